Context: an optimization exercise on an open-source flow, tuned for small area, a short achievable clock period and few clock cycles per item. The choices shown serve that exercise and are no tape-out recipe. At most, simulation tests tie the RTL to the original design; equivalence was not proved. Runs are listed by start time; runs that overlapped did not see each other's results, and the first one shown may already differ from the original design. Not every run is shown, and edits may drop behaviour that the tests do not exercise. For runs 7, 10 to 16, 19, 26, 28 to 30, 43 and 44, only the layout was checked, not whether the RTL still works. Power figures rest on the tool's default switching activity, not on a simulated workload.

==> design.v <==
package prefix_add_pkg;
  typedef enum logic [1:0] {
    S_IDLE = 2'd0,
    S_RUN  = 2'd1,
    S_DONE = 2'd2
  } state_t;
  localparam int SLICE_W_DEFAULT = 64;
  function automatic int clog2(input int value);
    int r;
    r = 1;
    for (int i = 1; i < 31; i++) begin
      if ((1 << i) < value) r = i + 1;
    end
    clog2 = r;
  endfunction
endpackage
module prefix_slice_adder #(
  parameter int SLICE_W = 256
) (
  input  logic [SLICE_W-1:0] a,
  input  logic [SLICE_W-1:0] b,
  input  logic               cin,
  output logic [SLICE_W-1:0] sum,
  output logic               cout,
  output logic               c_msb    
);
  localparam int N      = SLICE_W;
  localparam int LEVELS = $clog2(N);
  logic [N-1:0] g [LEVELS+1];
  logic [N-1:0] p [LEVELS+1];
  logic [N-1:0] x;
  logic [N:0]   c;
  assign x = a ^ b;
  assign g[0][0]     = (a[0] & b[0]) | (x[0] & cin);
  assign p[0][0]     = 1'b0;
  assign g[0][N-1:1] = a[N-1:1] & b[N-1:1];
  assign p[0][N-1:1] = x[N-1:1];
  for (genvar l = 0; l < LEVELS; l++) begin : g_lvl
    localparam int D = 1 << l;
    for (genvar i = 0; i < N; i++) begin : g_bit
      if ((i / D) % 2 == 1) begin : g_cell
        localparam int J = (i / D) * D - 1;
        assign g[l+1][i] = g[l][i] | (p[l][i] & g[l][J]);
        assign p[l+1][i] = p[l][i] & p[l][J];
      end else begin : g_pass
        assign g[l+1][i] = g[l][i];
        assign p[l+1][i] = p[l][i];
      end
    end
  end
  assign c[0]   = cin;
  assign c[N:1] = g[LEVELS];
  assign sum    = x ^ c[N-1:0];
  assign cout   = c[N];
  assign c_msb  = c[N-1];
endmodule
module prefix_add_unit (
  input  logic         clk_i,
  input  logic         rst_i,
  input  logic         flush_i,
  input  logic         req_valid_i,
  output logic         req_ready_o,
  input  logic [255:0] req_a_i,
  input  logic [255:0] req_b_i,
  input  logic         req_sub_i,
  input  logic         req_cin_i,
  output logic         resp_valid_o,
  input  logic         resp_ready_i,
  output logic [255:0] resp_sum_o,
  output logic         resp_cout_o,
  output logic         resp_ovf_o,
  output logic         busy_o
);
  localparam int DATA_W = 256;
  logic [DATA_W-1:0] bb;
  logic              cin;
  logic [DATA_W-1:0] sum;
  logic              cout;
  logic              c_msb;
  logic              accept;
  logic              valid_q;
  logic [DATA_W-1:0] sum_q;
  logic              cout_q;
  logic              ovf_q;
  assign bb  = req_sub_i ? ~req_b_i : req_b_i;
  assign cin = req_sub_i | req_cin_i;
  prefix_slice_adder #(
    .SLICE_W (DATA_W)
  ) u_adder (
    .a     (req_a_i),
    .b     (bb),
    .cin   (cin),
    .sum   (sum),
    .cout  (cout),
    .c_msb (c_msb)
  );
  assign req_ready_o = ~flush_i & (~valid_q | resp_ready_i);
  assign accept      = req_valid_i & req_ready_o;
  always_ff @(posedge clk_i) begin
    if (rst_i)        valid_q <= 1'b0;
    else if (accept)  valid_q <= 1'b1;
    else if (flush_i | resp_ready_i) valid_q <= 1'b0;
  end
  always_ff @(posedge clk_i) begin
    if (accept) begin
      sum_q  <= sum;
      cout_q <= cout;
      ovf_q  <= cout ^ c_msb;
    end
  end
  assign resp_valid_o = valid_q;
  assign busy_o       = valid_q;
  assign resp_sum_o   = sum_q;
  assign resp_cout_o  = cout_q;
  assign resp_ovf_o   = ovf_q;
endmodule
==> run.sh <==
#!/bin/bash
# synth_recipe.tcl (not shown) runs the flow's synth.tcl, then flattens the netlist and writes it again
# the make line also repeats each setting of config.mk as NAME=value (left out here)
make -C /OpenROAD-flow-scripts/flow DESIGN_CONFIG=/design/flow/config.mk WORK_HOME=/design/flow/orfs CLKGATE_MAP_FILE= SYNTH_SCRIPT=/design/flow/synth_recipe.tcl finish
==> config.mk <==
export PLATFORM = sky130hd
export DESIGN_NAME = prefix_add_unit
export DESIGN_NICKNAME = prefix_add_unit
export VERILOG_FILES = /design/flow/design.v
export SDC_FILE = /design/flow/constraint.sdc
export NUM_CORES = 4
export LEC_CHECK = 0
export CAP_MARGIN = 20
export CORE_MARGIN = 2
export CORE_UTILIZATION = 30
export SLEW_MARGIN = 20
==> constraint.sdc <==
create_clock -name core_clock -period 5.5 [get_ports {clk_i}]
set_input_delay 1.1000 -clock core_clock [delete_from_list [all_inputs] [get_ports {clk_i}]]
set_output_delay 1.1000 -clock core_clock [all_outputs]
set_load 0.01 [all_outputs]
==> results of run 1 <==
-- state kept, by name, indices dropped and copies added, names as in the netlist --
name,cells
sum_q,256
cout_q,1
valid_q,1
ovf_q,1
-- what timing repair did --
item                                   CTS  global route
endpoints found under the hold margin    0             0
resized for setup                        0             2
setup endpoints to repair                0             7
-- tightest hold or removal path, delay by kind of cell (launching register included) --
family        cells  cell delay [ps]
flops             1              330
simple gates      3              290
-- cells by family after synthesis --
group           after synthesis  share of synthesized area
buf+inv                     133                     0.0235
flops                       259                      0.359
xor+xnor                    451                      0.182
simple gates                455                      0.107
compound gates              559                      0.172
fa+ha+maj                   263                      0.155
mux                           3                    0.00144
-- power by group --
part / switching [mW] / internal (mW)
Sequential: 0.0733 / 2.57
Combinational: 1.83 / 1.88
Clock: 0.994 / 1.40
Total: 2.89 / 5.85
-- synth_stat cells, drive strengths merged (27+ instances only) --
cell type / count / area [sq um]
o21a: 33 / 248
ha: 254 / 3180
o21bai: 39 / 293
buf: 29 / 119
nand2: 83 / 312
xnor2: 120 / 1050
a211oi: 27 / 208
xor2: 331 / 2900
o21ai: 93 / 465
nand3: 40 / 205
nor3: 41 / 215
nand4: 38 / 238
edfxtp: 258 / 7750
nor2: 131 / 492
a21o: 90 / 676
inv: 95 / 357
a21oi: 154 / 774
-- layer usage --
layer / part of all wire / wire length, microns / vias to the layer above
li1: - / - / 9969
met2: 0.50 / 44400 / 715
met4: 0.034 / 3000 / 4
met5: 0.00029 / 26 / -
met1: 0.39 / 35100 / 9755
met3: 0.072 / 6390 / 133
-- final timing paths --
kind | end | cells past startpoint
worst min-delay path | valid_q | 3
worst max register to register | sum_q[86] | 4
worst min register to register | valid_q | 3
worst max-delay path | ovf_q | 16
-- cell type report --
class | count | area (sq um)
clock buffer | 51 | 1060
clock inverter | 15 | 97.6
tap | 950 | 1190
sequential | 259 | 7770
antenna | 12 | 30.0
multi-input combinational | 1731 | 13400
fill | 6668 | 37700
timing repair buffer | 1036 | 9840
inverter | 95 | 357
-- placed cells by master (no fill, tap or decap), types with 17 or more instances in the layout --
cell type and instances:
clkdlybuf4s50_1 778, xor2_1 330, edfxtp_1 258, ha_1 254, buf_4 248, a21oi_1 153
nor2_1 131, xnor2_1 120, inv_1 95, a21o_1 90, o21ai_0 87, nand2_1 83
clkbuf_16 41, nand3_1 39, o21bai_1 39, nor3_1 38, nand4_1 38, o21a_1 33
a211oi_1 26, and4_1 21, and3_1 20, nor2b_1 17, nand2b_1 17
-- stage by stage --
stage / area (sq um) / hold WS, ps / power, mW / instances / setup slack (ps)
after floorplan: 21700 / 630 / 4.63 / 2123 / 111
after global placement: 32500 / 600 / 6.30 / 4071 / -505
after detailed placement: 32500 / 649 / 6.36 / 4071 / -527
after CTS: 33700 / 657 / 8.80 / 4137 / 57.1
after global routing: 33700 / 689 / 9.22 / 4148 / 94.7
final: 33700 / 656 / 8.74 / 4149 / 404
==> impl_metrics.json, run 1 <==
{
  "critPathLaunch": "req_sub_i",
  "drc": 0,
  "fin_setup_tns_ps": 0,
  "gr-usage-met3": 0.0572,
  "worst-path-buf-inv": 3,
  "top_level_ports": 780,
  "worst_setup_path_start_kind": "primary input",
  "power.leakage_nw": 14.0,
  "cts.sinks": 259,
  "fin_crit_sh": 0.927,
  "synth_seq_cells": 259,
  "cp_max_fo": 21,
  "clock-root-buffer": "clkbuf_16",
  "yosys.cell_types.count": 76,
  "port_buffers": 779,
  "slowest_delay_ps": 430,
  "ir_drop_mv": 0.210,
  "synth_area_per_cell_sq_um": 10.2,
  "synth_edf_count": 258,
  "worst_r2r_startpoint": "valid_q",
  "cts_buffers": 39,
  "drv_cap": 0,
  "worst_pin_slew_ps": 969,
  "initial_core_util": 0.303,
  "crit_type": "in2reg",
  "slew_violations": 0,
  "synth_area_sq_um": 21700,
  "cpLargestDelayFamily": "compound AO/OA/AOI/OAI gates",
  "yosysSeqAreaShare": 0.359,
  "grt_pass1_vias": 21400,
  "hpwl_mm": 74.2,
  "layout-drive-gt1-share": 0.106,
  "status": "finished clean",
  "cp_cell_sequence": "buf_8, buf_4, xor2_1, ha_1, a21oi_1, o21ai_0, a221o_1, a221o_1, o211ai_1, a31oi_1, buf_4, o2111ai_1, nand3_2, a32o_1, o41a_1, mux2_1",
  "cts_buffer_depth": 3,
  "nets": 3944,
  "first_iter_violations": 867,
  "postRouteAntennaNets": 0,
  "cp_data_arrival_time_ps": 5380,
  "clock-skew-final_ps": 13.4,
  "min_from": "valid_q",
  "first_pass_iters": 5,
  "synth_fp_nets": 2905,
  "die_height_microns": 273,
  "viasPerCell": 4.96,
  "critPathCaptureType": "register",
  "ys_warn_count": 4,
  "rrSetupSlack_ps": 3230,
  "utilization": 0.472,
  "p_per_area_nw_per_um2": 259,
  "rsz0062_at_grt": "no",
  "grt_util_all_layers": 0.229,
  "antenna_found_initial": 15,
  "drt-total-wl_mm": 89.0,
  "postCtsHoldBufs": 0,
  "post-cts-setup-buffers": 0,
  "fmax_mhz": 196,
  "dieArea_sq_um": 74400,
  "vias": 20600,
  "hold_viol": 0,
  "synth_cells": 2123,
  "min_period_ps": 5100,
  "htreeDepth": 2,
  "clkTransAtPathRegs_ps": 60,
  "die_w_microns": 273,
  "core_area_sq_um": 71500,
  "place_congestion": 0.987,
  "cts_tree": "built",
  "wl_per_cell_microns": 21.4,
  "use_met1": 0.260,
  "ys_async_sr_fraction": 0,
  "grt_pass1_wl_mm": 129,
  "grt_use_met2": 0.414,
  "grt.overflow.total": 0,
  "rows": 98,
  "yosys_most_used_dff": "edfxtp_1",
  "setup_violations": 0,
  "crit_required_ps": 5780,
  "insertion_delay_ps": 550,
  "hp-class": "reg2reg",
  "grt_start_max_net_pins": 60,
  "area_delta_synth_final_pct": 55.8,
  "slowest_stage": "a221o_1",
  "top_usage_layer": "met2",
  "max_slew_margin": 0.354
}
Testbench counts, summed over its fixed seeds: cycles 1,288, items 1,280.
==> inputs of run 2 (changes only) <==
--- a/config.mk
+++ b/config.mk
@@ -5,7 +5,8 @@
 export SDC_FILE = /design/flow/constraint.sdc
 export NUM_CORES = 4
 export LEC_CHECK = 0
+export ABC_CLOCK_PERIOD_IN_PS = 3000
 export CAP_MARGIN = 20
 export CORE_MARGIN = 2
-export CORE_UTILIZATION = 30
+export CORE_UTILIZATION = 50
 export SLEW_MARGIN = 20
==> run 2 against run 1 <==
The flow now stops in I/O pin placement. Synthesized cell count did not move. Synthesized area unchanged.
==> impl_metrics.json, run 2 <==
{
  "die_w_microns": 212,
  "die_height_microns": 212,
  "synthTopCellsByCount": "xor2_1, edfxtp_1, ha_1, a21oi_1, nor2_1",
  "yosys.cell_types.count": 76,
  "stop_stage": "I/O pin placement",
  "synth_area_leaders": "edfxtp_1, ha_1, xor2_1",
  "ys_async_sr_fraction": 0,
  "error": "[ERROR PPL-0024] Number of IO pins (780) exceeds maximum number of available positions (762). Increase the die perimeter from 848.56um to 1060.80um.",
  "yosysTopAreaCell": "edfxtp_1",
  "ys_warn_count": 4,
  "rows": 76,
  "status": "stopped before the end",
  "synth_area_sq_um": 21700,
  "initial_core_util": 0.505,
  "synth_cells": 2123,
  "synth_fp_nets": 2905,
  "synth_area_per_cell_sq_um": 10.2,
  "yosys_most_used_dff": "edfxtp_1",
  "synth_edf_count": 258,
  "synthMostInstantiatedCell": "xor2_1",
  "synth_top_area_frac": 0.358,
  "yosysSeqAreaShare": 0.359,
  "synth_seq_cells": 259
}
run 2: cell counts after synthesis:
Identical to the previous run, type by type.
run 2: logic make-up after synthesis:
| logic type | synth area share |
|---|---|
| AOI/OAI and AO/OA | 0.172 |
| DFF | 0.359 |
| adders and majority gates | 0.155 |
| and+or+nand+nor | 0.107 |
| muxes | 0.00144 |
| xor gates and xnor gates | 0.182 |
| buffers and inverters | 0.0235 |
==> inputs of run 3 (changes only) <==
--- a/config.mk
+++ b/config.mk
@@ -9,4 +9,5 @@
 export CAP_MARGIN = 20
 export CORE_MARGIN = 2
 export CORE_UTILIZATION = 50
+export SETUP_SLACK_MARGIN = 1.5
 export SLEW_MARGIN = 20
==> run 3 against run 2 <==
The run again fails in I/O pin placement. Synthesized area is the same. Synthesized cell count is the same.
==> impl_metrics.json, run 3 <==
{
  "synth_compound_area_frac": 0.172,
  "yosys_most_used_dff": "edfxtp_1",
  "die_height_microns": 212,
  "die_w_microns": 212,
  "ys_warn_count": 4,
  "synth_edf_count": 258,
  "ys_async_sr_fraction": 0,
  "initial_core_util": 0.505,
  "synth_cells": 2123,
  "status": "stopped before the end",
  "synth_area_per_cell_sq_um": 10.2,
  "synth_area_leaders": "edfxtp_1, ha_1, xor2_1",
  "yosysSeqAreaShare": 0.359,
  "stop_stage": "I/O pin placement",
  "error": "[ERROR PPL-0024] Number of IO pins (780) exceeds maximum number of available positions (762). Increase the die perimeter from 848.56um to 1060.80um.",
  "yosys.area_share.xor_xnor": 0.182,
  "rows": 76,
  "yosys.area_share.simple": 0.107,
  "synth_fp_nets": 2905,
  "synth_comb_area_leader": "XOR/XNOR gates",
  "yosysTopAreaCell": "edfxtp_1",
  "synthMostInstantiatedCell": "xor2_1",
  "yosys.cell_types.count": 76,
  "synthTopCellsByCount": "xor2_1, edfxtp_1, ha_1, a21oi_1, nor2_1",
  "synth_adder_area_share": 0.155,
  "synth_seq_cells": 259,
  "synth_top_area_frac": 0.358,
  "synth_mux_area_frac": 0.00144,
  "synth_area_sq_um": 21700
}
==> run 3: cell counts after synthesis <==
Identical to the previous run, type by type.
==> run 3: cell families after synthesis <==
kind of cell | count (synthesis)
mux | 3
buf+inv | 133
compound gates | 559
xor+xnor | 451
fa+ha+maj | 263
flops | 259
simple gates | 455
==> inputs of run 4 (changes only) <==
--- a/config.mk
+++ b/config.mk
@@ -8,6 +8,5 @@
 export ABC_CLOCK_PERIOD_IN_PS = 3000
 export CAP_MARGIN = 20
 export CORE_MARGIN = 2
-export CORE_UTILIZATION = 50
-export SETUP_SLACK_MARGIN = 1.5
+export CORE_UTILIZATION = 30
 export SLEW_MARGIN = 20
==> run 4 against run 3 <==
Synthesized area stayed put. Synthesized cell count stayed put. Now clean on timing, DRC and antenna.
==> impl_metrics.json, run 4 <==
{
  "nets": 3944,
  "yosys.cell_types.count": 76,
  "worst_r2r_startpoint": "valid_q",
  "ir_drop_mv": 0.210,
  "post-cts-setup-buffers": 0,
  "ys_warn_count": 4,
  "core_area_sq_um": 71500,
  "layout_commonest_cell": "clkdlybuf4s50_1",
  "wl_per_cell_microns": 21.4,
  "first_iter_violations": 867,
  "p_per_area_nw_per_um2": 259,
  "fmax_mhz": 196,
  "wl_met2_mm": 44.4,
  "top_register": "sum_q",
  "die_w_microns": 273,
  "hp-class": "reg2reg",
  "synthMostInstantiatedCell": "xor2_1",
  "r2r_end": "sum_q[86]",
  "cp_max_fo": 21,
  "maxUsedRoutingLayer": "met5",
  "die_height_microns": 273,
  "status": "finished clean",
  "rsz0062_at_grt": "no",
  "synth_edf_count": 258,
  "place_congestion": 0.987,
  "synth_seq_cells": 259,
  "first_pass_iters": 5,
  "slew_violations": 0,
  "slowest_stage": "a221o_1",
  "dieArea_sq_um": 74400,
  "synth_top_area_frac": 0.358,
  "max_slew_margin": 0.354,
  "wirelength_met1_mm": 35.1,
  "critPathLaunch": "req_sub_i",
  "yosysTopAreaCell": "edfxtp_1",
  "grt.overflow.total": 0,
  "synth_fp_nets": 2905,
  "cp_cell_sequence": "buf_8, buf_4, xor2_1, ha_1, a21oi_1, o21ai_0, a221o_1, a221o_1, o211ai_1, a31oi_1, buf_4, o2111ai_1, nand3_2, a32o_1, o41a_1, mux2_1",
  "reg2regPathDepth": 4,
  "antenna_found_initial": 15,
  "synth_area_per_cell_sq_um": 10.2,
  "met3_length_mm": 6.39,
  "crit_required_ps": 5780,
  "cts_tree": "built",
  "htreeDepth": 2,
  "min_period_ps": 5100,
  "insertion_delay_ps": 550,
  "port_buffers": 779,
  "hpwl_mm": 74.2,
  "rrSetupSlack_ps": 3230,
  "area_delta_synth_final_pct": 55.8,
  "top_level_ports": 780,
  "grt_pass1_vias": 21400,
  "hold_viol": 0,
  "crit_type": "in2reg",
  "cts.sinks": 259,
  "yosysSeqAreaShare": 0.359,
  "clock-root-buffer": "clkbuf_16",
  "power.leakage_nw": 14.0,
  "cts_buffer_depth": 3,
  "grt_start_max_net_pins": 60,
  "synth_area_leaders": "edfxtp_1, ha_1, xor2_1",
  "yosys_most_used_dff": "edfxtp_1",
  "cpLargestDelayFamily": "compound AO/OA/AOI/OAI gates",
  "drv_cap": 0,
  "dp_slack_ps": -527,
  "postCtsHoldBufs": 0,
  "grt_util_all_layers": 0.229,
  "synth_area_sq_um": 21700,
  "timing.final.ws_setup_ps": 404,
  "initial_core_util": 0.303,
  "worst-path-buf-inv": 3,
  "crit_path_end": "ovf_q",
  "cp.depth": 16,
  "viasPerCell": 4.96,
  "grt_pass1_wl_mm": 129,
  "layout-drive-gt1-share": 0.106,
  "ys_async_sr_fraction": 0,
  "worst_pin_slew_ps": 969,
  "drc": 0,
  "layout_common_cells": "clkdlybuf4s50_1, xor2_1, edfxtp_1",
  "vias": 20600,
  "setup_violations": 0,
  "holdWs_ps": 656,
  "synth_cells": 2123,
  "cts_buffers": 39,
  "largest_reg_flops": 256,
  "cp_data_arrival_time_ps": 5380,
  "clock-skew-final_ps": 13.4,
  "drt-total-wl_mm": 89.0,
  "fin_crit_sh": 0.927,
  "slowest_delay_ps": 430,
  "synthTopCellsByCount": "xor2_1, edfxtp_1, ha_1, a21oi_1, nor2_1",
  "postRouteAntennaNets": 0,
  "worst_setup_path_start_kind": "primary input",
  "clkTransAtPathRegs_ps": 60,
  "rows": 98,
  "cts_resized": 0,
  "critPathCaptureType": "register"
}
==> run 4: cell counts after synthesis <==
No cell type changed its count.
==> run 4: metal layers <==
metal,global-route usage,up-vias
li1,-,9969
met4,0.0805,4
met3,0.0572,133
met1,0.260,9755
met2,0.414,715
met5,0,-
==> run 4: how the worst min path moves through the flow <==
stage	start	to	slack (ps)	cells after the start
after floorplan	valid_q	valid_q	630	3
after global placement	valid_q	valid_q	600	3
after detailed placement	valid_q	valid_q	650	3
after CTS	valid_q	valid_q	660	3
after global routing	valid_q	valid_q	690	3
final	valid_q	valid_q	660	3
==> run 4: logic make-up (layout without fill, tap and decap cells) <==
logic type,Yosys count,count (layout),synth area share
multiplexers,3,3,0.00144
flip-flops,259,259,0.359
AO/OA/AOI/OAI,559,559,0.172
AND/OR/NAND/NOR,455,455,0.107
buffers and inverters,133,1197,0.0235
adder cells (fa/ha/maj),263,263,0.155
XOR/XNOR,451,451,0.182
other,0,12,0
==> run 4: layout make-up <==
type,count,area (sq um)
Antenna cell,12,30.0
Clock buffer,51,1060
Clock inverter,15,97.6
Fill cell,6668,37700
Inverter,95,357
Multi-Input combinational cell,1731,13400
Sequential cell,259,7770
Tap cell,950,1190
Timing Repair Buffer,1036,9840
==> run 4: worst reg2reg max path, cell delays in order, from the launching register on <==
cell and delay (ps):
dfxtp_1 330, nor2b_1 150, nor2_1 120, and2_4 770
buf_12 470
==> run 4: power breakdown <==
group          switching (mW)  internal [mW]  total, mW
clock                   0.994           1.40       2.39
sequential             0.0733           2.57       2.64
combinational            1.83           1.88       3.71
total                    2.89           5.85       8.74
==> run 4: metrics by stage <==
step	cells	area [sq um]	setup TNS [ps]	power (mW)	utilization
2_1_floorplan	2123	21700	0	4.63	-
3_3_place_gp	4071	32500	-16770	6.30	0.455
3_5_place_dp	4071	32500	-19430	6.36	0.455
4_1_cts	4137	33700	0	8.80	0.471
5_1_grt	4148	33700	0	9.22	0.472
6_report	4149	33700	0	8.74	0.472
==> inputs of run 5 (changes only) <==
--- a/config.mk
+++ b/config.mk
@@ -9,4 +9,5 @@
 export CAP_MARGIN = 20
 export CORE_MARGIN = 2
 export CORE_UTILIZATION = 30
+export SETUP_SLACK_MARGIN = 1.5
 export SLEW_MARGIN = 20
==> run 5 against run 4 <==
Still clean. Clock skew increased by 5.5 ps. Synthesized area unchanged. Critical path depth increased by 2. First-iteration DRC count increased by 11%. Register-to-register slack improved by 40 ps. Hold slack got worse by 20 ps. Die area unchanged. Via count increased by 6.2%. Synthesized cell count unchanged. Fmax increased by 11%.
==> impl_metrics.json, run 5 <==
{
  "cts_tree": "built",
  "nets": 4110,
  "hold_viol": 0,
  "cts_buffer_depth": 3,
  "vias": 21900,
  "yosysTopAreaCell": "edfxtp_1",
  "holdWs_ps": 636,
  "timing.final.ws_setup_ps": 924,
  "yosys.cell_types.count": 76,
  "cp_max_fo": 6,
  "p_per_area_nw_per_um2": 250,
  "fin_crit_sh": 0.832,
  "yosys_most_used_dff": "edfxtp_1",
  "multi_input_area_sq_um": 16000,
  "slew_violations": 0,
  "synth_area_leaders": "edfxtp_1, ha_1, xor2_1",
  "place_congestion": 0.944,
  "area_delta_synth_final_pct": 77.5,
  "htreeDepth": 2,
  "pwr-share-clk": 0.236,
  "fin_setup_tns_ps": 0,
  "wl_per_cell_microns": 23.4,
  "ys_warn_count": 4,
  "cts_buffers": 36,
  "combinationalPowerShare": 0.488,
  "synth_area_per_cell_sq_um": 10.2,
  "layout_common_cells": "clkdlybuf4s50_1, xor2_1, buf_4",
  "placed_cell_area_sq_um": 32500,
  "clock-root-buffer": "clkbuf_16",
  "drc": 0,
  "dp_slack_ps": -283,
  "first_pass_iters": 5,
  "synth_seq_cells": 259,
  "ys_async_sr_fraction": 0,
  "min_path_cells": 3,
  "dieArea_sq_um": 74400,
  "synth_fp_nets": 2905,
  "ir_drop_mv": 0.172,
  "hpwl_mm": 79.5,
  "synthTopCellsByCount": "xor2_1, edfxtp_1, ha_1, a21oi_1, nor2_1",
  "p_int_mw": 6.31,
  "grt.overflow.total": 0,
  "grt_util_all_layers": 0.255,
  "reg2regPathDepth": 4,
  "fmax_mhz": 219,
  "final_cell_area_sq_um": 38500,
  "drv_cap": 0,
  "viasPerCell": 5.06,
  "crit_type": "in2reg",
  "grt_pass1_wl_mm": 141,
  "synthMostInstantiatedCell": "xor2_1",
  "port_buffers": 779,
  "worst_r2r_startpoint": "valid_q",
  "drt-total-wl_mm": 101,
  "power.leakage_nw": 15.8,
  "core_area_sq_um": 71500,
  "synth_area_sq_um": 21700,
  "largest_reg_flops": 256,
  "max_slew_margin": 0.372,
  "layout_commonest_cell": "clkdlybuf4s50_1",
  "insertion_delay_ps": 550,
  "top_register": "sum_q",
  "die_w_microns": 273,
  "top_level_ports": 780,
  "worst_pin_slew_ps": 941,
  "min_to": "valid_q",
  "rrSetupSlack_ps": 3270,
  "nFillCells": 6167,
  "cp_data_arrival_time_ps": 4870,
  "yosysSeqAreaShare": 0.359,
  "grt_start_max_net_pins": 56,
  "p_sw_mw": 3.31,
  "clkTransAtPathRegs_ps": 60,
  "critPathCaptureType": "register",
  "p_total_mw": 9.63,
  "worst_setup_path_start_kind": "primary input",
  "postRouteAntennaNets": 0,
  "rows": 98,
  "synth_edf_count": 258,
  "seq_area_sq_um": 7770,
  "first_iter_violations": 959,
  "postCtsHoldBufs": 0,
  "layout-drive-gt1-share": 0.260,
  "hp-class": "reg2reg",
  "min_from": "valid_q",
  "clock-skew-final_ps": 18.9,
  "antenna_found_initial": 27,
  "setup_violations": 0,
  "cts.sinks": 259,
  "synth_cells": 2123,
  "initial_core_util": 0.303,
  "rsz0062_at_grt": "yes",
  "sw_frac_of_total": 0.344,
  "synth_top_area_frac": 0.358,
  "crit_required_ps": 5790,
  "die_height_microns": 273,
  "r2r_end": "sum_q[154]",
  "min_period_ps": 4580,
  "status": "finished clean",
  "seq_power_share": 0.276,
  "grt_pass1_vias": 22700
}
## run 5: cell count changes in the layout (fill, tap and decap cells not counted), sizes merged, moves of 3 or more
cell and change:
clkinv +8, bufbuf +3, dlymetal6s2s +3, clkdlybuf4s50 -34
clkbuf -10, diode +7, buf +164, dlygate4sd2 +30
## run 5: through the flow
step / instances / util
after global placement: 4021 / 0.454
final: 4321 / 0.538
after detailed placement: 4021 / 0.454
after floorplan: 2123 / -
after CTS: 4232 / 0.514
after global routing: 4316 / 0.538
## run 5: logic make-up after synthesis
kind of cell               Yosys count  synth area share
DFF                                259             0.359
muxes                                3           0.00144
buffers and inverters              133            0.0235
xor gates and xnor gates           451             0.182
adders and majority gates          263             0.155
AOI/OAI and AO/OA                  559             0.172
and+or+nand+nor                    455             0.107
## run 5: metal layers
metal	share of wire	vias to the layer above	GRT usage
li1	-	10300	-
met1	0.36	10600	0.267
met2	0.53	754	0.482
met3	0.070	178	0.0648
met4	0.041	18	0.102
met5	0.0012	-	0
## run 5: how the worst max path moves through the flow
stage | end | start | depth (start not counted) | slack [ps]
after floorplan | sum_q[186] | req_sub_i | 17 | 500
after global placement | sum_q[181] | req_sub_i | 17 | -270
after detailed placement | sum_q[181] | req_sub_i | 17 | -280
after CTS | ovf_q | req_sub_i | 15 | 1010
after global routing | sum_q[93] | req_sub_i | 18 | 830
final | sum_q[95] | req_sub_i | 18 | 920
## run 5: power groups by stage
stage	registers [mW]	clock network (mW)	logic (mW)
floorplan	2.78	0	1.92
global placement	2.70	0	3.67
detailed placement	2.69	0	3.71
CTS	2.66	2.32	4.31
global route	2.67	2.39	5.03
finish	2.65	2.28	4.70
## run 5: area by class of cell
| class | count | area share |
|---|---|---|
| tap | 950 | 0.0309 |
| antenna | 19 | 0.00124 |
| multi-input combinational | 1731 | 0.417 |
| inverter | 95 | 0.00927 |
| timing repair buffer | 1205 | 0.311 |
| sequential | 259 | 0.202 |
| clock inverter | 23 | 0.00407 |
| clock buffer | 39 | 0.0243 |
## run 5: worst max-delay path: stages
cell      delay (ps)
buf_16           150
buf_8            140
xnor2_4          130
fa_2             380
fa_2             370
nand2b_4         150
a21o_1           180
a211oi_2         320
buf_4            170
buf_6             80
o211ai_1         270
a21boi_2         280
o21ai_2          110
a21o_1           250
a21o_4           250
a21oi_4          230
o21bai_1          90
nor3b_2          170
## run 5: repair_timing
action	4_1_cts	5_1_grt
pin swaps	225	223
setup endpoints to repair	234	229
setup buffers	142	68
resized for setup	453	230
gates cloned	7	2
==> inputs of run 6 (changes only) <==
--- a/config.mk
+++ b/config.mk
@@ -5,9 +5,8 @@
 export SDC_FILE = /design/flow/constraint.sdc
 export NUM_CORES = 4
 export LEC_CHECK = 0
-export ABC_CLOCK_PERIOD_IN_PS = 3000
+export ABC_AREA = 1
 export CAP_MARGIN = 20
 export CORE_MARGIN = 2
 export CORE_UTILIZATION = 30
-export SETUP_SLACK_MARGIN = 1.5
 export SLEW_MARGIN = 20
==> run 6 against run 5 <==
Still clean on timing, DRC and antenna. Fmax up 2.6%. Clock power up 5%. Flip-flop and latch count is the same. Via count increased by 28%. Synthesized area up 25%. Worst setup slack improved by 120 ps. First-iteration DRC count rose by 75%. Routed wire length grew 4.5%. Non-clock buffer count shrank 350. Sequential share of layout area is 0.26 points higher. Clock skew up 2.1 ps. Critical path type unchanged. Largest power group unchanged. Highest routed layer unchanged.
==> impl_metrics.json, run 6 <==
{
  "min_from": "valid_q",
  "wl_per_cell_microns": 18.1,
  "place_congestion": 0.905,
  "fin_crit_sh": 0.811,
  "nets": 5409,
  "grt_pass1_wl_mm": 158,
  "dp_slack_ps": 453,
  "worst_pin_slew_ps": 859,
  "layout_commonest_cell": "nand2_1",
  "min_path_cells": 4,
  "rsz0062_at_grt": "no",
  "port_buffers": 779,
  "clock-root-buffer": "clkbuf_16",
  "fmax_mhz": 224,
  "largest_reg_flops": 256,
  "postCtsHoldBufs": 0,
  "grt_util_all_layers": 0.220,
  "hold_viol": 0,
  "r2r_end": "sum_q[91]",
  "synth_top_area_frac": 0.285,
  "vias": 27900,
  "synth_cells": 3816,
  "insertion_delay_ps": 560,
  "worst-path-buf-inv": 7,
  "htreeDepth": 2,
  "layout_common_cells": "nand2_1, clkdlybuf4s50_1, inv_1",
  "core_area_sq_um": 89900,
  "yosysSeqAreaShare": 0.286,
  "p_per_area_nw_per_um2": 239,
  "top_register": "sum_q",
  "synthMostInstantiatedCell": "nand2_1",
  "first_pass_iters": 6,
  "placed_cell_area_sq_um": 36800,
  "utilization": 0.422,
  "postRouteAntennaNets": 0,
  "synth_area_leaders": "edfxtp_1, nand2_1, ha_1",
  "clock-skew-final_ps": 21.0,
  "min_period_ps": 4460,
  "yosysTopAreaCell": "edfxtp_1",
  "crit_type": "in2reg",
  "die_height_microns": 305,
  "grt.overflow.total": 0,
  "yosys.cell_types.count": 51,
  "first_iter_violations": 1680,
  "crit_path_frequent_cell": "nand2_1",
  "dieArea_sq_um": 93000,
  "drv_cap": 0,
  "yosys_most_used_dff": "edfxtp_1",
  "die_w_microns": 305,
  "synth_area_sq_um": 27200,
  "setup_violations": 0,
  "synth_seq_cells": 259,
  "hpwl_mm": 86.4,
  "drc": 0,
  "grt_start_max_net_pins": 80,
  "initial_core_util": 0.302,
  "crit_required_ps": 5820,
  "antenna_found_initial": 24,
  "power.leakage_nw": 17.5,
  "status": "finished clean",
  "worst_r2r_startpoint": "valid_q",
  "top_level_ports": 780,
  "cp_max_fo": 24,
  "synth_fp_nets": 4598,
  "cts_buffer_depth": 3,
  "synthTopCellsByCount": "nand2_1, inv_1, xor2_1, nor2_1",
  "cp_data_arrival_time_ps": 4780,
  "hp-class": "reg2reg",
  "final_cell_area_sq_um": 38000,
  "ys_async_sr_fraction": 0,
  "cts_buffers": 39,
  "post-cts-setup-buffers": 0,
  "max_slew_margin": 0.427,
  "viasPerCell": 4.79,
  "slowest_stage": "ha_1",
  "cts_tree": "built",
  "slew_violations": 0,
  "reg2regPathDepth": 5,
  "critPathCaptureType": "register",
  "ys_warn_count": 4,
  "worst_setup_path_start_kind": "primary input",
  "synth_area_per_cell_sq_um": 7.12,
  "timing.final.ws_setup_ps": 1040,
  "rows": 110,
  "ir_drop_mv": 0.176,
  "clkTransAtPathRegs_ps": 50,
  "drt-total-wl_mm": 105,
  "cts.sinks": 259,
  "min_to": "valid_q",
  "cts_resized": 0,
  "area_delta_synth_final_pct": 39.7,
  "cp_cell_sequence": "buf_8, buf_12, buf_4, xor2_1, ha_1, nand2_1, inv_1, nand2_1, nand2_1, nand2_1, nand2_2, nand2_1, nand2_1, a21oi_1, buf_4, nand2_1, nand2_1, nand2_4, buf_12, buf_12, nand2_1, nand2_1, nand2_1, nand2_1",
  "cpLargestDelayFamily": "simple AND/OR/NAND/NOR gates",
  "rrSetupSlack_ps": 3440,
  "p_total_mw": 9.07,
  "layout-drive-gt1-share": 0.0546,
  "synth_edf_count": 258,
  "slowest_delay_ps": 340,
  "grt_pass1_vias": 27200,
  "fin_setup_tns_ps": 0
}
## run 6: how the worst max path moves through the flow
stage | startpoint | end | slack [ps] | cells after the start
finish | req_sub_i | sum_q[193] | 1040 | 24
detailed placement | req_b_i[0] | sum_q[128] | 450 | 20
global placement | req_cin_i | sum_q[128] | 460 | 20
floorplan | resp_ready_i | cout_q | -2600 | 2
global route | req_b_i[0] | sum_q[193] | 810 | 22
CTS | req_b_i[0] | sum_q[129] | 1060 | 20
## run 6: per-layer routing
layer / up-vias / track usage / wire (microns)
li1: 14100 / - / -
met1: 12700 / 0.263 / 43000
met2: 1006 / 0.383 / 50300
met3: 151 / 0.0581 / 8940
met4: 20 / 0.0669 / 3180
met5: - / 0 / 132
## run 6: cells by family (layout without fill, tap and decap cells)
group	after synthesis	after routing	share of synthesized area
simple gates	1968	1968	0.307
flops	259	259	0.286
buf+inv	548	1381	0.0821
other cells	0	10	0
xor+xnor	345	345	0.111
fa+ha+maj	263	263	0.124
compound gates	433	433	0.0908
## run 6: worst min-delay path, stage by stage, from the launching register on
cell	delay, ps
dfxtp_1	320
inv_1	90
nor2_4	60
nor2_1	80
nor3_1	60
## run 6: layout make-up
class	instances	area [sq um]
clock buffers	50	1040
diodes	10	25.0
fillers	9227	51900
multi-input cells	3009	17200
well taps	1176	1470
inverters	463	1740
clock inverters	13	106
flip-flops and latches	259	7770
repair buffers	855	8610
## run 6: metrics by stage
stage | instances | hold slack [ps]
3_5_place_dp | 5762 | 664
5_1_grt | 5829 | 746
4_1_cts | 5825 | 670
2_1_floorplan | 3816 | 637
3_3_place_gp | 5761 | 612
6_report | 5835 | 657
## run 6: power by group
part | internal (mW) | total [mW] | switching, mW
combinational | 1.75 | 4.07 | 2.32
clock | 1.37 | 2.39 | 1.02
sequential | 2.54 | 2.61 | 0.0781
total | 5.66 | 9.07 | 3.41
==> inputs of run 7 (changes only) <==
==> design.v (replaced) <==
package prefix_add_pkg;
  typedef enum logic [1:0] {
    S_IDLE = 2'd0,
    S_RUN  = 2'd1,
    S_DONE = 2'd2
  } state_t;
  localparam int SLICE_W_DEFAULT = 64;
  function automatic int clog2(input int value);
    int r;
    r = 1;
    for (int i = 1; i < 31; i++) begin
      if ((1 << i) < value) r = i + 1;
    end
    clog2 = r;
  endfunction
endpackage
module prefix_block_add #(
  parameter int BLK_W = 16
) (
  input  logic [BLK_W-1:0] a,
  input  logic [BLK_W-1:0] b,
  input  logic             cin,
  output logic [BLK_W-1:0] sum,
  output logic             bg,      
  output logic             bp       
);
  localparam int LEVELS = $clog2(BLK_W);
  logic [BLK_W-1:0] g [LEVELS+1];
  logic [BLK_W-1:0] p [LEVELS+1];
  logic [BLK_W-1:0] x;
  assign x = a ^ b;
  assign g[0][0]         = (a[0] & b[0]) | (x[0] & cin);
  assign p[0][0]         = x[0];
  assign g[0][BLK_W-1:1] = a[BLK_W-1:1] & b[BLK_W-1:1];
  assign p[0][BLK_W-1:1] = x[BLK_W-1:1];
  for (genvar l = 0; l < LEVELS; l++) begin : g_lvl
    localparam int D = 1 << l;
    for (genvar i = 0; i < BLK_W; i++) begin : g_bit
      if ((i / D) % 2 == 1) begin : g_cell
        localparam int J = (i / D) * D - 1;
        assign g[l+1][i] = g[l][i] | (p[l][i] & g[l][J]);
        assign p[l+1][i] = p[l][i] & p[l][J];
      end else begin : g_pass
        assign g[l+1][i] = g[l][i];
        assign p[l+1][i] = p[l][i];
      end
    end
  end
  assign sum = x ^ {g[LEVELS][BLK_W-2:0], cin};
  assign bg  = g[LEVELS][BLK_W-1];
  assign bp  = p[LEVELS][BLK_W-1];
endmodule
module prefix_block_fix #(
  parameter int BLK_W = 16,
  parameter int NBLK  = 16
) (
  input  logic [BLK_W*NBLK-1:0] ls,      
  input  logic [NBLK-1:0]       bg,      
  input  logic [NBLK-1:0]       bp,      
  output logic [BLK_W*NBLK-1:0] sum,
  output logic                  cout
);
  localparam int LV = $clog2(NBLK);
  localparam int LW = $clog2(BLK_W);
  logic [NBLK-1:0] g [LV+1];
  logic [NBLK-1:0] p [LV+1];
  logic [NBLK:0]   cb;                   
  assign g[0] = bg;
  assign p[0] = bp;
  for (genvar l = 0; l < LV; l++) begin : g_lvl
    localparam int D = 1 << l;
    for (genvar i = 0; i < NBLK; i++) begin : g_blk
      if ((i / D) % 2 == 1) begin : g_cell
        localparam int J = (i / D) * D - 1;
        assign g[l+1][i] = g[l][i] | (p[l][i] & g[l][J]);
        assign p[l+1][i] = p[l][i] & p[l][J];
      end else begin : g_pass
        assign g[l+1][i] = g[l][i];
        assign p[l+1][i] = p[l][i];
      end
    end
  end
  assign cb = {g[LV], 1'b0};
  assign cout = cb[NBLK];
  for (genvar k = 0; k < NBLK; k++) begin : g_inc
    logic [BLK_W-1:0] t [LW+1];
    assign t[0] = ls[k*BLK_W +: BLK_W];
    for (genvar l = 0; l < LW; l++) begin : g_lvl
      localparam int D = 1 << l;
      for (genvar i = 0; i < BLK_W; i++) begin : g_bit
        if ((i / D) % 2 == 1) begin : g_cell
          assign t[l+1][i] = t[l][i] & t[l][(i / D) * D - 1];
        end else begin : g_pass
          assign t[l+1][i] = t[l][i];
        end
      end
    end
    assign sum[k*BLK_W +: BLK_W] = ls[k*BLK_W +: BLK_W] ^
                                   ({t[LW][BLK_W-2:0], 1'b1} & {BLK_W{cb[k]}});
  end
endmodule
module prefix_add_unit (
  input  logic         clk_i,
  input  logic         rst_i,
  input  logic         flush_i,
  input  logic         req_valid_i,
  output logic         req_ready_o,
  input  logic [255:0] req_a_i,
  input  logic [255:0] req_b_i,
  input  logic         req_sub_i,
  input  logic         req_cin_i,
  output logic         resp_valid_o,
  input  logic         resp_ready_i,
  output logic [255:0] resp_sum_o,
  output logic         resp_cout_o,
  output logic         resp_ovf_o,
  output logic         busy_o
);
  localparam int DATA_W = 256;
  localparam int BLK_W  = 16;
  localparam int NBLK   = DATA_W / BLK_W;
  logic [DATA_W-1:0] bb;
  logic              cin;
  logic [DATA_W-1:0] ls;
  logic [NBLK-1:0]   bg;
  logic [NBLK-1:0]   bp;
  logic              v1_q;
  logic [DATA_W-1:0] ls_q;
  logic [NBLK-1:0]   bg_q;
  logic [NBLK-1:0]   bp_q;
  logic              p_msb_q;
  logic [DATA_W-1:0] sum;
  logic              cout;
  logic              v2_q;
  logic [DATA_W-1:0] sum_q;
  logic              cout_q;
  logic              ovf_q;
  logic              stall2;
  logic              hold1;
  logic              accept;
  assign bb  = req_sub_i ? ~req_b_i : req_b_i;
  assign cin = req_sub_i | req_cin_i;
  for (genvar k = 0; k < NBLK; k++) begin : g_blk
    prefix_block_add #(
      .BLK_W (BLK_W)
    ) u_add (
      .a   (req_a_i[k*BLK_W +: BLK_W]),
      .b   (bb[k*BLK_W +: BLK_W]),
      .cin ((k == 0) ? cin : 1'b0),
      .sum (ls[k*BLK_W +: BLK_W]),
      .bg  (bg[k]),
      .bp  (bp[k])
    );
  end
  assign stall2      = v2_q & ~resp_ready_i;
  assign hold1       = v1_q & stall2;
  assign req_ready_o = ~flush_i & ~hold1;
  assign accept      = req_valid_i & req_ready_o;
  always_ff @(posedge clk_i) begin
    if (rst_i | flush_i) begin
      v1_q <= 1'b0;
      v2_q <= 1'b0;
    end else begin
      if (!hold1)  v1_q <= accept;
      if (!stall2) v2_q <= v1_q;
    end
  end
  always_ff @(posedge clk_i) begin
    if (!hold1) begin
      ls_q    <= ls;
      bg_q    <= bg;
      bp_q    <= bp;
      p_msb_q <= req_a_i[DATA_W-1] ^ bb[DATA_W-1];
    end
  end
  prefix_block_fix #(
    .BLK_W (BLK_W),
    .NBLK  (NBLK)
  ) u_fix (
    .ls   (ls_q),
    .bg   (bg_q),
    .bp   (bp_q),
    .sum  (sum),
    .cout (cout)
  );
  always_ff @(posedge clk_i) begin
    if (!stall2) begin
      sum_q  <= sum;
      cout_q <= cout;
      ovf_q  <= sum[DATA_W-1] ^ p_msb_q ^ cout;
    end
  end
  assign resp_valid_o = v2_q;
  assign busy_o       = v1_q | v2_q;
  assign resp_sum_o   = sum_q;
  assign resp_cout_o  = cout_q;
  assign resp_ovf_o   = ovf_q;
endmodule
--- a/config.mk
+++ b/config.mk
@@ -5,7 +5,6 @@
 export SDC_FILE = /design/flow/constraint.sdc
 export NUM_CORES = 4
 export LEC_CHECK = 0
-export ABC_AREA = 1
 export CAP_MARGIN = 20
 export CORE_MARGIN = 2
 export CORE_UTILIZATION = 30
==> run 7 against run 6 <==
Flip-flop and latch count grew 289. Synthesized cell count decreased by 30%. Combinational power increased by 22%. Still clean on timing, DRC and antenna. Register-to-register slack worse by 1000 ps. Highest routed layer unchanged. Cell count fell by 14%. Critical path type unchanged. Via count down 17%.
==> impl_metrics.json, run 7 <==
{
  "fmax_mhz": 245,
  "synth_top_area_frac": 0.496,
  "crit_required_ps": 5840,
  "clkTransAtPathRegs_ps": 60,
  "setup_violations": 0,
  "synth_fp_nets": 3543,
  "clock-root-buffer": "clkbuf_16",
  "ys_warn_count": 23,
  "cts_buffers": 69,
  "layout-drive-gt1-share": 0.0461,
  "grt_pass1_wl_mm": 150,
  "postRouteAntennaNets": 0,
  "cp_cell_sequence": "clkdlybuf4s50_1, xnor2_1, fa_1, fa_1, nor2b_1, o21a_1, o21ai_1, a211o_1, a2111oi_0, o21a_1, o31a_1, a21oi_1",
  "synth_edf_count": 546,
  "synth_area_per_cell_sq_um": 12.3,
  "drt-total-wl_mm": 104,
  "critPathCaptureType": "register",
  "port_buffers": 779,
  "viasPerCell": 4.64,
  "ir_drop_mv": 0.183,
  "cts.sinks": 548,
  "yosys.cell_types.count": 67,
  "drv_cap": 0,
  "postCtsHoldBufs": 0,
  "final_cell_area_sq_um": 44900,
  "insertion_delay_ps": 620,
  "yosysSeqAreaShare": 0.498,
  "final_cells": 5004,
  "cp_max_fo": 4,
  "synth_area_sq_um": 33000,
  "ys_async_sr_fraction": 0,
  "yosysTopAreaCell": "edfxtp_1",
  "hpwl_mm": 85.7,
  "synth_cells": 2690,
  "dp_cells": 4870,
  "slowest_stage": "a2111oi_0",
  "grt_pass1_vias": 23700,
  "multi_input_area_sq_um": 15800,
  "first_pass_iters": 5,
  "slew_violations": 0,
  "fin_crit_sh": 0.741,
  "yosys_most_used_dff": "edfxtp_1",
  "rows": 121,
  "p_per_area_nw_per_um2": 363,
  "nets": 4380,
  "synth_area_leaders": "edfxtp_1, xor2_1, ha_1",
  "rsz0062_at_grt": "no",
  "top_level_ports": 780,
  "cts_resized": 0,
  "place_congestion": 0.918,
  "holdWs_ps": 417,
  "hp-class": "reg2reg",
  "dp_slack_ps": 771,
  "worst_setup_path_start_kind": "primary input",
  "drc": 0,
  "initial_core_util": 0.303,
  "p_total_mw": 16.3,
  "hold_viol": 0,
  "worst-path-buf-inv": 1,
  "vias": 23200,
  "synth_seq_cells": 548,
  "seq_area_sq_um": 16400,
  "clock-skew-final_ps": 26.6,
  "timing.final.ws_setup_ps": 1420,
  "die_w_microns": 336,
  "top_regs": "ls_q x256, sum_q x256, bg_q x16",
  "htreeDepth": 3,
  "grt_util_all_layers": 0.180,
  "cpLargestDelayFamily": "compound AO/OA/AOI/OAI gates",
  "cp_data_arrival_time_ps": 4420,
  "die_height_microns": 336,
  "core_area_sq_um": 109000,
  "fin_setup_tns_ps": 0,
  "synthTopCellsByCount": "edfxtp_1, xor2_1, ha_1, xnor2_1, inv_1",
  "worst_pin_slew_ps": 874,
  "post-cts-setup-buffers": 0,
  "grt.overflow.total": 0,
  "cts_buffer_depth": 3,
  "antenna_found_initial": 31,
  "area_delta_synth_final_pct": 36.0,
  "wl_per_cell_microns": 20.8,
  "layout_common_cells": "clkdlybuf4s50_1, edfxtp_1, xor2_1",
  "utilization": 0.412,
  "nFillCells": 10400,
  "power.leakage_nw": 18.2,
  "slowest_delay_ps": 700,
  "min_period_ps": 4080,
  "dieArea_sq_um": 113000,
  "cts_tree": "built",
  "synthMostInstantiatedCell": "edfxtp_1",
  "status": "finished clean",
  "crit_type": "in2reg",
  "grt_start_max_net_pins": 108,
  "first_iter_violations": 1115,
  "max_slew_margin": 0.417,
  "layout_commonest_cell": "clkdlybuf4s50_1",
  "placed_cell_area_sq_um": 42700
}
[run 7: cell count changes after synthesis, moves of 187 or more]
| cell | change |
|---|---|
| a21oi_1 | -207 |
| nand2_1 | -1047 |
| edfxtp_1 | +288 |
| nand3_1 | -187 |
| inv_1 | -268 |
| nor2_1 | -198 |
[run 7: layout make-up]
| class | instances | area share |
|---|---|---|
| sequential | 548 | 0.366 |
| multi-input combinational | 1933 | 0.352 |
| timing repair buffer | 800 | 0.179 |
| clock buffer | 89 | 0.0410 |
| tap | 1414 | 0.0394 |
| inverter | 175 | 0.0147 |
| clock inverter | 31 | 0.00677 |
| antenna | 14 | 0.000780 |
[run 7: kinds of logic after synthesis]
family | Yosys count | share of synthesized area
adder cells (fa/ha/maj) | 334 | 0.141
flip-flops | 548 | 0.498
buffers and inverters | 209 | 0.0239
AO/OA/AOI/OAI | 308 | 0.0639
AND/OR/NAND/NOR | 665 | 0.107
XOR/XNOR | 626 | 0.167
[run 7: worst paths after layout]
check | cells past startpoint | slack, ps | start | endpoint
worst min-delay path | 0 | 420 | ls_q[3] | sum_q[3]
worst min register to register | 0 | 420 | ls_q[3] | sum_q[3]
worst max register to register | 8 | 2440 | bg_q[2] | sum_q[143]
worst max-delay path | 12 | 1420 | req_b_i[0] | ls_q[15]
[run 7: layer usage]
| metal | track usage | part of all wire | routed length [microns] |
|---|---|---|---|
| met1 | 0.199 | 0.38 | 39700 |
| met2 | 0.325 | 0.51 | 52800 |
| met3 | 0.0629 | 0.090 | 9330 |
| met4 | 0.0468 | 0.019 | 1980 |
| met5 | 0 | 0.0018 | 192 |
[run 7: where the power goes]
part | switching, mW | total (mW) | internal [mW] | leakage, nW
sequential | 0.712 | 6.96 | 6.25 | 5.81
combinational | 2.34 | 4.96 | 2.62 | 11.3
clock | 1.80 | 4.40 | 2.60 | 1.05
==> inputs of run 8 (changes only) <==
==> design.v: back to that of run 1 <==
==> flow/run.sh (new file) <==
#!/bin/bash
# Standard ORFS layout, except that the port buffers are the smallest
# buffer cell (buf_1) instead of the cell buffer_ports picks by default.
set -e
echo 'export BUFFER_PORTS_ARGS = -buffer_cell sky130_fd_sc_hd__buf_1' >> "$FLOW_CONFIG"
bash standard.sh > standard.log 2>&1
==> standard.sh (new file) <==
#!/bin/bash
# synth_recipe.tcl (not shown) runs the flow's synth.tcl, then flattens the netlist and writes it again
# the make line also repeats each setting of config.mk as NAME=value (left out here)
make -C /OpenROAD-flow-scripts/flow DESIGN_CONFIG=/design/flow/config.mk WORK_HOME=/design/flow/orfs CLKGATE_MAP_FILE= SYNTH_SCRIPT=/design/flow/synth_recipe.tcl "${@:-finish}"
--- a/config.mk
+++ b/config.mk
@@ -9,3 +9,4 @@
 export CORE_MARGIN = 2
 export CORE_UTILIZATION = 30
 export SLEW_MARGIN = 20
+export BUFFER_PORTS_ARGS = -buffer_cell sky130_fd_sc_hd__buf_1
removed: run.sh
==> run 8 against run 7 <==
Clock skew is 1.1 ps lower. Synthesized cell count is 21% lower. Via count is 13% lower. Highest routed layer unchanged. Die area is 34% lower. Largest cell class is now multi-input gates. Fmax is 22% lower. Flip-flop and latch count is 289 lower. Global-route usage is 2.6 points higher. Register-to-register slack better by 830 ps.
==> impl_metrics.json, run 8 <==
{
  "status": "finished clean",
  "drv_cap": 0,
  "first_pass_iters": 5,
  "port_buffers": 779,
  "drc": 0,
  "dp_cells": 4133,
  "drt-total-wl_mm": 79.9,
  "seq_power_share": 0.318,
  "wl_per_cell_microns": 19.0,
  "power.leakage_nw": 12.2,
  "rows": 98,
  "synth_area_per_cell_sq_um": 10.2,
  "layout-drive-gt1-share": 0.125,
  "grt_pass1_vias": 20200,
  "area_delta_synth_final_pct": 35.5,
  "top_level_ports": 780,
  "reg2regPathDepth": 4,
  "hold_viol": 0,
  "sw_frac_of_total": 0.342,
  "synthTopCellsByCount": "xor2_1, edfxtp_1, ha_1, a21oi_1, nor2_1",
  "p_per_area_nw_per_um2": 283,
  "insertion_delay_ps": 550,
  "synth_cells": 2123,
  "setup_violations": 0,
  "layout_common_cells": "buf_1, xor2_1, buf_4",
  "grt_start_max_net_pins": 62,
  "largest_reg_flops": 256,
  "top_register": "sum_q",
  "clock-skew-final_ps": 25.5,
  "synth_area_sq_um": 21700,
  "crit_required_ps": 5770,
  "cts_buffer_depth": 3,
  "cp_cell_sequence": "clkbuf_4, buf_12, buf_4, xor2_1, ha_1, and4_1, a221o_1, a221o_1, buf_4, o211ai_1, a31oi_2, buf_4, o2111ai_1, nand3_2, a32o_1, o41a_1, mux2_1",
  "dieArea_sq_um": 74400,
  "postCtsHoldBufs": 0,
  "min_period_ps": 5200,
  "crit_type": "in2reg",
  "core_area_sq_um": 71500,
  "final_cells": 4210,
  "cp_data_arrival_time_ps": 5470,
  "vias": 20300,
  "clkTransAtPathRegs_ps": 60,
  "p_int_mw": 5.46,
  "combinationalPowerShare": 0.393,
  "nets": 4004,
  "die_w_microns": 273,
  "yosysTopAreaCell": "edfxtp_1",
  "place_congestion": 0.926,
  "cp_max_fo": 23,
  "synth_seq_cells": 259,
  "yosysSeqAreaShare": 0.359,
  "pwr-share-clk": 0.289,
  "hp-class": "reg2reg",
  "grt_pass1_wl_mm": 117,
  "slowest_delay_ps": 440,
  "yosys_most_used_dff": "edfxtp_1",
  "viasPerCell": 4.82,
  "first_iter_violations": 993,
  "cts_buffers": 37,
  "fmax_mhz": 192,
  "holdWs_ps": 627,
  "initial_core_util": 0.303,
  "grt_util_all_layers": 0.206,
  "synth_area_leaders": "edfxtp_1, ha_1, xor2_1",
  "grt.overflow.total": 0,
  "post-cts-setup-buffers": 0,
  "fin_crit_sh": 0.945,
  "min_path_cells": 3,
  "hpwl_mm": 67.7,
  "yosys.cell_types.count": 76,
  "htreeDepth": 2,
  "cts_tree": "built",
  "clock-root-buffer": "clkbuf_16",
  "critPathCaptureType": "register",
  "synth_edf_count": 258,
  "postRouteAntennaNets": 0,
  "slowest_stage": "o211ai_1",
  "synth_fp_nets": 2905,
  "die_height_microns": 273,
  "slew_violations": 0,
  "rsz0062_at_grt": "no",
  "cts.sinks": 259,
  "ys_warn_count": 4,
  "layout_commonest_cell": "buf_1",
  "worst_setup_path_start_kind": "primary input",
  "ir_drop_mv": 0.170,
  "max_slew_margin": 0.399,
  "antenna_found_initial": 16,
  "worst_pin_slew_ps": 901,
  "synth_top_area_frac": 0.358,
  "p_sw_mw": 2.84,
  "ys_async_sr_fraction": 0,
  "synthMostInstantiatedCell": "xor2_1",
  "crit_path_frequent_cell": "buf_4"
}
[run 8: cell count changes in the layout (fill, tap and decap cells not counted), moves of 86 or more]
cell             before  now
xor2_1              416  330
buf_1                 0  778
clkdlybuf4s50_1     778    0
buf_4                14  311
edfxtp_1            546  258
xnor2_1             209  120
[run 8: per-layer routing]
| metal | vias up | GRT usage | part of all wire |
|---|---|---|---|
| li1 | 10100 | - | - |
| met1 | 9364 | 0.241 | 0.40 |
| met2 | 705 | 0.354 | 0.48 |
| met3 | 152 | 0.0544 | 0.073 |
| met4 | 10 | 0.0872 | 0.042 |
| met5 | - | 0 | 0.00076 |
[run 8: final timing paths]
check / start / to / slack (ps)
setup reg to reg: valid_q / sum_q[193] / 3270
setup / recovery: req_sub_i / ovf_q / 300
hold / removal: valid_q / valid_q / 630
hold reg to reg: valid_q / valid_q / 630
[run 8: cells by family after synthesis]
kind of cell	count (synthesis)	synth area share
flip-flops	259	0.359
multiplexers	3	0.00144
AO/OA/AOI/OAI	559	0.172
buffers and inverters	133	0.0235
XOR/XNOR	451	0.182
adder cells (fa/ha/maj)	263	0.155
AND/OR/NAND/NOR	455	0.107
[run 8: worst max-delay path: cells and delay by family]
kind / cells / cell delay [ps]
XOR/XNOR: 1 / 170
adder cells (fa/ha/maj): 1 / 280
multiplexers: 1 / 320
AO/OA/AOI/OAI: 7 / 2270
AND/OR/NAND/NOR: 2 / 430
buffers and inverters: 5 / 830
[run 8: area by class of cell]
type / instances / area (sq um)
fill: 7189 / 42100
antenna: 10 / 25.0
clock buffer: 45 / 956
tap: 950 / 1190
inverter: 95 / 357
sequential: 259 / 7770
timing repair buffer: 1098 / 5420
multi-input combinational: 1731 / 13400
clock inverter: 22 / 216
[run 8: power by group through the flow]
| stage | logic, mW | registers, mW | clock network [mW] |
|---|---|---|---|
| detailed placement | 3.25 | 2.68 | 0 |
| floorplan | 1.84 | 2.78 | 0 |
| global placement | 3.23 | 2.68 | 0 |
| CTS | 3.27 | 2.64 | 2.49 |
| global route | 3.61 | 2.66 | 2.55 |
| finish | 3.26 | 2.64 | 2.40 |
[run 8: per-stage QoR]
step	setup TNS (ps)	utilization	setup slack, ps	power, mW	cell area (sq um)
6_report	0	0.411	304	8.30	29400
5_1_grt	0	0.411	65.3	8.81	29400
4_1_cts	0	0.410	86.7	8.39	29300
3_5_place_dp	-34200	0.393	-484	5.93	28100
3_3_place_gp	-30980	0.393	-498	5.91	28100
2_1_floorplan	0	-	111	4.63	21700
[run 8: what timing repair did]
action / 4_1_cts / 5_1_grt
endpoints found under the setup margin: 0 / 25
endpoints found under the hold margin: 0 / 0
resized for setup: 0 / 8
Testbench counts for the RTL of run 8, summed over its fixed seeds: cycles 1,288, items 1,280.
==> inputs of run 9 (changes only) <==
--- a/config.mk
+++ b/config.mk
@@ -8,5 +8,6 @@
 export CAP_MARGIN = 20
 export CORE_MARGIN = 2
 export CORE_UTILIZATION = 30
+export SETUP_SLACK_MARGIN = 1.5
 export SLEW_MARGIN = 20
 export BUFFER_PORTS_ARGS = -buffer_cell sky130_fd_sc_hd__buf_1
==> run 9 against run 8 <==
Sequential power hardly changed. Flip-flop and latch count stayed put. Cell count is 2.3% higher. Utilization is 5.3 points higher. Clock skew is 4.2 ps higher. Still clean. Clock power is 2% higher. Die area stayed put. Critical endpoint is now sum_q[250]. Synthesized area stayed put.
==> impl_metrics.json, run 9 <==
{
  "status": "finished clean",
  "drc": 0,
  "core_area_sq_um": 71500,
  "yosysSeqAreaShare": 0.359,
  "p_sw_mw": 3.27,
  "yosys_most_used_dff": "edfxtp_1",
  "ys_async_sr_fraction": 0,
  "hold_viol": 0,
  "ir_drop_mv": 0.175,
  "viasPerCell": 5.01,
  "worst_setup_path_start_kind": "primary input",
  "nets": 4100,
  "first_iter_violations": 1122,
  "final_cells": 4307,
  "die_w_microns": 273,
  "slowest_stage": "a2111oi_4",
  "cp_max_fo": 6,
  "max_slew_margin": 0.396,
  "postCtsHoldBufs": 0,
  "rows": 98,
  "port_buffers": 779,
  "dp_cells": 4035,
  "initial_core_util": 0.303,
  "synth_area_per_cell_sq_um": 10.2,
  "htreeDepth": 2,
  "synth_cells": 2123,
  "synthTopCellsByCount": "xor2_1, edfxtp_1, ha_1, a21oi_1, nor2_1",
  "yosysTopAreaCell": "edfxtp_1",
  "drv_cap": 0,
  "synth_fp_nets": 2905,
  "synthMostInstantiatedCell": "xor2_1",
  "slew_violations": 0,
  "placed_cell_area_sq_um": 27700,
  "synth_area_sq_um": 21700,
  "cp_cell_sequence": "clkbuf_16, buf_12, buf_4, xor2_1, ha_2, and4_1, a2111oi_4, a211oi_2, buf_4, o21a_2, o21ai_2, a31oi_2, buf_6, o2111ai_2, buf_4, nand3_4, buf_6, buf_12, buf_16, and3_4, o41a_1, xor2_1",
  "first_pass_iters": 5,
  "power.leakage_nw": 13.5,
  "wl_per_cell_microns": 21.5,
  "combinationalPowerShare": 0.447,
  "cp_data_arrival_time_ps": 5060,
  "crit_required_ps": 5800,
  "slowest_delay_ps": 340,
  "cts.sinks": 259,
  "hp-class": "reg2reg",
  "postRouteAntennaNets": 0,
  "clock-root-buffer": "clkbuf_16",
  "critPathCaptureType": "register",
  "crit_path_frequent_cell": "buf_4",
  "setup_violations": 0,
  "yosys.cell_types.count": 76,
  "synth_area_leaders": "edfxtp_1, ha_1, xor2_1",
  "die_height_microns": 273,
  "drt-total-wl_mm": 92.4,
  "synth_seq_cells": 259,
  "pwr-share-clk": 0.265,
  "largest_reg_flops": 256,
  "area_delta_synth_final_pct": 52.9,
  "seq_power_share": 0.287,
  "synth_top_area_frac": 0.358,
  "vias": 21600,
  "utilization": 0.463,
  "clkTransAtPathRegs_ps": 60,
  "grt_pass1_wl_mm": 129,
  "layout_common_cells": "buf_1, xor2_1, buf_4",
  "p_per_area_nw_per_um2": 277,
  "crit_type": "in2reg",
  "ys_warn_count": 4,
  "insertion_delay_ps": 560,
  "layout_commonest_cell": "buf_1",
  "fin_crit_sh": 0.867,
  "seq_area_sq_um": 7770,
  "min_period_ps": 4770,
  "dieArea_sq_um": 74400,
  "fmax_mhz": 210,
  "final_cell_area_sq_um": 33100,
  "p_total_mw": 9.18,
  "antenna_found_initial": 22,
  "rsz0062_at_grt": "yes",
  "sw_frac_of_total": 0.356,
  "place_congestion": 0.952,
  "cts_buffer_depth": 3,
  "grt_util_all_layers": 0.231,
  "cts_buffers": 36,
  "top_register": "sum_q",
  "p_int_mw": 5.91,
  "top_level_ports": 780,
  "multi_input_area_sq_um": 15600,
  "grt.overflow.total": 0,
  "grt_pass1_vias": 21500,
  "grt_start_max_net_pins": 88,
  "worst_pin_slew_ps": 899,
  "nFillCells": 6824,
  "cts_tree": "built",
  "layout-drive-gt1-share": 0.249,
  "synth_edf_count": 258,
  "hpwl_mm": 72.6,
  "clock-skew-final_ps": 29.7
}
-- run 9: cell counts after synthesis --
Identical to the previous run, type by type.
-- run 9: timing repair --
action / in CTS / in global routing
setup endpoints to repair: 222 / 234
pin swaps: 211 / 179
setup buffers: 109 / 77
cloned: 8 / 1
gates resized for setup: 344 / 212
-- run 9: metal layers --
layer / GRT usage / routed length [microns] / vias up / part of all wire
li1: - / - / 10200 / -
met1: 0.236 / 32000 / 10200 / 0.35
met2: 0.418 / 46800 / 840 / 0.51
met3: 0.0677 / 7520 / 228 / 0.081
met4: 0.132 / 6010 / 20 / 0.065
met5: 0 / 133 / - / 0.0014
-- run 9: worst paths after layout --
check                 start          to  slack [ps]  cells past startpoint
setup reg to reg    valid_q      cout_q        3290                      4
hold / removal      valid_q     valid_q         640                      3
hold reg to reg     valid_q     valid_q         640                      3
setup / recovery  req_sub_i  sum_q[250]         730                     22
-- run 9: worst max-delay path, delay by kind of cell --
kind	cells	cell delay, ps
AOI/OAI and AO/OA	7	1400
buffers and inverters	9	1350
and+or+nand+nor	3	480
xor gates and xnor gates	2	340
adders and majority gates	1	330
-- run 9: per-stage QoR --
step	TNS [ps]	setup slack [ps]	hold slack [ps]
after floorplan	0	503	630
after global placement	-1030	-151	615
after detailed placement	-1410	-179	632
after CTS	0	776	644
after global routing	0	558	693
final	0	733	637
-- run 9: layout make-up --
type | count | area share
clock buffer | 38 | 0.0287
clock inverter | 28 | 0.00748
inverter | 95 | 0.0108
sequential | 259 | 0.235
antenna | 11 | 0.000831
tap | 950 | 0.0359
timing repair buffer | 1195 | 0.211
multi-input combinational | 1731 | 0.471
-- run 9: cells by family after synthesis --
family	after synthesis	share of synthesized area
adder cells (fa/ha/maj)	263	0.155
buffers and inverters	133	0.0235
flip-flops	259	0.359
AND/OR/NAND/NOR	455	0.107
XOR/XNOR	451	0.182
AO/OA/AOI/OAI	559	0.172
multiplexers	3	0.00144
-- run 9: power groups by stage --
| stage | Combinational, mW | Sequential [mW] | Clock (mW) |
|---|---|---|---|
| after CTS | 3.72 | 2.64 | 2.50 |
| after global routing | 4.43 | 2.65 | 2.56 |
| after detailed placement | 3.25 | 2.68 | 0 |
| after floorplan | 1.92 | 2.78 | 0 |
| final | 4.10 | 2.64 | 2.44 |
| after global placement | 3.23 | 2.68 | 0 |
==> inputs of run 10 (changes only) <==
==> design.v: back to that of run 7 <==
--- a/config.mk
+++ b/config.mk
@@ -8,6 +8,6 @@
 export CAP_MARGIN = 20
 export CORE_MARGIN = 2
 export CORE_UTILIZATION = 30
-export SETUP_SLACK_MARGIN = 1.5
+export SETUP_SLACK_MARGIN = 3.0
 export SLEW_MARGIN = 20
 export BUFFER_PORTS_ARGS = -buffer_cell sky130_fd_sc_hd__buf_1
==> run 10 against run 9 <==
Global-route usage fell by 5.0 points. First-iteration DRC count fell by 3.2%. Synthesized area rose by 53%. Utilization fell by 3.9 points. Largest cell class unchanged. Hold slack got worse by 220 ps. Final area rose by 40%. Register-to-register slack got worse by 540 ps. Cell count rose by 23%.
==> impl_metrics.json, run 10 <==
{
  "synth_comb_area_leader": "XOR/XNOR gates",
  "place_congestion": 0.935,
  "top_level_ports": 780,
  "final_cell_area_sq_um": 46300,
  "hpwl_mm": 83.1,
  "yosys.area_share.xor_xnor": 0.167,
  "yosys.area_share.simple": 0.107,
  "synth_area_per_cell_sq_um": 12.3,
  "grt_pass1_vias": 24900,
  "p_per_area_nw_per_um2": 361,
  "synth_cells": 2690,
  "rrSetupSlack_ps": 2750,
  "grt.overflow.total": 0,
  "layout_commonest_cell": "buf_1",
  "synth_compound_area_frac": 0.0639,
  "power.leakage_nw": 18.4,
  "synth_adder_area_share": 0.141,
  "fmax_mhz": 294,
  "nFillCells": 10300,
  "drv_cap": 0,
  "nets": 4650,
  "synth_top_area_frac": 0.496,
  "min_period_ps": 3400,
  "port_buffers": 779,
  "ys_async_sr_fraction": 0,
  "postRouteAntennaNets": 0,
  "initial_core_util": 0.303,
  "hp-class": "reg2reg",
  "cp_data_arrival_time_ps": 3760,
  "antenna_found_initial": 34,
  "viasPerCell": 4.72,
  "clock-root-buffer": "clkbuf_16",
  "drc": 0,
  "crit_type": "in2reg",
  "top_regs": "ls_q x256, sum_q x256, bg_q x16",
  "grt_start_max_net_pins": 146,
  "cts.sinks": 548,
  "reg2regPathDepth": 12,
  "core_area_sq_um": 109000,
  "layout-drive-gt1-share": 0.245,
  "wl_per_cell_microns": 20.9,
  "hold_viol": 0,
  "critPathLaunch": "req_sub_i",
  "die_height_microns": 336,
  "synth_mux_area_frac": 0,
  "synthMostInstantiatedCell": "edfxtp_1",
  "worst_r2r_startpoint": "bg_q[2]",
  "yosys_most_used_dff": "edfxtp_1",
  "grt_util_all_layers": 0.181,
  "holdWs_ps": 418,
  "crit_path_end": "ls_q[201]",
  "synthTopCellsByCount": "edfxtp_1, xor2_1, ha_1, xnor2_1, inv_1",
  "utilization": 0.425,
  "cts_buffer_depth": 3,
  "synth_fp_nets": 3543,
  "yosysTopAreaCell": "edfxtp_1",
  "first_iter_violations": 1086,
  "slew_violations": 0,
  "drt-total-wl_mm": 110,
  "die_w_microns": 336,
  "grt_pass1_wl_mm": 151,
  "cts_buffers": 69,
  "first_pass_iters": 5,
  "max_slew_margin": 0.299,
  "vias": 24900,
  "critPathCaptureType": "register",
  "synth_area_sq_um": 33000,
  "yosys.cell_types.count": 67,
  "ys_warn_count": 23,
  "synth_seq_cells": 548,
  "worst_setup_path_start_kind": "primary input",
  "placed_cell_area_sq_um": 38000,
  "p_total_mw": 16.7,
  "insertion_delay_ps": 620,
  "htreeDepth": 3,
  "synth_area_leaders": "edfxtp_1, xor2_1, ha_1",
  "cp_max_fo": 5,
  "dieArea_sq_um": 113000,
  "worst_pin_slew_ps": 1050,
  "status": "finished clean",
  "clkTransAtPathRegs_ps": 60,
  "setup_violations": 0,
  "fin_crit_sh": 0.619,
  "rsz0062_at_grt": "yes",
  "area_delta_synth_final_pct": 40.1,
  "layout_common_cells": "buf_1, edfxtp_1, xor2_1",
  "ir_drop_mv": 0.187,
  "yosysSeqAreaShare": 0.498,
  "r2r_end": "sum_q[143]",
  "clock-skew-final_ps": 26.6,
  "crit_required_ps": 5860,
  "rows": 121,
  "cts_tree": "built",
  "fin_setup_tns_ps": 0,
  "synth_edf_count": 546
}
==> run 10: cell types whose count changed in the layout (fill, tap and decap cells not counted), sizes merged, moves of 62 or more <==
cell,previous run,this run
a21oi,154,82
buf,1191,1053
edfxtp,258,546
inv,95,178
nand3,40,102
xnor2,120,210
xor2,331,416
==> run 10: cell type report <==
type | count | area, sq um | area share
tap | 1414 | 1770 | 0.0382
clock buffer | 82 | 1840 | 0.0397
multi-input combinational | 1935 | 18900 | 0.409
timing repair buffer | 1068 | 6090 | 0.131
inverter | 175 | 663 | 0.0143
sequential | 548 | 16400 | 0.355
antenna | 13 | 32.5 | 0.000703
clock inverter | 43 | 551 | 0.0119
==> run 10: how the worst min path moves through the flow <==
stage	from	endpoint	slack, ps	cells past startpoint
finish	ls_q[14]	sum_q[14]	420	0
global route	ls_q[3]	sum_q[3]	420	0
CTS	ls_q[13]	sum_q[13]	420	0
detailed placement	ls_q[3]	sum_q[3]	400	0
global placement	ls_q[3]	sum_q[3]	400	0
floorplan	ls_q[0]	sum_q[0]	400	0
==> run 10: routing by layer <==
metal / part of all wire / vias up / GRT usage
li1: - / 11800 / -
met2: 0.50 / 825 / 0.312
met4: 0.047 / 28 / 0.0948
met3: 0.081 / 255 / 0.0641
met1: 0.37 / 12000 / 0.195
met5: 0.0016 / - / 0
==> run 10: kinds of logic after synthesis <==
group                      count (synthesis)
buffers and inverters                    209
DFF                                      548
xor gates and xnor gates                 626
AOI/OAI and AO/OA                        308
and+or+nand+nor                          665
adders and majority gates                334
==> run 10: through the flow <==
stage | setup WS, ps | cells
global route | 2040 | 5275
finish | 2100 | 5278
detailed placement | 872 | 4871
floorplan | -19.5 | 2690
global placement | 949 | 4871
CTS | 2180 | 5124
==> run 10: critical path: stages <==
cell       delay, ps
clkbuf_16        170
buf_4            160
buf_16           140
buf_4            140
buf_4            150
xor2_2           280
ha_4             260
or2_2            290
a21o_1           180
o41a_1           120
buf_4            160
buf_6            110
fa_2             330
xor2_1           150
==> run 10: what timing repair did <==
| action | 4_1_cts | 5_1_grt |
|---|---|---|
| setup buffers | 120 | 130 |
| gates cloned | 8 | 11 |
| pin swaps | 128 | 220 |
| hold buffers | 0 | 0 |
| endpoints found under the setup margin | 394 | 342 |
| resized for setup | 344 | 421 |
==> run 10: power by group <==
| part | total [mW] | switching (mW) | internal (mW) |
|---|---|---|---|
| clock network | 4.79 | 1.86 | 2.93 |
| logic | 4.88 | 2.72 | 2.16 |
| registers | 7.05 | 0.803 | 6.25 |
--- run 11: outline of the changes from run 10 ---
design.v: 198 -> 4001 lines; modules unchanged: 0
  prefix_gcell: new, 12 lines
  prefix_pcell: new, 11 lines
  prefix_xcell: new, 7 lines
  prefix_pgcell: new, 10 lines
  prefix_pg0cell: new, 11 lines
  prefix_sumcell: new, 9 lines
  prefix_slice_adder: new, 3866 lines, shown in part
  prefix_add_unit: edited, 97 -> 59 lines
  removed: prefix_block_add, prefix_block_fix
==> module prefix_gcell as of run 11 <==
module prefix_gcell #(
  parameter bit IH = 0,
  parameter bit IL = 0,
  parameter bit IO = 0
) (
  input  logic gh,
  input  logic ph,
  input  logic gl,
  output logic go
);
  assign go = ((gh ^ IH) | ((ph ^ IH) & (gl ^ IL))) ^ IO;
endmodule
==> module prefix_pcell as of run 11 <==
module prefix_pcell #(
  parameter bit IA = 0,
  parameter bit IB = 0,
  parameter bit IO = 0
) (
  input  logic pa,
  input  logic pb,
  output logic po
);
  assign po = ((pa ^ IA) & (pb ^ IB)) ^ IO;
endmodule
==> module prefix_xcell as of run 11 <==
module prefix_xcell (
  input  logic a,
  input  logic b,
  output logic x
);
  assign x = a ^ b;
endmodule
==> module prefix_pgcell as of run 11 <==
module prefix_pgcell (
  input  logic a,
  input  logic x,
  input  logic sub,
  output logic gn,
  output logic pn
);
  assign pn = ~(x ^ sub);
  assign gn = ~(a & pn);
endmodule
==> module prefix_pg0cell as of run 11 <==
module prefix_pg0cell (
  input  logic a,
  input  logic x,
  input  logic sub,
  input  logic cin,
  output logic gn,
  output logic pn
);
  assign pn = ~(x ^ sub);
  assign gn = ~((a & pn) | (~pn & cin));
endmodule
==> module prefix_sumcell as of run 11 <==
module prefix_sumcell #(
  parameter bit IC = 0
) (
  input  logic pn,
  input  logic c,
  output logic s
);
  assign s = ~pn ^ c ^ IC;
endmodule
==> module prefix_slice_adder as of run 11, first 98 of 3866 lines <==
module prefix_slice_adder #(
  parameter int SLICE_W = 256
) (
  input  logic [SLICE_W-1:0] a,
  input  logic [SLICE_W-1:0] b,
  input  logic               sub,
  input  logic               cin,
  output logic [SLICE_W-1:0] sum,
  output logic               cout,
  output logic               c_msb    
);
  logic [SLICE_W-1:0] x;
  logic [SLICE_W-1:0] gn;
  logic [SLICE_W-1:0] pn;
  logic g_1_0;
  logic g_3_2;
  logic p_3_2;
  logic g_5_4;
  logic p_5_4;
  logic g_7_6;
  logic p_7_6;
  logic g_9_8;
  logic p_9_8;
  logic g_11_10;
  logic p_11_10;
  logic g_13_12;
  logic p_13_12;
  logic g_15_14;
  logic p_15_14;
  logic g_17_16;
  logic p_17_16;
  logic g_19_18;
  logic p_19_18;
  logic g_21_20;
  logic p_21_20;
  logic g_23_22;
  logic p_23_22;
  logic g_25_24;
  logic p_25_24;
  logic g_27_26;
  logic p_27_26;
  logic g_29_28;
  logic p_29_28;
  logic g_31_30;
  logic p_31_30;
  logic g_33_32;
  logic p_33_32;
  logic g_35_34;
  logic p_35_34;
  logic g_37_36;
  logic p_37_36;
  logic g_39_38;
  logic p_39_38;
  logic g_41_40;
  logic p_41_40;
  logic g_43_42;
  logic p_43_42;
  logic g_45_44;
  logic p_45_44;
  logic g_47_46;
  logic p_47_46;
  logic g_49_48;
  logic p_49_48;
  logic g_51_50;
  logic p_51_50;
  logic g_53_52;
  logic p_53_52;
  logic g_55_54;
  logic p_55_54;
  logic g_57_56;
  logic p_57_56;
  logic g_59_58;
  logic p_59_58;
  logic g_61_60;
  logic p_61_60;
  logic g_63_62;
  logic p_63_62;
  logic g_65_64;
  logic p_65_64;
  logic g_67_66;
  logic p_67_66;
  logic g_69_68;
  logic p_69_68;
  logic g_71_70;
  logic p_71_70;
  logic g_73_72;
  logic p_73_72;
  logic g_75_74;
  logic p_75_74;
  logic g_77_76;
  logic p_77_76;
  logic g_79_78;
  logic p_79_78;
  logic g_81_80;
  logic p_81_80;
  logic g_83_82;
  logic p_83_82;
  logic g_85_84;
==> module prefix_add_unit as of run 11 <==
module prefix_add_unit (
  input  logic         clk_i,
  input  logic         rst_i,
  input  logic         flush_i,
  input  logic         req_valid_i,
  output logic         req_ready_o,
  input  logic [255:0] req_a_i,
  input  logic [255:0] req_b_i,
  input  logic         req_sub_i,
  input  logic         req_cin_i,
  output logic         resp_valid_o,
  input  logic         resp_ready_i,
  output logic [255:0] resp_sum_o,
  output logic         resp_cout_o,
  output logic         resp_ovf_o,
  output logic         busy_o
);
  localparam int DATA_W = 256;
  logic              cin;
  logic [DATA_W-1:0] sum;
  logic              cout;
  logic              c_msb;
  logic              accept;
  logic              valid_q;
  logic [DATA_W-1:0] sum_q;
  logic              cout_q;
  logic              ovf_q;
  assign cin = req_sub_i | req_cin_i;
  prefix_slice_adder #(
    .SLICE_W (DATA_W)
  ) u_adder (
    .a     (req_a_i),
    .b     (req_b_i),
    .sub   (req_sub_i),
    .cin   (cin),
    .sum   (sum),
    .cout  (cout),
    .c_msb (c_msb)
  );
  assign req_ready_o = ~flush_i & (~valid_q | resp_ready_i);
  assign accept      = req_valid_i & req_ready_o;
  always_ff @(posedge clk_i) begin
    if (rst_i)        valid_q <= 1'b0;
    else if (accept)  valid_q <= 1'b1;
    else if (flush_i | resp_ready_i) valid_q <= 1'b0;
  end
  always_ff @(posedge clk_i) begin
    if (accept) begin
      sum_q  <= sum;
      cout_q <= cout;
      ovf_q  <= cout ^ c_msb;
    end
  end
  assign resp_valid_o = valid_q;
  assign busy_o       = valid_q;
  assign resp_sum_o   = sum_q;
  assign resp_cout_o  = cout_q;
  assign resp_ovf_o   = ovf_q;
endmodule
--- a/flow/run.sh
+++ b/flow/run.sh
@@ -3,4 +3,5 @@
 # buffer cell (buf_1) instead of the cell buffer_ports picks by default.
 set -e
 echo 'export BUFFER_PORTS_ARGS = -buffer_cell sky130_fd_sc_hd__buf_1' >> "$FLOW_CONFIG"
+echo "export ABC_LOAD_IN_FF = 1" >> "$FLOW_CONFIG"
 bash standard.sh > standard.log 2>&1
--- a/config.mk
+++ b/config.mk
@@ -8,6 +8,8 @@
 export CAP_MARGIN = 20
 export CORE_MARGIN = 2
 export CORE_UTILIZATION = 30
-export SETUP_SLACK_MARGIN = 3.0
 export SLEW_MARGIN = 20
+export SYNTH_HIERARCHICAL = 1
+export SYNTH_MINIMUM_KEEP_SIZE = 0
 export BUFFER_PORTS_ARGS = -buffer_cell sky130_fd_sc_hd__buf_1
+export ABC_LOAD_IN_FF = 1
==> run 11 against run 10 <==
First-iteration DRC count grew 92%. Register-to-register slack improved by 750 ps. Sequential share of layout area shrank 11 points. Worst setup slack got worse by 1200 ps. Power down 40%. Clock power is about 50% lower. Global-route usage up 9.9 points. Critical path depth is 1 higher. Critical endpoint is now sum_q[207].
==> impl_metrics.json, run 11 <==
{
  "synth_area_leaders": "edfxtp_1, a21oi_2, xor2_1",
  "port_buffers": 779,
  "ir_drop_mv": 0.183,
  "dp_cells": 5223,
  "grt.overflow.total": 0,
  "fin_setup_tns_ps": 0,
  "yosysSeqAreaShare": 0.301,
  "synth_edf_count": 258,
  "synth_top_area_frac": 0.300,
  "p_total_mw": 10.1,
  "htreeDepth": 2,
  "core_area_sq_um": 85100,
  "post-cts-setup-buffers": 0,
  "synth_area_per_cell_sq_um": 8.03,
  "clkTransAtPathRegs_ps": 50,
  "utilization": 0.377,
  "multi_input_area_sq_um": 17500,
  "nets": 4637,
  "cts_buffers": 37,
  "drc": 0,
  "cts_resized": 0,
  "yosys_most_used_dff": "edfxtp_1",
  "grt_util_all_layers": 0.280,
  "p_per_area_nw_per_um2": 315,
  "synthTopCellsByCount": "nand2_1, o21ai_1, nor2_1, a21oi_2, xor2_1",
  "largest_reg_flops": 256,
  "slowest_delay_ps": 690,
  "crit_required_ps": 5780,
  "nFillCells": 9186,
  "status": "finished clean",
  "hpwl_mm": 114,
  "cts_tree": "built",
  "ys_async_sr_fraction": 0,
  "slowest_stage": "a21boi_1",
  "final_cell_area_sq_um": 32100,
  "cp_max_fo": 27,
  "antenna_found_initial": 5,
  "hold_viol": 0,
  "max_slew_margin": 0.366,
  "layout-drive-gt1-share": 0.128,
  "synth_area_sq_um": 25800,
  "cp_data_arrival_time_ps": 4860,
  "cts_buffer_depth": 3,
  "min_period_ps": 4580,
  "placed_cell_area_sq_um": 30900,
  "postRouteAntennaNets": 0,
  "rsz0062_at_grt": "no",
  "final_cells": 5290,
  "area_delta_synth_final_pct": 24.3,
  "synth_seq_cells": 259,
  "synthMostInstantiatedCell": "nand2_1",
  "critPathCaptureType": "register",
  "worst-path-buf-inv": 4,
  "postCtsHoldBufs": 0,
  "cpLargestDelayFamily": "compound AO/OA/AOI/OAI gates",
  "cp_cell_sequence": "clkbuf_4, buf_12, buf_4, xnor2_1, o21ai_1, a21oi_2, o21ai_1, a21oi_2, o21ai_1, a21oi_2, a21boi_1, inv_1, a21o_1, a21boi_1, xor2_1",
  "drt-total-wl_mm": 130,
  "yosysTopAreaCell": "edfxtp_1",
  "slew_violations": 0,
  "insertion_delay_ps": 550,
  "layout_commonest_cell": "buf_1",
  "rows": 107,
  "yosys.cell_types.count": 18,
  "clock-skew-final_ps": 15.9,
  "crit_type": "in2reg",
  "top_register": "sum_q",
  "vias": 27200,
  "layout_common_cells": "buf_1, nand2_1, o21ai_1",
  "top_level_ports": 780,
  "synth_cells": 3213,
  "synth_fp_nets": 3732,
  "grt_pass1_vias": 26500,
  "worst_setup_path_start_kind": "primary input",
  "fin_crit_sh": 0.833,
  "grt_pass1_wl_mm": 181,
  "power.leakage_nw": 10.5,
  "setup_violations": 0,
  "drv_cap": 0,
  "ys_warn_count": 7,
  "wl_per_cell_microns": 24.5,
  "fmax_mhz": 218,
  "initial_core_util": 0.303,
  "die_w_microns": 297,
  "first_iter_violations": 2088,
  "worst_pin_slew_ps": 951,
  "die_height_microns": 297,
  "clock-root-buffer": "clkbuf_16",
  "viasPerCell": 5.14,
  "seq_area_sq_um": 7770,
  "grt_start_max_net_pins": 124,
  "hp-class": "reg2reg",
  "first_pass_iters": 7,
  "cts.sinks": 259,
  "dieArea_sq_um": 88300,
  "place_congestion": 1.03
}
-- run 11: cell families after synthesis --
kind of cell,share of synthesized area
flops,0.301
compound gates,0.267
simple gates,0.151
mux,0.000388
xor+xnor,0.261
buf+inv,0.0191
-- run 11: tightest hold or removal path, delay by kind of cell, from the launching register on --
kind,cells,cell delay (ps)
simple gates,1,140
compound gates,1,150
flops,1,320
-- run 11: worst paths after layout --
check / slack, ps / cells after the start / start / endpoint
min reg2reg: 660 / 2 / valid_q / valid_q
max reg2reg: 3500 / 3 / valid_q / sum_q[187]
max: 920 / 15 / req_sub_i / sum_q[207]
min: 660 / 2 / valid_q / valid_q
-- run 11: per-module statistics from Yosys, one instance, submodules excluded, excerpt --
module,times used,flops+latches,cells
prefix_pg0cell,1,0,2
prefix_xcell,256,0,1
prefix_add_unit,1,259,267
prefix_pgcell,255,0,2
-- run 11: cell type report --
type	count	share of cell area
Antenna cell	5	0.000390
Clock buffer	44	0.0306
Clock inverter	18	0.00601
Inverter	129	0.0151
Multi-Input combinational cell	2824	0.547
Sequential cell	259	0.242
Tap cell	1144	0.0446
Timing Repair Buffer	867	0.114
-- run 11: metrics by stage --
step                      setup WS (ps)  hold slack [ps]
after floorplan                   -2570              671
after global placement              464              665
after detailed placement            488              653
after CTS                          1070              661
after global routing                800              691
final                               917              658
-- run 11: routing by layer --
layer / global-route usage / part of all wire / vias up
met5: 0 / 0 / -
met3: 0.0406 / 0.059 / 177
met1: 0.361 / 0.43 / 13100
li1: - / - / 12800
met2: 0.479 / 0.48 / 1098
met4: 0.0907 / 0.035 / 0
-- run 11: report_power, final --
part           total (mW)  switching, mW  internal, mW
registers            2.72         0.0883          2.63
clock network        2.41          0.963          1.45
logic                4.97           3.37          1.60
total                10.1           4.43          5.68
==> inputs of run 12 (changes only) <==
==> flow/run.sh (replaced) <==
#!/bin/bash
# Standard ORFS layout, except that the port buffers are the smallest
# buffer cell (buf_1) instead of the cell buffer_ports picks by default.
set -e
echo 'export BUFFER_PORTS_ARGS = -buffer_cell sky130_fd_sc_hd__buf_1' >> "$FLOW_CONFIG"
bash standard.sh > standard.log 2>&1
--- a/config.mk
+++ b/config.mk
@@ -12,4 +12,3 @@
 export SYNTH_HIERARCHICAL = 1
 export SYNTH_MINIMUM_KEEP_SIZE = 0
 export BUFFER_PORTS_ARGS = -buffer_cell sky130_fd_sc_hd__buf_1
-export ABC_LOAD_IN_FF = 1
==> run 12 against run 11 <==
Synthesized area did not move. Cell count is the same. Clock power hardly changed. Fmax is the same. Highest routed layer unchanged.
==> impl_metrics.json, run 12 <==
{
  "crit_path_end": "sum_q[207]",
  "die_height_microns": 297,
  "ys_async_sr_fraction": 0,
  "cts_buffer_depth": 3,
  "fin_setup_tns_ps": 0,
  "clock-skew-final_ps": 15.9,
  "synthTopCellsByCount": "nand2_1, o21ai_1, nor2_1, a21oi_2, xor2_1",
  "initial_core_util": 0.303,
  "synth_area_leaders": "edfxtp_1, a21oi_2, xor2_1",
  "port_buffers": 779,
  "synth_cells": 3213,
  "yosys_most_used_dff": "edfxtp_1",
  "dp_slack_ps": 488,
  "grt_pass1_vias": 26500,
  "grt_util_all_layers": 0.280,
  "cts_tree": "built",
  "grt_start_max_net_pins": 124,
  "place_congestion": 1.03,
  "slew_violations": 0,
  "cpLargestDelayFamily": "compound AO/OA/AOI/OAI gates",
  "ys_warn_count": 7,
  "cp_data_arrival_time_ps": 4860,
  "fmax_mhz": 218,
  "max_slew_margin": 0.366,
  "first_pass_iters": 7,
  "dp_cells": 5223,
  "grt.overflow.total": 0,
  "dieArea_sq_um": 88300,
  "worst-path-buf-inv": 4,
  "area_delta_synth_final_pct": 24.3,
  "clock-root-buffer": "clkbuf_16",
  "cts_buffers": 37,
  "p_per_area_nw_per_um2": 315,
  "rrSetupSlack_ps": 3500,
  "critPathLaunch": "req_sub_i",
  "synth_edf_count": 258,
  "top_level_ports": 780,
  "post-cts-setup-buffers": 0,
  "ir_drop_mv": 0.183,
  "cp_max_fo": 27,
  "postCtsHoldBufs": 0,
  "final_cell_area_sq_um": 32100,
  "die_w_microns": 297,
  "layout-drive-gt1-share": 0.128,
  "hold_viol": 0,
  "worst_pin_slew_ps": 951,
  "top_register": "sum_q",
  "placed_cell_area_sq_um": 30900,
  "synthMostInstantiatedCell": "nand2_1",
  "insertion_delay_ps": 550,
  "cp_cell_sequence": "clkbuf_4, buf_12, buf_4, xnor2_1, o21ai_1, a21oi_2, o21ai_1, a21oi_2, o21ai_1, a21oi_2, a21boi_1, inv_1, a21o_1, a21boi_1, xor2_1",
  "critPathCaptureType": "register",
  "rows": 107,
  "core_area_sq_um": 85100,
  "wl_per_cell_microns": 24.5,
  "slowest_delay_ps": 690,
  "viasPerCell": 5.14,
  "power.leakage_nw": 10.5,
  "crit_type": "in2reg",
  "yosys.cell_types.count": 18,
  "reg2regPathDepth": 3,
  "status": "finished clean",
  "slowest_stage": "a21boi_1",
  "drv_cap": 0,
  "fin_crit_sh": 0.833,
  "utilization": 0.377,
  "antenna_found_initial": 5,
  "timing.final.ws_setup_ps": 917,
  "rsz0062_at_grt": "no",
  "crit_required_ps": 5780,
  "yosysSeqAreaShare": 0.301,
  "hp-class": "reg2reg",
  "htreeDepth": 2,
  "layout_commonest_cell": "buf_1",
  "yosysTopAreaCell": "edfxtp_1",
  "hpwl_mm": 114,
  "worst_r2r_startpoint": "valid_q",
  "synth_area_sq_um": 25800,
  "synth_fp_nets": 3732,
  "largest_reg_flops": 256,
  "synth_seq_cells": 259,
  "r2r_end": "sum_q[187]",
  "nets": 4637,
  "grt_pass1_wl_mm": 181,
  "worst_setup_path_start_kind": "primary input",
  "cts_resized": 0,
  "final_cells": 5290,
  "synth_top_area_frac": 0.300,
  "drc": 0,
  "synth_area_per_cell_sq_um": 8.03,
  "cp.depth": 15,
  "postRouteAntennaNets": 0,
  "cts.sinks": 259,
  "first_iter_violations": 2088,
  "vias": 27200,
  "setup_violations": 0,
  "min_period_ps": 4580,
  "clkTransAtPathRegs_ps": 50,
  "layout_common_cells": "buf_1, nand2_1, o21ai_1",
  "drt-total-wl_mm": 130
}
[run 12: cell counts after synthesis]
Identical to the previous run, type by type.
[run 12: how the worst min path moves through the flow]
stage / cells past startpoint / start / end / slack [ps]
CTS: 2 / valid_q / valid_q / 660
detailed placement: 2 / valid_q / valid_q / 650
finish: 2 / valid_q / valid_q / 660
floorplan: 2 / valid_q / valid_q / 670
global placement: 2 / valid_q / valid_q / 670
global route: 2 / valid_q / valid_q / 690
[run 12: area by class of cell]
class / count / area [sq um]
antenna: 5 / 12.5
timing repair buffer: 867 / 3650
fill: 9186 / 53100
tap: 1144 / 1430
multi-input combinational: 2824 / 17500
clock buffer: 44 / 982
inverter: 129 / 484
sequential: 259 / 7770
clock inverter: 18 / 193
[run 12: cell families after synthesis]
| group | synth area share |
|---|---|
| compound gates | 0.267 |
| simple gates | 0.151 |
| xor+xnor | 0.261 |
| mux | 0.000388 |
| flops | 0.301 |
| buf+inv | 0.0191 |
[run 12: modules after synthesis, one instance, submodules excluded, a selection]
module | times used | cells | cell area (sq um) | flops+latches
prefix_add_unit | 1 | 267 | 7830 | 259
prefix_xcell | 256 | 1 | 8.76 | 0
prefix_pg0cell | 1 | 2 | 26.3 | 0
prefix_pgcell | 255 | 2 | 12.5 | 0
[run 12: layer usage]
layer  vias up  part of all wire  track usage
li1      12800                 -            -
met1     13100              0.43        0.361
met2      1098              0.48        0.479
met3       177             0.059       0.0406
met4         0             0.035       0.0907
met5         -                 0            0
[run 12: worst min-delay path: stages (launching register included)]
cell and delay, ps:
dfxtp_1 320, nor2b_4 140, o21a_1 150
[run 12: power breakdown]
| group | switching [mW] | leakage, nW | internal, mW | total (mW) |
|---|---|---|---|---|
| Clock | 0.963 | 0.566 | 1.45 | 2.41 |
| Combinational | 3.37 | 7.54 | 1.60 | 4.97 |
| Sequential | 0.0883 | 2.42 | 2.63 | 2.72 |
| Total | 4.43 | 10.5 | 5.68 | 10.1 |
[run 12: per-stage QoR]
stage          hold WS (ps)  total power, mW
4_1_cts                 661             10.1
2_1_floorplan           671             5.72
3_5_place_dp            653             7.66
3_3_place_gp            665             7.64
5_1_grt                 691             10.6
6_report                658             10.1
==> inputs of run 13 (changes only) <==
--- a/config.mk
+++ b/config.mk
@@ -8,6 +8,7 @@
 export CAP_MARGIN = 20
 export CORE_MARGIN = 2
 export CORE_UTILIZATION = 30
+export SETUP_SLACK_MARGIN = 1.5
 export SLEW_MARGIN = 20
 export SYNTH_HIERARCHICAL = 1
 export SYNTH_MINIMUM_KEEP_SIZE = 0
==> run 13 against run 12 <==
Power increased by 0.53%. Largest power group unchanged. Global-route usage decreased by 0.29 points. Critical path type unchanged. Sequential share of layout area decreased by 0.96 points. Synthesized cell count unchanged. Non-clock buffer count decreased by 1.
==> impl_metrics.json, run 13 <==
{
  "holdWs_ps": 706,
  "synth_seq_cells": 259,
  "drt-total-wl_mm": 129,
  "cts_buffer_depth": 3,
  "cts_buffers": 36,
  "ys_async_sr_fraction": 0,
  "slew_violations": 0,
  "nFillCells": 9076,
  "die_w_microns": 297,
  "final_cell_area_sq_um": 33400,
  "min_from": "valid_q",
  "antenna_found_initial": 7,
  "timing.final.ws_setup_ps": 1500,
  "synth_fp_nets": 3732,
  "cpLargestDelayFamily": "simple AND/OR/NAND/NOR gates",
  "setup_violations": 0,
  "initial_core_util": 0.303,
  "layout_commonest_cell": "buf_1",
  "htreeDepth": 2,
  "slowest_delay_ps": 390,
  "clock-skew-final_ps": 18.3,
  "grt_pass1_vias": 26500,
  "insertion_delay_ps": 560,
  "layout-drive-gt1-share": 0.184,
  "yosys.cell_types.count": 18,
  "ys_warn_count": 7,
  "synth_area_per_cell_sq_um": 8.03,
  "largest_reg_flops": 256,
  "rsz0062_at_grt": "yes",
  "hp-class": "reg2reg",
  "grt_util_all_layers": 0.277,
  "yosysTopAreaCell": "edfxtp_1",
  "synth_cells": 3213,
  "rrSetupSlack_ps": 3410,
  "maxUsedRoutingLayer": "met5",
  "synthTopCellsByCount": "nand2_1, o21ai_1, nor2_1, a21oi_2, xor2_1",
  "area_delta_synth_final_pct": 29.4,
  "hold_viol": 0,
  "synth_top_area_frac": 0.300,
  "worst_setup_path_start_kind": "primary input",
  "power.leakage_nw": 11.1,
  "slowest_stage": "nor2_1",
  "vias": 27100,
  "clkTransAtPathRegs_ps": 60,
  "max_slew_margin": 0.333,
  "port_buffers": 779,
  "status": "finished clean",
  "grt_pass1_wl_mm": 179,
  "grt_start_max_net_pins": 132,
  "met3_length_mm": 7.57,
  "die_height_microns": 297,
  "cts_tree": "built",
  "ir_drop_mv": 0.184,
  "first_pass_iters": 5,
  "critPathCaptureType": "register",
  "fin_crit_sh": 0.728,
  "hpwl_mm": 113,
  "synth_edf_count": 258,
  "min_to": "valid_q",
  "drc": 0,
  "wl_per_cell_microns": 24.4,
  "wirelength_met1_mm": 54.6,
  "drv_cap": 0,
  "wl_met2_mm": 62.1,
  "nets": 4635,
  "yosys_most_used_dff": "edfxtp_1",
  "p_per_area_nw_per_um2": 304,
  "postRouteAntennaNets": 0,
  "synth_area_sq_um": 25800,
  "cp_data_arrival_time_ps": 4290,
  "viasPerCell": 5.13,
  "rows": 107,
  "fmax_mhz": 250,
  "first_iter_violations": 2050,
  "crit_type": "in2reg",
  "dieArea_sq_um": 88300,
  "worst_pin_slew_ps": 1000,
  "postCtsHoldBufs": 0,
  "worst_r2r_startpoint": "valid_q",
  "grt.overflow.total": 0,
  "worst-path-buf-inv": 3,
  "min_path_cells": 2,
  "r2r_end": "sum_q[186]",
  "fin_setup_tns_ps": 0,
  "placed_cell_area_sq_um": 30800,
  "cp_cell_sequence": "clkbuf_16, buf_12, buf_4, xnor2_1, nor2_1, nand2_1, nor2_1, nand2_1, nor2_1, nand2_1, o21ai_1, a21o_1, a21boi_1, xor2_1",
  "cp_max_fo": 20,
  "top_register": "sum_q",
  "layout_common_cells": "buf_1, nand2_1, o21ai_1",
  "yosysSeqAreaShare": 0.301,
  "synthMostInstantiatedCell": "nand2_1",
  "top_level_ports": 780,
  "synth_area_leaders": "edfxtp_1, a21oi_2, xor2_1",
  "dp_slack_ps": 118,
  "core_area_sq_um": 85100,
  "cts.sinks": 259,
  "reg2regPathDepth": 4,
  "clock-root-buffer": "clkbuf_16",
  "place_congestion": 1.01,
  "crit_required_ps": 5790,
  "min_period_ps": 4000
}
run 13: cell counts after synthesis:
Identical to the previous run, type by type.
run 13: cells by family after synthesis:
kind of cell              Yosys count  synth area share
muxes                               1          0.000388
buffers and inverters             130            0.0191
DFF                               259             0.301
AOI/OAI and AO/OA                1025             0.267
and+or+nand+nor                  1029             0.151
xor gates and xnor gates          769             0.261
run 13: power breakdown:
group | switching [mW] | internal [mW]
combinational | 3.46 | 1.72
clock | 0.952 | 1.32
sequential | 0.0874 | 2.63
total | 4.50 | 5.66
run 13: area by class of cell:
cell class | count | area [sq um] | share of cell area
multi-input combinational | 2824 | 18900 | 0.566
sequential | 259 | 7770 | 0.233
timing repair buffer | 866 | 3720 | 0.111
tap | 1144 | 1430 | 0.0429
clock buffer | 44 | 952 | 0.0285
inverter | 129 | 484 | 0.0145
clock inverter | 16 | 131 | 0.00394
antenna | 5 | 12.5 | 0.000375
run 13: worst max-delay path by stage:
| stage | from | endpoint | depth (start not counted) |
|---|---|---|---|
| after global placement | req_sub_i | sum_q[247] | 14 |
| final | req_sub_i | sum_q[243] | 14 |
| after CTS | req_sub_i | sum_q[161] | 14 |
| after detailed placement | req_sub_i | sum_q[247] | 14 |
| after global routing | req_sub_i | sum_q[249] | 15 |
| after floorplan | req_valid_i | cout_q | 1 |
run 13: layer usage:
metal | GRT usage | vias to the layer above
met1 | 0.356 | 13100
li1 | - | 12800
met4 | 0.0938 | 4
met3 | 0.0398 | 206
met2 | 0.474 | 1021
met5 | 0 | -
run 13: timing repair:
action,CTS,global route
setup buffers,1,10
endpoints found under the setup margin,171,94
pin swaps,0,7
gates resized for setup,75,201
run 13: stage by stage:
step	total power [mW]	utilization	cells
6_report	10.2	0.392	5287
5_1_grt	10.6	0.392	5287
4_1_cts	9.99	0.378	5272
3_5_place_dp	7.61	0.362	5211
3_3_place_gp	7.59	0.362	5211
2_1_floorplan	5.73	-	3213
run 13: tightest hold or removal path, stage by stage, from the launching register on:
cell and delay, ps:
dfxtp_1 340, nor2b_4 150, o21a_1 170
run 13: Yosys stat by module (local to each module, per instance), excerpt:
module,copies in the design,cell area [sq um],flip-flops and latches,cells
prefix_pg0cell,1,26.3,0,2
prefix_add_unit,1,7830,259,267
prefix_xcell,256,8.76,0,1
prefix_pgcell,255,12.5,0,2
==> run 14: too many edits to list; what changed since run 13 <==
design.v: 4001 -> 2717 lines; modules unchanged: 7
  prefix_slice_adder: edited, 3866 -> 2582 lines, shown in part
==> module prefix_slice_adder as of run 14, first 98 of 2582 lines <==
module prefix_slice_adder #(
  parameter int SLICE_W = 256
) (
  input  logic [SLICE_W-1:0] a,
  input  logic [SLICE_W-1:0] b,
  input  logic               sub,
  input  logic               cin,
  output logic [SLICE_W-1:0] sum,
  output logic               cout,
  output logic               c_msb    
);
  logic [SLICE_W-1:0] x;
  logic [SLICE_W-1:0] gn;
  logic [SLICE_W-1:0] pn;
  logic g_1_0;
  logic g_3_2;
  logic p_3_2;
  logic g_5_4;
  logic p_5_4;
  logic g_7_6;
  logic p_7_6;
  logic g_9_8;
  logic p_9_8;
  logic g_11_10;
  logic p_11_10;
  logic g_13_12;
  logic p_13_12;
  logic g_15_14;
  logic p_15_14;
  logic g_17_16;
  logic p_17_16;
  logic g_19_18;
  logic p_19_18;
  logic g_21_20;
  logic p_21_20;
  logic g_23_22;
  logic p_23_22;
  logic g_25_24;
  logic p_25_24;
  logic g_27_26;
  logic p_27_26;
  logic g_29_28;
  logic p_29_28;
  logic g_31_30;
  logic p_31_30;
  logic g_33_32;
  logic p_33_32;
  logic g_35_34;
  logic p_35_34;
  logic g_37_36;
  logic p_37_36;
  logic g_39_38;
  logic p_39_38;
  logic g_41_40;
  logic p_41_40;
  logic g_43_42;
  logic p_43_42;
  logic g_45_44;
  logic p_45_44;
  logic g_47_46;
  logic p_47_46;
  logic g_49_48;
  logic p_49_48;
  logic g_51_50;
  logic p_51_50;
  logic g_53_52;
  logic p_53_52;
  logic g_55_54;
  logic p_55_54;
  logic g_57_56;
  logic p_57_56;
  logic g_59_58;
  logic p_59_58;
  logic g_61_60;
  logic p_61_60;
  logic g_63_62;
  logic p_63_62;
  logic g_65_64;
  logic p_65_64;
  logic g_67_66;
  logic p_67_66;
  logic g_69_68;
  logic p_69_68;
  logic g_71_70;
  logic p_71_70;
  logic g_73_72;
  logic p_73_72;
  logic g_75_74;
  logic p_75_74;
  logic g_77_76;
  logic p_77_76;
  logic g_79_78;
  logic p_79_78;
  logic g_81_80;
  logic p_81_80;
  logic g_83_82;
  logic p_83_82;
  logic g_85_84;
==> run 14 against run 13 <==
Clock power increased by 3%. Synthesized cell count shrank 20%. Critical path depth grew 2. Die area down 13%. Global-route usage shrank 4.5 points. Critical path type unchanged.
==> impl_metrics.json, run 14 <==
{
  "power.leakage_nw": 11.2,
  "hpwl_mm": 78.8,
  "viasPerCell": 4.91,
  "layout_common_cells": "buf_1, nand2_1, xor2_1",
  "setup_violations": 0,
  "fin_crit_sh": 0.712,
  "min_period_ps": 3920,
  "fmax_mhz": 255,
  "cts_buffers": 37,
  "clock-skew-final_ps": 21.2,
  "crit_type": "in2reg",
  "layout-drive-gt1-share": 0.192,
  "synth_area_sq_um": 22400,
  "yosys.cell_types.count": 18,
  "largest_reg_flops": 256,
  "postRouteAntennaNets": 0,
  "grt.overflow.total": 0,
  "postCtsHoldBufs": 0,
  "antenna_found_initial": 10,
  "core_area_sq_um": 74100,
  "grt_pass1_vias": 21600,
  "ys_warn_count": 7,
  "wl_per_cell_microns": 21.3,
  "rows": 100,
  "hold_viol": 0,
  "yosysTopAreaCell": "edfxtp_1",
  "synth_seq_cells": 259,
  "cp_cell_sequence": "clkbuf_16, buf_16, buf_4, xnor2_2, o21ai_1, a21oi_2, o21ai_1, a21oi_2, o21ai_1, a21oi_2, o21ai_4, a21oi_4, inv_1, a21o_1, a21boi_1, xor2_1",
  "synth_cells": 2569,
  "max_slew_margin": 0.458,
  "rsz0062_at_grt": "yes",
  "slew_violations": 0,
  "synth_edf_count": 258,
  "die_w_microns": 277,
  "worst_pin_slew_ps": 813,
  "status": "finished clean",
  "worst_setup_path_start_kind": "primary input",
  "ir_drop_mv": 0.158,
  "drv_cap": 0,
  "synthTopCellsByCount": "nand2_1, xor2_1, xnor2_1, o21ai_1, nor2_1",
  "clock-root-buffer": "clkbuf_16",
  "cp_data_arrival_time_ps": 4200,
  "synth_top_area_frac": 0.346,
  "ys_async_sr_fraction": 0,
  "p_per_area_nw_per_um2": 302,
  "drt-total-wl_mm": 95.8,
  "initial_core_util": 0.302,
  "yosysSeqAreaShare": 0.347,
  "first_iter_violations": 1172,
  "fin_setup_tns_ps": 0,
  "synthMostInstantiatedCell": "nand2_1",
  "grt_pass1_wl_mm": 133,
  "drc": 0,
  "grt_start_max_net_pins": 118,
  "area_delta_synth_final_pct": 38.0,
  "synth_fp_nets": 3088,
  "nets": 4008,
  "nFillCells": 7468,
  "synth_area_per_cell_sq_um": 8.71,
  "clkTransAtPathRegs_ps": 60,
  "grt_util_all_layers": 0.232,
  "htreeDepth": 2,
  "place_congestion": 0.918,
  "top_register": "sum_q",
  "cts_tree": "built",
  "cp_max_fo": 18,
  "yosys_most_used_dff": "edfxtp_1",
  "critPathCaptureType": "register",
  "port_buffers": 779,
  "p_total_mw": 9.31,
  "utilization": 0.417,
  "top_level_ports": 780,
  "hp-class": "reg2reg",
  "slowest_stage": "a21oi_2",
  "dieArea_sq_um": 76800,
  "crit_required_ps": 5790,
  "first_pass_iters": 5,
  "insertion_delay_ps": 550,
  "slowest_delay_ps": 340,
  "cts.sinks": 259,
  "layout_commonest_cell": "buf_1",
  "die_height_microns": 277,
  "vias": 22100,
  "synth_area_leaders": "edfxtp_1, xor2_1, xnor2_1",
  "cts_buffer_depth": 3
}
run 14: cell types whose count changed after synthesis, sizes merged:
cell	before	now
a21oi	385	225
o21ai	512	352
a21o	42	52
nand2	597	426
inv	129	127
nor2	429	279
a21boi	85	74
run 14: cells by family after synthesis:
family,synth area share
AND/OR/NAND/NOR,0.120
XOR/XNOR,0.301
AO/OA/AOI/OAI,0.209
buffers and inverters,0.0216
flip-flops,0.347
multiplexers,0.000447
run 14: worst max-delay path: cells and delay by family:
kind	cells	cell delay (ps)
xor+xnor	2	350
compound gates	10	2070
buf+inv	4	630
run 14: per-module statistics from Yosys, one instance, submodules excluded, a selection:
module,cells inside,flip-flops and latches,cell area (sq um),times used
prefix_pgcell,2,0,12.5,255
prefix_add_unit,267,259,7830,1
prefix_xcell,1,0,8.76,256
prefix_pg0cell,2,0,26.3,1
run 14: layer usage:
layer / vias to the layer above / part of all wire / routed length [microns] / global-route usage
li1: 10500 / - / - / -
met1: 10600 / 0.41 / 39500 / 0.283
met2: 773 / 0.49 / 47400 / 0.406
met3: 160 / 0.056 / 5370 / 0.0393
met4: 4 / 0.037 / 3550 / 0.0936
met5: - / 0.00028 / 27 / 0
run 14: layout make-up:
class / count / area [sq um] / area share
multi-input combinational: 2182 / 16100 / 0.523
timing repair buffer: 882 / 4130 / 0.134
clock buffer: 46 / 970 / 0.0314
inverter: 127 / 477 / 0.0154
tap: 969 / 1210 / 0.0393
clock inverter: 16 / 163 / 0.00527
sequential: 259 / 7770 / 0.252
antenna: 8 / 20.0 / 0.000648
run 14: worst paths after layout:
kind / depth (start not counted) / startpoint / endpoint / slack (ps)
max: 16 / req_sub_i / sum_q[239] / 1580
min reg2reg: 2 / valid_q / valid_q / 670
max reg2reg: 3 / valid_q / sum_q[152] / 3660
min: 2 / valid_q / valid_q / 670
run 14: timing repair:
item / CTS / global route
setup buffers: 18 / 22
resized for setup: 63 / 270
endpoints found under the setup margin: 135 / 123
gates cloned: 3 / 11
hold endpoints to repair: 0 / 0
pin swaps: 9 / 27
run 14: metrics by stage:
step,worst slack [ps],hold WS [ps],instances,cell area [sq um]
after global placement,400,648,4365,27100
after global routing,1420,691,4489,30900
final,1580,667,4489,30900
after floorplan,-2570,671,2569,22500
after detailed placement,361,655,4365,27100
after CTS,1480,668,4448,28800
run 14: where the power goes:
part           total [mW]  switching (mW)  internal (mW)
logic                4.29            2.65           1.64
registers            2.70          0.0722           2.62
clock network        2.33           0.941           1.39
==> inputs of run 15 (changes only) <==
--- a/config.mk
+++ b/config.mk
@@ -8,7 +8,7 @@
 export CAP_MARGIN = 20
 export CORE_MARGIN = 2
 export CORE_UTILIZATION = 30
-export SETUP_SLACK_MARGIN = 1.5
+export SETUP_SLACK_MARGIN = 2.5
 export SLEW_MARGIN = 20
 export SYNTH_HIERARCHICAL = 1
 export SYNTH_MINIMUM_KEEP_SIZE = 0
==> run 15 against run 14 <==
Final area rose by 26%. Utilization rose by 11 points. Still clean. Clock power barely moved. Via count rose by 8.2%. Die area did not move. Largest cell class unchanged. Worst setup slack improved by 87 ps. Critical path depth rose by 2. Combinational power rose by 42%.
==> impl_metrics.json, run 15 <==
{
  "status": "finished clean",
  "initial_core_util": 0.302,
  "cts_buffers": 36,
  "worst_setup_path_start_kind": "primary input",
  "wirelength_met1_mm": 42.6,
  "worst-path-buf-inv": 6,
  "critPathCaptureType": "register",
  "p_total_mw": 11.1,
  "synth_cells": 2569,
  "layout-drive-gt1-share": 0.403,
  "crit_type": "in2reg",
  "cp_max_fo": 8,
  "synthMostInstantiatedCell": "nand2_1",
  "clock-root-buffer": "clkbuf_16",
  "slew_violations": 0,
  "cpLargestDelayFamily": "compound AO/OA/AOI/OAI gates",
  "pwr-share-clk": 0.210,
  "placed_cell_area_sq_um": 27900,
  "fin_setup_tns_ps": 0,
  "hpwl_mm": 80.0,
  "insertion_delay_ps": 550,
  "die_height_microns": 277,
  "layout_commonest_cell": "buf_1",
  "p_int_mw": 6.60,
  "final_cell_area_sq_um": 38700,
  "slowest_stage": "a21boi_4",
  "grt_pass1_wl_mm": 152,
  "area_delta_synth_final_pct": 73.2,
  "postRouteAntennaNets": 0,
  "final_cells": 4735,
  "p_sw_mw": 4.52,
  "synthTopCellsByCount": "nand2_1, xor2_1, xnor2_1, o21ai_1, nor2_1",
  "yosys_most_used_dff": "edfxtp_1",
  "cts.sinks": 259,
  "place_congestion": 0.979,
  "timing.final.ws_setup_ps": 1670,
  "synth_top_area_frac": 0.346,
  "sw_frac_of_total": 0.407,
  "cts_buffer_depth": 3,
  "grt_util_all_layers": 0.264,
  "fin_crit_sh": 0.696,
  "ys_warn_count": 7,
  "setup_violations": 0,
  "synth_fp_nets": 3088,
  "port_buffers": 779,
  "ir_drop_mv": 0.174,
  "synth_area_sq_um": 22400,
  "p_per_area_nw_per_um2": 287,
  "hold_viol": 0,
  "dp_slack_ps": 479,
  "vias": 23900,
  "combinationalPowerShare": 0.547,
  "drt-total-wl_mm": 109,
  "ys_async_sr_fraction": 0,
  "fmax_mhz": 261,
  "largest_reg_flops": 256,
  "grt.overflow.total": 0,
  "first_pass_iters": 5,
  "rrSetupSlack_ps": 3320,
  "synth_seq_cells": 259,
  "dieArea_sq_um": 76800,
  "grt_start_max_net_pins": 131,
  "first_iter_violations": 1207,
  "utilization": 0.523,
  "clock-skew-final_ps": 7.77,
  "synth_area_leaders": "edfxtp_1, xor2_1, xnor2_1",
  "viasPerCell": 5.04,
  "cts_tree": "built",
  "rows": 100,
  "seq_power_share": 0.243,
  "dp_cells": 4343,
  "crit_required_ps": 5790,
  "hp-class": "reg2reg",
  "grt_pass1_vias": 24300,
  "max_slew_margin": 0.384,
  "wl_per_cell_microns": 23.0,
  "drc": 0,
  "htreeDepth": 2,
  "rsz0062_at_grt": "yes",
  "nets": 4249,
  "maxUsedRoutingLayer": "met4",
  "synth_edf_count": 258,
  "cp_cell_sequence": "clkbuf_16, buf_16, buf_16, buf_16, xnor2_4, nand2_1, o21ai_1, a21oi_2, o21ai_2, a21oi_2, o21ai_2, a21oi_2, a21boi_4, inv_1, a21o_1, buf_4, a21boi_2, xor2_1",
  "synth_area_per_cell_sq_um": 8.71,
  "worst_pin_slew_ps": 925,
  "antenna_found_initial": 10,
  "wl_met2_mm": 54.5,
  "yosysTopAreaCell": "edfxtp_1",
  "holdWs_ps": 688,
  "die_w_microns": 277,
  "cp_data_arrival_time_ps": 4120,
  "top_level_ports": 780,
  "clkTransAtPathRegs_ps": 60,
  "layout_common_cells": "buf_1, xor2_1, nand2_1",
  "nFillCells": 6464,
  "met3_length_mm": 6.10,
  "top_register": "sum_q",
  "slowest_delay_ps": 310,
  "drv_cap": 0,
  "yosys.cell_types.count": 18,
  "min_period_ps": 3830,
  "yosysSeqAreaShare": 0.347,
  "core_area_sq_um": 74100,
  "power.leakage_nw": 14.1
}
run 15: cell counts after synthesis:
Identical to the previous run, type by type.
run 15: logic make-up (layout without fill, tap and decap cells):
group	count (synthesis)	count (layout)	share of synthesized area
mux	1	1	0.000447
buf+inv	128	1314	0.0216
compound gates	704	704	0.209
simple gates	708	708	0.120
xor+xnor	769	769	0.301
flops	259	259	0.347
other cells	0	11	0
run 15: path summary, 6_finish.rpt:
path	startpoint	to	depth (start not counted)
max	req_sub_i	sum_q[249]	18
min	valid_q	valid_q	2
max reg2reg	valid_q	sum_q[178]	3
min reg2reg	valid_q	valid_q	2
run 15: worst register-to-register path, stage by stage, from the launching register on:
cell and delay (ps):
dfxtp_1 330, nor2b_4 150, nor3b_4 520, buf_12 520
run 15: power groups by stage:
stage	Sequential, mW	Combinational [mW]	Clock [mW]
floorplan	2.87	2.52	0
global placement	2.74	3.93	0
detailed placement	2.74	3.95	0
CTS	2.70	5.32	2.37
global route	2.73	6.43	2.45
finish	2.71	6.08	2.33
run 15: area by class of cell:
| cell class | instances | area (sq um) | share of cell area |
|---|---|---|---|
| Antenna cell | 11 | 27.5 | 0.000710 |
| Clock buffer | 43 | 958 | 0.0247 |
| Clock inverter | 20 | 163 | 0.00420 |
| Inverter | 127 | 477 | 0.0123 |
| Multi-Input combinational cell | 2182 | 21300 | 0.551 |
| Sequential cell | 259 | 7770 | 0.200 |
| Tap cell | 969 | 1210 | 0.0313 |
| Timing Repair Buffer | 1124 | 6800 | 0.176 |
run 15: repair_timing:
action	CTS	global route
hold buffers	0	0
pin swaps	194	142
endpoints found under the hold margin	0	0
resized for setup	871	410
setup buffers	217	83
cloned	15	3
setup endpoints to repair	244	238
run 15: per-layer routing:
metal | GRT usage | vias up
met5 | 0 | -
met4 | 0.108 | 0
met3 | 0.0448 | 262
met2 | 0.470 | 934
met1 | 0.315 | 11600
li1 | - | 11000
run 15: per-module statistics from Yosys, one instance, submodules excluded, excerpt:
module | area, sq um | copies in the design | cells
prefix_add_unit | 7830 | 1 | 267
prefix_pg0cell | 26.3 | 1 | 2
prefix_pgcell | 12.5 | 255 | 2
prefix_xcell | 8.76 | 256 | 1
==> run 16: too many edits to list; what changed since run 15 <==
design.v: 2717 -> 2201 lines; modules unchanged: 7
  prefix_slice_adder: edited, 2582 -> 2066 lines, shown in part
==> module prefix_slice_adder as of run 16, first 98 of 2066 lines <==
module prefix_slice_adder #(
  parameter int SLICE_W = 256
) (
  input  logic [SLICE_W-1:0] a,
  input  logic [SLICE_W-1:0] b,
  input  logic               sub,
  input  logic               cin,
  output logic [SLICE_W-1:0] sum,
  output logic               cout,
  output logic               c_msb    
);
  logic [SLICE_W-1:0] x;
  logic [SLICE_W-1:0] gn;
  logic [SLICE_W-1:0] pn;
  logic g_1_0;
  logic g_3_2;
  logic p_3_2;
  logic g_5_4;
  logic p_5_4;
  logic g_7_6;
  logic p_7_6;
  logic g_9_8;
  logic p_9_8;
  logic g_11_10;
  logic p_11_10;
  logic g_13_12;
  logic p_13_12;
  logic g_15_14;
  logic p_15_14;
  logic g_17_16;
  logic p_17_16;
  logic g_19_18;
  logic p_19_18;
  logic g_21_20;
  logic p_21_20;
  logic g_23_22;
  logic p_23_22;
  logic g_25_24;
  logic p_25_24;
  logic g_27_26;
  logic p_27_26;
  logic g_29_28;
  logic p_29_28;
  logic g_31_30;
  logic p_31_30;
  logic g_33_32;
  logic p_33_32;
  logic g_35_34;
  logic p_35_34;
  logic g_37_36;
  logic p_37_36;
  logic g_39_38;
  logic p_39_38;
  logic g_41_40;
  logic p_41_40;
  logic g_43_42;
  logic p_43_42;
  logic g_45_44;
  logic p_45_44;
  logic g_47_46;
  logic p_47_46;
  logic g_49_48;
  logic p_49_48;
  logic g_51_50;
  logic p_51_50;
  logic g_53_52;
  logic p_53_52;
  logic g_55_54;
  logic p_55_54;
  logic g_57_56;
  logic p_57_56;
  logic g_59_58;
  logic p_59_58;
  logic g_61_60;
  logic p_61_60;
  logic g_63_62;
  logic p_63_62;
  logic g_65_64;
  logic p_65_64;
  logic g_67_66;
  logic p_67_66;
  logic g_69_68;
  logic p_69_68;
  logic g_71_70;
  logic p_71_70;
  logic g_73_72;
  logic p_73_72;
  logic g_75_74;
  logic p_75_74;
  logic g_77_76;
  logic p_77_76;
  logic g_79_78;
  logic p_79_78;
  logic g_81_80;
  logic p_81_80;
  logic g_83_82;
  logic p_83_82;
  logic g_85_84;
==> run 16 against run 15 <==
Largest power group unchanged. Routed wire length is 19% lower. Critical path depth up 3. Final area decreased by 11%. Still clean on timing, DRC and antenna. Via count fell by 13%. Synthesized area down 6.1%. Flip-flop and latch count stayed put. Global-route usage is 3.7 points lower. Critical path type unchanged. Highest routed layer unchanged. Clock skew grew 9.1 ps. Clock power is 3% higher.
==> impl_metrics.json, run 16 <==
{
  "place_congestion": 0.917,
  "fmax_mhz": 257,
  "die_height_microns": 269,
  "cp_cell_sequence": "clkbuf_16, buf_16, buf_16, xnor2_4, nand2_2, o21ai_2, a21oi_2, o21ai_2, a21oi_2, a21boi_4, inv_2, a21o_4, a21boi_4, inv_1, a21o_1, a21boi_2, inv_1, a21o_1, a21boi_2, buf_4, xor2_1",
  "cts_tree": "built",
  "top_register": "sum_q",
  "dieArea_sq_um": 72100,
  "rows": 97,
  "cp_max_fo": 8,
  "synth_cells": 2313,
  "layout_commonest_cell": "buf_1",
  "p_per_area_nw_per_um2": 292,
  "cp_data_arrival_time_ps": 4160,
  "cts_buffer_depth": 3,
  "largest_reg_flops": 256,
  "die_w_microns": 269,
  "grt_start_max_net_pins": 142,
  "hpwl_mm": 65.8,
  "ys_async_sr_fraction": 0,
  "drv_cap": 0,
  "hp-class": "reg2reg",
  "clock-root-buffer": "clkbuf_16",
  "slowest_stage": "a21boi_4",
  "synth_edf_count": 258,
  "yosys.cell_types.count": 18,
  "dp_cells": 4061,
  "final_cell_area_sq_um": 34500,
  "core_area_sq_um": 69700,
  "port_buffers": 779,
  "grt_util_all_layers": 0.227,
  "holdWs_ps": 704,
  "utilization": 0.495,
  "crit_type": "in2reg",
  "cts_buffers": 35,
  "synth_area_sq_um": 21000,
  "synthMostInstantiatedCell": "xor2_1",
  "ir_drop_mv": 0.177,
  "critPathCaptureType": "register",
  "worst_pin_slew_ps": 1040,
  "p_total_mw": 10.1,
  "max_slew_margin": 0.309,
  "ys_warn_count": 7,
  "rsz0062_at_grt": "yes",
  "insertion_delay_ps": 540,
  "postRouteAntennaNets": 0,
  "synth_top_area_frac": 0.369,
  "final_cells": 4354,
  "slowest_delay_ps": 230,
  "synth_area_leaders": "edfxtp_1, xor2_1, xnor2_1",
  "cts.sinks": 259,
  "yosysSeqAreaShare": 0.370,
  "grt.overflow.total": 0,
  "synth_seq_cells": 259,
  "top_level_ports": 780,
  "drc": 0,
  "synth_area_per_cell_sq_um": 9.08,
  "nets": 3904,
  "clock-skew-final_ps": 16.9,
  "layout_common_cells": "buf_1, xor2_1, nand2_1",
  "hold_viol": 0,
  "vias": 20800,
  "postCtsHoldBufs": 0,
  "setup_violations": 0,
  "first_pass_iters": 5,
  "yosys_most_used_dff": "edfxtp_1",
  "status": "finished clean",
  "grt_pass1_wl_mm": 123,
  "layout-drive-gt1-share": 0.323,
  "synth_fp_nets": 2832,
  "fin_crit_sh": 0.708,
  "clkTransAtPathRegs_ps": 60,
  "drt-total-wl_mm": 88.3,
  "viasPerCell": 4.77,
  "crit_required_ps": 5760,
  "first_iter_violations": 1050,
  "worst_setup_path_start_kind": "primary input",
  "yosysTopAreaCell": "edfxtp_1",
  "area_delta_synth_final_pct": 64.2,
  "synthTopCellsByCount": "xor2_1, xnor2_1, nand2_1, o21ai_1, edfxtp_1",
  "min_period_ps": 3890,
  "placed_cell_area_sq_um": 26100,
  "slew_violations": 0,
  "power.leakage_nw": 12.9,
  "antenna_found_initial": 3,
  "grt_pass1_vias": 20700,
  "wl_per_cell_microns": 20.3,
  "initial_core_util": 0.302,
  "htreeDepth": 2
}
==> run 16: layer usage <==
layer	wire (microns)	GRT usage
met2	45000	0.405
met4	3470	0.0883
met1	34500	0.266
met5	0	0
met3	5250	0.0481
==> run 16: cell type report <==
class | count | area [sq um]
fillers | 6331 | 35200
multi-input cells | 1924 | 18000
flip-flops and latches | 259 | 7770
repair buffers | 1036 | 5840
well taps | 940 | 1180
clock buffers | 45 | 956
inverters | 129 | 484
clock inverters | 17 | 209
diodes | 4 | 10.0
==> run 16: per-module statistics from Yosys (local to each module, per instance), excerpt <==
module,flip-flops and latches,cells
prefix_pgcell,0,2
prefix_xcell,0,1
prefix_add_unit,259,267
prefix_pg0cell,0,2
==> run 16: critical path: cells and delay by family <==
kind	cells	cell delay [ps]
AND/OR/NAND/NOR	1	110
AO/OA/AOI/OAI	11	1890
XOR/XNOR	2	210
buffers and inverters	7	810
==> run 16: through the flow <==
| stage | setup WS (ps) | TNS [ps] |
|---|---|---|
| 6_report | 1610 | 0 |
| 5_1_grt | 1460 | 0 |
| 4_1_cts | 1690 | 0 |
| 3_5_place_dp | 199 | 0 |
| 3_3_place_gp | 176 | 0 |
| 2_1_floorplan | -2570 | -663430 |
==> run 16: cells by family after synthesis <==
group	share of synthesized area
flops	0.370
xor+xnor	0.321
simple gates	0.104
buf+inv	0.0234
mux	0.000477
compound gates	0.181
==> run 16: worst paths after layout <==
| kind | from | end | slack, ps | depth (start not counted) |
|---|---|---|---|---|
| worst min-delay path | valid_q | valid_q | 700 | 2 |
| worst min register to register | valid_q | valid_q | 700 | 2 |
| worst max register to register | valid_q | sum_q[197] | 3400 | 3 |
| worst max-delay path | req_sub_i | sum_q[255] | 1610 | 21 |
==> run 16: power by group <==
group          internal [mW]  switching (mW)  leakage [nW]
sequential              2.62          0.0760          2.42
combinational           2.18            2.78          9.89
clock                   1.46           0.940         0.565
total                   6.27            3.80          12.9
==> run 16: timing repair <==
action / CTS / global route
pin swaps: 112 / 84
cloned: 14 / 1
setup buffers: 134 / 78
gates resized for setup: 602 / 270
endpoints found under the setup margin: 245 / 238
==> run 17: too many edits to list; what changed since run 16 <==
design.v: 2201 -> 2975 lines; modules unchanged: 6
  prefix_gcell: edited, 12 -> 12 lines
  prefix_invcell: new, 6 lines
  prefix_slice_adder: edited, 2066 -> 2834 lines, shown in part
==> module prefix_gcell as of run 17 <==
module prefix_gcell #(
  parameter bit IH = 0,
  parameter bit IL = 0,
  parameter bit IO = 0
) (
  input  logic gh,
  input  logic ph,
  input  logic gl,
  output logic go
);
  assign go = ((gh ^ IH) | ((ph ^ IL) & (gl ^ IL))) ^ IO;
endmodule
==> module prefix_invcell as of run 17 <==
module prefix_invcell (
  input  logic a,
  output logic y
);
  assign y = ~a;
endmodule
==> module prefix_slice_adder, changes in run 17, first 94 of 2290 lines <==
@@ -395,514 +395,898 @@
   logic g_255_252;
   logic p_255_252;
   logic g_7_0;
+  logic g_11_4;
+  logic p_11_4;
   logic g_15_8;
   logic p_15_8;
+  logic g_19_12;
+  logic p_19_12;
   logic g_23_16;
   logic p_23_16;
+  logic g_27_20;
+  logic p_27_20;
   logic g_31_24;
   logic p_31_24;
+  logic g_35_28;
+  logic p_35_28;
   logic g_39_32;
   logic p_39_32;
+  logic g_43_36;
+  logic p_43_36;
   logic g_47_40;
   logic p_47_40;
+  logic g_51_44;
+  logic p_51_44;
   logic g_55_48;
   logic p_55_48;
+  logic g_59_52;
+  logic p_59_52;
   logic g_63_56;
   logic p_63_56;
+  logic g_67_60;
+  logic p_67_60;
   logic g_71_64;
   logic p_71_64;
+  logic g_75_68;
+  logic p_75_68;
   logic g_79_72;
   logic p_79_72;
+  logic g_83_76;
+  logic p_83_76;
   logic g_87_80;
   logic p_87_80;
+  logic g_91_84;
+  logic p_91_84;
   logic g_95_88;
   logic p_95_88;
+  logic g_99_92;
+  logic p_99_92;
   logic g_103_96;
   logic p_103_96;
+  logic g_107_100;
+  logic p_107_100;
   logic g_111_104;
   logic p_111_104;
+  logic g_115_108;
+  logic p_115_108;
   logic g_119_112;
   logic p_119_112;
+  logic g_123_116;
+  logic p_123_116;
   logic g_127_120;
   logic p_127_120;
+  logic g_131_124;
+  logic p_131_124;
   logic g_135_128;
   logic p_135_128;
+  logic g_139_132;
+  logic p_139_132;
   logic g_143_136;
   logic p_143_136;
+  logic g_147_140;
+  logic p_147_140;
   logic g_151_144;
   logic p_151_144;
+  logic g_155_148;
+  logic p_155_148;
   logic g_159_152;
   logic p_159_152;
+  logic g_163_156;
+  logic p_163_156;
   logic g_167_160;
   logic p_167_160;
+  logic g_171_164;
+  logic p_171_164;
   logic g_175_168;
   logic p_175_168;
+  logic g_179_172;
+  logic p_179_172;
   logic g_183_176;
   logic p_183_176;
+  logic g_187_180;
+  logic p_187_180;
--- a/config.mk
+++ b/config.mk
@@ -8,7 +8,7 @@
 export CAP_MARGIN = 20
 export CORE_MARGIN = 2
 export CORE_UTILIZATION = 30
-export SETUP_SLACK_MARGIN = 2.5
+export SETUP_SLACK_MARGIN = 1.5
 export SLEW_MARGIN = 20
 export SYNTH_HIERARCHICAL = 1
 export SYNTH_MINIMUM_KEEP_SIZE = 0
==> run 17 against run 16 <==
Die area increased by 7.7%. Non-clock buffer count decreased by 192. Largest power group unchanged. Synthesized cell count increased by 11%. Still clean on timing, DRC and antenna. Final area decreased by 14%.
==> impl_metrics.json, run 17 <==
{
  "fmax_mhz": 250,
  "max_slew_margin": 0.370,
  "synth_edf_count": 258,
  "cts.sinks": 259,
  "crit_required_ps": 5790,
  "dp_cells": 4366,
  "die_w_microns": 279,
  "rows": 100,
  "utilization": 0.399,
  "cts_buffer_depth": 3,
  "wl_per_cell_microns": 21.6,
  "place_congestion": 0.994,
  "antenna_found_initial": 7,
  "worst_pin_slew_ps": 945,
  "slew_violations": 0,
  "layout_common_cells": "buf_1, nand2_1, xor2_1",
  "ys_async_sr_fraction": 0,
  "min_from": "valid_q",
  "worst_setup_path_start_kind": "primary input",
  "nets": 3968,
  "slowest_stage": "xor2_2",
  "placed_cell_area_sq_um": 27300,
  "ys_warn_count": 7,
  "layout_commonest_cell": "buf_1",
  "cts_buffers": 35,
  "min_period_ps": 3990,
  "clock-root-buffer": "clkbuf_16",
  "core_area_sq_um": 74600,
  "synth_fp_nets": 3088,
  "rsz0062_at_grt": "yes",
  "drv_cap": 0,
  "synth_seq_cells": 259,
  "hp-class": "reg2reg",
  "layout-drive-gt1-share": 0.172,
  "crit_type": "in2reg",
  "p_total_mw": 9.07,
  "initial_core_util": 0.304,
  "drc": 0,
  "ir_drop_mv": 0.151,
  "postRouteAntennaNets": 0,
  "first_iter_violations": 1208,
  "synth_area_leaders": "edfxtp_1, xor2_1, xnor2_1",
  "dieArea_sq_um": 77700,
  "clkTransAtPathRegs_ps": 60,
  "area_delta_synth_final_pct": 31.4,
  "critPathCaptureType": "register",
  "grt_pass1_vias": 21300,
  "worst_r2r_startpoint": "valid_q",
  "grt_pass1_wl_mm": 135,
  "final_cells": 4448,
  "yosysSeqAreaShare": 0.343,
  "critPathLaunch": "req_a_i[82]",
  "yosys_most_used_dff": "edfxtp_1",
  "vias": 21700,
  "cts_tree": "built",
  "largest_reg_flops": 256,
  "port_buffers": 779,
  "synth_area_sq_um": 22600,
  "htreeDepth": 2,
  "slowest_delay_ps": 310,
  "clock-skew-final_ps": 13.7,
  "grt_util_all_layers": 0.233,
  "hpwl_mm": 80.7,
  "synthMostInstantiatedCell": "nand2_1",
  "hold_viol": 0,
  "cp_cell_sequence": "buf_1, xor2_2, xnor2_1, nor2_1, nand2_2, nor2_2, nand2_1, nor2_1, nand2_1, o21ai_1, a21oi_2, o21bai_1, a21boi_2, xor2_1",
  "cp_data_arrival_time_ps": 4280,
  "fin_crit_sh": 0.726,
  "die_height_microns": 279,
  "synth_cells": 2569,
  "dp_slack_ps": 135,
  "top_register": "sum_q",
  "drt-total-wl_mm": 96.0,
  "p_per_area_nw_per_um2": 305,
  "synthTopCellsByCount": "nand2_1, xor2_1, xnor2_1, o21ai_1, nor2_1",
  "status": "finished clean",
  "grt.overflow.total": 0,
  "yosys.cell_types.count": 18,
  "final_cell_area_sq_um": 29800,
  "first_pass_iters": 6,
  "power.leakage_nw": 9.98,
  "synth_area_per_cell_sq_um": 8.82,
  "cp_max_fo": 4,
  "viasPerCell": 4.87,
  "grt_start_max_net_pins": 143,
  "top_level_ports": 780,
  "synth_top_area_frac": 0.342,
  "setup_violations": 0,
  "timing.final.ws_setup_ps": 1510,
  "insertion_delay_ps": 550,
  "yosysTopAreaCell": "edfxtp_1"
}
run 17: cell types whose count changed after synthesis, sizes merged:
| cell | previous run | this run |
|---|---|---|
| a21oi | 160 | 225 |
| nand2 | 372 | 426 |
| o21bai | 0 | 52 |
| inv | 129 | 127 |
| o21ai | 287 | 352 |
| a21o | 42 | 0 |
| a21boi | 85 | 74 |
| nor2 | 204 | 279 |
run 17: logic make-up after synthesis:
kind of cell,count (synthesis),synth area share
muxes,1,0.000442
AOI/OAI and AO/OA,704,0.219
buffers and inverters,128,0.0214
xor gates and xnor gates,769,0.298
DFF,259,0.343
and+or+nand+nor,708,0.118
run 17: per-stage QoR:
step,setup TNS [ps],hold slack [ps]
global route,0,700
floorplan,-663430,671
finish,0,674
CTS,0,680
global placement,0,653
detailed placement,0,669
run 17: cell type report:
cell class                      instances  area (sq um)
Clock inverter                         23           199
Sequential cell                       259          7770
Timing Repair Buffer                  844          3660
Inverter                              127           477
Tap cell                              969          1210
Fill cell                            7727         44800
Multi-Input combinational cell       2182         15500
Antenna cell                            6          15.0
Clock buffer                           38           887
run 17: modules after synthesis, one instance, submodules excluded, a selection:
module | cells inside | cell area (sq um) | flip-flops and latches
prefix_xcell | 1 | 8.76 | 0
prefix_add_unit | 267 | 7830 | 259
prefix_pg0cell | 2 | 26.3 | 0
prefix_pgcell | 2 | 12.5 | 0
prefix_invcell | 1 | 3.75 | 0
run 17: repair_timing:
item / in CTS / in global routing
resized for setup: 47 / 165
cloned: 1 / 4
setup endpoints to repair: 183 / 107
setup buffers: 6 / 4
hold buffers: 0 / 0
pin swaps: 3 / 4
endpoints found under the hold margin: 0 / 0
run 17: worst max-delay path: cells and delay by family:
kind	cells	cell delay, ps
AO/OA/AOI/OAI	4	880
buffers and inverters	1	260
AND/OR/NAND/NOR	6	1350
XOR/XNOR	3	670
run 17: where the power goes:
part	internal, mW	switching (mW)	total (mW)
Sequential	2.62	0.0731	2.70
Combinational	1.52	2.60	4.12
Clock	1.31	0.952	2.26
Total	5.45	3.62	9.07
run 17: path summary, 6_finish.rpt:
check | end | slack [ps] | cells past startpoint
setup / recovery | sum_q[219] | 1510 | 14
hold / removal | valid_q | 670 | 2
setup reg to reg | sum_q[189] | 3570 | 3
hold reg to reg | valid_q | 670 | 2
run 17: routing by layer:
| layer | GRT usage | share of wire |
|---|---|---|
| met3 | 0.0387 | 0.058 |
| met2 | 0.421 | 0.50 |
| met1 | 0.284 | 0.41 |
| met4 | 0.0649 | 0.028 |
| met5 | 0 | 0.00014 |
Testbench counts for the RTL of run 17, summed over its fixed seeds: cycles 1,288, items 1,280.
--- run 18: outline of the changes from run 17 ---
design.v: 2975 -> 2461 lines; modules unchanged: 8
  prefix_slice_adder: edited, 2834 -> 2320 lines, shown in part
==> module prefix_slice_adder as of run 18, first 98 of 2320 lines <==
module prefix_slice_adder #(
  parameter int SLICE_W = 256
) (
  input  logic [SLICE_W-1:0] a,
  input  logic [SLICE_W-1:0] b,
  input  logic               sub,
  input  logic               cin,
  output logic [SLICE_W-1:0] sum,
  output logic               cout,
  output logic               c_msb    
);
  logic [SLICE_W-1:0] x;
  logic [SLICE_W-1:0] gn;
  logic [SLICE_W-1:0] pn;
  logic g_1_0;
  logic g_3_2;
  logic p_3_2;
  logic g_5_4;
  logic p_5_4;
  logic g_7_6;
  logic p_7_6;
  logic g_9_8;
  logic p_9_8;
  logic g_11_10;
  logic p_11_10;
  logic g_13_12;
  logic p_13_12;
  logic g_15_14;
  logic p_15_14;
  logic g_17_16;
  logic p_17_16;
  logic g_19_18;
  logic p_19_18;
  logic g_21_20;
  logic p_21_20;
  logic g_23_22;
  logic p_23_22;
  logic g_25_24;
  logic p_25_24;
  logic g_27_26;
  logic p_27_26;
  logic g_29_28;
  logic p_29_28;
  logic g_31_30;
  logic p_31_30;
  logic g_33_32;
  logic p_33_32;
  logic g_35_34;
  logic p_35_34;
  logic g_37_36;
  logic p_37_36;
  logic g_39_38;
  logic p_39_38;
  logic g_41_40;
  logic p_41_40;
  logic g_43_42;
  logic p_43_42;
  logic g_45_44;
  logic p_45_44;
  logic g_47_46;
  logic p_47_46;
  logic g_49_48;
  logic p_49_48;
  logic g_51_50;
  logic p_51_50;
  logic g_53_52;
  logic p_53_52;
  logic g_55_54;
  logic p_55_54;
  logic g_57_56;
  logic p_57_56;
  logic g_59_58;
  logic p_59_58;
  logic g_61_60;
  logic p_61_60;
  logic g_63_62;
  logic p_63_62;
  logic g_65_64;
  logic p_65_64;
  logic g_67_66;
  logic p_67_66;
  logic g_69_68;
  logic p_69_68;
  logic g_71_70;
  logic p_71_70;
  logic g_73_72;
  logic p_73_72;
  logic g_75_74;
  logic p_75_74;
  logic g_77_76;
  logic p_77_76;
  logic g_79_78;
  logic p_79_78;
  logic g_81_80;
  logic p_81_80;
  logic g_83_82;
  logic p_83_82;
  logic g_85_84;
==> run 18 against run 17 <==
Still clean. Routed wire length decreased by 15%. Count of clock-buffer cells in the layout increased by 7. Via count decreased by 11%. Die area decreased by 5.8%.
==> impl_metrics.json, run 18 <==
{
  "cp_cell_sequence": "clkbuf_16, buf_16, buf_4, xnor2_1, nand2_1, o21ai_1, a21oi_2, o21ai_4, a21oi_2, o21ai_1, a21oi_2, o21ai_1, a21oi_4, o21ai_2, a21oi_2, o21ai_1, xnor2_1",
  "nFillCells": 7113,
  "synth_area_leaders": "edfxtp_1, xor2_1, xnor2_1",
  "grt.overflow.total": 0,
  "status": "finished clean",
  "slowest_delay_ps": 350,
  "layout-drive-gt1-share": 0.178,
  "ir_drop_mv": 0.186,
  "synth_area_per_cell_sq_um": 9.22,
  "placed_cell_area_sq_um": 26000,
  "power.leakage_nw": 9.97,
  "area_delta_synth_final_pct": 34.9,
  "synth_cells": 2313,
  "setup_violations": 0,
  "htreeDepth": 2,
  "max_slew_margin": 0.474,
  "die_w_microns": 271,
  "port_buffers": 779,
  "cts_buffer_depth": 3,
  "wl_per_cell_microns": 19.7,
  "ys_warn_count": 7,
  "clock-skew-final_ps": 16.0,
  "min_period_ps": 3950,
  "postRouteAntennaNets": 0,
  "viasPerCell": 4.63,
  "synth_top_area_frac": 0.363,
  "layout_common_cells": "buf_1, xor2_1, nand2_1",
  "grt_pass1_wl_mm": 116,
  "top_register": "sum_q",
  "yosysTopAreaCell": "edfxtp_1",
  "vias": 19300,
  "crit_type": "in2reg",
  "synth_edf_count": 258,
  "holdWs_ps": 673,
  "cts_tree": "built",
  "clkTransAtPathRegs_ps": 60,
  "die_height_microns": 271,
  "multi_input_area_sq_um": 14500,
  "combinationalPowerShare": 0.429,
  "initial_core_util": 0.304,
  "slew_violations": 0,
  "grt_start_max_net_pins": 112,
  "drv_cap": 0,
  "top_level_ports": 780,
  "hpwl_mm": 68.1,
  "cp_max_fo": 16,
  "ys_async_sr_fraction": 0,
  "synth_fp_nets": 2832,
  "worst_pin_slew_ps": 790,
  "cts.sinks": 259,
  "fmax_mhz": 253,
  "core_area_sq_um": 70100,
  "clock-root-buffer": "clkbuf_16",
  "critPathCaptureType": "register",
  "yosys_most_used_dff": "edfxtp_1",
  "first_pass_iters": 5,
  "antenna_found_initial": 7,
  "seq_area_sq_um": 7770,
  "place_congestion": 0.916,
  "rsz0062_at_grt": "yes",
  "synthTopCellsByCount": "xor2_1, xnor2_1, nand2_1, o21ai_1, edfxtp_1",
  "cp_data_arrival_time_ps": 4200,
  "p_per_area_nw_per_um2": 306,
  "pwr-share-clk": 0.265,
  "synthMostInstantiatedCell": "xor2_1",
  "yosys.cell_types.count": 18,
  "nets": 3713,
  "layout_commonest_cell": "buf_1",
  "largest_reg_flops": 256,
  "yosysSeqAreaShare": 0.364,
  "sw_frac_of_total": 0.377,
  "utilization": 0.410,
  "slowest_stage": "xnor2_1",
  "synth_seq_cells": 259,
  "hold_viol": 0,
  "synth_area_sq_um": 21300,
  "cts_buffers": 35,
  "rows": 97,
  "dieArea_sq_um": 73200,
  "p_sw_mw": 3.32,
  "grt_pass1_vias": 19000,
  "drc": 0,
  "crit_required_ps": 5760,
  "grt_util_all_layers": 0.211,
  "insertion_delay_ps": 540,
  "fin_crit_sh": 0.718,
  "fin_setup_tns_ps": 0,
  "first_iter_violations": 915,
  "hp-class": "reg2reg",
  "seq_power_share": 0.306,
  "worst_setup_path_start_kind": "primary input",
  "drt-total-wl_mm": 82.0,
  "final_cell_area_sq_um": 28800,
  "p_int_mw": 5.49
}
## run 18: cell count changes in the layout (fill, tap and decap cells not counted), sizes merged, moves of 10 or more
cell	change
nor2	-75
a21oi	-65
o21ai	-65
nand2	-54
a21boi	+11
o21bai	-10
## run 18: through the flow
stage / setup slack, ps / power, mW / cells
after floorplan: -2570 / 5.07 / 2313
after global placement: 181 / 6.20 / 4081
after detailed placement: 155 / 6.23 / 4081
after CTS: 1420 / 8.75 / 4153
after global routing: 1440 / 9.31 / 4164
final: 1550 / 8.81 / 4166
## run 18: area by class of cell
cell class / count / area share
clock inverter: 17 / 0.00644
timing repair buffer: 845 / 0.127
multi-input combinational: 1924 / 0.505
inverter: 129 / 0.0168
antenna: 7 / 0.000609
clock buffer: 45 / 0.0332
sequential: 259 / 0.270
tap: 940 / 0.0409
## run 18: modules after synthesis, one instance, submodules excluded, excerpt
| module | cells inside | flops+latches |
|---|---|---|
| prefix_pgcell | 2 | 0 |
| prefix_add_unit | 267 | 259 |
| prefix_xcell | 1 | 0 |
| prefix_invcell | 1 | 0 |
| prefix_pg0cell | 2 | 0 |
## run 18: metal layers
metal,GRT usage,up-vias,wire (microns)
met5,0,-,13
met4,0.0875,2,3260
met3,0.0431,131,4720
met1,0.249,8961,33100
li1,-,9533,-
met2,0.372,674,40900
## run 18: what timing repair did
item,in CTS,in global routing
setup endpoints to repair,169,88
gates cloned,2,0
pin swaps,6,12
hold buffers,0,0
resized for setup,111,151
setup buffers,8,6
## run 18: power groups by stage
stage	logic [mW]	registers [mW]	clock network [mW]
6_report	3.77	2.69	2.34
5_1_grt	4.10	2.71	2.49
4_1_cts	3.64	2.70	2.41
3_5_place_dp	3.49	2.73	0
3_3_place_gp	3.47	2.73	0
2_1_floorplan	2.21	2.87	0
## run 18: final timing paths
check | startpoint | to | slack, ps | cells past startpoint
max | req_sub_i | sum_q[223] | 1550 | 17
min | valid_q | valid_q | 670 | 2
max reg2reg | valid_q | sum_q[111] | 3390 | 3
min reg2reg | valid_q | valid_q | 670 | 2
## run 18: critical path: cells and delay by family
family	cells	cell delay, ps
xor gates and xnor gates	2	510
and+or+nand+nor	1	120
buffers and inverters	3	580
AOI/OAI and AO/OA	11	1870
## run 18: cells by family after synthesis
kind of cell,after synthesis,synth area share
buffers and inverters,130,0.0231
AND/OR/NAND/NOR,579,0.103
XOR/XNOR,769,0.316
multiplexers,1,0.000469
flip-flops,259,0.364
AO/OA/AOI/OAI,575,0.193
Testbench counts for the RTL of run 18, summed over its fixed seeds: cycles 1,288, items 1,280.
==> run 19: too many edits to list; what changed since run 18 <==
design.v: 2461 -> 2263 lines; modules unchanged: 8
  prefix_slice_adder: edited, 2320 -> 2122 lines, shown in part
==> module prefix_slice_adder, changes in run 19, first 94 of 1412 lines <==
@@ -458,293 +458,194 @@
   logic g_255_248;
   logic p_255_248;
   logic g_15_0;
-  logic g_23_8;
-  logic p_23_8;
   logic g_31_16;
   logic p_31_16;
-  logic g_39_24;
-  logic p_39_24;
   logic g_47_32;
   logic p_47_32;
-  logic g_55_40;
-  logic p_55_40;
   logic g_63_48;
   logic p_63_48;
-  logic g_71_56;
-  logic p_71_56;
   logic g_79_64;
   logic p_79_64;
-  logic g_87_72;
-  logic p_87_72;
   logic g_95_80;
   logic p_95_80;
-  logic g_103_88;
-  logic p_103_88;
   logic g_111_96;
   logic p_111_96;
-  logic g_119_104;
-  logic p_119_104;
   logic g_127_112;
   logic p_127_112;
-  logic g_135_120;
-  logic p_135_120;
   logic g_143_128;
   logic p_143_128;
-  logic g_151_136;
-  logic p_151_136;
   logic g_159_144;
   logic p_159_144;
-  logic g_167_152;
-  logic p_167_152;
   logic g_175_160;
   logic p_175_160;
-  logic g_183_168;
-  logic p_183_168;
   logic g_191_176;
   logic p_191_176;
-  logic g_199_184;
-  logic p_199_184;
   logic g_207_192;
   logic p_207_192;
-  logic g_215_200;
-  logic p_215_200;
   logic g_223_208;
   logic p_223_208;
-  logic g_231_216;
-  logic p_231_216;
   logic g_239_224;
   logic p_239_224;
-  logic g_247_232;
-  logic p_247_232;
   logic g_255_240;
   logic p_255_240;
-  logic pi_23_8;
-  logic g_23_0;
   logic g_31_0;
-  logic g_39_8;
-  logic p_39_8;
   logic g_47_16;
   logic p_47_16;
-  logic g_55_24;
-  logic p_55_24;
   logic g_63_32;
   logic p_63_32;
-  logic g_71_40;
-  logic p_71_40;
   logic g_79_48;
   logic p_79_48;
-  logic g_87_56;
-  logic p_87_56;
   logic g_95_64;
   logic p_95_64;
-  logic g_103_72;
-  logic p_103_72;
   logic g_111_80;
   logic p_111_80;
-  logic g_119_88;
-  logic p_119_88;
   logic g_127_96;
   logic p_127_96;
-  logic g_135_104;
-  logic p_135_104;
   logic g_143_112;
==> run 19 against run 18 <==
Clock skew shrank 6.2 ps. Flip-flop and latch count unchanged. Sequential power about the same. Worst setup slack got worse by 39 ps. Synthesized cell count is 4.3% lower. Combinational power hardly changed. First-iteration DRC count is 19% higher. Fmax down 0.99%. Final area grew 1.2%. Via count shrank 2.2%. Routed wire length shrank 7.6%. Critical path type unchanged. Largest cell class unchanged.
==> impl_metrics.json, run 19 <==
{
  "synth_fp_nets": 2732,
  "vias": 18900,
  "hpwl_mm": 60.4,
  "slew_violations": 0,
  "ir_drop_mv": 0.217,
  "max_slew_margin": 0.367,
  "hp-class": "reg2reg",
  "synthMostInstantiatedCell": "xor2_1",
  "ys_warn_count": 7,
  "worst_setup_path_start_kind": "primary input",
  "crit_required_ps": 5780,
  "setup_violations": 0,
  "die_w_microns": 267,
  "clock-root-buffer": "clkbuf_16",
  "slowest_delay_ps": 300,
  "rsz0062_at_grt": "yes",
  "yosysSeqAreaShare": 0.374,
  "crit_path_frequent_cell": "a21oi_4",
  "cts_buffer_depth": 3,
  "synth_seq_cells": 259,
  "cts_tree": "built",
  "synth_area_per_cell_sq_um": 9.39,
  "dieArea_sq_um": 71400,
  "drt-total-wl_mm": 75.7,
  "multi_input_area_sq_um": 14700,
  "synthTopCellsByCount": "xor2_1, xnor2_1, nand2_1, o21ai_1, edfxtp_1",
  "seq_area_sq_um": 7770,
  "fin_setup_tns_ps": 0,
  "p_total_mw": 8.62,
  "grt_util_all_layers": 0.198,
  "worst_pin_slew_ps": 948,
  "first_pass_iters": 5,
  "insertion_delay_ps": 530,
  "grt.overflow.total": 0,
  "port_buffers": 779,
  "postRouteAntennaNets": 0,
  "core_area_sq_um": 68600,
  "nets": 3635,
  "cts_buffers": 35,
  "synth_cells": 2213,
  "top_level_ports": 780,
  "layout-drive-gt1-share": 0.197,
  "initial_core_util": 0.303,
  "layout_commonest_cell": "buf_1",
  "cpLargestDelayFamily": "compound AO/OA/AOI/OAI gates",
  "dp_slack_ps": 44.3,
  "wl_per_cell_microns": 18.6,
  "min_period_ps": 3990,
  "final_cell_area_sq_um": 29100,
  "ys_async_sr_fraction": 0,
  "synth_area_sq_um": 20800,
  "grt_pass1_vias": 18400,
  "viasPerCell": 4.64,
  "area_delta_synth_final_pct": 40.1,
  "yosys.cell_types.count": 18,
  "timing.final.ws_setup_ps": 1510,
  "crit_type": "in2reg",
  "drc": 0,
  "first_iter_violations": 1088,
  "synth_edf_count": 258,
  "hold_viol": 0,
  "clock-skew-final_ps": 9.89,
  "power.leakage_nw": 10.5,
  "cp_data_arrival_time_ps": 4270,
  "worst-path-buf-inv": 4,
  "nFillCells": 6754,
  "place_congestion": 0.929,
  "drv_cap": 0,
  "htreeDepth": 2,
  "clkTransAtPathRegs_ps": 60,
  "die_height_microns": 267,
  "synth_top_area_frac": 0.373,
  "slowest_stage": "bufbuf_16",
  "status": "finished clean",
  "cp_cell_sequence": "clkbuf_16, bufbuf_16, xnor2_4, mux2i_4, o21ai_2, a21oi_4, o21ai_4, a21oi_4, buf_6, o21bai_4, a21boi_4, o21bai_4, buf_12, a21oi_4, o21ai_4, a21oi_4, o21ai_2, xor2_1",
  "layout_common_cells": "buf_1, xor2_1, nand2_1",
  "rows": 96,
  "fin_crit_sh": 0.725,
  "cts.sinks": 259,
  "p_per_area_nw_per_um2": 296,
  "grt_pass1_wl_mm": 107,
  "top_register": "sum_q",
  "critPathCaptureType": "register",
  "yosysTopAreaCell": "edfxtp_1",
  "fmax_mhz": 251,
  "grt_start_max_net_pins": 96,
  "largest_reg_flops": 256,
  "synth_area_leaders": "edfxtp_1, xor2_1, xnor2_1",
  "postCtsHoldBufs": 0,
  "cp_max_fo": 6,
  "utilization": 0.425,
  "antenna_found_initial": 4,
  "yosys_most_used_dff": "edfxtp_1",
  "placed_cell_area_sq_um": 25400
}
==> run 19: cell types whose count changed after synthesis <==
cell	before	now
o21bai_1	42	44
inv_1	129	127
nor2_1	204	182
a21boi_2	85	82
nand2_1	372	345
a21oi_2	160	136
o21ai_1	287	263
==> run 19: cell families (layout without fill, tap and decap cells) <==
family	after synthesis	after routing	share of synthesized area
xor gates and xnor gates	769	769	0.324
and+or+nand+nor	530	530	0.0967
AOI/OAI and AO/OA	526	526	0.181
DFF	259	259	0.374
buffers and inverters	128	1054	0.0233
muxes	1	1	0.000482
other	0	3	0
==> run 19: final cells by class <==
cell class / instances / area share
Sequential cell: 259 / 0.267
Multi-Input combinational cell: 1826 / 0.503
Clock inverter: 18 / 0.00266
Inverter: 127 / 0.0164
Timing Repair Buffer: 867 / 0.138
Tap cell: 931 / 0.0400
Antenna cell: 3 / 0.000258
Clock buffer: 42 / 0.0324
==> run 19: worst paths after layout <==
kind,startpoint,to,slack (ps),cells past startpoint
worst max-delay path,req_sub_i,ovf_q,1510,18
worst min-delay path,valid_q,valid_q,700,2
worst max register to register,valid_q,sum_q[193],3220,3
worst min register to register,valid_q,valid_q,700,2
==> run 19: what timing repair did <==
| action | in CTS | in global routing |
|---|---|---|
| gates resized for setup | 147 | 186 |
| endpoints found under the setup margin | 153 | 80 |
| cloned | 4 | 3 |
| pin swaps | 26 | 32 |
| setup buffers | 30 | 23 |
==> run 19: through the flow <==
step,hold slack (ps),instances
3_3_place_gp,680,3950
3_5_place_dp,681,3950
4_1_cts,693,4044
2_1_floorplan,671,2213
6_report,699,4073
5_1_grt,722,4072
==> run 19: power by group <==
group	internal (mW)	total (mW)	switching, mW
Combinational	1.56	3.80	2.23
Sequential	2.62	2.70	0.0731
Clock	1.21	2.12	0.909
==> run 19: layer usage <==
layer | GRT usage | vias to the layer above | part of all wire
met5 | 0 | - | 0.00028
met4 | 0.0623 | 4 | 0.030
met3 | 0.0395 | 119 | 0.061
met2 | 0.351 | 645 | 0.50
met1 | 0.240 | 8872 | 0.41
li1 | - | 9244 | -
==> run 19: modules after synthesis (local to each module, per instance), excerpt <==
module / cells inside / flops+latches / times used
prefix_add_unit: 267 / 259 / 1
prefix_invcell: 1 / 0 / 126
prefix_pg0cell: 2 / 0 / 1
prefix_pgcell: 2 / 0 / 255
prefix_xcell: 1 / 0 / 256
==> run 19: worst reg2reg max path: cells and delay by family, from the launching register on <==
kind                   cells  cell delay, ps
DFF                        1             340
and+or+nand+nor            2             920
buffers and inverters      1             430
==> inputs of run 20 (changes only) <==
==> design.v: back to that of run 18 <==
--- a/config.mk
+++ b/config.mk
@@ -8,6 +8,7 @@
 export CAP_MARGIN = 20
 export CORE_MARGIN = 2
 export CORE_UTILIZATION = 30
+export PLACE_DENSITY = 0.8
 export SETUP_SLACK_MARGIN = 1.5
 export SLEW_MARGIN = 20
 export SYNTH_HIERARCHICAL = 1
==> run 20 against run 19 <==
Routed wire length grew 12%. Sequential share of layout area grew 0.12 points. Worst setup slack gained 21 ps. Hold slack lost 20 ps. Largest cell class unchanged.
==> impl_metrics.json, run 20 <==
{
  "status": "finished clean",
  "placed_cell_area_sq_um": 26000,
  "grt_util_all_layers": 0.213,
  "worst_setup_path_start_kind": "primary input",
  "grt.overflow.total": 0,
  "p_per_area_nw_per_um2": 301,
  "p_total_mw": 8.74,
  "setup_violations": 0,
  "synth_edf_count": 258,
  "combinationalPowerShare": 0.443,
  "cp_max_fo": 4,
  "seq_power_share": 0.310,
  "synth_area_leaders": "edfxtp_1, xor2_1, xnor2_1",
  "grt_pass1_wl_mm": 118,
  "initial_core_util": 0.304,
  "min_path_cells": 2,
  "power.leakage_nw": 10.2,
  "grt_pass1_vias": 20000,
  "postCtsHoldBufs": 0,
  "hp-class": "reg2reg",
  "p_int_mw": 5.39,
  "vias": 20000,
  "worst_pin_slew_ps": 865,
  "crit_type": "in2reg",
  "rows": 97,
  "cts_buffers": 35,
  "top_level_ports": 780,
  "drc": 0,
  "cts.sinks": 259,
  "dieArea_sq_um": 73200,
  "top_register": "sum_q",
  "postRouteAntennaNets": 0,
  "p_sw_mw": 3.35,
  "htreeDepth": 2,
  "hpwl_mm": 67.8,
  "synth_seq_cells": 259,
  "rrSetupSlack_ps": 3370,
  "reg2regPathDepth": 4,
  "area_delta_synth_final_pct": 36.0,
  "holdWs_ps": 679,
  "slowest_delay_ps": 490,
  "largest_reg_flops": 256,
  "use_met1": 0.243,
  "pwr-share-clk": 0.246,
  "layout_commonest_cell": "buf_1",
  "rsz0062_at_grt": "yes",
  "place_congestion": 0.962,
  "synth_fp_nets": 2832,
  "sw_frac_of_total": 0.383,
  "antenna_found_initial": 9,
  "drv_cap": 0,
  "fin_crit_sh": 0.721,
  "yosysSeqAreaShare": 0.364,
  "synth_area_per_cell_sq_um": 9.22,
  "seq_area_sq_um": 7770,
  "utilization": 0.413,
  "port_buffers": 779,
  "die_height_microns": 271,
  "die_w_microns": 271,
  "dp_cells": 4078,
  "top_usage_layer": "met2",
  "final_cells": 4174,
  "cp_data_arrival_time_ps": 4240,
  "fin_setup_tns_ps": 0,
  "max_slew_margin": 0.423,
  "clkTransAtPathRegs_ps": 50,
  "hold_viol": 0,
  "worst_r2r_startpoint": "valid_q",
  "timing.final.ws_setup_ps": 1540,
  "critPathCaptureType": "register",
  "ys_async_sr_fraction": 0,
  "first_pass_iters": 5,
  "layout_common_cells": "buf_1, xor2_1, nand2_1",
  "cts_tree": "built",
  "synthMostInstantiatedCell": "xor2_1",
  "cp_cell_sequence": "buf_1, xor2_1, xnor2_2, nand2_1, o21ai_1, a21oi_2, o21ai_2, a21oi_2, o21ai_2, a21oi_2, o21ai_2, a21oi_4, o21ai_2, a21oi_2, o21ai_1, xnor2_1",
  "critPathLaunch": "req_a_i[165]",
  "slew_violations": 0,
  "first_iter_violations": 1065,
  "yosys.cell_types.count": 18,
  "ir_drop_mv": 0.184,
  "drt-total-wl_mm": 84.7,
  "gr-usage-met3": 0.0399,
  "wl_per_cell_microns": 20.3,
  "dp_slack_ps": 53.0,
  "nets": 3724,
  "viasPerCell": 4.79,
  "yosys_most_used_dff": "edfxtp_1",
  "ys_warn_count": 7,
  "synth_top_area_frac": 0.363,
  "crit_required_ps": 5780,
  "clock-skew-final_ps": 19.0,
  "multi_input_area_sq_um": 14700,
  "final_cell_area_sq_um": 29000,
  "nFillCells": 6838,
  "cts_buffer_depth": 3,
  "min_period_ps": 3960,
  "yosysTopAreaCell": "edfxtp_1",
  "core_area_sq_um": 70100,
  "slowest_stage": "xor2_1",
  "insertion_delay_ps": 540,
  "layout-drive-gt1-share": 0.187,
  "synth_cells": 2313,
  "synth_area_sq_um": 21300,
  "grt_start_max_net_pins": 121,
  "fmax_mhz": 252,
  "grt_use_met2": 0.379,
  "min_from": "valid_q",
  "clock-root-buffer": "clkbuf_16",
  "synthTopCellsByCount": "xor2_1, xnor2_1, nand2_1, o21ai_1, edfxtp_1"
}
==> run 20: cell count changes after synthesis, sizes merged <==
| cell | before | now |
|---|---|---|
| nand2 | 345 | 372 |
| nor2 | 182 | 204 |
| inv | 127 | 129 |
| o21bai | 44 | 42 |
| a21oi | 136 | 160 |
| a21boi | 82 | 85 |
| o21ai | 263 | 287 |
==> run 20: routing by layer <==
metal  wire length [microns]  vias to the layer above  share of wire
met5                       0                        -              0
met3                    5210                      167          0.062
li1                        -                     9550              -
met4                    4180                        0          0.049
met1                   33000                     9456           0.39
met2                   42300                      808           0.50
==> run 20: cells by family after synthesis <==
| group | Yosys count | share of synthesized area |
|---|---|---|
| AOI/OAI and AO/OA | 575 | 0.193 |
| and+or+nand+nor | 579 | 0.103 |
| buffers and inverters | 130 | 0.0231 |
| xor gates and xnor gates | 769 | 0.316 |
| muxes | 1 | 0.000469 |
| DFF | 259 | 0.364 |
==> run 20: final timing paths <==
kind / to
setup / recovery: sum_q[183]
hold / removal: valid_q
setup reg to reg: sum_q[84]
hold reg to reg: valid_q
==> run 20: worst max-delay path, delay by kind of cell <==
kind / cells / cell delay (ps)
xor gates and xnor gates: 3 / 850
AOI/OAI and AO/OA: 11 / 1910
buffers and inverters: 1 / 240
and+or+nand+nor: 1 / 130
==> run 20: Yosys stat by module, one instance, submodules excluded, a selection <==
| module | flip-flops and latches | cells |
|---|---|---|
| prefix_add_unit | 259 | 267 |
| prefix_pgcell | 0 | 2 |
| prefix_pg0cell | 0 | 2 |
| prefix_xcell | 0 | 1 |
| prefix_invcell | 0 | 1 |
==> run 20: area by class of cell <==
class | instances | area share
Antenna cell | 9 | 0.000777
Clock buffer | 44 | 0.0328
Clock inverter | 13 | 0.00324
Inverter | 129 | 0.0167
Multi-Input combinational cell | 1924 | 0.506
Sequential cell | 259 | 0.268
Tap cell | 940 | 0.0406
Timing Repair Buffer | 856 | 0.132
==> run 20: timing repair <==
action	in CTS	in global routing
setup buffers	14	10
endpoints found under the setup margin	166	77
cloned	2	4
hold endpoints to repair	0	0
gates resized for setup	114	180
pin swaps	11	11
==> run 20: power by group through the flow <==
| stage | Combinational, mW | Sequential, mW | Clock, mW |
|---|---|---|---|
| after floorplan | 2.21 | 2.87 | 0 |
| after global placement | 3.42 | 2.74 | 0 |
| after detailed placement | 3.49 | 2.75 | 0 |
| after CTS | 3.67 | 2.71 | 2.22 |
| after global routing | 4.18 | 2.73 | 2.28 |
| final | 3.87 | 2.71 | 2.15 |
Testbench counts for the RTL of run 20, summed over its fixed seeds: cycles 1,288, items 1,280.
==> inputs of run 21 (changes only) <==
--- a/config.mk
+++ b/config.mk
@@ -8,8 +8,7 @@
 export CAP_MARGIN = 20
 export CORE_MARGIN = 2
 export CORE_UTILIZATION = 30
-export PLACE_DENSITY = 0.8
-export SETUP_SLACK_MARGIN = 1.5
+export SETUP_SLACK_MARGIN = 2.0
 export SLEW_MARGIN = 20
 export SYNTH_HIERARCHICAL = 1
 export SYNTH_MINIMUM_KEEP_SIZE = 0
==> run 21 against run 20 <==
Still clean. Clock power barely moved. Die area did not move. Cell count rose by 1.8%. First-iteration DRC count rose by 20%. Via count rose by 1.7%. Register-to-register slack got worse by 30 ps.
==> impl_metrics.json, run 21 <==
{
  "wl_per_cell_microns": 20.5,
  "synth_area_sq_um": 21300,
  "nets": 3805,
  "utilization": 0.470,
  "drc": 0,
  "clock-skew-final_ps": 10.9,
  "rsz0062_at_grt": "yes",
  "insertion_delay_ps": 530,
  "drt-total-wl_mm": 87.2,
  "top_register": "sum_q",
  "synthMostInstantiatedCell": "xor2_1",
  "cts_buffer_depth": 3,
  "synth_area_per_cell_sq_um": 9.22,
  "cp_data_arrival_time_ps": 3920,
  "crit_type": "in2reg",
  "drv_cap": 0,
  "setup_violations": 0,
  "clock-root-buffer": "clkbuf_16",
  "yosysSeqAreaShare": 0.364,
  "grt_util_all_layers": 0.217,
  "viasPerCell": 4.78,
  "worst_pin_slew_ps": 905,
  "hpwl_mm": 66.7,
  "min_period_ps": 3650,
  "power.leakage_nw": 11.7,
  "n_antenna_cell": 0,
  "first_iter_violations": 1273,
  "top_level_ports": 780,
  "grt_pass1_vias": 19900,
  "yosys.cell_types.count": 18,
  "critPathCaptureType": "register",
  "synth_top_area_frac": 0.363,
  "worst_setup_path_start_kind": "primary input",
  "synth_area_leaders": "edfxtp_1, xor2_1, xnor2_1",
  "synth_edf_count": 258,
  "hold_viol": 0,
  "postCtsHoldBufs": 0,
  "max_slew_margin": 0.397,
  "core_area_sq_um": 70100,
  "cts.sinks": 259,
  "ys_warn_count": 7,
  "vias": 20300,
  "cp_max_fo": 7,
  "synth_cells": 2313,
  "largest_reg_flops": 256,
  "layout_common_cells": "buf_1, xor2_1, nand2_1",
  "dieArea_sq_um": 73200,
  "grt_pass1_wl_mm": 120,
  "slowest_stage": "xnor2_2",
  "rows": 97,
  "grt.overflow.total": 0,
  "fmax_mhz": 274,
  "slowest_delay_ps": 290,
  "area_delta_synth_final_pct": 54.5,
  "first_pass_iters": 5,
  "p_per_area_nw_per_um2": 288,
  "port_buffers": 779,
  "initial_core_util": 0.304,
  "postRouteAntennaNets": 0,
  "yosysTopAreaCell": "edfxtp_1",
  "grt_start_max_net_pins": 127,
  "place_congestion": 0.915,
  "synth_fp_nets": 2832,
  "status": "finished clean",
  "die_w_microns": 271,
  "dp_slack_ps": 351,
  "crit_required_ps": 5770,
  "clkTransAtPathRegs_ps": 60,
  "htreeDepth": 2,
  "slew_violations": 0,
  "hp-class": "reg2reg",
  "layout_commonest_cell": "buf_1",
  "cpLargestDelayFamily": "compound AO/OA/AOI/OAI gates",
  "yosys_most_used_dff": "edfxtp_1",
  "worst-path-buf-inv": 5,
  "layout-drive-gt1-share": 0.313,
  "timing.final.ws_setup_ps": 1850,
  "ys_async_sr_fraction": 0,
  "synthTopCellsByCount": "xor2_1, xnor2_1, nand2_1, o21ai_1, edfxtp_1",
  "fin_crit_sh": 0.664,
  "die_height_microns": 271,
  "cts_tree": "built",
  "synth_seq_cells": 259,
  "ir_drop_mv": 0.179,
  "cts_buffers": 36,
  "antenna_found_initial": 0,
  "cp_cell_sequence": "clkbuf_16, buf_16, buf_12, xnor2_2, nor2_2, a21oi_2, o21ai_4, a21oi_4, o21ai_2, buf_4, a21oi_4, o21ai_2, o21bai_4, buf_4, a21oi_2, o21ai_1, xnor2_1"
}
## run 21: timing repair
item / in CTS / in global routing
endpoints found under the setup margin: 237 / 149
setup buffers: 48 / 58
pin swaps: 36 / 118
gates cloned: 5 / 7
resized for setup: 316 / 451
## run 21: worst paths after layout
check / cells past startpoint / slack (ps) / from / end
hold reg to reg: 2 / 660 / valid_q / valid_q
setup reg to reg: 3 / 3340 / valid_q / sum_q[207]
setup / recovery: 17 / 1850 / req_sub_i / sum_q[155]
hold / removal: 2 / 660 / valid_q / valid_q
## run 21: logic make-up (layout without fill, tap and decap cells)
family / after synthesis / count (layout) / synth area share
xor+xnor: 769 / 769 / 0.316
mux: 1 / 1 / 0.000469
simple gates: 579 / 579 / 0.103
buf+inv: 130 / 1127 / 0.0231
flops: 259 / 259 / 0.364
compound gates: 575 / 575 / 0.193
## run 21: tightest hold or removal path, stage by stage, from the launching register on
cell	delay, ps
dfxtp_1	320
nor2b_4	140
o21a_1	160
## run 21: metrics by stage
stage | power [mW] | setup TNS [ps] | hold slack [ps] | instances | instance area, sq um
after global placement | 6.28 | 0 | 649 | 4070 | 26300
after detailed placement | 6.30 | 0 | 653 | 4070 | 26300
final | 9.48 | 0 | 664 | 4250 | 32900
after CTS | 8.94 | 0 | 665 | 4185 | 29800
after floorplan | 5.19 | -663430 | 671 | 2313 | 21900
after global routing | 9.97 | 0 | 689 | 4250 | 32900
## run 21: per-module statistics from Yosys, one instance, submodules excluded, a selection
| module | times used | cell area [sq um] | cells inside |
|---|---|---|---|
| prefix_add_unit | 1 | 7830 | 267 |
| prefix_invcell | 127 | 3.75 | 1 |
| prefix_pg0cell | 1 | 26.3 | 2 |
| prefix_pgcell | 255 | 12.5 | 2 |
| prefix_xcell | 256 | 8.76 | 1 |
## run 21: power by group
| group | switching [mW] | leakage [nW] | internal, mW |
|---|---|---|---|
| logic | 2.68 | 8.81 | 1.94 |
| clock network | 0.924 | 0.514 | 1.22 |
| registers | 0.0796 | 2.42 | 2.63 |
## run 21: layer usage
| layer | wire, microns | up-vias | global-route usage |
|---|---|---|---|
| met5 | 0 | - | 0 |
| met3 | 5280 | 158 | 0.0422 |
| met2 | 44900 | 758 | 0.389 |
| met4 | 3430 | 0 | 0.0778 |
| li1 | - | 9679 | - |
| met1 | 33600 | 9735 | 0.255 |
## run 21: area by class of cell
class	instances	area, sq um
fill	6609	37200
clock inverter	20	101
sequential	259	7770
timing repair buffer	936	4780
multi-input combinational	1924	17700
clock buffer	42	945
inverter	129	484
tap	940	1180
==> inputs of run 22 (changes only) <==
--- a/config.mk
+++ b/config.mk
@@ -8,7 +8,7 @@
 export CAP_MARGIN = 20
 export CORE_MARGIN = 2
 export CORE_UTILIZATION = 30
-export SETUP_SLACK_MARGIN = 2.0
+export SETUP_SLACK_MARGIN = 1.7
 export SLEW_MARGIN = 20
 export SYNTH_HIERARCHICAL = 1
 export SYNTH_MINIMUM_KEEP_SIZE = 0
==> run 22 against run 21 <==
Utilization decreased by 3.8 points. Sequential share of layout area increased by 2.1 points. Combinational power decreased by 12%. Critical path type unchanged. Largest cell class unchanged. Highest routed layer unchanged.
==> impl_metrics.json, run 22 <==
{
  "yosysTopAreaCell": "edfxtp_1",
  "setup_violations": 0,
  "ir_drop_mv": 0.158,
  "synthTopCellsByCount": "xor2_1, xnor2_1, nand2_1, o21ai_1, edfxtp_1",
  "critPathCaptureType": "register",
  "antenna_found_initial": 5,
  "min_period_ps": 3770,
  "dieArea_sq_um": 73200,
  "p_total_mw": 8.91,
  "top_level_ports": 780,
  "pwr-share-clk": 0.243,
  "yosys.area_share.xor_xnor": 0.316,
  "worst_pin_slew_ps": 939,
  "cp_data_arrival_time_ps": 4040,
  "port_buffers": 779,
  "insertion_delay_ps": 540,
  "sw_frac_of_total": 0.383,
  "slew_violations": 0,
  "grt.overflow.total": 0,
  "layout-drive-gt1-share": 0.228,
  "p_sw_mw": 3.41,
  "grt_util_all_layers": 0.208,
  "ys_async_sr_fraction": 0,
  "yosys_most_used_dff": "edfxtp_1",
  "slowest_stage": "xnor2_4",
  "min_from": "valid_q",
  "hp-class": "reg2reg",
  "synth_area_sq_um": 21300,
  "rsz0062_at_grt": "yes",
  "crit_path_frequent_cell": "a21oi_2",
  "hpwl_mm": 66.3,
  "min_to": "valid_q",
  "clkTransAtPathRegs_ps": 50,
  "die_height_microns": 271,
  "fmax_mhz": 265,
  "rows": 97,
  "vias": 19800,
  "cts_buffer_depth": 3,
  "reg2regPathDepth": 4,
  "area_delta_synth_final_pct": 41.9,
  "cp_cell_sequence": "clkbuf_16, clkbuf_16, xnor2_4, nand2_1, o21ai_2, a21oi_2, o21ai_4, a21oi_2, o21ai_1, a21oi_2, o21ai_2, a21oi_4, o21ai_4, a21oi_2, buf_4, xor2_1",
  "p_per_area_nw_per_um2": 294,
  "yosys.area_share.simple": 0.103,
  "synth_area_per_cell_sq_um": 9.22,
  "slowest_delay_ps": 300,
  "postCtsHoldBufs": 0,
  "wl_per_cell_microns": 20.1,
  "die_w_microns": 271,
  "min_path_cells": 2,
  "max_slew_margin": 0.373,
  "crit_required_ps": 5780,
  "top_register": "sum_q",
  "synth_adder_area_share": 0,
  "largest_reg_flops": 256,
  "synth_compound_area_frac": 0.193,
  "worst_r2r_startpoint": "valid_q",
  "cp_max_fo": 11,
  "ys_warn_count": 7,
  "yosys.cell_types.count": 18,
  "seq_area_sq_um": 7770,
  "crit_type": "in2reg",
  "initial_core_util": 0.304,
  "power.leakage_nw": 10.7,
  "grt_pass1_vias": 19100,
  "cts_tree": "built",
  "viasPerCell": 4.73,
  "first_pass_iters": 5,
  "first_iter_violations": 1145,
  "htreeDepth": 2,
  "core_area_sq_um": 70100,
  "grt_start_max_net_pins": 81,
  "synth_edf_count": 258,
  "r2r_end": "sum_q[209]",
  "postRouteAntennaNets": 0,
  "drt-total-wl_mm": 84.1,
  "synth_top_area_frac": 0.363,
  "holdWs_ps": 679,
  "fin_crit_sh": 0.685,
  "layout_common_cells": "buf_1, xor2_1, nand2_1",
  "clock-skew-final_ps": 13.3,
  "layout_commonest_cell": "buf_1",
  "grt_pass1_wl_mm": 115,
  "cts.sinks": 259,
  "cts_buffers": 36,
  "yosysSeqAreaShare": 0.364,
  "synthMostInstantiatedCell": "xor2_1",
  "synth_fp_nets": 2832,
  "combinationalPowerShare": 0.454,
  "synth_comb_area_leader": "XOR/XNOR gates",
  "seq_power_share": 0.303,
  "synth_mux_area_frac": 0.000469,
  "nFillCells": 6924,
  "worst_setup_path_start_kind": "primary input",
  "clock-root-buffer": "clkbuf_16",
  "drc": 0,
  "nets": 3742,
  "hold_viol": 0,
  "drv_cap": 0,
  "status": "finished clean",
  "synth_area_leaders": "edfxtp_1, xor2_1, xnor2_1",
  "multi_input_area_sq_um": 15600,
  "rrSetupSlack_ps": 3270,
  "synth_cells": 2313,
  "p_int_mw": 5.50,
  "synth_seq_cells": 259,
  "place_congestion": 0.922
}
-- run 22: cell counts after synthesis --
Identical to the previous run, type by type.
-- run 22: worst max path at each step --
stage,startpoint,endpoint
floorplan,req_valid_i,cout_q
global placement,req_sub_i,sum_q[175]
detailed placement,req_sub_i,sum_q[175]
CTS,req_sub_i,sum_q[159]
global route,req_sub_i,sum_q[167]
finish,req_sub_i,sum_q[238]
-- run 22: power by group through the flow --
stage / sequential [mW] / combinational (mW) / clock (mW)
2_1_floorplan: 2.87 / 2.23 / 0
3_3_place_gp: 2.74 / 3.45 / 0
3_5_place_dp: 2.74 / 3.48 / 0
4_1_cts: 2.70 / 3.72 / 2.22
5_1_grt: 2.72 / 4.38 / 2.29
6_report: 2.70 / 4.05 / 2.16
-- run 22: cells by family after synthesis --
logic type | after synthesis
XOR/XNOR | 769
multiplexers | 1
AND/OR/NAND/NOR | 579
buffers and inverters | 130
AO/OA/AOI/OAI | 575
flip-flops | 259
-- run 22: area by class of cell --
type	count	area share
diodes	6	0.000496
clock buffers	44	0.0315
flip-flops and latches	259	0.257
multi-input cells	1924	0.517
inverters	129	0.0160
repair buffers	873	0.136
clock inverters	14	0.00285
well taps	940	0.0389
-- run 22: per-module statistics from Yosys (local to each module, per instance), excerpt --
| module | cell area [sq um] | times used |
|---|---|---|
| prefix_xcell | 8.76 | 256 |
| prefix_pg0cell | 26.3 | 1 |
| prefix_pgcell | 12.5 | 255 |
| prefix_add_unit | 7830 | 1 |
| prefix_invcell | 3.75 | 127 |
-- run 22: critical path, delay by kind of cell --
family / cells / cell delay (ps)
buffers and inverters: 3 / 570
xor gates and xnor gates: 2 / 450
and+or+nand+nor: 1 / 190
AOI/OAI and AO/OA: 10 / 1710
-- run 22: through the flow --
step / area, sq um / utilization / TNS, ps / instances / worst slack (ps)
4_1_cts: 28300 / 0.403 / 0 / 4151 / 1620
2_1_floorplan: 21500 / - / -663430 / 2313 / -2570
6_report: 30300 / 0.431 / 0 / 4189 / 1730
5_1_grt: 30300 / 0.431 / 0 / 4188 / 1590
3_5_place_dp: 26000 / 0.371 / 0 / 4073 / 366
3_3_place_gp: 26000 / 0.371 / 0 / 4073 / 378
-- run 22: what timing repair did --
action	in CTS	in global routing
setup buffers	17	20
cloned	3	12
pin swaps	12	41
setup endpoints to repair	184	119
gates resized for setup	184	264
hold endpoints to repair	0	0
-- run 22: layer usage --
metal / wire [microns] / vias up / track usage / share of wire
met1: 32800 / 9291 / 0.243 / 0.39
met5: 0 / - / 0 / 0
met4: 3280 / 0 / 0.0816 / 0.039
met3: 5500 / 152 / 0.0453 / 0.065
li1: - / 9606 / - / -
met2: 42500 / 763 / 0.371 / 0.51
==> inputs of run 23 (changes only) <==
--- a/flow/run.sh
+++ b/flow/run.sh
@@ -3,4 +3,5 @@
 # buffer cell (buf_1) instead of the cell buffer_ports picks by default.
 set -e
 echo 'export BUFFER_PORTS_ARGS = -buffer_cell sky130_fd_sc_hd__buf_1' >> "$FLOW_CONFIG"
+echo "export RECOVER_POWER = 50" >> "$FLOW_CONFIG"
 bash standard.sh > standard.log 2>&1
--- a/config.mk
+++ b/config.mk
@@ -8,8 +8,9 @@
 export CAP_MARGIN = 20
 export CORE_MARGIN = 2
 export CORE_UTILIZATION = 30
-export SETUP_SLACK_MARGIN = 1.7
+export SETUP_SLACK_MARGIN = 1.6
 export SLEW_MARGIN = 20
 export SYNTH_HIERARCHICAL = 1
 export SYNTH_MINIMUM_KEEP_SIZE = 0
 export BUFFER_PORTS_ARGS = -buffer_cell sky130_fd_sc_hd__buf_1
+export RECOVER_POWER = 50
==> run 23 against run 22 <==
Now fails the layout checks on max-capacitance violations, max-slew violations. Utilization is 1.6 points lower. Critical path depth is 12 lower. Worst setup slack worse by 670 ps. Clock power is 9.7% higher. Routed wire length is 3.9% lower. Final area is 3.8% lower. First-iteration DRC count is 14% lower. Via count is 1.5% lower. Sequential power hardly changed. Cell count hardly changed. Power is 0.22% lower. Global-route usage is 0.23 points lower.
==> impl_metrics.json, run 23 <==
{
  "clock-skew-final_ps": 12.9,
  "clkTransAtPathRegs_ps": 60,
  "synth_area_sq_um": 21300,
  "vias": 19500,
  "slew_violations": 260,
  "port_buffers": 779,
  "cp_data_arrival_time_ps": 4500,
  "combinationalPowerShare": 0.428,
  "power.leakage_nw": 10.2,
  "drt-total-wl_mm": 80.8,
  "fmax_mhz": 225,
  "area_delta_synth_final_pct": 36.5,
  "clock-root-buffer": "clkbuf_16",
  "r2r_end": "sum_q[201]",
  "holdWs_ps": 702,
  "first_iter_violations": 985,
  "min_from": "valid_q",
  "p_sw_mw": 3.30,
  "drc": 0,
  "crit_type": "in2reg",
  "synth_top_area_frac": 0.363,
  "wl_per_cell_microns": 19.3,
  "worst_setup_path_start_kind": "primary input",
  "grt_util_all_layers": 0.206,
  "cts_buffer_depth": 3,
  "cts_buffers": 35,
  "hp-class": "reg2reg",
  "layout-drive-gt1-share": 0.190,
  "grt_pass1_vias": 19000,
  "htreeDepth": 2,
  "synth_fp_nets": 2832,
  "hold_viol": 0,
  "ys_async_sr_fraction": 0,
  "layout_commonest_cell": "buf_1",
  "yosys.cell_types.count": 18,
  "die_height_microns": 271,
  "rrSetupSlack_ps": 1260,
  "p_per_area_nw_per_um2": 305,
  "synth_cells": 2313,
  "largest_reg_flops": 256,
  "status": "finished with violations",
  "insertion_delay_ps": 540,
  "dp_slack_ps": 132,
  "synth_edf_count": 258,
  "dieArea_sq_um": 73200,
  "drv_cap": 2,
  "timing.final.ws_setup_ps": 1060,
  "reg2regPathDepth": 3,
  "crit_required_ps": 5560,
  "viasPerCell": 4.66,
  "grt.overflow.total": 0,
  "nets": 3742,
  "placed_cell_area_sq_um": 26000,
  "sw_frac_of_total": 0.371,
  "max_slew_margin": -1.60,
  "fin_crit_sh": 0.807,
  "synth_area_leaders": "edfxtp_1, xor2_1, xnor2_1",
  "worst_pin_slew_ps": 3890,
  "cts_tree": "built",
  "layout_common_cells": "buf_1, xor2_1, nand2_1",
  "min_period_ps": 4440,
  "grt_pass1_wl_mm": 114,
  "synthMostInstantiatedCell": "xor2_1",
  "initial_core_util": 0.304,
  "ir_drop_mv": 0.193,
  "top_level_ports": 780,
  "postRouteAntennaNets": 0,
  "rsz0062_at_grt": "yes",
  "ys_warn_count": 7,
  "cts.sinks": 259,
  "synth_area_per_cell_sq_um": 9.22,
  "place_congestion": 0.925,
  "core_area_sq_um": 70100,
  "critPathCaptureType": "register",
  "synthTopCellsByCount": "xor2_1, xnor2_1, nand2_1, o21ai_1, edfxtp_1",
  "min_to": "valid_q",
  "die_w_microns": 271,
  "cp_max_fo": 139,
  "grt_start_max_net_pins": 140,
  "top_register": "sum_q",
  "rows": 97,
  "pwr-share-clk": 0.266,
  "final_cells": 4188,
  "min_path_cells": 2,
  "p_total_mw": 8.89,
  "p_int_mw": 5.59,
  "yosysTopAreaCell": "edfxtp_1",
  "worst_r2r_startpoint": "valid_q",
  "synth_seq_cells": 259,
  "yosys_most_used_dff": "edfxtp_1",
  "so_faults": "max-capacitance violations, max-slew violations",
  "postCtsHoldBufs": 0,
  "nFillCells": 7064,
  "critPathLaunch": "resp_ready_i",
  "yosysSeqAreaShare": 0.364,
  "dp_cells": 4075,
  "antenna_found_initial": 8,
  "first_pass_iters": 7,
  "seq_power_share": 0.306,
  "hpwl_mm": 65.9,
  "setup_violations": 0,
  "final_cell_area_sq_um": 29100
}
run 23: cell count changes in the layout (fill, tap and decap cells not counted), moves of 6 or more:
cell	previous run	this run
buf_4	54	73
buf_6	14	2
nand2_1	352	362
nand2_2	19	10
nor2_1	125	142
nor2_2	47	36
nor2_4	32	26
o21ai_1	215	231
o21ai_4	26	14
xnor2_1	227	302
xnor2_2	138	78
xnor2_4	19	4
run 23: worst max-delay path: stages:
cell and delay [ps]:
buf_1 70, nor2b_1 70, nor3b_1 320, clkbuf_2 2630
run 23: layout make-up:
cell class,count,area (sq um),area share
flip-flops and latches,259,7770,0.267
diodes,3,7.51,0.000258
multi-input cells,1924,14600,0.501
clock inverters,16,201,0.00692
inverters,129,484,0.0166
repair buffers,874,3960,0.136
well taps,940,1180,0.0404
clock buffers,43,948,0.0326
run 23: power by group through the flow:
stage | registers (mW) | logic (mW) | clock network [mW]
after floorplan | 2.87 | 2.22 | 0
after global placement | 2.74 | 3.44 | 0
after detailed placement | 2.74 | 3.46 | 0
after CTS | 2.71 | 3.66 | 2.43
after global routing | 2.74 | 4.15 | 2.49
final | 2.72 | 3.81 | 2.37
run 23: per-stage QoR:
step,utilization,setup TNS [ps]
final,0.415,0
after global routing,0.415,0
after CTS,0.401,0
after detailed placement,0.371,0
after global placement,0.371,0
after floorplan,-,-663430
run 23: logic make-up (layout without fill, tap and decap cells):
family | after synthesis | in the layout | share of synthesized area
DFF | 259 | 259 | 0.364
other | 0 | 3 | 0
AOI/OAI and AO/OA | 575 | 575 | 0.193
and+or+nand+nor | 579 | 579 | 0.103
buffers and inverters | 130 | 1062 | 0.0231
xor gates and xnor gates | 769 | 769 | 0.316
muxes | 1 | 1 | 0.000469
run 23: modules after synthesis, one instance, submodules excluded, excerpt:
module           flops+latches  cells inside  copies in the design
prefix_pg0cell               0             2                     1
prefix_invcell               0             1                   127
prefix_add_unit            259           267                     1
prefix_pgcell                0             2                   255
prefix_xcell                 0             1                   256
run 23: repair_timing:
action / in CTS / in global routing
setup endpoints to repair: 157 / 101
hold endpoints to repair: 0 / 0
setup buffers: 19 / 25
cloned: 2 / 5
pin swaps: 11 / 28
resized for setup: 153 / 133
run 23: worst max-delay path by stage:
| stage | endpoint | cells past startpoint |
|---|---|---|
| CTS | sum_q[207] | 16 |
| finish | sum_q[201] | 4 |
| detailed placement | sum_q[247] | 18 |
| global placement | sum_q[247] | 18 |
| floorplan | cout_q | 1 |
| global route | sum_q[88] | 4 |
run 23: layer usage:
| layer | wire length, microns | vias up | GRT usage | part of all wire |
|---|---|---|---|---|
| met3 | 5460 | 122 | 0.0498 | 0.068 |
| met5 | 55 | - | 0 | 0.00068 |
| met1 | 32700 | 9125 | 0.244 | 0.41 |
| met4 | 2270 | 10 | 0.0628 | 0.028 |
| li1 | - | 9607 | - | - |
| met2 | 40300 | 650 | 0.367 | 0.50 |
==> inputs of run 24 (changes only) <==
==> flow/run.sh (replaced) <==
#!/bin/bash
# Standard ORFS layout, except that the port buffers are the smallest
# buffer cell (buf_1) instead of the cell buffer_ports picks by default.
set -e
echo 'export BUFFER_PORTS_ARGS = -buffer_cell sky130_fd_sc_hd__buf_1' >> "$FLOW_CONFIG"
bash standard.sh > standard.log 2>&1
--- a/config.mk
+++ b/config.mk
@@ -6,11 +6,11 @@
 export NUM_CORES = 4
 export LEC_CHECK = 0
 export CAP_MARGIN = 20
+export CORE_ASPECT_RATIO = 0.28
 export CORE_MARGIN = 2
-export CORE_UTILIZATION = 30
+export CORE_UTILIZATION = 50
 export SETUP_SLACK_MARGIN = 1.6
 export SLEW_MARGIN = 20
 export SYNTH_HIERARCHICAL = 1
 export SYNTH_MINIMUM_KEEP_SIZE = 0
 export BUFFER_PORTS_ARGS = -buffer_cell sky130_fd_sc_hd__buf_1
-export RECOVER_POWER = 50
==> run 24 against run 23 <==
Power shrank 6.1%. First-iteration DRC count increased by 59%. Global-route usage is 9.5 points higher. Flip-flop and latch count unchanged. Critical endpoint is now ovf_q. Synthesized area did not move. Clock skew is essentially flat. Highest routed layer unchanged. The run now finishes clean. Critical path depth grew 12.
==> impl_metrics.json, run 24 <==
{
  "fmax_mhz": 253,
  "placed_cell_area_sq_um": 25500,
  "first_pass_iters": 5,
  "drv_cap": 0,
  "yosysTopAreaCell": "edfxtp_1",
  "cts_tree": "built",
  "synthMostInstantiatedCell": "xor2_1",
  "slowest_delay_ps": 350,
  "clock-root-buffer": "clkbuf_16",
  "rows": 39,
  "grt_use_met2": 0.468,
  "clock-skew-final_ps": 12.7,
  "pwr-share-clk": 0.215,
  "grt_util_all_layers": 0.301,
  "slew_violations": 0,
  "drt-total-wl_mm": 71.5,
  "fin_setup_tns_ps": 0,
  "reg2regPathDepth": 3,
  "insertion_delay_ps": 560,
  "hp-class": "reg2reg",
  "p_per_area_nw_per_um2": 291,
  "hpwl_mm": 57.8,
  "p_sw_mw": 3.21,
  "layout_common_cells": "buf_1, xor2_1, nand2_1",
  "synth_area_sq_um": 21300,
  "grt.overflow.total": 0,
  "max_slew_margin": 0.389,
  "vias": 19700,
  "use_met1": 0.427,
  "die_w_microns": 394,
  "worst_setup_path_start_kind": "primary input",
  "synth_fp_nets": 2832,
  "worst-path-buf-inv": 6,
  "antenna_found_initial": 5,
  "area_delta_synth_final_pct": 34.2,
  "drc": 0,
  "power.leakage_nw": 10.2,
  "synth_top_area_frac": 0.363,
  "layout_commonest_cell": "buf_1",
  "cp_max_fo": 21,
  "layout-drive-gt1-share": 0.203,
  "synth_area_leaders": "edfxtp_1, xor2_1, xnor2_1",
  "synth_edf_count": 258,
  "yosysSeqAreaShare": 0.364,
  "cts_buffer_depth": 3,
  "worst_pin_slew_ps": 917,
  "yosys_most_used_dff": "edfxtp_1",
  "hold_viol": 0,
  "seq_power_share": 0.322,
  "fin_crit_sh": 0.718,
  "ir_drop_mv": 0.223,
  "top_usage_layer": "met2",
  "min_path_cells": 2,
  "p_total_mw": 8.34,
  "top_level_ports": 780,
  "cts_buffers": 24,
  "postRouteAntennaNets": 0,
  "nFillCells": 3450,
  "htreeDepth": 1,
  "combinationalPowerShare": 0.463,
  "die_height_microns": 113,
  "synthTopCellsByCount": "xor2_1, xnor2_1, nand2_1, o21ai_1, edfxtp_1",
  "critPathCaptureType": "register",
  "viasPerCell": 5.19,
  "first_iter_violations": 1571,
  "dieArea_sq_um": 44700,
  "cpLargestDelayFamily": "compound AO/OA/AOI/OAI gates",
  "core_area_sq_um": 41300,
  "ys_async_sr_fraction": 0,
  "ys_warn_count": 7,
  "status": "finished clean",
  "setup_violations": 0,
  "rsz0062_at_grt": "yes",
  "synth_area_per_cell_sq_um": 9.22,
  "grt_start_max_net_pins": 127,
  "grt_pass1_vias": 18300,
  "cp.depth": 16,
  "wl_per_cell_microns": 18.9,
  "top_register": "sum_q",
  "crit_type": "in2reg",
  "cp_data_arrival_time_ps": 4260,
  "crit_path_frequent_cell": "o21ai_4",
  "grt_pass1_wl_mm": 104,
  "final_cell_area_sq_um": 28600,
  "cts.sinks": 259,
  "slowest_stage": "xnor2_1",
  "nets": 3722,
  "yosys.cell_types.count": 18,
  "clkTransAtPathRegs_ps": 70,
  "crit_required_ps": 5810,
  "port_buffers": 779,
  "sw_frac_of_total": 0.385,
  "cp_cell_sequence": "clkbuf_16, buf_12, buf_16, xnor2_1, nor2_1, a21oi_2, o21ai_4, buf_12, a21oi_4, o21ai_4, a21oi_4, o21ai_4, buf_4, a21oi_2, inv_1, xor2_1",
  "gr-usage-met3": 0.0782,
  "p_int_mw": 5.13,
  "synth_seq_cells": 259,
  "synth_cells": 2313,
  "min_period_ps": 3950,
  "place_congestion": 1.01,
  "largest_reg_flops": 256,
  "initial_core_util": 0.516
}
[run 24: cell counts after synthesis]
No cell type changed its count.
[run 24: stage by stage]
step	cells	utilization	worst slack (ps)	hold WS, ps
finish	3790	0.693	1550	670
global route	3789	0.693	1440	710
CTS	3761	0.652	1550	672
detailed placement	3707	0.617	267	660
global placement	3707	0.617	339	669
floorplan	2313	-	-2570	671
[run 24: layout make-up]
| cell class | count | area [sq um] | share of cell area |
|---|---|---|---|
| Antenna cell | 1 | 2.50 | 0.0000874 |
| Clock buffer | 26 | 629 | 0.0220 |
| Clock inverter | 12 | 140 | 0.00490 |
| Inverter | 129 | 484 | 0.0169 |
| Multi-Input combinational cell | 1924 | 15000 | 0.524 |
| Sequential cell | 259 | 7770 | 0.271 |
| Tap cell | 574 | 718 | 0.0251 |
| Timing Repair Buffer | 865 | 3890 | 0.136 |
[run 24: cell families (layout without fill, tap and decap cells)]
| group | after synthesis | in the layout | share of synthesized area |
|---|---|---|---|
| buf+inv | 130 | 1032 | 0.0231 |
| flops | 259 | 259 | 0.364 |
| mux | 1 | 1 | 0.000469 |
| simple gates | 579 | 579 | 0.103 |
| compound gates | 575 | 575 | 0.193 |
| xor+xnor | 769 | 769 | 0.316 |
| other cells | 0 | 1 | 0 |
[run 24: tightest hold or removal path: cells and delay by family (launching register included)]
kind,cells,cell delay [ps]
DFF,1,330
AOI/OAI and AO/OA,1,160
and+or+nand+nor,1,140
[run 24: final timing paths]
| kind | slack (ps) | to | start |
|---|---|---|---|
| worst max-delay path | 1550 | ovf_q | req_sub_i |
| worst min-delay path | 670 | valid_q | valid_q |
| worst max register to register | 3500 | sum_q[229] | valid_q |
| worst min register to register | 670 | valid_q | valid_q |
[run 24: power by group through the flow]
stage / registers, mW / logic (mW) / clock network [mW]
floorplan: 2.87 / 2.22 / 0
global placement: 2.73 / 3.32 / 0
detailed placement: 2.73 / 3.36 / 0
CTS: 2.69 / 3.51 / 1.82
global route: 2.71 / 4.16 / 1.90
finish: 2.69 / 3.86 / 1.79
[run 24: what timing repair did]
item,CTS,global route
hold buffers,0,0
pin swaps,8,20
setup endpoints to repair,168,107
resized for setup,102,250
setup buffers,15,23
gates cloned,1,5
endpoints found under the hold margin,0,0
[run 24: Yosys stat by module (local to each module, per instance), excerpt]
module / cells inside / flops+latches / area, sq um
prefix_invcell: 1 / 0 / 3.75
prefix_add_unit: 267 / 259 / 7830
prefix_xcell: 1 / 0 / 8.76
prefix_pgcell: 2 / 0 / 12.5
prefix_pg0cell: 2 / 0 / 26.3
[run 24: layer usage]
metal / wire (microns) / share of wire / up-vias
met5: 55 / 0.00077 / -
met1: 31800 / 0.44 / 9389
met3: 6210 / 0.087 / 90
li1: - / - / 9546
met2: 32200 / 0.45 / 646
met4: 1280 / 0.018 / 8
==> inputs of run 25 (changes only) <==
--- a/config.mk
+++ b/config.mk
@@ -6,9 +6,10 @@
 export NUM_CORES = 4
 export LEC_CHECK = 0
 export CAP_MARGIN = 20
-export CORE_ASPECT_RATIO = 0.28
+export CORE_ASPECT_RATIO = 0.33
 export CORE_MARGIN = 2
-export CORE_UTILIZATION = 50
+export CORE_UTILIZATION = 45
+export CTS_BUF_LIST = sky130_fd_sc_hd__clkbuf_4 sky130_fd_sc_hd__clkbuf_8
 export SETUP_SLACK_MARGIN = 1.6
 export SLEW_MARGIN = 20
 export SYNTH_HIERARCHICAL = 1
==> run 25 against run 24 <==
First-iteration DRC count decreased by 12%. Flip-flop and latch count unchanged. Still clean on timing, DRC and antenna. Clock skew increased by 17 ps. Count of clock-buffer cells in the layout grew 31. Hold slack lost 10 ps. Via count down 1.1%. Combinational power is 5.2% lower. Largest power group unchanged. Power decreased by 3.7%. Sequential share of layout area is 0.66 points higher. Non-clock buffer count is 27 lower. Synthesized cell count did not move.
==> impl_metrics.json, run 25 <==
{
  "dp_slack_ps": 274,
  "p_total_mw": 8.03,
  "htreeDepth": 2,
  "synth_area_per_cell_sq_um": 9.22,
  "rsz0062_at_grt": "yes",
  "cp_cell_sequence": "clkbuf_16, bufbuf_16, xnor2_2, nand2_1, o21ai_1, a21oi_2, o21ai_1, a21oi_2, o21ai_1, a21oi_2, a21boi_4, o21bai_4, a21boi_2, o21bai_2, a21boi_2, xor2_1",
  "yosysTopAreaCell": "edfxtp_1",
  "drv_cap": 0,
  "drc": 0,
  "crit_type": "in2reg",
  "top_register": "sum_q",
  "status": "finished clean",
  "cp_max_fo": 21,
  "yosys.cell_types.count": 18,
  "viasPerCell": 5.05,
  "slowest_stage": "bufbuf_16",
  "slowest_delay_ps": 340,
  "power.leakage_nw": 9.89,
  "die_w_microns": 383,
  "insertion_delay_ps": 590,
  "port_buffers": 779,
  "worst-path-buf-inv": 2,
  "rows": 45,
  "timing.final.ws_setup_ps": 1610,
  "synth_top_area_frac": 0.363,
  "layout_commonest_cell": "buf_1",
  "placed_cell_area_sq_um": 25500,
  "grt_pass1_wl_mm": 103,
  "first_pass_iters": 5,
  "cts_tree": "built",
  "cpLargestDelayFamily": "compound AO/OA/AOI/OAI gates",
  "synth_fp_nets": 2832,
  "nFillCells": 4252,
  "critPathCaptureType": "register",
  "grt_start_max_net_pins": 147,
  "maxUsedRoutingLayer": "met4",
  "cts_buffer_depth": 3,
  "synthTopCellsByCount": "xor2_1, xnor2_1, nand2_1, o21ai_1, edfxtp_1",
  "core_area_sq_um": 46300,
  "clkTransAtPathRegs_ps": 80,
  "postRouteAntennaNets": 0,
  "layout-drive-gt1-share": 0.178,
  "synthMostInstantiatedCell": "xor2_1",
  "hold_viol": 0,
  "postCtsHoldBufs": 0,
  "wirelength_met1_mm": 32.5,
  "layout_common_cells": "buf_1, xor2_1, nand2_1",
  "nets": 3711,
  "holdWs_ps": 660,
  "synth_area_sq_um": 21300,
  "slew_violations": 0,
  "hp-class": "reg2reg",
  "clock-root-buffer": "clkbuf_8",
  "die_height_microns": 129,
  "worst_pin_slew_ps": 1060,
  "vias": 19500,
  "utilization": 0.603,
  "ir_drop_mv": 0.150,
  "setup_violations": 0,
  "yosysSeqAreaShare": 0.364,
  "worst_setup_path_start_kind": "primary input",
  "synth_area_leaders": "edfxtp_1, xor2_1, xnor2_1",
  "min_period_ps": 3890,
  "grt.overflow.total": 0,
  "synth_cells": 2313,
  "ys_warn_count": 7,
  "p_per_area_nw_per_um2": 287,
  "antenna_found_initial": 1,
  "cts.sinks": 259,
  "met3_length_mm": 4.16,
  "largest_reg_flops": 256,
  "wl_met2_mm": 33.3,
  "grt_util_all_layers": 0.272,
  "crit_required_ps": 5820,
  "dieArea_sq_um": 49400,
  "wl_per_cell_microns": 18.5,
  "drt-total-wl_mm": 71.3,
  "cts_buffers": 40,
  "area_delta_synth_final_pct": 31.1,
  "final_cell_area_sq_um": 27900,
  "max_slew_margin": 0.293,
  "grt_pass1_vias": 18200,
  "top_level_ports": 780,
  "cp_data_arrival_time_ps": 4210,
  "ys_async_sr_fraction": 0,
  "place_congestion": 0.935,
  "clock-skew-final_ps": 29.9,
  "fin_crit_sh": 0.707,
  "initial_core_util": 0.460,
  "synth_seq_cells": 259,
  "synth_edf_count": 258,
  "first_iter_violations": 1384,
  "hpwl_mm": 57.8,
  "fmax_mhz": 257,
  "yosys_most_used_dff": "edfxtp_1"
}
[run 25: path summary, 6_finish.rpt]
kind | slack (ps) | endpoint | start | depth (start not counted)
worst max-delay path | 1610 | sum_q[255] | req_sub_i | 16
worst min-delay path | 660 | valid_q | valid_q | 2
worst max register to register | 3450 | sum_q[196] | valid_q | 3
worst min register to register | 660 | valid_q | valid_q | 2
[run 25: metrics by stage]
| step | instances | setup TNS (ps) |
|---|---|---|
| floorplan | 2313 | -663430 |
| global placement | 3763 | 0 |
| detailed placement | 3763 | 0 |
| CTS | 3845 | 0 |
| global route | 3856 | 0 |
| finish | 3858 | 0 |
[run 25: layout make-up]
cell class	count	area, sq um	area share
multi-input cells	1924	14600	0.521
flip-flops and latches	259	7770	0.278
repair buffers	838	3590	0.128
well taps	634	793	0.0284
clock buffers	57	697	0.0249
inverters	129	484	0.0173
clock inverters	14	60.1	0.00215
diodes	3	7.51	0.000269
[run 25: repair_timing]
action / CTS / global route
setup buffers: 9 / 8
hold endpoints to repair: 0 / 0
resized for setup: 67 / 175
gates cloned: 2 / 2
setup endpoints to repair: 142 / 65
pin swaps: 6 / 11
[run 25: power breakdown]
group	switching [mW]	internal (mW)	leakage [nW]
Clock	0.870	0.816	0.401
Sequential	0.0671	2.62	2.42
Combinational	2.21	1.45	7.06
[run 25: per-module statistics from Yosys (local to each module, per instance), a selection]
module	cell area, sq um	flops+latches	cells inside	copies in the design
prefix_invcell	3.75	0	1	127
prefix_add_unit	7830	259	267	1
prefix_pg0cell	26.3	0	2	1
prefix_pgcell	12.5	0	2	255
prefix_xcell	8.76	0	1	256
[run 25: per-layer routing]
layer,up-vias,track usage
met5,-,0
met4,0,0.0607
met3,90,0.0468
met2,556,0.442
met1,9289,0.383
li1,9529,-
[run 25: cells by family after synthesis]
kind of cell | after synthesis | share of synthesized area
muxes | 1 | 0.000469
xor gates and xnor gates | 769 | 0.316
AOI/OAI and AO/OA | 575 | 0.193
and+or+nand+nor | 579 | 0.103
DFF | 259 | 0.364
buffers and inverters | 130 | 0.0231
[run 25: worst min-delay path, cell delays in order, from the launching register on]
cell and delay (ps):
dfxtp_1 320, nor2b_4 140, o21a_1 160
==> inputs of run 26 (changes only) <==
--- a/design.v
+++ b/design.v
@@ -94,6 +94,8 @@
   logic [SLICE_W-1:0] x;
   logic [SLICE_W-1:0] gn;
   logic [SLICE_W-1:0] pn;
+  logic               subn;
+  logic [SLICE_W/16-1:0] subq;
   logic g_1_0;
   logic g_3_2;
   logic p_3_2;
@@ -1117,10 +1119,14 @@
   for (genvar i = 0; i < SLICE_W; i++) begin : g_x
     prefix_xcell u_x (.a(a[i]), .b(b[i]), .x(x[i]));
   end
+  prefix_invcell u_subn (.a(sub), .y(subn));
+  for (genvar k = 0; k < SLICE_W / 16; k++) begin : g_sub
+    prefix_invcell u_sub (.a(subn), .y(subq[k]));
+  end
   for (genvar i = 1; i < SLICE_W; i++) begin : g_pg
-    prefix_pgcell u_pg (.a(a[i]), .x(x[i]), .sub(sub), .gn(gn[i]), .pn(pn[i]));
+    prefix_pgcell u_pg (.a(a[i]), .x(x[i]), .sub(subq[i / 16]), .gn(gn[i]), .pn(pn[i]));
   end
-  prefix_pg0cell u_pg0 (.a(a[0]), .x(x[0]), .sub(sub), .cin(cin), .gn(gn[0]), .pn(pn[0]));
+  prefix_pg0cell u_pg0 (.a(a[0]), .x(x[0]), .sub(subq[0]), .cin(cin), .gn(gn[0]), .pn(pn[0]));
   prefix_gcell #(.IH(1), .IL(1), .IO(0)) u_g_1_0 (.gh(gn[1]), .ph(pn[1]), .gl(gn[0]), .go(g_1_0));
   prefix_gcell #(.IH(1), .IL(1), .IO(0)) u_g_3_2 (.gh(gn[3]), .ph(pn[3]), .gl(gn[2]), .go(g_3_2));
   prefix_pcell #(.IA(1), .IB(1), .IO(0)) u_p_3_2 (.pa(pn[3]), .pb(pn[2]), .po(p_3_2));
--- a/config.mk
+++ b/config.mk
@@ -9,7 +9,6 @@
 export CORE_ASPECT_RATIO = 0.33
 export CORE_MARGIN = 2
 export CORE_UTILIZATION = 45
-export CTS_BUF_LIST = sky130_fd_sc_hd__clkbuf_4 sky130_fd_sc_hd__clkbuf_8
 export SETUP_SLACK_MARGIN = 1.6
 export SLEW_MARGIN = 20
 export SYNTH_HIERARCHICAL = 1
==> run 26 against run 25 <==
Still clean. First-iteration DRC count fell by 6.9%. Register-to-register slack improved by 50 ps. Count of clock-buffer cells in the layout shrank 30. Hold slack worse by 2.9 ps. Cell count increased by 3.0%. Clock power rose by 15%. Combinational power rose by 25%. Critical path depth rose by 4. Critical path type unchanged. Largest cell class unchanged. Largest power group unchanged. Synthesized cell count up 0.73%. Global-route usage increased by 0.51 points. Highest routed layer is now met5. Final area is 16% higher.
==> impl_metrics.json, run 26 <==
{
  "htreeDepth": 1,
  "drv_cap": 0,
  "worst_pin_slew_ps": 1130,
  "setup_violations": 0,
  "top_register": "sum_q",
  "status": "finished clean",
  "fin_crit_sh": 0.725,
  "power.leakage_nw": 11.7,
  "postCtsHoldBufs": 0,
  "slowest_stage": "nor2_4",
  "drc": 0,
  "layout_commonest_cell": "buf_1",
  "yosys.cell_types.count": 18,
  "fmax_mhz": 251,
  "vias": 20400,
  "crit_type": "in2reg",
  "antenna_found_initial": 2,
  "yosys_most_used_dff": "edfxtp_1",
  "min_period_ps": 3990,
  "yosysTopAreaCell": "edfxtp_1",
  "clock-root-buffer": "clkbuf_16",
  "area_delta_synth_final_pct": 51.4,
  "clkTransAtPathRegs_ps": 70,
  "layout_common_cells": "buf_1, xor2_1, nand2_1",
  "synthMostInstantiatedCell": "xor2_1",
  "sw_frac_of_total": 0.384,
  "wl_per_cell_microns": 19.1,
  "cts_buffers": 25,
  "first_pass_iters": 7,
  "dieArea_sq_um": 49600,
  "viasPerCell": 5.12,
  "rsz0062_at_grt": "yes",
  "ys_warn_count": 7,
  "synth_fp_nets": 2849,
  "fin_setup_tns_ps": 0,
  "synth_cells": 2330,
  "cp_cell_sequence": "buf_8, clkinvlp_4, buf_12, buf_6, clkinvlp_4, buf_12, xnor2_4, nor2_2, nand2_2, nor2_4, nand2_4, nor2_4, nand2_1, nor2_1, inv_1, o21bai_4, a21boi_2, o21bai_2, a21boi_2, xor2_1",
  "crit_required_ps": 5810,
  "p_total_mw": 9.22,
  "grt_util_all_layers": 0.277,
  "nFillCells": 3686,
  "rows": 45,
  "core_area_sq_um": 46400,
  "initial_core_util": 0.461,
  "grt_pass1_vias": 19000,
  "grt.overflow.total": 0,
  "insertion_delay_ps": 570,
  "final_cells": 3972,
  "worst_setup_path_start_kind": "primary input",
  "place_congestion": 0.943,
  "largest_reg_flops": 256,
  "ys_async_sr_fraction": 0,
  "postRouteAntennaNets": 0,
  "slowest_delay_ps": 320,
  "ir_drop_mv": 0.190,
  "max_slew_margin": 0.250,
  "pwr-share-clk": 0.211,
  "yosysSeqAreaShare": 0.363,
  "synth_area_per_cell_sq_um": 9.18,
  "seq_power_share": 0.292,
  "clock-skew-final_ps": 19.6,
  "synth_seq_cells": 259,
  "hpwl_mm": 57.4,
  "synth_area_sq_um": 21400,
  "cp_data_arrival_time_ps": 4300,
  "layout-drive-gt1-share": 0.304,
  "slew_violations": 0,
  "combinationalPowerShare": 0.497,
  "drt-total-wl_mm": 75.8,
  "synth_edf_count": 258,
  "p_sw_mw": 3.54,
  "hp-class": "reg2reg",
  "cts.sinks": 259,
  "dp_cells": 3761,
  "top_level_ports": 780,
  "synth_top_area_frac": 0.362,
  "grt_pass1_wl_mm": 106,
  "p_int_mw": 5.67,
  "first_iter_violations": 1289,
  "holdWs_ps": 657,
  "hold_viol": 0,
  "die_height_microns": 129,
  "port_buffers": 779,
  "cts_tree": "built",
  "utilization": 0.698,
  "grt_start_max_net_pins": 141,
  "synth_area_leaders": "edfxtp_1, xor2_1, xnor2_1",
  "die_w_microns": 384,
  "nets": 3837,
  "critPathCaptureType": "register",
  "cp_max_fo": 8,
  "synthTopCellsByCount": "xor2_1, xnor2_1, nand2_1, o21ai_1, edfxtp_1",
  "p_per_area_nw_per_um2": 285,
  "cts_buffer_depth": 3
}
[run 26: layer usage]
layer	up-vias	global-route usage	share of wire
met3	100	0.0424	0.055
li1	9795	-	-
met2	524	0.470	0.49
met4	2	0.0547	0.020
met1	9929	0.380	0.43
met5	-	0	0.00017
[run 26: layout make-up]
cell class,instances,area [sq um],area share
clock inverter,19,235,0.00727
sequential,259,7770,0.240
antenna,1,2.50,0.0000773
inverter,146,604,0.0187
timing repair buffer,962,4880,0.151
clock buffer,27,633,0.0196
tap,634,793,0.0245
multi-input combinational,1924,17500,0.539
[run 26: power by group through the flow]
stage / clock (mW) / sequential, mW / combinational, mW
after floorplan: 0 / 2.87 / 2.38
after global placement: 0 / 2.73 / 3.40
after detailed placement: 0 / 2.73 / 3.45
after CTS: 1.97 / 2.69 / 3.81
after global routing: 2.06 / 2.71 / 4.90
final: 1.95 / 2.69 / 4.58
[run 26: final timing paths]
check                  from  slack, ps         end  cells past startpoint
setup reg to reg    valid_q       3500  sum_q[151]                      3
setup / recovery  req_sub_i       1510  sum_q[255]                     20
hold reg to reg     valid_q        660     valid_q                      2
hold / removal      valid_q        660     valid_q                      2
[run 26: timing repair]
action	in CTS	in global routing
cloned	1	2
setup buffers	72	89
pin swaps	29	152
gates resized for setup	234	444
setup endpoints to repair	198	165
[run 26: worst max-delay path: cells and delay by family]
kind            cells  cell delay [ps]
simple gates        7             1160
compound gates      4              650
buf+inv             7             1020
xor+xnor            2              330
[run 26: cell families (layout without fill, tap and decap cells)]
logic type	after synthesis	after routing	share of synthesized area
xor+xnor	769	769	0.315
other cells	0	1	0
simple gates	579	579	0.103
flops	259	259	0.363
buf+inv	147	1154	0.0260
compound gates	575	575	0.193
mux	1	1	0.000468
[run 26: per-stage QoR]
stage	setup slack (ps)	area, sq um
3_3_place_gp	243	26100
3_5_place_dp	105	26100
4_1_cts	1480	28900
5_1_grt	1390	32400
6_report	1510	32400
2_1_floorplan	-2570	22200
[run 26: modules after synthesis, one instance, submodules excluded, a selection]
module / flip-flops and latches / cells
prefix_xcell: 0 / 1
prefix_invcell: 0 / 1
prefix_add_unit: 259 / 267
prefix_pg0cell: 0 / 2
prefix_pgcell: 0 / 2
==> inputs of run 27 (changes only) <==
--- a/design.v
+++ b/design.v
@@ -94,8 +94,6 @@
   logic [SLICE_W-1:0] x;
   logic [SLICE_W-1:0] gn;
   logic [SLICE_W-1:0] pn;
-  logic               subn;
-  logic [SLICE_W/16-1:0] subq;
   logic g_1_0;
   logic g_3_2;
   logic p_3_2;
@@ -1119,14 +1117,10 @@
   for (genvar i = 0; i < SLICE_W; i++) begin : g_x
     prefix_xcell u_x (.a(a[i]), .b(b[i]), .x(x[i]));
   end
-  prefix_invcell u_subn (.a(sub), .y(subn));
-  for (genvar k = 0; k < SLICE_W / 16; k++) begin : g_sub
-    prefix_invcell u_sub (.a(subn), .y(subq[k]));
-  end
   for (genvar i = 1; i < SLICE_W; i++) begin : g_pg
-    prefix_pgcell u_pg (.a(a[i]), .x(x[i]), .sub(subq[i / 16]), .gn(gn[i]), .pn(pn[i]));
+    prefix_pgcell u_pg (.a(a[i]), .x(x[i]), .sub(sub), .gn(gn[i]), .pn(pn[i]));
   end
-  prefix_pg0cell u_pg0 (.a(a[0]), .x(x[0]), .sub(subq[0]), .cin(cin), .gn(gn[0]), .pn(pn[0]));
+  prefix_pg0cell u_pg0 (.a(a[0]), .x(x[0]), .sub(sub), .cin(cin), .gn(gn[0]), .pn(pn[0]));
   prefix_gcell #(.IH(1), .IL(1), .IO(0)) u_g_1_0 (.gh(gn[1]), .ph(pn[1]), .gl(gn[0]), .go(g_1_0));
   prefix_gcell #(.IH(1), .IL(1), .IO(0)) u_g_3_2 (.gh(gn[3]), .ph(pn[3]), .gl(gn[2]), .go(g_3_2));
   prefix_pcell #(.IA(1), .IB(1), .IO(0)) u_p_3_2 (.pa(pn[3]), .pb(pn[2]), .po(p_3_2));
==> run 27 against run 26 <==
Final area down 13%. Worst setup slack better by 110 ps. Clock power down 8%. Power down 11%. Combinational power down about 20%. Synthesized area down 0.30%. Sequential share of layout area up 3.7 points. Flip-flop and latch count unchanged. Clock skew down 8.2 ps. Still clean on timing, DRC and antenna. Via count down 4.6%. Highest routed layer is now met4. Non-clock buffer count down 121. Die area down 0.30%. Critical endpoint is now sum_q[135].
==> impl_metrics.json, run 27 <==
{
  "first_pass_iters": 6,
  "hp-class": "reg2reg",
  "htreeDepth": 1,
  "port_buffers": 779,
  "dp_slack_ps": 274,
  "synthMostInstantiatedCell": "xor2_1",
  "yosys_most_used_dff": "edfxtp_1",
  "area_delta_synth_final_pct": 31.4,
  "seq_power_share": 0.329,
  "grt.overflow.total": 0,
  "place_congestion": 0.935,
  "p_int_mw": 5.04,
  "vias": 19400,
  "status": "finished clean",
  "clock-root-buffer": "clkbuf_16",
  "sw_frac_of_total": 0.382,
  "layout_common_cells": "buf_1, xor2_1, nand2_1",
  "rows": 45,
  "slowest_delay_ps": 420,
  "synth_area_per_cell_sq_um": 9.22,
  "fin_setup_tns_ps": 0,
  "drc": 0,
  "cts_buffers": 25,
  "largest_reg_flops": 256,
  "synth_cells": 2313,
  "ys_async_sr_fraction": 0,
  "layout_commonest_cell": "buf_1",
  "initial_core_util": 0.460,
  "cts_tree": "built",
  "synth_top_area_frac": 0.363,
  "dieArea_sq_um": 49400,
  "crit_type": "in2reg",
  "synth_fp_nets": 2832,
  "cpLargestDelayFamily": "compound AO/OA/AOI/OAI gates",
  "die_height_microns": 129,
  "die_w_microns": 383,
  "worst_pin_slew_ps": 1080,
  "p_per_area_nw_per_um2": 291,
  "cts_buffer_depth": 3,
  "max_slew_margin": 0.280,
  "clock-skew-final_ps": 11.4,
  "fmax_mhz": 258,
  "synthTopCellsByCount": "xor2_1, xnor2_1, nand2_1, o21ai_1, edfxtp_1",
  "yosysSeqAreaShare": 0.364,
  "critPathCaptureType": "register",
  "synth_area_leaders": "edfxtp_1, xor2_1, xnor2_1",
  "synth_edf_count": 258,
  "ir_drop_mv": 0.210,
  "yosysTopAreaCell": "edfxtp_1",
  "p_sw_mw": 3.12,
  "timing.final.ws_setup_ps": 1620,
  "postRouteAntennaNets": 0,
  "insertion_delay_ps": 560,
  "power.leakage_nw": 9.91,
  "slowest_stage": "bufbuf_16",
  "drv_cap": 0,
  "synth_area_sq_um": 21300,
  "wl_per_cell_microns": 18.5,
  "slew_violations": 0,
  "hpwl_mm": 57.8,
  "min_period_ps": 3880,
  "pwr-share-clk": 0.220,
  "grt_util_all_layers": 0.269,
  "combinationalPowerShare": 0.450,
  "cp_data_arrival_time_ps": 4190,
  "crit_path_frequent_cell": "o21ai_4",
  "top_register": "sum_q",
  "rsz0062_at_grt": "yes",
  "antenna_found_initial": 1,
  "yosys.cell_types.count": 18,
  "first_iter_violations": 1313,
  "top_level_ports": 780,
  "cp_max_fo": 21,
  "crit_required_ps": 5810,
  "cts.sinks": 259,
  "hold_viol": 0,
  "setup_violations": 0,
  "fin_crit_sh": 0.705,
  "viasPerCell": 5.07,
  "synth_seq_cells": 259,
  "drt-total-wl_mm": 70.9,
  "worst_setup_path_start_kind": "primary input",
  "grt_pass1_vias": 18100,
  "grt_pass1_wl_mm": 102,
  "cp_cell_sequence": "clkbuf_16, bufbuf_16, xnor2_1, nor2_1, nand2_1, o21ai_4, a21oi_4, o21ai_4, a21oi_4, o21ai_4, a21boi_2, o21bai_1, a21boi_2, xor2_1",
  "worst-path-buf-inv": 2,
  "grt_start_max_net_pins": 147,
  "core_area_sq_um": 46300,
  "clkTransAtPathRegs_ps": 70,
  "ys_warn_count": 7,
  "nets": 3699,
  "layout-drive-gt1-share": 0.176
}
-- run 27: changes by cell type after synthesis --
cell   before  now
inv_1     146  129
-- run 27: Yosys stat by module, one instance, submodules excluded, a selection --
module | times used | cell area (sq um)
prefix_add_unit | 1 | 7830
prefix_pg0cell | 1 | 26.3
prefix_pgcell | 255 | 12.5
prefix_xcell | 256 | 8.76
prefix_invcell | 127 | 3.75
-- run 27: through the flow --
step | hold slack [ps] | area, sq um | util | total power [mW] | instances
floorplan | 671 | 21500 | - | 5.08 | 2313
global placement | 652 | 25500 | 0.551 | 6.03 | 3763
detailed placement | 657 | 25500 | 0.551 | 6.07 | 3763
CTS | 667 | 26700 | 0.577 | 7.96 | 3815
global route | 689 | 28000 | 0.605 | 8.63 | 3832
finish | 660 | 28000 | 0.605 | 8.16 | 3833
-- run 27: area by class of cell --
class,count,area [sq um]
fill,4206,18300
inverter,129,484
multi-input combinational,1924,14600
sequential,259,7770
antenna,2,5.00
clock buffer,36,687
timing repair buffer,841,3620
clock inverter,8,91.3
tap,634,793
-- run 27: logic make-up (layout without fill, tap and decap cells) --
| group | after synthesis | after routing | synth area share |
|---|---|---|---|
| xor gates and xnor gates | 769 | 769 | 0.316 |
| muxes | 1 | 1 | 0.000469 |
| AOI/OAI and AO/OA | 575 | 575 | 0.193 |
| buffers and inverters | 130 | 1014 | 0.0231 |
| other | 0 | 2 | 0 |
| DFF | 259 | 259 | 0.364 |
| and+or+nand+nor | 579 | 579 | 0.103 |
-- run 27: what timing repair did --
item	CTS	global route
pin swaps	5	17
endpoints found under the setup margin	151	104
gates cloned	2	2
setup buffers	6	14
hold buffers	0	0
gates resized for setup	59	192
-- run 27: path summary, 6_finish.rpt --
path / from / to / slack, ps / depth (start not counted)
worst max register to register: valid_q / sum_q[200] / 3450 / 3
worst min register to register: valid_q / valid_q / 660 / 2
worst min-delay path: valid_q / valid_q / 660 / 2
worst max-delay path: req_sub_i / sum_q[135] / 1620 / 14
-- run 27: metal layers --
| layer | routed length, microns | vias to the layer above | GRT usage |
|---|---|---|---|
| met3 | 4440 | 95 | 0.0453 |
| met4 | 1580 | 0 | 0.0621 |
| met1 | 31800 | 9232 | 0.377 |
| met5 | 0 | - | 0 |
| met2 | 33200 | 583 | 0.440 |
| li1 | - | 9505 | - |
-- run 27: worst reg2reg max path, stage by stage (launching register included) --
cell and delay [ps]:
dfxtp_1 320, nor2b_4 140, nor3b_4 350, buf_12 490
-- run 27: power by group through the flow --
stage | Clock [mW] | Sequential [mW] | Combinational [mW]
CTS | 1.83 | 2.69 | 3.44
global placement | 0 | 2.73 | 3.30
global route | 1.92 | 2.71 | 4.00
detailed placement | 0 | 2.73 | 3.34
finish | 1.80 | 2.69 | 3.67
floorplan | 0 | 2.87 | 2.22
Testbench counts for the RTL of run 27, summed over its fixed seeds: cycles 1,288, items 1,280.
==> run 28: too many edits to list; what changed since run 27 <==
design.v: 2461 -> 3143 lines; modules unchanged: 8
  prefix_slice_adder: edited, 2320 -> 3002 lines, shown in part
==> module prefix_slice_adder as of run 28, first 98 of 3002 lines <==
module prefix_slice_adder #(
  parameter int SLICE_W = 256
) (
  input  logic [SLICE_W-1:0] a,
  input  logic [SLICE_W-1:0] b,
  input  logic               sub,
  input  logic               cin,
  output logic [SLICE_W-1:0] sum,
  output logic               cout,
  output logic               c_msb    
);
  logic [SLICE_W-1:0] x;
  logic [SLICE_W-1:0] gn;
  logic [SLICE_W-1:0] pn;
  logic g_1_0;
  logic g_3_2;
  logic p_3_2;
  logic g_5_4;
  logic p_5_4;
  logic g_7_6;
  logic p_7_6;
  logic g_9_8;
  logic p_9_8;
  logic g_11_10;
  logic p_11_10;
  logic g_13_12;
  logic p_13_12;
  logic g_15_14;
  logic p_15_14;
  logic g_17_16;
  logic p_17_16;
  logic g_19_18;
  logic p_19_18;
  logic g_21_20;
  logic p_21_20;
  logic g_23_22;
  logic p_23_22;
  logic g_25_24;
  logic p_25_24;
  logic g_27_26;
  logic p_27_26;
  logic g_29_28;
  logic p_29_28;
  logic g_31_30;
  logic p_31_30;
  logic g_33_32;
  logic p_33_32;
  logic g_35_34;
  logic p_35_34;
  logic g_37_36;
  logic p_37_36;
  logic g_39_38;
  logic p_39_38;
  logic g_41_40;
  logic p_41_40;
  logic g_43_42;
  logic p_43_42;
  logic g_45_44;
  logic p_45_44;
  logic g_47_46;
  logic p_47_46;
  logic g_49_48;
  logic p_49_48;
  logic g_51_50;
  logic p_51_50;
  logic g_53_52;
  logic p_53_52;
  logic g_55_54;
  logic p_55_54;
  logic g_57_56;
  logic p_57_56;
  logic g_59_58;
  logic p_59_58;
  logic g_61_60;
  logic p_61_60;
  logic g_63_62;
  logic p_63_62;
  logic g_65_64;
  logic p_65_64;
  logic g_67_66;
  logic p_67_66;
  logic g_69_68;
  logic p_69_68;
  logic g_71_70;
  logic p_71_70;
  logic g_73_72;
  logic p_73_72;
  logic g_75_74;
  logic p_75_74;
  logic g_77_76;
  logic p_77_76;
  logic g_79_78;
  logic p_79_78;
  logic g_81_80;
  logic p_81_80;
  logic g_83_82;
  logic p_83_82;
  logic g_85_84;
==> run 28 against run 27 <==
Still clean on timing, DRC and antenna. Highest routed layer is now met5. Sequential share of layout area down 1.2 points. Via count grew 11%. Fmax shrank 0.38%. Critical endpoint is now sum_q[203]. Largest cell class unchanged.
==> impl_metrics.json, run 28 <==
{
  "dieArea_sq_um": 53800,
  "cp_max_fo": 23,
  "worst_setup_path_start_kind": "primary input",
  "ys_async_sr_fraction": 0,
  "die_height_microns": 135,
  "yosysSeqAreaShare": 0.334,
  "die_w_microns": 400,
  "p_sw_mw": 3.33,
  "multi_input_area_sq_um": 15300,
  "synth_edf_count": 258,
  "place_congestion": 0.912,
  "grt.overflow.total": 0,
  "clkTransAtPathRegs_ps": 70,
  "synth_area_leaders": "edfxtp_1, xor2_1, xnor2_1",
  "core_area_sq_um": 50500,
  "rows": 47,
  "final_cells": 4239,
  "ir_drop_mv": 0.182,
  "hp-class": "reg2reg",
  "status": "finished clean",
  "synth_area_sq_um": 23200,
  "grt_start_max_net_pins": 98,
  "combinationalPowerShare": 0.465,
  "worst_r2r_startpoint": "valid_q",
  "nets": 4045,
  "sw_frac_of_total": 0.391,
  "wl_per_cell_microns": 18.0,
  "holdWs_ps": 677,
  "reg2regPathDepth": 3,
  "antenna_found_initial": 12,
  "pwr-share-clk": 0.218,
  "nFillCells": 4689,
  "slew_violations": 0,
  "hpwl_mm": 62.0,
  "hold_viol": 0,
  "p_per_area_nw_per_um2": 290,
  "cts_buffers": 27,
  "vias": 21500,
  "synth_cells": 2654,
  "postRouteAntennaNets": 0,
  "rsz0062_at_grt": "yes",
  "critPathLaunch": "req_sub_i",
  "initial_core_util": 0.460,
  "yosys_most_used_dff": "edfxtp_1",
  "area_delta_synth_final_pct": 26.2,
  "layout-drive-gt1-share": 0.141,
  "cp_data_arrival_time_ps": 4190,
  "first_pass_iters": 6,
  "clock-root-buffer": "clkbuf_16",
  "insertion_delay_ps": 570,
  "crit_type": "in2reg",
  "viasPerCell": 5.07,
  "yosys.cell_types.count": 18,
  "p_int_mw": 5.18,
  "top_register": "sum_q",
  "postCtsHoldBufs": 0,
  "first_iter_violations": 1373,
  "dp_cells": 4164,
  "crit_required_ps": 5800,
  "synth_area_per_cell_sq_um": 8.76,
  "htreeDepth": 1,
  "ys_warn_count": 7,
  "layout_common_cells": "buf_1, nand2_1, xor2_1",
  "drt-total-wl_mm": 76.4,
  "cts_tree": "built",
  "grt_util_all_layers": 0.271,
  "synth_fp_nets": 3173,
  "synthTopCellsByCount": "nand2_1, xor2_1, xnor2_1, o21ai_1, nor2_1",
  "layout_commonest_cell": "buf_1",
  "min_period_ps": 3890,
  "fin_crit_sh": 0.707,
  "grt_pass1_wl_mm": 113,
  "synthMostInstantiatedCell": "nand2_1",
  "grt_pass1_vias": 20600,
  "drv_cap": 0,
  "drc": 0,
  "synth_seq_cells": 259,
  "cts_buffer_depth": 3,
  "largest_reg_flops": 256,
  "setup_violations": 0,
  "max_slew_margin": 0.541,
  "critPathCaptureType": "register",
  "clock-skew-final_ps": 12.3,
  "seq_area_sq_um": 7770,
  "seq_power_share": 0.316,
  "top_level_ports": 780,
  "port_buffers": 779,
  "yosysTopAreaCell": "edfxtp_1",
  "power.leakage_nw": 10.4,
  "min_from": "valid_q",
  "cts.sinks": 259,
  "fmax_mhz": 257,
  "synth_top_area_frac": 0.333,
  "worst_pin_slew_ps": 688,
  "min_path_cells": 2
}
-- run 28: cell families (layout without fill, tap and decap cells) --
group / Yosys count / after routing / synth area share
xor gates and xnor gates: 769 / 769 / 0.290
and+or+nand+nor: 703 / 703 / 0.114
AOI/OAI and AO/OA: 699 / 699 / 0.224
DFF: 259 / 259 / 0.334
buffers and inverters: 223 / 1112 / 0.0362
muxes: 1 / 1 / 0.000431
other: 0 / 10 / 0
-- run 28: per-module statistics from Yosys (local to each module, per instance), excerpt --
module	cells	copies in the design	cell area [sq um]	flops+latches
prefix_pg0cell	2	1	26.3	0
prefix_xcell	1	256	8.76	0
prefix_pgcell	2	255	12.5	0
prefix_invcell	1	220	3.75	0
prefix_add_unit	267	1	7830	259
-- run 28: worst max-delay path, stage by stage --
cell and delay (ps):
clkbuf_16 210, buf_16 220, xnor2_1 390, o21ai_1 210
a21oi_2 250, o21ai_1 110, buf_4 170, a21oi_2 150
o21ai_1 150, a21oi_2 160, a21boi_2 510, o21bai_4 100
buf_12 170, a21boi_2 130, xor2_1 80
-- run 28: layer usage --
metal	global-route usage	part of all wire
met3	0.0531	0.062
met4	0.0906	0.032
met2	0.438	0.46
met5	0	0.00034
met1	0.364	0.44
-- run 28: worst paths after layout --
| kind | endpoint | slack [ps] |
|---|---|---|
| setup / recovery | sum_q[203] | 1610 |
| hold / removal | valid_q | 680 |
| setup reg to reg | sum_q[192] | 3550 |
| hold reg to reg | valid_q | 680 |
-- run 28: cell type report --
| class | count | share of cell area |
|---|---|---|
| clock buffer | 29 | 0.0233 |
| timing repair buffer | 844 | 0.128 |
| antenna | 10 | 0.000853 |
| sequential | 259 | 0.265 |
| tap | 686 | 0.0293 |
| clock inverter | 17 | 0.00452 |
| multi-input combinational | 2172 | 0.521 |
| inverter | 222 | 0.0284 |
-- run 28: what timing repair did --
action,4_1_cts,5_1_grt
endpoints found under the setup margin,166,139
gates cloned,3,0
resized for setup,24,67
pin swaps,7,4
setup buffers,8,8
-- run 28: power groups by stage --
stage	Sequential [mW]	Clock, mW	Combinational (mW)
global route	2.71	1.97	4.31
finish	2.69	1.86	3.96
global placement	2.73	0	3.66
CTS	2.69	1.90	3.83
detailed placement	2.73	0	3.72
floorplan	2.87	0	2.51
-- run 28: per-stage QoR --
step / cell area (sq um) / setup WS (ps) / setup TNS, ps / util / power, mW
floorplan: 23400 / -2570 / -663430 / - / 5.38
global placement: 27600 / 592 / 0 / 0.547 / 6.40
detailed placement: 27600 / 481 / 0 / 0.547 / 6.45
CTS: 28800 / 1640 / 0 / 0.570 / 8.43
global route: 29300 / 1470 / 0 / 0.580 / 8.99
finish: 29300 / 1610 / 0 / 0.581 / 8.50
==> run 29: too many edits to list; what changed since run 28 <==
design.v: 3143 -> 3355 lines; modules unchanged: 8
  prefix_slice_adder: edited, 3002 -> 3214 lines, shown in part
==> module prefix_slice_adder, changes in run 29, first 94 of 3097 lines <==
@@ -395,309 +395,614 @@
   logic g_255_252;
   logic p_255_252;
   logic g_7_0;
+  logic g_11_4;
+  logic p_11_4;
   logic g_15_8;
   logic p_15_8;
+  logic g_19_12;
+  logic p_19_12;
   logic g_23_16;
   logic p_23_16;
+  logic g_27_20;
+  logic p_27_20;
   logic g_31_24;
   logic p_31_24;
+  logic g_35_28;
+  logic p_35_28;
   logic g_39_32;
   logic p_39_32;
+  logic g_43_36;
+  logic p_43_36;
   logic g_47_40;
   logic p_47_40;
+  logic g_51_44;
+  logic p_51_44;
   logic g_55_48;
   logic p_55_48;
+  logic g_59_52;
+  logic p_59_52;
   logic g_63_56;
   logic p_63_56;
+  logic g_67_60;
+  logic p_67_60;
   logic g_71_64;
   logic p_71_64;
+  logic g_75_68;
+  logic p_75_68;
   logic g_79_72;
   logic p_79_72;
+  logic g_83_76;
+  logic p_83_76;
   logic g_87_80;
   logic p_87_80;
+  logic g_91_84;
+  logic p_91_84;
   logic g_95_88;
   logic p_95_88;
+  logic g_99_92;
+  logic p_99_92;
   logic g_103_96;
   logic p_103_96;
+  logic g_107_100;
+  logic p_107_100;
   logic g_111_104;
   logic p_111_104;
+  logic g_115_108;
+  logic p_115_108;
   logic g_119_112;
   logic p_119_112;
+  logic g_123_116;
+  logic p_123_116;
   logic g_127_120;
   logic p_127_120;
+  logic g_131_124;
+  logic p_131_124;
   logic g_135_128;
   logic p_135_128;
+  logic g_139_132;
+  logic p_139_132;
   logic g_143_136;
   logic p_143_136;
+  logic g_147_140;
+  logic p_147_140;
   logic g_151_144;
   logic p_151_144;
+  logic g_155_148;
+  logic p_155_148;
   logic g_159_152;
   logic p_159_152;
+  logic g_163_156;
+  logic p_163_156;
   logic g_167_160;
   logic p_167_160;
+  logic g_171_164;
+  logic p_171_164;
   logic g_175_168;
   logic p_175_168;
+  logic g_179_172;
+  logic p_179_172;
   logic g_183_176;
   logic p_183_176;
+  logic g_187_180;
+  logic p_187_180;
==> run 29 against run 28 <==
Combinational power up 18%. Still clean. Largest power group unchanged. Via count rose by 10%. Hold slack gained 1.5 ps. Largest cell class unchanged. Clock power rose by 6%.
==> impl_metrics.json, run 29 <==
{
  "utilization": 0.604,
  "cts_buffer_depth": 3,
  "cts.sinks": 259,
  "wl_per_cell_microns": 22.3,
  "clock-root-buffer": "clkbuf_16",
  "cts_buffers": 26,
  "drt-total-wl_mm": 98.0,
  "holdWs_ps": 678,
  "hpwl_mm": 81.1,
  "drv_cap": 0,
  "synthTopCellsByCount": "nand2_1, xor2_1, xnor2_1, o21ai_1, nor2_1",
  "min_path_cells": 2,
  "p_per_area_nw_per_um2": 297,
  "postRouteAntennaNets": 0,
  "setup_violations": 0,
  "vias": 23700,
  "cts_tree": "built",
  "synth_cells": 2760,
  "slowest_stage": "xnor2_1",
  "worst-path-buf-inv": 6,
  "top_register": "sum_q",
  "crit_required_ps": 5820,
  "rows": 48,
  "ir_drop_mv": 0.222,
  "yosys.cell_types.count": 18,
  "grt.overflow.total": 0,
  "place_congestion": 0.996,
  "fmax_mhz": 251,
  "area_delta_synth_final_pct": 32.4,
  "cp.depth": 17,
  "final_cells": 4394,
  "htreeDepth": 1,
  "synth_area_per_cell_sq_um": 8.64,
  "antenna_found_initial": 6,
  "worst_pin_slew_ps": 1040,
  "die_height_microns": 136,
  "status": "finished clean",
  "max_slew_margin": 0.308,
  "drc": 0,
  "p_total_mw": 9.36,
  "ys_async_sr_fraction": 0,
  "slew_violations": 0,
  "crit_path_frequent_cell": "buf_12",
  "cp_data_arrival_time_ps": 4310,
  "dp_cells": 4308,
  "power.leakage_nw": 11.2,
  "grt_util_all_layers": 0.335,
  "reg2regPathDepth": 3,
  "yosysTopAreaCell": "edfxtp_1",
  "nets": 4189,
  "slowest_delay_ps": 370,
  "hp-class": "reg2reg",
  "synth_top_area_frac": 0.325,
  "first_iter_violations": 2382,
  "crit_type": "in2reg",
  "synth_edf_count": 258,
  "yosys_most_used_dff": "edfxtp_1",
  "clock-skew-final_ps": 14.5,
  "synth_seq_cells": 259,
  "viasPerCell": 5.39,
  "multi_input_area_sq_um": 17300,
  "nFillCells": 4732,
  "initial_core_util": 0.456,
  "layout-drive-gt1-share": 0.222,
  "hold_viol": 0,
  "largest_reg_flops": 256,
  "rsz0062_at_grt": "yes",
  "seq_area_sq_um": 7770,
  "grt_pass1_wl_mm": 136,
  "cpLargestDelayFamily": "compound AO/OA/AOI/OAI gates",
  "min_period_ps": 3990,
  "yosysSeqAreaShare": 0.326,
  "top_level_ports": 780,
  "port_buffers": 779,
  "die_w_microns": 405,
  "layout_common_cells": "buf_1, nand2_1, xor2_1",
  "worst_setup_path_start_kind": "primary input",
  "synthMostInstantiatedCell": "nand2_1",
  "grt_start_max_net_pins": 137,
  "cp_max_fo": 21,
  "critPathCaptureType": "register",
  "layout_commonest_cell": "buf_1",
  "first_pass_iters": 6,
  "grt_pass1_vias": 21700,
  "core_area_sq_um": 52300,
  "dieArea_sq_um": 55100,
  "synth_fp_nets": 3279,
  "cp_cell_sequence": "clkbuf_16, buf_16, buf_16, xnor2_1, nand2_1, o21ai_2, a21oi_4, buf_12, o21ai_4, buf_12, a21boi_4, o21bai_2, a21boi_2, o21bai_2, buf_12, a21boi_2, xor2_1",
  "synth_area_leaders": "edfxtp_1, xor2_1, xnor2_1",
  "insertion_delay_ps": 590,
  "fin_crit_sh": 0.725,
  "ys_warn_count": 7,
  "postCtsHoldBufs": 0,
  "clkTransAtPathRegs_ps": 70,
  "synth_area_sq_um": 23800
}
run 29: cell count changes in the layout (fill, tap and decap cells not counted), moves of 13 or more:
| cell | before | now |
|---|---|---|
| xnor2_2 | 34 | 112 |
| nor2_2 | 13 | 51 |
| nand2_1 | 434 | 459 |
| xnor2_1 | 347 | 271 |
| nand2_2 | 0 | 30 |
| a21oi_2 | 167 | 202 |
| inv_1 | 222 | 192 |
| buf_4 | 44 | 81 |
| o21ai_2 | 15 | 72 |
| a21oi_4 | 10 | 23 |
| o21bai_1 | 78 | 43 |
| nor2_1 | 250 | 203 |
| nor2_4 | 3 | 25 |
run 29: cell families (layout without fill, tap and decap cells):
logic type,after synthesis,count (layout),share of synthesized area
DFF,259,259,0.326
AOI/OAI and AO/OA,767,767,0.238
buffers and inverters,193,1122,0.0305
xor gates and xnor gates,769,769,0.283
muxes,1,1,0.000420
other,0,5,0
and+or+nand+nor,771,771,0.122
run 29: where the power goes:
part	leakage, nW	switching, mW	internal (mW)	total [mW]
combinational	8.33	2.94	1.75	4.69
sequential	2.42	0.0685	2.62	2.69
clock	0.417	0.918	1.06	1.98
run 29: cell type report:
| cell class | count | area share |
|---|---|---|
| timing repair buffer | 883 | 0.129 |
| inverter | 192 | 0.0228 |
| multi-input combinational | 2308 | 0.547 |
| clock inverter | 17 | 0.00630 |
| tap | 700 | 0.0277 |
| clock buffer | 30 | 0.0211 |
| sequential | 259 | 0.246 |
| antenna | 5 | 0.000396 |
run 29: final timing paths:
kind                            startpoint    endpoint  slack (ps)
worst min register to register     valid_q     valid_q         680
worst max-delay path             req_sub_i  sum_q[251]        1510
worst min-delay path               valid_q     valid_q         680
worst max register to register     valid_q  sum_q[107]        3510
run 29: metal layers:
layer | GRT usage | vias up | wire [microns]
li1 | - | 11100 | -
met1 | 0.496 | 11500 | 45500
met2 | 0.450 | 1017 | 38700
met3 | 0.143 | 80 | 12700
met4 | 0.0468 | 2 | 1130
met5 | 0 | - | 13
run 29: worst min-delay path: cells and delay by family (launching register included):
family	cells	cell delay, ps
AOI/OAI and AO/OA	1	160
DFF	1	330
and+or+nand+nor	1	150
run 29: what timing repair did:
action | 4_1_cts | 5_1_grt
gates resized for setup | 89 | 294
setup buffers | 10 | 20
pin swaps | 11 | 17
endpoints found under the setup margin | 179 | 150
gates cloned | 2 | 2
run 29: stage by stage:
stage                     setup TNS, ps  worst slack (ps)  instance area (sq um)
after global routing                  0              1470                  31600
after global placement                0               464                  28400
after detailed placement              0               431                  28400
after CTS                             0              1510                  29800
final                                 0              1510                  31600
after floorplan                 -663430             -2570                  23900
run 29: Yosys stat by module (local to each module, per instance), excerpt:
module,copies in the design,flip-flops and latches
prefix_add_unit,1,259
prefix_invcell,190,0
prefix_xcell,256,0
prefix_pgcell,255,0
prefix_pg0cell,1,0
==> inputs of run 30 (changes only) <==
==> design.v: back to that of run 28 <==
--- a/config.mk
+++ b/config.mk
@@ -9,7 +9,7 @@
 export CORE_ASPECT_RATIO = 0.33
 export CORE_MARGIN = 2
 export CORE_UTILIZATION = 45
-export SETUP_SLACK_MARGIN = 1.6
+export SETUP_SLACK_MARGIN = 2.0
 export SLEW_MARGIN = 20
 export SYNTH_HIERARCHICAL = 1
 export SYNTH_MINIMUM_KEEP_SIZE = 0
==> run 30 against run 29 <==
Still clean on timing, DRC and antenna. Final area is 4.3% higher. First-iteration DRC count is 42% lower. Critical path depth stayed put. Fmax is 12% higher. Register-to-register slack worse by 150 ps. Power is 0.11% lower. Global-route usage is 5.3 points lower.
==> impl_metrics.json, run 30 <==
{
  "ys_async_sr_fraction": 0,
  "ys_warn_count": 7,
  "power.leakage_nw": 11.8,
  "nFillCells": 4300,
  "nets": 4084,
  "grt_pass1_wl_mm": 117,
  "cp_max_fo": 8,
  "rsz0062_at_grt": "yes",
  "rows": 47,
  "vias": 22100,
  "synth_area_per_cell_sq_um": 8.76,
  "layout_commonest_cell": "buf_1",
  "ir_drop_mv": 0.212,
  "cts_tree": "built",
  "antenna_found_initial": 5,
  "dp_slack_ps": 344,
  "pwr-share-clk": 0.215,
  "hpwl_mm": 61.1,
  "min_to": "valid_q",
  "clock-root-buffer": "clkbuf_16",
  "fin_setup_tns_ps": 0,
  "dp_cells": 4149,
  "synth_seq_cells": 259,
  "yosys.cell_types.count": 18,
  "yosys_most_used_dff": "edfxtp_1",
  "p_per_area_nw_per_um2": 284,
  "drt-total-wl_mm": 80.6,
  "crit_required_ps": 5790,
  "min_path_cells": 2,
  "synth_top_area_frac": 0.333,
  "worst_r2r_startpoint": "valid_q",
  "p_total_mw": 9.35,
  "top_level_ports": 780,
  "timing.final.ws_setup_ps": 1940,
  "setup_violations": 0,
  "rrSetupSlack_ps": 3360,
  "top_register": "sum_q",
  "port_buffers": 779,
  "clock-skew-final_ps": 16.3,
  "initial_core_util": 0.460,
  "yosysSeqAreaShare": 0.334,
  "dieArea_sq_um": 53800,
  "die_w_microns": 400,
  "cts_buffer_depth": 3,
  "wl_per_cell_microns": 18.8,
  "place_congestion": 0.924,
  "max_slew_margin": 0.445,
  "grt_pass1_vias": 21100,
  "first_iter_violations": 1376,
  "first_pass_iters": 5,
  "grt_util_all_layers": 0.282,
  "grt_start_max_net_pins": 95,
  "postRouteAntennaNets": 0,
  "area_delta_synth_final_pct": 41.7,
  "min_period_ps": 3560,
  "seq_power_share": 0.288,
  "synth_cells": 2654,
  "critPathCaptureType": "register",
  "largest_reg_flops": 256,
  "synth_area_sq_um": 23200,
  "fmax_mhz": 281,
  "synth_edf_count": 258,
  "slew_violations": 0,
  "layout_common_cells": "buf_1, nand2_1, xor2_1",
  "synth_fp_nets": 3173,
  "status": "finished clean",
  "hold_viol": 0,
  "sw_frac_of_total": 0.393,
  "synthTopCellsByCount": "nand2_1, xor2_1, xnor2_1, o21ai_1, nor2_1",
  "combinationalPowerShare": 0.497,
  "min_from": "valid_q",
  "reg2regPathDepth": 4,
  "htreeDepth": 1,
  "synthMostInstantiatedCell": "nand2_1",
  "worst_pin_slew_ps": 832,
  "p_int_mw": 5.68,
  "grt.overflow.total": 0,
  "drc": 0,
  "holdWs_ps": 687,
  "crit_type": "in2reg",
  "hp-class": "reg2reg",
  "final_cells": 4280,
  "critPathLaunch": "req_sub_i",
  "cp_data_arrival_time_ps": 3860,
  "worst_setup_path_start_kind": "primary input",
  "yosysTopAreaCell": "edfxtp_1",
  "die_height_microns": 135,
  "cts.sinks": 259,
  "drv_cap": 0,
  "insertion_delay_ps": 580,
  "viasPerCell": 5.16,
  "core_area_sq_um": 50500,
  "r2r_end": "sum_q[247]",
  "synth_area_leaders": "edfxtp_1, xor2_1, xnor2_1",
  "layout-drive-gt1-share": 0.250,
  "cts_buffers": 26,
  "p_sw_mw": 3.67,
  "fin_crit_sh": 0.648,
  "clkTransAtPathRegs_ps": 70
}
-- run 30: changes by cell type after synthesis --
cell | previous run | this run
nand2_1 | 489 | 434
o21ai_1 | 351 | 301
a21oi_2 | 225 | 177
o21bai_1 | 52 | 87
inv_1 | 192 | 222
nor2_1 | 279 | 266
a21boi_2 | 138 | 133
xnor2_1 | 382 | 380
xor2_1 | 386 | 388
-- run 30: logic make-up (layout without fill, tap and decap cells) --
kind of cell,count (synthesis),count (layout),share of synthesized area
other,0,9,0
DFF,259,259,0.334
muxes,1,1,0.000431
and+or+nand+nor,703,703,0.114
buffers and inverters,223,1154,0.0362
AOI/OAI and AO/OA,699,699,0.224
xor gates and xnor gates,769,769,0.290
-- run 30: power groups by stage --
| stage | Sequential (mW) | Combinational (mW) | Clock, mW |
|---|---|---|---|
| after global routing | 2.71 | 5.02 | 2.12 |
| after CTS | 2.70 | 4.26 | 2.05 |
| after global placement | 2.74 | 3.70 | 0 |
| final | 2.69 | 4.65 | 2.01 |
| after detailed placement | 2.74 | 3.76 | 0 |
| after floorplan | 2.87 | 2.59 | 0 |
-- run 30: critical path, cell delays in order --
cell       delay, ps
clkbuf_16        170
buf_16           180
buf_16           190
buf_16           190
xnor2_4          150
nand2_1          100
o21ai_2           80
a21oi_2          210
o21ai_4          110
a21oi_2          220
o21ai_2          130
a21oi_2          190
a21boi_4         280
o21bai_4         100
buf_12           150
a21boi_2         140
xor2_1            80
-- run 30: per-stage QoR --
stage	instance area (sq um)	util
floorplan	23700	-
global placement	27800	0.550
detailed placement	27800	0.550
CTS	31200	0.617
global route	32900	0.652
finish	32900	0.652
-- run 30: per-module statistics from Yosys, one instance, submodules excluded, excerpt --
module           cell area, sq um  copies in the design
prefix_add_unit              7830                     1
prefix_invcell               3.75                   220
prefix_pg0cell               26.3                     1
prefix_pgcell                12.5                   255
prefix_xcell                 8.76                   256
-- run 30: what timing repair did --
item	CTS	global route
setup buffers	44	22
pin swaps	45	54
gates resized for setup	302	273
gates cloned	8	0
hold buffers	0	0
setup endpoints to repair	239	187
-- run 30: cell type report --
cell class	instances	area (sq um)	area share
clock buffer	29	683	0.0207
tap	686	858	0.0261
sequential	259	7770	0.236
clock inverter	19	219	0.00665
timing repair buffer	884	4360	0.133
multi-input combinational	2172	18200	0.552
antenna	9	22.5	0.000684
inverter	222	833	0.0253
-- run 30: routing by layer --
metal | part of all wire | global-route usage
met3 | 0.064 | 0.0553
met4 | 0.030 | 0.0900
met5 | 0.00016 | 0
met1 | 0.43 | 0.376
met2 | 0.48 | 0.463
-- run 30: worst max-delay path by stage --
stage                             to
after floorplan               cout_q
after global placement    sum_q[158]
after detailed placement       ovf_q
after CTS                      ovf_q
after global routing      sum_q[231]
final                     sum_q[247]
==> inputs of run 31 (changes only) <==
==> design.v: back to that of run 18 <==
--- a/config.mk
+++ b/config.mk
@@ -9,7 +9,7 @@
 export CORE_ASPECT_RATIO = 0.33
 export CORE_MARGIN = 2
 export CORE_UTILIZATION = 45
-export SETUP_SLACK_MARGIN = 2.0
+export SETUP_SLACK_MARGIN = 1.3
 export SLEW_MARGIN = 20
 export SYNTH_HIERARCHICAL = 1
 export SYNTH_MINIMUM_KEEP_SIZE = 0
==> run 31 against run 30 <==
Final area fell by 18%. Sequential share of layout area is 5.2 points higher. Global-route usage is 1.1 points lower. Clock skew up 1.5 ps. Cell count shrank 11%. Synthesized area shrank 8.2%. First-iteration DRC count shrank 14%. Via count is 12% lower. Die area is 8.1% lower. Power decreased by 14%. Critical path type unchanged.
==> impl_metrics.json, run 31 <==
{
  "status": "finished clean",
  "largest_reg_flops": 256,
  "hold_viol": 0,
  "place_congestion": 0.946,
  "max_slew_margin": 0.375,
  "hp-class": "reg2reg",
  "clkTransAtPathRegs_ps": 70,
  "combinationalPowerShare": 0.436,
  "worst_setup_path_start_kind": "primary input",
  "clock-skew-final_ps": 17.8,
  "met3_length_mm": 5.04,
  "core_area_sq_um": 46300,
  "insertion_delay_ps": 560,
  "vias": 19300,
  "drc": 0,
  "final_cells": 3820,
  "htreeDepth": 1,
  "seq_power_share": 0.333,
  "antenna_found_initial": 2,
  "layout_commonest_cell": "buf_1",
  "dp_cells": 3766,
  "synth_area_sq_um": 21300,
  "pwr-share-clk": 0.231,
  "area_delta_synth_final_pct": 26.4,
  "initial_core_util": 0.460,
  "maxUsedRoutingLayer": "met5",
  "cts.sinks": 259,
  "postCtsHoldBufs": 0,
  "grt_start_max_net_pins": 135,
  "crit_required_ps": 5800,
  "first_pass_iters": 5,
  "slew_violations": 0,
  "cts_buffers": 25,
  "rsz0062_at_grt": "yes",
  "utilization": 0.582,
  "n_antenna_cell": 0,
  "synth_edf_count": 258,
  "critPathCaptureType": "register",
  "dieArea_sq_um": 49400,
  "nFillCells": 4353,
  "layout-drive-gt1-share": 0.131,
  "cp_max_fo": 22,
  "yosysSeqAreaShare": 0.364,
  "hpwl_mm": 58.0,
  "top_level_ports": 780,
  "top_register": "sum_q",
  "yosys_most_used_dff": "edfxtp_1",
  "die_height_microns": 129,
  "cts_tree": "built",
  "crit_type": "in2reg",
  "drv_cap": 0,
  "synth_top_area_frac": 0.363,
  "fmax_mhz": 246,
  "p_per_area_nw_per_um2": 299,
  "grt_util_all_layers": 0.270,
  "synth_area_leaders": "edfxtp_1, xor2_1, xnor2_1",
  "synth_fp_nets": 2832,
  "p_int_mw": 5.00,
  "synthMostInstantiatedCell": "xor2_1",
  "wl_per_cell_microns": 18.5,
  "wirelength_met1_mm": 32.3,
  "fin_setup_tns_ps": 0,
  "sw_frac_of_total": 0.380,
  "fin_crit_sh": 0.738,
  "synth_seq_cells": 259,
  "holdWs_ps": 666,
  "grt_pass1_vias": 18200,
  "setup_violations": 0,
  "ys_warn_count": 7,
  "drt-total-wl_mm": 70.6,
  "ys_async_sr_fraction": 0,
  "rows": 45,
  "die_w_microns": 383,
  "viasPerCell": 5.06,
  "min_period_ps": 4060,
  "layout_common_cells": "buf_1, xor2_1, nand2_1",
  "clock-root-buffer": "clkbuf_16",
  "yosys.cell_types.count": 18,
  "grt.overflow.total": 0,
  "synth_area_per_cell_sq_um": 9.22,
  "postRouteAntennaNets": 0,
  "synth_cells": 2313,
  "first_iter_violations": 1186,
  "p_sw_mw": 3.06,
  "nets": 3686,
  "ir_drop_mv": 0.204,
  "grt_pass1_wl_mm": 102,
  "cts_buffer_depth": 3,
  "yosysTopAreaCell": "edfxtp_1",
  "wl_met2_mm": 31.9,
  "synthTopCellsByCount": "xor2_1, xnor2_1, nand2_1, o21ai_1, edfxtp_1",
  "power.leakage_nw": 9.26,
  "port_buffers": 779,
  "cp_data_arrival_time_ps": 4360,
  "worst_pin_slew_ps": 937
}
-- run 31: cells by family (layout without fill, tap and decap cells) --
logic type / Yosys count / count (layout) / synth area share
AOI/OAI and AO/OA: 575 / 575 / 0.193
xor gates and xnor gates: 769 / 769 / 0.316
buffers and inverters: 130 / 1003 / 0.0231
DFF: 259 / 259 / 0.364
muxes: 1 / 1 / 0.000469
and+or+nand+nor: 579 / 579 / 0.103
-- run 31: final cells by class --
type,instances,area [sq um],share of cell area
clock inverters,17,180,0.00668
multi-input cells,1924,13600,0.504
inverters,129,484,0.0180
clock buffers,29,641,0.0238
well taps,634,793,0.0294
flip-flops and latches,259,7770,0.288
repair buffers,828,3500,0.130
-- run 31: path summary, 6_finish.rpt --
path / startpoint / to / slack, ps / cells after the start
max: req_sub_i / sum_q[231] / 1440 / 17
min: valid_q / valid_q / 670 / 2
max reg2reg: valid_q / sum_q[52] / 3540 / 3
min reg2reg: valid_q / valid_q / 670 / 2
-- run 31: worst max-delay path, cell delays in order --
cell	delay (ps)
buf_6	170
clkbuf_16	260
xnor2_1	360
nand2_1	120
o21ai_1	190
a21oi_2	70
o21ai_2	350
a21oi_2	110
o21ai_1	310
a21oi_2	120
a21boi_4	190
o21bai_1	170
buf_4	250
a21boi_2	110
o21bai_2	200
a21boi_2	80
xor2_1	160
-- run 31: power by group through the flow --
stage	logic (mW)	registers, mW	clock network [mW]
finish	3.51	2.69	1.86
global route	3.84	2.71	1.97
CTS	3.40	2.69	1.89
detailed placement	3.35	2.73	0
global placement	3.31	2.73	0
floorplan	2.19	2.87	0
-- run 31: per-stage QoR --
stage | setup WS, ps | power [mW] | cell area, sq um
4_1_cts | 1270 | 7.98 | 26500
6_report | 1440 | 8.06 | 27000
3_5_place_dp | 414 | 6.08 | 25500
2_1_floorplan | -2570 | 5.06 | 21400
3_3_place_gp | 478 | 6.04 | 25500
5_1_grt | 1290 | 8.51 | 27000
-- run 31: layer usage --
metal | vias to the layer above | GRT usage
li1 | 9482 | -
met1 | 9267 | 0.374
met3 | 82 | 0.0643
met5 | - | 0
met2 | 510 | 0.436
met4 | 2 | 0.0521
-- run 31: timing repair --
action	in CTS	in global routing
endpoints found under the setup margin	52	88
setup buffers	1	4
gates cloned	1	2
resized for setup	32	76
pin swaps	2	3
-- run 31: per-module statistics from Yosys, one instance, submodules excluded, a selection --
module / cells inside / times used
prefix_add_unit: 267 / 1
prefix_invcell: 1 / 127
prefix_pgcell: 2 / 255
prefix_xcell: 1 / 256
prefix_pg0cell: 2 / 1
Testbench counts for the RTL of run 31, summed over its fixed seeds: cycles 1,288, items 1,280.
==> inputs of run 32 (changes only) <==
--- a/config.mk
+++ b/config.mk
@@ -9,7 +9,7 @@
 export CORE_ASPECT_RATIO = 0.33
 export CORE_MARGIN = 2
 export CORE_UTILIZATION = 45
-export SETUP_SLACK_MARGIN = 1.3
+export SETUP_SLACK_MARGIN = 1.8
 export SLEW_MARGIN = 20
 export SYNTH_HIERARCHICAL = 1
 export SYNTH_MINIMUM_KEEP_SIZE = 0
==> run 32 against run 31 <==
Utilization grew 7.4 points. Sequential share of layout area shrank 3.3 points. Largest cell class unchanged. Clock skew is essentially flat. Via count grew 3.8%. Critical endpoint is now ovf_q. Largest power group unchanged.
==> impl_metrics.json, run 32 <==
{
  "layout-drive-gt1-share": 0.248,
  "worst_setup_path_start_kind": "primary input",
  "wl_per_cell_microns": 19.3,
  "port_buffers": 779,
  "multi_input_area_sq_um": 16200,
  "synth_cells": 2313,
  "antenna_found_initial": 1,
  "synth_top_area_frac": 0.363,
  "hpwl_mm": 58.2,
  "utilization": 0.656,
  "slowest_stage": "xnor2_1",
  "yosysTopAreaCell": "edfxtp_1",
  "hold_viol": 0,
  "status": "finished clean",
  "drc": 0,
  "clock-skew-final_ps": 17.8,
  "hp-class": "reg2reg",
  "worst_pin_slew_ps": 765,
  "postCtsHoldBufs": 0,
  "fin_setup_tns_ps": 0,
  "crit_required_ps": 5830,
  "rsz0062_at_grt": "yes",
  "insertion_delay_ps": 570,
  "setup_violations": 0,
  "final_cells": 3886,
  "yosysSeqAreaShare": 0.364,
  "ys_async_sr_fraction": 0,
  "crit_type": "in2reg",
  "power.leakage_nw": 11.0,
  "place_congestion": 0.906,
  "drt-total-wl_mm": 75.2,
  "layout_common_cells": "buf_1, xor2_1, nand2_1",
  "synth_fp_nets": 2832,
  "cp_cell_sequence": "clkbuf_16, clkbuf_16, xnor2_1, nor2_1, nand2_1, nor2_4, a21oi_2, o21ai_2, a21oi_2, a21boi_4, o21bai_4, a21boi_4, o21bai_2, a21boi_2, inv_1, xor2_1",
  "worst-path-buf-inv": 3,
  "slowest_delay_ps": 380,
  "ir_drop_mv": 0.221,
  "yosys_most_used_dff": "edfxtp_1",
  "grt.overflow.total": 0,
  "drv_cap": 0,
  "area_delta_synth_final_pct": 42.5,
  "dp_cells": 3745,
  "dp_slack_ps": 266,
  "grt_pass1_vias": 18700,
  "p_per_area_nw_per_um2": 284,
  "cts_buffer_depth": 3,
  "grt_util_all_layers": 0.276,
  "nets": 3748,
  "synth_edf_count": 258,
  "grt_start_max_net_pins": 114,
  "rows": 45,
  "synth_area_per_cell_sq_um": 9.22,
  "cts_tree": "built",
  "synth_seq_cells": 259,
  "timing.final.ws_setup_ps": 1830,
  "htreeDepth": 1,
  "grt_pass1_wl_mm": 105,
  "critPathCaptureType": "register",
  "synth_area_leaders": "edfxtp_1, xor2_1, xnor2_1",
  "dieArea_sq_um": 49400,
  "viasPerCell": 5.17,
  "cts.sinks": 259,
  "cts_buffers": 26,
  "first_pass_iters": 5,
  "clkTransAtPathRegs_ps": 70,
  "fmax_mhz": 272,
  "min_period_ps": 3670,
  "first_iter_violations": 1301,
  "core_area_sq_um": 46300,
  "synth_area_sq_um": 21300,
  "clock-root-buffer": "clkbuf_16",
  "die_height_microns": 129,
  "synthMostInstantiatedCell": "xor2_1",
  "cp_data_arrival_time_ps": 4000,
  "top_level_ports": 780,
  "largest_reg_flops": 256,
  "layout_commonest_cell": "buf_1",
  "top_register": "sum_q",
  "postRouteAntennaNets": 0,
  "seq_area_sq_um": 7770,
  "p_total_mw": 8.64,
  "cp_max_fo": 15,
  "initial_core_util": 0.460,
  "cpLargestDelayFamily": "compound AO/OA/AOI/OAI gates",
  "ys_warn_count": 7,
  "nFillCells": 3958,
  "max_slew_margin": 0.490,
  "slew_violations": 0,
  "synthTopCellsByCount": "xor2_1, xnor2_1, nand2_1, o21ai_1, edfxtp_1",
  "yosys.cell_types.count": 18,
  "die_w_microns": 383,
  "fin_crit_sh": 0.668,
  "vias": 20100
}
==> run 32: changes by cell type in the layout (fill, tap and decap cells not counted), moves of 12 or more <==
cell | before | now
nor2_1 | 177 | 121
nor2_4 | 9 | 32
xnor2_4 | 0 | 33
nand2_1 | 372 | 347
o21ai_2 | 27 | 54
xnor2_1 | 369 | 197
buf_4 | 35 | 74
o21ai_1 | 256 | 203
xnor2_2 | 15 | 154
nand2_2 | 0 | 24
nor2_2 | 18 | 51
o21ai_4 | 4 | 30
clkbuf_16 | 27 | 39
o21bai_1 | 30 | 18
==> run 32: layout make-up <==
| cell class | instances | share of cell area |
|---|---|---|
| Antenna cell | 4 | 0.000329 |
| Clock buffer | 38 | 0.0243 |
| Multi-Input combinational cell | 1924 | 0.534 |
| Inverter | 129 | 0.0159 |
| Tap cell | 634 | 0.0261 |
| Timing Repair Buffer | 889 | 0.142 |
| Sequential cell | 259 | 0.256 |
| Clock inverter | 9 | 0.00226 |
==> run 32: layer usage <==
metal,global-route usage,vias up,routed length [microns]
met5,0,-,0
met4,0.0537,0,1380
met3,0.0346,95,3950
met1,0.392,9793,34400
met2,0.456,576,35500
li1,-,9617,-
==> run 32: final timing paths <==
kind / startpoint / end / slack (ps) / depth (start not counted)
hold / removal: valid_q / valid_q / 670 / 2
setup reg to reg: valid_q / sum_q[247] / 3400 / 3
hold reg to reg: valid_q / valid_q / 670 / 2
setup / recovery: req_sub_i / ovf_q / 1830 / 16
==> run 32: kinds of logic (layout without fill, tap and decap cells) <==
logic type | Yosys count | count (layout) | synth area share
compound gates | 575 | 575 | 0.193
xor+xnor | 769 | 769 | 0.316
buf+inv | 130 | 1065 | 0.0231
flops | 259 | 259 | 0.364
mux | 1 | 1 | 0.000469
other cells | 0 | 4 | 0
simple gates | 579 | 579 | 0.103
==> run 32: through the flow <==
stage                     hold WS (ps)  instance area, sq um
after floorplan                    671                 21600
after global placement             663                 25600
after detailed placement           670                 25600
after CTS                          680                 27500
after global routing               682                 30400
final                              671                 30400
==> run 32: worst min-delay path, delay by kind of cell (launching register included) <==
family	cells	cell delay [ps]
compound gates	1	160
flops	1	330
simple gates	1	140
==> run 32: per-module statistics from Yosys, one instance, submodules excluded, a selection <==
module           flops+latches  area, sq um  cells  times used
prefix_invcell               0         3.75      1         127
prefix_add_unit            259         7830    267           1
prefix_pg0cell               0         26.3      2           1
prefix_xcell                 0         8.76      1         256
prefix_pgcell                0         12.5      2         255
==> run 32: power by group <==
part / internal (mW) / total [mW] / switching (mW)
clock: 0.975 / 1.81 / 0.837
combinational: 1.72 / 4.14 / 2.42
sequential: 2.62 / 2.69 / 0.0696
==> run 32: what timing repair did <==
| action | in CTS | in global routing |
|---|---|---|
| gates cloned | 1 | 13 |
| setup buffers | 35 | 41 |
| resized for setup | 134 | 379 |
| pin swaps | 23 | 61 |
| setup endpoints to repair | 221 | 138 |
==> inputs of run 33 (changes only) <==
--- a/config.mk
+++ b/config.mk
@@ -9,7 +9,7 @@
 export CORE_ASPECT_RATIO = 0.33
 export CORE_MARGIN = 2
 export CORE_UTILIZATION = 45
-export SETUP_SLACK_MARGIN = 1.8
+export SETUP_SLACK_MARGIN = 1.0
 export SLEW_MARGIN = 20
 export SYNTH_HIERARCHICAL = 1
 export SYNTH_MINIMUM_KEEP_SIZE = 0
==> run 33 against run 32 <==
Synthesized area is the same. Worst setup slack lost 710 ps. Clock skew grew 0.65 ps. Power shrank 7.9%. Still clean. Die area is the same. Hold slack lost 5.3 ps. Global-route usage shrank 0.27 points. Highest routed layer is now met5. Largest cell class unchanged. Final area shrank 13%.
==> impl_metrics.json, run 33 <==
{
  "use_met1": 0.385,
  "min_period_ps": 4380,
  "top_level_ports": 780,
  "cp.depth": 19,
  "final_cells": 3827,
  "synth_area_leaders": "edfxtp_1, xor2_1, xnor2_1",
  "final_cell_area_sq_um": 26500,
  "cp_max_fo": 17,
  "min_path_cells": 2,
  "cts.sinks": 259,
  "synth_fp_nets": 2832,
  "dp_cells": 3774,
  "antenna_found_initial": 7,
  "crit_required_ps": 5780,
  "synth_seq_cells": 259,
  "setup_violations": 0,
  "synth_cells": 2313,
  "reg2regPathDepth": 3,
  "rows": 45,
  "place_congestion": 0.926,
  "port_buffers": 779,
  "ys_async_sr_fraction": 0,
  "die_w_microns": 383,
  "worst-path-buf-inv": 5,
  "slowest_delay_ps": 310,
  "fin_crit_sh": 0.796,
  "yosys_most_used_dff": "edfxtp_1",
  "fin_setup_tns_ps": 0,
  "cts_buffer_depth": 3,
  "synth_area_per_cell_sq_um": 9.22,
  "layout_commonest_cell": "buf_1",
  "core_area_sq_um": 46300,
  "cp_data_arrival_time_ps": 4660,
  "clkTransAtPathRegs_ps": 70,
  "hp-class": "reg2reg",
  "layout-drive-gt1-share": 0.112,
  "hold_viol": 0,
  "power.leakage_nw": 9.11,
  "max_slew_margin": 0.439,
  "cts_buffers": 25,
  "synth_area_sq_um": 21300,
  "cts_tree": "built",
  "clock-root-buffer": "clkbuf_16",
  "synth_edf_count": 258,
  "crit_type": "in2reg",
  "worst_setup_path_start_kind": "primary input",
  "yosysTopAreaCell": "edfxtp_1",
  "utilization": 0.572,
  "status": "finished clean",
  "wl_per_cell_microns": 18.6,
  "layout_common_cells": "buf_1, xor2_1, xnor2_1",
  "viasPerCell": 5.06,
  "cpLargestDelayFamily": "compound AO/OA/AOI/OAI gates",
  "synth_top_area_frac": 0.363,
  "grt_util_all_layers": 0.273,
  "slowest_stage": "o21ai_2",
  "synthMostInstantiatedCell": "xor2_1",
  "ys_warn_count": 7,
  "slew_violations": 0,
  "p_per_area_nw_per_um2": 300,
  "grt_pass1_vias": 18100,
  "postCtsHoldBufs": 0,
  "area_delta_synth_final_pct": 24.3,
  "grt.overflow.total": 0,
  "yosysSeqAreaShare": 0.364,
  "gr-usage-met3": 0.0490,
  "yosys.cell_types.count": 18,
  "grt_pass1_wl_mm": 103,
  "grt_use_met2": 0.432,
  "cp_cell_sequence": "buf_6, buf_12, buf_4, xnor2_2, nand2_1, o21ai_1, a21oi_2, o21ai_1, buf_4, a21oi_2, o21ai_1, a21oi_2, o21ai_2, o21bai_1, buf_4, a21boi_2, o21bai_1, a21boi_2, xor2_1",
  "critPathCaptureType": "register",
  "dp_slack_ps": 359,
  "dieArea_sq_um": 49400,
  "ir_drop_mv": 0.203,
  "nets": 3687,
  "grt_start_max_net_pins": 115,
  "top_register": "sum_q",
  "drv_cap": 0,
  "worst_pin_slew_ps": 836,
  "drt-total-wl_mm": 71.1,
  "insertion_delay_ps": 560,
  "first_pass_iters": 7,
  "synthTopCellsByCount": "xor2_1, xnor2_1, nand2_1, o21ai_1, edfxtp_1",
  "hpwl_mm": 59.2,
  "fmax_mhz": 228,
  "initial_core_util": 0.460,
  "vias": 19400,
  "first_iter_violations": 1359,
  "clock-skew-final_ps": 18.4,
  "post-cts-setup-buffers": 0,
  "timing.final.ws_setup_ps": 1120,
  "placed_cell_area_sq_um": 25500,
  "largest_reg_flops": 256,
  "postRouteAntennaNets": 0,
  "die_height_microns": 129,
  "top_usage_layer": "met2",
  "rsz0062_at_grt": "yes",
  "drc": 0,
  "htreeDepth": 1
}
==> run 33: worst paths after layout <==
kind | start | end | slack, ps
setup reg to reg | valid_q | sum_q[80] | 3370
setup / recovery | req_sub_i | sum_q[255] | 1120
hold reg to reg | valid_q | valid_q | 670
hold / removal | valid_q | valid_q | 670
==> run 33: through the flow <==
| step | total power [mW] | hold WS [ps] |
|---|---|---|
| detailed placement | 6.09 | 658 |
| CTS | 7.95 | 670 |
| global placement | 6.04 | 654 |
| finish | 7.95 | 666 |
| floorplan | 5.05 | 671 |
| global route | 8.41 | 694 |
==> run 33: power by group <==
group	switching, mW	internal, mW
Sequential	0.0719	2.62
Clock	0.829	1.02
Combinational	2.11	1.30
==> run 33: cell type report <==
class	count	area, sq um
fillers	4360	19800
repair buffers	829	3430
inverters	129	484
diodes	7	17.5
clock inverters	13	139
well taps	634	793
multi-input cells	1924	13200
flip-flops and latches	259	7770
clock buffers	32	682
==> run 33: logic make-up (layout without fill, tap and decap cells) <==
family          after synthesis  count (layout)  share of synthesized area
simple gates                579             579                      0.103
buf+inv                     130            1003                     0.0231
xor+xnor                    769             769                      0.316
flops                       259             259                      0.364
compound gates              575             575                      0.193
mux                           1               1                   0.000469
other cells                   0               7                          0
==> run 33: worst min-delay path, stage by stage (launching register included) <==
cell	delay [ps]
dfxtp_1	320
nor2b_4	140
o21a_1	160
==> run 33: metal layers <==
layer  wire length [microns]  vias to the layer above
li1                        -                     9515
met1                   32600                     9154
met2                   32000                      584
met3                    4590                      107
met4                    1920                        4
met5                      24                        -
==> run 33: Yosys stat by module (local to each module, per instance), a selection <==
| module | times used | cell area [sq um] | cells inside |
|---|---|---|---|
| prefix_add_unit | 1 | 7830 | 267 |
| prefix_invcell | 127 | 3.75 | 1 |
| prefix_pg0cell | 1 | 26.3 | 2 |
| prefix_pgcell | 255 | 12.5 | 2 |
| prefix_xcell | 256 | 8.76 | 1 |
==> run 33: timing repair <==
item | CTS | global route
hold endpoints to repair | 0 | 0
gates resized for setup | 2 | 23
gates cloned | 0 | 1
endpoints found under the setup margin | 3 | 31
==> inputs of run 34 (changes only) <==
--- a/config.mk
+++ b/config.mk
@@ -9,7 +9,7 @@
 export CORE_ASPECT_RATIO = 0.33
 export CORE_MARGIN = 2
 export CORE_UTILIZATION = 45
-export SETUP_SLACK_MARGIN = 1.0
+export SETUP_SLACK_MARGIN = 0.6
 export SLEW_MARGIN = 20
 export SYNTH_HIERARCHICAL = 1
 export SYNTH_MINIMUM_KEEP_SIZE = 0
==> run 34 against run 33 <==
Via count shrank 0.78%. Critical endpoint unchanged. Clock skew down 6.7 ps. Worst setup slack got worse by 150 ps. Power decreased by 0.46%. First-iteration DRC count is 17% lower. Die area unchanged.
==> impl_metrics.json, run 34 <==
{
  "initial_core_util": 0.460,
  "grt_util_all_layers": 0.269,
  "cp_data_arrival_time_ps": 4840,
  "cts_tree": "built",
  "synth_area_per_cell_sq_um": 9.22,
  "synthTopCellsByCount": "xor2_1, xnor2_1, nand2_1, o21ai_1, edfxtp_1",
  "rsz0062_at_grt": "no",
  "yosysTopAreaCell": "edfxtp_1",
  "drv_cap": 0,
  "worst_pin_slew_ps": 935,
  "synth_area_sq_um": 21300,
  "worst_r2r_startpoint": "valid_q",
  "post-cts-setup-buffers": 0,
  "slew_violations": 0,
  "min_period_ps": 4530,
  "layout_commonest_cell": "buf_1",
  "grt_pass1_vias": 18000,
  "yosys_most_used_dff": "edfxtp_1",
  "cts.sinks": 259,
  "synthMostInstantiatedCell": "xor2_1",
  "postRouteAntennaNets": 0,
  "die_height_microns": 129,
  "rrSetupSlack_ps": 3230,
  "first_pass_iters": 5,
  "vias": 19200,
  "status": "finished clean",
  "die_w_microns": 383,
  "r2r_end": "sum_q[207]",
  "cts_buffers": 26,
  "critPathCaptureType": "register",
  "final_cell_area_sq_um": 26300,
  "clock-skew-final_ps": 11.8,
  "worst_setup_path_start_kind": "primary input",
  "synth_area_leaders": "edfxtp_1, xor2_1, xnor2_1",
  "final_cells": 3829,
  "grt.overflow.total": 0,
  "drc": 0,
  "viasPerCell": 5.02,
  "crit_type": "in2reg",
  "critPathLaunch": "req_sub_i",
  "reg2regPathDepth": 3,
  "cts_resized": 0,
  "largest_reg_flops": 256,
  "htreeDepth": 1,
  "synth_top_area_frac": 0.363,
  "core_area_sq_um": 46300,
  "wl_per_cell_microns": 18.2,
  "drt-total-wl_mm": 69.6,
  "nets": 3691,
  "clock-root-buffer": "clkbuf_16",
  "synth_cells": 2313,
  "dp_cells": 3778,
  "hold_viol": 0,
  "cts_buffer_depth": 3,
  "antenna_found_initial": 2,
  "hp-class": "reg2reg",
  "top_register": "sum_q",
  "synth_edf_count": 258,
  "ys_async_sr_fraction": 0,
  "hpwl_mm": 58.5,
  "p_per_area_nw_per_um2": 301,
  "yosysSeqAreaShare": 0.364,
  "area_delta_synth_final_pct": 23.6,
  "setup_violations": 0,
  "fin_crit_sh": 0.823,
  "dieArea_sq_um": 49400,
  "cp_max_fo": 53,
  "grt_pass1_wl_mm": 101,
  "synth_seq_cells": 259,
  "synth_fp_nets": 2832,
  "crit_path_end": "sum_q[255]",
  "yosys.cell_types.count": 18,
  "postCtsHoldBufs": 0,
  "layout-drive-gt1-share": 0.107,
  "placed_cell_area_sq_um": 25500,
  "fmax_mhz": 221,
  "power.leakage_nw": 9.04,
  "first_iter_violations": 1123,
  "grt_start_max_net_pins": 95,
  "ys_warn_count": 7,
  "max_slew_margin": 0.376,
  "port_buffers": 779,
  "insertion_delay_ps": 570,
  "place_congestion": 0.932,
  "ir_drop_mv": 0.219,
  "clkTransAtPathRegs_ps": 70,
  "utilization": 0.569,
  "crit_required_ps": 5810,
  "holdWs_ps": 657,
  "top_level_ports": 780,
  "rows": 45,
  "layout_common_cells": "buf_1, xor2_1, xnor2_1"
}
[run 34: critical path, stage by stage]
cell      delay [ps]
buf_4            370
buf_12           270
buf_12           320
xnor2_1          250
nand2_1          110
o21ai_1          240
a21oi_2           90
o21ai_1          540
a21oi_2          120
o21ai_1          190
a21oi_2           80
o21ai_1           70
o21bai_1         130
buf_4            230
a21boi_2          90
o21bai_1         250
a21boi_2         100
xor2_1           160
[run 34: kinds of logic after synthesis]
family                    count (synthesis)  synth area share
and+or+nand+nor                         579             0.103
DFF                                     259             0.364
AOI/OAI and AO/OA                       575             0.193
buffers and inverters                   130            0.0231
muxes                                     1          0.000469
xor gates and xnor gates                769             0.316
[run 34: final cells by class]
class | instances | area (sq um)
Tap cell | 634 | 793
Inverter | 129 | 484
Fill cell | 4418 | 20000
Timing Repair Buffer | 832 | 3390
Sequential cell | 259 | 7770
Multi-Input combinational cell | 1924 | 13100
Clock buffer | 30 | 687
Clock inverter | 18 | 145
Antenna cell | 3 | 7.51
[run 34: how the worst min path moves through the flow]
| stage | from | endpoint | slack [ps] | cells after the start |
|---|---|---|---|---|
| after floorplan | valid_q | valid_q | 670 | 2 |
| after global placement | valid_q | valid_q | 650 | 2 |
| after detailed placement | valid_q | valid_q | 650 | 2 |
| after CTS | valid_q | valid_q | 660 | 2 |
| after global routing | valid_q | valid_q | 670 | 2 |
| final | valid_q | valid_q | 660 | 2 |
[run 34: per-stage QoR]
stage | worst slack, ps | total power, mW | setup TNS, ps
CTS | 930 | 7.94 | 0
floorplan | -2570 | 5.05 | -663430
global placement | 346 | 6.04 | 0
detailed placement | 322 | 6.07 | 0
finish | 971 | 7.92 | 0
global route | 643 | 8.38 | 0
[run 34: Yosys stat by module, one instance, submodules excluded, a selection]
module | flops+latches | copies in the design
prefix_xcell | 0 | 256
prefix_invcell | 0 | 127
prefix_pgcell | 0 | 255
prefix_pg0cell | 0 | 1
prefix_add_unit | 259 | 1
[run 34: layer usage]
layer  wire [microns]  GRT usage
met1            32500      0.377
met2            30500      0.416
met3             4440     0.0599
met4             2130     0.0848
met5                0          0
[run 34: power by group]
group / total (mW) / switching (mW) / internal, mW / leakage [nW]
clock network: 1.86 / 0.866 / 0.992 / 0.406
registers: 2.68 / 0.0651 / 2.62 / 2.42
logic: 3.37 / 2.08 / 1.29 / 6.21
--- run 35: outline of the changes from run 34 ---
design.v: 2461 -> 2271 lines; modules unchanged: 8
  prefix_slice_adder: edited, 2320 -> 2130 lines, shown in part
==> module prefix_slice_adder, changes in run 35, first 95 of 1762 lines <==
@@ -458,293 +458,198 @@
   logic g_255_248;
   logic p_255_248;
   logic g_15_0;
-  logic g_23_8;
-  logic p_23_8;
   logic g_31_16;
   logic p_31_16;
-  logic g_39_24;
-  logic p_39_24;
   logic g_47_32;
   logic p_47_32;
-  logic g_55_40;
-  logic p_55_40;
   logic g_63_48;
   logic p_63_48;
-  logic g_71_56;
-  logic p_71_56;
   logic g_79_64;
   logic p_79_64;
-  logic g_87_72;
-  logic p_87_72;
   logic g_95_80;
   logic p_95_80;
-  logic g_103_88;
-  logic p_103_88;
   logic g_111_96;
   logic p_111_96;
-  logic g_119_104;
-  logic p_119_104;
   logic g_127_112;
   logic p_127_112;
-  logic g_135_120;
-  logic p_135_120;
   logic g_143_128;
   logic p_143_128;
-  logic g_151_136;
-  logic p_151_136;
   logic g_159_144;
   logic p_159_144;
-  logic g_167_152;
-  logic p_167_152;
   logic g_175_160;
   logic p_175_160;
-  logic g_183_168;
-  logic p_183_168;
   logic g_191_176;
   logic p_191_176;
-  logic g_199_184;
-  logic p_199_184;
   logic g_207_192;
   logic p_207_192;
-  logic g_215_200;
-  logic p_215_200;
   logic g_223_208;
   logic p_223_208;
-  logic g_231_216;
-  logic p_231_216;
   logic g_239_224;
   logic p_239_224;
-  logic g_247_232;
-  logic p_247_232;
   logic g_255_240;
   logic p_255_240;
-  logic pi_23_8;
+  logic pi_23_16;
   logic g_23_0;
   logic g_31_0;
-  logic g_39_8;
-  logic p_39_8;
-  logic g_47_16;
-  logic p_47_16;
-  logic g_55_24;
-  logic p_55_24;
+  logic pi_55_48;
+  logic g_55_32;
+  logic p_55_32;
   logic g_63_32;
   logic p_63_32;
-  logic g_71_40;
-  logic p_71_40;
-  logic g_79_48;
-  logic p_79_48;
-  logic g_87_56;
-  logic p_87_56;
+  logic pi_87_80;
+  logic g_87_64;
+  logic p_87_64;
   logic g_95_64;
   logic p_95_64;
-  logic g_103_72;
-  logic p_103_72;
-  logic g_111_80;
-  logic p_111_80;
-  logic g_119_88;
--- a/config.mk
+++ b/config.mk
@@ -9,7 +9,7 @@
 export CORE_ASPECT_RATIO = 0.33
 export CORE_MARGIN = 2
 export CORE_UTILIZATION = 45
-export SETUP_SLACK_MARGIN = 0.6
+export SETUP_SLACK_MARGIN = 1.3
 export SLEW_MARGIN = 20
 export SYNTH_HIERARCHICAL = 1
 export SYNTH_MINIMUM_KEEP_SIZE = 0
==> run 35 against run 34 <==
Count of clock-buffer cells in the layout up 4. Non-clock buffer count shrank 1. Combinational power about the same. Sequential power about the same. Worst setup slack gained 390 ps. First-iteration DRC count down 16%. Routed wire length down 11%. Synthesized cell count is 4.2% lower. Fmax increased by 9.4%. Largest cell class unchanged. Largest power group unchanged.
==> impl_metrics.json, run 35 <==
{
  "grt_start_max_net_pins": 120,
  "cts_tree": "built",
  "synth_top_area_frac": 0.372,
  "ys_warn_count": 7,
  "hold_viol": 0,
  "max_slew_margin": 0.447,
  "cts_buffer_depth": 3,
  "insertion_delay_ps": 560,
  "grt_pass1_vias": 17200,
  "rsz0062_at_grt": "yes",
  "synth_seq_cells": 259,
  "min_path_cells": 2,
  "synth_area_leaders": "edfxtp_1, xor2_1, xnor2_1",
  "dieArea_sq_um": 48200,
  "first_iter_violations": 946,
  "slew_violations": 0,
  "fmax_mhz": 241,
  "top_register": "sum_q",
  "hpwl_mm": 48.6,
  "ys_async_sr_fraction": 0,
  "largest_reg_flops": 256,
  "final_cell_area_sq_um": 26700,
  "layout_common_cells": "buf_1, xor2_1, xnor2_1, nand2_1, edfxtp_1",
  "core_area_sq_um": 45800,
  "area_delta_synth_final_pct": 28.4,
  "dp_cells": 3647,
  "crit_type": "in2reg",
  "first_pass_iters": 6,
  "p_per_area_nw_per_um2": 293,
  "nets": 3595,
  "worst_setup_path_start_kind": "primary input",
  "cp_cell_sequence": "buf_1, xor2_4, xnor2_2, mux2i_2, o21ai_2, a21oi_4, o21ai_4, a21oi_4, o21ai_4, a21oi_4, o21ai_4, buf_4, clkbuf_16, a21oi_4, o21ai_4, a21oi_2, o21ai_2, xor2_1",
  "final_cells": 3729,
  "postRouteAntennaNets": 0,
  "grt.overflow.total": 0,
  "p_total_mw": 7.83,
  "synth_area_sq_um": 20800,
  "cp_data_arrival_time_ps": 4450,
  "setup_violations": 0,
  "grt_pass1_wl_mm": 90.7,
  "die_height_microns": 128,
  "antenna_found_initial": 4,
  "initial_core_util": 0.455,
  "htreeDepth": 1,
  "clkTransAtPathRegs_ps": 70,
  "viasPerCell": 4.91,
  "reg2regPathDepth": 3,
  "synthMostInstantiatedCell": "xor2_1",
  "min_period_ps": 4140,
  "yosysSeqAreaShare": 0.373,
  "worst_pin_slew_ps": 830,
  "clock-root-buffer": "clkbuf_16",
  "synthTopCellsByCount": "xor2_1, xnor2_1, nand2_1, o21ai_1, edfxtp_1",
  "cts.sinks": 259,
  "slowest_stage": "a21oi_4",
  "die_w_microns": 378,
  "drv_cap": 0,
  "yosys.cell_types.count": 18,
  "slowest_delay_ps": 330,
  "placed_cell_area_sq_um": 25000,
  "drt-total-wl_mm": 62.3,
  "hp-class": "reg2reg",
  "yosys_most_used_dff": "edfxtp_1",
  "vias": 18300,
  "crit_required_ps": 5800,
  "synth_edf_count": 258,
  "cts_buffers": 26,
  "synth_fp_nets": 2736,
  "cp_max_fo": 9,
  "wl_per_cell_microns": 16.7,
  "yosysTopAreaCell": "edfxtp_1",
  "fin_crit_sh": 0.753,
  "clock-skew-final_ps": 15.2,
  "postCtsHoldBufs": 0,
  "place_congestion": 0.929,
  "ir_drop_mv": 0.174,
  "critPathCaptureType": "register",
  "power.leakage_nw": 9.37,
  "synth_cells": 2217,
  "top_level_ports": 780,
  "status": "finished clean",
  "drc": 0,
  "rows": 45,
  "layout_commonest_cell": "buf_1",
  "grt_util_all_layers": 0.240,
  "layout-drive-gt1-share": 0.131,
  "port_buffers": 779,
  "synth_area_per_cell_sq_um": 9.39
}
==> run 35: cell types whose count changed in the layout (fill, tap and decap cells not counted), moves of 10 or more <==
cell / delta
a21oi_2: -39
a21oi_4: +14
buf_4: -16
nand2_1: -28
nor2_1: -29
o21ai_1: -58
o21ai_2: +25
o21bai_1: -10
o21bai_2: +13
xnor2_1: -39
xnor2_2: +39
==> run 35: modules after synthesis, one instance, submodules excluded, a selection <==
module	area, sq um	flip-flops and latches
prefix_pg0cell	26.3	0
prefix_pgcell	12.5	0
prefix_xcell	8.76	0
prefix_invcell	3.75	0
prefix_add_unit	7830	259
==> run 35: path summary, 6_finish.rpt <==
kind | slack (ps) | endpoint | from
min reg2reg | 670 | valid_q | valid_q
min | 670 | valid_q | valid_q
max | 1360 | ovf_q | req_b_i[0]
max reg2reg | 3330 | sum_q[158] | valid_q
==> run 35: kinds of logic (layout without fill, tap and decap cells) <==
kind of cell | Yosys count | count (layout) | synth area share
xor gates and xnor gates | 769 | 769 | 0.324
and+or+nand+nor | 530 | 530 | 0.0966
AOI/OAI and AO/OA | 526 | 527 | 0.182
DFF | 259 | 259 | 0.373
buffers and inverters | 132 | 1007 | 0.0240
muxes | 1 | 1 | 0.000481
other | 0 | 2 | 0
==> run 35: power breakdown <==
group / switching [mW] / internal [mW] / leakage [nW]
Clock: 0.820 / 0.942 / 0.377
Combinational: 2.00 / 1.38 / 6.57
Sequential: 0.0653 / 2.62 / 2.42
==> run 35: critical path, delay by kind of cell <==
family                    cells  cell delay [ps]
AOI/OAI and AO/OA            11             1930
xor gates and xnor gates      3              580
buffers and inverters         3              510
muxes                         1              300
==> run 35: metrics by stage <==
stage	worst slack, ps	setup TNS [ps]	hold WS, ps	util
2_1_floorplan	-2570	-663430	671	-
3_3_place_gp	418	0	665	0.545
3_5_place_dp	337	0	665	0.545
4_1_cts	1290	0	678	0.567
5_1_grt	1270	0	715	0.583
6_report	1360	0	674	0.584
==> run 35: cell type report <==
| cell class | instances | area, sq um |
|---|---|---|
| Fill cell | 4282 | 19100 |
| Inverter | 131 | 492 |
| Multi-Input combinational cell | 1827 | 13300 |
| Timing Repair Buffer | 831 | 3590 |
| Sequential cell | 259 | 7770 |
| Antenna cell | 2 | 5.00 |
| Tap cell | 634 | 793 |
| Clock inverter | 11 | 78.8 |
| Clock buffer | 34 | 702 |
==> run 35: what timing repair did <==
action / 4_1_cts / 5_1_grt
setup endpoints to repair: 125 / 82
setup buffers: 4 / 24
pin swaps: 3 / 27
gates cloned: 3 / 4
endpoints found under the hold margin: 0 / 0
gates resized for setup: 17 / 80
==> run 35: metal layers <==
layer  track usage  vias up  part of all wire
li1              -     9151                 -
met5             0        -           0.00040
met2         0.427      437              0.49
met1         0.297     8563              0.42
met4        0.0827        4             0.036
met3        0.0392      141             0.045
Testbench counts for the RTL of run 35, summed over its fixed seeds: cycles 1,288, items 1,280.
==> inputs of run 36 (changes only) <==
--- a/config.mk
+++ b/config.mk
@@ -9,7 +9,7 @@
 export CORE_ASPECT_RATIO = 0.33
 export CORE_MARGIN = 2
 export CORE_UTILIZATION = 45
-export SETUP_SLACK_MARGIN = 1.3
+export SETUP_SLACK_MARGIN = 1.9
 export SLEW_MARGIN = 20
 export SYNTH_HIERARCHICAL = 1
 export SYNTH_MINIMUM_KEEP_SIZE = 0
==> run 36 against run 35 <==
Utilization increased by 6.5 points. Critical endpoint is now sum_q[191]. Synthesized cell count stayed put. Sequential power barely moved. Routed wire length rose by 11%.
==> impl_metrics.json, run 36 <==
{
  "setup_violations": 0,
  "yosys_most_used_dff": "edfxtp_1",
  "ys_async_sr_fraction": 0,
  "die_w_microns": 378,
  "synthTopCellsByCount": "xor2_1, xnor2_1, nand2_1, o21ai_1, edfxtp_1",
  "grt_util_all_layers": 0.263,
  "min_period_ps": 3710,
  "cp_data_arrival_time_ps": 3990,
  "grt_use_met2": 0.468,
  "hp-class": "reg2reg",
  "insertion_delay_ps": 540,
  "drt-total-wl_mm": 69.0,
  "htreeDepth": 1,
  "viasPerCell": 4.99,
  "cts_buffer_depth": 3,
  "synth_area_leaders": "edfxtp_1, xor2_1, xnor2_1",
  "min_path_cells": 2,
  "layout_common_cells": "buf_1, xor2_1, nand2_1",
  "synth_fp_nets": 2736,
  "use_met1": 0.343,
  "fmax_mhz": 270,
  "top_level_ports": 780,
  "grt.overflow.total": 0,
  "critPathCaptureType": "register",
  "p_total_mw": 8.40,
  "dieArea_sq_um": 48200,
  "synth_top_area_frac": 0.372,
  "grt_pass1_vias": 17700,
  "min_from": "valid_q",
  "initial_core_util": 0.455,
  "vias": 18900,
  "yosysSeqAreaShare": 0.373,
  "status": "finished clean",
  "crit_required_ps": 5790,
  "grt_pass1_wl_mm": 98.0,
  "postRouteAntennaNets": 0,
  "p_per_area_nw_per_um2": 283,
  "layout_commonest_cell": "buf_1",
  "dp_cells": 3647,
  "multi_input_area_sq_um": 15500,
  "area_delta_synth_final_pct": 42.6,
  "reg2regPathDepth": 3,
  "max_slew_margin": 0.334,
  "core_area_sq_um": 45800,
  "cts.sinks": 259,
  "cp_max_fo": 5,
  "largest_reg_flops": 256,
  "final_cells": 3780,
  "drv_cap": 0,
  "ir_drop_mv": 0.140,
  "wl_per_cell_microns": 18.2,
  "antenna_found_initial": 5,
  "clkTransAtPathRegs_ps": 70,
  "power.leakage_nw": 10.7,
  "synth_seq_cells": 259,
  "top_usage_layer": "met2",
  "gr-usage-met3": 0.0319,
  "synthMostInstantiatedCell": "xor2_1",
  "place_congestion": 0.965,
  "synth_area_per_cell_sq_um": 9.39,
  "clock-skew-final_ps": 6.15,
  "drc": 0,
  "cts_buffers": 25,
  "worst_pin_slew_ps": 999,
  "synth_cells": 2217,
  "crit_type": "in2reg",
  "top_register": "sum_q",
  "yosys.cell_types.count": 18,
  "slew_violations": 0,
  "nets": 3645,
  "rrSetupSlack_ps": 3290,
  "nFillCells": 3860,
  "yosysTopAreaCell": "edfxtp_1",
  "rsz0062_at_grt": "yes",
  "postCtsHoldBufs": 0,
  "synth_edf_count": 258,
  "rows": 45,
  "die_height_microns": 128,
  "fin_crit_sh": 0.674,
  "r2r_end": "sum_q[247]",
  "grt_start_max_net_pins": 78,
  "hpwl_mm": 51.1,
  "worst_setup_path_start_kind": "primary input",
  "hold_viol": 0,
  "ys_warn_count": 7,
  "layout-drive-gt1-share": 0.220,
  "cts_tree": "built",
  "seq_area_sq_um": 7770,
  "synth_area_sq_um": 20800,
  "port_buffers": 779,
  "worst_r2r_startpoint": "valid_q",
  "clock-root-buffer": "clkbuf_16",
  "first_pass_iters": 5,
  "first_iter_violations": 1063,
  "min_to": "valid_q"
}
[run 36: final cells by class]
class	instances	share of cell area
multi-input combinational	1827	0.523
sequential	259	0.262
timing repair buffer	882	0.146
tap	634	0.0267
clock buffer	33	0.0221
inverter	131	0.0166
clock inverter	10	0.00329
antenna	4	0.000337
[run 36: Yosys stat by module, one instance, submodules excluded, excerpt]
| module | cells inside | flops+latches | times used |
|---|---|---|---|
| prefix_add_unit | 267 | 259 | 1 |
| prefix_invcell | 1 | 0 | 130 |
| prefix_pg0cell | 2 | 0 | 1 |
| prefix_pgcell | 2 | 0 | 255 |
| prefix_xcell | 1 | 0 | 256 |
[run 36: worst max-delay path, stage by stage]
cell,delay (ps)
buf_8,100
xor2_4,180
xnor2_4,200
mux2i_4,320
o21ai_4,90
a21oi_4,200
o21ai_4,80
a21oi_4,190
o21ai_4,90
a21oi_4,250
o21ai_4,100
buf_12,150
clkbuf_16,180
a21boi_4,240
o21ai_4,100
a21oi_2,170
o21ai_1,90
xnor2_1,140
[run 36: metrics by stage]
step / instance area (sq um) / hold slack (ps) / util / TNS [ps] / setup slack [ps]
2_1_floorplan: 21200 / 671 / - / -663430 / -2570
3_3_place_gp: 25100 / 654 / 0.549 / 0 / 615
3_5_place_dp: 25100 / 660 / 0.549 / 0 / 577
4_1_cts: 28000 / 673 / 0.611 / 0 / 1850
5_1_grt: 29700 / 710 / 0.648 / 0 / 1680
6_report: 29700 / 677 / 0.648 / 0 / 1790
[run 36: what timing repair did]
action | 4_1_cts | 5_1_grt
setup buffers | 25 | 42
cloned | 12 | 7
pin swaps | 30 | 56
endpoints found under the setup margin | 210 | 122
endpoints found under the hold margin | 0 | 0
gates resized for setup | 233 | 193
[run 36: cells by family after synthesis]
| logic type | synth area share |
|---|---|
| xor+xnor | 0.324 |
| flops | 0.373 |
| compound gates | 0.182 |
| mux | 0.000481 |
| simple gates | 0.0966 |
| buf+inv | 0.0240 |
[run 36: layer usage]
metal / share of wire / vias to the layer above
met5: 0.00019 / -
met4: 0.026 / 2
met2: 0.50 / 446
met3: 0.037 / 109
met1: 0.43 / 9030
li1: - / 9263
[run 36: how the worst max path moves through the flow]
stage / startpoint / endpoint / slack [ps] / depth (start not counted)
after floorplan: req_valid_i / cout_q / -2570 / 1
after global placement: req_sub_i / sum_q[151] / 620 / 18
after detailed placement: req_sub_i / sum_q[247] / 580 / 15
after global routing: req_sub_i / sum_q[214] / 1680 / 16
final: req_b_i[0] / sum_q[191] / 1790 / 18
after CTS: req_sub_i / ovf_q / 1850 / 16
[run 36: power by group]
| part | internal, mW | total, mW | switching, mW | leakage (nW) |
|---|---|---|---|---|
| sequential | 2.62 | 2.69 | 0.0690 | 2.42 |
| combinational | 1.71 | 3.98 | 2.27 | 7.89 |
| clock | 0.931 | 1.74 | 0.807 | 0.364 |
| total | 5.26 | 8.40 | 3.15 | 10.7 |
==> inputs of run 37 (changes only) <==
--- a/config.mk
+++ b/config.mk
@@ -9,7 +9,7 @@
 export CORE_ASPECT_RATIO = 0.33
 export CORE_MARGIN = 2
 export CORE_UTILIZATION = 45
-export SETUP_SLACK_MARGIN = 1.9
+export SETUP_SLACK_MARGIN = 1.6
 export SLEW_MARGIN = 20
 export SYNTH_HIERARCHICAL = 1
 export SYNTH_MINIMUM_KEEP_SIZE = 0
==> run 37 against run 36 <==
Die area stayed put. Clock power rose by 5%. First-iteration DRC count down 13%. Routed wire length shrank 4.4%.
==> impl_metrics.json, run 37 <==
{
  "largest_reg_flops": 256,
  "dp_cells": 3650,
  "utilization": 0.608,
  "wl_per_cell_microns": 17.6,
  "fin_crit_sh": 0.700,
  "p_total_mw": 8.10,
  "synth_top_area_frac": 0.372,
  "postCtsHoldBufs": 0,
  "postRouteAntennaNets": 0,
  "grt_start_max_net_pins": 81,
  "clock-root-buffer": "clkbuf_16",
  "wl_met2_mm": 32.4,
  "yosysSeqAreaShare": 0.373,
  "slew_violations": 0,
  "rows": 45,
  "grt.overflow.total": 0,
  "initial_core_util": 0.455,
  "synthMostInstantiatedCell": "xor2_1",
  "yosys.cell_types.count": 18,
  "rsz0062_at_grt": "yes",
  "synth_seq_cells": 259,
  "setup_violations": 0,
  "top_register": "sum_q",
  "place_congestion": 0.921,
  "met3_length_mm": 3.04,
  "grt_pass1_vias": 17800,
  "slowest_stage": "a21oi_4",
  "layout_common_cells": "buf_1, xor2_1, nand2_1",
  "rrSetupSlack_ps": 3160,
  "p_per_area_nw_per_um2": 291,
  "nets": 3604,
  "timing.final.ws_setup_ps": 1650,
  "hp-class": "reg2reg",
  "hold_viol": 0,
  "synth_edf_count": 258,
  "hpwl_mm": 51.5,
  "crit_required_ps": 5780,
  "max_slew_margin": 0.302,
  "first_iter_violations": 928,
  "clkTransAtPathRegs_ps": 60,
  "top_level_ports": 780,
  "cp_data_arrival_time_ps": 4140,
  "port_buffers": 779,
  "power.leakage_nw": 9.93,
  "synth_fp_nets": 2736,
  "cts_tree": "built",
  "slowest_delay_ps": 260,
  "drc": 0,
  "viasPerCell": 4.95,
  "drt-total-wl_mm": 65.9,
  "min_period_ps": 3850,
  "drv_cap": 0,
  "critPathCaptureType": "register",
  "status": "finished clean",
  "synth_area_leaders": "edfxtp_1, xor2_1, xnor2_1",
  "die_height_microns": 128,
  "synthTopCellsByCount": "xor2_1, xnor2_1, nand2_1, o21ai_1, edfxtp_1",
  "wirelength_met1_mm": 28.8,
  "worst_pin_slew_ps": 1050,
  "cp_cell_sequence": "buf_12, buf_16, buf_6, xnor2_2, nand2_1, o21ai_1, a21oi_2, o21ai_1, a21oi_2, o21ai_1, buf_4, a21oi_4, o21ai_1, a21oi_4, o21ai_4, a21oi_2, o21ai_1, xnor2_1",
  "ys_warn_count": 7,
  "ir_drop_mv": 0.267,
  "cp_max_fo": 10,
  "fmax_mhz": 260,
  "placed_cell_area_sq_um": 25200,
  "synth_cells": 2217,
  "layout_commonest_cell": "buf_1",
  "antenna_found_initial": 1,
  "vias": 18500,
  "holdWs_ps": 666,
  "die_w_microns": 378,
  "synth_area_per_cell_sq_um": 9.39,
  "final_cells": 3740,
  "cpLargestDelayFamily": "compound AO/OA/AOI/OAI gates",
  "layout-drive-gt1-share": 0.167,
  "synth_area_sq_um": 20800,
  "first_pass_iters": 5,
  "core_area_sq_um": 45800,
  "grt_util_all_layers": 0.260,
  "dp_slack_ps": 610,
  "htreeDepth": 1,
  "yosys_most_used_dff": "edfxtp_1",
  "yosysTopAreaCell": "edfxtp_1",
  "maxUsedRoutingLayer": "met4",
  "cts_buffer_depth": 3,
  "cts_buffers": 26,
  "fin_setup_tns_ps": 0,
  "dieArea_sq_um": 48200,
  "worst_setup_path_start_kind": "primary input",
  "crit_type": "in2reg",
  "ys_async_sr_fraction": 0,
  "final_cell_area_sq_um": 27800,
  "worst-path-buf-inv": 4,
  "insertion_delay_ps": 560,
  "crit_path_frequent_cell": "o21ai_1",
  "grt_pass1_wl_mm": 97.9,
  "cts.sinks": 259,
  "area_delta_synth_final_pct": 33.8,
  "clock-skew-final_ps": 14.8
}
-- run 37: cell count changes in the layout (fill, tap and decap cells not counted), sizes merged --
cell / before / now
buf: 871 / 834
clkbuf: 42 / 36
clkinv: 7 / 10
clkinvlp: 1 / 3
diode: 4 / 2
-- run 37: area by class of cell --
cell class	instances	area (sq um)
inverter	131	492
clock inverter	15	125
tap	634	793
timing repair buffer	840	3830
antenna	2	5.00
sequential	259	7770
clock buffer	32	694
multi-input combinational	1827	14100
fill	4113	17900
-- run 37: layer usage --
metal,GRT usage,vias up
li1,-,9177
met3,0.0372,96
met2,0.455,475
met4,0.0682,0
met5,0,-
met1,0.339,8757
-- run 37: cells by family (layout without fill, tap and decap cells) --
group                     count (synthesis)  after routing  share of synthesized area
other                                     0              2                          0
DFF                                     259            259                      0.373
buffers and inverters                   132           1018                     0.0240
and+or+nand+nor                         530            530                     0.0966
muxes                                     1              1                   0.000481
xor gates and xnor gates                769            769                      0.324
AOI/OAI and AO/OA                       526            527                      0.182
-- run 37: modules after synthesis, one instance, submodules excluded, excerpt --
module           cells  copies in the design
prefix_add_unit    267                     1
prefix_invcell       1                   130
prefix_pg0cell       2                     1
prefix_pgcell        2                   255
prefix_xcell         1                   256
-- run 37: worst paths after layout --
| check | from | end | cells after the start |
|---|---|---|---|
| worst max-delay path | req_sub_i | sum_q[239] | 18 |
| worst min-delay path | valid_q | valid_q | 2 |
| worst max register to register | valid_q | sum_q[119] | 3 |
| worst min register to register | valid_q | valid_q | 2 |
-- run 37: where the power goes --
part | internal (mW) | switching [mW] | total, mW
clock | 0.990 | 0.841 | 1.83
sequential | 2.62 | 0.0691 | 2.69
combinational | 1.46 | 2.11 | 3.57
-- run 37: worst min-delay path: stages, from the launching register on --
cell and delay [ps]:
dfxtp_1 320, nor2b_4 140, o21a_1 160
-- run 37: timing repair --
action / CTS / global route
setup buffers: 14 / 14
endpoints found under the setup margin: 126 / 86
cloned: 9 / 4
resized for setup: 102 / 100
pin swaps: 11 / 17
==> inputs of run 38 (changes only) <==
--- a/config.mk
+++ b/config.mk
@@ -5,6 +5,7 @@
 export SDC_FILE = /design/flow/constraint.sdc
 export NUM_CORES = 4
 export LEC_CHECK = 0
+export ABC_AREA = 1
 export CAP_MARGIN = 20
 export CORE_ASPECT_RATIO = 0.33
 export CORE_MARGIN = 2
==> run 38 against run 37 <==
Synthesized area rose by 46%. Via count up 81%. Synthesized cell count grew 140%. Final area rose by 43%. Clock skew increased by 3.6 ps. Non-clock buffer count increased by 69.
==> impl_metrics.json, run 38 <==
{
  "die_height_microns": 153,
  "synth_edf_count": 258,
  "rsz0062_at_grt": "yes",
  "final_cells": 7299,
  "cts_buffers": 28,
  "synth_seq_cells": 259,
  "critPathCaptureType": "register",
  "cp_cell_sequence": "clkbuf_16, buf_16, buf_16, clkbuf_16, xnor2_4, nor2_2, nand2_2, o21ai_2, a21oi_4, buf_12, o21ai_4, a21oi_4, o21ai_4, buf_12, buf_16, a21oi_4, o21ai_4, a21oi_4, o21ai_2, inv_1, nand2_1, nand2_1",
  "nets": 6887,
  "layout_commonest_cell": "nand2_1",
  "postCtsHoldBufs": 0,
  "yosys_most_used_dff": "edfxtp_1",
  "cp_data_arrival_time_ps": 4270,
  "cts.sinks": 259,
  "hpwl_mm": 76.4,
  "grt_pass1_wl_mm": 148,
  "grt_start_max_net_pins": 63,
  "clock-skew-final_ps": 18.4,
  "synth_area_per_cell_sq_um": 5.61,
  "first_iter_violations": 2161,
  "area_delta_synth_final_pct": 30.5,
  "antenna_found_initial": 14,
  "slew_violations": 0,
  "rows": 54,
  "grt_pass1_vias": 29400,
  "utilization": 0.598,
  "dp_cells": 7155,
  "hp-class": "reg2reg",
  "p_total_mw": 8.36,
  "setup_violations": 0,
  "slowest_stage": "o21ai_4",
  "worst_setup_path_start_kind": "primary input",
  "place_congestion": 0.915,
  "vias": 33400,
  "fmax_mhz": 255,
  "synth_top_area_frac": 0.264,
  "final_cell_area_sq_um": 39700,
  "ys_async_sr_fraction": 0,
  "wl_per_cell_microns": 13.7,
  "crit_required_ps": 5850,
  "cp_max_fo": 9,
  "dieArea_sq_um": 70100,
  "layout_common_cells": "nand2_1, inv_1, buf_1",
  "crit_path_frequent_cell": "a21oi_4",
  "p_per_area_nw_per_um2": 210,
  "fin_crit_sh": 0.712,
  "drv_cap": 0,
  "yosysSeqAreaShare": 0.255,
  "min_period_ps": 3920,
  "cts_buffer_depth": 3,
  "insertion_delay_ps": 600,
  "max_slew_margin": 0.297,
  "yosys.cell_types.count": 17,
  "nFillCells": 6486,
  "synth_cells": 5430,
  "worst_pin_slew_ps": 1050,
  "postRouteAntennaNets": 0,
  "clkTransAtPathRegs_ps": 70,
  "top_register": "sum_q",
  "yosysTopAreaCell": "nand2_1",
  "synthTopCellsByCount": "nand2_1, inv_1, o21ai_1, edfxtp_1, nand3_1",
  "viasPerCell": 4.58,
  "first_pass_iters": 6,
  "grt_util_all_layers": 0.261,
  "ys_warn_count": 7,
  "synth_fp_nets": 5949,
  "htreeDepth": 1,
  "layout-drive-gt1-share": 0.121,
  "hold_viol": 0,
  "die_w_microns": 457,
  "largest_reg_flops": 256,
  "grt.overflow.total": 0,
  "initial_core_util": 0.459,
  "ir_drop_mv": 0.244,
  "placed_cell_area_sq_um": 35500,
  "core_area_sq_um": 66400,
  "drc": 0,
  "synth_area_leaders": "nand2_1, edfxtp_1, inv_1",
  "power.leakage_nw": 23.2,
  "drt-total-wl_mm": 99.9,
  "top_level_ports": 780,
  "crit_type": "in2reg",
  "worst-path-buf-inv": 8,
  "port_buffers": 779,
  "cpLargestDelayFamily": "compound AO/OA/AOI/OAI gates",
  "synthMostInstantiatedCell": "nand2_1",
  "slowest_delay_ps": 210,
  "synth_area_sq_um": 30500,
  "fin_setup_tns_ps": 0,
  "status": "finished clean",
  "clock-root-buffer": "clkbuf_16",
  "cts_tree": "built"
}
run 38: cell types whose count changed after synthesis, sizes merged, moves of 46 or more:
cell,change
inv,+1673
o21bai,-46
o21ai,+46
a21boi,-84
nand2,+1800
nand3,+257
xor2,-384
a21oi,+85
xnor2,-129
run 38: per-module statistics from Yosys, one instance, submodules excluded, a selection:
module	flops+latches	times used	cells
prefix_add_unit	259	1	272
prefix_pg0cell	0	1	12
prefix_pgcell	0	255	6
prefix_xcell	0	256	5
prefix_invcell	0	130	1
run 38: power by group:
| group | total (mW) | internal [mW] | switching, mW |
|---|---|---|---|
| clock network | 1.95 | 1.01 | 0.940 |
| logic | 3.90 | 1.43 | 2.47 |
| registers | 2.51 | 2.46 | 0.0554 |
run 38: path summary, 6_finish.rpt:
| kind | from | to | slack [ps] | cells past startpoint |
|---|---|---|---|---|
| worst max-delay path | req_sub_i | sum_q[255] | 1580 | 22 |
| worst min register to register | valid_q | valid_q | 570 | 2 |
| worst min-delay path | valid_q | valid_q | 570 | 2 |
| worst max register to register | valid_q | sum_q[5] | 3220 | 4 |
run 38: area by class of cell:
class | instances | area, sq um | share of cell area
well taps | 896 | 1120 | 0.0282
multi-input cells | 3366 | 18200 | 0.458
flip-flops and latches | 259 | 7770 | 0.196
clock inverters | 12 | 77.6 | 0.00195
diodes | 14 | 35.0 | 0.000882
inverters | 1804 | 6800 | 0.171
clock buffers | 39 | 763 | 0.0192
repair buffers | 909 | 4960 | 0.125
run 38: timing repair:
item                       in CTS  in global routing
pin swaps                      13                 88
setup endpoints to repair     187                108
gates resized for setup       105                304
setup buffers                  12                 39
gates cloned                   12                 16
run 38: metal layers:
| metal | global-route usage | routed length (microns) | vias up |
|---|---|---|---|
| met5 | 0 | 0 | - |
| met1 | 0.325 | 43400 | 15000 |
| met3 | 0.0310 | 3930 | 163 |
| met4 | 0.0925 | 3390 | 0 |
| met2 | 0.469 | 49200 | 615 |
| li1 | - | - | 17600 |
run 38: kinds of logic (layout without fill, tap and decap cells):
kind of cell | count (synthesis) | count (layout) | synth area share
AO/OA/AOI/OAI | 526 | 526 | 0.119
XOR/XNOR | 256 | 256 | 0.0736
buffers and inverters | 1805 | 2764 | 0.223
flip-flops | 259 | 259 | 0.255
other | 0 | 14 | 0
AND/OR/NAND/NOR | 2584 | 2584 | 0.330
run 38: stage by stage:
stage               setup WS (ps)  hold WS [ps]
finish                       1580           567
floorplan                    45.1           569
CTS                          1590           576
detailed placement            375           563
global route                 1510           594
global placement              445           568
run 38: worst register-to-register path: cells and delay by family (launching register included):
| kind | cells | cell delay (ps) |
|---|---|---|
| flops | 1 | 370 |
| buf+inv | 1 | 590 |
| simple gates | 3 | 940 |
==> inputs of run 39 (changes only) <==
==> flow/run.sh (replaced) <==
#!/bin/bash
# Standard ORFS layout, except that the port buffers are the smallest
# buffer cell (buf_1) instead of the cell buffer_ports picks by default,
# and ABC sizes the gates for a light load (1 fF instead of the platform's
# 5 fF), leaving upsizing to the timing repair that follows placement.
set -e
echo 'export BUFFER_PORTS_ARGS = -buffer_cell sky130_fd_sc_hd__buf_1' >> "$FLOW_CONFIG"
bash standard.sh ABC_LOAD_IN_FF=1 finish > standard.log 2>&1
--- a/config.mk
+++ b/config.mk
@@ -5,12 +5,11 @@
 export SDC_FILE = /design/flow/constraint.sdc
 export NUM_CORES = 4
 export LEC_CHECK = 0
-export ABC_AREA = 1
 export CAP_MARGIN = 20
 export CORE_ASPECT_RATIO = 0.33
 export CORE_MARGIN = 2
 export CORE_UTILIZATION = 45
-export SETUP_SLACK_MARGIN = 1.6
+export SETUP_SLACK_MARGIN = 1.9
 export SLEW_MARGIN = 20
 export SYNTH_HIERARCHICAL = 1
 export SYNTH_MINIMUM_KEEP_SIZE = 0
==> run 39 against run 38 <==
Flip-flop and latch count did not move. Synthesized area fell by 34%. Synthesized cell count fell by 59%. Via count fell by 43%. Non-clock buffer count rose by 4. Die area fell by 34%. Routed wire length fell by 30%. Utilization rose by 7.5 points. Clock power fell by 9%. Worst setup slack improved by 180 ps. Clock skew fell by 11 ps. Register-to-register slack improved by 350 ps. Largest cell class unchanged.
==> impl_metrics.json, run 39 <==
{
  "status": "finished clean",
  "power.leakage_nw": 10.8,
  "cts_buffers": 25,
  "rows": 44,
  "ys_async_sr_fraction": 0,
  "layout_common_cells": "buf_1, xor2_1, nand2_1",
  "wl_per_cell_microns": 18.5,
  "grt_pass1_vias": 18100,
  "hold_viol": 0,
  "holdWs_ps": 686,
  "hpwl_mm": 51.2,
  "synth_cells": 2217,
  "first_pass_iters": 5,
  "slowest_delay_ps": 300,
  "viasPerCell": 5.08,
  "p_per_area_nw_per_um2": 286,
  "grt_pass1_wl_mm": 99.7,
  "cp_data_arrival_time_ps": 4050,
  "initial_core_util": 0.456,
  "multi_input_area_sq_um": 15100,
  "slew_violations": 0,
  "worst_pin_slew_ps": 794,
  "clock-root-buffer": "clkbuf_16",
  "synth_area_per_cell_sq_um": 9.01,
  "top_level_ports": 780,
  "synthMostInstantiatedCell": "xor2_1",
  "die_height_microns": 125,
  "first_iter_violations": 1188,
  "layout-drive-gt1-share": 0.195,
  "synthTopCellsByCount": "xor2_1, xnor2_1, nand2_1, o21ai_1, edfxtp_1",
  "postRouteAntennaNets": 0,
  "grt.overflow.total": 0,
  "crit_required_ps": 5810,
  "layout_commonest_cell": "buf_1",
  "area_delta_synth_final_pct": 47.7,
  "vias": 19200,
  "grt_util_all_layers": 0.278,
  "worst_setup_path_start_kind": "primary input",
  "rsz0062_at_grt": "yes",
  "synth_fp_nets": 2736,
  "ir_drop_mv": 0.201,
  "cp_max_fo": 5,
  "yosys.cell_types.count": 17,
  "crit_type": "in2reg",
  "synth_edf_count": 258,
  "drv_cap": 0,
  "yosysTopAreaCell": "edfxtp_1",
  "cpLargestDelayFamily": "compound AO/OA/AOI/OAI gates",
  "worst-path-buf-inv": 4,
  "timing.final.ws_setup_ps": 1760,
  "dieArea_sq_um": 46400,
  "die_w_microns": 371,
  "synth_top_area_frac": 0.388,
  "fin_crit_sh": 0.680,
  "yosysSeqAreaShare": 0.389,
  "largest_reg_flops": 256,
  "htreeDepth": 1,
  "utilization": 0.673,
  "cts.sinks": 259,
  "cp_cell_sequence": "buf_8, xor2_4, xnor2_4, mux2i_4, o21ai_4, a21oi_4, o21ai_4, a21oi_4, o21ai_4, buf_12, a21oi_4, o21ai_4, buf_6, buf_12, a21oi_4, o21ai_4, a21oi_4, o21ai_2, xor2_1",
  "cts_tree": "built",
  "ys_warn_count": 7,
  "max_slew_margin": 0.471,
  "synth_seq_cells": 259,
  "slowest_stage": "mux2i_4",
  "min_period_ps": 3740,
  "port_buffers": 779,
  "synth_area_sq_um": 20000,
  "critPathCaptureType": "register",
  "antenna_found_initial": 4,
  "dp_cells": 3620,
  "core_area_sq_um": 43800,
  "nets": 3675,
  "synth_area_leaders": "edfxtp_1, xor2_1, xnor2_1",
  "nFillCells": 3644,
  "yosys_most_used_dff": "edfxtp_1",
  "seq_area_sq_um": 7770,
  "place_congestion": 0.931,
  "top_register": "sum_q",
  "setup_violations": 0,
  "insertion_delay_ps": 560,
  "clkTransAtPathRegs_ps": 70,
  "drt-total-wl_mm": 70.0,
  "drc": 0,
  "cts_buffer_depth": 3,
  "dp_slack_ps": 140,
  "fmax_mhz": 267,
  "hp-class": "reg2reg",
  "final_cells": 3777,
  "clock-skew-final_ps": 7.63,
  "grt_start_max_net_pins": 121
}
-- run 39: final cells by class --
class | instances | area share
Multi-Input combinational cell | 1826 | 0.511
Sequential cell | 259 | 0.263
Timing Repair Buffer | 913 | 0.157
Clock buffer | 27 | 0.0215
Inverter | 131 | 0.0167
Antenna cell | 6 | 0.000509
Clock inverter | 17 | 0.00479
Tap cell | 598 | 0.0254
-- run 39: logic make-up (layout without fill, tap and decap cells) --
kind of cell,count (synthesis),after routing,share of synthesized area
other,0,6,0
and+or+nand+nor,530,530,0.100
AOI/OAI and AO/OA,526,526,0.148
DFF,259,259,0.389
buffers and inverters,132,1088,0.0250
muxes,1,1,0.000501
xor gates and xnor gates,769,769,0.337
-- run 39: final timing paths --
path | start | endpoint | slack (ps) | depth (start not counted)
hold / removal | valid_q | valid_q | 690 | 2
setup reg to reg | valid_q | sum_q[209] | 3570 | 3
hold reg to reg | valid_q | valid_q | 690 | 2
setup / recovery | req_b_i[0] | ovf_q | 1760 | 19
-- run 39: where the power goes --
part | total (mW) | switching, mW | internal [mW]
combinational | 3.97 | 2.23 | 1.74
sequential | 2.69 | 0.0677 | 2.62
clock | 1.77 | 0.839 | 0.928
-- run 39: metrics by stage --
stage,power [mW],instance area (sq um),TNS [ps]
6_report,8.43,29500,0
5_1_grt,8.87,29500,0
4_1_cts,7.98,27400,0
3_5_place_dp,5.78,24500,0
3_3_place_gp,5.73,24500,0
2_1_floorplan,4.91,20500,-663430
-- run 39: modules after synthesis (local to each module, per instance), excerpt --
module / cell area [sq um] / copies in the design / flip-flops and latches / cells
prefix_add_unit: 7830 / 1 / 259 / 267
prefix_invcell: 3.75 / 130 / 0 / 1
prefix_pg0cell: 18.8 / 1 / 0 / 2
prefix_pgcell: 12.5 / 255 / 0 / 2
prefix_xcell: 8.76 / 256 / 0 / 1
-- run 39: metal layers --
metal	wire length, microns	track usage
met3	3070	0.0403
met1	30100	0.362
met5	0	0
met4	2300	0.0948
met2	34500	0.475
-- run 39: worst min-delay path, stage by stage, from the launching register on --
cell	delay (ps)
dfxtp_1	330
nor2b_4	150
o21a_1	170
-- run 39: timing repair --
action | in CTS | in global routing
pin swaps | 46 | 76
hold buffers | 0 | 0
gates resized for setup | 233 | 292
setup endpoints to repair | 222 | 164
cloned | 10 | 6
setup buffers | 48 | 43
==> inputs of run 40 (changes only) <==
--- a/config.mk
+++ b/config.mk
@@ -9,7 +9,7 @@
 export CORE_ASPECT_RATIO = 0.33
 export CORE_MARGIN = 2
 export CORE_UTILIZATION = 45
-export SETUP_SLACK_MARGIN = 1.9
+export SETUP_SLACK_MARGIN = 1.6
 export SLEW_MARGIN = 20
 export SYNTH_HIERARCHICAL = 1
 export SYNTH_MINIMUM_KEEP_SIZE = 0
==> run 40 against run 39 <==
Critical path depth fell by 2. Non-clock buffer count decreased by 78. Synthesized cell count is the same. Combinational power down 17%. Die area unchanged. Via count down 4.1%. Utilization down 6.3 points. Count of clock-buffer cells in the layout up 7. Still clean. Highest routed layer is now met5. Power shrank 5.9%. Register-to-register slack lost 260 ps. Fmax decreased by 2.1%.
==> impl_metrics.json, run 40 <==
{
  "slew_violations": 0,
  "fin_crit_sh": 0.695,
  "top_register": "sum_q",
  "die_height_microns": 125,
  "hp-class": "reg2reg",
  "synth_comb_area_leader": "XOR/XNOR gates",
  "ir_drop_mv": 0.193,
  "cp_data_arrival_time_ps": 4110,
  "area_delta_synth_final_pct": 33.8,
  "ys_warn_count": 7,
  "synth_top_area_frac": 0.388,
  "postRouteAntennaNets": 0,
  "antenna_found_initial": 5,
  "min_period_ps": 3820,
  "largest_reg_flops": 256,
  "worst-path-buf-inv": 4,
  "first_iter_violations": 1013,
  "dp_cells": 3619,
  "cp.depth": 17,
  "cpLargestDelayFamily": "compound AO/OA/AOI/OAI gates",
  "drt-total-wl_mm": 63.4,
  "critPathCaptureType": "register",
  "synth_mux_area_frac": 0.000501,
  "worst_setup_path_start_kind": "primary input",
  "ys_async_sr_fraction": 0,
  "vias": 18400,
  "yosys_most_used_dff": "edfxtp_1",
  "min_path_cells": 2,
  "rows": 44,
  "first_pass_iters": 5,
  "yosys.area_share.xor_xnor": 0.337,
  "worst_pin_slew_ps": 950,
  "final_cells": 3698,
  "clock-skew-final_ps": 10.3,
  "max_slew_margin": 0.366,
  "die_w_microns": 371,
  "synth_area_per_cell_sq_um": 9.01,
  "yosysTopAreaCell": "edfxtp_1",
  "dp_slack_ps": 439,
  "initial_core_util": 0.456,
  "core_area_sq_um": 43800,
  "slowest_delay_ps": 360,
  "timing.final.ws_setup_ps": 1680,
  "grt_pass1_vias": 17200,
  "layout_commonest_cell": "buf_1",
  "clkTransAtPathRegs_ps": 70,
  "synth_seq_cells": 259,
  "synthTopCellsByCount": "xor2_1, xnor2_1, nand2_1, o21ai_1, edfxtp_1",
  "place_congestion": 0.922,
  "p_per_area_nw_per_um2": 297,
  "holdWs_ps": 653,
  "p_total_mw": 7.93,
  "cp_cell_sequence": "clkbuf_16, clkbuf_16, buf_4, xnor2_1, nor2_1, a21oi_1, o21ai_1, a21oi_1, o21ai_2, a21oi_4, o21ai_4, buf_12, a21oi_4, o21ai_4, a21oi_2, o21ai_1, xnor2_1",
  "cts.sinks": 259,
  "grt_start_max_net_pins": 92,
  "synth_area_leaders": "edfxtp_1, xor2_1, xnor2_1",
  "utilization": 0.610,
  "hold_viol": 0,
  "synthMostInstantiatedCell": "xor2_1",
  "cts_buffers": 26,
  "grt_pass1_wl_mm": 92.6,
  "cts_buffer_depth": 3,
  "rsz0062_at_grt": "no",
  "synth_area_sq_um": 20000,
  "placed_cell_area_sq_um": 24400,
  "slowest_stage": "xnor2_1",
  "seq_area_sq_um": 7770,
  "fin_setup_tns_ps": 0,
  "power.leakage_nw": 9.67,
  "setup_violations": 0,
  "yosysSeqAreaShare": 0.389,
  "drv_cap": 0,
  "cts_tree": "built",
  "synth_cells": 2217,
  "wl_per_cell_microns": 17.1,
  "yosys.cell_types.count": 17,
  "multi_input_area_sq_um": 13200,
  "postCtsHoldBufs": 0,
  "synth_fp_nets": 2736,
  "layout-drive-gt1-share": 0.0978,
  "final_cell_area_sq_um": 26700,
  "nets": 3598,
  "insertion_delay_ps": 550,
  "fmax_mhz": 262,
  "status": "finished clean",
  "nFillCells": 3955,
  "drc": 0,
  "grt_util_all_layers": 0.255,
  "htreeDepth": 1,
  "port_buffers": 779,
  "crit_required_ps": 5790,
  "synth_adder_area_share": 0,
  "clock-root-buffer": "clkbuf_16",
  "top_level_ports": 780,
  "grt.overflow.total": 0,
  "synth_edf_count": 258,
  "crit_type": "in2reg",
  "reg2regPathDepth": 3,
  "cp_max_fo": 13,
  "dieArea_sq_um": 46400,
  "synth_compound_area_frac": 0.148,
  "viasPerCell": 4.97,
  "yosys.area_share.simple": 0.100,
  "layout_common_cells": "buf_1, xor2_1, nand2_1",
  "hpwl_mm": 50.0
}
==> run 40: cell types whose count changed in the layout (fill, tap and decap cells not counted), sizes merged <==
cell      previous run  this run
bufbuf               2         1
clkbuf              37        41
buf                901       827
diode                6         2
clkinv              11         8
inv                131       132
bufinv               2         4
clkinvlp             4         0
==> run 40: final timing paths <==
check | from | endpoint | slack [ps]
worst min-delay path | valid_q | valid_q | 650
worst min register to register | valid_q | valid_q | 650
worst max register to register | valid_q | sum_q[242] | 3310
worst max-delay path | req_sub_i | sum_q[239] | 1680
==> run 40: tightest hold or removal path: cells and delay by family (launching register included) <==
family           cells  cell delay, ps
flip-flops           1             320
AO/OA/AOI/OAI        1             160
AND/OR/NAND/NOR      1             140
==> run 40: layout make-up <==
class	instances	area share
multi-input combinational	1826	0.494
timing repair buffer	835	0.136
clock buffer	34	0.0270
antenna	2	0.000187
inverter	131	0.0184
tap	598	0.0280
clock inverter	13	0.00609
sequential	259	0.291
==> run 40: timing repair <==
item | CTS | global route
cloned | 2 | 4
setup buffers | 9 | 15
endpoints found under the setup margin | 181 | 83
pin swaps | 5 | 18
gates resized for setup | 72 | 106
==> run 40: cells by family after synthesis <==
| family | count (synthesis) |
|---|---|
| buffers and inverters | 132 |
| flip-flops | 259 |
| multiplexers | 1 |
| AND/OR/NAND/NOR | 530 |
| AO/OA/AOI/OAI | 526 |
| XOR/XNOR | 769 |
==> run 40: per-layer routing <==
metal / up-vias / wire, microns / GRT usage
met5: - / 7 / 0
met4: 2 / 2250 / 0.0834
met3: 125 / 3160 / 0.0462
met2: 448 / 30700 / 0.443
met1: 8640 / 27300 / 0.323
li1: 9170 / - / -
==> run 40: power breakdown <==
group / internal (mW) / total [mW] / switching, mW
logic: 1.35 / 3.30 / 1.95
registers: 2.62 / 2.69 / 0.0666
clock network: 1.11 / 1.95 / 0.833
==> run 40: modules after synthesis (local to each module, per instance), a selection <==
module | area (sq um) | cells inside
prefix_add_unit | 7830 | 267
prefix_xcell | 8.76 | 1
prefix_pg0cell | 18.8 | 2
prefix_invcell | 3.75 | 1
prefix_pgcell | 12.5 | 2
==> inputs of run 41 (changes only) <==
--- a/config.mk
+++ b/config.mk
@@ -9,7 +9,7 @@
 export CORE_ASPECT_RATIO = 0.33
 export CORE_MARGIN = 2
 export CORE_UTILIZATION = 45
-export SETUP_SLACK_MARGIN = 1.6
+export SETUP_SLACK_MARGIN = 1.3
 export SLEW_MARGIN = 20
 export SYNTH_HIERARCHICAL = 1
 export SYNTH_MINIMUM_KEEP_SIZE = 0
==> run 41 against run 40 <==
Hold slack improved by 6.0 ps. Sequential power barely moved. Count of clock-buffer cells in the layout fell by 3. Still clean on timing, DRC and antenna. Sequential share of layout area rose by 1.8 points. Worst setup slack got worse by 230 ps. Cell count fell by 0.81%. Critical path type unchanged. Clock power fell by 13%. Final area fell by 5.8%. Power fell by 6.3%.
==> impl_metrics.json, run 41 <==
{
  "wl_per_cell_microns": 17.2,
  "setup_violations": 0,
  "synth_top_area_frac": 0.388,
  "status": "finished clean",
  "reg2regPathDepth": 3,
  "yosys.cell_types.count": 17,
  "grt_util_all_layers": 0.261,
  "clkTransAtPathRegs_ps": 70,
  "crit_type": "in2reg",
  "yosysTopAreaCell": "edfxtp_1",
  "max_slew_margin": 0.352,
  "critPathCaptureType": "register",
  "port_buffers": 779,
  "top_level_ports": 780,
  "die_height_microns": 125,
  "grt_pass1_vias": 16700,
  "top_usage_layer": "met2",
  "grt.overflow.total": 0,
  "initial_core_util": 0.456,
  "synth_edf_count": 258,
  "multi_input_area_sq_um": 12100,
  "synthTopCellsByCount": "xor2_1, xnor2_1, nand2_1, o21ai_1, edfxtp_1",
  "layout_commonest_cell": "buf_1",
  "crit_required_ps": 5800,
  "first_pass_iters": 5,
  "p_per_area_nw_per_um2": 295,
  "first_iter_violations": 1165,
  "r2r_end": "sum_q[237]",
  "fin_crit_sh": 0.736,
  "timing.final.ws_setup_ps": 1450,
  "synth_area_leaders": "edfxtp_1, xor2_1, xnor2_1",
  "postRouteAntennaNets": 0,
  "synth_area_sq_um": 20000,
  "rows": 44,
  "rrSetupSlack_ps": 3300,
  "worst_pin_slew_ps": 970,
  "clock-skew-final_ps": 18.4,
  "nets": 3574,
  "layout_common_cells": "buf_1, xor2_1, xnor2_1",
  "synth_fp_nets": 2736,
  "grt_use_met2": 0.446,
  "gr-usage-met3": 0.0348,
  "layout-drive-gt1-share": 0.0453,
  "slew_violations": 0,
  "cp_data_arrival_time_ps": 4350,
  "p_total_mw": 7.43,
  "min_period_ps": 4050,
  "antenna_found_initial": 2,
  "grt_pass1_wl_mm": 94.0,
  "cts.sinks": 259,
  "postCtsHoldBufs": 0,
  "hp-class": "reg2reg",
  "yosysSeqAreaShare": 0.389,
  "n_antenna_cell": 0,
  "min_to": "valid_q",
  "rsz0062_at_grt": "no",
  "ir_drop_mv": 0.173,
  "place_congestion": 0.935,
  "seq_area_sq_um": 7770,
  "top_register": "sum_q",
  "synth_area_per_cell_sq_um": 9.01,
  "hpwl_mm": 51.8,
  "power.leakage_nw": 8.89,
  "cts_buffer_depth": 3,
  "cp_max_fo": 11,
  "hold_viol": 0,
  "area_delta_synth_final_pct": 26.1,
  "yosys_most_used_dff": "edfxtp_1",
  "vias": 18200,
  "dieArea_sq_um": 46400,
  "dp_slack_ps": 340,
  "drt-total-wl_mm": 63.1,
  "drc": 0,
  "cts_tree": "built",
  "min_path_cells": 2,
  "insertion_delay_ps": 560,
  "synth_seq_cells": 259,
  "htreeDepth": 1,
  "viasPerCell": 4.97,
  "grt_start_max_net_pins": 73,
  "core_area_sq_um": 43800,
  "worst_r2r_startpoint": "valid_q",
  "die_w_microns": 371,
  "drv_cap": 0,
  "min_from": "valid_q",
  "nFillCells": 4190,
  "worst_setup_path_start_kind": "primary input",
  "synthMostInstantiatedCell": "xor2_1",
  "synth_cells": 2217,
  "clock-root-buffer": "clkbuf_16",
  "largest_reg_flops": 256,
  "ys_warn_count": 7,
  "fmax_mhz": 247,
  "use_met1": 0.355,
  "cts_buffers": 25,
  "ys_async_sr_fraction": 0
}
## run 41: cell counts after synthesis
No cell type changed its count.
## run 41: logic make-up after synthesis
logic type                synth area share
muxes                             0.000501
buffers and inverters               0.0250
xor gates and xnor gates             0.337
DFF                                  0.389
AOI/OAI and AO/OA                    0.148
and+or+nand+nor                      0.100
## run 41: layout make-up
type / instances / area share
Clock buffer: 31 / 0.0257
Clock inverter: 11 / 0.00308
Inverter: 131 / 0.0195
Multi-Input combinational cell: 1826 / 0.480
Sequential cell: 259 / 0.308
Tap cell: 598 / 0.0297
Timing Repair Buffer: 812 / 0.133
## run 41: worst max path at each step
stage	slack, ps	start	end
after global placement	450	req_sub_i	sum_q[255]
after floorplan	-2570	req_valid_i	cout_q
after global routing	1280	req_sub_i	sum_q[255]
final	1450	req_a_i[0]	sum_q[143]
after detailed placement	340	req_sub_i	sum_q[255]
after CTS	1290	req_sub_i	sum_q[87]
## run 41: metrics by stage
step / TNS [ps] / utilization / hold WS [ps] / instances / cell area, sq um
floorplan: -663430 / - / 671 / 2217 / 20200
global placement: 0 / 0.552 / 659 / 3620 / 24200
detailed placement: 0 / 0.552 / 663 / 3620 / 24200
CTS: 0 / 0.570 / 666 / 3664 / 25000
global route: 0 / 0.575 / 694 / 3668 / 25200
finish: 0 / 0.575 / 659 / 3668 / 25200
## run 41: report_power, final
group          internal, mW  switching (mW)  total (mW)
combinational          1.20            1.85        3.05
clock                 0.879           0.823        1.70
sequential             2.62          0.0665        2.69
## run 41: critical path, cell delays in order
cell and delay (ps):
clkbuf_2 150, xor2_2 180, xnor2_2 230, mux2i_2 300, o21ai_2 140, a21oi_4 270, o21ai_4 130, a21oi_4 280
o21ai_4 130, a21oi_4 240, o21ai_4 70, buf_4 220, a21oi_4 230, o21ai_2 110, a21oi_1 240, o21ai_1 120
xnor2_1 160
## run 41: what timing repair did
action,in CTS,in global routing
pin swaps,1,1
endpoints found under the hold margin,0,0
resized for setup,2,29
setup buffers,2,2
setup endpoints to repair,97,89
gates cloned,0,2
## run 41: per-layer routing
layer / wire length (microns) / vias up
met3: 2800 / 86
met1: 28600 / 8598
met5: 13 / -
met4: 1600 / 2
li1: - / 9100
met2: 30100 / 428
## run 41: modules after synthesis (local to each module, per instance), excerpt
module | flip-flops and latches | times used
prefix_add_unit | 259 | 1
prefix_invcell | 0 | 130
prefix_pg0cell | 0 | 1
prefix_pgcell | 0 | 255
prefix_xcell | 0 | 256
==> inputs of run 42 (changes only) <==
==> design.v: back to that of run 18 <==
--- a/config.mk
+++ b/config.mk
@@ -9,7 +9,7 @@
 export CORE_ASPECT_RATIO = 0.33
 export CORE_MARGIN = 2
 export CORE_UTILIZATION = 45
-export SETUP_SLACK_MARGIN = 1.3
+export SETUP_SLACK_MARGIN = 1.6
 export SLEW_MARGIN = 20
 export SYNTH_HIERARCHICAL = 1
 export SYNTH_MINIMUM_KEEP_SIZE = 0
==> run 42 against run 41 <==
Still clean. Flip-flop and latch count stayed put. Cell count is 3.4% higher. Critical path depth is 1 lower. Synthesized cell count is 4.3% higher. Sequential share of layout area is 2.8 points lower. Sequential power hardly changed. Count of clock-buffer cells in the layout is 4 lower. Largest cell class unchanged. Largest power group unchanged.
==> impl_metrics.json, run 42 <==
{
  "top_usage_layer": "met2",
  "clkTransAtPathRegs_ps": 70,
  "drv_cap": 0,
  "min_period_ps": 3900,
  "first_pass_iters": 5,
  "slowest_delay_ps": 350,
  "final_cells": 3792,
  "port_buffers": 779,
  "postRouteAntennaNets": 0,
  "synth_top_area_frac": 0.380,
  "drc": 0,
  "yosys.cell_types.count": 17,
  "ys_warn_count": 7,
  "grt_start_max_net_pins": 94,
  "slew_violations": 0,
  "utilization": 0.625,
  "clock-skew-final_ps": 8.04,
  "cp_data_arrival_time_ps": 4200,
  "setup_violations": 0,
  "wl_per_cell_microns": 19.0,
  "min_from": "valid_q",
  "grt_pass1_vias": 18200,
  "synth_cells": 2313,
  "cts_buffer_depth": 3,
  "rsz0062_at_grt": "yes",
  "worst_setup_path_start_kind": "primary input",
  "cp_cell_sequence": "clkbuf_16, buf_4, xnor2_1, nor2_1, a21oi_1, o21ai_2, a21oi_2, o21ai_1, a21oi_1, a21boi_4, o21bai_4, a21boi_2, o21bai_2, a21boi_1, inv_1, xor2_1",
  "antenna_found_initial": 3,
  "ys_async_sr_fraction": 0,
  "yosysTopAreaCell": "edfxtp_1",
  "die_w_microns": 375,
  "grt_pass1_wl_mm": 103,
  "largest_reg_flops": 256,
  "sw_frac_of_total": 0.377,
  "synth_edf_count": 258,
  "crit_path_frequent_cell": "a21oi_1",
  "clock-root-buffer": "clkbuf_16",
  "dp_cells": 3720,
  "critPathCaptureType": "register",
  "insertion_delay_ps": 550,
  "power.leakage_nw": 10.1,
  "worst_pin_slew_ps": 636,
  "crit_type": "in2reg",
  "combinationalPowerShare": 0.443,
  "synth_area_sq_um": 20400,
  "layout_commonest_cell": "buf_1",
  "htreeDepth": 1,
  "hold_viol": 0,
  "top_level_ports": 780,
  "layout_common_cells": "buf_1, xor2_1, nand2_1",
  "initial_core_util": 0.461,
  "die_height_microns": 126,
  "synthMostInstantiatedCell": "xor2_1",
  "layout-drive-gt1-share": 0.128,
  "worst_r2r_startpoint": "valid_q",
  "seq_power_share": 0.335,
  "grt_use_met2": 0.462,
  "grt_util_all_layers": 0.284,
  "cts.sinks": 259,
  "postCtsHoldBufs": 0,
  "ir_drop_mv": 0.164,
  "grt.overflow.total": 0,
  "pwr-share-clk": 0.223,
  "top_register": "sum_q",
  "vias": 19500,
  "hp-class": "reg2reg",
  "dieArea_sq_um": 47300,
  "p_per_area_nw_per_um2": 291,
  "synth_area_leaders": "edfxtp_1, xor2_1, xnor2_1",
  "core_area_sq_um": 44300,
  "place_congestion": 0.946,
  "area_delta_synth_final_pct": 35.6,
  "p_sw_mw": 3.03,
  "rows": 44,
  "nets": 3693,
  "status": "finished clean",
  "use_met1": 0.404,
  "yosys_most_used_dff": "edfxtp_1",
  "synthTopCellsByCount": "xor2_1, xnor2_1, nand2_1, o21ai_1, edfxtp_1",
  "hpwl_mm": 57.4,
  "cp_max_fo": 12,
  "max_slew_margin": 0.576,
  "slowest_stage": "xnor2_1",
  "fin_crit_sh": 0.709,
  "gr-usage-met3": 0.0453,
  "p_int_mw": 5.01,
  "first_iter_violations": 1312,
  "worst-path-buf-inv": 3,
  "synth_area_per_cell_sq_um": 8.82,
  "cpLargestDelayFamily": "compound AO/OA/AOI/OAI gates",
  "crit_required_ps": 5800,
  "synth_fp_nets": 2832,
  "viasPerCell": 5.15,
  "synth_seq_cells": 259,
  "critPathLaunch": "req_sub_i",
  "yosysSeqAreaShare": 0.381,
  "cts_tree": "built",
  "fmax_mhz": 257,
  "drt-total-wl_mm": 72.0,
  "cts_buffers": 25
}
[run 42: changes by cell type after synthesis, sizes merged]
| cell | delta |
|---|---|
| nor2 | +22 |
| nand2 | +27 |
| inv | -2 |
| o21bai | -4 |
| o21ai | +26 |
| a21boi | +1 |
| a21oi | +26 |
[run 42: routing by layer]
metal / part of all wire / vias up
li1: - / 9514
met1: 0.46 / 9350
met2: 0.47 / 604
met3: 0.060 / 68
met4: 0.015 / 0
met5: 0 / -
[run 42: cell type report]
| cell class | count | area [sq um] |
|---|---|---|
| inverter | 129 | 484 |
| fill | 3937 | 16600 |
| sequential | 259 | 7770 |
| multi-input combinational | 1924 | 14200 |
| tap | 598 | 748 |
| timing repair buffer | 835 | 3640 |
| antenna | 4 | 10.0 |
| clock buffer | 27 | 633 |
| clock inverter | 16 | 150 |
[run 42: what timing repair did]
item / in CTS / in global routing
pin swaps: 4 / 17
resized for setup: 119 / 221
endpoints found under the hold margin: 0 / 0
setup endpoints to repair: 162 / 100
cloned: 4 / 3
setup buffers: 8 / 10
[run 42: cells by family (layout without fill, tap and decap cells)]
kind of cell,Yosys count,count (layout),share of synthesized area
flip-flops,259,259,0.381
AO/OA/AOI/OAI,575,575,0.157
AND/OR/NAND/NOR,579,579,0.107
multiplexers,1,1,0.000491
other,0,4,0
buffers and inverters,130,1007,0.0241
XOR/XNOR,769,769,0.330
[run 42: stage by stage]
step           instance area [sq um]  total power, mW  TNS (ps)  worst slack (ps)  hold WS [ps]
2_1_floorplan                  20600             4.85   -663430             -2570           671
3_3_place_gp                   24600             5.79         0               320           653
3_5_place_dp                   24600             5.83         0               302           652
4_1_cts                        26200             7.78         0              1520           662
5_1_grt                        27700             8.47         0              1470           682
6_report                       27700             8.03         0              1600           655
[run 42: final timing paths]
check | depth (start not counted) | slack (ps) | to
worst max-delay path | 16 | 1600 | ovf_q
worst min-delay path | 2 | 650 | valid_q
worst max register to register | 3 | 3530 | sum_q[166]
worst min register to register | 2 | 650 | valid_q
[run 42: Yosys stat by module (local to each module, per instance), a selection]
| module | times used | cells | flops+latches |
|---|---|---|---|
| prefix_pgcell | 255 | 2 | 0 |
| prefix_pg0cell | 1 | 2 | 0 |
| prefix_xcell | 256 | 1 | 0 |
| prefix_invcell | 127 | 1 | 0 |
| prefix_add_unit | 1 | 267 | 259 |
[run 42: power groups by stage]
stage / clock network, mW / registers, mW / logic, mW
floorplan: 0 / 2.87 / 1.99
global placement: 0 / 2.73 / 3.06
detailed placement: 0 / 2.73 / 3.10
CTS: 1.83 / 2.69 / 3.26
global route: 1.91 / 2.71 / 3.86
finish: 1.79 / 2.69 / 3.56
[run 42: worst reg2reg max path: stages, from the launching register on]
cell and delay [ps]:
dfxtp_1 320, nor2b_4 140, nor3b_4 530, buf_12 440
Testbench counts for the RTL of run 42, summed over its fixed seeds: cycles 1,288, items 1,280.
--- run 43: outline of the changes from run 42 ---
design.v: 2461 -> 2205 lines; modules unchanged: 8
  prefix_slice_adder: edited, 2320 -> 2064 lines, shown in part
==> module prefix_slice_adder as of run 43, first 98 of 2064 lines <==
module prefix_slice_adder #(
  parameter int SLICE_W = 256
) (
  input  logic [SLICE_W-1:0] a,
  input  logic [SLICE_W-1:0] b,
  input  logic               sub,
  input  logic               cin,
  output logic [SLICE_W-1:0] sum,
  output logic               cout,
  output logic               c_msb    
);
  logic [SLICE_W-1:0] x;
  logic [SLICE_W-1:0] gn;
  logic [SLICE_W-1:0] pn;
  logic g_1_0;
  logic g_3_2;
  logic p_3_2;
  logic g_5_4;
  logic p_5_4;
  logic g_7_6;
  logic p_7_6;
  logic g_9_8;
  logic p_9_8;
  logic g_11_10;
  logic p_11_10;
  logic g_13_12;
  logic p_13_12;
  logic g_15_14;
  logic p_15_14;
  logic g_17_16;
  logic p_17_16;
  logic g_19_18;
  logic p_19_18;
  logic g_21_20;
  logic p_21_20;
  logic g_23_22;
  logic p_23_22;
  logic g_25_24;
  logic p_25_24;
  logic g_27_26;
  logic p_27_26;
  logic g_29_28;
  logic p_29_28;
  logic g_31_30;
  logic p_31_30;
  logic g_33_32;
  logic p_33_32;
  logic g_35_34;
  logic p_35_34;
  logic g_37_36;
  logic p_37_36;
  logic g_39_38;
  logic p_39_38;
  logic g_41_40;
  logic p_41_40;
  logic g_43_42;
  logic p_43_42;
  logic g_45_44;
  logic p_45_44;
  logic g_47_46;
  logic p_47_46;
  logic g_49_48;
  logic p_49_48;
  logic g_51_50;
  logic p_51_50;
  logic g_53_52;
  logic p_53_52;
  logic g_55_54;
  logic p_55_54;
  logic g_57_56;
  logic p_57_56;
  logic g_59_58;
  logic p_59_58;
  logic g_61_60;
  logic p_61_60;
  logic g_63_62;
  logic p_63_62;
  logic g_65_64;
  logic p_65_64;
  logic g_67_66;
  logic p_67_66;
  logic g_69_68;
  logic p_69_68;
  logic g_71_70;
  logic p_71_70;
  logic g_73_72;
  logic p_73_72;
  logic g_75_74;
  logic p_75_74;
  logic g_77_76;
  logic p_77_76;
  logic g_79_78;
  logic p_79_78;
  logic g_81_80;
  logic p_81_80;
  logic g_83_82;
  logic p_83_82;
  logic g_85_84;
==> run 43 against run 42 <==
Register-to-register slack worse by 60 ps. Still clean on timing, DRC and antenna. Largest cell class unchanged. Largest power group unchanged. First-iteration DRC count is 13% lower. Non-clock buffer count is 34 higher.
==> impl_metrics.json, run 43 <==
{
  "grt.overflow.total": 0,
  "hpwl_mm": 50.5,
  "yosys.cell_types.count": 17,
  "port_buffers": 779,
  "rows": 44,
  "yosys_most_used_dff": "edfxtp_1",
  "fmax_mhz": 251,
  "slowest_stage": "xnor2_2",
  "synthTopCellsByCount": "xor2_1, xnor2_1, nand2_1, edfxtp_1, o21ai_1",
  "holdWs_ps": 657,
  "first_iter_violations": 1141,
  "insertion_delay_ps": 540,
  "clkTransAtPathRegs_ps": 70,
  "worst_pin_slew_ps": 702,
  "dp_slack_ps": 81.4,
  "ir_drop_mv": 0.189,
  "drt-total-wl_mm": 65.3,
  "yosysTopAreaCell": "edfxtp_1",
  "viasPerCell": 5.02,
  "power.leakage_nw": 10.2,
  "critPathCaptureType": "register",
  "synth_edf_count": 258,
  "crit_type": "in2reg",
  "antenna_found_initial": 2,
  "layout_commonest_cell": "buf_1",
  "min_period_ps": 3990,
  "hp-class": "reg2reg",
  "nets": 3599,
  "timing.final.ws_setup_ps": 1510,
  "cp_max_fo": 12,
  "wl_per_cell_microns": 17.6,
  "die_w_microns": 370,
  "synth_area_sq_um": 19800,
  "cts_buffer_depth": 3,
  "drc": 0,
  "place_congestion": 0.952,
  "ys_async_sr_fraction": 0,
  "grt_pass1_wl_mm": 94.7,
  "area_delta_synth_final_pct": 39.1,
  "postCtsHoldBufs": 0,
  "layout-drive-gt1-share": 0.140,
  "die_height_microns": 125,
  "final_cells": 3698,
  "core_area_sq_um": 43700,
  "cts_buffers": 25,
  "max_slew_margin": 0.529,
  "utilization": 0.632,
  "largest_reg_flops": 256,
  "vias": 18600,
  "initial_core_util": 0.454,
  "slowest_delay_ps": 260,
  "synth_area_per_cell_sq_um": 9.08,
  "crit_required_ps": 5800,
  "rsz0062_at_grt": "yes",
  "dp_cells": 3592,
  "clock-root-buffer": "clkbuf_16",
  "clock-skew-final_ps": 7.70,
  "grt_start_max_net_pins": 90,
  "ys_warn_count": 7,
  "dieArea_sq_um": 46000,
  "synth_seq_cells": 259,
  "cts_tree": "built",
  "layout_common_cells": "buf_1, xor2_1, nand2_1",
  "p_per_area_nw_per_um2": 291,
  "hold_viol": 0,
  "drv_cap": 0,
  "synth_top_area_frac": 0.391,
  "setup_violations": 0,
  "grt_pass1_vias": 17200,
  "status": "finished clean",
  "cp_data_arrival_time_ps": 4290,
  "p_total_mw": 8.02,
  "grt_util_all_layers": 0.264,
  "fin_crit_sh": 0.725,
  "cp_cell_sequence": "clkbuf_16, buf_16, buf_6, xnor2_2, nor2_1, a21oi_1, o21ai_1, a21oi_2, o21ai_4, a21oi_4, o21ai_4, buf_12, buf_12, a21oi_4, o21bai_4, a21boi_2, o21bai_1, a21boi_1, inv_1, xor2_1",
  "postRouteAntennaNets": 0,
  "synth_cells": 2185,
  "synth_fp_nets": 2704,
  "synth_area_leaders": "edfxtp_1, xor2_1, xnor2_1",
  "yosysSeqAreaShare": 0.392,
  "top_register": "sum_q",
  "cts.sinks": 259,
  "first_pass_iters": 5,
  "worst_setup_path_start_kind": "primary input",
  "slew_violations": 0,
  "nFillCells": 3891,
  "htreeDepth": 1,
  "top_level_ports": 780,
  "synthMostInstantiatedCell": "xor2_1"
}
==> run 43: critical path, delay by kind of cell <==
kind | cells | cell delay (ps)
compound gates | 11 | 1740
buf+inv | 6 | 910
simple gates | 1 | 90
xor+xnor | 2 | 400
==> run 43: worst paths after layout <==
path,startpoint,end,slack [ps],cells past startpoint
worst max-delay path,req_sub_i,ovf_q,1510,20
worst min register to register,valid_q,valid_q,660,2
worst max register to register,valid_q,sum_q[43],3470,4
worst min-delay path,valid_q,valid_q,660,2
==> run 43: area by class of cell <==
| cell class | instances | area [sq um] | share of cell area |
|---|---|---|---|
| Timing Repair Buffer | 869 | 4030 | 0.146 |
| Clock buffer | 27 | 633 | 0.0229 |
| Multi-Input combinational cell | 1792 | 13700 | 0.497 |
| Inverter | 133 | 499 | 0.0181 |
| Sequential cell | 259 | 7770 | 0.282 |
| Clock inverter | 18 | 180 | 0.00653 |
| Tap cell | 598 | 748 | 0.0271 |
| Antenna cell | 2 | 5.00 | 0.000181 |
==> run 43: cells by family (layout without fill, tap and decap cells) <==
logic type      count (synthesis)  in the layout  synth area share
buf+inv                       134           1047            0.0255
flops                         259            259             0.392
compound gates                509            509             0.145
simple gates                  513            513            0.0979
xor+xnor                      769            769             0.339
other cells                     0              2                 0
mux                             1              1          0.000505
==> run 43: power by group <==
part / internal, mW / switching [mW] / total (mW)
registers: 2.62 / 0.0669 / 2.69
logic: 1.48 / 2.02 / 3.51
clock network: 0.981 / 0.847 / 1.83
==> run 43: metrics by stage <==
stage / setup TNS, ps / area (sq um)
after floorplan: -663430 / 20400
after global placement: 0 / 24400
after detailed placement: 0 / 24400
after CTS: 0 / 26300
after global routing: 0 / 27600
final: 0 / 27600
==> run 43: Yosys stat by module (local to each module, per instance), a selection <==
module / cell area [sq um] / flops+latches / copies in the design / cells
prefix_xcell: 8.76 / 0 / 256 / 1
prefix_add_unit: 7830 / 259 / 1 / 267
prefix_invcell: 3.75 / 0 / 131 / 1
prefix_pg0cell: 18.8 / 0 / 1 / 2
prefix_pgcell: 12.5 / 0 / 255 / 2
==> run 43: repair_timing <==
| item | 4_1_cts | 5_1_grt |
|---|---|---|
| resized for setup | 111 | 157 |
| endpoints found under the setup margin | 166 | 85 |
| setup buffers | 24 | 24 |
| pin swaps | 22 | 33 |
| cloned | 3 | 7 |
==> run 43: per-layer routing <==
metal  global-route usage  vias to the layer above  wire [microns]
li1                     -                     9113               -
met3               0.0355                       86            2970
met4               0.0636                        0            1520
met1                0.343                     8871           28400
met5                    0                        -               0
met2                0.464                      480           32400
## Run 44: large edit since run 43, in outline
design.v: 2205 -> 2533 lines; modules unchanged: 8
  prefix_slice_adder: edited, 2064 -> 2392 lines, shown in part
==> module prefix_slice_adder, changes in run 44, first 93 of 1755 lines <==
@@ -457,167 +457,321 @@
   logic p_247_240;
   logic g_255_248;
   logic p_255_248;
+  logic pi_11_8;
+  logic g_11_0;
   logic g_15_0;
+  logic pi_27_24;
+  logic g_27_16;
+  logic p_27_16;
   logic g_31_16;
   logic p_31_16;
+  logic pi_43_40;
+  logic g_43_32;
+  logic p_43_32;
   logic g_47_32;
   logic p_47_32;
+  logic pi_59_56;
+  logic g_59_48;
+  logic p_59_48;
   logic g_63_48;
   logic p_63_48;
+  logic pi_75_72;
+  logic g_75_64;
+  logic p_75_64;
   logic g_79_64;
   logic p_79_64;
+  logic pi_91_88;
+  logic g_91_80;
+  logic p_91_80;
   logic g_95_80;
   logic p_95_80;
+  logic pi_107_104;
+  logic g_107_96;
+  logic p_107_96;
   logic g_111_96;
   logic p_111_96;
+  logic pi_123_120;
+  logic g_123_112;
+  logic p_123_112;
   logic g_127_112;
   logic p_127_112;
+  logic pi_139_136;
+  logic g_139_128;
+  logic p_139_128;
   logic g_143_128;
   logic p_143_128;
+  logic pi_155_152;
+  logic g_155_144;
+  logic p_155_144;
   logic g_159_144;
   logic p_159_144;
+  logic pi_171_168;
+  logic g_171_160;
+  logic p_171_160;
   logic g_175_160;
   logic p_175_160;
+  logic pi_187_184;
+  logic g_187_176;
+  logic p_187_176;
   logic g_191_176;
   logic p_191_176;
+  logic pi_203_200;
+  logic g_203_192;
+  logic p_203_192;
   logic g_207_192;
   logic p_207_192;
+  logic pi_219_216;
+  logic g_219_208;
+  logic p_219_208;
   logic g_223_208;
   logic p_223_208;
+  logic pi_235_232;
+  logic g_235_224;
+  logic p_235_224;
   logic g_239_224;
   logic p_239_224;
+  logic pi_251_248;
+  logic g_251_240;
+  logic p_251_240;
   logic g_255_240;
   logic p_255_240;
+  logic g_19_0;
+  logic pi_23_16;
+  logic g_23_0;
+  logic g_27_0;
   logic g_31_0;
+  logic g_51_32;
+  logic p_51_32;
+  logic pi_55_48;
+  logic g_55_32;
+  logic p_55_32;
+  logic g_59_32;
==> run 44 against run 43 <==
Combinational power fell by 4%. Sequential power barely moved. Routed wire length rose by 6.7%. Fmax rose by 3.0%. Highest routed layer is now met5. Largest cell class unchanged. Clock power fell by 3%. Flip-flop and latch count did not move. Cell count rose by 3.7%. Synthesized area rose by 3.9%. Global-route usage rose by 0.44 points. Synthesized cell count rose by 7.5%.
==> impl_metrics.json, run 44 <==
{
  "vias": 19300,
  "cts_buffers": 25,
  "slew_violations": 0,
  "yosys_most_used_dff": "edfxtp_1",
  "grt_util_all_layers": 0.268,
  "ys_async_sr_fraction": 0,
  "yosysSeqAreaShare": 0.377,
  "synthTopCellsByCount": "xor2_1, xnor2_1, nand2_1, o21ai_1, edfxtp_1",
  "yosysTopAreaCell": "edfxtp_1",
  "dieArea_sq_um": 47800,
  "die_height_microns": 127,
  "clock-root-buffer": "clkbuf_16",
  "max_slew_margin": 0.503,
  "core_area_sq_um": 44500,
  "hp-class": "reg2reg",
  "grt_pass1_wl_mm": 99.9,
  "grt_start_max_net_pins": 105,
  "layout_common_cells": "buf_1, xor2_1, nand2_1",
  "drc": 0,
  "worst-path-buf-inv": 5,
  "synth_top_area_frac": 0.376,
  "drv_cap": 0,
  "cp_data_arrival_time_ps": 4180,
  "nFillCells": 4043,
  "place_congestion": 0.944,
  "area_delta_synth_final_pct": 31.6,
  "antenna_found_initial": 5,
  "cpLargestDelayFamily": "compound AO/OA/AOI/OAI gates",
  "layout-drive-gt1-share": 0.0903,
  "top_level_ports": 780,
  "worst_pin_slew_ps": 746,
  "first_iter_violations": 1389,
  "postCtsHoldBufs": 0,
  "critPathCaptureType": "register",
  "crit_type": "in2reg",
  "cts_tree": "built",
  "drt-total-wl_mm": 69.6,
  "synthMostInstantiatedCell": "xor2_1",
  "cp_max_fo": 14,
  "largest_reg_flops": 256,
  "rsz0062_at_grt": "no",
  "insertion_delay_ps": 570,
  "slowest_delay_ps": 350,
  "first_pass_iters": 5,
  "viasPerCell": 5.04,
  "grt.overflow.total": 0,
  "crit_required_ps": 5800,
  "die_w_microns": 377,
  "cp_cell_sequence": "clkbuf_16, buf_16, buf_16, xnor2_1, nand2_1, o21ai_1, a21oi_1, o21ai_2, a21oi_1, o21ai_2, a21oi_4, o21ai_4, buf_12, clkbuf_16, a21oi_2, o21bai_1, a21boi_1, xor2_1",
  "initial_core_util": 0.463,
  "worst_setup_path_start_kind": "primary input",
  "top_register": "sum_q",
  "hpwl_mm": 54.7,
  "fmax_mhz": 258,
  "port_buffers": 779,
  "layout_commonest_cell": "buf_1",
  "cts.sinks": 259,
  "cts_buffer_depth": 3,
  "fin_setup_tns_ps": 0,
  "ys_warn_count": 7,
  "min_period_ps": 3870,
  "hold_viol": 0,
  "wl_per_cell_microns": 18.2,
  "p_total_mw": 7.82,
  "holdWs_ps": 665,
  "fin_crit_sh": 0.704,
  "setup_violations": 0,
  "synth_fp_nets": 2868,
  "p_per_area_nw_per_um2": 288,
  "synth_area_sq_um": 20600,
  "nets": 3736,
  "power.leakage_nw": 10.0,
  "synth_cells": 2349,
  "synth_area_per_cell_sq_um": 8.78,
  "yosys.cell_types.count": 17,
  "synth_edf_count": 258,
  "synth_seq_cells": 259,
  "clock-skew-final_ps": 9.85,
  "clkTransAtPathRegs_ps": 70,
  "timing.final.ws_setup_ps": 1630,
  "ir_drop_mv": 0.145,
  "grt_pass1_vias": 18000,
  "rows": 44,
  "synth_area_leaders": "edfxtp_1, xor2_1, xnor2_1",
  "slowest_stage": "xnor2_1",
  "htreeDepth": 1,
  "status": "finished clean",
  "dp_slack_ps": 355,
  "postRouteAntennaNets": 0
}
-- run 44: cell types whose count changed after synthesis, sizes merged --
cell and delta:
a21oi +17, nand2 +33, inv +32, nor2 +33, o21bai +16, o21ai +17
a21boi +16
-- run 44: worst min-delay path, stage by stage (launching register included) --
cell and delay, ps:
dfxtp_1 320, nor2b_4 140, o21a_1 160
-- run 44: cell families after synthesis --
family,Yosys count,share of synthesized area
xor gates and xnor gates,769,0.327
and+or+nand+nor,579,0.106
AOI/OAI and AO/OA,575,0.159
DFF,259,0.377
buffers and inverters,166,0.0304
muxes,1,0.000486
-- run 44: final timing paths --
check	startpoint	endpoint	slack, ps	cells after the start
min	valid_q	valid_q	660	2
max	req_sub_i	sum_q[203]	1630	18
max reg2reg	valid_q	sum_q[149]	3320	3
min reg2reg	valid_q	valid_q	660	2
-- run 44: layout make-up --
class,count,area (sq um),area share
repair buffers,842,3750,0.138
multi-input cells,1924,13500,0.497
diodes,3,7.51,0.000277
clock inverters,12,108,0.00396
flip-flops and latches,259,7770,0.286
clock buffers,32,652,0.0240
inverters,165,619,0.0228
well taps,598,748,0.0276
-- run 44: stage by stage --
| step | utilization | instances | instance area (sq um) |
|---|---|---|---|
| after detailed placement | 0.559 | 3763 | 24900 |
| final | 0.609 | 3835 | 27100 |
| after global placement | 0.559 | 3763 | 24900 |
| after CTS | 0.581 | 3812 | 25900 |
| after global routing | 0.609 | 3835 | 27100 |
| after floorplan | - | 2349 | 20800 |
-- run 44: repair_timing --
| item | CTS | global route |
|---|---|---|
| setup endpoints to repair | 191 | 92 |
| pin swaps | 4 | 5 |
| resized for setup | 32 | 155 |
| setup buffers | 5 | 12 |
| gates cloned | 0 | 8 |
| hold endpoints to repair | 0 | 0 |
-- run 44: per-module statistics from Yosys, one instance, submodules excluded, a selection --
module,cells inside,flops+latches,cell area (sq um),times used
prefix_xcell,1,0,8.76,256
prefix_pgcell,2,0,12.5,255
prefix_invcell,1,0,3.75,163
prefix_pg0cell,2,0,18.8,1
prefix_add_unit,267,259,7830,1
-- run 44: metal layers --
metal  vias up  global-route usage  wire, microns  part of all wire
met5         -                   0            161            0.0023
met4         4              0.0602           1580             0.023
met3        94              0.0395           3080             0.044
met2       484               0.456          33400              0.48
met1      9162               0.363          31400              0.45
li1       9584                   -              -                 -
-- run 44: power by group --
group	leakage, nW	switching, mW	internal, mW
registers	2.42	0.0688	2.62
logic	7.20	2.00	1.37
clock network	0.373	0.839	0.931

-- what the ideal ports hide --
How much do the figures lean on ideal ports? The routed layouts below were timed once more, with nothing changed but the port constraints.
Step 1 sets driving cells, clkbuf_16 on the clock port and buf_2 on the other inputs (assumed; they add their load-dependent delay and slew).
Step 2 also shifts input and output timing later by t, the mid clock arrival at the registers, as if the neighbouring blocks saw the same clock.
a / b / c = no drivers / after step 1 / after step 2; a / b = the first two.
run | t, ns | setup slack, ns | worst setup path after step 2 | worst register clock-pin slew, ns
run 1 | 0.602 | 0.404 / 0.407 / -0.195 | input to register | 0.06 / 0.06
run 4 | 0.602 | 0.404 / 0.407 / -0.195 | input to register | 0.06 / 0.06
run 5 | 0.601 | 0.924 / 0.611 / 0.010 | input to register | 0.07 / 0.07
run 6 | 0.618 | 1.041 / 1.052 / 0.434 | input to register | 0.06 / 0.06
run 7 | 0.672 | 1.423 / 1.463 / 0.791 | input to register | 0.06 / 0.06
run 8 | 0.597 | 0.304 / 0.333 / -0.264 | input to register | 0.06 / 0.06
run 9 | 0.611 | 0.733 / 0.744 / 0.133 | input to register | 0.07 / 0.07
run 10 | 0.666 | 2.097 / 1.967 / 1.301 | input to register | 0.07 / 0.07
run 11 | 0.616 | 0.917 / 0.961 / 0.345 | input to register | 0.06 / 0.06
run 12 | 0.616 | 0.917 / 0.961 / 0.345 | input to register | 0.06 / 0.06
run 13 | 0.613 | 1.495 / 1.504 / 0.891 | input to register | 0.06 / 0.06
run 14 | 0.602 | 1.583 / 1.604 / 1.002 | input to register | 0.06 / 0.06
run 15 | 0.620 | 1.671 / 1.567 / 0.947 | input to register | 0.06 / 0.06
run 16 | 0.597 | 1.607 / 1.464 / 0.867 | input to register | 0.07 / 0.07
run 17 | 0.603 | 1.507 / 1.517 / 0.914 | input to register | 0.07 / 0.07
run 18 | 0.596 | 1.553 / 1.571 / 0.975 | input to register | 0.06 / 0.06
run 19 | 0.593 | 1.514 / 1.533 / 0.940 | input to register | 0.06 / 0.06
run 20 | 0.598 | 1.535 / 1.437 / 0.839 | input to register | 0.06 / 0.06
run 21 | 0.591 | 1.846 / 1.587 / 0.997 | input to register | 0.06 / 0.06
run 22 | 0.597 | 1.731 / 1.619 / 1.022 | input to register | 0.06 / 0.06
run 23 | 0.593 | 1.064 / 1.097 / 0.504 | input to register | 0.06 / 0.06
run 24 | 0.609 | 1.553 / 1.567 / 0.957 | input to register | 0.08 / 0.08
run 25 | 0.631 | 1.612 / 1.624 / 0.992 | input to register | 0.08 / 0.08
run 26 | 0.623 | 1.511 / 1.530 / 0.906 | input to register | 0.08 / 0.08
run 27 | 0.617 | 1.624 / 1.630 / 1.013 | input to register | 0.08 / 0.08
run 28 | 0.620 | 1.609 / 1.619 / 0.999 | input to register | 0.07 / 0.07
run 29 | 0.653 | 1.512 / 1.532 / 0.878 | input to register | 0.08 / 0.08
run 30 | 0.625 | 1.937 / 1.847 / 1.222 | input to register | 0.08 / 0.08
run 31 | 0.609 | 1.439 / 1.459 / 0.850 | input to register | 0.07 / 0.07
run 32 | 0.617 | 1.828 / 1.720 / 1.103 | input to register | 0.07 / 0.07
run 33 | 0.609 | 1.119 / 1.139 / 0.530 | input to register | 0.07 / 0.07
run 34 | 0.628 | 0.971 / 1.004 / 0.376 | input to register | 0.08 / 0.08
run 35 | 0.607 | 1.359 / 1.394 / 0.787 | input to register | 0.07 / 0.07
run 36 | 0.599 | 1.794 / 1.557 / 0.958 | input to register | 0.07 / 0.07
run 37 | 0.618 | 1.649 / 1.649 / 1.031 | input to register | 0.08 / 0.08
run 38 | 0.645 | 1.583 / 1.604 / 0.958 | input to register | 0.08 / 0.08
run 39 | 0.615 | 1.760 / 1.560 / 0.944 | input to register | 0.07 / 0.07
run 40 | 0.606 | 1.679 / 1.405 / 0.799 | input to register | 0.07 / 0.07
run 41 | 0.610 | 1.449 / 1.450 / 0.840 | input to register | 0.08 / 0.08
run 42 | 0.606 | 1.602 / 1.489 / 0.883 | input to register | 0.07 / 0.07
run 43 | 0.603 | 1.514 / 1.351 / 0.749 | input to register | 0.07 / 0.07
run 44 | 0.623 | 1.628 / 1.542 / 0.920 | input to register | 0.08 / 0.08
With both steps, setup timing fails in run 1, run 4 and run 8, where it was met with ideal ports. For run 5, which loses most, drivers alone change the setup slack by -0.313 ns; drivers and shift together by -0.914 ns.
